What follows belongs to an exercise in optimizing a design on an open flow for small area; a production flow would make more cautious choices.
Where RTL was checked, it was by simulation tests only, not by an equivalence proof against the original.
Order is by start time. A run may have started before the one above it ended, and the first run may already hold edits.
The series may have gaps, and a smaller design here may also do less where the tests do not look.
For runs 3, 4 and 6, only the layout was checked, not whether the RTL still works.

[config.mk]
export PLATFORM = sky130hd
export DESIGN_NAME = pressure_count_linearizer
export DESIGN_NICKNAME = pressure_count_linearizer
export VERILOG_FILES = /design/flow/design.v
export SDC_FILE = /design/flow/constraint.sdc
export NUM_CORES = 4
export LEC_CHECK = 0
export CAP_MARGIN = 20
export CORE_MARGIN = 2
export CORE_UTILIZATION = 40
export SLEW_MARGIN = 20
[constraint.sdc]
create_clock -name core_clock -period 12.0 [get_ports {clk}]
set_input_delay 2.4000 -clock core_clock [delete_from_list [all_inputs] [get_ports {clk}]]
set_output_delay 2.4000 -clock core_clock [all_outputs]
set_load 0.01 [all_outputs]
[design.v]
package pcl_pkg;
    localparam int TABLE_POINTS = 12;
    localparam int SEG_W        = $clog2(TABLE_POINTS);
    localparam int COUNT_W      = 16;
    localparam int UTORR_W      = 30;
    localparam int X_W          = COUNT_W + 2;
    localparam int DP_W         = UTORR_W + 1;
    localparam int PROD_W       = X_W + DP_W;
    localparam int NUM_W        = PROD_W - 1;
    localparam int DEN_W        = COUNT_W;
    localparam int DIV_STEP     = 4;
    localparam int DIV_STAGES   = (NUM_W + DIV_STEP - 1) / DIV_STEP;
    localparam int NUM_PAD_W    = DIV_STAGES * DIV_STEP;
    localparam int P_W          = 36;
    localparam int OUT_W        = 33;
    localparam int RANGE_W      = 2;
    localparam int CFG_IDX_W    = 2;
    localparam int CFG_DATA_W   = 15;
    localparam int OT_W         = 11;
    localparam int OM_W         = 15;
    localparam int COARSE_W     = 31;
    localparam int FINE_W       = 25;
    localparam logic [CFG_IDX_W-1:0] REG_MODE      = 2'd0;
    localparam logic [CFG_IDX_W-1:0] REG_OFS_TORR  = 2'd1;
    localparam logic [CFG_IDX_W-1:0] REG_OFS_MTORR = 2'd2;
    localparam logic [COUNT_W-1:0] KNEE_COUNTS                = 16'd50000;
    localparam logic [UTORR_W-1:0] KNEE_UTORR                 = 30'd50000000;
    localparam logic [UTORR_W-1:0] UTORR_PER_MICRON           = 30'd1000;
    localparam logic [UTORR_W-1:0] UTORR_PER_COUNT_ABOVE_KNEE = 30'd45700;
    localparam logic signed [OT_W-1:0]     OFS_TORR_MAX   = 11'sd700;
    localparam logic signed [OM_W-1:0]     OFS_MTORR_MAX  = 15'sd10000;
    localparam logic signed [COARSE_W-1:0] UTORR_PER_TORR = 31'sd1000000;
    localparam logic signed [FINE_W-1:0]   UTORR_PER_MTORR = 25'sd1000;
    localparam logic signed [P_W-1:0] THRESHOLD_UTORR  = 36'sd10000000;
    localparam logic signed [P_W-1:0] SAT_UTORR        = 36'sd8000000000;
    localparam logic signed [P_W-1:0] RANGE_HIGH_UTORR = 36'sd100000000;
    localparam logic signed [P_W-1:0] RANGE_MID_UTORR  = 36'sd1000000;
    localparam logic [COUNT_W-1:0] CAL_COUNT_0 = 16'd18836;
    localparam logic [COUNT_W-1:0] CAL_COUNT_1 = 16'd21012;
    localparam logic [COUNT_W-1:0] CAL_COUNT_2 = 16'd21916;
    localparam logic [COUNT_W-1:0] CAL_COUNT_3 = 16'd24386;
    localparam logic [COUNT_W-1:0] CAL_COUNT_4 = 16'd25868;
    localparam logic [COUNT_W-1:0] CAL_COUNT_5 = 16'd27390;
    localparam logic [COUNT_W-1:0] CAL_COUNT_6 = 16'd28354;
    localparam logic [COUNT_W-1:0] CAL_COUNT_7 = 16'd29279;
    localparam logic [COUNT_W-1:0] CAL_COUNT_8 = 16'd30015;
    localparam logic [COUNT_W-1:0] CAL_COUNT_9 = 16'd30556;
    localparam logic [COUNT_W-1:0] CAL_COUNT_10 = 16'd30777;
    localparam logic [COUNT_W-1:0] CAL_COUNT_11 = 16'd31484;
    localparam logic [UTORR_W-1:0] CAL_UTORR_0 = 30'd760000000;
    localparam logic [UTORR_W-1:0] CAL_UTORR_1 = 30'd28900000;
    localparam logic [UTORR_W-1:0] CAL_UTORR_2 = 30'd18700000;
    localparam logic [UTORR_W-1:0] CAL_UTORR_3 = 30'd8570000;
    localparam logic [UTORR_W-1:0] CAL_UTORR_4 = 30'd5940000;
    localparam logic [UTORR_W-1:0] CAL_UTORR_5 = 30'd4140000;
    localparam logic [UTORR_W-1:0] CAL_UTORR_6 = 30'd3390000;
    localparam logic [UTORR_W-1:0] CAL_UTORR_7 = 30'd2770000;
    localparam logic [UTORR_W-1:0] CAL_UTORR_8 = 30'd2380000;
    localparam logic [UTORR_W-1:0] CAL_UTORR_9 = 30'd2080000;
    localparam logic [UTORR_W-1:0] CAL_UTORR_10 = 30'd1970000;
    localparam logic [UTORR_W-1:0] CAL_UTORR_11 = 30'd1700000;
    localparam logic [RANGE_W-1:0] RANGE_HIGH = 2'd0;
    localparam logic [RANGE_W-1:0] RANGE_MID  = 2'd1;
    localparam logic [RANGE_W-1:0] RANGE_LOW  = 2'd2;
endpackage
import pcl_pkg::*;
module pressure_count_linearizer (
    input  logic                  clk,
    input  logic                  rst_n,
    input  logic                  cfg_we,
    input  logic [pcl_pkg::CFG_IDX_W-1:0]  cfg_index,
    input  logic [pcl_pkg::CFG_DATA_W-1:0] cfg_data,
    input  logic                  start,
    output logic                  busy,
    input  logic [pcl_pkg::COUNT_W-1:0]    factory_count,
    input  logic [pcl_pkg::COUNT_W-1:0]    raw_count,
    output logic                  done,
    output logic [pcl_pkg::OUT_W-1:0]      pressure_utorr,
    output logic [pcl_pkg::RANGE_W-1:0]    display_range
);
    logic                       cal_mode_reg;
    logic signed [COARSE_W-1:0] ofs_coarse_reg;
    logic signed [COARSE_W-1:0] ofs_coarse_next;
    logic signed [FINE_W-1:0]   ofs_fine_reg;
    logic signed [FINE_W-1:0]   ofs_fine_next;
    logic signed [OT_W-1:0]     ot_raw;
    logic signed [OT_W-1:0]     ot_cl;
    logic signed [OM_W-1:0]     om_raw;
    logic signed [OM_W-1:0]     om_cl;
    logic                 s1_valid_reg;
    logic [COUNT_W-1:0]   s1_raw_reg;
    logic [SEG_W-1:0]     s1_seg_reg;
    logic [SEG_W-1:0]     s1_seg_next;
    logic [UTORR_W-1:0]   s1_fac_reg;
    logic [UTORR_W-1:0]   s1_fac_next;
    logic                    s2_valid_reg;
    logic signed [X_W-1:0]   s2_x_reg;
    logic signed [X_W-1:0]   s2_x_next;
    logic signed [DP_W-1:0]  s2_dp_reg;
    logic signed [DP_W-1:0]  s2_dp_next;
    logic [DEN_W-1:0]        s2_den_reg;
    logic [DEN_W-1:0]        s2_den_next;
    logic                    s2_use_q_reg;
    logic                    s2_use_q_next;
    logic [UTORR_W-1:0]      s2_base_reg;
    logic [UTORR_W-1:0]      s2_base_next;
    logic [COUNT_W-1:0]      seg_r0;
    logic [COUNT_W-1:0]      seg_r1;
    logic [UTORR_W-1:0]      seg_p0;
    logic [UTORR_W-1:0]      seg_p1;
    logic                     s3_valid_reg;
    logic signed [PROD_W-1:0] s3_prod_reg;
    logic [DEN_W-1:0]         s3_den_reg;
    logic                     s3_use_q_reg;
    logic [UTORR_W-1:0]       s3_base_reg;
    logic                 div_valid_reg [DIV_STAGES+1];
    logic [NUM_PAD_W-1:0] div_num_reg   [DIV_STAGES+1];
    logic [DEN_W-1:0]     div_rem_reg   [DIV_STAGES+1];
    logic [DEN_W-1:0]     div_den_reg   [DIV_STAGES+1];
    logic                 div_use_q_reg [DIV_STAGES+1];
    logic                 div_neg_reg   [DIV_STAGES+1];
    logic [UTORR_W-1:0]   div_base_reg  [DIV_STAGES+1];
    logic                 s4_neg_next;
    logic [NUM_W-1:0]     s4_mag_next;
    logic                  sa_valid_reg;
    logic signed [P_W-1:0] sa_p_reg;
    logic signed [P_W-1:0] sa_p_next;
    logic signed [P_W-1:0] sa_q;
    logic                  sb_valid_reg;
    logic signed [P_W-1:0] sb_p_reg;
    logic signed [P_W-1:0] sb_p_next;
    logic                  done_reg;
    logic [OUT_W-1:0]      pressure_reg;
    logic [OUT_W-1:0]      pressure_next;
    logic [RANGE_W-1:0]    range_reg;
    logic [RANGE_W-1:0]    range_next;
    assign busy = 1'b0;
    always_comb
    begin
        ot_raw = $signed(cfg_data[OT_W-1:0]);
        om_raw = $signed(cfg_data[OM_W-1:0]);
        if (ot_raw > OFS_TORR_MAX)
            ot_cl = OFS_TORR_MAX;
        else if (ot_raw < -OFS_TORR_MAX)
            ot_cl = -OFS_TORR_MAX;
        else
            ot_cl = ot_raw;
        if (om_raw > OFS_MTORR_MAX)
            om_cl = OFS_MTORR_MAX;
        else if (om_raw < -OFS_MTORR_MAX)
            om_cl = -OFS_MTORR_MAX;
        else
            om_cl = om_raw;
        ofs_coarse_next = COARSE_W'(ot_cl) * UTORR_PER_TORR;
        ofs_fine_next   = FINE_W'(om_cl) * UTORR_PER_MTORR;
    end
    always_ff @(posedge clk or negedge rst_n)
    begin
        if (!rst_n)
        begin
            cal_mode_reg   <= 1'b0;
            ofs_coarse_reg <= '0;
            ofs_fine_reg   <= '0;
        end
        else if (cfg_we)
        begin
            unique case (cfg_index)
                REG_MODE:      cal_mode_reg   <= cfg_data[0];
                REG_OFS_TORR:  ofs_coarse_reg <= ofs_coarse_next;
                REG_OFS_MTORR: ofs_fine_reg   <= ofs_fine_next;
                default:       ;
            endcase
        end
    end
    always_comb
    begin
        s1_seg_next = SEG_W'(TABLE_POINTS - 1);
        if (raw_count < CAL_COUNT_10) s1_seg_next = SEG_W'(10);
        if (raw_count < CAL_COUNT_9) s1_seg_next = SEG_W'(9);
        if (raw_count < CAL_COUNT_8) s1_seg_next = SEG_W'(8);
        if (raw_count < CAL_COUNT_7) s1_seg_next = SEG_W'(7);
        if (raw_count < CAL_COUNT_6) s1_seg_next = SEG_W'(6);
        if (raw_count < CAL_COUNT_5) s1_seg_next = SEG_W'(5);
        if (raw_count < CAL_COUNT_4) s1_seg_next = SEG_W'(4);
        if (raw_count < CAL_COUNT_3) s1_seg_next = SEG_W'(3);
        if (raw_count < CAL_COUNT_2) s1_seg_next = SEG_W'(2);
        if (raw_count < CAL_COUNT_1) s1_seg_next = SEG_W'(1);
        if (factory_count > KNEE_COUNTS)
            s1_fac_next = KNEE_UTORR + UTORR_W'(factory_count - KNEE_COUNTS)
                          * UTORR_PER_COUNT_ABOVE_KNEE;
        else
            s1_fac_next = UTORR_W'(factory_count) * UTORR_PER_MICRON;
    end
    always_ff @(posedge clk or negedge rst_n)
    begin
        if (!rst_n)
            s1_valid_reg <= 1'b0;
        else
            s1_valid_reg <= start && !busy;
    end
    always_ff @(posedge clk)
    begin
        s1_raw_reg <= raw_count;
        s1_seg_reg <= s1_seg_next;
        s1_fac_reg <= s1_fac_next;
    end
    always_comb
    begin
        case (s1_seg_reg)
            4'd1: begin seg_r0 = CAL_COUNT_0; seg_r1 = CAL_COUNT_1; seg_p0 = CAL_UTORR_0; seg_p1 = CAL_UTORR_1; end
            4'd2: begin seg_r0 = CAL_COUNT_1; seg_r1 = CAL_COUNT_2; seg_p0 = CAL_UTORR_1; seg_p1 = CAL_UTORR_2; end
            4'd3: begin seg_r0 = CAL_COUNT_2; seg_r1 = CAL_COUNT_3; seg_p0 = CAL_UTORR_2; seg_p1 = CAL_UTORR_3; end
            4'd4: begin seg_r0 = CAL_COUNT_3; seg_r1 = CAL_COUNT_4; seg_p0 = CAL_UTORR_3; seg_p1 = CAL_UTORR_4; end
            4'd5: begin seg_r0 = CAL_COUNT_4; seg_r1 = CAL_COUNT_5; seg_p0 = CAL_UTORR_4; seg_p1 = CAL_UTORR_5; end
            4'd6: begin seg_r0 = CAL_COUNT_5; seg_r1 = CAL_COUNT_6; seg_p0 = CAL_UTORR_5; seg_p1 = CAL_UTORR_6; end
            4'd7: begin seg_r0 = CAL_COUNT_6; seg_r1 = CAL_COUNT_7; seg_p0 = CAL_UTORR_6; seg_p1 = CAL_UTORR_7; end
            4'd8: begin seg_r0 = CAL_COUNT_7; seg_r1 = CAL_COUNT_8; seg_p0 = CAL_UTORR_7; seg_p1 = CAL_UTORR_8; end
            4'd9: begin seg_r0 = CAL_COUNT_8; seg_r1 = CAL_COUNT_9; seg_p0 = CAL_UTORR_8; seg_p1 = CAL_UTORR_9; end
            4'd10: begin seg_r0 = CAL_COUNT_9; seg_r1 = CAL_COUNT_10; seg_p0 = CAL_UTORR_9; seg_p1 = CAL_UTORR_10; end
            4'd11: begin seg_r0 = CAL_COUNT_10; seg_r1 = CAL_COUNT_11; seg_p0 = CAL_UTORR_10; seg_p1 = CAL_UTORR_11; end
            4'd0: begin seg_r0 = 16'd0; seg_r1 = CAL_COUNT_0; seg_p0 = 30'd0; seg_p1 = CAL_UTORR_0; end
            default: begin seg_r0 = 16'd0; seg_r1 = 16'd0; seg_p0 = 30'd0; seg_p1 = 30'd0; end
        endcase
        s2_x_next    = $signed({2'b00, s1_raw_reg}) - $signed({2'b00, seg_r0});
        s2_dp_next   = $signed({1'b0, seg_p1}) - $signed({1'b0, seg_p0});
        s2_den_next  = seg_r1 - seg_r0;
        s2_use_q_next = cal_mode_reg && (seg_r1 != seg_r0);
        s2_base_next  = cal_mode_reg ? seg_p0 : s1_fac_reg;
    end
    always_ff @(posedge clk or negedge rst_n)
    begin
        if (!rst_n)
            s2_valid_reg <= 1'b0;
        else
            s2_valid_reg <= s1_valid_reg;
    end
    always_ff @(posedge clk)
    begin
        s2_x_reg    <= s2_x_next;
        s2_dp_reg   <= s2_dp_next;
        s2_den_reg  <= s2_den_next;
        s2_use_q_reg <= s2_use_q_next;
        s2_base_reg  <= s2_base_next;
    end
    always_ff @(posedge clk or negedge rst_n)
    begin
        if (!rst_n)
            s3_valid_reg <= 1'b0;
        else
            s3_valid_reg <= s2_valid_reg;
    end
    always_ff @(posedge clk)
    begin
        s3_prod_reg <= PROD_W'(s2_x_reg) * PROD_W'(s2_dp_reg);
        s3_den_reg  <= s2_den_reg;
        s3_use_q_reg <= s2_use_q_reg;
        s3_base_reg  <= s2_base_reg;
    end
    always_comb
    begin
        s4_neg_next = s3_prod_reg[PROD_W-1];
        s4_mag_next = s4_neg_next ? NUM_W'(-s3_prod_reg) : NUM_W'(s3_prod_reg);
    end
    always_ff @(posedge clk or negedge rst_n)
    begin
        if (!rst_n)
            div_valid_reg[0] <= 1'b0;
        else
            div_valid_reg[0] <= s3_valid_reg;
    end
    always_ff @(posedge clk)
    begin
        div_num_reg[0]        <= NUM_PAD_W'(s4_mag_next);
        div_rem_reg[0]        <= '0;
        div_den_reg[0]        <= s3_den_reg;
        div_use_q_reg[0]      <= s3_use_q_reg;
        div_neg_reg[0]        <= s4_neg_next;
        div_base_reg[0]       <= s3_base_reg;
    end
    for (genvar g = 0; g < DIV_STAGES; g++)
    begin : g_div
        logic [NUM_PAD_W-1:0] num_next;
        logic [DEN_W-1:0]     rem_next;
        logic [DEN_W:0]       trial;
        logic [DEN_W-1:0]     rem;
        logic [NUM_PAD_W-1:0] num;
        always_comb
        begin
            rem = div_rem_reg[g];
            num = div_num_reg[g];
            for (int j = 0; j < DIV_STEP; j++)
            begin
                trial = {rem, num[NUM_PAD_W-1]};
                num   = {num[NUM_PAD_W-2:0], 1'b0};
                if (trial >= {1'b0, div_den_reg[g]})
                begin
                    rem    = DEN_W'(trial - {1'b0, div_den_reg[g]});
                    num[0] = 1'b1;
                end
                else
                begin
                    rem = trial[DEN_W-1:0];
                end
            end
            rem_next = rem;
            num_next = num;
        end
        always_ff @(posedge clk or negedge rst_n)
        begin
            if (!rst_n)
                div_valid_reg[g+1] <= 1'b0;
            else
                div_valid_reg[g+1] <= div_valid_reg[g];
        end
        always_ff @(posedge clk)
        begin
            div_num_reg[g+1]  <= num_next;
            div_rem_reg[g+1]  <= rem_next;
            div_den_reg[g+1]  <= div_den_reg[g];
            div_use_q_reg[g+1] <= div_use_q_reg[g];
            div_neg_reg[g+1]   <= div_neg_reg[g];
            div_base_reg[g+1]  <= div_base_reg[g];
        end
    end
    always_comb
    begin
        sa_q      = $signed(div_num_reg[DIV_STAGES][P_W-1:0]);
        sa_p_next = $signed({{(P_W - UTORR_W){1'b0}}, div_base_reg[DIV_STAGES]})
                    + (div_use_q_reg[DIV_STAGES] ? (div_neg_reg[DIV_STAGES] ? -sa_q : sa_q) : P_W'(0));
    end
    always_ff @(posedge clk or negedge rst_n)
    begin
        if (!rst_n)
            sa_valid_reg <= 1'b0;
        else
            sa_valid_reg <= div_valid_reg[DIV_STAGES];
    end
    always_ff @(posedge clk)
    begin
        sa_p_reg <= sa_p_next;
    end
    always_comb
    begin
        if (sa_p_reg > THRESHOLD_UTORR)
            sb_p_next = sa_p_reg + P_W'(ofs_coarse_reg);
        else
            sb_p_next = sa_p_reg + P_W'(ofs_fine_reg);
    end
    always_ff @(posedge clk or negedge rst_n)
    begin
        if (!rst_n)
            sb_valid_reg <= 1'b0;
        else
            sb_valid_reg <= sa_valid_reg;
    end
    always_ff @(posedge clk)
    begin
        sb_p_reg <= sb_p_next;
    end
    always_comb
    begin
        if (sb_p_reg[P_W-1])
            pressure_next = '0;
        else if (sb_p_reg > SAT_UTORR)
            pressure_next = SAT_UTORR[OUT_W-1:0];
        else
            pressure_next = sb_p_reg[OUT_W-1:0];
        if (sb_p_reg > RANGE_HIGH_UTORR)
            range_next = RANGE_HIGH;
        else if (sb_p_reg >= RANGE_MID_UTORR)
            range_next = RANGE_MID;
        else
            range_next = RANGE_LOW;
    end
    always_ff @(posedge clk or negedge rst_n)
    begin
        if (!rst_n)
            done_reg <= 1'b0;
        else
            done_reg <= sb_valid_reg;
    end
    always_ff @(posedge clk)
    begin
        pressure_reg <= pressure_next;
        range_reg    <= range_next;
    end
    assign done           = done_reg;
    assign pressure_utorr = pressure_reg;
    assign display_range  = range_reg;
endmodule
[run.sh]
#!/bin/bash
# synth_recipe.tcl (not shown) runs the flow's synth.tcl, then flattens the netlist and writes it again
# the make line also repeats each setting of config.mk as NAME=value (left out here)
make -C /OpenROAD-flow-scripts/flow DESIGN_CONFIG=/design/flow/config.mk WORK_HOME=/design/flow/orfs CLKGATE_MAP_FILE= SYNTH_SCRIPT=/design/flow/synth_recipe.tcl finish
==> impl_metrics.env, run 1 <==
export IMPL_avgSynthCellArea_um2=9.27
export IMPL_yosysSeqAreaShare_pct=28.8
export IMPL_synth_seq_cells=1601
export IMPL_tightest_slew_ns=1.03
export IMPL_syn_area_um2=113000
export IMPL_grt_pass1_wl_um=441000
export IMPL_cts_sinks=1601
export IMPL_synth_edf_count=0
export IMPL_grt_max_degree=71
export IMPL_antenna_found_initial=9
export IMPL_antenna_left=0
export IMPL_layout_common_cells="dfxtp_1 (1529), inv_1 (1297), ha_1 (1289)"
export IMPL_grt_pass1_vias=81566
export IMPL_hold_start="div_num_reg[2][28]"
export IMPL_path_buf_inv=4
export IMPL_slew_viol_final=0
export IMPL_worstPathMaxFanout=26
export IMPL_min_path_type="reg -> reg"
export IMPL_syn_inst=12146
export IMPL_reg2reg_from="div_den_reg[3][1]"
export IMPL_core_um2=280000
export IMPL_ys_types=89
export IMPL_drt_wl_total_um=275000
export IMPL_r2r_slack_ns=0.80
export IMPL_max_freq_mhz=89.3
export IMPL_hold_buffers=0
export IMPL_clk_latency_ns=0.81
export IMPL_reg2reg_depth=44
export IMPL_largest_reg_flops=444
export IMPL_via_count=83544
export IMPL_setup_tns_ns=0
export IMPL_routed_via_density=5.18
export IMPL_nFillCells=27249
export IMPL_critPathLaunchType="flop"
export IMPL_io_pins=90
export IMPL_clk_path_buf_depth=4
export IMPL_relSlewSlack_pct=31.3
export IMPL_initial_core_util_pct=40.3
export IMPL_cts_tree="done"
export IMPL_skew_ns=0.0583
export IMPL_critPathSlowestCell="or3_1"
export IMPL_whs_path_depth=0
export IMPL_drt_iter0_markers=5221
export IMPL_clkTransAtPathRegs_ns=0.07
export IMPL_setup_viol=0
export IMPL_grtUsageTotal_pct=19.0
export IMPL_cts_max_level=4
export IMPL_required_ns=12.69
export IMPL_whs_ns=0.291
export IMPL_gp_congestion=0.910
export IMPL_r2r_end="div_rem_reg[4][10]"
export IMPL_synthToLayoutAreaGrowth_pct=10.2
export IMPL_drive_gt1_share_pct=6.98
export IMPL_io_buffers=88
export IMPL_crit_arrival_ns=11.90
export IMPL_cts_root_buf="clkbuf_16"
export IMPL_final_period_utilization_pct=93.4
export IMPL_first_pass_iters=6
export IMPL_overflow=0
export IMPL_yosysWarnings=8
export IMPL_die_area_um2=286000
export IMPL_num_rows=194
export IMPL_dpl_hpwl_um=223000
export IMPL_final_common_cell="dfxtp_1"
export IMPL_max_cap_viol_count=0
export IMPL_path_class="reg -> reg"
export IMPL_synth_ff_type="dfxtp_1"
export IMPL_period_needed_ns=11.20
export IMPL_async_reset_ff_share_pct=4.18
export IMPL_dieWidth_um=534
export IMPL_wl_per_cell_um=17.0
export IMPL_die_h_um=534
export IMPL_end_kind="flop"
export IMPL_holdPathEnd="div_num_reg[3][32]"
export IMPL_status="no timing/DRC/antenna violations"
export IMPL_drc_errors=0
export IMPL_finalHoldViolCount=0
export IMPL_num_nets_final=14324
export IMPL_cts_buffers=177
export IMPL_critPathMaxStageDelay_ns=0.64
export IMPL_cpLargestDelayFamily="compound AO/OA/AOI/OAI gates"
export IMPL_crit_path_frequent_cell="o21ai_0"
==> routing by layer <==
layer | track usage (%) | vias to the layer above | wire, um
met5 | 0 | - | 0
met4 | 4.93 | 0 | 7200
met3 | 1.99 | 367 | 11600
met2 | 31.2 | 1715 | 125000
met1 | 26.4 | 39400 | 131000
li1 | - | 42062 | -
==> worst reg2reg max path: cells and delay by family, from the launching register on <==
family / cells / cell delay, ns
buffers and inverters: 4 / 0.95
AOI/OAI and AO/OA: 26 / 5.93
and+or+nand+nor: 8 / 1.88
muxes: 2 / 0.59
adders and majority gates: 4 / 1.27
DFF: 1 / 0.50
==> synth_stat cells, types with 65 or more instances <==
library cell  count  area [um^2]
nand2_1         868         3260
xor2_1          276         2420
nand2b_1        158          988
nand4_1         130          813
xnor2_1         588         5150
dfxtp_1        1534        30700
o31ai_1          83          623
and2_1          236         1480
clkbuf_1        227          852
nor2b_1         182         1140
a31oi_1          67          419
dfrtp_1          67         1680
mux2_2          324         3650
mux2i_1         126         1260
ha_1           1290        16100
o21bai_1        104          781
nor4_1           65          407
fa_1            699        14000
and3_1           73          457
nor2_1          676         2540
a21oi_1         782         3910
o21ai_0         612         3060
nor3_1          183          916
inv_1          1299         4880
a211oi_1         65          488
o21a_1          172         1290
nand3_1         212         1060
a21o_1          359         2700
==> area by class of cell <==
type / count / area [um^2] / area share (%)
Multi-Input combinational cell: 8987 / 74600 / 60.1
Antenna cell: 1 / 2.50 / 0.00202
Inverter: 1306 / 4910 / 3.96
Timing Repair Buffer: 209 / 1800 / 1.45
Tap cell: 3724 / 4660 / 3.76
Clock inverter: 75 / 793 / 0.640
Sequential cell: 1601 / 32400 / 26.1
Clock buffer: 231 / 4880 / 3.94
==> stage by stage <==
stage	util (%)	instance area (um^2)	instances	setup slack, ns
floorplan	-	113000	12148	0.863
global placement	42.2	118000	15818	0.173
detailed placement	42.2	118000	15818	0.174
CTS	44.2	124000	16124	0.0866
global route	44.3	124000	16134	-0.0207
finish	44.3	124000	16134	0.796
==> worst max-delay path by stage <==
stage                                   from                  end  slack (ns)  depth (start not counted)
after floorplan            div_den_reg[6][1]   div_rem_reg[7][10]        0.86                         50
after global placement    div_den_reg[10][1]  div_rem_reg[11][13]        0.17                         46
after detailed placement  div_den_reg[10][1]  div_rem_reg[11][13]        0.17                         46
after CTS                 div_den_reg[10][1]  div_rem_reg[11][13]        0.09                         46
after global routing       div_den_reg[6][1]    div_rem_reg[7][6]       -0.02                         50
final                      div_den_reg[3][1]   div_rem_reg[4][10]        0.80                         44
==> kinds of logic (layout without fill, tap and decap cells) <==
| logic type | count (synthesis) | in the layout | share of synthesized area [%] |
|---|---|---|---|
| flops | 1601 | 1601 | 28.8 |
| compound gates | 2686 | 2686 | 15.1 |
| other cells | 1 | 4 | 0.00333 |
| xor+xnor | 865 | 865 | 6.74 |
| buf+inv | 1560 | 1821 | 5.21 |
| fa+ha+maj | 1989 | 1989 | 26.8 |
| simple gates | 2993 | 2993 | 13.0 |
| mux | 451 | 451 | 4.37 |
==> repair_timing <==
item | CTS | global route
endpoints found under the setup margin | 0 | 134
endpoints found under the hold margin | 0 | 0
setup buffers | 0 | 9
resized for setup | 0 | 54
Power of run 1 is left out: the tool's default activity adds up to more than one toggle a clock period on the data nets, which glitch-free logic cannot reach.
==> inputs of run 2 (changes only) <==
==> design.v (replaced) <==
package pcl_pkg;
    localparam int COUNT_W    = 16;
    localparam int OUT_W      = 33;
    localparam int RANGE_W    = 2;
    localparam int CFG_IDX_W  = 2;
    localparam int CFG_DATA_W = 15;
endpackage
import pcl_pkg::*;
module pressure_count_linearizer (
    input  logic                  clk,
    input  logic                  rst_n,
    input  logic                  cfg_we,
    input  logic [pcl_pkg::CFG_IDX_W-1:0]  cfg_index,
    input  logic [pcl_pkg::CFG_DATA_W-1:0] cfg_data,
    input  logic                  start,
    output logic                  busy,
    input  logic [pcl_pkg::COUNT_W-1:0]    factory_count,
    input  logic [pcl_pkg::COUNT_W-1:0]    raw_count,
    output logic                  done,
    output logic [pcl_pkg::OUT_W-1:0]      pressure_utorr,
    output logic [pcl_pkg::RANGE_W-1:0]    display_range
);
    logic               cal_mode_reg;
    logic signed [10:0] ot_reg;
    logic signed [14:0] om_reg;
    logic signed [10:0] ot_raw, ot_cl;
    logic signed [14:0] om_raw, om_cl;
    assign busy = 1'b0;
    always_comb
    begin
        ot_raw = $signed(cfg_data[10:0]);
        om_raw = $signed(cfg_data[14:0]);
        if (ot_raw > 11'sd700)       ot_cl = 11'sd700;
        else if (ot_raw < -11'sd700) ot_cl = -11'sd700;
        else                         ot_cl = ot_raw;
        if (om_raw > 15'sd10000)       om_cl = 15'sd10000;
        else if (om_raw < -15'sd10000) om_cl = -15'sd10000;
        else                           om_cl = om_raw;
    end
    always_ff @(posedge clk or negedge rst_n)
    begin
        if (!rst_n)
        begin
            cal_mode_reg <= 1'b0;
            ot_reg       <= '0;
            om_reg       <= '0;
        end
        else if (cfg_we)
        begin
            case (cfg_index)
                2'd0: cal_mode_reg <= cfg_data[0];
                2'd1: ot_reg       <= ot_cl;
                2'd2: om_reg       <= om_cl;
                default: ;
            endcase
        end
    end
    logic [3:0]  t_idx, s0_idx;
    logic [15:0] s0_v;
    logic        s0_hi;
    always_comb
    begin
        if (raw_count < 16'd18836) t_idx = 4'd0;
        else if (raw_count < 16'd21012) t_idx = 4'd1;
        else if (raw_count < 16'd21916) t_idx = 4'd2;
        else if (raw_count < 16'd24386) t_idx = 4'd3;
        else if (raw_count < 16'd25868) t_idx = 4'd4;
        else if (raw_count < 16'd27390) t_idx = 4'd5;
        else if (raw_count < 16'd28354) t_idx = 4'd6;
        else if (raw_count < 16'd29279) t_idx = 4'd7;
        else if (raw_count < 16'd30015) t_idx = 4'd8;
        else if (raw_count < 16'd30556) t_idx = 4'd9;
        else if (raw_count < 16'd30777) t_idx = 4'd10;
        else t_idx = 4'd11;
        if (cal_mode_reg)
        begin
            s0_idx = t_idx;
            s0_v   = ~raw_count;
            s0_hi  = raw_count <= 16'd24037;
        end
        else
        begin
            s0_idx = (factory_count > 16'd50000) ? 4'd13 : 4'd12;
            s0_v   = factory_count;
            s0_hi  = factory_count > 16'd10000;
        end
    end
    logic        s1_valid;
    logic [3:0]  s1_idx;
    logic [15:0] s1_v;
    logic        s1_hi;
    always_ff @(posedge clk or negedge rst_n)
        if (!rst_n) s1_valid <= 1'b0;
        else        s1_valid <= start;
    always_ff @(posedge clk)
    begin
        s1_idx <= s0_idx;
        s1_v   <= s0_v;
        s1_hi  <= s0_hi;
    end
    logic [57:0] k, kc, t;
    logic signed [33:0] ofs;
    always_comb
    begin
        case (s1_idx)
            4'd0: begin k = 58'd5636867011776; kc = 58'd37745007728783552; end
            4'd1: begin k = 58'd5636867011840; kc = 58'd37745007742572799; end
            4'd2: begin k = 58'd189300445952; kc = 58'd280287013955716095; end
            4'd3: begin k = 58'd68806962752; kc = 58'd285542819199335167; end
            4'd4: begin k = 58'd29773331968; kc = 58'd287149014072406015; end
            4'd5: begin k = 58'd19841648352; kc = 58'd287542974166346047; end
            4'd6: begin k = 58'd13052813312; kc = 58'd287801934278942719; end
            4'd7: begin k = 58'd11245268992; kc = 58'd287869140584239103; end
            4'd8: begin k = 58'd8890100736; kc = 58'd287954529564432383; end
            4'd9: begin k = 58'd9303447040; kc = 58'd287939847503708159; end
            4'd10: begin k = 58'd8350650368; kc = 58'd287973175378546687; end
            4'd11: begin k = 58'd6407140481; kc = 58'd288040727895170361; end
            4'd12: begin k = 58'd16777216000; kc = 58'd0; end
            4'd13: begin k = 58'd766718771200; kc = 58'd250733298391711744; end
            default: begin k = '0; kc = '0; end
        endcase
        ofs = s1_hi ? 34'(ot_reg) * 34'sd1000000 : 34'(om_reg) * 34'sd1000;
        t = s1_v * k + kc + {ofs, 24'd0};
    end
    logic               s2_valid;
    logic signed [33:0] s2_q;
    always_ff @(posedge clk or negedge rst_n)
        if (!rst_n) s2_valid <= 1'b0;
        else        s2_valid <= s1_valid;
    always_ff @(posedge clk)
        s2_q <= t[57:24];
    assign done = s2_valid;
    assign pressure_utorr = s2_q[33] ? 33'd0 : s2_q[32:0];
    assign display_range = (s2_q > 34'sd100000000) ? 2'd0 : (s2_q >= 34'sd1000000) ? 2'd1 : 2'd2;
endmodule
==> run 2 against run 1 <==
Count of clock-buffer cells in the layout decreased by 221. Area after synthesis shrank 72%. Largest cell class unchanged. Design area decreased by 73%. Routed wire length fell by 70%. Synthesized cell count down 71%. Core utilization shrank 1.1 points. Die area down 72%. Sequential share of layout area shrank 21 points. Critical path depth shrank 11.
==> impl_metrics.env, run 2 <==
export IMPL_initial_core_util_pct=40.3
export IMPL_io_buffers=88
export IMPL_synth_top_area_share_pct=41.6
export IMPL_wl_per_cell_um=18.0
export IMPL_synth_edf_count=0
export IMPL_synthToLayoutAreaGrowth_pct=7.25
export IMPL_final_common_cell="inv_1"
export IMPL_synth_seq_cells=84
export IMPL_tightest_slew_ns=1.02
export IMPL_critPathSlowestCell="fa_1"
export IMPL_final_period_utilization_pct=78.2
export IMPL_cts_sinks=84
export IMPL_cts_root_buf="clkbuf_16"
export IMPL_hold_buffers=0
export IMPL_crit_arrival_ns=9.70
export IMPL_critPathLaunchType="flop"
export IMPL_gp_congestion=0.916
export IMPL_largest_reg_flops=34
export IMPL_dpl_instance_area_um2=33100
export IMPL_worstPathMaxFanout=8
export IMPL_max_freq_mhz=107
export IMPL_num_nets_final=4610
export IMPL_ys_types=79
export IMPL_syn_area_um2=31100
export IMPL_nFillCells=7638
export IMPL_first_pass_iters=5
export IMPL_setup_slack_ns=2.61
export IMPL_max_cap_viol_count=0
export IMPL_dpl_hpwl_um=68100
export IMPL_grt_pass1_vias=25116
export IMPL_drive_gt1_share_pct=2.75
export IMPL_grt_max_degree=63
export IMPL_antenna_left=0
export IMPL_status="no timing/DRC/antenna violations"
export IMPL_cts_tree="done"
export IMPL_grtUsageTotal_pct=21.8
export IMPL_setup_viol=0
export IMPL_routed_via_density=5.04
export IMPL_layout_common_cells="inv_1 (845), fa_1 (647), nand2_1 (468)"
export IMPL_rsz0062_at_grt="no"
export IMPL_overflow=0
export IMPL_path_class="reg -> reg"
export IMPL_grt_pass1_wl_um=138000
export IMPL_grt_util_met2_pct=37.4
export IMPL_clk_latency_ns=0.40
export IMPL_yosys_top_cells_area="fa_1 (42%), ha_1 (14%), inv_1 (10%), nand2_1 (5.6%), and2_1 (4.2%)"
export IMPL_yosys_top_cells_count="inv_1 (845), fa_1 (647), nand2_1 (468)"
export IMPL_period_needed_ns=9.39
export IMPL_relSlewSlack_pct=31.8
export IMPL_yosysWarnings=1
export IMPL_num_rows=102
export IMPL_required_ns=12.31
export IMPL_grt_util_met3_pct=2.39
export IMPL_critPathMaxStageDelay_ns=0.55
export IMPL_cts_resized_gates=0
export IMPL_die_h_um=283
export IMPL_clk_path_buf_depth=2
export IMPL_cts_max_level=3
export IMPL_min_path_type="reg -> reg"
export IMPL_io_pins=90
export IMPL_avgSynthCellArea_um2=8.71
export IMPL_finalHoldViolCount=0
export IMPL_cts_buffers=9
export IMPL_core_um2=77200
export IMPL_crit_path_frequent_cell="fa_1"
export IMPL_via_count=23232
export IMPL_synth_ff_type="dfxtp_1"
export IMPL_dpl_worst_slack_ns=2.58
export IMPL_drt_iter0_markers=1192
export IMPL_end_kind="flop"
export IMPL_final_area_um2=33400
export IMPL_gr_usage_met1_pct=28.3
export IMPL_drt_wl_total_um=82700
export IMPL_whs_ns=0.353
export IMPL_yosysSeqAreaShare_pct=5.87
export IMPL_antenna_found_initial=1
export IMPL_async_reset_ff_share_pct=34.5
export IMPL_clkTransAtPathRegs_ns=0.07
export IMPL_drc_errors=0
export IMPL_setup_tns_ns=0
export IMPL_busiest_layer="met2"
export IMPL_die_area_um2=80100
export IMPL_yosysMostFrequentCell="inv_1"
export IMPL_r2r_slack_ns=2.61
export IMPL_dieWidth_um=283
export IMPL_slew_viol_final=0
export IMPL_cts_setup_buffers=0
export IMPL_syn_inst=3572
export IMPL_yosys_area_top_type="fa_1"
export IMPL_skew_ns=0.0143
==> run 2: cell count changes after synthesis, sizes merged, moves of 504 or more <==
cell,before,now
dfxtp,1534,55
ha,1290,348
a21oi,782,120
nor2,676,96
xnor2,588,45
o21ai,617,113
==> run 2: cell type report <==
class / instances / area, um^2 / share of cell area [%]
Clock inverter: 6 / 45.0 / 0.135
Inverter: 848 / 3180 / 9.54
Tap cell: 1040 / 1300 / 3.90
Timing Repair Buffer: 131 / 1200 / 3.61
Multi-Input combinational cell: 2488 / 25600 / 76.6
Sequential cell: 84 / 1830 / 5.49
Antenna cell: 1 / 2.50 / 0.00750
Clock buffer: 10 / 229 / 0.686
==> run 2: final timing paths <==
kind	startpoint	to	cells after the start
max	om_reg[9]	s2_q[33]	33
min	s1_valid	s2_valid	0
max reg2reg	om_reg[9]	s2_q[33]	33
min reg2reg	s1_valid	s2_valid	0
max in group asynchronous	rst_n	s2_valid	2
min in group asynchronous	rst_n	ot_reg[5]	2
==> run 2: critical path: cells and delay by family, from the launching register on <==
kind | cells | cell delay (ns)
buffers and inverters | 6 | 0.47
AO/OA/AOI/OAI | 10 | 2.00
AND/OR/NAND/NOR | 4 | 0.93
multiplexers | 1 | 0.16
flip-flops | 1 | 0.46
adder cells (fa/ha/maj) | 11 | 5.16
XOR/XNOR | 1 | 0.13
==> run 2: routing by layer <==
| metal | up-vias | share of wire (%) |
|---|---|---|
| met5 | - | 0 |
| met3 | 127 | 4.3 |
| met4 | 0 | 3.9 |
| li1 | 10850 | - |
| met2 | 544 | 49 |
| met1 | 11711 | 43 |
==> run 2: cells by family after synthesis <==
group | count (synthesis) | synth area share, %
buf+inv | 1000 | 12.1
mux | 22 | 0.732
fa+ha+maj | 995 | 55.6
compound gates | 426 | 8.70
xor+xnor | 75 | 2.11
other cells | 1 | 0.0120
simple gates | 969 | 14.9
flops | 84 | 5.87
==> run 2: stage by stage <==
step	std cells	util [%]
final	4608	43.2
after global routing	4607	43.2
after CTS	4607	43.2
after detailed placement	4591	42.9
after global placement	4591	42.9
after floorplan	3572	-
Power of run 2 is left out for the same reason.
--- run 3: outline of the changes from run 2 ---
design.v: 135 -> 1619 lines; modules unchanged: 0
  pressure_count_linearizer: edited, 127 -> 1603 lines, shown in part
  pcl_fa: new, 4 lines
  pcl_ha: new, 4 lines
==> module pressure_count_linearizer, changes in run 3, first 30 of 1533 lines <==
@@ -90,37 +90,1513 @@
         s1_v   <= s0_v;
         s1_hi  <= s0_hi;
     end
-    logic [57:0] k, kc, t;
-    logic signed [33:0] ofs;
+    logic [43-1:0] k;
+    logic [58-1:0] kc;
     always_comb
     begin
         case (s1_idx)
-            4'd0: begin k = 58'd5636867011776; kc = 58'd37745007728783552; end
-            4'd1: begin k = 58'd5636867011840; kc = 58'd37745007742572799; end
-            4'd2: begin k = 58'd189300445952; kc = 58'd280287013955716095; end
-            4'd3: begin k = 58'd68806962752; kc = 58'd285542819199335167; end
-            4'd4: begin k = 58'd29773331968; kc = 58'd287149014072406015; end
-            4'd5: begin k = 58'd19841648352; kc = 58'd287542974166346047; end
-            4'd6: begin k = 58'd13052813312; kc = 58'd287801934278942719; end
-            4'd7: begin k = 58'd11245268992; kc = 58'd287869140584239103; end
-            4'd8: begin k = 58'd8890100736; kc = 58'd287954529564432383; end
-            4'd9: begin k = 58'd9303447040; kc = 58'd287939847503708159; end
-            4'd10: begin k = 58'd8350650368; kc = 58'd287973175378546687; end
-            4'd11: begin k = 58'd6407140481; kc = 58'd288040727895170361; end
-            4'd12: begin k = 58'd16777216000; kc = 58'd0; end
-            4'd13: begin k = 58'd766718771200; kc = 58'd250733298391711744; end
+            4'd0: begin k = 43'd5636867011764; kc = 58'd18021968687186944; end
+            4'd1: begin k = 43'd5636867011764; kc = 58'd18021968703703040; end
+            4'd2: begin k = 43'd189300446017; kc = 58'd260563974910553088; end
+            4'd3: begin k = 43'd68806962785; kc = 58'd265819780155728896; end
+            4'd4: begin k = 43'd29773332037; kc = 58'd267425975027422208; end
==> module pcl_fa as of run 3 <==
module pcl_fa (input logic a, input logic b, input logic c, output logic s, output logic co);
    assign s  = a ^ b ^ c;
    assign co = (a & b) | (a & c) | (b & c);
endmodule
==> module pcl_ha as of run 3 <==
module pcl_ha (input logic a, input logic b, output logic s, output logic co);
    assign s  = a ^ b;
    assign co = a & b;
endmodule
--- a/config.mk
+++ b/config.mk
@@ -5,7 +5,10 @@
 export SDC_FILE = /design/flow/constraint.sdc
 export NUM_CORES = 4
 export LEC_CHECK = 0
+export ABC_AREA = 1
 export CAP_MARGIN = 20
 export CORE_MARGIN = 2
 export CORE_UTILIZATION = 40
 export SLEW_MARGIN = 20
+export SYNTH_HIERARCHICAL = 1
+export SYNTH_MINIMUM_KEEP_SIZE = 0
==> run 3 against run 2 <==
Sequential cell count is the same. The layout now fails its checks (negative setup slack). Non-clock buffer count grew 317. Clock skew grew 0.0070 ns. Cell count shrank 28%. Sequential share of layout area grew 1.3 points. Area after synthesis shrank 29%. Fmax shrank 44%. Design area shrank 19%.
==> impl_metrics.env, run 3 <==
export IMPL_so_faults="negative setup slack"
export IMPL_grtUsageTotal_pct=28.1
export IMPL_cts_buffers=9
export IMPL_async_reset_ff_share_pct=34.5
export IMPL_synth_top_area_share_pct=62.0
export IMPL_period_needed_ns=16.78
export IMPL_end_kind="flop"
export IMPL_setup_viol=15
export IMPL_die_area_um2=57300
export IMPL_final_area_um2=27100
export IMPL_critPathSlowestCell="fa_1"
export IMPL_final_common_cell="fa_1"
export IMPL_synth_edf_count=0
export IMPL_antenna_left=0
export IMPL_setup_tns_ns=-39.92
export IMPL_yosysSeqAreaShare_pct=8.25
export IMPL_io_pins=90
export IMPL_num_rows=86
export IMPL_tightest_slew_ns=0.887
export IMPL_dp_cells=3285
export IMPL_required_ns=12.32
export IMPL_dpl_instance_area_um2=26400
export IMPL_num_nets_final=3392
export IMPL_antennaDiodeCount=0
export IMPL_routed_via_density=5.32
export IMPL_yosys_top_cells_area="fa_1 (62%), nor2_1 (12%), dfxtp_1 (5.0%), inv_1 (3.5%), dfrtp_1 (3.3%)"
export IMPL_skew_ns=0.0213
export IMPL_via_count=17654
export IMPL_critPathLaunchType="flop"
export IMPL_drt_iter0_markers=1246
export IMPL_clk_latency_ns=0.40
export IMPL_cts_tree="done"
export IMPL_yosysWarnings=2195
export IMPL_cts_root_buf="clkbuf_16"
export IMPL_die_h_um=239
export IMPL_grt_pass1_vias=20110
export IMPL_synth_seq_cells=84
export IMPL_rsz0062_at_grt="yes"
export IMPL_utilization_pct=49.3
export IMPL_dieWidth_um=239
export IMPL_drt_wl_total_um=75300
export IMPL_cts_max_level=3
export IMPL_yosys_top_cells_count="fa_1 (686), nor2_1 (681), inv_1 (204)"
export IMPL_crit_arrival_ns=17.10
export IMPL_worstPathMaxFanout=6
export IMPL_max_freq_mhz=59.6
export IMPL_relSlewSlack_pct=40.2
export IMPL_max_cap_viol_count=0
export IMPL_core_um2=54900
export IMPL_overflow=0
export IMPL_grt_pass1_wl_um=119000
export IMPL_ys_types=43
export IMPL_crit_path_frequent_cell="fa_2"
export IMPL_stdcell_count=3316
export IMPL_antenna_found_initial=0
export IMPL_min_path_type="reg -> reg"
export IMPL_wl_per_cell_um=22.7
export IMPL_final_period_utilization_pct=140
export IMPL_slew_viol_final=0
export IMPL_drc_errors=0
export IMPL_syn_area_um2=22100
export IMPL_layout_common_cells="fa_1 (653), nor2_1 (650), buf_4 (337)"
export IMPL_clk_path_buf_depth=2
export IMPL_critPathMaxStageDelay_ns=0.54
export IMPL_yosys_area_top_type="fa_1"
export IMPL_grt_max_degree=35
export IMPL_largest_reg_flops=34
export IMPL_gp_congestion=0.979
export IMPL_syn_inst=2265
export IMPL_finalHoldViolCount=0
export IMPL_initial_core_util_pct=40.3
export IMPL_synth_ff_type="dfxtp_1"
export IMPL_synthToLayoutAreaGrowth_pct=22.2
export IMPL_drive_gt1_share_pct=19.9
export IMPL_cts_sinks=84
export IMPL_clkTransAtPathRegs_ns=0.06
export IMPL_setup_slack_ns=-4.78
export IMPL_io_buffers=88
export IMPL_dpl_hpwl_um=65200
export IMPL_first_pass_iters=5
export IMPL_status="failed layout checks"
export IMPL_yosysMostFrequentCell="fa_1"
export IMPL_avgSynthCellArea_um2=9.78
export IMPL_path_class="reg -> reg"
==> run 3: cell count changes in the layout (fill, tap and decap cells not counted), moves of 46 or more <==
cell	previous run	this run
a21oi_1	117	42
and2_1	208	1
buf_4	43	337
ha_1	348	36
inv_1	845	194
nand2_1	468	172
nor2_1	94	650
nor2b_1	46	0
==> run 3: routing by layer <==
| metal | share of wire (%) | GRT usage [%] | vias up |
|---|---|---|---|
| met2 | 48 | 46.5 | 788 |
| met5 | 0 | 0 | - |
| met4 | 4.3 | 11.9 | 0 |
| li1 | - | - | 7501 |
| met1 | 40 | 36.0 | 9191 |
| met3 | 7.4 | 5.87 | 174 |
==> run 3: per-module statistics from Yosys, one instance, submodules excluded <==
module | cell area, um^2 | flops+latches
pcl_fa | 20.0 | 0
pressure_count_linearizer | 8090 | 84
pcl_ha | 12.5 | 0
==> run 3: metrics by stage <==
step / setup slack, ns / hold WS (ns)
final: -4.78 / 0.364
after global routing: -5.31 / 0.374
after CTS: -4.85 / 0.365
after detailed placement: -4.98 / 0.342
after global placement: -4.84 / 0.344
after floorplan: -4.18 / 0.331
==> run 3: cell type report <==
| cell class | count | area, um^2 |
|---|---|---|
| Clock inverter | 7 | 78.8 |
| Tap cell | 704 | 881 |
| Timing Repair Buffer | 448 | 3770 |
| Fill cell | 5114 | 27800 |
| Inverter | 220 | 843 |
| Clock buffer | 9 | 225 |
| Multi-Input combinational cell | 1844 | 19400 |
| Sequential cell | 84 | 1840 |
==> run 3: worst paths after layout <==
check / startpoint / end / slack, ns / depth (start not counted)
min: s1_valid / s2_valid / 0.36 / 0
max reg2reg: s1_idx[1] / s2_q[32] / -4.78 / 56
min reg2reg: s1_valid / s2_valid / 0.36 / 0
max: s1_idx[1] / s2_q[32] / -4.78 / 56
min in group asynchronous: rst_n / om_reg[9] / 2.38 / 2
max in group asynchronous: rst_n / ot_reg[9] / 9.33 / 2
==> run 3: timing repair <==
item | 4_1_cts | 5_1_grt
hold buffers | 0 | 0
setup buffers | 13 | 2
hold endpoints to repair | 0 | 0
gates resized for setup | 40 | 35
endpoints found under the setup margin | 16 | 16
pin swaps | 47 | 22
==> run 3: cell families after synthesis <==
logic type      after synthesis  share of synthesized area (%)
xor+xnor                      2                         0.0791
fa+ha+maj                   732                           64.6
simple gates                941                           16.7
buf+inv                     337                           6.01
flops                        84                           8.25
other cells                   1                         0.0169
compound gates              168                           4.37
==> run 3: worst max-delay path, delay by kind of cell (launching register included) <==
family	cells	cell delay, ns
buffers and inverters	4	0.43
flip-flops	1	0.42
AND/OR/NAND/NOR	9	0.54
adder cells (fa/ha/maj)	41	15.01
AO/OA/AOI/OAI	2	0.32
Power of run 3 is left out for the same reason.
## Run 4: large edit since run 3, in outline
design.v: 1619 -> 1121 lines; modules unchanged: 2
  pressure_count_linearizer: edited, 1603 -> 1101 lines, shown in part
  pcl_hai: new, 4 lines
==> module pressure_count_linearizer, changes in run 4, first 28 of 2506 lines <==
@@ -91,1512 +91,1010 @@
         s1_hi  <= s0_hi;
     end
     logic [43-1:0] k;
+    logic [44-1:0] k3;
     logic [58-1:0] kc;
     always_comb
     begin
         case (s1_idx)
-            4'd0: begin k = 43'd5636867011764; kc = 58'd18021968687186944; end
-            4'd1: begin k = 43'd5636867011764; kc = 58'd18021968703703040; end
-            4'd2: begin k = 43'd189300446017; kc = 58'd260563974910553088; end
-            4'd3: begin k = 43'd68806962785; kc = 58'd265819780155728896; end
-            4'd4: begin k = 43'd29773332037; kc = 58'd267425975027422208; end
-            4'd5: begin k = 43'd19841648357; kc = 58'd267819935123957760; end
-            4'd6: begin k = 43'd13052813278; kc = 58'd268078895237999616; end
-            4'd7: begin k = 43'd11245269102; kc = 58'd268146101537623040; end
-            4'd8: begin k = 43'd8890100869; kc = 58'd268231490517165056; end
-            4'd9: begin k = 43'd9303446950; kc = 58'd268216808464700416; end
-            4'd10: begin k = 43'd8350650497; kc = 58'd268250136331784192; end
-            4'd11: begin k = 43'd6407140481; kc = 58'd268317688852975616; end
-            4'd12: begin k = 43'd16777216000; kc = 58'd268507337109536768; end
-            4'd13: begin k = 43'd766718771200; kc = 58'd231010259349536768; end
-            default: begin k = '0; kc = '0; end
+            4'd0: begin k = 43'd5636867011764; k3 = 44'd16910601035292; kc = 58'd18021968687184896; end
+            4'd1: begin k = 43'd5636867011764; k3 = 44'd16910601035292; kc = 58'd18021968703702016; end
+            4'd2: begin k = 43'd189300446017; k3 = 44'd567901338051; kc = 58'd260563974910552064; end
+            4'd3: begin k = 43'd68806962785; k3 = 44'd206420888355; kc = 58'd265819780155728896; end
==> module pcl_hai as of run 4 <==
module pcl_hai (input logic a, input logic b, output logic s, output logic co);
    assign s  = ~(a ^ b);
    assign co = a | b;
endmodule
==> run 4 against run 3 <==
Area after synthesis fell by 16%. Now clean on timing, DRC and antenna. Worst hold slack got worse by 0.0081 ns. Largest cell class unchanged. Critical path depth fell by 13. Core utilization fell by 3.8 points. Design area fell by 22%. Cell count fell by 14%. Sequential cell count rose by 19. Highest routed layer unchanged. Setup slack improved by 5.2 ns. Sequential share of layout area rose by 3.7 points. Die area fell by 15%.
==> impl_metrics.env, run 4 <==
export IMPL_status="no timing/DRC/antenna violations"
export IMPL_grt_pass1_vias=18634
export IMPL_skew_ns=0.0145
export IMPL_num_rows=79
export IMPL_initial_core_util_pct=40.3
export IMPL_critPathSlowestCell="fa_1"
export IMPL_synth_seq_cells=103
export IMPL_clk_latency_ns=0.40
export IMPL_min_path_type="reg -> reg"
export IMPL_max_freq_mhz=86.5
export IMPL_grt_pass1_wl_um=126000
export IMPL_tightest_slew_ns=1.09
export IMPL_end_kind="flop"
export IMPL_hold_buffers=0
export IMPL_antenna_left=0
export IMPL_yosysSeqAreaShare_pct=11.8
export IMPL_synth_top_area_share_pct=43.6
export IMPL_setup_slack_ns=0.445
export IMPL_layout_common_cells="fa_1 (406), inv_1 (276), a21oi_1 (245)"
export IMPL_io_pins=90
export IMPL_max_cap_viol_count=0
export IMPL_period_needed_ns=11.56
export IMPL_io_buffers=88
export IMPL_final_period_utilization_pct=96.3
export IMPL_setup_tns_ns=0
export IMPL_finalHoldViolCount=0
export IMPL_drive_gt1_share_pct=8.96
export IMPL_syn_inst=2145
export IMPL_core_um2=46300
export IMPL_cts_sinks=103
export IMPL_drt_iter0_markers=2696
export IMPL_async_reset_ff_share_pct=28.2
export IMPL_dieWidth_um=220
export IMPL_setup_viol=0
export IMPL_num_nets_final=2747
export IMPL_overflow=0
export IMPL_wl_per_cell_um=29.7
export IMPL_worstPathMaxFanout=11
export IMPL_synthToLayoutAreaGrowth_pct=13.0
export IMPL_crit_arrival_ns=11.84
export IMPL_drt_wl_total_um=85000
export IMPL_grt_max_degree=35
export IMPL_critPathLaunchType="flop"
export IMPL_die_area_um2=48400
export IMPL_cts_root_buf="clkbuf_16"
export IMPL_synth_ff_type="dfxtp_1"
export IMPL_die_h_um=220
export IMPL_dpl_worst_slack_ns=0.236
export IMPL_yosysMostFrequentCell="fa_1"
export IMPL_yosys_area_top_type="fa_1"
export IMPL_synth_edf_count=0
export IMPL_clkTransAtPathRegs_ns=0.09
export IMPL_yosysWarnings=1348
export IMPL_worstSetupStartpoint="s1_idx[1]"
export IMPL_first_pass_iters=8
export IMPL_final_common_cell="fa_1"
export IMPL_reg2reg_from="s1_idx[1]"
export IMPL_path_class="reg -> reg"
export IMPL_gp_congestion=1.09
export IMPL_cts_buffers=9
export IMPL_drc_errors=0
export IMPL_grtUsageTotal_pct=36.3
export IMPL_dpl_hpwl_um=67700
export IMPL_cts_max_level=3
export IMPL_routed_via_density=6.34
export IMPL_via_count=18135
export IMPL_critPathMaxStageDelay_ns=0.53
export IMPL_ys_types=48
export IMPL_slew_viol_final=0
export IMPL_required_ns=12.28
export IMPL_avgSynthCellArea_um2=8.70
export IMPL_clk_path_buf_depth=2
export IMPL_yosys_top_cells_count="fa_1 (406), inv_1 (278), a21oi_1 (247)"
export IMPL_antenna_found_initial=0
export IMPL_yosys_top_cells_area="fa_1 (44%), dfxtp_1 (7.9%), o22ai_1 (7.6%), a21oi_1 (6.6%), inv_1 (5.6%)"
export IMPL_syn_area_um2=18700
export IMPL_nFillCells=4572
export IMPL_cts_tree="done"
export IMPL_rsz0062_at_grt="no"
export IMPL_relSlewSlack_pct=26.9
export IMPL_hold_start="s1_valid"
export IMPL_antennaDiodeCount=0
export IMPL_crit_path_frequent_cell="fa_1"
[run 4: routing by layer]
layer  vias to the layer above  wire (um)  part of all wire, %  track usage [%]
met3                       357       9500                   11             10.2
li1                       7458          -                    -                -
met2                      1388      36800                   43             54.0
met1                      8932      32800                   39             47.5
met5                         -          0                    0                0
met4                         0       5920                  7.0             20.5
[run 4: cell families (layout without fill, tap and decap cells)]
logic type / after synthesis / count (layout) / share of synthesized area [%]
AOI/OAI and AO/OA: 678 / 678 / 22.2
xor gates and xnor gates: 3 / 3 / 0.141
adders and majority gates: 444 / 444 / 46.1
buffers and inverters: 422 / 532 / 8.86
DFF: 103 / 103 / 11.8
other: 1 / 1 / 0.0201
and+or+nand+nor: 494 / 494 / 10.8
[run 4: repair_timing]
action	CTS	global route
endpoints found under the hold margin	0	0
setup buffers	0	8
resized for setup	0	9
endpoints found under the setup margin	0	2
[run 4: stage by stage]
| step | area, um^2 | util (%) | std cells | hold slack, ns |
|---|---|---|---|---|
| 6_report | 21100 | 45.6 | 2862 | 0.356 |
| 5_1_grt | 21100 | 45.6 | 2862 | 0.371 |
| 4_1_cts | 21000 | 45.4 | 2854 | 0.359 |
| 3_5_place_dp | 20700 | 44.7 | 2838 | 0.338 |
| 3_3_place_gp | 20700 | 44.7 | 2838 | 0.335 |
| 2_1_floorplan | 18700 | - | 2145 | 0.331 |
[run 4: path summary, 6_finish.rpt]
kind                        endpoint  slack (ns)  depth (start not counted)
setup / recovery           s2_lo[15]        0.44                         43
hold / removal              s2_valid        0.36                          0
setup reg to reg           s2_lo[15]        0.44                         43
hold reg to reg             s2_valid        0.36                          0
max in group asynchronous  om_reg[3]        9.34                          2
min in group asynchronous   s2_valid        2.37                          2
[run 4: worst max-delay path, delay by kind of cell (launching register included)]
family	cells	cell delay, ns
buffers and inverters	3	0.56
AO/OA/AOI/OAI	2	0.26
AND/OR/NAND/NOR	18	1.77
adder cells (fa/ha/maj)	20	8.36
flip-flops	1	0.48
[run 4: layout make-up]
cell class | count | area, um^2 | area share [%]
multi-input combinational | 1620 | 14800 | 70.4
sequential | 103 | 2210 | 10.5
timing repair buffer | 209 | 1810 | 8.60
inverter | 307 | 1160 | 5.50
tap | 607 | 759 | 3.60
clock buffer | 9 | 225 | 1.07
clock inverter | 7 | 78.8 | 0.374
[run 4: modules after synthesis (local to each module, per instance)]
module	flip-flops and latches	copies in the design
pcl_fa	0	406
pressure_count_linearizer	103	1
Power of run 4 is not shown: the default activity estimate is doubtful for this run.
==> inputs of run 5 (changes only) <==
==> design.v (replaced) <==
package pcl_pkg;
    localparam int COUNT_W    = 16;
    localparam int OUT_W      = 33;
    localparam int RANGE_W    = 2;
    localparam int CFG_IDX_W  = 2;
    localparam int CFG_DATA_W = 15;
endpackage
import pcl_pkg::*;
module pressure_count_linearizer (
    input  logic                  clk,
    input  logic                  rst_n,
    input  logic                  cfg_we,
    input  logic [pcl_pkg::CFG_IDX_W-1:0]  cfg_index,
    input  logic [pcl_pkg::CFG_DATA_W-1:0] cfg_data,
    input  logic                  start,
    output logic                  busy,
    input  logic [pcl_pkg::COUNT_W-1:0]    factory_count,
    input  logic [pcl_pkg::COUNT_W-1:0]    raw_count,
    output logic                  done,
    output logic [pcl_pkg::OUT_W-1:0]      pressure_utorr,
    output logic [pcl_pkg::RANGE_W-1:0]    display_range
);
    logic               cal_mode_reg;
    logic signed [10:0] ot_reg;
    logic signed [14:0] om_reg;
    logic signed [10:0] ot_raw, ot_cl;
    logic signed [14:0] om_raw, om_cl;
    assign busy = 1'b0;
    always_comb
    begin
        ot_raw = $signed(cfg_data[10:0]);
        om_raw = $signed(cfg_data[14:0]);
        if (ot_raw > 11'sd700)       ot_cl = 11'sd700;
        else if (ot_raw < -11'sd700) ot_cl = -11'sd700;
        else                         ot_cl = ot_raw;
        if (om_raw > 15'sd10000)       om_cl = 15'sd10000;
        else if (om_raw < -15'sd10000) om_cl = -15'sd10000;
        else                           om_cl = om_raw;
    end
    always_ff @(posedge clk or negedge rst_n)
    begin
        if (!rst_n)
        begin
            cal_mode_reg <= 1'b0;
            ot_reg       <= '0;
            om_reg       <= '0;
        end
        else if (cfg_we)
        begin
            case (cfg_index)
                2'd0: cal_mode_reg <= cfg_data[0];
                2'd1: ot_reg       <= ot_cl;
                2'd2: om_reg       <= om_cl;
                default: ;
            endcase
        end
    end
    logic [3:0]  t_idx, s0_idx;
    logic [15:0] s0_v;
    logic        s0_hi;
    always_comb
    begin
        if (raw_count < 16'd18836) t_idx = 4'd0;
        else if (raw_count < 16'd21012) t_idx = 4'd1;
        else if (raw_count < 16'd21916) t_idx = 4'd2;
        else if (raw_count < 16'd24386) t_idx = 4'd3;
        else if (raw_count < 16'd25868) t_idx = 4'd4;
        else if (raw_count < 16'd27390) t_idx = 4'd5;
        else if (raw_count < 16'd28354) t_idx = 4'd6;
        else if (raw_count < 16'd29279) t_idx = 4'd7;
        else if (raw_count < 16'd30015) t_idx = 4'd8;
        else if (raw_count < 16'd30556) t_idx = 4'd9;
        else if (raw_count < 16'd30777) t_idx = 4'd10;
        else t_idx = 4'd11;
        if (cal_mode_reg)
        begin
            s0_idx = t_idx;
            s0_v   = ~raw_count;
            s0_hi  = raw_count <= 16'd24037;
        end
        else
        begin
            s0_idx = (factory_count > 16'd50000) ? 4'd13 : 4'd12;
            s0_v   = factory_count;
            s0_hi  = factory_count > 16'd10000;
        end
    end
    logic        s1_valid;
    logic [3:0]  s1_idx;
    logic [15:0] s1_v;
    logic        s1_hi;
    always_ff @(posedge clk or negedge rst_n)
        if (!rst_n) s1_valid <= 1'b0;
        else        s1_valid <= start;
    always_ff @(posedge clk)
    begin
        s1_idx <= s0_idx;
        s1_v   <= s0_v;
        s1_hi  <= s0_hi;
    end
    logic [43-1:0] k;
    logic [44-1:0] k3;
    logic [57-1:0] kc;
    always_comb
    begin
        case (s1_idx)
            4'd0: begin k = 43'd5636867011776; k3 = 44'd16910601035328; kc = 57'd18021968686616576; end
            4'd1: begin k = 43'd5636867011840; k3 = 44'd16910601035520; kc = 57'd18021968700317696; end
            4'd2: begin k = 43'd189300445952; k3 = 44'd567901337856; kc = 57'd116448786837585920; end
            4'd3: begin k = 43'd68806962784; k3 = 44'd206420888352; kc = 57'd121704592079921152; end
            4'd4: begin k = 43'd29773331968; k3 = 44'd89319995904; kc = 57'd123310786954362880; end
            4'd5: begin k = 43'd19841648352; k3 = 44'd59524945056; kc = 57'd123704747048304640; end
            4'd6: begin k = 43'd13052813312; k3 = 44'd39158439936; kc = 57'd123963707160870912; end
            4'd7: begin k = 43'd11245268992; k3 = 44'd33735806976; kc = 57'd124030913465851904; end
            4'd8: begin k = 43'd8890100736; k3 = 44'd26670302208; kc = 57'd124116302446125056; end
            4'd9: begin k = 43'd9303447040; k3 = 44'd27910341120; kc = 57'd124101620385660928; end
            4'd10: begin k = 43'd8350650368; k3 = 44'd25051951104; kc = 57'd124134948260421632; end
            4'd11: begin k = 43'd6407140481; k3 = 44'd19221421443; kc = 57'd124202500777127936; end
            4'd12: begin k = 43'd16777216000; k3 = 44'd50331648000; kc = 57'd124392149033680896; end
            4'd13: begin k = 43'd766718771200; k3 = 44'd2300156313600; kc = 57'd86895071273680896; end
            default: begin k = '0; k3 = '0; kc = '0; end
        endcase
    end
    wire sel1_0 = ~s1_v[1] & s1_v[0];
    wire sel2_0 = s1_v[1] & ~s1_v[0];
    wire sel3_0 = s1_v[1] & s1_v[0];
    wire sel1_1 = ~s1_v[3] & s1_v[2];
    wire sel2_1 = s1_v[3] & ~s1_v[2];
    wire sel3_1 = s1_v[3] & s1_v[2];
    wire sel1_2 = ~s1_v[5] & s1_v[4];
    wire sel2_2 = s1_v[5] & ~s1_v[4];
    wire sel3_2 = s1_v[5] & s1_v[4];
    wire sel1_3 = ~s1_v[7] & s1_v[6];
    wire sel2_3 = s1_v[7] & ~s1_v[6];
    wire sel3_3 = s1_v[7] & s1_v[6];
    wire sel1_4 = ~s1_v[9] & s1_v[8];
    wire sel2_4 = s1_v[9] & ~s1_v[8];
    wire sel3_4 = s1_v[9] & s1_v[8];
    wire sel1_5 = ~s1_v[11] & s1_v[10];
    wire sel2_5 = s1_v[11] & ~s1_v[10];
    wire sel3_5 = s1_v[11] & s1_v[10];
    wire sel1_6 = ~s1_v[13] & s1_v[12];
    wire sel2_6 = s1_v[13] & ~s1_v[12];
    wire sel3_6 = s1_v[13] & s1_v[12];
    wire sel1_7 = ~s1_v[15] & s1_v[14];
    wire sel2_7 = s1_v[15] & ~s1_v[14];
    wire sel3_7 = s1_v[15] & s1_v[14];
    assign w1 = ~((sel1_0 & k[12]) | (sel2_0 & k[11]) | (sel3_0 & k3[12]));
    assign w2 = ~((sel1_1 & k[10]) | (sel2_1 & k[9]) | (sel3_1 & k3[10]));
    assign w3 = ~((sel1_2 & k[8]) | (sel2_2 & k[7]) | (sel3_2 & k3[8]));
    assign w4 = ~((sel1_3 & k[6]) | (sel2_3 & k[5]) | (sel3_3 & k3[6]));
    assign w5 = ~((sel1_6 & k[0]) | (sel3_6 & k3[0]));
    assign w6 = ~(kc[12]);
    assign w7 = ~((sel1_0 & k[13]) | (sel2_0 & k[12]) | (sel3_0 & k3[13]));
    assign w8 = ~((sel1_1 & k[11]) | (sel2_1 & k[10]) | (sel3_1 & k3[11]));
    assign w9 = ~((sel1_2 & k[9]) | (sel2_2 & k[8]) | (sel3_2 & k3[9]));
    assign w10 = ~((sel1_3 & k[7]) | (sel2_3 & k[6]) | (sel3_3 & k3[7]));
    assign w11 = ~((sel1_4 & k[5]) | (sel3_4 & k3[5]));
    assign w12 = ~((sel2_6 & k[0]) | (sel3_6 & k3[1]));
    assign w13 = ~(kc[13]);
    assign w14 = ~((sel1_0 & k[14]) | (sel2_0 & k[13]) | (sel3_0 & k3[14]));
    assign w15 = ~((sel1_1 & k[12]) | (sel2_1 & k[11]) | (sel3_1 & k3[12]));
    assign w16 = ~((sel1_2 & k[10]) | (sel2_2 & k[9]) | (sel3_2 & k3[10]));
    assign w17 = ~((sel1_3 & k[8]) | (sel2_3 & k[7]) | (sel3_3 & k3[8]));
    assign w18 = ~((sel1_4 & k[6]) | (sel2_4 & k[5]) | (sel3_4 & k3[6]));
    assign w19 = ~((sel1_7 & k[0]) | (sel3_7 & k3[0]));
    assign w20 = ~(kc[14]);
    assign w21 = ~((sel1_0 & k[15]) | (sel2_0 & k[14]) | (sel3_0 & k3[15]));
    assign w22 = ~((sel1_1 & k[13]) | (sel2_1 & k[12]) | (sel3_1 & k3[13]));
    assign w23 = ~((sel1_2 & k[11]) | (sel2_2 & k[10]) | (sel3_2 & k3[11]));
    assign w24 = ~((sel1_3 & k[9]) | (sel2_3 & k[8]) | (sel3_3 & k3[9]));
    assign w25 = ~((sel1_4 & k[7]) | (sel2_4 & k[6]) | (sel3_4 & k3[7]));
    assign w26 = ~((sel1_5 & k[5]) | (sel3_5 & k3[5]));
    assign w27 = ~((sel2_7 & k[0]) | (sel3_7 & k3[1]));
    assign w28 = ~(kc[15]);
    assign w29 = ~((sel1_0 & k[16]) | (sel2_0 & k[15]) | (sel3_0 & k3[16]));
    assign w30 = ~((sel1_1 & k[14]) | (sel2_1 & k[13]) | (sel3_1 & k3[14]));
    assign w31 = ~((sel1_2 & k[12]) | (sel2_2 & k[11]) | (sel3_2 & k3[12]));
    assign w32 = ~((sel1_3 & k[10]) | (sel2_3 & k[9]) | (sel3_3 & k3[10]));
    assign w33 = ~((sel1_4 & k[8]) | (sel2_4 & k[7]) | (sel3_4 & k3[8]));
    assign w34 = ~((sel1_5 & k[6]) | (sel2_5 & k[5]) | (sel3_5 & k3[6]));
    assign w35 = ~(kc[16]);
    assign w36 = ~((sel1_0 & k[17]) | (sel2_0 & k[16]) | (sel3_0 & k3[17]));
    assign w37 = ~((sel1_1 & k[15]) | (sel2_1 & k[14]) | (sel3_1 & k3[15]));
    assign w38 = ~((sel1_2 & k[13]) | (sel2_2 & k[12]) | (sel3_2 & k3[13]));
    assign w39 = ~((sel1_3 & k[11]) | (sel2_3 & k[10]) | (sel3_3 & k3[11]));
    assign w40 = ~((sel1_4 & k[9]) | (sel2_4 & k[8]) | (sel3_4 & k3[9]));
    assign w41 = ~((sel1_5 & k[7]) | (sel2_5 & k[6]) | (sel3_5 & k3[7]));
    assign w42 = ~((sel1_6 & k[5]) | (sel3_6 & k3[5]));
    assign w43 = ~(kc[17]);
    assign w44 = ~((sel1_0 & k[18]) | (sel2_0 & k[17]) | (sel3_0 & k3[18]));
    assign w45 = ~((sel1_1 & k[16]) | (sel2_1 & k[15]) | (sel3_1 & k3[16]));
    assign w46 = ~((sel1_2 & k[14]) | (sel2_2 & k[13]) | (sel3_2 & k3[14]));
    assign w47 = ~((sel1_3 & k[12]) | (sel2_3 & k[11]) | (sel3_3 & k3[12]));
    assign w48 = ~((sel1_4 & k[10]) | (sel2_4 & k[9]) | (sel3_4 & k3[10]));
    assign w49 = ~((sel1_5 & k[8]) | (sel2_5 & k[7]) | (sel3_5 & k3[8]));
    assign w50 = ~((sel1_6 & k[6]) | (sel2_6 & k[5]) | (sel3_6 & k3[6]));
    assign w51 = ~(kc[18]);
    assign w52 = ~((sel1_0 & k[19]) | (sel2_0 & k[18]) | (sel3_0 & k3[19]));
    assign w53 = ~((sel1_1 & k[17]) | (sel2_1 & k[16]) | (sel3_1 & k3[17]));
    assign w54 = ~((sel1_2 & k[15]) | (sel2_2 & k[14]) | (sel3_2 & k3[15]));
    assign w55 = ~((sel1_3 & k[13]) | (sel2_3 & k[12]) | (sel3_3 & k3[13]));
    assign w56 = ~((sel1_4 & k[11]) | (sel2_4 & k[10]) | (sel3_4 & k3[11]));
    assign w57 = ~((sel1_5 & k[9]) | (sel2_5 & k[8]) | (sel3_5 & k3[9]));
    assign w58 = ~((sel1_6 & k[7]) | (sel2_6 & k[6]) | (sel3_6 & k3[7]));
    assign w59 = ~((sel1_7 & k[5]) | (sel3_7 & k3[5]));
    assign w60 = ~(kc[19]);
    assign w61 = ~((sel1_0 & k[20]) | (sel2_0 & k[19]) | (sel3_0 & k3[20]));
    assign w62 = ~((sel1_1 & k[18]) | (sel2_1 & k[17]) | (sel3_1 & k3[18]));
    assign w63 = ~((sel1_2 & k[16]) | (sel2_2 & k[15]) | (sel3_2 & k3[16]));
    assign w64 = ~((sel1_3 & k[14]) | (sel2_3 & k[13]) | (sel3_3 & k3[14]));
    assign w65 = ~((sel1_4 & k[12]) | (sel2_4 & k[11]) | (sel3_4 & k3[12]));
    assign w66 = ~((sel1_5 & k[10]) | (sel2_5 & k[9]) | (sel3_5 & k3[10]));
    assign w67 = ~((sel1_6 & k[8]) | (sel2_6 & k[7]) | (sel3_6 & k3[8]));
    assign w68 = ~((sel1_7 & k[6]) | (sel2_7 & k[5]) | (sel3_7 & k3[6]));
    assign w69 = ~(kc[20]);
    assign w70 = ~((sel1_0 & k[21]) | (sel2_0 & k[20]) | (sel3_0 & k3[21]));
    assign w71 = ~((sel1_1 & k[19]) | (sel2_1 & k[18]) | (sel3_1 & k3[19]));
    assign w72 = ~((sel1_2 & k[17]) | (sel2_2 & k[16]) | (sel3_2 & k3[17]));
    assign w73 = ~((sel1_3 & k[15]) | (sel2_3 & k[14]) | (sel3_3 & k3[15]));
    assign w74 = ~((sel1_4 & k[13]) | (sel2_4 & k[12]) | (sel3_4 & k3[13]));
    assign w75 = ~((sel1_5 & k[11]) | (sel2_5 & k[10]) | (sel3_5 & k3[11]));
    assign w76 = ~((sel1_6 & k[9]) | (sel2_6 & k[8]) | (sel3_6 & k3[9]));
    assign w77 = ~((sel1_7 & k[7]) | (sel2_7 & k[6]) | (sel3_7 & k3[7]));
    assign w78 = ~(kc[21]);
    assign w79 = ~((sel1_0 & k[22]) | (sel2_0 & k[21]) | (sel3_0 & k3[22]));
    assign w80 = ~((sel1_1 & k[20]) | (sel2_1 & k[19]) | (sel3_1 & k3[20]));
    assign w81 = ~((sel1_2 & k[18]) | (sel2_2 & k[17]) | (sel3_2 & k3[18]));
    assign w82 = ~((sel1_3 & k[16]) | (sel2_3 & k[15]) | (sel3_3 & k3[16]));
    assign w83 = ~((sel1_4 & k[14]) | (sel2_4 & k[13]) | (sel3_4 & k3[14]));
    assign w84 = ~((sel1_5 & k[12]) | (sel2_5 & k[11]) | (sel3_5 & k3[12]));
    assign w85 = ~((sel1_6 & k[10]) | (sel2_6 & k[9]) | (sel3_6 & k3[10]));
    assign w86 = ~((sel1_7 & k[8]) | (sel2_7 & k[7]) | (sel3_7 & k3[8]));
    assign w87 = ~(kc[22]);
    assign w88 = ~((sel1_0 & k[23]) | (sel2_0 & k[22]) | (sel3_0 & k3[23]));
    assign w89 = ~((sel1_1 & k[21]) | (sel2_1 & k[20]) | (sel3_1 & k3[21]));
    assign w90 = ~((sel1_2 & k[19]) | (sel2_2 & k[18]) | (sel3_2 & k3[19]));
    assign w91 = ~((sel1_3 & k[17]) | (sel2_3 & k[16]) | (sel3_3 & k3[17]));
    assign w92 = ~((sel1_4 & k[15]) | (sel2_4 & k[14]) | (sel3_4 & k3[15]));
    assign w93 = ~((sel1_5 & k[13]) | (sel2_5 & k[12]) | (sel3_5 & k3[13]));
    assign w94 = ~((sel1_6 & k[11]) | (sel2_6 & k[10]) | (sel3_6 & k3[11]));
    assign w95 = ~((sel1_7 & k[9]) | (sel2_7 & k[8]) | (sel3_7 & k3[9]));
    assign w96 = ~(kc[23]);
    assign w97 = ~((sel1_0 & k[24]) | (sel2_0 & k[23]) | (sel3_0 & k3[24]));
    assign w98 = ~((sel1_1 & k[22]) | (sel2_1 & k[21]) | (sel3_1 & k3[22]));
    assign w99 = ~((sel1_2 & k[20]) | (sel2_2 & k[19]) | (sel3_2 & k3[20]));
    assign w100 = ~((sel1_3 & k[18]) | (sel2_3 & k[17]) | (sel3_3 & k3[18]));
    assign w101 = ~((sel1_4 & k[16]) | (sel2_4 & k[15]) | (sel3_4 & k3[16]));
    assign w102 = ~((sel1_5 & k[14]) | (sel2_5 & k[13]) | (sel3_5 & k3[14]));
    assign w103 = ~((sel1_6 & k[12]) | (sel2_6 & k[11]) | (sel3_6 & k3[12]));
    assign w104 = ~((sel1_7 & k[10]) | (sel2_7 & k[9]) | (sel3_7 & k3[10]));
    assign w105 = ~(kc[24]);
    assign w106 = ~((sel1_0 & k[25]) | (sel2_0 & k[24]) | (sel3_0 & k3[25]));
    assign w107 = ~((sel1_1 & k[23]) | (sel2_1 & k[22]) | (sel3_1 & k3[23]));
    assign w108 = ~((sel1_2 & k[21]) | (sel2_2 & k[20]) | (sel3_2 & k3[21]));
    assign w109 = ~((sel1_3 & k[19]) | (sel2_3 & k[18]) | (sel3_3 & k3[19]));
    assign w110 = ~((sel1_4 & k[17]) | (sel2_4 & k[16]) | (sel3_4 & k3[17]));
    assign w111 = ~((sel1_5 & k[15]) | (sel2_5 & k[14]) | (sel3_5 & k3[15]));
    assign w112 = ~((sel1_6 & k[13]) | (sel2_6 & k[12]) | (sel3_6 & k3[13]));
    assign w113 = ~((sel1_7 & k[11]) | (sel2_7 & k[10]) | (sel3_7 & k3[11]));
    assign w114 = ~(kc[25]);
    assign w115 = ~((sel1_0 & k[26]) | (sel2_0 & k[25]) | (sel3_0 & k3[26]));
    assign w116 = ~((sel1_1 & k[24]) | (sel2_1 & k[23]) | (sel3_1 & k3[24]));
    assign w117 = ~((sel1_2 & k[22]) | (sel2_2 & k[21]) | (sel3_2 & k3[22]));
    assign w118 = ~((sel1_3 & k[20]) | (sel2_3 & k[19]) | (sel3_3 & k3[20]));
    assign w119 = ~((sel1_4 & k[18]) | (sel2_4 & k[17]) | (sel3_4 & k3[18]));
    assign w120 = ~((sel1_5 & k[16]) | (sel2_5 & k[15]) | (sel3_5 & k3[16]));
    assign w121 = ~((sel1_6 & k[14]) | (sel2_6 & k[13]) | (sel3_6 & k3[14]));
    assign w122 = ~((sel1_7 & k[12]) | (sel2_7 & k[11]) | (sel3_7 & k3[12]));
    assign w123 = ~(kc[26]);
    assign w124 = ~((sel1_0 & k[27]) | (sel2_0 & k[26]) | (sel3_0 & k3[27]));
    assign w125 = ~((sel1_1 & k[25]) | (sel2_1 & k[24]) | (sel3_1 & k3[25]));
    assign w126 = ~((sel1_2 & k[23]) | (sel2_2 & k[22]) | (sel3_2 & k3[23]));
    assign w127 = ~((sel1_3 & k[21]) | (sel2_3 & k[20]) | (sel3_3 & k3[21]));
    assign w128 = ~((sel1_4 & k[19]) | (sel2_4 & k[18]) | (sel3_4 & k3[19]));
    assign w129 = ~((sel1_5 & k[17]) | (sel2_5 & k[16]) | (sel3_5 & k3[17]));
    assign w130 = ~((sel1_6 & k[15]) | (sel2_6 & k[14]) | (sel3_6 & k3[15]));
    assign w131 = ~((sel1_7 & k[13]) | (sel2_7 & k[12]) | (sel3_7 & k3[13]));
    assign w132 = ~(kc[27]);
    assign w133 = ~((~s1_hi & om_reg[0]));
    assign w134 = ~((sel1_0 & k[28]) | (sel2_0 & k[27]) | (sel3_0 & k3[28]));
    assign w135 = ~((sel1_1 & k[26]) | (sel2_1 & k[25]) | (sel3_1 & k3[26]));
    assign w136 = ~((sel1_2 & k[24]) | (sel2_2 & k[23]) | (sel3_2 & k3[24]));
    assign w137 = ~((sel1_3 & k[22]) | (sel2_3 & k[21]) | (sel3_3 & k3[22]));
    assign w138 = ~((sel1_4 & k[20]) | (sel2_4 & k[19]) | (sel3_4 & k3[20]));
    assign w139 = ~((sel1_5 & k[18]) | (sel2_5 & k[17]) | (sel3_5 & k3[18]));
    assign w140 = ~((sel1_6 & k[16]) | (sel2_6 & k[15]) | (sel3_6 & k3[16]));
    assign w141 = ~((sel1_7 & k[14]) | (sel2_7 & k[13]) | (sel3_7 & k3[14]));
    assign w142 = ~(kc[28]);
    assign w143 = ~((~s1_hi & om_reg[1]));
    assign w144 = ~((sel1_0 & k[29]) | (sel2_0 & k[28]) | (sel3_0 & k3[29]));
    assign w145 = ~((sel1_1 & k[27]) | (sel2_1 & k[26]) | (sel3_1 & k3[27]));
    assign w146 = ~((sel1_2 & k[25]) | (sel2_2 & k[24]) | (sel3_2 & k3[25]));
    assign w147 = ~((sel1_3 & k[23]) | (sel2_3 & k[22]) | (sel3_3 & k3[23]));
    assign w148 = ~((sel1_4 & k[21]) | (sel2_4 & k[20]) | (sel3_4 & k3[21]));
    assign w149 = ~((sel1_5 & k[19]) | (sel2_5 & k[18]) | (sel3_5 & k3[19]));
    assign w150 = ~((sel1_6 & k[17]) | (sel2_6 & k[16]) | (sel3_6 & k3[17]));
    assign w151 = ~((sel1_7 & k[15]) | (sel2_7 & k[14]) | (sel3_7 & k3[15]));
    assign w152 = ~(kc[29]);
    assign w153 = ~(~(~s1_hi & om_reg[0]));
    assign w154 = ~((~s1_hi & om_reg[2]));
    assign w155 = ~((sel1_0 & k[30]) | (sel2_0 & k[29]) | (sel3_0 & k3[30]));
    assign w156 = ~((sel1_1 & k[28]) | (sel2_1 & k[27]) | (sel3_1 & k3[28]));
    assign w157 = ~((sel1_2 & k[26]) | (sel2_2 & k[25]) | (sel3_2 & k3[26]));
    assign w158 = ~((sel1_3 & k[24]) | (sel2_3 & k[23]) | (sel3_3 & k3[24]));
    assign w159 = ~((sel1_4 & k[22]) | (sel2_4 & k[21]) | (sel3_4 & k3[22]));
    assign w160 = ~((sel1_5 & k[20]) | (sel2_5 & k[19]) | (sel3_5 & k3[20]));
    assign w161 = ~((sel1_6 & k[18]) | (sel2_6 & k[17]) | (sel3_6 & k3[18]));
    assign w162 = ~((sel1_7 & k[16]) | (sel2_7 & k[15]) | (sel3_7 & k3[16]));
    assign w163 = ~(kc[30]);
    assign w164 = ~((s1_hi & ot_reg[0]));
    assign w165 = ~(~(~s1_hi & om_reg[1]));
    assign w166 = ~((~s1_hi & om_reg[3]));
    assign w167 = ~((sel1_0 & k[31]) | (sel2_0 & k[30]) | (sel3_0 & k3[31]));
    assign w168 = ~((sel1_1 & k[29]) | (sel2_1 & k[28]) | (sel3_1 & k3[29]));
    assign w169 = ~((sel1_2 & k[27]) | (sel2_2 & k[26]) | (sel3_2 & k3[27]));
    assign w170 = ~((sel1_3 & k[25]) | (sel2_3 & k[24]) | (sel3_3 & k3[25]));
    assign w171 = ~((sel1_4 & k[23]) | (sel2_4 & k[22]) | (sel3_4 & k3[23]));
    assign w172 = ~((sel1_5 & k[21]) | (sel2_5 & k[20]) | (sel3_5 & k3[21]));
    assign w173 = ~((sel1_6 & k[19]) | (sel2_6 & k[18]) | (sel3_6 & k3[19]));
    assign w174 = ~((sel1_7 & k[17]) | (sel2_7 & k[16]) | (sel3_7 & k3[17]));
    assign w175 = ~(kc[31]);
    assign w176 = ~((s1_hi & ot_reg[1]));
    assign w177 = ~(~(~s1_hi & om_reg[2]));
    assign w178 = ~((~s1_hi & om_reg[4]));
    assign w179 = ~((sel1_0 & k[32]) | (sel2_0 & k[31]) | (sel3_0 & k3[32]));
    assign w180 = ~((sel1_1 & k[30]) | (sel2_1 & k[29]) | (sel3_1 & k3[30]));
    assign w181 = ~((sel1_2 & k[28]) | (sel2_2 & k[27]) | (sel3_2 & k3[28]));
    assign w182 = ~((sel1_3 & k[26]) | (sel2_3 & k[25]) | (sel3_3 & k3[26]));
    assign w183 = ~((sel1_4 & k[24]) | (sel2_4 & k[23]) | (sel3_4 & k3[24]));
    assign w184 = ~((sel1_5 & k[22]) | (sel2_5 & k[21]) | (sel3_5 & k3[22]));
    assign w185 = ~((sel1_6 & k[20]) | (sel2_6 & k[19]) | (sel3_6 & k3[20]));
    assign w186 = ~((sel1_7 & k[18]) | (sel2_7 & k[17]) | (sel3_7 & k3[18]));
    assign w187 = ~(kc[32]);
    assign w188 = ~((s1_hi & ot_reg[2]));
    assign w189 = ~(~(~s1_hi & om_reg[3]));
    assign w190 = ~((~s1_hi & om_reg[5]));
    assign w191 = ~((sel1_0 & k[33]) | (sel2_0 & k[32]) | (sel3_0 & k3[33]));
    assign w192 = ~((sel1_1 & k[31]) | (sel2_1 & k[30]) | (sel3_1 & k3[31]));
    assign w193 = ~((sel1_2 & k[29]) | (sel2_2 & k[28]) | (sel3_2 & k3[29]));
    assign w194 = ~((sel1_3 & k[27]) | (sel2_3 & k[26]) | (sel3_3 & k3[27]));
    assign w195 = ~((sel1_4 & k[25]) | (sel2_4 & k[24]) | (sel3_4 & k3[25]));
    assign w196 = ~((sel1_5 & k[23]) | (sel2_5 & k[22]) | (sel3_5 & k3[23]));
    assign w197 = ~((sel1_6 & k[21]) | (sel2_6 & k[20]) | (sel3_6 & k3[21]));
    assign w198 = ~((sel1_7 & k[19]) | (sel2_7 & k[18]) | (sel3_7 & k3[19]));
    assign w199 = ~(kc[33]);
    assign w200 = ~((s1_hi & ot_reg[0]));
    assign w201 = ~((s1_hi & ot_reg[3]));
    assign w202 = ~(~(~s1_hi & om_reg[4]));
    assign w203 = ~((~s1_hi & om_reg[6]));
    assign w204 = ~((sel1_0 & k[34]) | (sel2_0 & k[33]) | (sel3_0 & k3[34]));
    assign w205 = ~((sel1_1 & k[32]) | (sel2_1 & k[31]) | (sel3_1 & k3[32]));
    assign w206 = ~((sel1_2 & k[30]) | (sel2_2 & k[29]) | (sel3_2 & k3[30]));
    assign w207 = ~((sel1_3 & k[28]) | (sel2_3 & k[27]) | (sel3_3 & k3[28]));
    assign w208 = ~((sel1_4 & k[26]) | (sel2_4 & k[25]) | (sel3_4 & k3[26]));
    assign w209 = ~((sel1_5 & k[24]) | (sel2_5 & k[23]) | (sel3_5 & k3[24]));
    assign w210 = ~((sel1_6 & k[22]) | (sel2_6 & k[21]) | (sel3_6 & k3[22]));
    assign w211 = ~((sel1_7 & k[20]) | (sel2_7 & k[19]) | (sel3_7 & k3[20]));
    assign w212 = ~(kc[34]);
    assign w213 = ~((s1_hi & ot_reg[1]));
    assign w214 = ~((s1_hi & ot_reg[4]));
    assign w215 = ~((~s1_hi & om_reg[0]));
    assign w216 = ~(~(~s1_hi & om_reg[5]));
    assign w217 = ~((~s1_hi & om_reg[7]));
    assign w218 = ~((sel1_0 & k[35]) | (sel2_0 & k[34]) | (sel3_0 & k3[35]));
    assign w219 = ~((sel1_1 & k[33]) | (sel2_1 & k[32]) | (sel3_1 & k3[33]));
    assign w220 = ~((sel1_2 & k[31]) | (sel2_2 & k[30]) | (sel3_2 & k3[31]));
    assign w221 = ~((sel1_3 & k[29]) | (sel2_3 & k[28]) | (sel3_3 & k3[29]));
    assign w222 = ~((sel1_4 & k[27]) | (sel2_4 & k[26]) | (sel3_4 & k3[27]));
    assign w223 = ~((sel1_5 & k[25]) | (sel2_5 & k[24]) | (sel3_5 & k3[25]));
    assign w224 = ~((sel1_6 & k[23]) | (sel2_6 & k[22]) | (sel3_6 & k3[23]));
    assign w225 = ~((sel1_7 & k[21]) | (sel2_7 & k[20]) | (sel3_7 & k3[21]));
    assign w226 = ~(kc[35]);
    assign w227 = ~((s1_hi & ot_reg[2]));
    assign w228 = ~((s1_hi & ot_reg[5]));
    assign w229 = ~((~s1_hi & om_reg[1]));
    assign w230 = ~(~(~s1_hi & om_reg[6]));
    assign w231 = ~((~s1_hi & om_reg[8]));
    assign w232 = ~((sel1_0 & k[36]) | (sel2_0 & k[35]) | (sel3_0 & k3[36]));
    assign w233 = ~((sel1_1 & k[34]) | (sel2_1 & k[33]) | (sel3_1 & k3[34]));
    assign w234 = ~((sel1_2 & k[32]) | (sel2_2 & k[31]) | (sel3_2 & k3[32]));
    assign w235 = ~((sel1_3 & k[30]) | (sel2_3 & k[29]) | (sel3_3 & k3[30]));
    assign w236 = ~((sel1_4 & k[28]) | (sel2_4 & k[27]) | (sel3_4 & k3[28]));
    assign w237 = ~((sel1_5 & k[26]) | (sel2_5 & k[25]) | (sel3_5 & k3[26]));
    assign w238 = ~((sel1_6 & k[24]) | (sel2_6 & k[23]) | (sel3_6 & k3[24]));
    assign w239 = ~((sel1_7 & k[22]) | (sel2_7 & k[21]) | (sel3_7 & k3[22]));
    assign w240 = ~(kc[36]);
    assign w241 = ~((s1_hi & ot_reg[3]));
    assign w242 = ~((s1_hi & ot_reg[6]));
    assign w243 = ~((~s1_hi & om_reg[2]));
    assign w244 = ~(~(~s1_hi & om_reg[7]));
    assign w245 = ~((~s1_hi & om_reg[9]));
    assign w246 = ~((sel1_0 & k[37]) | (sel2_0 & k[36]) | (sel3_0 & k3[37]));
    assign w247 = ~((sel1_1 & k[35]) | (sel2_1 & k[34]) | (sel3_1 & k3[35]));
    assign w248 = ~((sel1_2 & k[33]) | (sel2_2 & k[32]) | (sel3_2 & k3[33]));
    assign w249 = ~((sel1_3 & k[31]) | (sel2_3 & k[30]) | (sel3_3 & k3[31]));
    assign w250 = ~((sel1_4 & k[29]) | (sel2_4 & k[28]) | (sel3_4 & k3[29]));
    assign w251 = ~((sel1_5 & k[27]) | (sel2_5 & k[26]) | (sel3_5 & k3[27]));
    assign w252 = ~((sel1_6 & k[25]) | (sel2_6 & k[24]) | (sel3_6 & k3[25]));
    assign w253 = ~((sel1_7 & k[23]) | (sel2_7 & k[22]) | (sel3_7 & k3[23]));
    assign w254 = ~(kc[37]);
    assign w255 = ~((s1_hi & ot_reg[4]));
    assign w256 = ~((s1_hi & ot_reg[7]));
    assign w257 = ~((~s1_hi & om_reg[3]));
    assign w258 = ~(~(~s1_hi & om_reg[8]));
    assign w259 = ~((~s1_hi & om_reg[10]));
    assign w260 = ~((sel2_0 & k[37]) | (sel3_0 & k3[38]));
    assign w261 = ~((sel1_1 & k[36]) | (sel2_1 & k[35]) | (sel3_1 & k3[36]));
    assign w262 = ~((sel1_2 & k[34]) | (sel2_2 & k[33]) | (sel3_2 & k3[34]));
    assign w263 = ~((sel1_3 & k[32]) | (sel2_3 & k[31]) | (sel3_3 & k3[32]));
    assign w264 = ~((sel1_4 & k[30]) | (sel2_4 & k[29]) | (sel3_4 & k3[30]));
    assign w265 = ~((sel1_5 & k[28]) | (sel2_5 & k[27]) | (sel3_5 & k3[28]));
    assign w266 = ~((sel1_6 & k[26]) | (sel2_6 & k[25]) | (sel3_6 & k3[26]));
    assign w267 = ~((sel1_7 & k[24]) | (sel2_7 & k[23]) | (sel3_7 & k3[24]));
    assign w268 = ~(kc[38]);
    assign w269 = ~((s1_hi & ot_reg[0]));
    assign w270 = ~((s1_hi & ot_reg[5]));
    assign w271 = ~((s1_hi & ot_reg[8]));
    assign w272 = ~((~s1_hi & om_reg[4]));
    assign w273 = ~(~(~s1_hi & om_reg[9]));
    assign w274 = ~((~s1_hi & om_reg[11]));
    assign w275 = ~((sel1_0 & k[39]) | (sel3_0 & k3[39]));
    assign w276 = ~((sel1_1 & k[37]) | (sel2_1 & k[36]) | (sel3_1 & k3[37]));
    assign w277 = ~((sel1_2 & k[35]) | (sel2_2 & k[34]) | (sel3_2 & k3[35]));
    assign w278 = ~((sel1_3 & k[33]) | (sel2_3 & k[32]) | (sel3_3 & k3[33]));
    assign w279 = ~((sel1_4 & k[31]) | (sel2_4 & k[30]) | (sel3_4 & k3[31]));
    assign w280 = ~((sel1_5 & k[29]) | (sel2_5 & k[28]) | (sel3_5 & k3[29]));
    assign w281 = ~((sel1_6 & k[27]) | (sel2_6 & k[26]) | (sel3_6 & k3[27]));
    assign w282 = ~((sel1_7 & k[25]) | (sel2_7 & k[24]) | (sel3_7 & k3[25]));
    assign w283 = ~(kc[39]);
    assign w284 = ~((s1_hi & ot_reg[1]));
    assign w285 = ~((s1_hi & ot_reg[6]));
    assign w286 = ~((s1_hi & ot_reg[9]));
    assign w287 = ~((~s1_hi & om_reg[5]));
    assign w288 = ~(~(~s1_hi & om_reg[10]));
    assign w289 = ~((~s1_hi & om_reg[12]));
    assign w290 = ~((sel1_0 & k[40]) | (sel2_0 & k[39]) | (sel3_0 & k3[40]));
    assign w291 = ~((sel2_1 & k[37]) | (sel3_1 & k3[38]));
    assign w292 = ~((sel1_2 & k[36]) | (sel2_2 & k[35]) | (sel3_2 & k3[36]));
    assign w293 = ~((sel1_3 & k[34]) | (sel2_3 & k[33]) | (sel3_3 & k3[34]));
    assign w294 = ~((sel1_4 & k[32]) | (sel2_4 & k[31]) | (sel3_4 & k3[32]));
    assign w295 = ~((sel1_5 & k[30]) | (sel2_5 & k[29]) | (sel3_5 & k3[30]));
    assign w296 = ~((sel1_6 & k[28]) | (sel2_6 & k[27]) | (sel3_6 & k3[28]));
    assign w297 = ~((sel1_7 & k[26]) | (sel2_7 & k[25]) | (sel3_7 & k3[26]));
    assign w298 = ~(kc[40]);
    assign w299 = ~(~(s1_hi & ot_reg[0]));
    assign w300 = ~((s1_hi & ot_reg[2]));
    assign w301 = ~((s1_hi & ot_reg[7]));
    assign w302 = ~(~(s1_hi & ot_reg[10]));
    assign w303 = ~((~s1_hi & om_reg[6]));
    assign w304 = ~(~(~s1_hi & om_reg[11]));
    assign w305 = ~((~s1_hi & om_reg[13]));
    assign w306 = ~((sel2_0 & k[40]) | (sel3_0 & k3[41]));
    assign w307 = ~((sel1_1 & k[39]) | (sel3_1 & k3[39]));
    assign w308 = ~((sel1_2 & k[37]) | (sel2_2 & k[36]) | (sel3_2 & k3[37]));
    assign w309 = ~((sel1_3 & k[35]) | (sel2_3 & k[34]) | (sel3_3 & k3[35]));
    assign w310 = ~((sel1_4 & k[33]) | (sel2_4 & k[32]) | (sel3_4 & k3[33]));
    assign w311 = ~((sel1_5 & k[31]) | (sel2_5 & k[30]) | (sel3_5 & k3[31]));
    assign w312 = ~((sel1_6 & k[29]) | (sel2_6 & k[28]) | (sel3_6 & k3[29]));
    assign w313 = ~((sel1_7 & k[27]) | (sel2_7 & k[26]) | (sel3_7 & k3[27]));
    assign w314 = ~(kc[41]);
    assign w315 = ~(~(s1_hi & ot_reg[1]));
    assign w316 = ~((s1_hi & ot_reg[3]));
    assign w317 = ~((s1_hi & ot_reg[8]));
    assign w318 = ~((~s1_hi & om_reg[7]));
    assign w319 = ~(~(~s1_hi & om_reg[12]));
    assign w320 = ~(~(~s1_hi & om_reg[14]));
    assign w321 = ~((sel1_0 & k[42]) | (sel3_0 & k3[42]));
    assign w322 = ~((sel1_1 & k[40]) | (sel2_1 & k[39]) | (sel3_1 & k3[40]));
    assign w323 = ~((sel2_2 & k[37]) | (sel3_2 & k3[38]));
    assign w324 = ~((sel1_3 & k[36]) | (sel2_3 & k[35]) | (sel3_3 & k3[36]));
    assign w325 = ~((sel1_4 & k[34]) | (sel2_4 & k[33]) | (sel3_4 & k3[34]));
    assign w326 = ~((sel1_5 & k[32]) | (sel2_5 & k[31]) | (sel3_5 & k3[32]));
    assign w327 = ~((sel1_6 & k[30]) | (sel2_6 & k[29]) | (sel3_6 & k3[30]));
    assign w328 = ~((sel1_7 & k[28]) | (sel2_7 & k[27]) | (sel3_7 & k3[28]));
    assign w329 = ~(kc[42]);
    assign w330 = ~(~(s1_hi & ot_reg[2]));
    assign w331 = ~((s1_hi & ot_reg[4]));
    assign w332 = ~((s1_hi & ot_reg[9]));
    assign w333 = ~((~s1_hi & om_reg[8]));
    assign w334 = ~(~(~s1_hi & om_reg[13]));
    assign w335 = ~((sel2_0 & k[42]) | (sel3_0 & k3[43]));
    assign w336 = ~((sel2_1 & k[40]) | (sel3_1 & k3[41]));
    assign w337 = ~((sel1_2 & k[39]) | (sel3_2 & k3[39]));
    assign w338 = ~((sel1_3 & k[37]) | (sel2_3 & k[36]) | (sel3_3 & k3[37]));
    assign w339 = ~((sel1_4 & k[35]) | (sel2_4 & k[34]) | (sel3_4 & k3[35]));
    assign w340 = ~((sel1_5 & k[33]) | (sel2_5 & k[32]) | (sel3_5 & k3[33]));
    assign w341 = ~((sel1_6 & k[31]) | (sel2_6 & k[30]) | (sel3_6 & k3[31]));
    assign w342 = ~((sel1_7 & k[29]) | (sel2_7 & k[28]) | (sel3_7 & k3[29]));
    assign w343 = ~(kc[43]);
    assign w344 = ~(~(s1_hi & ot_reg[3]));
    assign w345 = ~((s1_hi & ot_reg[5]));
    assign w346 = ~(~(s1_hi & ot_reg[10]));
    assign w347 = ~((~s1_hi & om_reg[9]));
    assign w348 = ~((~s1_hi & om_reg[14]));
    assign w349 = ~((sel1_1 & k[42]) | (sel3_1 & k3[42]));
    assign w350 = ~((sel1_2 & k[40]) | (sel2_2 & k[39]) | (sel3_2 & k3[40]));
    assign w351 = ~((sel2_3 & k[37]) | (sel3_3 & k3[38]));
    assign w352 = ~((sel1_4 & k[36]) | (sel2_4 & k[35]) | (sel3_4 & k3[36]));
    assign w353 = ~((sel1_5 & k[34]) | (sel2_5 & k[33]) | (sel3_5 & k3[34]));
    assign w354 = ~((sel1_6 & k[32]) | (sel2_6 & k[31]) | (sel3_6 & k3[32]));
    assign w355 = ~((sel1_7 & k[30]) | (sel2_7 & k[29]) | (sel3_7 & k3[30]));
    assign w356 = ~(kc[44]);
    assign w357 = ~((s1_hi & ot_reg[0]));
    assign w358 = ~(~(s1_hi & ot_reg[4]));
    assign w359 = ~((s1_hi & ot_reg[6]));
    assign w360 = ~((~s1_hi & om_reg[10]));
    assign w361 = ~((sel2_1 & k[42]) | (sel3_1 & k3[43]));
    assign w362 = ~((sel2_2 & k[40]) | (sel3_2 & k3[41]));
    assign w363 = ~((sel1_3 & k[39]) | (sel3_3 & k3[39]));
    assign w364 = ~((sel1_4 & k[37]) | (sel2_4 & k[36]) | (sel3_4 & k3[37]));
    assign w365 = ~((sel1_5 & k[35]) | (sel2_5 & k[34]) | (sel3_5 & k3[35]));
    assign w366 = ~((sel1_6 & k[33]) | (sel2_6 & k[32]) | (sel3_6 & k3[33]));
    assign w367 = ~((sel1_7 & k[31]) | (sel2_7 & k[30]) | (sel3_7 & k3[31]));
    assign w368 = ~(kc[45]);
    assign w369 = ~((s1_hi & ot_reg[1]));
    assign w370 = ~(~(s1_hi & ot_reg[5]));
    assign w371 = ~((s1_hi & ot_reg[7]));
    assign w372 = ~((~s1_hi & om_reg[11]));
    assign w373 = ~((sel1_2 & k[42]) | (sel3_2 & k3[42]));
    assign w374 = ~((sel1_3 & k[40]) | (sel2_3 & k[39]) | (sel3_3 & k3[40]));
    assign w375 = ~((sel2_4 & k[37]) | (sel3_4 & k3[38]));
    assign w376 = ~((sel1_5 & k[36]) | (sel2_5 & k[35]) | (sel3_5 & k3[36]));
    assign w377 = ~((sel1_6 & k[34]) | (sel2_6 & k[33]) | (sel3_6 & k3[34]));
    assign w378 = ~((sel1_7 & k[32]) | (sel2_7 & k[31]) | (sel3_7 & k3[32]));
    assign w379 = ~(kc[46]);
    assign w380 = ~((s1_hi & ot_reg[2]));
    assign w381 = ~(~(s1_hi & ot_reg[6]));
    assign w382 = ~((s1_hi & ot_reg[8]));
    assign w383 = ~((~s1_hi & om_reg[12]));
    assign w384 = ~((sel2_2 & k[42]) | (sel3_2 & k3[43]));
    assign w385 = ~((sel2_3 & k[40]) | (sel3_3 & k3[41]));
    assign w386 = ~((sel1_4 & k[39]) | (sel3_4 & k3[39]));
    assign w387 = ~((sel1_5 & k[37]) | (sel2_5 & k[36]) | (sel3_5 & k3[37]));
    assign w388 = ~((sel1_6 & k[35]) | (sel2_6 & k[34]) | (sel3_6 & k3[35]));
    assign w389 = ~((sel1_7 & k[33]) | (sel2_7 & k[32]) | (sel3_7 & k3[33]));
    assign w390 = ~(kc[47]);
    assign w391 = ~((s1_hi & ot_reg[3]));
    assign w392 = ~(~(s1_hi & ot_reg[7]));
    assign w393 = ~((s1_hi & ot_reg[9]));
    assign w394 = ~((~s1_hi & om_reg[13]));
    assign w395 = ~((sel1_3 & k[42]) | (sel3_3 & k3[42]));
    assign w396 = ~((sel1_4 & k[40]) | (sel2_4 & k[39]) | (sel3_4 & k3[40]));
    assign w397 = ~((sel2_5 & k[37]) | (sel3_5 & k3[38]));
    assign w398 = ~((sel1_6 & k[36]) | (sel2_6 & k[35]) | (sel3_6 & k3[36]));
    assign w399 = ~((sel1_7 & k[34]) | (sel2_7 & k[33]) | (sel3_7 & k3[34]));
    assign w400 = ~(kc[48]);
    assign w401 = ~((s1_hi & ot_reg[4]));
    assign w402 = ~(~(s1_hi & ot_reg[8]));
    assign w403 = ~(~(s1_hi & ot_reg[10]));
    assign w404 = ~(~(~s1_hi & om_reg[14]));
    assign w405 = ~((sel2_3 & k[42]) | (sel3_3 & k3[43]));
    assign w406 = ~((sel2_4 & k[40]) | (sel3_4 & k3[41]));
    assign w407 = ~((sel1_5 & k[39]) | (sel3_5 & k3[39]));
    assign w408 = ~((sel1_6 & k[37]) | (sel2_6 & k[36]) | (sel3_6 & k3[37]));
    assign w409 = ~((sel1_7 & k[35]) | (sel2_7 & k[34]) | (sel3_7 & k3[35]));
    assign w410 = ~(kc[49]);
    assign w411 = ~((s1_hi & ot_reg[5]));
    assign w412 = ~(~(s1_hi & ot_reg[9]));
    assign w413 = ~((sel1_4 & k[42]) | (sel3_4 & k3[42]));
    assign w414 = ~((sel1_5 & k[40]) | (sel2_5 & k[39]) | (sel3_5 & k3[40]));
    assign w415 = ~((sel2_6 & k[37]) | (sel3_6 & k3[38]));
    assign w416 = ~((sel1_7 & k[36]) | (sel2_7 & k[35]) | (sel3_7 & k3[36]));
    assign w417 = ~(kc[50]);
    assign w418 = ~((s1_hi & ot_reg[6]));
    assign w419 = ~((s1_hi & ot_reg[10]));
    assign w420 = ~((sel2_4 & k[42]) | (sel3_4 & k3[43]));
    assign w421 = ~((sel2_5 & k[40]) | (sel3_5 & k3[41]));
    assign w422 = ~((sel1_6 & k[39]) | (sel3_6 & k3[39]));
    assign w423 = ~((sel1_7 & k[37]) | (sel2_7 & k[36]) | (sel3_7 & k3[37]));
    assign w424 = ~(kc[51]);
    assign w425 = ~((s1_hi & ot_reg[7]));
    assign w426 = ~((sel1_5 & k[42]) | (sel3_5 & k3[42]));
    assign w427 = ~((sel1_6 & k[40]) | (sel2_6 & k[39]) | (sel3_6 & k3[40]));
    assign w428 = ~((sel2_7 & k[37]) | (sel3_7 & k3[38]));
    assign w429 = ~(kc[52]);
    assign w430 = ~((s1_hi & ot_reg[8]));
    assign w431 = ~((sel2_5 & k[42]) | (sel3_5 & k3[43]));
    assign w432 = ~((sel2_6 & k[40]) | (sel3_6 & k3[41]));
    assign w433 = ~((sel1_7 & k[39]) | (sel3_7 & k3[39]));
    assign w434 = ~(kc[53]);
    assign w435 = ~((s1_hi & ot_reg[9]));
    assign w436 = ~((sel1_6 & k[42]) | (sel3_6 & k3[42]));
    assign w437 = ~((sel1_7 & k[40]) | (sel2_7 & k[39]) | (sel3_7 & k3[40]));
    assign w438 = ~(kc[54]);
    assign w439 = ~(~(s1_hi & ot_reg[10]));
    assign w440 = ~((sel2_6 & k[42]) | (sel3_6 & k3[43]));
    assign w441 = ~((sel2_7 & k[40]) | (sel3_7 & k3[41]));
    assign w442 = ~(kc[55]);
    assign w443 = ~((sel1_7 & k[42]) | (sel3_7 & k3[42]));
    assign w444 = ~(kc[56]);
    assign w445 = ~(w204 ^ w205);
    assign w446 = w204 | w205;
    pcl_fa u_fa_448 (.a(w218), .b(w219), .c(w220), .s(w447), .co(w448));
    pcl_fa u_fa_450 (.a(w232), .b(w233), .c(w234), .s(w449), .co(w450));
    pcl_fa u_fa_452 (.a(w246), .b(w247), .c(w248), .s(w451), .co(w452));
    pcl_fa u_fa_454 (.a(w260), .b(w261), .c(w262), .s(w453), .co(w454));
    assign w455 = ~(w263 ^ w264);
    assign w456 = w263 | w264;
    pcl_fa u_fa_458 (.a(w275), .b(w276), .c(w277), .s(w457), .co(w458));
    pcl_fa u_fa_460 (.a(w278), .b(w279), .c(w280), .s(w459), .co(w460));
    pcl_fa u_fa_462 (.a(w290), .b(w291), .c(w292), .s(w461), .co(w462));
    pcl_fa u_fa_464 (.a(w293), .b(w294), .c(w295), .s(w463), .co(w464));
    assign w465 = ~(w296 ^ w297);
    assign w466 = w296 | w297;
    pcl_fa u_fa_468 (.a(w306), .b(w307), .c(w308), .s(w467), .co(w468));
    pcl_fa u_fa_470 (.a(w309), .b(w310), .c(w311), .s(w469), .co(w470));
    assign w471 = ~(w312 ^ w313);
    assign w472 = w312 | w313;
    pcl_fa u_fa_474 (.a(w321), .b(w322), .c(w323), .s(w473), .co(w474));
    pcl_fa u_fa_476 (.a(w324), .b(w325), .c(w326), .s(w475), .co(w476));
    pcl_fa u_fa_478 (.a(w335), .b(w336), .c(w337), .s(w477), .co(w478));
    assign w479 = ~(w338 ^ w339);
    assign w480 = w338 | w339;
    assign w481 = ~(w349 ^ w350);
    assign w482 = w349 | w350;
    assign w483 = ~(w124 ^ w125);
    assign w484 = w124 | w125;
    pcl_fa u_fa_486 (.a(w134), .b(w135), .c(w136), .s(w485), .co(w486));
    pcl_fa u_fa_488 (.a(w144), .b(w145), .c(w146), .s(w487), .co(w488));
    assign w489 = ~(w147 ^ w148);
    assign w490 = w147 | w148;
    pcl_fa u_fa_492 (.a(w155), .b(w156), .c(w157), .s(w491), .co(w492));
    pcl_fa u_fa_494 (.a(w158), .b(w159), .c(w160), .s(w493), .co(w494));
    assign w495 = ~(w161 ^ w162);
    assign w496 = w161 | w162;
    pcl_fa u_fa_498 (.a(w167), .b(w168), .c(w169), .s(w497), .co(w498));
    pcl_fa u_fa_500 (.a(w170), .b(w171), .c(w172), .s(w499), .co(w500));
    pcl_fa u_fa_502 (.a(w173), .b(w174), .c(w175), .s(w501), .co(w502));
    pcl_fa u_fa_504 (.a(w179), .b(w180), .c(w181), .s(w503), .co(w504));
    pcl_fa u_fa_506 (.a(w182), .b(w183), .c(w184), .s(w505), .co(w506));
    pcl_fa u_fa_508 (.a(w185), .b(w186), .c(w187), .s(w507), .co(w508));
    pcl_fa u_fa_510 (.a(w191), .b(w192), .c(w193), .s(w509), .co(w510));
    pcl_fa u_fa_512 (.a(w194), .b(w195), .c(w196), .s(w511), .co(w512));
    pcl_fa u_fa_514 (.a(w197), .b(w198), .c(w199), .s(w513), .co(w514));
    assign w515 = ~(w200 ^ w201);
    assign w516 = w200 | w201;
    pcl_fa u_fa_518 (.a(w445), .b(w206), .c(w207), .s(w517), .co(w518));
    pcl_fa u_fa_520 (.a(w208), .b(w209), .c(w210), .s(w519), .co(w520));
    pcl_fa u_fa_522 (.a(w211), .b(w212), .c(w213), .s(w521), .co(w522));
    pcl_fa u_fa_524 (.a(w214), .b(w215), .c(w216), .s(w523), .co(w524));
    pcl_fa u_fa_526 (.a(w447), .b(w221), .c(w222), .s(w525), .co(w526));
    pcl_fa u_fa_528 (.a(w223), .b(w224), .c(w225), .s(w527), .co(w528));
    pcl_fa u_fa_530 (.a(w226), .b(w227), .c(w228), .s(w529), .co(w530));
    pcl_fa u_fa_532 (.a(w229), .b(w230), .c(w231), .s(w531), .co(w532));
    pcl_fa u_fa_534 (.a(w449), .b(w235), .c(w236), .s(w533), .co(w534));
    pcl_fa u_fa_536 (.a(w237), .b(w238), .c(w239), .s(w535), .co(w536));
    pcl_fa u_fa_538 (.a(w240), .b(w241), .c(w242), .s(w537), .co(w538));
    pcl_fa u_fa_540 (.a(w243), .b(w244), .c(w245), .s(w539), .co(w540));
    pcl_fa u_fa_542 (.a(w451), .b(w249), .c(w250), .s(w541), .co(w542));
    pcl_fa u_fa_544 (.a(w251), .b(w252), .c(w253), .s(w543), .co(w544));
    pcl_fa u_fa_546 (.a(w254), .b(w255), .c(w256), .s(w545), .co(w546));
    pcl_fa u_fa_548 (.a(w257), .b(w258), .c(w259), .s(w547), .co(w548));
    pcl_fa u_fa_550 (.a(w453), .b(w455), .c(w265), .s(w549), .co(w550));
    pcl_fa u_fa_552 (.a(w266), .b(w267), .c(w268), .s(w551), .co(w552));
    pcl_fa u_fa_554 (.a(w269), .b(w270), .c(w271), .s(w553), .co(w554));
    pcl_fa u_fa_556 (.a(w272), .b(w273), .c(w274), .s(w555), .co(w556));
    pcl_fa u_fa_558 (.a(w457), .b(w459), .c(w281), .s(w557), .co(w558));
    pcl_fa u_fa_560 (.a(w282), .b(w283), .c(w284), .s(w559), .co(w560));
    pcl_fa u_fa_562 (.a(w285), .b(w286), .c(w287), .s(w561), .co(w562));
    pcl_fa u_fa_564 (.a(w288), .b(w289), .c(w454), .s(w563), .co(w564));
    pcl_fa u_fa_566 (.a(w461), .b(w463), .c(w465), .s(w565), .co(w566));
    pcl_fa u_fa_568 (.a(w298), .b(w299), .c(w300), .s(w567), .co(w568));
    pcl_fa u_fa_570 (.a(w301), .b(w302), .c(w303), .s(w569), .co(w570));
    pcl_fa u_fa_572 (.a(w304), .b(w305), .c(w458), .s(w571), .co(w572));
    pcl_fa u_fa_574 (.a(w467), .b(w469), .c(w471), .s(w573), .co(w574));
    pcl_fa u_fa_576 (.a(w314), .b(w315), .c(w316), .s(w575), .co(w576));
    pcl_fa u_fa_578 (.a(w317), .b(w318), .c(w319), .s(w577), .co(w578));
    pcl_fa u_fa_580 (.a(w320), .b(w462), .c(w464), .s(w579), .co(w580));
    pcl_fa u_fa_582 (.a(w473), .b(w475), .c(w327), .s(w581), .co(w582));
    pcl_fa u_fa_584 (.a(w328), .b(w329), .c(w330), .s(w583), .co(w584));
    pcl_fa u_fa_586 (.a(w331), .b(w332), .c(w333), .s(w585), .co(w586));
    pcl_fa u_fa_588 (.a(w334), .b(w468), .c(w470), .s(w587), .co(w588));
    pcl_fa u_fa_590 (.a(w477), .b(w479), .c(w340), .s(w589), .co(w590));
    pcl_fa u_fa_592 (.a(w341), .b(w342), .c(w343), .s(w591), .co(w592));
    pcl_fa u_fa_594 (.a(w344), .b(w345), .c(w346), .s(w593), .co(w594));
    pcl_fa u_fa_596 (.a(w347), .b(w348), .c(w474), .s(w595), .co(w596));
    pcl_fa u_fa_598 (.a(w481), .b(w351), .c(w352), .s(w597), .co(w598));
    pcl_fa u_fa_600 (.a(w353), .b(w354), .c(w355), .s(w599), .co(w600));
    pcl_fa u_fa_602 (.a(w356), .b(w357), .c(w358), .s(w601), .co(w602));
    pcl_fa u_fa_604 (.a(w359), .b(w360), .c(w478), .s(w603), .co(w604));
    pcl_fa u_fa_606 (.a(w361), .b(w362), .c(w363), .s(w605), .co(w606));
    pcl_fa u_fa_608 (.a(w364), .b(w365), .c(w366), .s(w607), .co(w608));
    pcl_fa u_fa_610 (.a(w367), .b(w368), .c(w369), .s(w609), .co(w610));
    pcl_fa u_fa_612 (.a(w370), .b(w371), .c(w372), .s(w611), .co(w612));
    pcl_fa u_fa_614 (.a(w373), .b(w374), .c(w375), .s(w613), .co(w614));
    pcl_fa u_fa_616 (.a(w376), .b(w377), .c(w378), .s(w615), .co(w616));
    pcl_fa u_fa_618 (.a(w379), .b(w380), .c(w381), .s(w617), .co(w618));
    pcl_fa u_fa_620 (.a(w384), .b(w385), .c(w386), .s(w619), .co(w620));
    pcl_fa u_fa_622 (.a(w387), .b(w388), .c(w389), .s(w621), .co(w622));
    assign w623 = ~(w390 ^ w391);
    assign w624 = w390 | w391;
    pcl_fa u_fa_626 (.a(w395), .b(w396), .c(w397), .s(w625), .co(w626));
    pcl_fa u_fa_628 (.a(w398), .b(w399), .c(w400), .s(w627), .co(w628));
    assign w629 = ~(w405 ^ w406);
    assign w630 = w405 | w406;
    assign w631 = ~(w7 ^ w8);
    assign w632 = w7 | w8;
    pcl_fa u_fa_634 (.a(w14), .b(w15), .c(w16), .s(w633), .co(w634));
    pcl_fa u_fa_636 (.a(w21), .b(w22), .c(w23), .s(w635), .co(w636));
    assign w637 = ~(w24 ^ w25);
    assign w638 = w24 | w25;
    pcl_fa u_fa_640 (.a(w29), .b(w30), .c(w31), .s(w639), .co(w640));
    assign w641 = ~(w32 ^ w33);
    assign w642 = w32 | w33;
    pcl_fa u_fa_644 (.a(w36), .b(w37), .c(w38), .s(w643), .co(w644));
    pcl_fa u_fa_646 (.a(w39), .b(w40), .c(w41), .s(w645), .co(w646));
    pcl_fa u_fa_648 (.a(w44), .b(w45), .c(w46), .s(w647), .co(w648));
    pcl_fa u_fa_650 (.a(w47), .b(w48), .c(w49), .s(w649), .co(w650));
    pcl_fa u_fa_652 (.a(w52), .b(w53), .c(w54), .s(w651), .co(w652));
    pcl_fa u_fa_654 (.a(w55), .b(w56), .c(w57), .s(w653), .co(w654));
    assign w655 = ~(w58 ^ w59);
    assign w656 = w58 | w59;
    pcl_fa u_fa_658 (.a(w61), .b(w62), .c(w63), .s(w657), .co(w658));
    pcl_fa u_fa_660 (.a(w64), .b(w65), .c(w66), .s(w659), .co(w660));
    pcl_fa u_fa_662 (.a(w67), .b(w68), .c(w69), .s(w661), .co(w662));
    pcl_fa u_fa_664 (.a(w70), .b(w71), .c(w72), .s(w663), .co(w664));
    pcl_fa u_fa_666 (.a(w73), .b(w74), .c(w75), .s(w665), .co(w666));
    pcl_fa u_fa_668 (.a(w76), .b(w77), .c(w78), .s(w667), .co(w668));
    pcl_fa u_fa_670 (.a(w79), .b(w80), .c(w81), .s(w669), .co(w670));
    pcl_fa u_fa_672 (.a(w82), .b(w83), .c(w84), .s(w671), .co(w672));
    pcl_fa u_fa_674 (.a(w85), .b(w86), .c(w87), .s(w673), .co(w674));
    pcl_fa u_fa_676 (.a(w88), .b(w89), .c(w90), .s(w675), .co(w676));
    pcl_fa u_fa_678 (.a(w91), .b(w92), .c(w93), .s(w677), .co(w678));
    pcl_fa u_fa_680 (.a(w94), .b(w95), .c(w96), .s(w679), .co(w680));
    pcl_fa u_fa_682 (.a(w97), .b(w98), .c(w99), .s(w681), .co(w682));
    pcl_fa u_fa_684 (.a(w100), .b(w101), .c(w102), .s(w683), .co(w684));
    pcl_fa u_fa_686 (.a(w103), .b(w104), .c(w105), .s(w685), .co(w686));
    pcl_fa u_fa_688 (.a(w106), .b(w107), .c(w108), .s(w687), .co(w688));
    pcl_fa u_fa_690 (.a(w109), .b(w110), .c(w111), .s(w689), .co(w690));
    pcl_fa u_fa_692 (.a(w112), .b(w113), .c(w114), .s(w691), .co(w692));
    pcl_fa u_fa_694 (.a(w115), .b(w116), .c(w117), .s(w693), .co(w694));
    pcl_fa u_fa_696 (.a(w118), .b(w119), .c(w120), .s(w695), .co(w696));
    pcl_fa u_fa_698 (.a(w121), .b(w122), .c(w123), .s(w697), .co(w698));
    pcl_fa u_fa_700 (.a(w483), .b(w126), .c(w127), .s(w699), .co(w700));
    pcl_fa u_fa_702 (.a(w128), .b(w129), .c(w130), .s(w701), .co(w702));
    pcl_fa u_fa_704 (.a(w131), .b(w132), .c(w133), .s(w703), .co(w704));
    pcl_fa u_fa_706 (.a(w485), .b(w137), .c(w138), .s(w705), .co(w706));
    pcl_fa u_fa_708 (.a(w139), .b(w140), .c(w141), .s(w707), .co(w708));
    pcl_fa u_fa_710 (.a(w142), .b(w143), .c(w484), .s(w709), .co(w710));
    pcl_fa u_fa_712 (.a(w487), .b(w489), .c(w149), .s(w711), .co(w712));
    pcl_fa u_fa_714 (.a(w150), .b(w151), .c(w152), .s(w713), .co(w714));
    pcl_fa u_fa_716 (.a(w153), .b(w154), .c(w486), .s(w715), .co(w716));
    pcl_fa u_fa_718 (.a(w491), .b(w493), .c(w495), .s(w717), .co(w718));
    pcl_fa u_fa_720 (.a(w163), .b(w164), .c(w165), .s(w719), .co(w720));
    pcl_fa u_fa_722 (.a(w166), .b(w488), .c(w490), .s(w721), .co(w722));
    pcl_fa u_fa_724 (.a(w497), .b(w499), .c(w501), .s(w723), .co(w724));
    pcl_fa u_fa_726 (.a(w176), .b(w177), .c(w178), .s(w725), .co(w726));
    pcl_fa u_fa_728 (.a(w492), .b(w494), .c(w496), .s(w727), .co(w728));
    pcl_fa u_fa_730 (.a(w503), .b(w505), .c(w507), .s(w729), .co(w730));
    pcl_fa u_fa_732 (.a(w188), .b(w189), .c(w190), .s(w731), .co(w732));
    pcl_fa u_fa_734 (.a(w498), .b(w500), .c(w502), .s(w733), .co(w734));
    pcl_fa u_fa_736 (.a(w509), .b(w511), .c(w513), .s(w735), .co(w736));
    pcl_fa u_fa_738 (.a(w515), .b(w202), .c(w203), .s(w737), .co(w738));
    pcl_fa u_fa_740 (.a(w504), .b(w506), .c(w508), .s(w739), .co(w740));
    pcl_fa u_fa_742 (.a(w517), .b(w519), .c(w521), .s(w741), .co(w742));
    pcl_fa u_fa_744 (.a(w523), .b(w217), .c(w510), .s(w743), .co(w744));
    pcl_fa u_fa_746 (.a(w512), .b(w514), .c(w516), .s(w745), .co(w746));
    pcl_fa u_fa_748 (.a(w525), .b(w527), .c(w529), .s(w747), .co(w748));
    pcl_fa u_fa_750 (.a(w531), .b(w446), .c(w518), .s(w749), .co(w750));
    pcl_fa u_fa_752 (.a(w520), .b(w522), .c(w524), .s(w751), .co(w752));
    pcl_fa u_fa_754 (.a(w533), .b(w535), .c(w537), .s(w753), .co(w754));
    pcl_fa u_fa_756 (.a(w539), .b(w448), .c(w526), .s(w755), .co(w756));
    pcl_fa u_fa_758 (.a(w528), .b(w530), .c(w532), .s(w757), .co(w758));
    pcl_fa u_fa_760 (.a(w541), .b(w543), .c(w545), .s(w759), .co(w760));
    pcl_fa u_fa_762 (.a(w547), .b(w450), .c(w534), .s(w761), .co(w762));
    pcl_fa u_fa_764 (.a(w536), .b(w538), .c(w540), .s(w763), .co(w764));
    pcl_fa u_fa_766 (.a(w549), .b(w551), .c(w553), .s(w765), .co(w766));
    pcl_fa u_fa_768 (.a(w555), .b(w452), .c(w542), .s(w767), .co(w768));
    pcl_fa u_fa_770 (.a(w544), .b(w546), .c(w548), .s(w769), .co(w770));
    pcl_fa u_fa_772 (.a(w557), .b(w559), .c(w561), .s(w771), .co(w772));
    pcl_fa u_fa_774 (.a(w563), .b(w456), .c(w550), .s(w773), .co(w774));
    pcl_fa u_fa_776 (.a(w552), .b(w554), .c(w556), .s(w775), .co(w776));
    pcl_fa u_fa_778 (.a(w565), .b(w567), .c(w569), .s(w777), .co(w778));
    pcl_fa u_fa_780 (.a(w571), .b(w460), .c(w558), .s(w779), .co(w780));
    pcl_fa u_fa_782 (.a(w560), .b(w562), .c(w564), .s(w781), .co(w782));
    pcl_fa u_fa_784 (.a(w573), .b(w575), .c(w577), .s(w783), .co(w784));
    pcl_fa u_fa_786 (.a(w579), .b(w466), .c(w566), .s(w785), .co(w786));
    pcl_fa u_fa_788 (.a(w568), .b(w570), .c(w572), .s(w787), .co(w788));
    pcl_fa u_fa_790 (.a(w581), .b(w583), .c(w585), .s(w789), .co(w790));
    pcl_fa u_fa_792 (.a(w587), .b(w472), .c(w574), .s(w791), .co(w792));
    pcl_fa u_fa_794 (.a(w576), .b(w578), .c(w580), .s(w793), .co(w794));
    pcl_fa u_fa_796 (.a(w589), .b(w591), .c(w593), .s(w795), .co(w796));
    pcl_fa u_fa_798 (.a(w595), .b(w476), .c(w582), .s(w797), .co(w798));
    pcl_fa u_fa_800 (.a(w584), .b(w586), .c(w588), .s(w799), .co(w800));
    pcl_fa u_fa_802 (.a(w597), .b(w599), .c(w601), .s(w801), .co(w802));
    pcl_fa u_fa_804 (.a(w603), .b(w480), .c(w590), .s(w803), .co(w804));
    pcl_fa u_fa_806 (.a(w592), .b(w594), .c(w596), .s(w805), .co(w806));
    pcl_fa u_fa_808 (.a(w605), .b(w607), .c(w609), .s(w807), .co(w808));
    pcl_fa u_fa_810 (.a(w611), .b(w482), .c(w598), .s(w809), .co(w810));
    pcl_fa u_fa_812 (.a(w600), .b(w602), .c(w604), .s(w811), .co(w812));
    pcl_fa u_fa_814 (.a(w613), .b(w615), .c(w617), .s(w813), .co(w814));
    pcl_fa u_fa_816 (.a(w382), .b(w383), .c(w606), .s(w815), .co(w816));
    pcl_fa u_fa_818 (.a(w608), .b(w610), .c(w612), .s(w817), .co(w818));
    pcl_fa u_fa_820 (.a(w619), .b(w621), .c(w623), .s(w819), .co(w820));
    pcl_fa u_fa_822 (.a(w392), .b(w393), .c(w394), .s(w821), .co(w822));
    pcl_fa u_fa_824 (.a(w614), .b(w616), .c(w618), .s(w823), .co(w824));
    pcl_fa u_fa_826 (.a(w625), .b(w627), .c(w401), .s(w825), .co(w826));
    pcl_fa u_fa_828 (.a(w402), .b(w403), .c(w404), .s(w827), .co(w828));
    pcl_fa u_fa_830 (.a(w620), .b(w622), .c(w624), .s(w829), .co(w830));
    pcl_fa u_fa_832 (.a(w629), .b(w407), .c(w408), .s(w831), .co(w832));
    pcl_fa u_fa_834 (.a(w409), .b(w410), .c(w411), .s(w833), .co(w834));
    pcl_fa u_fa_836 (.a(w412), .b(w626), .c(w628), .s(w835), .co(w836));
    pcl_fa u_fa_838 (.a(w413), .b(w414), .c(w415), .s(w837), .co(w838));
    pcl_fa u_fa_840 (.a(w416), .b(w417), .c(w418), .s(w839), .co(w840));
    assign w841 = ~(w419 ^ w630);
    assign w842 = w419 | w630;
    pcl_fa u_fa_844 (.a(w420), .b(w421), .c(w422), .s(w843), .co(w844));
    assign w845 = ~(w423 ^ w424);
    assign w846 = w423 | w424;
    assign w847 = ~(w426 ^ w427);
    assign w848 = w426 | w427;
    pcl_fa u_fa_850 (.a(w1), .b(w2), .c(w3), .s(w849), .co(w850));
    pcl_fa u_fa_852 (.a(w631), .b(w9), .c(w10), .s(w851), .co(w852));
    assign w853 = ~(w11 ^ w12);
    assign w854 = w11 | w12;
    pcl_fa u_fa_856 (.a(w633), .b(w17), .c(w18), .s(w855), .co(w856));
    pcl_fa u_fa_858 (.a(w19), .b(w20), .c(w632), .s(w857), .co(w858));
    pcl_fa u_fa_860 (.a(w635), .b(w637), .c(w26), .s(w859), .co(w860));
    pcl_fa u_fa_862 (.a(w27), .b(w28), .c(w634), .s(w861), .co(w862));
    pcl_fa u_fa_864 (.a(w639), .b(w641), .c(w34), .s(w863), .co(w864));
    pcl_fa u_fa_866 (.a(w35), .b(w636), .c(w638), .s(w865), .co(w866));
    pcl_fa u_fa_868 (.a(w643), .b(w645), .c(w42), .s(w867), .co(w868));
    pcl_fa u_fa_870 (.a(w43), .b(w640), .c(w642), .s(w869), .co(w870));
    pcl_fa u_fa_872 (.a(w647), .b(w649), .c(w50), .s(w871), .co(w872));
    pcl_fa u_fa_874 (.a(w51), .b(w644), .c(w646), .s(w873), .co(w874));
    pcl_fa u_fa_876 (.a(w651), .b(w653), .c(w655), .s(w875), .co(w876));
    pcl_fa u_fa_878 (.a(w60), .b(w648), .c(w650), .s(w877), .co(w878));
    pcl_fa u_fa_880 (.a(w657), .b(w659), .c(w661), .s(w879), .co(w880));
    pcl_fa u_fa_882 (.a(w652), .b(w654), .c(w656), .s(w881), .co(w882));
    pcl_fa u_fa_884 (.a(w663), .b(w665), .c(w667), .s(w883), .co(w884));
    pcl_fa u_fa_886 (.a(w658), .b(w660), .c(w662), .s(w885), .co(w886));
    pcl_fa u_fa_888 (.a(w669), .b(w671), .c(w673), .s(w887), .co(w888));
    pcl_fa u_fa_890 (.a(w664), .b(w666), .c(w668), .s(w889), .co(w890));
    pcl_fa u_fa_892 (.a(w675), .b(w677), .c(w679), .s(w891), .co(w892));
    pcl_fa u_fa_894 (.a(w670), .b(w672), .c(w674), .s(w893), .co(w894));
    pcl_fa u_fa_896 (.a(w681), .b(w683), .c(w685), .s(w895), .co(w896));
    pcl_fa u_fa_898 (.a(w676), .b(w678), .c(w680), .s(w897), .co(w898));
    pcl_fa u_fa_900 (.a(w687), .b(w689), .c(w691), .s(w899), .co(w900));
    pcl_fa u_fa_902 (.a(w682), .b(w684), .c(w686), .s(w901), .co(w902));
    pcl_fa u_fa_904 (.a(w693), .b(w695), .c(w697), .s(w903), .co(w904));
    pcl_fa u_fa_906 (.a(w688), .b(w690), .c(w692), .s(w905), .co(w906));
    pcl_fa u_fa_908 (.a(w699), .b(w701), .c(w703), .s(w907), .co(w908));
    pcl_fa u_fa_910 (.a(w694), .b(w696), .c(w698), .s(w909), .co(w910));
    pcl_fa u_fa_912 (.a(w705), .b(w707), .c(w709), .s(w911), .co(w912));
    pcl_fa u_fa_914 (.a(w700), .b(w702), .c(w704), .s(w913), .co(w914));
    pcl_fa u_fa_916 (.a(w711), .b(w713), .c(w715), .s(w915), .co(w916));
    pcl_fa u_fa_918 (.a(w706), .b(w708), .c(w710), .s(w917), .co(w918));
    pcl_fa u_fa_920 (.a(w717), .b(w719), .c(w721), .s(w919), .co(w920));
    pcl_fa u_fa_922 (.a(w712), .b(w714), .c(w716), .s(w921), .co(w922));
    pcl_fa u_fa_924 (.a(w723), .b(w725), .c(w727), .s(w923), .co(w924));
    pcl_fa u_fa_926 (.a(w718), .b(w720), .c(w722), .s(w925), .co(w926));
    pcl_fa u_fa_928 (.a(w729), .b(w731), .c(w733), .s(w927), .co(w928));
    pcl_fa u_fa_930 (.a(w724), .b(w726), .c(w728), .s(w929), .co(w930));
    pcl_fa u_fa_932 (.a(w735), .b(w737), .c(w739), .s(w931), .co(w932));
    pcl_fa u_fa_934 (.a(w730), .b(w732), .c(w734), .s(w933), .co(w934));
    pcl_fa u_fa_936 (.a(w741), .b(w743), .c(w745), .s(w935), .co(w936));
    pcl_fa u_fa_938 (.a(w736), .b(w738), .c(w740), .s(w937), .co(w938));
    pcl_fa u_fa_940 (.a(w747), .b(w749), .c(w751), .s(w939), .co(w940));
    pcl_fa u_fa_942 (.a(w742), .b(w744), .c(w746), .s(w941), .co(w942));
    pcl_fa u_fa_944 (.a(w753), .b(w755), .c(w757), .s(w943), .co(w944));
    pcl_fa u_fa_946 (.a(w748), .b(w750), .c(w752), .s(w945), .co(w946));
    pcl_fa u_fa_948 (.a(w759), .b(w761), .c(w763), .s(w947), .co(w948));
    pcl_fa u_fa_950 (.a(w754), .b(w756), .c(w758), .s(w949), .co(w950));
    pcl_fa u_fa_952 (.a(w765), .b(w767), .c(w769), .s(w951), .co(w952));
    pcl_fa u_fa_954 (.a(w760), .b(w762), .c(w764), .s(w953), .co(w954));
    pcl_fa u_fa_956 (.a(w771), .b(w773), .c(w775), .s(w955), .co(w956));
    pcl_fa u_fa_958 (.a(w766), .b(w768), .c(w770), .s(w957), .co(w958));
    pcl_fa u_fa_960 (.a(w777), .b(w779), .c(w781), .s(w959), .co(w960));
    pcl_fa u_fa_962 (.a(w772), .b(w774), .c(w776), .s(w961), .co(w962));
    pcl_fa u_fa_964 (.a(w783), .b(w785), .c(w787), .s(w963), .co(w964));
    pcl_fa u_fa_966 (.a(w778), .b(w780), .c(w782), .s(w965), .co(w966));
    pcl_fa u_fa_968 (.a(w789), .b(w791), .c(w793), .s(w967), .co(w968));
    pcl_fa u_fa_970 (.a(w784), .b(w786), .c(w788), .s(w969), .co(w970));
    pcl_fa u_fa_972 (.a(w795), .b(w797), .c(w799), .s(w971), .co(w972));
    pcl_fa u_fa_974 (.a(w790), .b(w792), .c(w794), .s(w973), .co(w974));
    pcl_fa u_fa_976 (.a(w801), .b(w803), .c(w805), .s(w975), .co(w976));
    pcl_fa u_fa_978 (.a(w796), .b(w798), .c(w800), .s(w977), .co(w978));
    pcl_fa u_fa_980 (.a(w807), .b(w809), .c(w811), .s(w979), .co(w980));
    pcl_fa u_fa_982 (.a(w802), .b(w804), .c(w806), .s(w981), .co(w982));
    pcl_fa u_fa_984 (.a(w813), .b(w815), .c(w817), .s(w983), .co(w984));
    pcl_fa u_fa_986 (.a(w808), .b(w810), .c(w812), .s(w985), .co(w986));
    pcl_fa u_fa_988 (.a(w819), .b(w821), .c(w823), .s(w987), .co(w988));
    pcl_fa u_fa_990 (.a(w814), .b(w816), .c(w818), .s(w989), .co(w990));
    pcl_fa u_fa_992 (.a(w825), .b(w827), .c(w829), .s(w991), .co(w992));
    pcl_fa u_fa_994 (.a(w820), .b(w822), .c(w824), .s(w993), .co(w994));
    pcl_fa u_fa_996 (.a(w831), .b(w833), .c(w835), .s(w995), .co(w996));
    pcl_fa u_fa_998 (.a(w826), .b(w828), .c(w830), .s(w997), .co(w998));
    pcl_fa u_fa_1000 (.a(w837), .b(w839), .c(w841), .s(w999), .co(w1000));
    pcl_fa u_fa_1002 (.a(w832), .b(w834), .c(w836), .s(w1001), .co(w1002));
    pcl_fa u_fa_1004 (.a(w843), .b(w845), .c(w425), .s(w1003), .co(w1004));
    pcl_fa u_fa_1006 (.a(w838), .b(w840), .c(w842), .s(w1005), .co(w1006));
    pcl_fa u_fa_1008 (.a(w847), .b(w428), .c(w429), .s(w1007), .co(w1008));
    pcl_fa u_fa_1010 (.a(w430), .b(w844), .c(w846), .s(w1009), .co(w1010));
    pcl_fa u_fa_1012 (.a(w431), .b(w432), .c(w433), .s(w1011), .co(w1012));
    pcl_fa u_fa_1014 (.a(w434), .b(w435), .c(w848), .s(w1013), .co(w1014));
    pcl_fa u_fa_1016 (.a(w436), .b(w437), .c(w438), .s(w1015), .co(w1016));
    assign w1017 = ~(w849 ^ w4);
    assign w1018 = w849 | w4;
    pcl_fa u_fa_1020 (.a(w851), .b(w853), .c(w13), .s(w1019), .co(w1020));
    pcl_fa u_fa_1022 (.a(w855), .b(w857), .c(w852), .s(w1021), .co(w1022));
    pcl_fa u_fa_1024 (.a(w859), .b(w861), .c(w856), .s(w1023), .co(w1024));
    pcl_fa u_fa_1026 (.a(w863), .b(w865), .c(w860), .s(w1025), .co(w1026));
    pcl_fa u_fa_1028 (.a(w867), .b(w869), .c(w864), .s(w1027), .co(w1028));
    pcl_fa u_fa_1030 (.a(w871), .b(w873), .c(w868), .s(w1029), .co(w1030));
    pcl_fa u_fa_1032 (.a(w875), .b(w877), .c(w872), .s(w1031), .co(w1032));
    pcl_fa u_fa_1034 (.a(w879), .b(w881), .c(w876), .s(w1033), .co(w1034));
    pcl_fa u_fa_1036 (.a(w883), .b(w885), .c(w880), .s(w1035), .co(w1036));
    pcl_fa u_fa_1038 (.a(w887), .b(w889), .c(w884), .s(w1037), .co(w1038));
    pcl_fa u_fa_1040 (.a(w891), .b(w893), .c(w888), .s(w1039), .co(w1040));
    pcl_fa u_fa_1042 (.a(w895), .b(w897), .c(w892), .s(w1041), .co(w1042));
    pcl_fa u_fa_1044 (.a(w899), .b(w901), .c(w896), .s(w1043), .co(w1044));
    pcl_fa u_fa_1046 (.a(w903), .b(w905), .c(w900), .s(w1045), .co(w1046));
    pcl_fa u_fa_1048 (.a(w907), .b(w909), .c(w904), .s(w1047), .co(w1048));
    pcl_fa u_fa_1050 (.a(w911), .b(w913), .c(w908), .s(w1049), .co(w1050));
    pcl_fa u_fa_1052 (.a(w915), .b(w917), .c(w912), .s(w1051), .co(w1052));
    pcl_fa u_fa_1054 (.a(w919), .b(w921), .c(w916), .s(w1053), .co(w1054));
    pcl_fa u_fa_1056 (.a(w923), .b(w925), .c(w920), .s(w1055), .co(w1056));
    pcl_fa u_fa_1058 (.a(w927), .b(w929), .c(w924), .s(w1057), .co(w1058));
    pcl_fa u_fa_1060 (.a(w931), .b(w933), .c(w928), .s(w1059), .co(w1060));
    pcl_fa u_fa_1062 (.a(w935), .b(w937), .c(w932), .s(w1061), .co(w1062));
    pcl_fa u_fa_1064 (.a(w939), .b(w941), .c(w936), .s(w1063), .co(w1064));
    pcl_fa u_fa_1066 (.a(w943), .b(w945), .c(w940), .s(w1065), .co(w1066));
    pcl_fa u_fa_1068 (.a(w947), .b(w949), .c(w944), .s(w1067), .co(w1068));
    pcl_fa u_fa_1070 (.a(w951), .b(w953), .c(w948), .s(w1069), .co(w1070));
    pcl_fa u_fa_1072 (.a(w955), .b(w957), .c(w952), .s(w1071), .co(w1072));
    pcl_fa u_fa_1074 (.a(w959), .b(w961), .c(w956), .s(w1073), .co(w1074));
    pcl_fa u_fa_1076 (.a(w963), .b(w965), .c(w960), .s(w1075), .co(w1076));
    pcl_fa u_fa_1078 (.a(w967), .b(w969), .c(w964), .s(w1077), .co(w1078));
    pcl_fa u_fa_1080 (.a(w971), .b(w973), .c(w968), .s(w1079), .co(w1080));
    pcl_fa u_fa_1082 (.a(w975), .b(w977), .c(w972), .s(w1081), .co(w1082));
    pcl_fa u_fa_1084 (.a(w979), .b(w981), .c(w976), .s(w1083), .co(w1084));
    pcl_fa u_fa_1086 (.a(w983), .b(w985), .c(w980), .s(w1085), .co(w1086));
    pcl_fa u_fa_1088 (.a(w987), .b(w989), .c(w984), .s(w1087), .co(w1088));
    pcl_fa u_fa_1090 (.a(w991), .b(w993), .c(w988), .s(w1089), .co(w1090));
    pcl_fa u_fa_1092 (.a(w995), .b(w997), .c(w992), .s(w1091), .co(w1092));
    pcl_fa u_fa_1094 (.a(w999), .b(w1001), .c(w996), .s(w1093), .co(w1094));
    pcl_fa u_fa_1096 (.a(w1003), .b(w1005), .c(w1000), .s(w1095), .co(w1096));
    pcl_fa u_fa_1098 (.a(w1007), .b(w1009), .c(w1004), .s(w1097), .co(w1098));
    pcl_fa u_fa_1100 (.a(w1011), .b(w1013), .c(w1008), .s(w1099), .co(w1100));
    pcl_fa u_fa_1102 (.a(w1015), .b(w439), .c(w1012), .s(w1101), .co(w1102));
    pcl_fa u_fa_1104 (.a(w440), .b(w441), .c(w442), .s(w1103), .co(w1104));
    assign w1105 = ~(w1017 ^ w5);
    assign w1106 = w1017 | w5;
    pcl_fa u_fa_1108 (.a(w1019), .b(w850), .c(w1018), .s(w1107), .co(w1108));
    pcl_fa u_fa_1110 (.a(w1021), .b(w854), .c(w1020), .s(w1109), .co(w1110));
    pcl_fa u_fa_1112 (.a(w1023), .b(w858), .c(w1022), .s(w1111), .co(w1112));
    pcl_fa u_fa_1114 (.a(w1025), .b(w862), .c(w1024), .s(w1113), .co(w1114));
    pcl_fa u_fa_1116 (.a(w1027), .b(w866), .c(w1026), .s(w1115), .co(w1116));
    pcl_fa u_fa_1118 (.a(w1029), .b(w870), .c(w1028), .s(w1117), .co(w1118));
    pcl_fa u_fa_1120 (.a(w1031), .b(w874), .c(w1030), .s(w1119), .co(w1120));
    pcl_fa u_fa_1122 (.a(w1033), .b(w878), .c(w1032), .s(w1121), .co(w1122));
    pcl_fa u_fa_1124 (.a(w1035), .b(w882), .c(w1034), .s(w1123), .co(w1124));
    pcl_fa u_fa_1126 (.a(w1037), .b(w886), .c(w1036), .s(w1125), .co(w1126));
    pcl_fa u_fa_1128 (.a(w1039), .b(w890), .c(w1038), .s(w1127), .co(w1128));
    pcl_fa u_fa_1130 (.a(w1041), .b(w894), .c(w1040), .s(w1129), .co(w1130));
    pcl_fa u_fa_1132 (.a(w1043), .b(w898), .c(w1042), .s(w1131), .co(w1132));
    pcl_fa u_fa_1134 (.a(w1045), .b(w902), .c(w1044), .s(w1133), .co(w1134));
    pcl_fa u_fa_1136 (.a(w1047), .b(w906), .c(w1046), .s(w1135), .co(w1136));
    pcl_fa u_fa_1138 (.a(w1049), .b(w910), .c(w1048), .s(w1137), .co(w1138));
    pcl_fa u_fa_1140 (.a(w1051), .b(w914), .c(w1050), .s(w1139), .co(w1140));
    pcl_fa u_fa_1142 (.a(w1053), .b(w918), .c(w1052), .s(w1141), .co(w1142));
    pcl_fa u_fa_1144 (.a(w1055), .b(w922), .c(w1054), .s(w1143), .co(w1144));
    pcl_fa u_fa_1146 (.a(w1057), .b(w926), .c(w1056), .s(w1145), .co(w1146));
    pcl_fa u_fa_1148 (.a(w1059), .b(w930), .c(w1058), .s(w1147), .co(w1148));
    pcl_fa u_fa_1150 (.a(w1061), .b(w934), .c(w1060), .s(w1149), .co(w1150));
    pcl_fa u_fa_1152 (.a(w1063), .b(w938), .c(w1062), .s(w1151), .co(w1152));
    pcl_fa u_fa_1154 (.a(w1065), .b(w942), .c(w1064), .s(w1153), .co(w1154));
    pcl_fa u_fa_1156 (.a(w1067), .b(w946), .c(w1066), .s(w1155), .co(w1156));
    pcl_fa u_fa_1158 (.a(w1069), .b(w950), .c(w1068), .s(w1157), .co(w1158));
    pcl_fa u_fa_1160 (.a(w1071), .b(w954), .c(w1070), .s(w1159), .co(w1160));
    pcl_fa u_fa_1162 (.a(w1073), .b(w958), .c(w1072), .s(w1161), .co(w1162));
    pcl_fa u_fa_1164 (.a(w1075), .b(w962), .c(w1074), .s(w1163), .co(w1164));
    pcl_fa u_fa_1166 (.a(w1077), .b(w966), .c(w1076), .s(w1165), .co(w1166));
    pcl_fa u_fa_1168 (.a(w1079), .b(w970), .c(w1078), .s(w1167), .co(w1168));
    pcl_fa u_fa_1170 (.a(w1081), .b(w974), .c(w1080), .s(w1169), .co(w1170));
    pcl_fa u_fa_1172 (.a(w1083), .b(w978), .c(w1082), .s(w1171), .co(w1172));
    pcl_fa u_fa_1174 (.a(w1085), .b(w982), .c(w1084), .s(w1173), .co(w1174));
    pcl_fa u_fa_1176 (.a(w1087), .b(w986), .c(w1086), .s(w1175), .co(w1176));
    pcl_fa u_fa_1178 (.a(w1089), .b(w990), .c(w1088), .s(w1177), .co(w1178));
    pcl_fa u_fa_1180 (.a(w1091), .b(w994), .c(w1090), .s(w1179), .co(w1180));
    pcl_fa u_fa_1182 (.a(w1093), .b(w998), .c(w1092), .s(w1181), .co(w1182));
    pcl_fa u_fa_1184 (.a(w1095), .b(w1002), .c(w1094), .s(w1183), .co(w1184));
    pcl_fa u_fa_1186 (.a(w1097), .b(w1006), .c(w1096), .s(w1185), .co(w1186));
    pcl_fa u_fa_1188 (.a(w1099), .b(w1010), .c(w1098), .s(w1187), .co(w1188));
    pcl_fa u_fa_1190 (.a(w1101), .b(w1014), .c(w1100), .s(w1189), .co(w1190));
    pcl_fa u_fa_1192 (.a(w1103), .b(w1016), .c(w1102), .s(w1191), .co(w1192));
    pcl_fa u_fa_1194 (.a(w443), .b(w444), .c(w1104), .s(w1193), .co(w1194));
    assign w1195 = (w1105 & w6) | (w1105 & 1'b1) | (w6 & 1'b1);
    assign w1196 = (w1107 & w1106) | (w1107 & w1195) | (w1106 & w1195);
    assign w1197 = (w1109 & w1108) | (w1109 & w1196) | (w1108 & w1196);
    assign w1198 = (w1111 & w1110) | (w1111 & w1197) | (w1110 & w1197);
    assign w1199 = (w1113 & w1112) | (w1113 & w1198) | (w1112 & w1198);
    assign w1200 = (w1115 & w1114) | (w1115 & w1199) | (w1114 & w1199);
    assign w1201 = (w1117 & w1116) | (w1117 & w1200) | (w1116 & w1200);
    assign w1202 = (w1119 & w1118) | (w1119 & w1201) | (w1118 & w1201);
    assign w1203 = (w1121 & w1120) | (w1121 & w1202) | (w1120 & w1202);
    assign w1204 = (w1123 & w1122) | (w1123 & w1203) | (w1122 & w1203);
    assign w1205 = (w1125 & w1124) | (w1125 & w1204) | (w1124 & w1204);
    assign w1206 = (w1127 & w1126) | (w1127 & w1205) | (w1126 & w1205);
    pcl_fa u_fa_1208 (.a(w1129), .b(w1128), .c(w1206), .s(w1207), .co(w1208));
    pcl_fa u_fa_1210 (.a(w1131), .b(w1130), .c(w1208), .s(w1209), .co(w1210));
    pcl_fa u_fa_1212 (.a(w1133), .b(w1132), .c(w1210), .s(w1211), .co(w1212));
    pcl_fa u_fa_1214 (.a(w1135), .b(w1134), .c(w1212), .s(w1213), .co(w1214));
    pcl_fa u_fa_1216 (.a(w1137), .b(w1136), .c(w1214), .s(w1215), .co(w1216));
    pcl_fa u_fa_1218 (.a(w1139), .b(w1138), .c(w1216), .s(w1217), .co(w1218));
    pcl_fa u_fa_1220 (.a(w1141), .b(w1140), .c(w1218), .s(w1219), .co(w1220));
    pcl_fa u_fa_1222 (.a(w1143), .b(w1142), .c(w1220), .s(w1221), .co(w1222));
    pcl_fa u_fa_1224 (.a(w1145), .b(w1144), .c(w1222), .s(w1223), .co(w1224));
    pcl_fa u_fa_1226 (.a(w1147), .b(w1146), .c(w1224), .s(w1225), .co(w1226));
    pcl_fa u_fa_1228 (.a(w1149), .b(w1148), .c(w1226), .s(w1227), .co(w1228));
    pcl_fa u_fa_1230 (.a(w1151), .b(w1150), .c(w1228), .s(w1229), .co(w1230));
    pcl_fa u_fa_1232 (.a(w1153), .b(w1152), .c(w1230), .s(w1231), .co(w1232));
    pcl_fa u_fa_1234 (.a(w1155), .b(w1154), .c(w1232), .s(w1233), .co(w1234));
    pcl_fa u_fa_1236 (.a(w1157), .b(w1156), .c(w1234), .s(w1235), .co(w1236));
    pcl_fa u_fa_1238 (.a(w1159), .b(w1158), .c(w1236), .s(w1237), .co(w1238));
    assign st1_lo = {w1237, w1235, w1233, w1231, w1229, w1227, w1225, w1223, w1221, w1219, w1217, w1215, w1213, w1211, w1209, w1207};
    assign st1_c = w1238;
    assign st1_a = {w1193, w1191, w1189, w1187, w1185, w1183, w1181, w1179, w1177, w1175, w1173, w1171, w1169, w1167, w1165, w1163, w1161};
    assign st1_b = {w1192, w1190, w1188, w1186, w1184, w1182, w1180, w1178, w1176, w1174, w1172, w1170, w1168, w1166, w1164, w1162, w1160};
    logic [16-1:0] st1_lo;
    logic             st1_c;
    logic [17-1:0] st1_a, st1_b;
    logic               s2_valid;
    logic [16-1:0]   s2_lo;
    logic               s2_c;
    logic [17-1:0]   s2_a, s2_b;
    always_ff @(posedge clk or negedge rst_n)
        if (!rst_n) s2_valid <= 1'b0;
        else        s2_valid <= s1_valid;
    always_ff @(posedge clk)
    begin
        s2_lo <= st1_lo;
        s2_c  <= st1_c;
        s2_a  <= st1_a;
        s2_b  <= st1_b;
    end
    pcl_fa u_fa2_0 (.a(s2_a[0]), .b(s2_b[0]), .c(s2_c), .s(w1239), .co(w1240));
    pcl_fa u_fa2_1 (.a(s2_a[1]), .b(s2_b[1]), .c(w1240), .s(w1241), .co(w1242));
    pcl_fa u_fa2_2 (.a(s2_a[2]), .b(s2_b[2]), .c(w1242), .s(w1243), .co(w1244));
    pcl_fa u_fa2_3 (.a(s2_a[3]), .b(s2_b[3]), .c(w1244), .s(w1245), .co(w1246));
    pcl_fa u_fa2_4 (.a(s2_a[4]), .b(s2_b[4]), .c(w1246), .s(w1247), .co(w1248));
    pcl_fa u_fa2_5 (.a(s2_a[5]), .b(s2_b[5]), .c(w1248), .s(w1249), .co(w1250));
    pcl_fa u_fa2_6 (.a(s2_a[6]), .b(s2_b[6]), .c(w1250), .s(w1251), .co(w1252));
    pcl_fa u_fa2_7 (.a(s2_a[7]), .b(s2_b[7]), .c(w1252), .s(w1253), .co(w1254));
    pcl_fa u_fa2_8 (.a(s2_a[8]), .b(s2_b[8]), .c(w1254), .s(w1255), .co(w1256));
    pcl_fa u_fa2_9 (.a(s2_a[9]), .b(s2_b[9]), .c(w1256), .s(w1257), .co(w1258));
    pcl_fa u_fa2_10 (.a(s2_a[10]), .b(s2_b[10]), .c(w1258), .s(w1259), .co(w1260));
    pcl_fa u_fa2_11 (.a(s2_a[11]), .b(s2_b[11]), .c(w1260), .s(w1261), .co(w1262));
    pcl_fa u_fa2_12 (.a(s2_a[12]), .b(s2_b[12]), .c(w1262), .s(w1263), .co(w1264));
    pcl_fa u_fa2_13 (.a(s2_a[13]), .b(s2_b[13]), .c(w1264), .s(w1265), .co(w1266));
    pcl_fa u_fa2_14 (.a(s2_a[14]), .b(s2_b[14]), .c(w1266), .s(w1267), .co(w1268));
    pcl_fa u_fa2_15 (.a(s2_a[15]), .b(s2_b[15]), .c(w1268), .s(w1269), .co(w1270));
    assign w1271 = s2_a[16] ^ s2_b[16] ^ w1270;
    logic [32:0] s2_q;
    logic        s2_neg;
    assign s2_q   = ~{w1271, w1269, w1267, w1265, w1263, w1261, w1259, w1257, w1255, w1253, w1251, w1249, w1247, w1245, w1243, w1241, w1239, s2_lo};
    assign s2_neg = s2_q >= 33'd7851737088;
    assign done = s2_valid;
    assign pressure_utorr = s2_neg ? 33'd0 : s2_q;
    assign display_range = (!s2_neg && s2_q > 33'd100000000) ? 2'd0 :
                           (!s2_neg && s2_q >= 33'd1000000) ? 2'd1 : 2'd2;
endmodule
module pcl_fa (input logic a, input logic b, input logic c, output logic s, output logic co);
    assign s  = a ^ b ^ c;
    assign co = (a & b) | (a & c) | (b & c);
endmodule
module pcl_ha (input logic a, input logic b, output logic s, output logic co);
    assign s  = a ^ b;
    assign co = a & b;
endmodule
module pcl_hai (input logic a, input logic b, output logic s, output logic co);
    assign s  = ~(a ^ b);
    assign co = a | b;
endmodule
==> run 5 against run 4 <==
Critical path depth fell by 20. Routed wire length fell by 1.4%. Count of clock-buffer cells in the layout rose by 1. Fmax fell by 0.47%. Highest routed layer unchanged.
==> impl_metrics.env, run 5 <==
export IMPL_status="no timing/DRC/antenna violations"
export IMPL_end_kind="output port"
export IMPL_gp_congestion=1.06
export IMPL_cts_buffers=9
export IMPL_synth_top_area_share_pct=42.5
export IMPL_num_rows=77
export IMPL_antenna_left=0
export IMPL_synthToLayoutAreaGrowth_pct=12.1
export IMPL_async_reset_ff_share_pct=28.7
export IMPL_num_nets_final=2640
export IMPL_clk_path_buf_depth=2
export IMPL_relSlewSlack_pct=23.8
export IMPL_dpl_hpwl_um=66500
export IMPL_initial_core_util_pct=40.7
export IMPL_cpLargestDelayFamily="adder cells"
export IMPL_yosys_top_cells_count="fa_1 (385), inv_1 (267), nand2_1 (224)"
export IMPL_min_path_type="reg -> reg"
export IMPL_synth_edf_count=0
export IMPL_drc_errors=0
export IMPL_critPathMaxStageDelay_ns=0.88
export IMPL_wl_per_cell_um=30.4
export IMPL_synth_ff_type="dfxtp_1"
export IMPL_grt_pass1_vias=17838
export IMPL_top_layer="met4"
export IMPL_io_buffers=88
export IMPL_cts_max_level=3
export IMPL_cts_root_buf="clkbuf_16"
export IMPL_routed_via_density=6.30
export IMPL_tightest_slew_ns=1.13
export IMPL_critPathSlowestCell="fa_1"
export IMPL_setup_viol=0
export IMPL_avgSynthCellArea_um2=8.72
export IMPL_yosys_area_top_type="fa_1"
export IMPL_required_ns=9.60
export IMPL_antenna_found_initial=0
export IMPL_cts_tree="done"
export IMPL_crit_path_frequent_cell="fa_1"
export IMPL_reg2reg_from="s1_idx[2]"
export IMPL_hold_start="s1_valid"
export IMPL_finalHoldViolCount=0
export IMPL_critPathLaunchType="flop"
export IMPL_first_pass_iters=9
export IMPL_layout_common_cells="fa_1 (385), inv_1 (267), nand2_1 (224)"
export IMPL_yosysWarnings=1278
export IMPL_skew_ns=0.0129
export IMPL_max_cap_viol_count=0
export IMPL_via_count=17362
export IMPL_utilization_pct=45.6
export IMPL_yosysMostFrequentCell="fa_1"
export IMPL_overflow=0
export IMPL_dr_wl_met3_um=11300
export IMPL_cts_sinks=101
export IMPL_syn_inst=2079
export IMPL_period_needed_ns=11.61
export IMPL_crit_arrival_ns=9.21
export IMPL_die_h_um=217
export IMPL_syn_area_um2=18100
export IMPL_worstPathMaxFanout=4
export IMPL_io_pins=90
export IMPL_antennaDiodeCount=0
export IMPL_whs_ns=0.369
export IMPL_slew_viol_final=0
export IMPL_cts_resized_gates=0
export IMPL_yosysSeqAreaShare_pct=12.0
export IMPL_ys_types=56
export IMPL_core_um2=44500
export IMPL_clk_latency_ns=0.40
export IMPL_drt_iter0_markers=2651
export IMPL_dr_wl_met2_um=34200
export IMPL_final_common_cell="fa_1"
export IMPL_drive_gt1_share_pct=8.88
export IMPL_hold_buffers=0
export IMPL_max_freq_mhz=86.1
export IMPL_wl_met1_um=33100
export IMPL_clkTransAtPathRegs_ns=0.07
export IMPL_cts_setup_buffers=0
export IMPL_setup_tns_ns=0
export IMPL_grtUsageTotal_pct=36.1
export IMPL_yosys_top_cells_area="fa_1 (43%), dfxtp_1 (8.0%), o22ai_1 (6.4%), inv_1 (5.5%), a21oi_1 (5.3%)"
export IMPL_grt_max_degree=51
export IMPL_worstSetupStartpoint="s2_a[0]"
export IMPL_grt_pass1_wl_um=122000
export IMPL_crit_path_cell_trace="fa_1 -> fa_1 -> fa_1 -> fa_1 -> fa_1 -> fa_1 -> fa_1 -> fa_1 -> fa_1 -> fa_1 -> fa_1 -> fa_1 -> fa_1 -> fa_1 -> fa_1 -> fa_1 -> nand4_1 -> nor4_1 -> nand2_1 -> o21ai_0 -> a21oi_1 -> nor2_1 -> clkdlybuf4s50_1"
export IMPL_path_buf_inv=1
export IMPL_path_class="reg -> out"
export IMPL_dieWidth_um=217
export IMPL_drt_wl_total_um=83900
export IMPL_rsz0062_at_grt="no"
export IMPL_synth_seq_cells=101
export IMPL_final_period_utilization_pct=96.7
export IMPL_die_area_um2=47000
-- run 5: changes by cell type in the layout (fill, tap and decap cells not counted), sizes merged, moves of 6 or more --
cell | before | now
a22oi | 21 | 37
a221oi | 31 | 20
buf | 120 | 99
a31oi | 2 | 12
ha | 38 | 44
inv | 298 | 292
o22ai | 229 | 186
nor2 | 188 | 205
a21oi | 252 | 195
fa | 406 | 385
nand3 | 24 | 35
nand2 | 240 | 232
-- run 5: logic make-up after synthesis --
kind of cell | share of synthesized area, %
other | 0.0207
DFF | 12.0
buffers and inverters | 9.09
and+or+nand+nor | 12.2
adders and majority gates | 45.6
AOI/OAI and AO/OA | 21.1
xor gates and xnor gates | 0.0967
-- run 5: through the flow --
step	std cells	worst slack [ns]	instance area, um^2
6_report	2755	0.390	20300
5_1_grt	2755	0.0273	20300
4_1_cts	2755	0.409	20300
3_5_place_dp	2739	0.454	20000
3_3_place_gp	2739	0.489	20000
2_1_floorplan	2079	1.19	18100
-- run 5: routing by layer --
layer | up-vias | track usage [%]
li1 | 7153 | -
met1 | 8596 | 48.0
met2 | 1296 | 51.2
met3 | 317 | 13.8
met4 | 0 | 18.2
met5 | - | 0
-- run 5: final timing paths --
path	end	slack, ns	cells after the start
worst max-delay path	display_range[0]	0.39	23
min in group asynchronous	om_reg[5]	2.39	2
max in group asynchronous	ot_reg[10]	9.31	2
worst min-delay path	s2_valid	0.37	0
worst max register to register	s2_lo[15]	0.44	36
worst min register to register	s2_valid	0.37	0
-- run 5: cell type report --
cell class | count | area, um^2
Fill cell | 4463 | 24200
Multi-Input combinational cell | 1562 | 14300
Sequential cell | 101 | 2170
Timing Repair Buffer | 187 | 1640
Inverter | 297 | 1110
Tap cell | 592 | 741
Clock buffer | 10 | 239
Clock inverter | 6 | 88.8
-- run 5: modules after synthesis (local to each module, per instance) --
module	copies in the design	area [um^2]
pressure_count_linearizer	1	10400
pcl_fa	385	20.0
Power of run 5 is not shown: the default activity estimate is doubtful for this run.
==> run 6: too many edits to list; what changed since run 5 <==
design.v: 1075 -> 1081 lines; modules unchanged: 3
  pressure_count_linearizer: edited, 1055 -> 1055 lines, shown in part
  pcl_pp_aa: new, 3 lines
  pcl_pp_aaa: new, 3 lines
==> module pressure_count_linearizer, changes in run 6, first 24 of 748 lines <==
@@ -137,273 +137,273 @@
     wire sel1_7 = ~s1_v[15] & s1_v[14];
     wire sel2_7 = s1_v[15] & ~s1_v[14];
     wire sel3_7 = s1_v[15] & s1_v[14];
-    assign w1 = ~((sel1_0 & k[12]) | (sel2_0 & k[11]) | (sel3_0 & k3[12]));
-    assign w2 = ~((sel1_1 & k[10]) | (sel2_1 & k[9]) | (sel3_1 & k3[10]));
-    assign w3 = ~((sel1_2 & k[8]) | (sel2_2 & k[7]) | (sel3_2 & k3[8]));
-    assign w4 = ~((sel1_3 & k[6]) | (sel2_3 & k[5]) | (sel3_3 & k3[6]));
-    assign w5 = ~((sel1_6 & k[0]) | (sel3_6 & k3[0]));
+    pcl_pp_aaa u_pp_1 (.i0(sel1_0), .i1(k[12]), .i2(sel2_0), .i3(k[11]), .i4(sel3_0), .i5(k3[12]), .y(w1));
+    pcl_pp_aaa u_pp_2 (.i0(sel1_1), .i1(k[10]), .i2(sel2_1), .i3(k[9]), .i4(sel3_1), .i5(k3[10]), .y(w2));
+    pcl_pp_aaa u_pp_3 (.i0(sel1_2), .i1(k[8]), .i2(sel2_2), .i3(k[7]), .i4(sel3_2), .i5(k3[8]), .y(w3));
+    pcl_pp_aaa u_pp_4 (.i0(sel1_3), .i1(k[6]), .i2(sel2_3), .i3(k[5]), .i4(sel3_3), .i5(k3[6]), .y(w4));
+    pcl_pp_aa u_pp_5 (.i0(sel1_6), .i1(k[0]), .i2(sel3_6), .i3(k3[0]), .y(w5));
     assign w6 = ~(kc[12]);
-    assign w7 = ~((sel1_0 & k[13]) | (sel2_0 & k[12]) | (sel3_0 & k3[13]));
-    assign w8 = ~((sel1_1 & k[11]) | (sel2_1 & k[10]) | (sel3_1 & k3[11]));
-    assign w9 = ~((sel1_2 & k[9]) | (sel2_2 & k[8]) | (sel3_2 & k3[9]));
-    assign w10 = ~((sel1_3 & k[7]) | (sel2_3 & k[6]) | (sel3_3 & k3[7]));
-    assign w11 = ~((sel1_4 & k[5]) | (sel3_4 & k3[5]));
-    assign w12 = ~((sel2_6 & k[0]) | (sel3_6 & k3[1]));
+    pcl_pp_aaa u_pp_7 (.i0(sel1_0), .i1(k[13]), .i2(sel2_0), .i3(k[12]), .i4(sel3_0), .i5(k3[13]), .y(w7));
+    pcl_pp_aaa u_pp_8 (.i0(sel1_1), .i1(k[11]), .i2(sel2_1), .i3(k[10]), .i4(sel3_1), .i5(k3[11]), .y(w8));
+    pcl_pp_aaa u_pp_9 (.i0(sel1_2), .i1(k[9]), .i2(sel2_2), .i3(k[8]), .i4(sel3_2), .i5(k3[9]), .y(w9));
==> module pcl_pp_aa as of run 6 <==
module pcl_pp_aa (input logic i0, input logic i1, input logic i2, input logic i3, output logic y);
    assign y = ~((i0 & i1) | (i2 & i3));
endmodule
==> module pcl_pp_aaa as of run 6 <==
module pcl_pp_aaa (input logic i0, input logic i1, input logic i2, input logic i3, input logic i4, input logic i5, output logic y);
    assign y = ~((i0 & i1) | (i2 & i3) | (i4 & i5));
endmodule
removed: run.sh
==> flow/run.sh (new file) <==
#!/bin/bash
# Own flow: the standard flow, except that the final ABC technology
# mapping in synthesis uses flow/abc_area.script (area-oriented mapping, no
# buffering or resizing inside ABC; OpenROAD repairs timing later as usual).
# Everything else, registers included, is exactly the standard synthesis.
set -euo pipefail
W=$PWD
sed 's#log_cmd abc {\*}$abc_args#log_cmd abc {*}[lreplace $abc_args 1 1 '"$W"'/flow/abc_area.script]#' \
    "$FLOW_HOME/scripts/synth.tcl" > "$W/synth_patched.tcl"
grep -q 'flow/abc_area.script' "$W/synth_patched.tcl"
sed "s#source \$::env(SCRIPTS_DIR)/synth.tcl#source $W/synth_patched.tcl#" synth_recipe.tcl > synth_recipe_patched.tcl
grep -q synth_patched.tcl synth_recipe_patched.tcl
sed "s#SYNTH_SCRIPT=[^ ]*#SYNTH_SCRIPT=$W/synth_recipe_patched.tcl#" standard.sh > standard_patched.sh
grep -q synth_recipe_patched.tcl standard_patched.sh
bash standard_patched.sh > flow_make.log 2>&1
==> flow/abc_area.script (new file) <==
&get -n
&st
&dch
&nf -a
&put
topo
stime -c
==> standard.sh (new file) <==
#!/bin/bash
# synth_recipe.tcl (not shown) runs the flow's synth.tcl, then flattens the netlist and writes it again
# the make line also repeats each setting of config.mk as NAME=value (left out here)
make -C /OpenROAD-flow-scripts/flow DESIGN_CONFIG=/design/flow/config.mk WORK_HOME=/design/flow/orfs CLKGATE_MAP_FILE= SYNTH_SCRIPT=/design/flow/synth_recipe.tcl "${@:-finish}"
==> run 6 against run 5 <==
Still clean on timing, DRC and antenna. Area after synthesis shrank 8.2%. Design area shrank 3.7%. Fmax shrank 1.5%. Critical path type unchanged. Largest cell class unchanged. Highest routed layer unchanged.
==> impl_metrics.env, run 6 <==
export IMPL_yosysWarnings=1278
export IMPL_drc_errors=0
export IMPL_period_needed_ns=11.79
export IMPL_via_count=15967
export IMPL_num_nets_final=2212
export IMPL_grt_pass1_vias=16291
export IMPL_io_pins=90
export IMPL_drt_iter0_markers=3619
export IMPL_yosysMostFrequentCell="fa_1"
export IMPL_synth_edf_count=0
export IMPL_die_area_um2=43300
export IMPL_synthToLayoutAreaGrowth_pct=17.5
export IMPL_syn_inst=1511
export IMPL_grtUsageTotal_pct=34.0
export IMPL_reg2reg_from="s1_idx[2]"
export IMPL_initial_core_util_pct=40.7
export IMPL_io_buffers=88
export IMPL_cts_root_buf="clkbuf_16"
export IMPL_wl_per_cell_um=32.0
export IMPL_worstPathMaxFanout=4
export IMPL_cts_tree="done"
export IMPL_ys_types=55
export IMPL_setup_viol=0
export IMPL_stdcell_count=2271
export IMPL_synth_top_area_share_pct=46.3
export IMPL_dpl_hpwl_um=56600
export IMPL_drt_wl_total_um=72700
export IMPL_routed_via_density=7.03
export IMPL_whs_ns=0.368
export IMPL_antennaDiodeCount=0
export IMPL_final_period_utilization_pct=98.2
export IMPL_critPathLaunchType="flop"
export IMPL_tightest_slew_ns=1.04
export IMPL_cts_sinks=101
export IMPL_yosys_area_top_type="fa_1"
export IMPL_required_ns=9.60
export IMPL_synth_seq_cells=101
export IMPL_antenna_left=0
export IMPL_async_reset_ff_share_pct=28.7
export IMPL_max_cap_viol_count=0
export IMPL_finalHoldViolCount=0
export IMPL_relSlewSlack_pct=29.8
export IMPL_avgSynthCellArea_um2=11.0
export IMPL_num_rows=74
export IMPL_rsz0062_at_grt="yes"
export IMPL_clk_latency_ns=0.40
export IMPL_hold_start="s1_valid"
export IMPL_setup_slack_ns=0.214
export IMPL_hold_buffers=0
export IMPL_max_freq_mhz=84.8
export IMPL_clk_path_buf_depth=2
export IMPL_overflow=0
export IMPL_clkTransAtPathRegs_ns=0.08
export IMPL_synth_ff_type="dfxtp_1"
export IMPL_die_h_um=208
export IMPL_antenna_found_initial=0
export IMPL_drive_gt1_share_pct=9.95
export IMPL_dpl_worst_slack_ns=0.122
export IMPL_min_path_type="reg -> reg"
export IMPL_cts_max_level=3
export IMPL_worstSetupStartpoint="s2_a[0]"
export IMPL_syn_area_um2=16600
export IMPL_cts_buffers=9
export IMPL_yosysSeqAreaShare_pct=13.0
export IMPL_layout_common_cells="fa_1 (385), a222oi_1 (254), nand2_1 (137)"
export IMPL_gp_congestion=0.995
export IMPL_skew_ns=0.0128
export IMPL_grt_pass1_wl_um=109000
export IMPL_yosys_top_cells_area="fa_1 (46%), a222oi_1 (15%), dfxtp_1 (8.7%), dfrtp_1 (4.4%), nand2_1 (3.1%)"
export IMPL_dieWidth_um=208
export IMPL_final_common_cell="fa_1"
export IMPL_path_class="reg -> out"
export IMPL_dp_cells=2255
export IMPL_grt_max_degree=63
export IMPL_core_um2=40900
export IMPL_slew_viol_final=0
export IMPL_first_pass_iters=17
export IMPL_end_kind="output port"
export IMPL_status="no timing/DRC/antenna violations"
export IMPL_yosys_top_cells_count="fa_1 (385), a222oi_1 (254), nand2_1 (138)"
export IMPL_crit_arrival_ns=9.39
-- run 6: changes by cell type after synthesis, sizes merged, moves of 38 or more --
cell and change:
inv -289, a222oi +254, o22ai -178, a21oi -146, clkinv +113, nor2 -102, nand2 -94, clkbuf -79
buf -39, o221ai -38
-- run 6: Yosys stat by module (local to each module, per instance) --
module	copies in the design	cells inside
pcl_fa	385	1
pcl_pp_aa	47	1
pressure_count_linearizer	1	827
pcl_pp_aaa	252	1
-- run 6: area by class of cell --
class,instances,area (um^2)
clock inverters,7,82.6
clock buffers,9,225
multi-input cells,1288,14100
flip-flops and latches,101,2170
well taps,532,666
inverters,121,458
repair buffers,213,1850
fillers,3893,21400
-- run 6: per-stage QoR --
step / TNS [ns] / instance area (um^2) / utilization (%)
after detailed placement: 0 / 19200 / 46.9
final: 0 / 19600 / 47.8
after floorplan: 0 / 16600 / -
after CTS: 0 / 19500 / 47.7
after global placement: 0 / 19200 / 46.9
after global routing: -0.0153 / 19600 / 47.8
-- run 6: cell families after synthesis --
logic type | share of synthesized area (%)
simple gates | 10.3
fa+ha+maj | 49.3
buf+inv | 2.77
mux | 0.128
other cells | 0.0225
compound gates | 24.3
flops | 13.0
xor+xnor | 0.105
-- run 6: critical path, cell delays in order, from the launching register on --
cell             delay [ns]
dfxtp_1                0.32
fa_1                   0.48
fa_1                   0.40
fa_1                   0.40
fa_1                   0.41
fa_1                   0.41
fa_1                   0.41
fa_1                   0.42
fa_1                   0.40
fa_1                   0.42
fa_1                   0.41
fa_1                   0.43
fa_1                   0.42
fa_1                   0.41
fa_1                   0.64
nand2_1                0.13
or4_1                  0.64
or4_1                  0.71
o41ai_1                0.33
a21oi_1                0.13
nor2_1                 0.10
clkdlybuf4s50_1        0.56
-- run 6: per-layer routing --
layer  vias up  wire length, um  global-route usage, %
li1       6423                -                      -
met1      8001            26800                   44.4
met2      1250            31900                   51.7
met3       293             7950                   7.38
met4         0             5960                   21.5
met5         -                0                      0
-- run 6: timing repair --
action | 4_1_cts | 5_1_grt
endpoints found under the setup margin | 0 | 4
endpoints found under the hold margin | 0 | 0
setup buffers | 0 | 0
gates resized for setup | 0 | 14
-- run 6: final timing paths --
| path | endpoint | slack (ns) | depth (start not counted) |
|---|---|---|---|
| max in group asynchronous | om_reg[2] | 9.35 | 2 |
| min | s2_valid | 0.37 | 0 |
| max reg2reg | s2_lo[15] | 0.29 | 33 |
| max | display_range[0] | 0.21 | 21 |
| min in group asynchronous | om_reg[12] | 2.37 | 2 |
| min reg2reg | s2_valid | 0.37 | 0 |
Power of run 6 is left out: the tool's default activity adds up to more than one toggle a clock period on the data nets, which glitch-free logic cannot reach.
==> inputs of run 7 (changes only) <==
==> design.v (replaced) <==
package pcl_pkg;
    localparam int COUNT_W    = 16;
    localparam int OUT_W      = 33;
    localparam int RANGE_W    = 2;
    localparam int CFG_IDX_W  = 2;
    localparam int CFG_DATA_W = 15;
endpackage
import pcl_pkg::*;
module pressure_count_linearizer (
    input  logic                  clk,
    input  logic                  rst_n,
    input  logic                  cfg_we,
    input  logic [pcl_pkg::CFG_IDX_W-1:0]  cfg_index,
    input  logic [pcl_pkg::CFG_DATA_W-1:0] cfg_data,
    input  logic                  start,
    output logic                  busy,
    input  logic [pcl_pkg::COUNT_W-1:0]    factory_count,
    input  logic [pcl_pkg::COUNT_W-1:0]    raw_count,
    output logic                  done,
    output logic [pcl_pkg::OUT_W-1:0]      pressure_utorr,
    output logic [pcl_pkg::RANGE_W-1:0]    display_range
);
    logic               cal_mode_reg;
    logic signed [10:0] ot_reg;
    logic signed [14:0] om_reg;
    logic signed [10:0] ot_raw, ot_cl;
    logic signed [14:0] om_raw, om_cl;
    assign busy = 1'b0;
    function automatic logic lt_c(input logic [32:0] x, input logic [32:0] c);
        lt_c = 1'b0;
        for (int i = 0; i < 33; i++)
            lt_c = c[i] ? (~x[i] | lt_c) : (~x[i] & lt_c);
    endfunction
    always_comb
    begin
        ot_raw = $signed(cfg_data[10:0]);
        om_raw = $signed(cfg_data[14:0]);
        if (!lt_c(33'(cfg_data[10:0] ^ 11'h400), 33'd1725))      ot_cl = 11'sd700;
        else if (lt_c(33'(cfg_data[10:0] ^ 11'h400), 33'd324))   ot_cl = -11'sd700;
        else                                                     ot_cl = ot_raw;
        if (!lt_c(33'(cfg_data[14:0] ^ 15'h4000), 33'd26385))    om_cl = 15'sd10000;
        else if (lt_c(33'(cfg_data[14:0] ^ 15'h4000), 33'd6384)) om_cl = -15'sd10000;
        else                                                     om_cl = om_raw;
    end
    always_ff @(posedge clk or negedge rst_n)
    begin
        if (!rst_n)
        begin
            cal_mode_reg <= 1'b0;
            ot_reg       <= '0;
            om_reg       <= '0;
        end
        else if (cfg_we)
        begin
            case (cfg_index)
                2'd0: cal_mode_reg <= cfg_data[0];
                2'd1: ot_reg       <= ot_cl;
                2'd2: om_reg       <= om_cl;
                default: ;
            endcase
        end
    end
    logic [3:0]  t_idx, s0_idx;
    logic [15:0] s0_v;
    logic        s0_hi;
    always_comb
    begin
        if (lt_c(33'(raw_count), 33'd18836)) t_idx = 4'd0;
        else if (lt_c(33'(raw_count), 33'd21012)) t_idx = 4'd1;
        else if (lt_c(33'(raw_count), 33'd21916)) t_idx = 4'd2;
        else if (lt_c(33'(raw_count), 33'd24386)) t_idx = 4'd3;
        else if (lt_c(33'(raw_count), 33'd25868)) t_idx = 4'd4;
        else if (lt_c(33'(raw_count), 33'd27390)) t_idx = 4'd5;
        else if (lt_c(33'(raw_count), 33'd28354)) t_idx = 4'd6;
        else if (lt_c(33'(raw_count), 33'd29279)) t_idx = 4'd7;
        else if (lt_c(33'(raw_count), 33'd30015)) t_idx = 4'd8;
        else if (lt_c(33'(raw_count), 33'd30556)) t_idx = 4'd9;
        else if (lt_c(33'(raw_count), 33'd30777)) t_idx = 4'd10;
        else t_idx = 4'd11;
        if (cal_mode_reg)
        begin
            s0_idx = t_idx;
            s0_v   = ~raw_count;
            s0_hi  = lt_c(33'(raw_count), 33'd24038);
        end
        else
        begin
            s0_idx = lt_c(33'(factory_count), 33'd50001) ? 4'd12 : 4'd13;
            s0_v   = factory_count;
            s0_hi  = !lt_c(33'(factory_count), 33'd10001);
        end
    end
    logic        s1_valid;
    logic [3:0]  s1_idx;
    logic [15:0] s1_v;
    logic        s1_hi;
    always_ff @(posedge clk or negedge rst_n)
        if (!rst_n) s1_valid <= 1'b0;
        else        s1_valid <= start;
    always_ff @(posedge clk)
    begin
        s1_idx <= s0_idx;
        s1_v   <= s0_v;
        s1_hi  <= s0_hi;
    end
    logic [43-1:0] k;
    logic [44-1:0] k3;
    logic [57-1:0] kc;
    always_comb
    begin
        case (s1_idx)
            4'd0: begin k = 43'd5636867011776; k3 = 44'd16910601035328; kc = 57'd18313339268005888; end
            4'd1: begin k = 43'd5636867011840; k3 = 44'd16910601035520; kc = 57'd18313339281735680; end
            4'd2: begin k = 43'd189300445952; k3 = 44'd567901337856; kc = 57'd116740157419028480; end
            4'd3: begin k = 43'd68806962784; k3 = 44'd206420888352; kc = 57'd121995962661339136; end
            4'd4: begin k = 43'd29773331968; k3 = 44'd89319995904; kc = 57'd123602157535739904; end
            4'd5: begin k = 43'd19841648352; k3 = 44'd59524945056; kc = 57'd123996117629820928; end
            4'd6: begin k = 43'd13052813312; k3 = 44'd39158439936; kc = 57'd124255077742247936; end
            4'd7: begin k = 43'd11245268992; k3 = 44'd33735806976; kc = 57'd124322284047433728; end
            4'd8: begin k = 43'd8890100736; k3 = 44'd26670302208; kc = 57'd124407673027559424; end
            4'd9: begin k = 43'd9303447040; k3 = 44'd27910341120; kc = 57'd124392990967021568; end
            4'd10: begin k = 43'd8350650368; k3 = 44'd25051951104; kc = 57'd124426318841839616; end
            4'd11: begin k = 43'd6407140481; k3 = 44'd19221421443; kc = 57'd124493871358496768; end
            4'd12: begin k = 43'd16777216000; k3 = 44'd50331648000; kc = 57'd124683519615041536; end
            4'd13: begin k = 43'd766718771200; k3 = 44'd2300156313600; kc = 57'd87186441855041536; end
            default: begin k = '0; k3 = '0; kc = '0; end
        endcase
    end
    wire sel1_0 = ~s1_v[1] & s1_v[0];
    wire sel2_0 = s1_v[1] & ~s1_v[0];
    wire sel3_0 = s1_v[1] & s1_v[0];
    wire sel1_1 = ~s1_v[3] & s1_v[2];
    wire sel2_1 = s1_v[3] & ~s1_v[2];
    wire sel3_1 = s1_v[3] & s1_v[2];
    wire sel1_2 = ~s1_v[5] & s1_v[4];
    wire sel2_2 = s1_v[5] & ~s1_v[4];
    wire sel3_2 = s1_v[5] & s1_v[4];
    wire sel1_3 = ~s1_v[7] & s1_v[6];
    wire sel2_3 = s1_v[7] & ~s1_v[6];
    wire sel3_3 = s1_v[7] & s1_v[6];
    wire sel1_4 = ~s1_v[9] & s1_v[8];
    wire sel2_4 = s1_v[9] & ~s1_v[8];
    wire sel3_4 = s1_v[9] & s1_v[8];
    wire sel1_5 = ~s1_v[11] & s1_v[10];
    wire sel2_5 = s1_v[11] & ~s1_v[10];
    wire sel3_5 = s1_v[11] & s1_v[10];
    wire sel1_6 = ~s1_v[13] & s1_v[12];
    wire sel2_6 = s1_v[13] & ~s1_v[12];
    wire sel3_6 = s1_v[13] & s1_v[12];
    wire sel1_7 = ~s1_v[15] & s1_v[14];
    wire sel2_7 = s1_v[15] & ~s1_v[14];
    wire sel3_7 = s1_v[15] & s1_v[14];
    assign w1 = ~((sel1_0 & k[12]) | (sel2_0 & k[11]) | (sel3_0 & k3[12]));
    assign w2 = ~((sel1_1 & k[10]) | (sel2_1 & k[9]) | (sel3_1 & k3[10]));
    assign w3 = ~(kc[12]);
    assign w4 = ~((sel1_0 & k[13]) | (sel2_0 & k[12]) | (sel3_0 & k3[13]));
    assign w5 = ~((sel1_1 & k[11]) | (sel2_1 & k[10]) | (sel3_1 & k3[11]));
    assign w6 = ~((sel1_3 & k[7]) | (sel2_3 & k[6]) | (sel3_3 & k3[7]));
    assign w7 = ~((sel2_6 & k[0]) | (sel3_6 & k3[1]));
    assign w8 = ~(kc[13]);
    assign w9 = ~((sel1_0 & k[14]) | (sel2_0 & k[13]) | (sel3_0 & k3[14]));
    assign w10 = ~((sel1_1 & k[12]) | (sel2_1 & k[11]) | (sel3_1 & k3[12]));
    assign w11 = ~((sel1_2 & k[10]) | (sel2_2 & k[9]) | (sel3_2 & k3[10]));
    assign w12 = ~((sel1_3 & k[8]) | (sel2_3 & k[7]) | (sel3_3 & k3[8]));
    assign w13 = ~((sel1_7 & k[0]) | (sel3_7 & k3[0]));
    assign w14 = ~(kc[14]);
    assign w15 = ~((sel1_0 & k[15]) | (sel2_0 & k[14]) | (sel3_0 & k3[15]));
    assign w16 = ~((sel1_1 & k[13]) | (sel2_1 & k[12]) | (sel3_1 & k3[13]));
    assign w17 = ~((sel1_2 & k[11]) | (sel2_2 & k[10]) | (sel3_2 & k3[11]));
    assign w18 = ~((sel1_3 & k[9]) | (sel2_3 & k[8]) | (sel3_3 & k3[9]));
    assign w19 = ~((sel1_4 & k[7]) | (sel2_4 & k[6]) | (sel3_4 & k3[7]));
    assign w20 = ~((sel1_5 & k[5]) | (sel3_5 & k3[5]));
    assign w21 = ~((sel2_7 & k[0]) | (sel3_7 & k3[1]));
    assign w22 = ~(kc[15]);
    assign w23 = ~((sel1_0 & k[16]) | (sel2_0 & k[15]) | (sel3_0 & k3[16]));
    assign w24 = ~((sel1_1 & k[14]) | (sel2_1 & k[13]) | (sel3_1 & k3[14]));
    assign w25 = ~((sel1_2 & k[12]) | (sel2_2 & k[11]) | (sel3_2 & k3[12]));
    assign w26 = ~((sel1_3 & k[10]) | (sel2_3 & k[9]) | (sel3_3 & k3[10]));
    assign w27 = ~((sel1_4 & k[8]) | (sel2_4 & k[7]) | (sel3_4 & k3[8]));
    assign w28 = ~((sel1_5 & k[6]) | (sel2_5 & k[5]) | (sel3_5 & k3[6]));
    assign w29 = ~(kc[16]);
    assign w30 = ~((sel1_0 & k[17]) | (sel2_0 & k[16]) | (sel3_0 & k3[17]));
    assign w31 = ~((sel1_1 & k[15]) | (sel2_1 & k[14]) | (sel3_1 & k3[15]));
    assign w32 = ~((sel1_2 & k[13]) | (sel2_2 & k[12]) | (sel3_2 & k3[13]));
    assign w33 = ~((sel1_3 & k[11]) | (sel2_3 & k[10]) | (sel3_3 & k3[11]));
    assign w34 = ~((sel1_4 & k[9]) | (sel2_4 & k[8]) | (sel3_4 & k3[9]));
    assign w35 = ~((sel1_5 & k[7]) | (sel2_5 & k[6]) | (sel3_5 & k3[7]));
    assign w36 = ~(kc[17]);
    assign w37 = ~((sel1_0 & k[18]) | (sel2_0 & k[17]) | (sel3_0 & k3[18]));
    assign w38 = ~((sel1_1 & k[16]) | (sel2_1 & k[15]) | (sel3_1 & k3[16]));
    assign w39 = ~((sel1_2 & k[14]) | (sel2_2 & k[13]) | (sel3_2 & k3[14]));
    assign w40 = ~((sel1_3 & k[12]) | (sel2_3 & k[11]) | (sel3_3 & k3[12]));
    assign w41 = ~((sel1_4 & k[10]) | (sel2_4 & k[9]) | (sel3_4 & k3[10]));
    assign w42 = ~((sel1_5 & k[8]) | (sel2_5 & k[7]) | (sel3_5 & k3[8]));
    assign w43 = ~((sel1_6 & k[6]) | (sel2_6 & k[5]) | (sel3_6 & k3[6]));
    assign w44 = ~(kc[18]);
    assign w45 = ~((sel1_0 & k[19]) | (sel2_0 & k[18]) | (sel3_0 & k3[19]));
    assign w46 = ~((sel1_1 & k[17]) | (sel2_1 & k[16]) | (sel3_1 & k3[17]));
    assign w47 = ~((sel1_2 & k[15]) | (sel2_2 & k[14]) | (sel3_2 & k3[15]));
    assign w48 = ~((sel1_3 & k[13]) | (sel2_3 & k[12]) | (sel3_3 & k3[13]));
    assign w49 = ~((sel1_4 & k[11]) | (sel2_4 & k[10]) | (sel3_4 & k3[11]));
    assign w50 = ~((sel1_5 & k[9]) | (sel2_5 & k[8]) | (sel3_5 & k3[9]));
    assign w51 = ~((sel1_6 & k[7]) | (sel2_6 & k[6]) | (sel3_6 & k3[7]));
    assign w52 = ~((sel1_7 & k[5]) | (sel3_7 & k3[5]));
    assign w53 = ~(kc[19]);
    assign w54 = ~((sel1_0 & k[20]) | (sel2_0 & k[19]) | (sel3_0 & k3[20]));
    assign w55 = ~((sel1_1 & k[18]) | (sel2_1 & k[17]) | (sel3_1 & k3[18]));
    assign w56 = ~((sel1_2 & k[16]) | (sel2_2 & k[15]) | (sel3_2 & k3[16]));
    assign w57 = ~((sel1_3 & k[14]) | (sel2_3 & k[13]) | (sel3_3 & k3[14]));
    assign w58 = ~((sel1_4 & k[12]) | (sel2_4 & k[11]) | (sel3_4 & k3[12]));
    assign w59 = ~((sel1_5 & k[10]) | (sel2_5 & k[9]) | (sel3_5 & k3[10]));
    assign w60 = ~((sel1_6 & k[8]) | (sel2_6 & k[7]) | (sel3_6 & k3[8]));
    assign w61 = ~((sel1_7 & k[6]) | (sel2_7 & k[5]) | (sel3_7 & k3[6]));
    assign w62 = ~(kc[20]);
    assign w63 = ~((sel1_0 & k[21]) | (sel2_0 & k[20]) | (sel3_0 & k3[21]));
    assign w64 = ~((sel1_1 & k[19]) | (sel2_1 & k[18]) | (sel3_1 & k3[19]));
    assign w65 = ~((sel1_2 & k[17]) | (sel2_2 & k[16]) | (sel3_2 & k3[17]));
    assign w66 = ~((sel1_3 & k[15]) | (sel2_3 & k[14]) | (sel3_3 & k3[15]));
    assign w67 = ~((sel1_4 & k[13]) | (sel2_4 & k[12]) | (sel3_4 & k3[13]));
    assign w68 = ~((sel1_5 & k[11]) | (sel2_5 & k[10]) | (sel3_5 & k3[11]));
    assign w69 = ~((sel1_6 & k[9]) | (sel2_6 & k[8]) | (sel3_6 & k3[9]));
    assign w70 = ~((sel1_7 & k[7]) | (sel2_7 & k[6]) | (sel3_7 & k3[7]));
    assign w71 = ~(kc[21]);
    assign w72 = ~((sel1_0 & k[22]) | (sel2_0 & k[21]) | (sel3_0 & k3[22]));
    assign w73 = ~((sel1_1 & k[20]) | (sel2_1 & k[19]) | (sel3_1 & k3[20]));
    assign w74 = ~((sel1_2 & k[18]) | (sel2_2 & k[17]) | (sel3_2 & k3[18]));
    assign w75 = ~((sel1_3 & k[16]) | (sel2_3 & k[15]) | (sel3_3 & k3[16]));
    assign w76 = ~((sel1_4 & k[14]) | (sel2_4 & k[13]) | (sel3_4 & k3[14]));
    assign w77 = ~((sel1_5 & k[12]) | (sel2_5 & k[11]) | (sel3_5 & k3[12]));
    assign w78 = ~((sel1_6 & k[10]) | (sel2_6 & k[9]) | (sel3_6 & k3[10]));
    assign w79 = ~((sel1_7 & k[8]) | (sel2_7 & k[7]) | (sel3_7 & k3[8]));
    assign w80 = ~(kc[22]);
    assign w81 = ~((sel1_0 & k[23]) | (sel2_0 & k[22]) | (sel3_0 & k3[23]));
    assign w82 = ~((sel1_1 & k[21]) | (sel2_1 & k[20]) | (sel3_1 & k3[21]));
    assign w83 = ~((sel1_2 & k[19]) | (sel2_2 & k[18]) | (sel3_2 & k3[19]));
    assign w84 = ~((sel1_3 & k[17]) | (sel2_3 & k[16]) | (sel3_3 & k3[17]));
    assign w85 = ~((sel1_4 & k[15]) | (sel2_4 & k[14]) | (sel3_4 & k3[15]));
    assign w86 = ~((sel1_5 & k[13]) | (sel2_5 & k[12]) | (sel3_5 & k3[13]));
    assign w87 = ~((sel1_6 & k[11]) | (sel2_6 & k[10]) | (sel3_6 & k3[11]));
    assign w88 = ~((sel1_7 & k[9]) | (sel2_7 & k[8]) | (sel3_7 & k3[9]));
    assign w89 = ~(kc[23]);
    assign w90 = ~((sel1_0 & k[24]) | (sel2_0 & k[23]) | (sel3_0 & k3[24]));
    assign w91 = ~((sel1_1 & k[22]) | (sel2_1 & k[21]) | (sel3_1 & k3[22]));
    assign w92 = ~((sel1_2 & k[20]) | (sel2_2 & k[19]) | (sel3_2 & k3[20]));
    assign w93 = ~((sel1_3 & k[18]) | (sel2_3 & k[17]) | (sel3_3 & k3[18]));
    assign w94 = ~((sel1_4 & k[16]) | (sel2_4 & k[15]) | (sel3_4 & k3[16]));
    assign w95 = ~((sel1_5 & k[14]) | (sel2_5 & k[13]) | (sel3_5 & k3[14]));
    assign w96 = ~((sel1_6 & k[12]) | (sel2_6 & k[11]) | (sel3_6 & k3[12]));
    assign w97 = ~((sel1_7 & k[10]) | (sel2_7 & k[9]) | (sel3_7 & k3[10]));
    assign w98 = ~(kc[24]);
    assign w99 = ~((sel1_0 & k[25]) | (sel2_0 & k[24]) | (sel3_0 & k3[25]));
    assign w100 = ~((sel1_1 & k[23]) | (sel2_1 & k[22]) | (sel3_1 & k3[23]));
    assign w101 = ~((sel1_2 & k[21]) | (sel2_2 & k[20]) | (sel3_2 & k3[21]));
    assign w102 = ~((sel1_3 & k[19]) | (sel2_3 & k[18]) | (sel3_3 & k3[19]));
    assign w103 = ~((sel1_4 & k[17]) | (sel2_4 & k[16]) | (sel3_4 & k3[17]));
    assign w104 = ~((sel1_5 & k[15]) | (sel2_5 & k[14]) | (sel3_5 & k3[15]));
    assign w105 = ~((sel1_6 & k[13]) | (sel2_6 & k[12]) | (sel3_6 & k3[13]));
    assign w106 = ~((sel1_7 & k[11]) | (sel2_7 & k[10]) | (sel3_7 & k3[11]));
    assign w107 = ~(kc[25]);
    assign w108 = ~((sel1_0 & k[26]) | (sel2_0 & k[25]) | (sel3_0 & k3[26]));
    assign w109 = ~((sel1_1 & k[24]) | (sel2_1 & k[23]) | (sel3_1 & k3[24]));
    assign w110 = ~((sel1_2 & k[22]) | (sel2_2 & k[21]) | (sel3_2 & k3[22]));
    assign w111 = ~((sel1_3 & k[20]) | (sel2_3 & k[19]) | (sel3_3 & k3[20]));
    assign w112 = ~((sel1_4 & k[18]) | (sel2_4 & k[17]) | (sel3_4 & k3[18]));
    assign w113 = ~((sel1_5 & k[16]) | (sel2_5 & k[15]) | (sel3_5 & k3[16]));
    assign w114 = ~((sel1_6 & k[14]) | (sel2_6 & k[13]) | (sel3_6 & k3[14]));
    assign w115 = ~((sel1_7 & k[12]) | (sel2_7 & k[11]) | (sel3_7 & k3[12]));
    assign w116 = ~(kc[26]);
    assign w117 = ~((sel1_0 & k[27]) | (sel2_0 & k[26]) | (sel3_0 & k3[27]));
    assign w118 = ~((sel1_1 & k[25]) | (sel2_1 & k[24]) | (sel3_1 & k3[25]));
    assign w119 = ~((sel1_2 & k[23]) | (sel2_2 & k[22]) | (sel3_2 & k3[23]));
    assign w120 = ~((sel1_3 & k[21]) | (sel2_3 & k[20]) | (sel3_3 & k3[21]));
    assign w121 = ~((sel1_4 & k[19]) | (sel2_4 & k[18]) | (sel3_4 & k3[19]));
    assign w122 = ~((sel1_5 & k[17]) | (sel2_5 & k[16]) | (sel3_5 & k3[17]));
    assign w123 = ~((sel1_6 & k[15]) | (sel2_6 & k[14]) | (sel3_6 & k3[15]));
    assign w124 = ~((sel1_7 & k[13]) | (sel2_7 & k[12]) | (sel3_7 & k3[13]));
    assign w125 = ~(kc[27]);
    assign w126 = ~((~s1_hi & om_reg[0]));
    assign w127 = ~((sel1_0 & k[28]) | (sel2_0 & k[27]) | (sel3_0 & k3[28]));
    assign w128 = ~((sel1_1 & k[26]) | (sel2_1 & k[25]) | (sel3_1 & k3[26]));
    assign w129 = ~((sel1_2 & k[24]) | (sel2_2 & k[23]) | (sel3_2 & k3[24]));
    assign w130 = ~((sel1_3 & k[22]) | (sel2_3 & k[21]) | (sel3_3 & k3[22]));
    assign w131 = ~((sel1_4 & k[20]) | (sel2_4 & k[19]) | (sel3_4 & k3[20]));
    assign w132 = ~((sel1_5 & k[18]) | (sel2_5 & k[17]) | (sel3_5 & k3[18]));
    assign w133 = ~((sel1_6 & k[16]) | (sel2_6 & k[15]) | (sel3_6 & k3[16]));
    assign w134 = ~((sel1_7 & k[14]) | (sel2_7 & k[13]) | (sel3_7 & k3[14]));
    assign w135 = ~(kc[28]);
    assign w136 = ~((~s1_hi & om_reg[1]));
    assign w137 = ~((sel1_0 & k[29]) | (sel2_0 & k[28]) | (sel3_0 & k3[29]));
    assign w138 = ~((sel1_1 & k[27]) | (sel2_1 & k[26]) | (sel3_1 & k3[27]));
    assign w139 = ~((sel1_2 & k[25]) | (sel2_2 & k[24]) | (sel3_2 & k3[25]));
    assign w140 = ~((sel1_3 & k[23]) | (sel2_3 & k[22]) | (sel3_3 & k3[23]));
    assign w141 = ~((sel1_4 & k[21]) | (sel2_4 & k[20]) | (sel3_4 & k3[21]));
    assign w142 = ~((sel1_5 & k[19]) | (sel2_5 & k[18]) | (sel3_5 & k3[19]));
    assign w143 = ~((sel1_6 & k[17]) | (sel2_6 & k[16]) | (sel3_6 & k3[17]));
    assign w144 = ~((sel1_7 & k[15]) | (sel2_7 & k[14]) | (sel3_7 & k3[15]));
    assign w145 = ~(kc[29]);
    assign w146 = ~((~s1_hi & om_reg[2]));
    assign w147 = ~(~(~s1_hi & om_reg[0]));
    assign w148 = ~((sel1_0 & k[30]) | (sel2_0 & k[29]) | (sel3_0 & k3[30]));
    assign w149 = ~((sel1_1 & k[28]) | (sel2_1 & k[27]) | (sel3_1 & k3[28]));
    assign w150 = ~((sel1_2 & k[26]) | (sel2_2 & k[25]) | (sel3_2 & k3[26]));
    assign w151 = ~((sel1_3 & k[24]) | (sel2_3 & k[23]) | (sel3_3 & k3[24]));
    assign w152 = ~((sel1_4 & k[22]) | (sel2_4 & k[21]) | (sel3_4 & k3[22]));
    assign w153 = ~((sel1_5 & k[20]) | (sel2_5 & k[19]) | (sel3_5 & k3[20]));
    assign w154 = ~((sel1_6 & k[18]) | (sel2_6 & k[17]) | (sel3_6 & k3[18]));
    assign w155 = ~((sel1_7 & k[16]) | (sel2_7 & k[15]) | (sel3_7 & k3[16]));
    assign w156 = ~(kc[30]);
    assign w157 = ~((~s1_hi & om_reg[3]));
    assign w158 = ~(~(~s1_hi & om_reg[1]));
    assign w159 = ~((s1_hi & ot_reg[0]));
    assign w160 = ~((sel1_0 & k[31]) | (sel2_0 & k[30]) | (sel3_0 & k3[31]));
    assign w161 = ~((sel1_1 & k[29]) | (sel2_1 & k[28]) | (sel3_1 & k3[29]));
    assign w162 = ~((sel1_2 & k[27]) | (sel2_2 & k[26]) | (sel3_2 & k3[27]));
    assign w163 = ~((sel1_3 & k[25]) | (sel2_3 & k[24]) | (sel3_3 & k3[25]));
    assign w164 = ~((sel1_4 & k[23]) | (sel2_4 & k[22]) | (sel3_4 & k3[23]));
    assign w165 = ~((sel1_5 & k[21]) | (sel2_5 & k[20]) | (sel3_5 & k3[21]));
    assign w166 = ~((sel1_6 & k[19]) | (sel2_6 & k[18]) | (sel3_6 & k3[19]));
    assign w167 = ~((sel1_7 & k[17]) | (sel2_7 & k[16]) | (sel3_7 & k3[17]));
    assign w168 = ~(kc[31]);
    assign w169 = ~((~s1_hi & om_reg[4]));
    assign w170 = ~(~(~s1_hi & om_reg[2]));
    assign w171 = ~((s1_hi & ot_reg[1]));
    assign w172 = ~((sel1_0 & k[32]) | (sel2_0 & k[31]) | (sel3_0 & k3[32]));
    assign w173 = ~((sel1_1 & k[30]) | (sel2_1 & k[29]) | (sel3_1 & k3[30]));
    assign w174 = ~((sel1_2 & k[28]) | (sel2_2 & k[27]) | (sel3_2 & k3[28]));
    assign w175 = ~((sel1_3 & k[26]) | (sel2_3 & k[25]) | (sel3_3 & k3[26]));
    assign w176 = ~((sel1_4 & k[24]) | (sel2_4 & k[23]) | (sel3_4 & k3[24]));
    assign w177 = ~((sel1_5 & k[22]) | (sel2_5 & k[21]) | (sel3_5 & k3[22]));
    assign w178 = ~((sel1_6 & k[20]) | (sel2_6 & k[19]) | (sel3_6 & k3[20]));
    assign w179 = ~((sel1_7 & k[18]) | (sel2_7 & k[17]) | (sel3_7 & k3[18]));
    assign w180 = ~(kc[32]);
    assign w181 = ~((~s1_hi & om_reg[5]));
    assign w182 = ~(~(~s1_hi & om_reg[3]));
    assign w183 = ~((s1_hi & ot_reg[2]));
    assign w184 = ~((sel1_0 & k[33]) | (sel2_0 & k[32]) | (sel3_0 & k3[33]));
    assign w185 = ~((sel1_1 & k[31]) | (sel2_1 & k[30]) | (sel3_1 & k3[31]));
    assign w186 = ~((sel1_2 & k[29]) | (sel2_2 & k[28]) | (sel3_2 & k3[29]));
    assign w187 = ~((sel1_3 & k[27]) | (sel2_3 & k[26]) | (sel3_3 & k3[27]));
    assign w188 = ~((sel1_4 & k[25]) | (sel2_4 & k[24]) | (sel3_4 & k3[25]));
    assign w189 = ~((sel1_5 & k[23]) | (sel2_5 & k[22]) | (sel3_5 & k3[23]));
    assign w190 = ~((sel1_6 & k[21]) | (sel2_6 & k[20]) | (sel3_6 & k3[21]));
    assign w191 = ~((sel1_7 & k[19]) | (sel2_7 & k[18]) | (sel3_7 & k3[19]));
    assign w192 = ~(kc[33]);
    assign w193 = ~((s1_hi ? ot_reg[0] : om_reg[6]));
    assign w194 = ~(~(~s1_hi & om_reg[4]));
    assign w195 = ~((s1_hi & ot_reg[3]));
    assign w196 = ~((sel1_0 & k[34]) | (sel2_0 & k[33]) | (sel3_0 & k3[34]));
    assign w197 = ~((sel1_1 & k[32]) | (sel2_1 & k[31]) | (sel3_1 & k3[32]));
    assign w198 = ~((sel1_2 & k[30]) | (sel2_2 & k[29]) | (sel3_2 & k3[30]));
    assign w199 = ~((sel1_3 & k[28]) | (sel2_3 & k[27]) | (sel3_3 & k3[28]));
    assign w200 = ~((sel1_4 & k[26]) | (sel2_4 & k[25]) | (sel3_4 & k3[26]));
    assign w201 = ~((sel1_5 & k[24]) | (sel2_5 & k[23]) | (sel3_5 & k3[24]));
    assign w202 = ~((sel1_6 & k[22]) | (sel2_6 & k[21]) | (sel3_6 & k3[22]));
    assign w203 = ~((sel1_7 & k[20]) | (sel2_7 & k[19]) | (sel3_7 & k3[20]));
    assign w204 = ~(kc[34]);
    assign w205 = ~((~s1_hi & om_reg[0]));
    assign w206 = ~((s1_hi ? ot_reg[1] : om_reg[7]));
    assign w207 = ~(~(~s1_hi & om_reg[5]));
    assign w208 = ~((s1_hi & ot_reg[4]));
    assign w209 = ~((sel1_0 & k[35]) | (sel2_0 & k[34]) | (sel3_0 & k3[35]));
    assign w210 = ~((sel1_1 & k[33]) | (sel2_1 & k[32]) | (sel3_1 & k3[33]));
    assign w211 = ~((sel1_2 & k[31]) | (sel2_2 & k[30]) | (sel3_2 & k3[31]));
    assign w212 = ~((sel1_3 & k[29]) | (sel2_3 & k[28]) | (sel3_3 & k3[29]));
    assign w213 = ~((sel1_4 & k[27]) | (sel2_4 & k[26]) | (sel3_4 & k3[27]));
    assign w214 = ~((sel1_5 & k[25]) | (sel2_5 & k[24]) | (sel3_5 & k3[25]));
    assign w215 = ~((sel1_6 & k[23]) | (sel2_6 & k[22]) | (sel3_6 & k3[23]));
    assign w216 = ~((sel1_7 & k[21]) | (sel2_7 & k[20]) | (sel3_7 & k3[21]));
    assign w217 = ~(kc[35]);
    assign w218 = ~((~s1_hi & om_reg[1]));
    assign w219 = ~((s1_hi ? ot_reg[2] : om_reg[8]));
    assign w220 = ~(~(~s1_hi & om_reg[6]));
    assign w221 = ~((s1_hi & ot_reg[5]));
    assign w222 = ~((sel1_0 & k[36]) | (sel2_0 & k[35]) | (sel3_0 & k3[36]));
    assign w223 = ~((sel1_1 & k[34]) | (sel2_1 & k[33]) | (sel3_1 & k3[34]));
    assign w224 = ~((sel1_2 & k[32]) | (sel2_2 & k[31]) | (sel3_2 & k3[32]));
    assign w225 = ~((sel1_3 & k[30]) | (sel2_3 & k[29]) | (sel3_3 & k3[30]));
    assign w226 = ~((sel1_4 & k[28]) | (sel2_4 & k[27]) | (sel3_4 & k3[28]));
    assign w227 = ~((sel1_5 & k[26]) | (sel2_5 & k[25]) | (sel3_5 & k3[26]));
    assign w228 = ~((sel1_6 & k[24]) | (sel2_6 & k[23]) | (sel3_6 & k3[24]));
    assign w229 = ~((sel1_7 & k[22]) | (sel2_7 & k[21]) | (sel3_7 & k3[22]));
    assign w230 = ~(kc[36]);
    assign w231 = ~((~s1_hi & om_reg[2]));
    assign w232 = ~((s1_hi ? ot_reg[3] : om_reg[9]));
    assign w233 = ~(~(~s1_hi & om_reg[7]));
    assign w234 = ~((s1_hi & ot_reg[6]));
    assign w235 = ~((sel1_0 & k[37]) | (sel2_0 & k[36]) | (sel3_0 & k3[37]));
    assign w236 = ~((sel1_1 & k[35]) | (sel2_1 & k[34]) | (sel3_1 & k3[35]));
    assign w237 = ~((sel1_2 & k[33]) | (sel2_2 & k[32]) | (sel3_2 & k3[33]));
    assign w238 = ~((sel1_3 & k[31]) | (sel2_3 & k[30]) | (sel3_3 & k3[31]));
    assign w239 = ~((sel1_4 & k[29]) | (sel2_4 & k[28]) | (sel3_4 & k3[29]));
    assign w240 = ~((sel1_5 & k[27]) | (sel2_5 & k[26]) | (sel3_5 & k3[27]));
    assign w241 = ~((sel1_6 & k[25]) | (sel2_6 & k[24]) | (sel3_6 & k3[25]));
    assign w242 = ~((sel1_7 & k[23]) | (sel2_7 & k[22]) | (sel3_7 & k3[23]));
    assign w243 = ~(kc[37]);
    assign w244 = ~((~s1_hi & om_reg[3]));
    assign w245 = ~((s1_hi ? ot_reg[4] : om_reg[10]));
    assign w246 = ~(~(~s1_hi & om_reg[8]));
    assign w247 = ~((s1_hi & ot_reg[7]));
    assign w248 = ~((sel2_0 & k[37]) | (sel3_0 & k3[38]));
    assign w249 = ~((sel1_1 & k[36]) | (sel2_1 & k[35]) | (sel3_1 & k3[36]));
    assign w250 = ~((sel1_2 & k[34]) | (sel2_2 & k[33]) | (sel3_2 & k3[34]));
    assign w251 = ~((sel1_3 & k[32]) | (sel2_3 & k[31]) | (sel3_3 & k3[32]));
    assign w252 = ~((sel1_4 & k[30]) | (sel2_4 & k[29]) | (sel3_4 & k3[30]));
    assign w253 = ~((sel1_5 & k[28]) | (sel2_5 & k[27]) | (sel3_5 & k3[28]));
    assign w254 = ~((sel1_6 & k[26]) | (sel2_6 & k[25]) | (sel3_6 & k3[26]));
    assign w255 = ~((sel1_7 & k[24]) | (sel2_7 & k[23]) | (sel3_7 & k3[24]));
    assign w256 = ~(kc[38]);
    assign w257 = ~((s1_hi ? ot_reg[0] : om_reg[4]));
    assign w258 = ~((s1_hi ? ot_reg[5] : om_reg[11]));
    assign w259 = ~(~(~s1_hi & om_reg[9]));
    assign w260 = ~((s1_hi & ot_reg[8]));
    assign w261 = ~((sel1_0 & k[39]) | (sel3_0 & k3[39]));
    assign w262 = ~((sel1_1 & k[37]) | (sel2_1 & k[36]) | (sel3_1 & k3[37]));
    assign w263 = ~((sel1_2 & k[35]) | (sel2_2 & k[34]) | (sel3_2 & k3[35]));
    assign w264 = ~((sel1_3 & k[33]) | (sel2_3 & k[32]) | (sel3_3 & k3[33]));
    assign w265 = ~((sel1_4 & k[31]) | (sel2_4 & k[30]) | (sel3_4 & k3[31]));
    assign w266 = ~((sel1_5 & k[29]) | (sel2_5 & k[28]) | (sel3_5 & k3[29]));
    assign w267 = ~((sel1_6 & k[27]) | (sel2_6 & k[26]) | (sel3_6 & k3[27]));
    assign w268 = ~((sel1_7 & k[25]) | (sel2_7 & k[24]) | (sel3_7 & k3[25]));
    assign w269 = ~(kc[39]);
    assign w270 = ~((s1_hi ? ot_reg[1] : om_reg[5]));
    assign w271 = ~((s1_hi ? ot_reg[6] : om_reg[12]));
    assign w272 = ~(~(~s1_hi & om_reg[10]));
    assign w273 = ~((s1_hi & ot_reg[9]));
    assign w274 = ~((sel1_0 & k[40]) | (sel2_0 & k[39]) | (sel3_0 & k3[40]));
    assign w275 = ~((sel2_1 & k[37]) | (sel3_1 & k3[38]));
    assign w276 = ~((sel1_2 & k[36]) | (sel2_2 & k[35]) | (sel3_2 & k3[36]));
    assign w277 = ~((sel1_3 & k[34]) | (sel2_3 & k[33]) | (sel3_3 & k3[34]));
    assign w278 = ~((sel1_4 & k[32]) | (sel2_4 & k[31]) | (sel3_4 & k3[32]));
    assign w279 = ~((sel1_5 & k[30]) | (sel2_5 & k[29]) | (sel3_5 & k3[30]));
    assign w280 = ~((sel1_6 & k[28]) | (sel2_6 & k[27]) | (sel3_6 & k3[28]));
    assign w281 = ~((sel1_7 & k[26]) | (sel2_7 & k[25]) | (sel3_7 & k3[26]));
    assign w282 = ~(kc[40]);
    assign w283 = ~((s1_hi ? ot_reg[2] : om_reg[6]));
    assign w284 = ~((s1_hi ? ot_reg[7] : om_reg[13]));
    assign w285 = ~(~(s1_hi ? ot_reg[0] : om_reg[11]));
    assign w286 = ~(~(s1_hi & ot_reg[10]));
    assign w287 = ~((sel2_0 & k[40]) | (sel3_0 & k3[41]));
    assign w288 = ~((sel1_1 & k[39]) | (sel3_1 & k3[39]));
    assign w289 = ~((sel1_2 & k[37]) | (sel2_2 & k[36]) | (sel3_2 & k3[37]));
    assign w290 = ~((sel1_3 & k[35]) | (sel2_3 & k[34]) | (sel3_3 & k3[35]));
    assign w291 = ~((sel1_4 & k[33]) | (sel2_4 & k[32]) | (sel3_4 & k3[33]));
    assign w292 = ~((sel1_5 & k[31]) | (sel2_5 & k[30]) | (sel3_5 & k3[31]));
    assign w293 = ~((sel1_6 & k[29]) | (sel2_6 & k[28]) | (sel3_6 & k3[29]));
    assign w294 = ~((sel1_7 & k[27]) | (sel2_7 & k[26]) | (sel3_7 & k3[27]));
    assign w295 = ~(kc[41]);
    assign w296 = ~((s1_hi ? ot_reg[3] : om_reg[7]));
    assign w297 = ~((s1_hi ? ot_reg[8] : om_reg[14]));
    assign w298 = ~(~(s1_hi ? ot_reg[1] : om_reg[12]));
    assign w299 = ~((sel1_0 & k[42]) | (sel3_0 & k3[42]));
    assign w300 = ~((sel1_1 & k[40]) | (sel2_1 & k[39]) | (sel3_1 & k3[40]));
    assign w301 = ~((sel2_2 & k[37]) | (sel3_2 & k3[38]));
    assign w302 = ~((sel1_3 & k[36]) | (sel2_3 & k[35]) | (sel3_3 & k3[36]));
    assign w303 = ~((sel1_4 & k[34]) | (sel2_4 & k[33]) | (sel3_4 & k3[34]));
    assign w304 = ~((sel1_5 & k[32]) | (sel2_5 & k[31]) | (sel3_5 & k3[32]));
    assign w305 = ~((sel1_6 & k[30]) | (sel2_6 & k[29]) | (sel3_6 & k3[30]));
    assign w306 = ~((sel1_7 & k[28]) | (sel2_7 & k[27]) | (sel3_7 & k3[28]));
    assign w307 = ~(kc[42]);
    assign w308 = ~((s1_hi ? ot_reg[4] : om_reg[8]));
    assign w309 = ~((s1_hi ? ot_reg[9] : om_reg[14]));
    assign w310 = ~(~(s1_hi ? ot_reg[2] : om_reg[13]));
    assign w311 = ~((sel2_0 & k[42]) | (sel3_0 & k3[43]));
    assign w312 = ~((sel2_1 & k[40]) | (sel3_1 & k3[41]));
    assign w313 = ~((sel1_2 & k[39]) | (sel3_2 & k3[39]));
    assign w314 = ~((sel1_3 & k[37]) | (sel2_3 & k[36]) | (sel3_3 & k3[37]));
    assign w315 = ~((sel1_4 & k[35]) | (sel2_4 & k[34]) | (sel3_4 & k3[35]));
    assign w316 = ~((sel1_5 & k[33]) | (sel2_5 & k[32]) | (sel3_5 & k3[33]));
    assign w317 = ~((sel1_6 & k[31]) | (sel2_6 & k[30]) | (sel3_6 & k3[31]));
    assign w318 = ~((sel1_7 & k[29]) | (sel2_7 & k[28]) | (sel3_7 & k3[29]));
    assign w319 = ~(kc[43]);
    assign w320 = ~((s1_hi ? ot_reg[5] : om_reg[9]));
    assign w321 = ~(~(s1_hi ? ot_reg[10] : om_reg[14]));
    assign w322 = ~(~(s1_hi ? ot_reg[3] : om_reg[14]));
    assign w323 = ~((sel1_1 & k[42]) | (sel3_1 & k3[42]));
    assign w324 = ~((sel1_2 & k[40]) | (sel2_2 & k[39]) | (sel3_2 & k3[40]));
    assign w325 = ~((sel2_3 & k[37]) | (sel3_3 & k3[38]));
    assign w326 = ~((sel1_4 & k[36]) | (sel2_4 & k[35]) | (sel3_4 & k3[36]));
    assign w327 = ~((sel1_5 & k[34]) | (sel2_5 & k[33]) | (sel3_5 & k3[34]));
    assign w328 = ~((sel1_6 & k[32]) | (sel2_6 & k[31]) | (sel3_6 & k3[32]));
    assign w329 = ~((sel1_7 & k[30]) | (sel2_7 & k[29]) | (sel3_7 & k3[30]));
    assign w330 = ~(kc[44]);
    assign w331 = ~((s1_hi ? ot_reg[6] : om_reg[10]));
    assign w332 = ~(~(s1_hi ? ot_reg[4] : om_reg[14]));
    assign w333 = ~((s1_hi & ot_reg[0]));
    assign w334 = ~((sel2_1 & k[42]) | (sel3_1 & k3[43]));
    assign w335 = ~((sel2_2 & k[40]) | (sel3_2 & k3[41]));
    assign w336 = ~((sel1_3 & k[39]) | (sel3_3 & k3[39]));
    assign w337 = ~((sel1_4 & k[37]) | (sel2_4 & k[36]) | (sel3_4 & k3[37]));
    assign w338 = ~((sel1_5 & k[35]) | (sel2_5 & k[34]) | (sel3_5 & k3[35]));
    assign w339 = ~((sel1_6 & k[33]) | (sel2_6 & k[32]) | (sel3_6 & k3[33]));
    assign w340 = ~((sel1_7 & k[31]) | (sel2_7 & k[30]) | (sel3_7 & k3[31]));
    assign w341 = ~(kc[45]);
    assign w342 = ~((s1_hi ? ot_reg[7] : om_reg[11]));
    assign w343 = ~(~(s1_hi ? ot_reg[5] : om_reg[14]));
    assign w344 = ~((s1_hi & ot_reg[1]));
    assign w345 = ~((sel1_2 & k[42]) | (sel3_2 & k3[42]));
    assign w346 = ~((sel1_3 & k[40]) | (sel2_3 & k[39]) | (sel3_3 & k3[40]));
    assign w347 = ~((sel2_4 & k[37]) | (sel3_4 & k3[38]));
    assign w348 = ~((sel1_5 & k[36]) | (sel2_5 & k[35]) | (sel3_5 & k3[36]));
    assign w349 = ~((sel1_6 & k[34]) | (sel2_6 & k[33]) | (sel3_6 & k3[34]));
    assign w350 = ~((sel1_7 & k[32]) | (sel2_7 & k[31]) | (sel3_7 & k3[32]));
    assign w351 = ~(kc[46]);
    assign w352 = ~((s1_hi ? ot_reg[8] : om_reg[12]));
    assign w353 = ~(~(s1_hi ? ot_reg[6] : om_reg[14]));
    assign w354 = ~((s1_hi & ot_reg[2]));
    assign w355 = ~((sel2_2 & k[42]) | (sel3_2 & k3[43]));
    assign w356 = ~((sel2_3 & k[40]) | (sel3_3 & k3[41]));
    assign w357 = ~((sel1_4 & k[39]) | (sel3_4 & k3[39]));
    assign w358 = ~((sel1_5 & k[37]) | (sel2_5 & k[36]) | (sel3_5 & k3[37]));
    assign w359 = ~((sel1_6 & k[35]) | (sel2_6 & k[34]) | (sel3_6 & k3[35]));
    assign w360 = ~((sel1_7 & k[33]) | (sel2_7 & k[32]) | (sel3_7 & k3[33]));
    assign w361 = ~(kc[47]);
    assign w362 = ~((s1_hi ? ot_reg[9] : om_reg[13]));
    assign w363 = ~(~(s1_hi ? ot_reg[7] : om_reg[14]));
    assign w364 = ~((s1_hi & ot_reg[3]));
    assign w365 = ~((sel1_3 & k[42]) | (sel3_3 & k3[42]));
    assign w366 = ~((sel1_4 & k[40]) | (sel2_4 & k[39]) | (sel3_4 & k3[40]));
    assign w367 = ~((sel2_5 & k[37]) | (sel3_5 & k3[38]));
    assign w368 = ~((sel1_6 & k[36]) | (sel2_6 & k[35]) | (sel3_6 & k3[36]));
    assign w369 = ~((sel1_7 & k[34]) | (sel2_7 & k[33]) | (sel3_7 & k3[34]));
    assign w370 = ~(kc[48]);
    assign w371 = ~(~(s1_hi ? ot_reg[10] : om_reg[14]));
    assign w372 = ~(~(s1_hi ? ot_reg[8] : om_reg[14]));
    assign w373 = ~((s1_hi & ot_reg[4]));
    assign w374 = ~((sel2_3 & k[42]) | (sel3_3 & k3[43]));
    assign w375 = ~((sel2_4 & k[40]) | (sel3_4 & k3[41]));
    assign w376 = ~((sel1_5 & k[39]) | (sel3_5 & k3[39]));
    assign w377 = ~((sel1_6 & k[37]) | (sel2_6 & k[36]) | (sel3_6 & k3[37]));
    assign w378 = ~((sel1_7 & k[35]) | (sel2_7 & k[34]) | (sel3_7 & k3[35]));
    assign w379 = ~(kc[49]);
    assign w380 = ~(~(s1_hi ? ot_reg[9] : om_reg[14]));
    assign w381 = ~((s1_hi & ot_reg[5]));
    assign w382 = ~((sel1_4 & k[42]) | (sel3_4 & k3[42]));
    assign w383 = ~((sel1_5 & k[40]) | (sel2_5 & k[39]) | (sel3_5 & k3[40]));
    assign w384 = ~((sel2_6 & k[37]) | (sel3_6 & k3[38]));
    assign w385 = ~((sel1_7 & k[36]) | (sel2_7 & k[35]) | (sel3_7 & k3[36]));
    assign w386 = ~(kc[50]);
    assign w387 = ~((s1_hi ? ot_reg[10] : om_reg[14]));
    assign w388 = ~((s1_hi & ot_reg[6]));
    assign w389 = ~((sel2_4 & k[42]) | (sel3_4 & k3[43]));
    assign w390 = ~((sel2_5 & k[40]) | (sel3_5 & k3[41]));
    assign w391 = ~((sel1_6 & k[39]) | (sel3_6 & k3[39]));
    assign w392 = ~((sel1_7 & k[37]) | (sel2_7 & k[36]) | (sel3_7 & k3[37]));
    assign w393 = ~(kc[51]);
    assign w394 = ~((s1_hi & ot_reg[7]));
    assign w395 = ~((sel1_5 & k[42]) | (sel3_5 & k3[42]));
    assign w396 = ~((sel1_6 & k[40]) | (sel2_6 & k[39]) | (sel3_6 & k3[40]));
    assign w397 = ~((sel2_7 & k[37]) | (sel3_7 & k3[38]));
    assign w398 = ~(kc[52]);
    assign w399 = ~((s1_hi & ot_reg[8]));
    assign w400 = ~((sel2_5 & k[42]) | (sel3_5 & k3[43]));
    assign w401 = ~((sel2_6 & k[40]) | (sel3_6 & k3[41]));
    assign w402 = ~((sel1_7 & k[39]) | (sel3_7 & k3[39]));
    assign w403 = ~(kc[53]);
    assign w404 = ~((s1_hi & ot_reg[9]));
    assign w405 = ~((sel1_6 & k[42]) | (sel3_6 & k3[42]));
    assign w406 = ~((sel1_7 & k[40]) | (sel2_7 & k[39]) | (sel3_7 & k3[40]));
    assign w407 = ~(kc[54]);
    assign w408 = ~(~(s1_hi & ot_reg[10]));
    assign w409 = ~((sel2_6 & k[42]) | (sel3_6 & k3[43]));
    assign w410 = ~((sel2_7 & k[40]) | (sel3_7 & k3[41]));
    assign w411 = ~(kc[55]);
    assign w412 = ~((sel1_7 & k[42]) | (sel3_7 & k3[42]));
    assign w413 = ~(kc[56]);
    pcl_fa u_fa_415 (.a(w117), .b(w118), .c(w119), .s(w414), .co(w415));
    pcl_fa u_fa_417 (.a(w127), .b(w128), .c(w129), .s(w416), .co(w417));
    pcl_fa u_fa_419 (.a(w137), .b(w138), .c(w139), .s(w418), .co(w419));
    pcl_fa u_fa_421 (.a(w140), .b(w141), .c(w142), .s(w420), .co(w421));
    pcl_fa u_fa_423 (.a(w148), .b(w149), .c(w150), .s(w422), .co(w423));
    pcl_fa u_fa_425 (.a(w151), .b(w152), .c(w153), .s(w424), .co(w425));
    pcl_fa u_fa_427 (.a(w154), .b(w155), .c(w156), .s(w426), .co(w427));
    pcl_fa u_fa_429 (.a(w160), .b(w161), .c(w162), .s(w428), .co(w429));
    pcl_fa u_fa_431 (.a(w163), .b(w164), .c(w165), .s(w430), .co(w431));
    pcl_fa u_fa_433 (.a(w166), .b(w167), .c(w168), .s(w432), .co(w433));
    pcl_fa u_fa_435 (.a(w172), .b(w173), .c(w174), .s(w434), .co(w435));
    pcl_fa u_fa_437 (.a(w175), .b(w176), .c(w177), .s(w436), .co(w437));
    pcl_fa u_fa_439 (.a(w178), .b(w179), .c(w180), .s(w438), .co(w439));
    pcl_fa u_fa_441 (.a(w184), .b(w185), .c(w186), .s(w440), .co(w441));
    pcl_fa u_fa_443 (.a(w187), .b(w188), .c(w189), .s(w442), .co(w443));
    pcl_fa u_fa_445 (.a(w190), .b(w191), .c(w192), .s(w444), .co(w445));
    pcl_fa u_fa_447 (.a(w196), .b(w197), .c(w198), .s(w446), .co(w447));
    pcl_fa u_fa_449 (.a(w199), .b(w200), .c(w201), .s(w448), .co(w449));
    pcl_fa u_fa_451 (.a(w202), .b(w203), .c(w204), .s(w450), .co(w451));
    pcl_fa u_fa_453 (.a(w205), .b(w206), .c(w207), .s(w452), .co(w453));
    pcl_fa u_fa_455 (.a(w209), .b(w210), .c(w211), .s(w454), .co(w455));
    pcl_fa u_fa_457 (.a(w212), .b(w213), .c(w214), .s(w456), .co(w457));
    pcl_fa u_fa_459 (.a(w215), .b(w216), .c(w217), .s(w458), .co(w459));
    pcl_fa u_fa_461 (.a(w218), .b(w219), .c(w220), .s(w460), .co(w461));
    pcl_fa u_fa_463 (.a(w222), .b(w223), .c(w224), .s(w462), .co(w463));
    pcl_fa u_fa_465 (.a(w225), .b(w226), .c(w227), .s(w464), .co(w465));
    pcl_fa u_fa_467 (.a(w228), .b(w229), .c(w230), .s(w466), .co(w467));
    pcl_fa u_fa_469 (.a(w231), .b(w232), .c(w233), .s(w468), .co(w469));
    pcl_fa u_fa_471 (.a(w235), .b(w236), .c(w237), .s(w470), .co(w471));
    pcl_fa u_fa_473 (.a(w238), .b(w239), .c(w240), .s(w472), .co(w473));
    pcl_fa u_fa_475 (.a(w241), .b(w242), .c(w243), .s(w474), .co(w475));
    pcl_fa u_fa_477 (.a(w244), .b(w245), .c(w246), .s(w476), .co(w477));
    pcl_fa u_fa_479 (.a(w248), .b(w249), .c(w250), .s(w478), .co(w479));
    pcl_fa u_fa_481 (.a(w251), .b(w252), .c(w253), .s(w480), .co(w481));
    pcl_fa u_fa_483 (.a(w254), .b(w255), .c(w256), .s(w482), .co(w483));
    pcl_fa u_fa_485 (.a(w257), .b(w258), .c(w259), .s(w484), .co(w485));
    pcl_fa u_fa_487 (.a(w261), .b(w262), .c(w263), .s(w486), .co(w487));
    pcl_fa u_fa_489 (.a(w264), .b(w265), .c(w266), .s(w488), .co(w489));
    pcl_fa u_fa_491 (.a(w267), .b(w268), .c(w269), .s(w490), .co(w491));
    pcl_fa u_fa_493 (.a(w270), .b(w271), .c(w272), .s(w492), .co(w493));
    pcl_fa u_fa_495 (.a(w274), .b(w275), .c(w276), .s(w494), .co(w495));
    pcl_fa u_fa_497 (.a(w277), .b(w278), .c(w279), .s(w496), .co(w497));
    pcl_fa u_fa_499 (.a(w280), .b(w281), .c(w282), .s(w498), .co(w499));
    pcl_fa u_fa_501 (.a(w283), .b(w284), .c(w285), .s(w500), .co(w501));
    pcl_fa u_fa_503 (.a(w287), .b(w288), .c(w289), .s(w502), .co(w503));
    pcl_fa u_fa_505 (.a(w290), .b(w291), .c(w292), .s(w504), .co(w505));
    pcl_fa u_fa_507 (.a(w293), .b(w294), .c(w295), .s(w506), .co(w507));
    pcl_fa u_fa_509 (.a(w296), .b(w297), .c(w298), .s(w508), .co(w509));
    pcl_fa u_fa_511 (.a(w299), .b(w300), .c(w301), .s(w510), .co(w511));
    pcl_fa u_fa_513 (.a(w302), .b(w303), .c(w304), .s(w512), .co(w513));
    pcl_fa u_fa_515 (.a(w305), .b(w306), .c(w307), .s(w514), .co(w515));
    pcl_fa u_fa_517 (.a(w308), .b(w309), .c(w310), .s(w516), .co(w517));
    pcl_fa u_fa_519 (.a(w311), .b(w312), .c(w313), .s(w518), .co(w519));
    pcl_fa u_fa_521 (.a(w314), .b(w315), .c(w316), .s(w520), .co(w521));
    pcl_fa u_fa_523 (.a(w317), .b(w318), .c(w319), .s(w522), .co(w523));
    pcl_fa u_fa_525 (.a(w320), .b(w321), .c(w322), .s(w524), .co(w525));
    pcl_fa u_fa_527 (.a(w323), .b(w324), .c(w325), .s(w526), .co(w527));
    pcl_fa u_fa_529 (.a(w326), .b(w327), .c(w328), .s(w528), .co(w529));
    pcl_fa u_fa_531 (.a(w329), .b(w330), .c(w331), .s(w530), .co(w531));
    pcl_fa u_fa_533 (.a(w334), .b(w335), .c(w336), .s(w532), .co(w533));
    pcl_fa u_fa_535 (.a(w337), .b(w338), .c(w339), .s(w534), .co(w535));
    pcl_fa u_fa_537 (.a(w340), .b(w341), .c(w342), .s(w536), .co(w537));
    pcl_fa u_fa_539 (.a(w345), .b(w346), .c(w347), .s(w538), .co(w539));
    pcl_fa u_fa_541 (.a(w348), .b(w349), .c(w350), .s(w540), .co(w541));
    pcl_fa u_fa_543 (.a(w355), .b(w356), .c(w357), .s(w542), .co(w543));
    pcl_fa u_fa_545 (.a(w358), .b(w359), .c(w360), .s(w544), .co(w545));
    pcl_fa u_fa_547 (.a(w365), .b(w366), .c(w367), .s(w546), .co(w547));
    pcl_fa u_fa_549 (.a(w15), .b(w16), .c(w17), .s(w548), .co(w549));
    pcl_fa u_fa_551 (.a(w23), .b(w24), .c(w25), .s(w550), .co(w551));
    pcl_fa u_fa_553 (.a(w30), .b(w31), .c(w32), .s(w552), .co(w553));
    pcl_fa u_fa_555 (.a(w37), .b(w38), .c(w39), .s(w554), .co(w555));
    pcl_fa u_fa_557 (.a(w40), .b(w41), .c(w42), .s(w556), .co(w557));
    pcl_fa u_fa_559 (.a(w45), .b(w46), .c(w47), .s(w558), .co(w559));
    pcl_fa u_fa_561 (.a(w48), .b(w49), .c(w50), .s(w560), .co(w561));
    pcl_fa u_fa_563 (.a(w51), .b(w52), .c(w53), .s(w562), .co(w563));
    pcl_fa u_fa_565 (.a(w54), .b(w55), .c(w56), .s(w564), .co(w565));
    pcl_fa u_fa_567 (.a(w57), .b(w58), .c(w59), .s(w566), .co(w567));
    pcl_fa u_fa_569 (.a(w60), .b(w61), .c(w62), .s(w568), .co(w569));
    pcl_fa u_fa_571 (.a(w63), .b(w64), .c(w65), .s(w570), .co(w571));
    pcl_fa u_fa_573 (.a(w66), .b(w67), .c(w68), .s(w572), .co(w573));
    pcl_fa u_fa_575 (.a(w69), .b(w70), .c(w71), .s(w574), .co(w575));
    pcl_fa u_fa_577 (.a(w72), .b(w73), .c(w74), .s(w576), .co(w577));
    pcl_fa u_fa_579 (.a(w75), .b(w76), .c(w77), .s(w578), .co(w579));
    pcl_fa u_fa_581 (.a(w78), .b(w79), .c(w80), .s(w580), .co(w581));
    pcl_fa u_fa_583 (.a(w81), .b(w82), .c(w83), .s(w582), .co(w583));
    pcl_fa u_fa_585 (.a(w84), .b(w85), .c(w86), .s(w584), .co(w585));
    pcl_fa u_fa_587 (.a(w87), .b(w88), .c(w89), .s(w586), .co(w587));
    pcl_fa u_fa_589 (.a(w90), .b(w91), .c(w92), .s(w588), .co(w589));
    pcl_fa u_fa_591 (.a(w93), .b(w94), .c(w95), .s(w590), .co(w591));
    pcl_fa u_fa_593 (.a(w96), .b(w97), .c(w98), .s(w592), .co(w593));
    pcl_fa u_fa_595 (.a(w99), .b(w100), .c(w101), .s(w594), .co(w595));
    pcl_fa u_fa_597 (.a(w102), .b(w103), .c(w104), .s(w596), .co(w597));
    pcl_fa u_fa_599 (.a(w105), .b(w106), .c(w107), .s(w598), .co(w599));
    pcl_fa u_fa_601 (.a(w108), .b(w109), .c(w110), .s(w600), .co(w601));
    pcl_fa u_fa_603 (.a(w111), .b(w112), .c(w113), .s(w602), .co(w603));
    pcl_fa u_fa_605 (.a(w114), .b(w115), .c(w116), .s(w604), .co(w605));
    pcl_fa u_fa_607 (.a(w414), .b(w120), .c(w121), .s(w606), .co(w607));
    pcl_fa u_fa_609 (.a(w122), .b(w123), .c(w124), .s(w608), .co(w609));
    assign w610 = ~(w125 ^ w126);
    assign w611 = w125 | w126;
    pcl_fa u_fa_613 (.a(w416), .b(w130), .c(w131), .s(w612), .co(w613));
    pcl_fa u_fa_615 (.a(w132), .b(w133), .c(w134), .s(w614), .co(w615));
    pcl_fa u_fa_617 (.a(w135), .b(w136), .c(w415), .s(w616), .co(w617));
    pcl_fa u_fa_619 (.a(w418), .b(w420), .c(w143), .s(w618), .co(w619));
    pcl_fa u_fa_621 (.a(w144), .b(w145), .c(w146), .s(w620), .co(w621));
    assign w622 = ~(w147 ^ w417);
    assign w623 = w147 | w417;
    pcl_fa u_fa_625 (.a(w422), .b(w424), .c(w426), .s(w624), .co(w625));
    pcl_fa u_fa_627 (.a(w157), .b(w158), .c(w159), .s(w626), .co(w627));
    assign w628 = ~(w419 ^ w421);
    assign w629 = w419 | w421;
    pcl_fa u_fa_631 (.a(w428), .b(w430), .c(w432), .s(w630), .co(w631));
    pcl_fa u_fa_633 (.a(w169), .b(w170), .c(w171), .s(w632), .co(w633));
    pcl_fa u_fa_635 (.a(w423), .b(w425), .c(w427), .s(w634), .co(w635));
    pcl_fa u_fa_637 (.a(w434), .b(w436), .c(w438), .s(w636), .co(w637));
    pcl_fa u_fa_639 (.a(w181), .b(w182), .c(w183), .s(w638), .co(w639));
    pcl_fa u_fa_641 (.a(w429), .b(w431), .c(w433), .s(w640), .co(w641));
    pcl_fa u_fa_643 (.a(w440), .b(w442), .c(w444), .s(w642), .co(w643));
    pcl_fa u_fa_645 (.a(w193), .b(w194), .c(w195), .s(w644), .co(w645));
    pcl_fa u_fa_647 (.a(w435), .b(w437), .c(w439), .s(w646), .co(w647));
    pcl_fa u_fa_649 (.a(w446), .b(w448), .c(w450), .s(w648), .co(w649));
    pcl_fa u_fa_651 (.a(w452), .b(w208), .c(w441), .s(w650), .co(w651));
    assign w652 = ~(w443 ^ w445);
    assign w653 = w443 | w445;
    pcl_fa u_fa_655 (.a(w454), .b(w456), .c(w458), .s(w654), .co(w655));
    pcl_fa u_fa_657 (.a(w460), .b(w221), .c(w447), .s(w656), .co(w657));
    pcl_fa u_fa_659 (.a(w449), .b(w451), .c(w453), .s(w658), .co(w659));
    pcl_fa u_fa_661 (.a(w462), .b(w464), .c(w466), .s(w660), .co(w661));
    pcl_fa u_fa_663 (.a(w468), .b(w234), .c(w455), .s(w662), .co(w663));
    pcl_fa u_fa_665 (.a(w457), .b(w459), .c(w461), .s(w664), .co(w665));
    pcl_fa u_fa_667 (.a(w470), .b(w472), .c(w474), .s(w666), .co(w667));
    pcl_fa u_fa_669 (.a(w476), .b(w247), .c(w463), .s(w668), .co(w669));
    pcl_fa u_fa_671 (.a(w465), .b(w467), .c(w469), .s(w670), .co(w671));
    pcl_fa u_fa_673 (.a(w478), .b(w480), .c(w482), .s(w672), .co(w673));
    pcl_fa u_fa_675 (.a(w484), .b(w260), .c(w471), .s(w674), .co(w675));
    pcl_fa u_fa_677 (.a(w473), .b(w475), .c(w477), .s(w676), .co(w677));
    pcl_fa u_fa_679 (.a(w486), .b(w488), .c(w490), .s(w678), .co(w679));
    pcl_fa u_fa_681 (.a(w492), .b(w273), .c(w479), .s(w680), .co(w681));
    pcl_fa u_fa_683 (.a(w481), .b(w483), .c(w485), .s(w682), .co(w683));
    pcl_fa u_fa_685 (.a(w494), .b(w496), .c(w498), .s(w684), .co(w685));
    pcl_fa u_fa_687 (.a(w500), .b(w286), .c(w487), .s(w686), .co(w687));
    pcl_fa u_fa_689 (.a(w489), .b(w491), .c(w493), .s(w688), .co(w689));
    pcl_fa u_fa_691 (.a(w502), .b(w504), .c(w506), .s(w690), .co(w691));
    pcl_fa u_fa_693 (.a(w508), .b(w495), .c(w497), .s(w692), .co(w693));
    assign w694 = ~(w499 ^ w501);
    assign w695 = w499 | w501;
    pcl_fa u_fa_697 (.a(w510), .b(w512), .c(w514), .s(w696), .co(w697));
    pcl_fa u_fa_699 (.a(w516), .b(w503), .c(w505), .s(w698), .co(w699));
    assign w700 = ~(w507 ^ w509);
    assign w701 = w507 | w509;
    pcl_fa u_fa_703 (.a(w518), .b(w520), .c(w522), .s(w702), .co(w703));
    pcl_fa u_fa_705 (.a(w524), .b(w511), .c(w513), .s(w704), .co(w705));
    assign w706 = ~(w515 ^ w517);
    assign w707 = w515 | w517;
    pcl_fa u_fa_709 (.a(w526), .b(w528), .c(w530), .s(w708), .co(w709));
    pcl_fa u_fa_711 (.a(w332), .b(w333), .c(w519), .s(w710), .co(w711));
    pcl_fa u_fa_713 (.a(w521), .b(w523), .c(w525), .s(w712), .co(w713));
    pcl_fa u_fa_715 (.a(w532), .b(w534), .c(w536), .s(w714), .co(w715));
    pcl_fa u_fa_717 (.a(w343), .b(w344), .c(w527), .s(w716), .co(w717));
    assign w718 = ~(w529 ^ w531);
    assign w719 = w529 | w531;
    pcl_fa u_fa_721 (.a(w538), .b(w540), .c(w351), .s(w720), .co(w721));
    pcl_fa u_fa_723 (.a(w352), .b(w353), .c(w354), .s(w722), .co(w723));
    pcl_fa u_fa_725 (.a(w533), .b(w535), .c(w537), .s(w724), .co(w725));
    pcl_fa u_fa_727 (.a(w542), .b(w544), .c(w361), .s(w726), .co(w727));
    pcl_fa u_fa_729 (.a(w362), .b(w363), .c(w364), .s(w728), .co(w729));
    assign w730 = ~(w539 ^ w541);
    assign w731 = w539 | w541;
    pcl_fa u_fa_733 (.a(w546), .b(w368), .c(w369), .s(w732), .co(w733));
    pcl_fa u_fa_735 (.a(w370), .b(w371), .c(w372), .s(w734), .co(w735));
    pcl_fa u_fa_737 (.a(w373), .b(w543), .c(w545), .s(w736), .co(w737));
    pcl_fa u_fa_739 (.a(w374), .b(w375), .c(w376), .s(w738), .co(w739));
    pcl_fa u_fa_741 (.a(w377), .b(w378), .c(w379), .s(w740), .co(w741));
    pcl_fa u_fa_743 (.a(w380), .b(w381), .c(w547), .s(w742), .co(w743));
    pcl_fa u_fa_745 (.a(w382), .b(w383), .c(w384), .s(w744), .co(w745));
    pcl_fa u_fa_747 (.a(w385), .b(w386), .c(w387), .s(w746), .co(w747));
    pcl_fa u_fa_749 (.a(w389), .b(w390), .c(w391), .s(w748), .co(w749));
    pcl_fa u_fa_751 (.a(w4), .b(w5), .c(w6), .s(w750), .co(w751));
    pcl_fa u_fa_753 (.a(w9), .b(w10), .c(w11), .s(w752), .co(w753));
    pcl_fa u_fa_755 (.a(w12), .b(w13), .c(w14), .s(w754), .co(w755));
    pcl_fa u_fa_757 (.a(w548), .b(w18), .c(w19), .s(w756), .co(w757));
    pcl_fa u_fa_759 (.a(w20), .b(w21), .c(w22), .s(w758), .co(w759));
    pcl_fa u_fa_761 (.a(w550), .b(w26), .c(w27), .s(w760), .co(w761));
    pcl_fa u_fa_763 (.a(w28), .b(w29), .c(w549), .s(w762), .co(w763));
    pcl_fa u_fa_765 (.a(w552), .b(w33), .c(w34), .s(w764), .co(w765));
    pcl_fa u_fa_767 (.a(w35), .b(w36), .c(w551), .s(w766), .co(w767));
    pcl_fa u_fa_769 (.a(w554), .b(w556), .c(w43), .s(w768), .co(w769));
    assign w770 = ~(w44 ^ w553);
    assign w771 = w44 | w553;
    pcl_fa u_fa_773 (.a(w558), .b(w560), .c(w562), .s(w772), .co(w773));
    assign w774 = ~(w555 ^ w557);
    assign w775 = w555 | w557;
    pcl_fa u_fa_777 (.a(w564), .b(w566), .c(w568), .s(w776), .co(w777));
    pcl_fa u_fa_779 (.a(w559), .b(w561), .c(w563), .s(w778), .co(w779));
    pcl_fa u_fa_781 (.a(w570), .b(w572), .c(w574), .s(w780), .co(w781));
    pcl_fa u_fa_783 (.a(w565), .b(w567), .c(w569), .s(w782), .co(w783));
    pcl_fa u_fa_785 (.a(w576), .b(w578), .c(w580), .s(w784), .co(w785));
    pcl_fa u_fa_787 (.a(w571), .b(w573), .c(w575), .s(w786), .co(w787));
    pcl_fa u_fa_789 (.a(w582), .b(w584), .c(w586), .s(w788), .co(w789));
    pcl_fa u_fa_791 (.a(w577), .b(w579), .c(w581), .s(w790), .co(w791));
    pcl_fa u_fa_793 (.a(w588), .b(w590), .c(w592), .s(w792), .co(w793));
    pcl_fa u_fa_795 (.a(w583), .b(w585), .c(w587), .s(w794), .co(w795));
    pcl_fa u_fa_797 (.a(w594), .b(w596), .c(w598), .s(w796), .co(w797));
    pcl_fa u_fa_799 (.a(w589), .b(w591), .c(w593), .s(w798), .co(w799));
    pcl_fa u_fa_801 (.a(w600), .b(w602), .c(w604), .s(w800), .co(w801));
    pcl_fa u_fa_803 (.a(w595), .b(w597), .c(w599), .s(w802), .co(w803));
    pcl_fa u_fa_805 (.a(w606), .b(w608), .c(w610), .s(w804), .co(w805));
    pcl_fa u_fa_807 (.a(w601), .b(w603), .c(w605), .s(w806), .co(w807));
    pcl_fa u_fa_809 (.a(w612), .b(w614), .c(w616), .s(w808), .co(w809));
    pcl_fa u_fa_811 (.a(w607), .b(w609), .c(w611), .s(w810), .co(w811));
    pcl_fa u_fa_813 (.a(w618), .b(w620), .c(w622), .s(w812), .co(w813));
    pcl_fa u_fa_815 (.a(w613), .b(w615), .c(w617), .s(w814), .co(w815));
    pcl_fa u_fa_817 (.a(w624), .b(w626), .c(w628), .s(w816), .co(w817));
    pcl_fa u_fa_819 (.a(w619), .b(w621), .c(w623), .s(w818), .co(w819));
    pcl_fa u_fa_821 (.a(w630), .b(w632), .c(w634), .s(w820), .co(w821));
    pcl_fa u_fa_823 (.a(w625), .b(w627), .c(w629), .s(w822), .co(w823));
    pcl_fa u_fa_825 (.a(w636), .b(w638), .c(w640), .s(w824), .co(w825));
    pcl_fa u_fa_827 (.a(w631), .b(w633), .c(w635), .s(w826), .co(w827));
    pcl_fa u_fa_829 (.a(w642), .b(w644), .c(w646), .s(w828), .co(w829));
    pcl_fa u_fa_831 (.a(w637), .b(w639), .c(w641), .s(w830), .co(w831));
    pcl_fa u_fa_833 (.a(w648), .b(w650), .c(w652), .s(w832), .co(w833));
    pcl_fa u_fa_835 (.a(w643), .b(w645), .c(w647), .s(w834), .co(w835));
    pcl_fa u_fa_837 (.a(w654), .b(w656), .c(w658), .s(w836), .co(w837));
    pcl_fa u_fa_839 (.a(w649), .b(w651), .c(w653), .s(w838), .co(w839));
    pcl_fa u_fa_841 (.a(w660), .b(w662), .c(w664), .s(w840), .co(w841));
    pcl_fa u_fa_843 (.a(w655), .b(w657), .c(w659), .s(w842), .co(w843));
    pcl_fa u_fa_845 (.a(w666), .b(w668), .c(w670), .s(w844), .co(w845));
    pcl_fa u_fa_847 (.a(w661), .b(w663), .c(w665), .s(w846), .co(w847));
    pcl_fa u_fa_849 (.a(w672), .b(w674), .c(w676), .s(w848), .co(w849));
    pcl_fa u_fa_851 (.a(w667), .b(w669), .c(w671), .s(w850), .co(w851));
    pcl_fa u_fa_853 (.a(w678), .b(w680), .c(w682), .s(w852), .co(w853));
    pcl_fa u_fa_855 (.a(w673), .b(w675), .c(w677), .s(w854), .co(w855));
    pcl_fa u_fa_857 (.a(w684), .b(w686), .c(w688), .s(w856), .co(w857));
    pcl_fa u_fa_859 (.a(w679), .b(w681), .c(w683), .s(w858), .co(w859));
    pcl_fa u_fa_861 (.a(w690), .b(w692), .c(w694), .s(w860), .co(w861));
    pcl_fa u_fa_863 (.a(w685), .b(w687), .c(w689), .s(w862), .co(w863));
    pcl_fa u_fa_865 (.a(w696), .b(w698), .c(w700), .s(w864), .co(w865));
    pcl_fa u_fa_867 (.a(w691), .b(w693), .c(w695), .s(w866), .co(w867));
    pcl_fa u_fa_869 (.a(w702), .b(w704), .c(w706), .s(w868), .co(w869));
    pcl_fa u_fa_871 (.a(w697), .b(w699), .c(w701), .s(w870), .co(w871));
    pcl_fa u_fa_873 (.a(w708), .b(w710), .c(w712), .s(w872), .co(w873));
    pcl_fa u_fa_875 (.a(w703), .b(w705), .c(w707), .s(w874), .co(w875));
    pcl_fa u_fa_877 (.a(w714), .b(w716), .c(w718), .s(w876), .co(w877));
    pcl_fa u_fa_879 (.a(w709), .b(w711), .c(w713), .s(w878), .co(w879));
    pcl_fa u_fa_881 (.a(w720), .b(w722), .c(w724), .s(w880), .co(w881));
    pcl_fa u_fa_883 (.a(w715), .b(w717), .c(w719), .s(w882), .co(w883));
    pcl_fa u_fa_885 (.a(w726), .b(w728), .c(w730), .s(w884), .co(w885));
    pcl_fa u_fa_887 (.a(w721), .b(w723), .c(w725), .s(w886), .co(w887));
    pcl_fa u_fa_889 (.a(w732), .b(w734), .c(w736), .s(w888), .co(w889));
    pcl_fa u_fa_891 (.a(w727), .b(w729), .c(w731), .s(w890), .co(w891));
    pcl_fa u_fa_893 (.a(w738), .b(w740), .c(w742), .s(w892), .co(w893));
    pcl_fa u_fa_895 (.a(w733), .b(w735), .c(w737), .s(w894), .co(w895));
    pcl_fa u_fa_897 (.a(w744), .b(w746), .c(w388), .s(w896), .co(w897));
    pcl_fa u_fa_899 (.a(w739), .b(w741), .c(w743), .s(w898), .co(w899));
    pcl_fa u_fa_901 (.a(w748), .b(w392), .c(w393), .s(w900), .co(w901));
    pcl_fa u_fa_903 (.a(w394), .b(w745), .c(w747), .s(w902), .co(w903));
    pcl_fa u_fa_905 (.a(w395), .b(w396), .c(w397), .s(w904), .co(w905));
    pcl_fa u_fa_907 (.a(w398), .b(w399), .c(w749), .s(w906), .co(w907));
    pcl_fa u_fa_909 (.a(w400), .b(w401), .c(w402), .s(w908), .co(w909));
    assign w910 = ~(w403 ^ w404);
    assign w911 = w403 | w404;
    pcl_fa u_fa_913 (.a(w405), .b(w406), .c(w407), .s(w912), .co(w913));
    pcl_fa u_fa_915 (.a(w756), .b(w758), .c(w753), .s(w914), .co(w915));
    pcl_fa u_fa_917 (.a(w760), .b(w762), .c(w757), .s(w916), .co(w917));
    pcl_fa u_fa_919 (.a(w764), .b(w766), .c(w761), .s(w918), .co(w919));
    pcl_fa u_fa_921 (.a(w768), .b(w770), .c(w765), .s(w920), .co(w921));
    pcl_fa u_fa_923 (.a(w772), .b(w774), .c(w769), .s(w922), .co(w923));
    pcl_fa u_fa_925 (.a(w776), .b(w778), .c(w773), .s(w924), .co(w925));
    pcl_fa u_fa_927 (.a(w780), .b(w782), .c(w777), .s(w926), .co(w927));
    pcl_fa u_fa_929 (.a(w784), .b(w786), .c(w781), .s(w928), .co(w929));
    pcl_fa u_fa_931 (.a(w788), .b(w790), .c(w785), .s(w930), .co(w931));
    pcl_fa u_fa_933 (.a(w792), .b(w794), .c(w789), .s(w932), .co(w933));
    pcl_fa u_fa_935 (.a(w796), .b(w798), .c(w793), .s(w934), .co(w935));
    pcl_fa u_fa_937 (.a(w800), .b(w802), .c(w797), .s(w936), .co(w937));
    pcl_fa u_fa_939 (.a(w804), .b(w806), .c(w801), .s(w938), .co(w939));
    pcl_fa u_fa_941 (.a(w808), .b(w810), .c(w805), .s(w940), .co(w941));
    pcl_fa u_fa_943 (.a(w812), .b(w814), .c(w809), .s(w942), .co(w943));
    pcl_fa u_fa_945 (.a(w816), .b(w818), .c(w813), .s(w944), .co(w945));
    pcl_fa u_fa_947 (.a(w820), .b(w822), .c(w817), .s(w946), .co(w947));
    pcl_fa u_fa_949 (.a(w824), .b(w826), .c(w821), .s(w948), .co(w949));
    pcl_fa u_fa_951 (.a(w828), .b(w830), .c(w825), .s(w950), .co(w951));
    pcl_fa u_fa_953 (.a(w832), .b(w834), .c(w829), .s(w952), .co(w953));
    pcl_fa u_fa_955 (.a(w836), .b(w838), .c(w833), .s(w954), .co(w955));
    pcl_fa u_fa_957 (.a(w840), .b(w842), .c(w837), .s(w956), .co(w957));
    pcl_fa u_fa_959 (.a(w844), .b(w846), .c(w841), .s(w958), .co(w959));
    pcl_fa u_fa_961 (.a(w848), .b(w850), .c(w845), .s(w960), .co(w961));
    pcl_fa u_fa_963 (.a(w852), .b(w854), .c(w849), .s(w962), .co(w963));
    pcl_fa u_fa_965 (.a(w856), .b(w858), .c(w853), .s(w964), .co(w965));
    pcl_fa u_fa_967 (.a(w860), .b(w862), .c(w857), .s(w966), .co(w967));
    pcl_fa u_fa_969 (.a(w864), .b(w866), .c(w861), .s(w968), .co(w969));
    pcl_fa u_fa_971 (.a(w868), .b(w870), .c(w865), .s(w970), .co(w971));
    pcl_fa u_fa_973 (.a(w872), .b(w874), .c(w869), .s(w972), .co(w973));
    pcl_fa u_fa_975 (.a(w876), .b(w878), .c(w873), .s(w974), .co(w975));
    pcl_fa u_fa_977 (.a(w880), .b(w882), .c(w877), .s(w976), .co(w977));
    pcl_fa u_fa_979 (.a(w884), .b(w886), .c(w881), .s(w978), .co(w979));
    pcl_fa u_fa_981 (.a(w888), .b(w890), .c(w885), .s(w980), .co(w981));
    pcl_fa u_fa_983 (.a(w892), .b(w894), .c(w889), .s(w982), .co(w983));
    pcl_fa u_fa_985 (.a(w896), .b(w898), .c(w893), .s(w984), .co(w985));
    pcl_fa u_fa_987 (.a(w900), .b(w902), .c(w897), .s(w986), .co(w987));
    pcl_fa u_fa_989 (.a(w904), .b(w906), .c(w901), .s(w988), .co(w989));
    pcl_fa u_fa_991 (.a(w908), .b(w910), .c(w905), .s(w990), .co(w991));
    pcl_fa u_fa_993 (.a(w912), .b(w408), .c(w909), .s(w992), .co(w993));
    pcl_fa u_fa_995 (.a(w409), .b(w410), .c(w411), .s(w994), .co(w995));
    pcl_fa u_fa_997 (.a(w1), .b(w2), .c(w3), .s(w996), .co(w997));
    pcl_fa u_fa_999 (.a(w750), .b(w7), .c(w8), .s(w998), .co(w999));
    pcl_fa u_fa_1001 (.a(w752), .b(w754), .c(w751), .s(w1000), .co(w1001));
    assign w1002 = ~(w914 ^ w755);
    assign w1003 = w914 | w755;
    pcl_fa u_fa_1005 (.a(w916), .b(w759), .c(w915), .s(w1004), .co(w1005));
    pcl_fa u_fa_1007 (.a(w918), .b(w763), .c(w917), .s(w1006), .co(w1007));
    pcl_fa u_fa_1009 (.a(w920), .b(w767), .c(w919), .s(w1008), .co(w1009));
    pcl_fa u_fa_1011 (.a(w922), .b(w771), .c(w921), .s(w1010), .co(w1011));
    pcl_fa u_fa_1013 (.a(w924), .b(w775), .c(w923), .s(w1012), .co(w1013));
    pcl_fa u_fa_1015 (.a(w926), .b(w779), .c(w925), .s(w1014), .co(w1015));
    pcl_fa u_fa_1017 (.a(w928), .b(w783), .c(w927), .s(w1016), .co(w1017));
    pcl_fa u_fa_1019 (.a(w930), .b(w787), .c(w929), .s(w1018), .co(w1019));
    pcl_fa u_fa_1021 (.a(w932), .b(w791), .c(w931), .s(w1020), .co(w1021));
    pcl_fa u_fa_1023 (.a(w934), .b(w795), .c(w933), .s(w1022), .co(w1023));
    pcl_fa u_fa_1025 (.a(w936), .b(w799), .c(w935), .s(w1024), .co(w1025));
    pcl_fa u_fa_1027 (.a(w938), .b(w803), .c(w937), .s(w1026), .co(w1027));
    pcl_fa u_fa_1029 (.a(w940), .b(w807), .c(w939), .s(w1028), .co(w1029));
    pcl_fa u_fa_1031 (.a(w942), .b(w811), .c(w941), .s(w1030), .co(w1031));
    pcl_fa u_fa_1033 (.a(w944), .b(w815), .c(w943), .s(w1032), .co(w1033));
    pcl_fa u_fa_1035 (.a(w946), .b(w819), .c(w945), .s(w1034), .co(w1035));
    pcl_fa u_fa_1037 (.a(w948), .b(w823), .c(w947), .s(w1036), .co(w1037));
    pcl_fa u_fa_1039 (.a(w950), .b(w827), .c(w949), .s(w1038), .co(w1039));
    pcl_fa u_fa_1041 (.a(w952), .b(w831), .c(w951), .s(w1040), .co(w1041));
    pcl_fa u_fa_1043 (.a(w954), .b(w835), .c(w953), .s(w1042), .co(w1043));
    pcl_fa u_fa_1045 (.a(w956), .b(w839), .c(w955), .s(w1044), .co(w1045));
    pcl_fa u_fa_1047 (.a(w958), .b(w843), .c(w957), .s(w1046), .co(w1047));
    pcl_fa u_fa_1049 (.a(w960), .b(w847), .c(w959), .s(w1048), .co(w1049));
    pcl_fa u_fa_1051 (.a(w962), .b(w851), .c(w961), .s(w1050), .co(w1051));
    pcl_fa u_fa_1053 (.a(w964), .b(w855), .c(w963), .s(w1052), .co(w1053));
    pcl_fa u_fa_1055 (.a(w966), .b(w859), .c(w965), .s(w1054), .co(w1055));
    pcl_fa u_fa_1057 (.a(w968), .b(w863), .c(w967), .s(w1056), .co(w1057));
    pcl_fa u_fa_1059 (.a(w970), .b(w867), .c(w969), .s(w1058), .co(w1059));
    pcl_fa u_fa_1061 (.a(w972), .b(w871), .c(w971), .s(w1060), .co(w1061));
    pcl_fa u_fa_1063 (.a(w974), .b(w875), .c(w973), .s(w1062), .co(w1063));
    pcl_fa u_fa_1065 (.a(w976), .b(w879), .c(w975), .s(w1064), .co(w1065));
    pcl_fa u_fa_1067 (.a(w978), .b(w883), .c(w977), .s(w1066), .co(w1067));
    pcl_fa u_fa_1069 (.a(w980), .b(w887), .c(w979), .s(w1068), .co(w1069));
    pcl_fa u_fa_1071 (.a(w982), .b(w891), .c(w981), .s(w1070), .co(w1071));
    pcl_fa u_fa_1073 (.a(w984), .b(w895), .c(w983), .s(w1072), .co(w1073));
    pcl_fa u_fa_1075 (.a(w986), .b(w899), .c(w985), .s(w1074), .co(w1075));
    pcl_fa u_fa_1077 (.a(w988), .b(w903), .c(w987), .s(w1076), .co(w1077));
    pcl_fa u_fa_1079 (.a(w990), .b(w907), .c(w989), .s(w1078), .co(w1079));
    pcl_fa u_fa_1081 (.a(w992), .b(w911), .c(w991), .s(w1080), .co(w1081));
    pcl_fa u_fa_1083 (.a(w994), .b(w913), .c(w993), .s(w1082), .co(w1083));
    pcl_fa u_fa_1085 (.a(w412), .b(w413), .c(w995), .s(w1084), .co(w1085));
    assign w1086 = (w996 & 1'b1) | (w996 & 1'b1) | (1'b1 & 1'b1);
    assign w1087 = (w998 & w997) | (w998 & w1086) | (w997 & w1086);
    assign w1088 = (w1000 & w999) | (w1000 & w1087) | (w999 & w1087);
    assign w1089 = (w1002 & w1001) | (w1002 & w1088) | (w1001 & w1088);
    assign w1090 = (w1004 & w1003) | (w1004 & w1089) | (w1003 & w1089);
    assign w1091 = (w1006 & w1005) | (w1006 & w1090) | (w1005 & w1090);
    assign w1092 = (w1008 & w1007) | (w1008 & w1091) | (w1007 & w1091);
    assign w1093 = (w1010 & w1009) | (w1010 & w1092) | (w1009 & w1092);
    assign w1094 = (w1012 & w1011) | (w1012 & w1093) | (w1011 & w1093);
    assign w1095 = (w1014 & w1013) | (w1014 & w1094) | (w1013 & w1094);
    assign w1096 = (w1016 & w1015) | (w1016 & w1095) | (w1015 & w1095);
    assign w1097 = (w1018 & w1017) | (w1018 & w1096) | (w1017 & w1096);
    pcl_fa u_fa_1099 (.a(w1020), .b(w1019), .c(w1097), .s(w1098), .co(w1099));
    pcl_fa u_fa_1101 (.a(w1022), .b(w1021), .c(w1099), .s(w1100), .co(w1101));
    pcl_fa u_fa_1103 (.a(w1024), .b(w1023), .c(w1101), .s(w1102), .co(w1103));
    pcl_fa u_fa_1105 (.a(w1026), .b(w1025), .c(w1103), .s(w1104), .co(w1105));
    pcl_fa u_fa_1107 (.a(w1028), .b(w1027), .c(w1105), .s(w1106), .co(w1107));
    pcl_fa u_fa_1109 (.a(w1030), .b(w1029), .c(w1107), .s(w1108), .co(w1109));
    pcl_fa u_fa_1111 (.a(w1032), .b(w1031), .c(w1109), .s(w1110), .co(w1111));
    pcl_fa u_fa_1113 (.a(w1034), .b(w1033), .c(w1111), .s(w1112), .co(w1113));
    pcl_fa u_fa_1115 (.a(w1036), .b(w1035), .c(w1113), .s(w1114), .co(w1115));
    pcl_fa u_fa_1117 (.a(w1038), .b(w1037), .c(w1115), .s(w1116), .co(w1117));
    pcl_fa u_fa_1119 (.a(w1040), .b(w1039), .c(w1117), .s(w1118), .co(w1119));
    pcl_fa u_fa_1121 (.a(w1042), .b(w1041), .c(w1119), .s(w1120), .co(w1121));
    pcl_fa u_fa_1123 (.a(w1044), .b(w1043), .c(w1121), .s(w1122), .co(w1123));
    pcl_fa u_fa_1125 (.a(w1046), .b(w1045), .c(w1123), .s(w1124), .co(w1125));
    pcl_fa u_fa_1127 (.a(w1048), .b(w1047), .c(w1125), .s(w1126), .co(w1127));
    pcl_fa u_fa_1129 (.a(w1050), .b(w1049), .c(w1127), .s(w1128), .co(w1129));
    assign st1_lo = {w1128, w1126, w1124, w1122, w1120, w1118, w1116, w1114, w1112, w1110, w1108, w1106, w1104, w1102, w1100, w1098};
    assign st1_c = w1129;
    assign st1_a = {w1084, w1082, w1080, w1078, w1076, w1074, w1072, w1070, w1068, w1066, w1064, w1062, w1060, w1058, w1056, w1054, w1052};
    assign st1_b = {w1083, w1081, w1079, w1077, w1075, w1073, w1071, w1069, w1067, w1065, w1063, w1061, w1059, w1057, w1055, w1053, w1051};
    logic [16-1:0] st1_lo;
    logic             st1_c;
    logic [17-1:0] st1_a, st1_b;
    logic               s2_valid;
    logic [16-1:0]   s2_lo;
    logic               s2_c;
    logic [17-1:0]   s2_a, s2_b;
    always_ff @(posedge clk or negedge rst_n)
        if (!rst_n) s2_valid <= 1'b0;
        else        s2_valid <= s1_valid;
    always_ff @(posedge clk)
    begin
        s2_lo <= st1_lo;
        s2_c  <= st1_c;
        s2_a  <= st1_a;
        s2_b  <= st1_b;
    end
    pcl_fa u_fa2_0 (.a(s2_a[0]), .b(s2_b[0]), .c(s2_c), .s(w1130), .co(w1131));
    pcl_fa u_fa2_1 (.a(s2_a[1]), .b(s2_b[1]), .c(w1131), .s(w1132), .co(w1133));
    pcl_fa u_fa2_2 (.a(s2_a[2]), .b(s2_b[2]), .c(w1133), .s(w1134), .co(w1135));
    pcl_fa u_fa2_3 (.a(s2_a[3]), .b(s2_b[3]), .c(w1135), .s(w1136), .co(w1137));
    pcl_fa u_fa2_4 (.a(s2_a[4]), .b(s2_b[4]), .c(w1137), .s(w1138), .co(w1139));
    pcl_fa u_fa2_5 (.a(s2_a[5]), .b(s2_b[5]), .c(w1139), .s(w1140), .co(w1141));
    pcl_fa u_fa2_6 (.a(s2_a[6]), .b(s2_b[6]), .c(w1141), .s(w1142), .co(w1143));
    pcl_fa u_fa2_7 (.a(s2_a[7]), .b(s2_b[7]), .c(w1143), .s(w1144), .co(w1145));
    pcl_fa u_fa2_8 (.a(s2_a[8]), .b(s2_b[8]), .c(w1145), .s(w1146), .co(w1147));
    pcl_fa u_fa2_9 (.a(s2_a[9]), .b(s2_b[9]), .c(w1147), .s(w1148), .co(w1149));
    pcl_fa u_fa2_10 (.a(s2_a[10]), .b(s2_b[10]), .c(w1149), .s(w1150), .co(w1151));
    pcl_fa u_fa2_11 (.a(s2_a[11]), .b(s2_b[11]), .c(w1151), .s(w1152), .co(w1153));
    pcl_fa u_fa2_12 (.a(s2_a[12]), .b(s2_b[12]), .c(w1153), .s(w1154), .co(w1155));
    pcl_fa u_fa2_13 (.a(s2_a[13]), .b(s2_b[13]), .c(w1155), .s(w1156), .co(w1157));
    pcl_fa u_fa2_14 (.a(s2_a[14]), .b(s2_b[14]), .c(w1157), .s(w1158), .co(w1159));
    pcl_fa u_fa2_15 (.a(s2_a[15]), .b(s2_b[15]), .c(w1159), .s(w1160), .co(w1161));
    assign w1162 = s2_a[16] ^ s2_b[16] ^ w1161;
    logic [32:0] s2_q;
    logic        s2_neg;
    assign s2_q   = ~{w1162, w1160, w1158, w1156, w1154, w1152, w1150, w1148, w1146, w1144, w1142, w1140, w1138, w1136, w1134, w1132, w1130, s2_lo};
    assign s2_neg = !lt_c(s2_q, 33'd7851737088);
    assign done = s2_valid;
    assign pressure_utorr = s2_neg ? 33'd0 : s2_q;
    assign display_range = (!s2_neg && !lt_c(s2_q, 33'd100000001)) ? 2'd0 :
                           (!s2_neg && !lt_c(s2_q, 33'd1000000)) ? 2'd1 : 2'd2;
endmodule
module pcl_fa (input logic a, input logic b, input logic c, output logic s, output logic co);
    assign s  = a ^ b ^ c;
    assign co = (a & b) | (a & c) | (b & c);
endmodule
module pcl_ha (input logic a, input logic b, output logic s, output logic co);
    assign s  = a ^ b;
    assign co = a & b;
endmodule
module pcl_hai (input logic a, input logic b, output logic s, output logic co);
    assign s  = ~(a ^ b);
    assign co = a | b;
endmodule
==> run.sh (new file) <==
#!/bin/bash
# synth_recipe.tcl (not shown) runs the flow's synth.tcl, then flattens the netlist and writes it again
# the make line also repeats each setting of config.mk as NAME=value (left out here)
make -C /OpenROAD-flow-scripts/flow DESIGN_CONFIG=/design/flow/config.mk WORK_HOME=/design/flow/orfs CLKGATE_MAP_FILE= SYNTH_SCRIPT=/design/flow/synth_recipe.tcl finish
--- a/config.mk
+++ b/config.mk
@@ -9,6 +9,7 @@
 export CAP_MARGIN = 20
 export CORE_MARGIN = 2
 export CORE_UTILIZATION = 40
+export GPL_TIMING_DRIVEN = 0
 export SLEW_MARGIN = 20
 export SYNTH_HIERARCHICAL = 1
 export SYNTH_MINIMUM_KEEP_SIZE = 0
removed: flow/run.sh
removed: flow/abc_area.script
removed: standard.sh
==> run 7 against run 6 <==
Still clean. Sequential cell count stayed put. Global-route usage rose by 7.3 points. Via count increased by 7.8%. Critical endpoint is now s2_lo[15]. Largest cell class unchanged.
==> impl_metrics.env, run 7 <==
export IMPL_status="no timing/DRC/antenna violations"
export IMPL_io_buffers=85
export IMPL_yosysWarnings=1169
export IMPL_dieWidth_um=209
export IMPL_routed_via_density=6.61
export IMPL_final_period_utilization_pct=98.1
export IMPL_critPathLaunchType="flop"
export IMPL_rsz0062_at_grt="yes"
export IMPL_synth_edf_count=0
export IMPL_yosys_top_cells_count="fa_1 (355), nand2_1 (243), inv_1 (226)"
export IMPL_r2r_end="s2_lo[15]"
export IMPL_period_needed_ns=11.77
export IMPL_yosys_area_top_type="fa_1"
export IMPL_end_kind="flop"
export IMPL_wl_per_cell_um=34.1
export IMPL_crit_arrival_ns=12.05
export IMPL_skew_ns=0.00979
export IMPL_die_h_um=209
export IMPL_first_pass_iters=8
export IMPL_antenna_left=0
export IMPL_setup_viol=0
export IMPL_num_rows=75
export IMPL_dpl_worst_slack_ns=-0.463
export IMPL_synth_ff_type="dfxtp_1"
export IMPL_dpl_hpwl_um=70600
export IMPL_yosysMostFrequentCell="fa_1"
export IMPL_synthToLayoutAreaGrowth_pct=12.4
export IMPL_worstPathMaxFanout=10
export IMPL_layout_common_cells="fa_1 (354), nand2_1 (239), inv_1 (222)"
export IMPL_critPathSlowestCell="clkbuf_1"
export IMPL_grtUsageTotal_pct=41.4
export IMPL_cts_tree="done"
export IMPL_crit_path_frequent_cell="fa_1"
export IMPL_gp_congestion=1.06
export IMPL_synth_top_area_share_pct=42.2
export IMPL_yosys_top_cells_area="fa_1 (42%), dfxtp_1 (8.6%), o22ai_1 (7.1%), nand2_1 (5.4%), inv_1 (5.0%)"
export IMPL_cts_sinks=101
export IMPL_grt_pass1_vias=17332
export IMPL_syn_inst=1957
export IMPL_antenna_found_initial=3
export IMPL_drt_iter0_markers=2298
export IMPL_cts_root_buf="clkbuf_16"
export IMPL_initial_core_util_pct=40.3
export IMPL_final_common_cell="fa_1"
export IMPL_grt_pass1_wl_um=126000
export IMPL_yosysSeqAreaShare_pct=12.9
export IMPL_clk_latency_ns=0.39
export IMPL_ys_types=47
export IMPL_hold_start="s1_valid"
export IMPL_critPathMaxStageDelay_ns=0.84
export IMPL_min_path_type="reg -> reg"
export IMPL_whs_path_depth=0
export IMPL_syn_area_um2=16800
export IMPL_io_pins=90
export IMPL_holdPathEnd="s2_valid"
export IMPL_slew_viol_final=0
export IMPL_clkTransAtPathRegs_ns=0.08
export IMPL_via_count=17213
export IMPL_reg2reg_from="s1_v[9]"
export IMPL_cts_buffers=9
export IMPL_relSlewSlack_pct=14.7
export IMPL_drive_gt1_share_pct=6.00
export IMPL_clk_path_buf_depth=2
export IMPL_drc_errors=0
export IMPL_grt_max_degree=30
export IMPL_cpLargestDelayFamily="adder cells"
export IMPL_dp_cells=2581
export IMPL_async_reset_ff_share_pct=28.7
export IMPL_core_um2=41800
export IMPL_r2r_slack_ns=0.23
export IMPL_max_cap_viol_count=0
export IMPL_max_freq_mhz=85.0
export IMPL_num_nets_final=2500
export IMPL_stdcell_count=2605
export IMPL_drt_wl_total_um=88700
export IMPL_path_buf_inv=2
export IMPL_overflow=0
export IMPL_reg2reg_depth=30
export IMPL_path_class="reg -> reg"
export IMPL_avgSynthCellArea_um2=8.60
export IMPL_synth_seq_cells=101
export IMPL_utilization_pct=45.3
export IMPL_die_area_um2=43700
export IMPL_setup_slack_ns=0.228
export IMPL_finalHoldViolCount=0
export IMPL_hold_buffers=0
export IMPL_required_ns=12.28
export IMPL_tightest_slew_ns=1.28
export IMPL_cts_max_level=3
[run 7: cell count changes after synthesis, moves of 17 or more]
cell      change
o22ai_1     +184
buf_2        +21
a21oi_1     +120
a31oi_1      +34
nand2b_1     -28
nand2_1     +105
a222oi_1    -254
inv_1       +226
nor2_1       +96
fa_1         -30
nor2b_1      -17
a221oi_1     +39
clkbuf_1     +86
clkinv_1    -109
[run 7: kinds of logic after synthesis]
family / Yosys count / synth area share, %
AOI/OAI and AO/OA: 605 / 22.1
and+or+nand+nor: 507 / 12.1
other: 1 / 0.0223
DFF: 101 / 12.9
xor gates and xnor gates: 2 / 0.104
buffers and inverters: 354 / 8.15
adders and majority gates: 387 / 44.6
[run 7: final cells by class]
cell class	count	area, um^2
clock buffer	9	225
multi-input combinational	1502	13400
timing repair buffer	94	913
clock inverter	7	97.6
fill	4180	22800
sequential	101	2180
buffer	110	478
inverter	242	923
tap	539	674
antenna	1	2.50
[run 7: metrics by stage]
stage | instance area (um^2) | TNS, ns | hold slack, ns
after floorplan | 16800 | 0 | 0.331
after global placement | 18400 | -0.920 | 0.342
after detailed placement | 18400 | -0.942 | 0.340
after CTS | 18700 | 0 | 0.372
after global routing | 18900 | -0.0791 | 0.390
final | 18900 | 0 | 0.370
[run 7: worst max path at each step]
stage,end,from,depth (start not counted),slack (ns)
after floorplan,s2_lo[15],s1_idx[0],38,1.19
after global placement,s2_lo[15],s1_idx[1],35,-0.46
after global routing,s2_lo[15],s1_idx[1],35,-0.08
after detailed placement,s2_lo[15],s1_idx[1],35,-0.46
final,s2_lo[15],s1_v[9],30,0.23
after CTS,s2_lo[15],s1_v[2],34,0.007
[run 7: per-layer routing]
layer,global-route usage (%),vias to the layer above,wire [um],part of all wire (%)
met2,60.8,1376,37500,42
met3,14.0,288,11600,13
li1,-,6893,-,-
met1,55.5,8652,34700,39
met4,18.3,4,4990,5.6
met5,0,-,24,0.027
[run 7: modules after synthesis, one instance, submodules excluded]
module                     cells inside  flops+latches  copies in the design
pcl_fa                                1              0                   355
pressure_count_linearizer          1602            101                     1
[run 7: repair_timing]
action,CTS,global route
pin swaps,0,4
gates cloned,0,0
setup buffers,0,8
endpoints found under the setup margin,4,33
resized for setup,15,62
Power of run 7 is not shown: the default activity estimate is doubtful for this run.
==> run 8: too many edits to list; what changed since run 7 <==
design.v: 1001 -> 1007 lines; modules unchanged: 3
  pressure_count_linearizer: edited, 981 -> 981 lines, shown in part
  pcl_pp_aa: new, 3 lines
  pcl_pp_aaa: new, 3 lines
==> module pressure_count_linearizer, changes in run 8, first 24 of 711 lines <==
@@ -142,418 +142,418 @@
     wire sel1_7 = ~s1_v[15] & s1_v[14];
     wire sel2_7 = s1_v[15] & ~s1_v[14];
     wire sel3_7 = s1_v[15] & s1_v[14];
-    assign w1 = ~((sel1_0 & k[12]) | (sel2_0 & k[11]) | (sel3_0 & k3[12]));
-    assign w2 = ~((sel1_1 & k[10]) | (sel2_1 & k[9]) | (sel3_1 & k3[10]));
+    pcl_pp_aaa u_pp_1 (.i0(sel1_0), .i1(k[12]), .i2(sel2_0), .i3(k[11]), .i4(sel3_0), .i5(k3[12]), .y(w1));
+    pcl_pp_aaa u_pp_2 (.i0(sel1_1), .i1(k[10]), .i2(sel2_1), .i3(k[9]), .i4(sel3_1), .i5(k3[10]), .y(w2));
     assign w3 = ~(kc[12]);
-    assign w4 = ~((sel1_0 & k[13]) | (sel2_0 & k[12]) | (sel3_0 & k3[13]));
-    assign w5 = ~((sel1_1 & k[11]) | (sel2_1 & k[10]) | (sel3_1 & k3[11]));
-    assign w6 = ~((sel1_3 & k[7]) | (sel2_3 & k[6]) | (sel3_3 & k3[7]));
-    assign w7 = ~((sel2_6 & k[0]) | (sel3_6 & k3[1]));
+    pcl_pp_aaa u_pp_4 (.i0(sel1_0), .i1(k[13]), .i2(sel2_0), .i3(k[12]), .i4(sel3_0), .i5(k3[13]), .y(w4));
+    pcl_pp_aaa u_pp_5 (.i0(sel1_1), .i1(k[11]), .i2(sel2_1), .i3(k[10]), .i4(sel3_1), .i5(k3[11]), .y(w5));
+    pcl_pp_aaa u_pp_6 (.i0(sel1_3), .i1(k[7]), .i2(sel2_3), .i3(k[6]), .i4(sel3_3), .i5(k3[7]), .y(w6));
+    pcl_pp_aa u_pp_7 (.i0(sel2_6), .i1(k[0]), .i2(sel3_6), .i3(k3[1]), .y(w7));
     assign w8 = ~(kc[13]);
-    assign w9 = ~((sel1_0 & k[14]) | (sel2_0 & k[13]) | (sel3_0 & k3[14]));
-    assign w10 = ~((sel1_1 & k[12]) | (sel2_1 & k[11]) | (sel3_1 & k3[12]));
-    assign w11 = ~((sel1_2 & k[10]) | (sel2_2 & k[9]) | (sel3_2 & k3[10]));
-    assign w12 = ~((sel1_3 & k[8]) | (sel2_3 & k[7]) | (sel3_3 & k3[8]));
-    assign w13 = ~((sel1_7 & k[0]) | (sel3_7 & k3[0]));
+    pcl_pp_aaa u_pp_9 (.i0(sel1_0), .i1(k[14]), .i2(sel2_0), .i3(k[13]), .i4(sel3_0), .i5(k3[14]), .y(w9));
==> module pcl_pp_aa as of run 8 <==
module pcl_pp_aa (input logic i0, input logic i1, input logic i2, input logic i3, output logic y);
    assign y = ~((i0 & i1) | (i2 & i3));
endmodule
==> module pcl_pp_aaa as of run 8 <==
module pcl_pp_aaa (input logic i0, input logic i1, input logic i2, input logic i3, input logic i4, input logic i5, output logic y);
    assign y = ~((i0 & i1) | (i2 & i3) | (i4 & i5));
endmodule
removed: run.sh
==> flow/run.sh (new file) <==
#!/bin/bash
# Own flow: the standard flow, except that the final ABC technology
# mapping in synthesis uses flow/abc_area.script (area-oriented mapping, no
# buffering or resizing inside ABC; OpenROAD repairs timing later as usual).
# Everything else, registers included, is exactly the standard synthesis.
# Ports are buffered as in the standard flow, with buf_1 cells.
set -euo pipefail
W=$PWD
sed 's#log_cmd abc {\*}$abc_args#log_cmd abc {*}[lreplace $abc_args 1 1 '"$W"'/flow/abc_area.script]#' \
    "$FLOW_HOME/scripts/synth.tcl" > "$W/synth_patched.tcl"
grep -q 'flow/abc_area.script' "$W/synth_patched.tcl"
sed "s#source \$::env(SCRIPTS_DIR)/synth.tcl#source $W/synth_patched.tcl#" synth_recipe.tcl > synth_recipe_patched.tcl
grep -q synth_patched.tcl synth_recipe_patched.tcl
sed "s#SYNTH_SCRIPT=[^ ]*#SYNTH_SCRIPT=$W/synth_recipe_patched.tcl#" standard.sh > standard_patched.sh
grep -q synth_recipe_patched.tcl standard_patched.sh
bash standard_patched.sh BUFFER_PORTS_ARGS="-buffer_cell sky130_fd_sc_hd__buf_1" finish > flow_make.log 2>&1
==> flow/abc_area.script (new file) <==
&get -n
&st
&dch
&nf -a
&put
topo
stime -c
==> standard.sh (new file) <==
#!/bin/bash
# synth_recipe.tcl (not shown) runs the flow's synth.tcl, then flattens the netlist and writes it again
# the make line also repeats each setting of config.mk as NAME=value (left out here)
make -C /OpenROAD-flow-scripts/flow DESIGN_CONFIG=/design/flow/config.mk WORK_HOME=/design/flow/orfs CLKGATE_MAP_FILE= SYNTH_SCRIPT=/design/flow/synth_recipe.tcl "${@:-finish}"
==> run 8 against run 7 <==
Fmax is 1.1% higher. Sequential cell count stayed put. Count of clock-buffer cells in the layout stayed put. Register-to-register slack better by 0.13 ns. Die area is 6.2% lower. Via count is 14% lower.
==> impl_metrics.env, run 8 <==
export IMPL_async_reset_ff_share_pct=28.7
export IMPL_synth_edf_count=0
export IMPL_finalHoldViolCount=0
export IMPL_skew_ns=0.0124
export IMPL_grt_max_degree=63
export IMPL_cts_root_buf="clkbuf_16"
export IMPL_yosysWarnings=1169
export IMPL_gp_congestion=0.982
export IMPL_core_um2=38800
export IMPL_syn_inst=1429
export IMPL_max_cap_viol_count=0
export IMPL_cts_tree="done"
export IMPL_syn_area_um2=15800
export IMPL_cts_sinks=101
export IMPL_drc_errors=0
export IMPL_cts_max_level=3
export IMPL_reg2reg_from="s1_idx[2]"
export IMPL_layout_common_cells="fa_1 (351), a222oi_1 (248), nand2_1 (117)"
export IMPL_yosys_top_cells_count="fa_1 (355), a222oi_1 (248), nand2_1 (124)"
export IMPL_overflow=0
export IMPL_cts_buffers=9
export IMPL_end_kind="flop"
export IMPL_io_buffers=88
export IMPL_period_needed_ns=11.64
export IMPL_setup_viol=0
export IMPL_grt_util_met2_pct=45.8
export IMPL_worstSetupStartpoint="s1_idx[2]"
export IMPL_critPathLaunchType="flop"
export IMPL_routed_via_density=7.08
export IMPL_drt_wl_total_um=59200
export IMPL_synth_comb_area_leader="adder cells"
export IMPL_antenna_left=0
export IMPL_setup_tns_ns=0
export IMPL_antenna_found_initial=0
export IMPL_synthAdderAreaFrac_pct=48.3
export IMPL_die_h_um=203
export IMPL_whs_ns=0.358
export IMPL_crit_arrival_ns=11.89
export IMPL_grt_util_met3_pct=6.65
export IMPL_clkTransAtPathRegs_ns=0.08
export IMPL_die_area_um2=41000
export IMPL_min_path_type="reg -> reg"
export IMPL_worstPathMaxFanout=23
export IMPL_max_freq_mhz=85.9
export IMPL_io_pins=90
export IMPL_synth_ff_type="dfxtp_1"
export IMPL_yosys_top_cells_area="fa_1 (45%), a222oi_1 (16%), dfxtp_1 (9.1%), dfrtp_1 (4.6%), ha_1 (3.3%)"
export IMPL_yosysMostFrequentCell="fa_1"
export IMPL_drt_iter0_markers=3212
export IMPL_yosys_area_top_type="fa_1"
export IMPL_busiest_layer="met2"
export IMPL_status="no timing/DRC/antenna violations"
export IMPL_synthToLayoutAreaGrowth_pct=16.0
export IMPL_critPathMaxStageDelay_ns=0.53
export IMPL_nFillCells=3632
export IMPL_dieWidth_um=203
export IMPL_tightest_slew_ns=1.11
export IMPL_via_count=14855
export IMPL_synth_top_area_share_pct=45.1
export IMPL_num_nets_final=2024
export IMPL_relSlewSlack_pct=26.3
export IMPL_final_common_cell="fa_1"
export IMPL_dp_cells=2071
export IMPL_first_pass_iters=17
export IMPL_grt_pass1_vias=15126
export IMPL_yosysSeqAreaShare_pct=13.7
export IMPL_grtUsageTotal_pct=29.5
export IMPL_synth_compound_area_share_pct=26.1
export IMPL_initial_core_util_pct=40.6
export IMPL_gr_usage_met1_pct=40.4
export IMPL_final_period_utilization_pct=97.0
export IMPL_clk_latency_ns=0.40
export IMPL_synth_simple_area_share_pct=9.62
export IMPL_synth_mux_area_fraction_pct=0.198
export IMPL_required_ns=12.25
export IMPL_ys_types=56
export IMPL_path_class="reg -> reg"
export IMPL_num_rows=72
export IMPL_stdcell_count=2098
export IMPL_hold_start="s1_valid"
export IMPL_wl_per_cell_um=28.2
export IMPL_clk_path_buf_depth=2
export IMPL_dpl_hpwl_um=45300
export IMPL_antennaDiodeCount=0
export IMPL_slew_viol_final=0
export IMPL_avgSynthCellArea_um2=11.0
export IMPL_synth_xor_area_share_pct=0.111
export IMPL_drive_gt1_share_pct=9.05
export IMPL_critPathSlowestCell="fa_1"
export IMPL_synth_seq_cells=101
export IMPL_crit_path_frequent_cell="fa_1"
export IMPL_grt_pass1_wl_um=93200
## run 8: changes by cell type in the layout (fill, tap and decap cells not counted), sizes merged, moves of 64 or more
cell	previous run	this run
nor2	208	106
clkinv	14	78
inv	228	6
a222oi	0	248
clkbuf	96	9
nand2	247	124
buf	32	137
a21oi	170	69
o22ai	192	13
clkdlybuf4s50	84	0
## run 8: layout make-up
cell class | instances | area [um^2] | share of cell area (%)
Clock inverter | 7 | 83.8 | 0.458
Clock buffer | 9 | 225 | 1.23
Buffer | 2 | 11.3 | 0.0616
Timing Repair Buffer | 135 | 1170 | 6.39
Inverter | 78 | 324 | 1.77
Tap cell | 518 | 648 | 3.54
Multi-Input combinational cell | 1248 | 13600 | 74.6
Sequential cell | 101 | 2180 | 11.9
## run 8: critical path, delay by kind of cell, from the launching register on
| kind | cells | cell delay, ns |
|---|---|---|
| flip-flops | 1 | 0.52 |
| AO/OA/AOI/OAI | 8 | 1.51 |
| adder cells (fa/ha/maj) | 20 | 8.37 |
| buffers and inverters | 1 | 0.19 |
| AND/OR/NAND/NOR | 5 | 0.86 |
## run 8: modules after synthesis (local to each module, per instance)
module	cells	cell area [um^2]
pressure_count_linearizer	782	5850
pcl_fa	1	20.0
pcl_pp_aaa	1	10.0
pcl_pp_aa	1	7.51
## run 8: worst paths after layout
kind | end | slack (ns) | depth (start not counted)
setup reg to reg | s2_lo[15] | 0.36 | 34
hold reg to reg | s2_valid | 0.36 | 0
max in group asynchronous | cal_mode_reg | 9.51 | 1
setup / recovery | s2_lo[15] | 0.36 | 34
min in group asynchronous | ot_reg[5] | 2.02 | 1
hold / removal | s2_valid | 0.36 | 0
## run 8: repair_timing
action,4_1_cts,5_1_grt
pin swaps,3,9
endpoints found under the hold margin,0,0
setup buffers,6,5
hold buffers,0,0
resized for setup,43,15
setup endpoints to repair,5,2
cloned,0,0
## run 8: cells by family after synthesis
family                   count (synthesis)
AO/OA/AOI/OAI                          510
AND/OR/NAND/NOR                        336
flip-flops                             101
buffers and inverters                   80
multiplexers                             3
other                                    1
adder cells (fa/ha/maj)                396
XOR/XNOR                                 2
## run 8: metal layers
| metal | vias to the layer above | part of all wire, % |
|---|---|---|
| li1 | 6022 | - |
| met1 | 7442 | 39 |
| met2 | 1176 | 45 |
| met3 | 215 | 12 |
| met4 | 0 | 4.4 |
| met5 | - | 0 |
## run 8: through the flow
step                util (%)  area, um^2  setup WS (ns)
finish                  47.1       18300          0.360
global route            47.1       18300      -0.000754
CTS                     46.9       18200        0.00881
detailed placement      45.5       17700          -1.36
global placement        43.1       16800          -2.17
floorplan                  -       15800         0.0557
Power of run 8 is not shown: default switching activity piles up to over one toggle a cycle in this logic, so the estimate is an artifact.
==> inputs of run 9 (changes only) <==
--- a/design.v
+++ b/design.v
@@ -939,18 +939,17 @@
     pcl_fa u_fa_1123 (.a(w1044), .b(w1043), .c(w1121), .s(w1122), .co(w1123));
     pcl_fa u_fa_1125 (.a(w1046), .b(w1045), .c(w1123), .s(w1124), .co(w1125));
     pcl_fa u_fa_1127 (.a(w1048), .b(w1047), .c(w1125), .s(w1126), .co(w1127));
-    pcl_fa u_fa_1129 (.a(w1050), .b(w1049), .c(w1127), .s(w1128), .co(w1129));
-    assign st1_lo = {w1128, w1126, w1124, w1122, w1120, w1118, w1116, w1114, w1112, w1110, w1108, w1106, w1104, w1102, w1100, w1098};
-    assign st1_c = w1129;
-    assign st1_a = {w1084, w1082, w1080, w1078, w1076, w1074, w1072, w1070, w1068, w1066, w1064, w1062, w1060, w1058, w1056, w1054, w1052};
-    assign st1_b = {w1083, w1081, w1079, w1077, w1075, w1073, w1071, w1069, w1067, w1065, w1063, w1061, w1059, w1057, w1055, w1053, w1051};
-    logic [16-1:0] st1_lo;
+    assign st1_lo = {w1126, w1124, w1122, w1120, w1118, w1116, w1114, w1112, w1110, w1108, w1106, w1104, w1102, w1100, w1098};
+    assign st1_c = w1127;
+    assign st1_a = {w1084, w1082, w1080, w1078, w1076, w1074, w1072, w1070, w1068, w1066, w1064, w1062, w1060, w1058, w1056, w1054, w1052, w1050};
+    assign st1_b = {w1083, w1081, w1079, w1077, w1075, w1073, w1071, w1069, w1067, w1065, w1063, w1061, w1059, w1057, w1055, w1053, w1051, w1049};
+    logic [15-1:0] st1_lo;
     logic             st1_c;
-    logic [17-1:0] st1_a, st1_b;
+    logic [18-1:0] st1_a, st1_b;
     logic               s2_valid;
-    logic [16-1:0]   s2_lo;
+    logic [15-1:0]   s2_lo;
     logic               s2_c;
-    logic [17-1:0]   s2_a, s2_b;
+    logic [18-1:0]   s2_a, s2_b;
     always_ff @(posedge clk or negedge rst_n)
         if (!rst_n) s2_valid <= 1'b0;
         else        s2_valid <= s1_valid;
@@ -961,26 +960,27 @@
         s2_a  <= st1_a;
         s2_b  <= st1_b;
     end
-    pcl_fa u_fa2_0 (.a(s2_a[0]), .b(s2_b[0]), .c(s2_c), .s(w1130), .co(w1131));
-    pcl_fa u_fa2_1 (.a(s2_a[1]), .b(s2_b[1]), .c(w1131), .s(w1132), .co(w1133));
-    pcl_fa u_fa2_2 (.a(s2_a[2]), .b(s2_b[2]), .c(w1133), .s(w1134), .co(w1135));
-    pcl_fa u_fa2_3 (.a(s2_a[3]), .b(s2_b[3]), .c(w1135), .s(w1136), .co(w1137));
-    pcl_fa u_fa2_4 (.a(s2_a[4]), .b(s2_b[4]), .c(w1137), .s(w1138), .co(w1139));
-    pcl_fa u_fa2_5 (.a(s2_a[5]), .b(s2_b[5]), .c(w1139), .s(w1140), .co(w1141));
-    pcl_fa u_fa2_6 (.a(s2_a[6]), .b(s2_b[6]), .c(w1141), .s(w1142), .co(w1143));
-    pcl_fa u_fa2_7 (.a(s2_a[7]), .b(s2_b[7]), .c(w1143), .s(w1144), .co(w1145));
-    pcl_fa u_fa2_8 (.a(s2_a[8]), .b(s2_b[8]), .c(w1145), .s(w1146), .co(w1147));
-    pcl_fa u_fa2_9 (.a(s2_a[9]), .b(s2_b[9]), .c(w1147), .s(w1148), .co(w1149));
-    pcl_fa u_fa2_10 (.a(s2_a[10]), .b(s2_b[10]), .c(w1149), .s(w1150), .co(w1151));
-    pcl_fa u_fa2_11 (.a(s2_a[11]), .b(s2_b[11]), .c(w1151), .s(w1152), .co(w1153));
-    pcl_fa u_fa2_12 (.a(s2_a[12]), .b(s2_b[12]), .c(w1153), .s(w1154), .co(w1155));
-    pcl_fa u_fa2_13 (.a(s2_a[13]), .b(s2_b[13]), .c(w1155), .s(w1156), .co(w1157));
-    pcl_fa u_fa2_14 (.a(s2_a[14]), .b(s2_b[14]), .c(w1157), .s(w1158), .co(w1159));
-    pcl_fa u_fa2_15 (.a(s2_a[15]), .b(s2_b[15]), .c(w1159), .s(w1160), .co(w1161));
-    assign w1162 = s2_a[16] ^ s2_b[16] ^ w1161;
+    pcl_fa u_fa2_0 (.a(s2_a[0]), .b(s2_b[0]), .c(s2_c), .s(w1128), .co(w1129));
+    pcl_fa u_fa2_1 (.a(s2_a[1]), .b(s2_b[1]), .c(w1129), .s(w1130), .co(w1131));
+    pcl_fa u_fa2_2 (.a(s2_a[2]), .b(s2_b[2]), .c(w1131), .s(w1132), .co(w1133));
+    pcl_fa u_fa2_3 (.a(s2_a[3]), .b(s2_b[3]), .c(w1133), .s(w1134), .co(w1135));
+    pcl_fa u_fa2_4 (.a(s2_a[4]), .b(s2_b[4]), .c(w1135), .s(w1136), .co(w1137));
+    pcl_fa u_fa2_5 (.a(s2_a[5]), .b(s2_b[5]), .c(w1137), .s(w1138), .co(w1139));
+    pcl_fa u_fa2_6 (.a(s2_a[6]), .b(s2_b[6]), .c(w1139), .s(w1140), .co(w1141));
+    pcl_fa u_fa2_7 (.a(s2_a[7]), .b(s2_b[7]), .c(w1141), .s(w1142), .co(w1143));
+    pcl_fa u_fa2_8 (.a(s2_a[8]), .b(s2_b[8]), .c(w1143), .s(w1144), .co(w1145));
+    pcl_fa u_fa2_9 (.a(s2_a[9]), .b(s2_b[9]), .c(w1145), .s(w1146), .co(w1147));
+    pcl_fa u_fa2_10 (.a(s2_a[10]), .b(s2_b[10]), .c(w1147), .s(w1148), .co(w1149));
+    pcl_fa u_fa2_11 (.a(s2_a[11]), .b(s2_b[11]), .c(w1149), .s(w1150), .co(w1151));
+    pcl_fa u_fa2_12 (.a(s2_a[12]), .b(s2_b[12]), .c(w1151), .s(w1152), .co(w1153));
+    pcl_fa u_fa2_13 (.a(s2_a[13]), .b(s2_b[13]), .c(w1153), .s(w1154), .co(w1155));
+    pcl_fa u_fa2_14 (.a(s2_a[14]), .b(s2_b[14]), .c(w1155), .s(w1156), .co(w1157));
+    pcl_fa u_fa2_15 (.a(s2_a[15]), .b(s2_b[15]), .c(w1157), .s(w1158), .co(w1159));
+    pcl_fa u_fa2_16 (.a(s2_a[16]), .b(s2_b[16]), .c(w1159), .s(w1160), .co(w1161));
+    assign w1162 = s2_a[17] ^ s2_b[17] ^ w1161;
     logic [32:0] s2_q;
     logic        s2_neg;
-    assign s2_q   = ~{w1162, w1160, w1158, w1156, w1154, w1152, w1150, w1148, w1146, w1144, w1142, w1140, w1138, w1136, w1134, w1132, w1130, s2_lo};
+    assign s2_q   = ~{w1162, w1160, w1158, w1156, w1154, w1152, w1150, w1148, w1146, w1144, w1142, w1140, w1138, w1136, w1134, w1132, w1130, w1128, s2_lo};
     assign s2_neg = !lt_c(s2_q, 33'd7851737088);
     assign done = s2_valid;
     assign pressure_utorr = s2_neg ? 33'd0 : s2_q;
--- a/config.mk
+++ b/config.mk
@@ -7,8 +7,9 @@
 export LEC_CHECK = 0
 export ABC_AREA = 1
 export CAP_MARGIN = 20
+export CELL_PAD_IN_SITES_DETAIL_PLACEMENT = 1
 export CORE_MARGIN = 2
-export CORE_UTILIZATION = 40
+export CORE_UTILIZATION = 35
 export GPL_TIMING_DRIVEN = 0
 export SLEW_MARGIN = 20
 export SYNTH_HIERARCHICAL = 1
==> run 9 against run 8 <==
Clock skew up 0.013 ns. Area after synthesis rose by 0.13%. Sequential share of layout area is 0.12 points higher. Still clean. Core utilization down 6.0 points. Non-clock buffer count decreased by 13. Register-to-register slack better by 0.11 ns.
==> impl_metrics.env, run 9 <==
export IMPL_syn_area_um2=15800
export IMPL_reg2reg_from="s1_idx[0]"
export IMPL_cts_tree="done"
export IMPL_clkTransAtPathRegs_ns=0.10
export IMPL_skew_ns=0.0257
export IMPL_period_needed_ns=11.67
export IMPL_io_buffers=88
export IMPL_grt_pass1_wl_um=98200
export IMPL_io_pins=90
export IMPL_drc_errors=0
export IMPL_cts_max_level=3
export IMPL_dpl_hpwl_um=48900
export IMPL_gp_congestion=0.973
export IMPL_clk_latency_ns=0.42
export IMPL_initial_core_util_pct=35.6
export IMPL_synth_seq_cells=102
export IMPL_setup_viol=0
export IMPL_reg2reg_depth=30
export IMPL_antenna_found_initial=0
export IMPL_async_reset_ff_share_pct=28.4
export IMPL_yosys_top_cells_count="fa_1 (355), a222oi_1 (248), nand2_1 (125)"
export IMPL_grtUsageTotal_pct=27.3
export IMPL_yosysSeqAreaShare_pct=13.8
export IMPL_status="no timing/DRC/antenna violations"
export IMPL_whs_path_depth=0
export IMPL_tightest_slew_ns=1.16
export IMPL_first_pass_iters=22
export IMPL_die_h_um=216
export IMPL_yosysWarnings=1169
export IMPL_yosys_top_cells_area="fa_1 (45%), a222oi_1 (16%), dfxtp_1 (9.3%), dfrtp_1 (4.6%), ha_1 (3.2%)"
export IMPL_critPathLaunchType="flop"
export IMPL_min_path_type="reg -> reg"
export IMPL_yosysMostFrequentCell="fa_1"
export IMPL_wl_per_cell_um=29.4
export IMPL_antenna_left=0
export IMPL_via_count=15020
export IMPL_routed_via_density=6.94
export IMPL_syn_inst=1433
export IMPL_drt_iter0_markers=3275
export IMPL_core_um2=44400
export IMPL_synth_top_area_share_pct=45.0
export IMPL_num_rows=77
export IMPL_hold_start="s1_valid"
export IMPL_final_common_cell="fa_1"
export IMPL_finalHoldViolCount=0
export IMPL_yosys_area_top_type="fa_1"
export IMPL_final_period_utilization_pct=97.3
export IMPL_ys_types=56
export IMPL_drt_wl_total_um=63600
export IMPL_relSlewSlack_pct=21.9
export IMPL_max_cap_viol_count=0
export IMPL_r2r_slack_ns=0.47
export IMPL_cts_buffers=9
export IMPL_clk_path_buf_depth=2
export IMPL_rsz0062_at_grt="no"
export IMPL_synth_edf_count=0
export IMPL_cts_sinks=102
export IMPL_r2r_end="s2_lo[14]"
export IMPL_max_freq_mhz=85.7
export IMPL_grt_pass1_vias=15877
export IMPL_path_class="reg -> out"
export IMPL_slew_viol_final=0
export IMPL_required_ns=9.60
export IMPL_whs_ns=0.360
export IMPL_synthToLayoutAreaGrowth_pct=15.7
export IMPL_num_nets_final=2015
export IMPL_hold_buffers=0
export IMPL_crit_arrival_ns=9.27
export IMPL_grt_max_degree=63
export IMPL_avgSynthCellArea_um2=11.0
export IMPL_dieWidth_um=216
export IMPL_synth_ff_type="dfxtp_1"
export IMPL_cts_root_buf="clkbuf_16"
export IMPL_die_area_um2=46800
export IMPL_overflow=0
export IMPL_holdPathEnd="s2_valid"
export IMPL_drive_gt1_share_pct=8.34
export IMPL_layout_common_cells="fa_1 (355), a222oi_1 (248), nand2_1 (117)"
export IMPL_antennaDiodeCount=0
export IMPL_end_kind="output port"
export IMPL_worstPathMaxFanout=19
run 9: worst max-delay path by stage:
stage | startpoint | endpoint | slack (ns) | depth (start not counted)
after floorplan | s1_idx[2] | s2_lo[14] | 0.22 | 32
after global placement | s1_idx[2] | s2_lo[14] | -1.96 | 33
after detailed placement | s1_idx[2] | s2_lo[14] | -1.37 | 33
after CTS | s1_idx[2] | s2_lo[14] | 0.01 | 33
after global routing | s1_idx[2] | s2_lo[14] | 0.005 | 33
final | s2_a[0] | display_range[0] | 0.33 | 24
run 9: worst max-delay path, cell delays in order (launching register included):
cell and delay (ns):
dfxtp_1 0.33, fa_1 0.54, fa_1 0.43, fa_1 0.39
fa_1 0.42, fa_1 0.46, fa_1 0.41, fa_1 0.41
fa_1 0.40, fa_1 0.41, fa_1 0.41, fa_1 0.40
fa_1 0.40, fa_1 0.40, fa_1 0.40, fa_1 0.39
fa_1 0.40, fa_1 0.38, xor2_1 0.22, xnor2_2 0.14
and2_4 0.26, buf_16 0.19, a31o_1 0.22, nor4_2 0.23
buf_1 0.19
run 9: stage by stage:
step / util [%] / area, um^2 / setup slack (ns) / setup TNS, ns / std cells
final: 41.1 / 18300 / 0.328 / 0 / 2163
after global routing: 41.1 / 18300 / 0.00545 / 0 / 2163
after CTS: 40.8 / 18100 / 0.00956 / 0 / 2160
after detailed placement: 39.8 / 17700 / -1.37 / -4.43 / 2142
after global placement: 38.0 / 16900 / -1.96 / -24.63 / 2113
after floorplan: - / 15800 / 0.218 / 0 / 1433
run 9: cells by family (layout without fill, tap and decap cells):
logic type | Yosys count | in the layout | synth area share, %
compound gates | 512 | 512 | 26.1
fa+ha+maj | 396 | 396 | 48.2
simple gates | 336 | 336 | 9.54
buf+inv | 81 | 219 | 1.95
mux | 3 | 3 | 0.198
flops | 102 | 102 | 13.8
other cells | 1 | 1 | 0.0237
xor+xnor | 2 | 2 | 0.111
run 9: cell type report:
type / count / area (um^2)
clock buffer: 9 / 225
clock inverter: 7 / 86.3
fill: 4828 / 26100
tap: 592 / 741
timing repair buffer: 122 / 1030
sequential: 102 / 2200
inverter: 79 / 320
buffer: 2 / 11.3
multi-input combinational: 1250 / 13600
run 9: timing repair:
item	CTS	global route
endpoints found under the setup margin	6	4
setup buffers	2	3
pin swaps	0	10
gates resized for setup	24	31
hold endpoints to repair	0	0
run 9: Yosys stat by module, one instance, submodules excluded:
module | flops+latches | copies in the design | cells inside
pcl_fa | 0 | 355 | 1
pressure_count_linearizer | 102 | 1 | 786
pcl_pp_aaa | 0 | 248 | 1
pcl_pp_aa | 0 | 44 | 1
run 9: per-layer routing:
layer,vias up,global-route usage [%],wire length (um)
met1,7634,35.9,24500
met3,245,6.50,6870
li1,6003,-,-
met2,1138,43.4,29200
met4,0,11.1,2980
met5,-,0,0
Power of run 9 is left out for the same reason.

## separate check: timing with driven ports
Ports are ideal in the flow. The routed layouts listed here were re-timed in OpenROAD. Step 1 sets driving cells, clkbuf_16 on the clock port and buf_2 on the other inputs (assumed; they add their load-dependent delay and slew). Step 2 moves the port delays by t, midway between the first and last clock arrival at a register: inputs arrive t later, outputs are due t later. That takes back most of the time a late clock gives input paths. a / b / c = no drivers / after step 1 / after step 2; a / b = the first two.
run | t, ns | setup slack, ns | latest minus earliest clock arrival (ns) | worst register clock-pin slew, ns | worst slew at a driven data input, ns
run 1 | 0.891 | 0.796 / 0.796 / 0.796 | 0.085 / 0.085 | 0.08 / 0.08 | 0.06
run 2 | 0.448 | 2.614 / 2.614 / 2.614 | 0.015 / 0.015 | 0.08 / 0.08 | 0.05
run 3 | 0.445 | -4.779 / -4.779 / -4.779 | 0.022 / 0.022 | 0.08 / 0.08 | 0.04
run 4 | 0.449 | 0.445 / 0.445 / 0.445 | 0.016 / 0.015 | 0.09 / 0.09 | 0.04
run 5 | 0.454 | 0.390 / 0.330 / 0.440 | 0.014 / 0.014 | 0.08 / 0.08 | 0.04
run 6 | 0.445 | 0.214 / 0.161 / 0.291 | 0.013 / 0.012 | 0.09 / 0.09 | 0.04
run 7 | 0.442 | 0.228 / 0.228 / 0.228 | 0.010 / 0.010 | 0.08 / 0.08 | 0.05
run 8 | 0.444 | 0.360 / 0.360 / 0.360 | 0.013 / 0.013 | 0.08 / 0.08 | 0.03
run 9 | 0.460 | 0.328 / 0.272 / 0.475 | 0.026 / 0.026 | 0.10 / 0.10 | 0.04
